From an optimization exercise on the open Yosys and OpenROAD flow, aimed at small area and a short achievable clock period; shortcuts taken in it are not production practice.
RTL that was checked went through simulation tests only; none was proved equivalent to the original.
The runs stand in the order in which they began. Some may have run side by side, so a run need not build on the results above it, and the first need not be the original design.
Some runs may be left out. An edit can pass the tests and still lose a function that they never use.
Only the layout flow was run in runs 1 to 7, 13, 14, 18 to 20, 22, 36, 37 and 40; the RTL was not checked for function there.
Power and IR drop assume default switching activity.

==> design.v <==
`default_nettype none
package mulPkg;
	typedef logic signed [24-1:0] operandT;
	typedef logic [48-1:0] productT;
	typedef struct packed {
		logic    valid;
		operandT multiplicand;
		operandT multiplier;
	} operandPairT;
	typedef struct packed {
		logic    valid;
		productT product;
	} productResultT;
endpackage
`default_nettype wire
`timescale 1ns/1ps
`default_nettype none
module koggeStoneAdder #(
	parameter int width = 48
) (
	input  logic [width-1:0] a,
	input  logic [width-1:0] b,
	output logic [width-1:0] sum
);
	localparam int levels = $clog2(width);
	logic [levels:0][width-1:0] genL;
	logic [levels:0][width-1:0] propL;
	logic [width-1:0] carry;
	always_comb begin
		genL[0] = a & b;
		propL[0] = a ^ b;
		for (int l = 0; l < levels; l++) begin
			for (int i = 0; i < width; i++) begin
				if (i >= (1 << l)) begin
					genL[l+1][i] = genL[l][i] | (propL[l][i] & genL[l][i-(1<<l)]);
					propL[l+1][i] = propL[l][i] & propL[l][i-(1<<l)];
				end else begin
					genL[l+1][i] = genL[l][i];
					propL[l+1][i] = propL[l][i];
				end
			end
		end
	end
	assign carry = {genL[levels][width-2:0], 1'b0};
	assign sum = propL[0] ^ carry;
endmodule
`default_nettype wire
`timescale 1ns/1ps
`default_nettype none
module partialProductStage
(
	input  logic                        clk,
	input  logic                        arstN,
	input  mulPkg::operandPairT                 operands,
	output mulPkg::productT [25-1:0] rows,
	output logic                        rowsValid
);
	localparam int opW = 24;
	localparam mulPkg::productT corrRow = {1'b1, {(opW-2){1'b0}}, 1'b1, {opW{1'b0}}};
	mulPkg::productT [25-1:0] rowsNext;
	function automatic mulPkg::productT ppRow(
		input mulPkg::operandT mcand,
		input logic    mBit,
		input int      i
	);
		logic [opW-1:0] bits;
		mulPkg::productT row;
		bits = mcand & {opW{mBit}};
		if (i == opW-1) begin
			bits[opW-2:0] = ~bits[opW-2:0];
		end else begin
			bits[opW-1] = ~bits[opW-1];
		end
		row = bits;
		ppRow = row << i;
	endfunction
	always_comb begin
		for (int i = 0; i < opW; i++) begin
			rowsNext[i] = ppRow(operands.multiplicand, operands.multiplier[i], i);
		end
		rowsNext[25-1] = corrRow;
	end
	always_ff @(posedge clk) begin
		rows <= rowsNext;
	end
	always_ff @(posedge clk or negedge arstN) begin
		if (!arstN) begin
			rowsValid <= 1'b0;
		end else begin
			rowsValid <= operands.valid;
		end
	end
	if (25 != opW + 1) begin : rowCountCheck
		$error("MUL_PP_ROWS must equal operand width plus one");
	end
endmodule
`default_nettype wire
`timescale 1ns/1ps
`default_nettype none
module adderTreeLevel
#(
	parameter int inRows = 2
) (
	input  logic                           clk,
	input  logic                           arstN,
	input  mulPkg::productT [inRows-1:0]           rowsIn,
	input  logic                           validIn,
	output mulPkg::productT [(inRows+1)/2-1:0]     rowsOut,
	output logic                           validOut
);
	localparam int outRows = (inRows + 1) / 2;
	localparam int pairs = inRows / 2;
	wire mulPkg::productT [outRows-1:0] sums;
	if (inRows < 2) begin : inRowsCheck
		$error("adderTreeLevel needs at least two rows");
	end
	for (genvar k = 0; k < pairs; k++) begin : pairGen
		koggeStoneAdder #(
			.width(48)
		) pairAdd (
			.a  (rowsIn[2*k]),
			.b  (rowsIn[2*k+1]),
			.sum(sums[k])
		);
	end
	if (inRows % 2 == 1) begin : oddRow
		assign sums[outRows-1] = rowsIn[inRows-1];
	end
	always_ff @(posedge clk) begin
		rowsOut <= sums;
	end
	always_ff @(posedge clk or negedge arstN) begin
		if (!arstN) begin
			validOut <= 1'b0;
		end else begin
			validOut <= validIn;
		end
	end
endmodule
`default_nettype wire
`timescale 1ns/1ps
`default_nettype none
module signedMultiplier
(
	input  logic          clk,
	input  logic          arstN,
	input  mulPkg::operandPairT   operands,
	output mulPkg::productResultT result
);
	logic [23:0] r0_a;
	logic [11:0] r0_neg, r0_one, r0_two;
	logic [5:0] valid;
	wire [23:0] mb = operands.multiplier;
	logic pp1;
	logic pp2;
	logic pp3;
	logic pp4;
	logic pp5;
	logic pp6;
	logic pp7;
	logic pp8;
	logic pp9;
	logic pp10;
	logic pp11;
	logic pp12;
	logic pp13;
	logic pp14;
	logic pp15;
	logic pp16;
	logic pp17;
	logic pp18;
	logic pp19;
	logic pp20;
	logic pp21;
	logic pp22;
	logic pp23;
	logic pp24;
	logic pp25;
	logic pp26;
	logic pp27;
	logic pp28;
	logic pp29;
	logic pp30;
	logic pp31;
	logic pp32;
	logic pp33;
	logic pp34;
	logic pp35;
	logic pp36;
	logic pp37;
	logic pp38;
	logic pp39;
	logic pp40;
	logic pp41;
	logic pp42;
	logic pp43;
	logic pp44;
	logic pp45;
	logic pp46;
	logic pp47;
	logic pp48;
	logic pp49;
	logic pp50;
	logic pp51;
	logic pp52;
	logic pp53;
	logic pp54;
	logic pp55;
	logic pp56;
	logic pp57;
	logic pp58;
	logic pp59;
	logic pp60;
	logic pp61;
	logic pp62;
	logic pp63;
	logic pp64;
	logic pp65;
	logic pp66;
	logic pp67;
	logic pp68;
	logic pp69;
	logic pp70;
	logic pp71;
	logic pp72;
	logic pp73;
	logic pp74;
	logic pp75;
	logic pp76;
	logic pp77;
	logic pp78;
	logic pp79;
	logic pp80;
	logic pp81;
	logic pp82;
	logic pp83;
	logic pp84;
	logic pp85;
	logic pp86;
	logic pp87;
	logic pp88;
	logic pp89;
	logic pp90;
	logic pp91;
	logic pp92;
	logic pp93;
	logic pp94;
	logic pp95;
	logic pp96;
	logic pp97;
	logic pp98;
	logic pp99;
	logic pp100;
	logic pp101;
	logic pp102;
	logic pp103;
	logic pp104;
	logic pp105;
	logic pp106;
	logic pp107;
	logic pp108;
	logic pp109;
	logic pp110;
	logic pp111;
	logic pp112;
	logic pp113;
	logic pp114;
	logic pp115;
	logic pp116;
	logic pp117;
	logic pp118;
	logic pp119;
	logic pp120;
	logic pp121;
	logic pp122;
	logic pp123;
	logic pp124;
	logic pp125;
	logic pp126;
	logic pp127;
	logic pp128;
	logic pp129;
	logic pp130;
	logic pp131;
	logic pp132;
	logic pp133;
	logic pp134;
	logic pp135;
	logic pp136;
	logic pp137;
	logic pp138;
	logic pp139;
	logic pp140;
	logic pp141;
	logic pp142;
	logic pp143;
	logic pp144;
	logic pp145;
	logic pp146;
	logic pp147;
	logic pp148;
	logic pp149;
	logic pp150;
	logic pp151;
	logic pp152;
	logic pp153;
	logic pp154;
	logic pp155;
	logic pp156;
	logic pp157;
	logic pp158;
	logic pp159;
	logic pp160;
	logic pp161;
	logic pp162;
	logic pp163;
	logic pp164;
	logic pp165;
	logic pp166;
	logic pp167;
	logic pp168;
	logic pp169;
	logic pp170;
	logic pp171;
	logic pp172;
	logic pp173;
	logic pp174;
	logic pp175;
	logic pp176;
	logic pp177;
	logic pp178;
	logic pp179;
	logic pp180;
	logic pp181;
	logic pp182;
	logic pp183;
	logic pp184;
	logic pp185;
	logic pp186;
	logic pp187;
	logic pp188;
	logic pp189;
	logic pp190;
	logic pp191;
	logic pp192;
	logic pp193;
	logic pp194;
	logic pp195;
	logic pp196;
	logic pp197;
	logic pp198;
	logic pp199;
	logic pp200;
	logic pp201;
	logic pp202;
	logic pp203;
	logic pp204;
	logic pp205;
	logic pp206;
	logic pp207;
	logic pp208;
	logic pp209;
	logic pp210;
	logic pp211;
	logic pp212;
	logic pp213;
	logic pp214;
	logic pp215;
	logic pp216;
	logic pp217;
	logic pp218;
	logic pp219;
	logic pp220;
	logic pp221;
	logic pp222;
	logic pp223;
	logic pp224;
	logic pp225;
	logic pp226;
	logic pp227;
	logic pp228;
	logic pp229;
	logic pp230;
	logic pp231;
	logic pp232;
	logic pp233;
	logic pp234;
	logic pp235;
	logic pp236;
	logic pp237;
	logic pp238;
	logic pp239;
	logic pp240;
	logic pp241;
	logic pp242;
	logic pp243;
	logic pp244;
	logic pp245;
	logic pp246;
	logic pp247;
	logic pp248;
	logic pp249;
	logic pp250;
	logic pp251;
	logic pp252;
	logic pp253;
	logic pp254;
	logic pp255;
	logic pp256;
	logic pp257;
	logic pp258;
	logic pp259;
	logic pp260;
	logic pp261;
	logic pp262;
	logic pp263;
	logic pp264;
	logic pp265;
	logic pp266;
	logic pp267;
	logic pp268;
	logic pp269;
	logic pp270;
	logic pp271;
	logic pp272;
	logic pp273;
	logic pp274;
	logic pp275;
	logic pp276;
	logic pp277;
	logic pp278;
	logic pp279;
	logic pp280;
	logic pp281;
	logic pp282;
	logic pp283;
	logic pp284;
	logic pp285;
	logic pp286;
	logic pp287;
	logic pp288;
	logic pp289;
	logic pp290;
	logic pp291;
	logic pp292;
	logic pp293;
	logic pp294;
	logic pp295;
	logic pp296;
	logic pp297;
	logic pp298;
	logic pp299;
	logic pp300;
	logic s301;
	logic c302;
	logic s303;
	logic c304;
	logic s305;
	logic c306;
	logic s307;
	logic c308;
	logic s309;
	logic c310;
	logic s311;
	logic c312;
	logic s313;
	logic c314;
	logic s315;
	logic c316;
	logic s317;
	logic c318;
	logic s319;
	logic c320;
	logic s321;
	logic c322;
	logic s323;
	logic c324;
	logic s325;
	logic c326;
	logic s327;
	logic c328;
	logic s329;
	logic c330;
	logic s331;
	logic c332;
	logic s333;
	logic c334;
	logic s335;
	logic c336;
	logic s337;
	logic c338;
	logic s339;
	logic c340;
	logic s341;
	logic c342;
	logic s343;
	logic c344;
	logic s345;
	logic c346;
	logic s347;
	logic c348;
	logic s349;
	logic c350;
	logic s351;
	logic c352;
	logic s353;
	logic c354;
	logic s355;
	logic c356;
	logic s357;
	logic c358;
	logic s359;
	logic c360;
	logic s361;
	logic c362;
	logic s363;
	logic c364;
	logic s365;
	logic c366;
	logic s367;
	logic c368;
	logic s369;
	logic c370;
	logic s371;
	logic c372;
	logic s373;
	logic c374;
	logic s375;
	logic c376;
	logic s377;
	logic c378;
	logic s379;
	logic c380;
	logic s381;
	logic c382;
	logic s383;
	logic c384;
	logic s385;
	logic c386;
	logic s387;
	logic c388;
	logic s389;
	logic c390;
	logic s391;
	logic c392;
	logic s393;
	logic c394;
	logic s395;
	logic c396;
	logic s397;
	logic c398;
	logic s399;
	logic c400;
	logic s401;
	logic c402;
	logic s403;
	logic c404;
	logic s405;
	logic c406;
	logic s407;
	logic c408;
	logic s409;
	logic c410;
	logic s411;
	logic c412;
	logic s413;
	logic c414;
	logic s415;
	logic c416;
	logic s417;
	logic c418;
	logic s419;
	logic c420;
	logic s421;
	logic c422;
	logic s423;
	logic c424;
	logic s425;
	logic c426;
	logic s427;
	logic c428;
	logic s429;
	logic c430;
	logic s431;
	logic c432;
	logic s433;
	logic c434;
	logic s435;
	logic c436;
	logic s437;
	logic c438;
	logic s439;
	logic c440;
	logic s441;
	logic c442;
	logic s443;
	logic c444;
	logic s445;
	logic c446;
	logic s447;
	logic c448;
	logic s449;
	logic c450;
	logic s451;
	logic c452;
	logic s453;
	logic c454;
	logic s455;
	logic c456;
	logic s457;
	logic c458;
	logic s459;
	logic c460;
	logic s461;
	logic c462;
	logic s463;
	logic c464;
	logic s465;
	logic c466;
	logic s467;
	logic c468;
	logic s469;
	logic c470;
	logic s471;
	logic c472;
	logic s473;
	logic c474;
	logic s475;
	logic c476;
	logic s477;
	logic c478;
	logic s479;
	logic c480;
	logic s481;
	logic c482;
	logic s483;
	logic c484;
	logic s485;
	logic c486;
	logic s487;
	logic c488;
	logic s489;
	logic c490;
	logic s491;
	logic c492;
	logic s493;
	logic c494;
	logic s495;
	logic c496;
	logic s497;
	logic c498;
	logic s499;
	logic c500;
	logic s501;
	logic c502;
	logic s503;
	logic c504;
	logic s505;
	logic c506;
	logic s507;
	logic c508;
	logic s509;
	logic c510;
	logic s511;
	logic c512;
	logic s513;
	logic c514;
	logic s515;
	logic c516;
	logic s517;
	logic c518;
	logic s519;
	logic c520;
	logic s521;
	logic c522;
	logic s523;
	logic c524;
	logic s525;
	logic c526;
	logic s527;
	logic c528;
	logic s529;
	logic c530;
	logic s531;
	logic c532;
	logic s533;
	logic c534;
	logic s535;
	logic c536;
	logic s537;
	logic c538;
	logic s539;
	logic c540;
	logic s541;
	logic c542;
	logic s543;
	logic c544;
	logic s545;
	logic c546;
	logic s547;
	logic c548;
	logic s549;
	logic c550;
	logic s551;
	logic c552;
	logic s553;
	logic c554;
	logic s555;
	logic c556;
	logic s557;
	logic c558;
	logic s559;
	logic c560;
	logic s561;
	logic c562;
	logic s563;
	logic c564;
	logic s565;
	logic c566;
	logic s567;
	logic c568;
	logic s569;
	logic c570;
	logic s571;
	logic c572;
	logic s573;
	logic c574;
	logic s575;
	logic c576;
	logic s577;
	logic c578;
	logic s579;
	logic c580;
	logic s581;
	logic c582;
	logic s583;
	logic c584;
	logic s585;
	logic c586;
	logic s587;
	logic c588;
	logic s589;
	logic c590;
	logic s591;
	logic c592;
	logic s593;
	logic c594;
	logic s595;
	logic c596;
	logic s597;
	logic c598;
	logic s599;
	logic c600;
	logic s601;
	logic c602;
	logic s603;
	logic c604;
	logic s605;
	logic c606;
	logic s607;
	logic c608;
	logic s609;
	logic c610;
	logic s611;
	logic c612;
	logic s613;
	logic c614;
	logic [166:0] r1_d;
	logic s615;
	logic c616;
	logic s617;
	logic c618;
	logic s619;
	logic c620;
	logic s621;
	logic c622;
	logic s623;
	logic c624;
	logic s625;
	logic c626;
	logic s627;
	logic c628;
	logic s629;
	logic c630;
	logic s631;
	logic c632;
	logic s633;
	logic c634;
	logic s635;
	logic c636;
	logic s637;
	logic c638;
	logic s639;
	logic c640;
	logic s641;
	logic c642;
	logic s643;
	logic c644;
	logic s645;
	logic c646;
	logic s647;
	logic c648;
	logic s649;
	logic c650;
	logic s651;
	logic c652;
	logic s653;
	logic c654;
	logic s655;
	logic c656;
	logic s657;
	logic c658;
	logic s659;
	logic c660;
	logic s661;
	logic c662;
	logic s663;
	logic c664;
	logic s665;
	logic c666;
	logic s667;
	logic c668;
	logic s669;
	logic c670;
	logic s671;
	logic c672;
	logic s673;
	logic c674;
	logic s675;
	logic c676;
	logic s677;
	logic c678;
	logic s679;
	logic c680;
	logic s681;
	logic c682;
	logic s683;
	logic c684;
	logic s685;
	logic c686;
	logic s687;
	logic c688;
	logic s689;
	logic c690;
	logic s691;
	logic c692;
	logic s693;
	logic c694;
	logic s695;
	logic c696;
	logic s697;
	logic c698;
	logic s699;
	logic c700;
	logic s701;
	logic c702;
	logic s703;
	logic c704;
	logic s705;
	logic c706;
	logic s707;
	logic c708;
	logic s709;
	logic c710;
	logic s711;
	logic c712;
	logic s713;
	logic c714;
	logic s715;
	logic c716;
	logic s717;
	logic c718;
	logic s719;
	logic c720;
	logic s721;
	logic c722;
	logic s723;
	logic c724;
	logic s725;
	logic c726;
	logic s727;
	logic c728;
	logic s729;
	logic c730;
	logic s731;
	logic c732;
	logic s733;
	logic c734;
	logic s735;
	logic c736;
	logic s737;
	logic c738;
	logic s739;
	logic c740;
	logic s741;
	logic c742;
	logic s743;
	logic c744;
	logic s745;
	logic c746;
	logic s747;
	logic c748;
	logic s749;
	logic c750;
	logic s751;
	logic c752;
	logic s753;
	logic c754;
	logic s755;
	logic c756;
	logic s757;
	logic c758;
	logic s759;
	logic c760;
	logic s761;
	logic c762;
	logic s763;
	logic c764;
	logic s765;
	logic c766;
	logic s767;
	logic c768;
	logic s769;
	logic c770;
	logic s771;
	logic c772;
	logic s773;
	logic c774;
	logic s775;
	logic c776;
	logic s777;
	logic c778;
	logic s779;
	logic c780;
	logic s781;
	logic c782;
	logic s783;
	logic c784;
	logic s785;
	logic c786;
	logic s787;
	logic c788;
	logic s789;
	logic c790;
	logic s791;
	logic c792;
	logic s793;
	logic c794;
	logic s795;
	logic c796;
	logic s797;
	logic c798;
	logic s799;
	logic c800;
	logic s801;
	logic c802;
	logic s803;
	logic c804;
	logic s805;
	logic c806;
	logic s807;
	logic c808;
	logic s809;
	logic c810;
	logic s811;
	logic c812;
	logic s813;
	logic c814;
	logic s815;
	logic c816;
	logic s817;
	logic c818;
	logic s819;
	logic c820;
	logic s821;
	logic c822;
	logic s823;
	logic c824;
	logic s825;
	logic c826;
	logic s827;
	logic c828;
	logic [5:0] sum829;
	logic [86:0] r2_d;
	logic [43:0] sum830;
	logic [47:0] r3_p;
	logic [47:0] r4_p;
	logic [47:0] r5_p;
	assign pp1 = (r0_one[0] & r0_a[0]) ^ r0_neg[0];
	assign pp2 = ((r0_one[0] & r0_a[1]) | (r0_two[0] & r0_a[0])) ^ r0_neg[0];
	assign pp3 = ((r0_one[0] & r0_a[2]) | (r0_two[0] & r0_a[1])) ^ r0_neg[0];
	assign pp4 = ((r0_one[0] & r0_a[3]) | (r0_two[0] & r0_a[2])) ^ r0_neg[0];
	assign pp5 = ((r0_one[0] & r0_a[4]) | (r0_two[0] & r0_a[3])) ^ r0_neg[0];
	assign pp6 = ((r0_one[0] & r0_a[5]) | (r0_two[0] & r0_a[4])) ^ r0_neg[0];
	assign pp7 = ((r0_one[0] & r0_a[6]) | (r0_two[0] & r0_a[5])) ^ r0_neg[0];
	assign pp8 = ((r0_one[0] & r0_a[7]) | (r0_two[0] & r0_a[6])) ^ r0_neg[0];
	assign pp9 = ((r0_one[0] & r0_a[8]) | (r0_two[0] & r0_a[7])) ^ r0_neg[0];
	assign pp10 = ((r0_one[0] & r0_a[9]) | (r0_two[0] & r0_a[8])) ^ r0_neg[0];
	assign pp11 = ((r0_one[0] & r0_a[10]) | (r0_two[0] & r0_a[9])) ^ r0_neg[0];
	assign pp12 = ((r0_one[0] & r0_a[11]) | (r0_two[0] & r0_a[10])) ^ r0_neg[0];
	assign pp13 = ((r0_one[0] & r0_a[12]) | (r0_two[0] & r0_a[11])) ^ r0_neg[0];
	assign pp14 = ((r0_one[0] & r0_a[13]) | (r0_two[0] & r0_a[12])) ^ r0_neg[0];
	assign pp15 = ((r0_one[0] & r0_a[14]) | (r0_two[0] & r0_a[13])) ^ r0_neg[0];
	assign pp16 = ((r0_one[0] & r0_a[15]) | (r0_two[0] & r0_a[14])) ^ r0_neg[0];
	assign pp17 = ((r0_one[0] & r0_a[16]) | (r0_two[0] & r0_a[15])) ^ r0_neg[0];
	assign pp18 = ((r0_one[0] & r0_a[17]) | (r0_two[0] & r0_a[16])) ^ r0_neg[0];
	assign pp19 = ((r0_one[0] & r0_a[18]) | (r0_two[0] & r0_a[17])) ^ r0_neg[0];
	assign pp20 = ((r0_one[0] & r0_a[19]) | (r0_two[0] & r0_a[18])) ^ r0_neg[0];
	assign pp21 = ((r0_one[0] & r0_a[20]) | (r0_two[0] & r0_a[19])) ^ r0_neg[0];
	assign pp22 = ((r0_one[0] & r0_a[21]) | (r0_two[0] & r0_a[20])) ^ r0_neg[0];
	assign pp23 = ((r0_one[0] & r0_a[22]) | (r0_two[0] & r0_a[21])) ^ r0_neg[0];
	assign pp24 = ((r0_one[0] & r0_a[23]) | (r0_two[0] & r0_a[22])) ^ r0_neg[0];
	assign pp25 = ~(((r0_one[0] & r0_a[23]) | (r0_two[0] & r0_a[23])) ^ r0_neg[0]);
	assign pp26 = (r0_one[1] & r0_a[0]) ^ r0_neg[1];
	assign pp27 = ((r0_one[1] & r0_a[1]) | (r0_two[1] & r0_a[0])) ^ r0_neg[1];
	assign pp28 = ((r0_one[1] & r0_a[2]) | (r0_two[1] & r0_a[1])) ^ r0_neg[1];
	assign pp29 = ((r0_one[1] & r0_a[3]) | (r0_two[1] & r0_a[2])) ^ r0_neg[1];
	assign pp30 = ((r0_one[1] & r0_a[4]) | (r0_two[1] & r0_a[3])) ^ r0_neg[1];
	assign pp31 = ((r0_one[1] & r0_a[5]) | (r0_two[1] & r0_a[4])) ^ r0_neg[1];
	assign pp32 = ((r0_one[1] & r0_a[6]) | (r0_two[1] & r0_a[5])) ^ r0_neg[1];
	assign pp33 = ((r0_one[1] & r0_a[7]) | (r0_two[1] & r0_a[6])) ^ r0_neg[1];
	assign pp34 = ((r0_one[1] & r0_a[8]) | (r0_two[1] & r0_a[7])) ^ r0_neg[1];
	assign pp35 = ((r0_one[1] & r0_a[9]) | (r0_two[1] & r0_a[8])) ^ r0_neg[1];
	assign pp36 = ((r0_one[1] & r0_a[10]) | (r0_two[1] & r0_a[9])) ^ r0_neg[1];
	assign pp37 = ((r0_one[1] & r0_a[11]) | (r0_two[1] & r0_a[10])) ^ r0_neg[1];
	assign pp38 = ((r0_one[1] & r0_a[12]) | (r0_two[1] & r0_a[11])) ^ r0_neg[1];
	assign pp39 = ((r0_one[1] & r0_a[13]) | (r0_two[1] & r0_a[12])) ^ r0_neg[1];
	assign pp40 = ((r0_one[1] & r0_a[14]) | (r0_two[1] & r0_a[13])) ^ r0_neg[1];
	assign pp41 = ((r0_one[1] & r0_a[15]) | (r0_two[1] & r0_a[14])) ^ r0_neg[1];
	assign pp42 = ((r0_one[1] & r0_a[16]) | (r0_two[1] & r0_a[15])) ^ r0_neg[1];
	assign pp43 = ((r0_one[1] & r0_a[17]) | (r0_two[1] & r0_a[16])) ^ r0_neg[1];
	assign pp44 = ((r0_one[1] & r0_a[18]) | (r0_two[1] & r0_a[17])) ^ r0_neg[1];
	assign pp45 = ((r0_one[1] & r0_a[19]) | (r0_two[1] & r0_a[18])) ^ r0_neg[1];
	assign pp46 = ((r0_one[1] & r0_a[20]) | (r0_two[1] & r0_a[19])) ^ r0_neg[1];
	assign pp47 = ((r0_one[1] & r0_a[21]) | (r0_two[1] & r0_a[20])) ^ r0_neg[1];
	assign pp48 = ((r0_one[1] & r0_a[22]) | (r0_two[1] & r0_a[21])) ^ r0_neg[1];
	assign pp49 = ((r0_one[1] & r0_a[23]) | (r0_two[1] & r0_a[22])) ^ r0_neg[1];
	assign pp50 = ~(((r0_one[1] & r0_a[23]) | (r0_two[1] & r0_a[23])) ^ r0_neg[1]);
	assign pp51 = (r0_one[2] & r0_a[0]) ^ r0_neg[2];
	assign pp52 = ((r0_one[2] & r0_a[1]) | (r0_two[2] & r0_a[0])) ^ r0_neg[2];
	assign pp53 = ((r0_one[2] & r0_a[2]) | (r0_two[2] & r0_a[1])) ^ r0_neg[2];
	assign pp54 = ((r0_one[2] & r0_a[3]) | (r0_two[2] & r0_a[2])) ^ r0_neg[2];
	assign pp55 = ((r0_one[2] & r0_a[4]) | (r0_two[2] & r0_a[3])) ^ r0_neg[2];
	assign pp56 = ((r0_one[2] & r0_a[5]) | (r0_two[2] & r0_a[4])) ^ r0_neg[2];
	assign pp57 = ((r0_one[2] & r0_a[6]) | (r0_two[2] & r0_a[5])) ^ r0_neg[2];
	assign pp58 = ((r0_one[2] & r0_a[7]) | (r0_two[2] & r0_a[6])) ^ r0_neg[2];
	assign pp59 = ((r0_one[2] & r0_a[8]) | (r0_two[2] & r0_a[7])) ^ r0_neg[2];
	assign pp60 = ((r0_one[2] & r0_a[9]) | (r0_two[2] & r0_a[8])) ^ r0_neg[2];
	assign pp61 = ((r0_one[2] & r0_a[10]) | (r0_two[2] & r0_a[9])) ^ r0_neg[2];
	assign pp62 = ((r0_one[2] & r0_a[11]) | (r0_two[2] & r0_a[10])) ^ r0_neg[2];
	assign pp63 = ((r0_one[2] & r0_a[12]) | (r0_two[2] & r0_a[11])) ^ r0_neg[2];
	assign pp64 = ((r0_one[2] & r0_a[13]) | (r0_two[2] & r0_a[12])) ^ r0_neg[2];
	assign pp65 = ((r0_one[2] & r0_a[14]) | (r0_two[2] & r0_a[13])) ^ r0_neg[2];
	assign pp66 = ((r0_one[2] & r0_a[15]) | (r0_two[2] & r0_a[14])) ^ r0_neg[2];
	assign pp67 = ((r0_one[2] & r0_a[16]) | (r0_two[2] & r0_a[15])) ^ r0_neg[2];
	assign pp68 = ((r0_one[2] & r0_a[17]) | (r0_two[2] & r0_a[16])) ^ r0_neg[2];
	assign pp69 = ((r0_one[2] & r0_a[18]) | (r0_two[2] & r0_a[17])) ^ r0_neg[2];
	assign pp70 = ((r0_one[2] & r0_a[19]) | (r0_two[2] & r0_a[18])) ^ r0_neg[2];
	assign pp71 = ((r0_one[2] & r0_a[20]) | (r0_two[2] & r0_a[19])) ^ r0_neg[2];
	assign pp72 = ((r0_one[2] & r0_a[21]) | (r0_two[2] & r0_a[20])) ^ r0_neg[2];
	assign pp73 = ((r0_one[2] & r0_a[22]) | (r0_two[2] & r0_a[21])) ^ r0_neg[2];
	assign pp74 = ((r0_one[2] & r0_a[23]) | (r0_two[2] & r0_a[22])) ^ r0_neg[2];
	assign pp75 = ~(((r0_one[2] & r0_a[23]) | (r0_two[2] & r0_a[23])) ^ r0_neg[2]);
	assign pp76 = (r0_one[3] & r0_a[0]) ^ r0_neg[3];
	assign pp77 = ((r0_one[3] & r0_a[1]) | (r0_two[3] & r0_a[0])) ^ r0_neg[3];
	assign pp78 = ((r0_one[3] & r0_a[2]) | (r0_two[3] & r0_a[1])) ^ r0_neg[3];
	assign pp79 = ((r0_one[3] & r0_a[3]) | (r0_two[3] & r0_a[2])) ^ r0_neg[3];
	assign pp80 = ((r0_one[3] & r0_a[4]) | (r0_two[3] & r0_a[3])) ^ r0_neg[3];
	assign pp81 = ((r0_one[3] & r0_a[5]) | (r0_two[3] & r0_a[4])) ^ r0_neg[3];
	assign pp82 = ((r0_one[3] & r0_a[6]) | (r0_two[3] & r0_a[5])) ^ r0_neg[3];
	assign pp83 = ((r0_one[3] & r0_a[7]) | (r0_two[3] & r0_a[6])) ^ r0_neg[3];
	assign pp84 = ((r0_one[3] & r0_a[8]) | (r0_two[3] & r0_a[7])) ^ r0_neg[3];
	assign pp85 = ((r0_one[3] & r0_a[9]) | (r0_two[3] & r0_a[8])) ^ r0_neg[3];
	assign pp86 = ((r0_one[3] & r0_a[10]) | (r0_two[3] & r0_a[9])) ^ r0_neg[3];
	assign pp87 = ((r0_one[3] & r0_a[11]) | (r0_two[3] & r0_a[10])) ^ r0_neg[3];
	assign pp88 = ((r0_one[3] & r0_a[12]) | (r0_two[3] & r0_a[11])) ^ r0_neg[3];
	assign pp89 = ((r0_one[3] & r0_a[13]) | (r0_two[3] & r0_a[12])) ^ r0_neg[3];
	assign pp90 = ((r0_one[3] & r0_a[14]) | (r0_two[3] & r0_a[13])) ^ r0_neg[3];
	assign pp91 = ((r0_one[3] & r0_a[15]) | (r0_two[3] & r0_a[14])) ^ r0_neg[3];
	assign pp92 = ((r0_one[3] & r0_a[16]) | (r0_two[3] & r0_a[15])) ^ r0_neg[3];
	assign pp93 = ((r0_one[3] & r0_a[17]) | (r0_two[3] & r0_a[16])) ^ r0_neg[3];
	assign pp94 = ((r0_one[3] & r0_a[18]) | (r0_two[3] & r0_a[17])) ^ r0_neg[3];
	assign pp95 = ((r0_one[3] & r0_a[19]) | (r0_two[3] & r0_a[18])) ^ r0_neg[3];
	assign pp96 = ((r0_one[3] & r0_a[20]) | (r0_two[3] & r0_a[19])) ^ r0_neg[3];
	assign pp97 = ((r0_one[3] & r0_a[21]) | (r0_two[3] & r0_a[20])) ^ r0_neg[3];
	assign pp98 = ((r0_one[3] & r0_a[22]) | (r0_two[3] & r0_a[21])) ^ r0_neg[3];
	assign pp99 = ((r0_one[3] & r0_a[23]) | (r0_two[3] & r0_a[22])) ^ r0_neg[3];
	assign pp100 = ~(((r0_one[3] & r0_a[23]) | (r0_two[3] & r0_a[23])) ^ r0_neg[3]);
	assign pp101 = (r0_one[4] & r0_a[0]) ^ r0_neg[4];
	assign pp102 = ((r0_one[4] & r0_a[1]) | (r0_two[4] & r0_a[0])) ^ r0_neg[4];
	assign pp103 = ((r0_one[4] & r0_a[2]) | (r0_two[4] & r0_a[1])) ^ r0_neg[4];
	assign pp104 = ((r0_one[4] & r0_a[3]) | (r0_two[4] & r0_a[2])) ^ r0_neg[4];
	assign pp105 = ((r0_one[4] & r0_a[4]) | (r0_two[4] & r0_a[3])) ^ r0_neg[4];
	assign pp106 = ((r0_one[4] & r0_a[5]) | (r0_two[4] & r0_a[4])) ^ r0_neg[4];
	assign pp107 = ((r0_one[4] & r0_a[6]) | (r0_two[4] & r0_a[5])) ^ r0_neg[4];
	assign pp108 = ((r0_one[4] & r0_a[7]) | (r0_two[4] & r0_a[6])) ^ r0_neg[4];
	assign pp109 = ((r0_one[4] & r0_a[8]) | (r0_two[4] & r0_a[7])) ^ r0_neg[4];
	assign pp110 = ((r0_one[4] & r0_a[9]) | (r0_two[4] & r0_a[8])) ^ r0_neg[4];
	assign pp111 = ((r0_one[4] & r0_a[10]) | (r0_two[4] & r0_a[9])) ^ r0_neg[4];
	assign pp112 = ((r0_one[4] & r0_a[11]) | (r0_two[4] & r0_a[10])) ^ r0_neg[4];
	assign pp113 = ((r0_one[4] & r0_a[12]) | (r0_two[4] & r0_a[11])) ^ r0_neg[4];
	assign pp114 = ((r0_one[4] & r0_a[13]) | (r0_two[4] & r0_a[12])) ^ r0_neg[4];
	assign pp115 = ((r0_one[4] & r0_a[14]) | (r0_two[4] & r0_a[13])) ^ r0_neg[4];
	assign pp116 = ((r0_one[4] & r0_a[15]) | (r0_two[4] & r0_a[14])) ^ r0_neg[4];
	assign pp117 = ((r0_one[4] & r0_a[16]) | (r0_two[4] & r0_a[15])) ^ r0_neg[4];
	assign pp118 = ((r0_one[4] & r0_a[17]) | (r0_two[4] & r0_a[16])) ^ r0_neg[4];
	assign pp119 = ((r0_one[4] & r0_a[18]) | (r0_two[4] & r0_a[17])) ^ r0_neg[4];
	assign pp120 = ((r0_one[4] & r0_a[19]) | (r0_two[4] & r0_a[18])) ^ r0_neg[4];
	assign pp121 = ((r0_one[4] & r0_a[20]) | (r0_two[4] & r0_a[19])) ^ r0_neg[4];
	assign pp122 = ((r0_one[4] & r0_a[21]) | (r0_two[4] & r0_a[20])) ^ r0_neg[4];
	assign pp123 = ((r0_one[4] & r0_a[22]) | (r0_two[4] & r0_a[21])) ^ r0_neg[4];
	assign pp124 = ((r0_one[4] & r0_a[23]) | (r0_two[4] & r0_a[22])) ^ r0_neg[4];
	assign pp125 = ~(((r0_one[4] & r0_a[23]) | (r0_two[4] & r0_a[23])) ^ r0_neg[4]);
	assign pp126 = (r0_one[5] & r0_a[0]) ^ r0_neg[5];
	assign pp127 = ((r0_one[5] & r0_a[1]) | (r0_two[5] & r0_a[0])) ^ r0_neg[5];
	assign pp128 = ((r0_one[5] & r0_a[2]) | (r0_two[5] & r0_a[1])) ^ r0_neg[5];
	assign pp129 = ((r0_one[5] & r0_a[3]) | (r0_two[5] & r0_a[2])) ^ r0_neg[5];
	assign pp130 = ((r0_one[5] & r0_a[4]) | (r0_two[5] & r0_a[3])) ^ r0_neg[5];
	assign pp131 = ((r0_one[5] & r0_a[5]) | (r0_two[5] & r0_a[4])) ^ r0_neg[5];
	assign pp132 = ((r0_one[5] & r0_a[6]) | (r0_two[5] & r0_a[5])) ^ r0_neg[5];
	assign pp133 = ((r0_one[5] & r0_a[7]) | (r0_two[5] & r0_a[6])) ^ r0_neg[5];
	assign pp134 = ((r0_one[5] & r0_a[8]) | (r0_two[5] & r0_a[7])) ^ r0_neg[5];
	assign pp135 = ((r0_one[5] & r0_a[9]) | (r0_two[5] & r0_a[8])) ^ r0_neg[5];
	assign pp136 = ((r0_one[5] & r0_a[10]) | (r0_two[5] & r0_a[9])) ^ r0_neg[5];
	assign pp137 = ((r0_one[5] & r0_a[11]) | (r0_two[5] & r0_a[10])) ^ r0_neg[5];
	assign pp138 = ((r0_one[5] & r0_a[12]) | (r0_two[5] & r0_a[11])) ^ r0_neg[5];
	assign pp139 = ((r0_one[5] & r0_a[13]) | (r0_two[5] & r0_a[12])) ^ r0_neg[5];
	assign pp140 = ((r0_one[5] & r0_a[14]) | (r0_two[5] & r0_a[13])) ^ r0_neg[5];
	assign pp141 = ((r0_one[5] & r0_a[15]) | (r0_two[5] & r0_a[14])) ^ r0_neg[5];
	assign pp142 = ((r0_one[5] & r0_a[16]) | (r0_two[5] & r0_a[15])) ^ r0_neg[5];
	assign pp143 = ((r0_one[5] & r0_a[17]) | (r0_two[5] & r0_a[16])) ^ r0_neg[5];
	assign pp144 = ((r0_one[5] & r0_a[18]) | (r0_two[5] & r0_a[17])) ^ r0_neg[5];
	assign pp145 = ((r0_one[5] & r0_a[19]) | (r0_two[5] & r0_a[18])) ^ r0_neg[5];
	assign pp146 = ((r0_one[5] & r0_a[20]) | (r0_two[5] & r0_a[19])) ^ r0_neg[5];
	assign pp147 = ((r0_one[5] & r0_a[21]) | (r0_two[5] & r0_a[20])) ^ r0_neg[5];
	assign pp148 = ((r0_one[5] & r0_a[22]) | (r0_two[5] & r0_a[21])) ^ r0_neg[5];
	assign pp149 = ((r0_one[5] & r0_a[23]) | (r0_two[5] & r0_a[22])) ^ r0_neg[5];
	assign pp150 = ~(((r0_one[5] & r0_a[23]) | (r0_two[5] & r0_a[23])) ^ r0_neg[5]);
	assign pp151 = (r0_one[6] & r0_a[0]) ^ r0_neg[6];
	assign pp152 = ((r0_one[6] & r0_a[1]) | (r0_two[6] & r0_a[0])) ^ r0_neg[6];
	assign pp153 = ((r0_one[6] & r0_a[2]) | (r0_two[6] & r0_a[1])) ^ r0_neg[6];
	assign pp154 = ((r0_one[6] & r0_a[3]) | (r0_two[6] & r0_a[2])) ^ r0_neg[6];
	assign pp155 = ((r0_one[6] & r0_a[4]) | (r0_two[6] & r0_a[3])) ^ r0_neg[6];
	assign pp156 = ((r0_one[6] & r0_a[5]) | (r0_two[6] & r0_a[4])) ^ r0_neg[6];
	assign pp157 = ((r0_one[6] & r0_a[6]) | (r0_two[6] & r0_a[5])) ^ r0_neg[6];
	assign pp158 = ((r0_one[6] & r0_a[7]) | (r0_two[6] & r0_a[6])) ^ r0_neg[6];
	assign pp159 = ((r0_one[6] & r0_a[8]) | (r0_two[6] & r0_a[7])) ^ r0_neg[6];
	assign pp160 = ((r0_one[6] & r0_a[9]) | (r0_two[6] & r0_a[8])) ^ r0_neg[6];
	assign pp161 = ((r0_one[6] & r0_a[10]) | (r0_two[6] & r0_a[9])) ^ r0_neg[6];
	assign pp162 = ((r0_one[6] & r0_a[11]) | (r0_two[6] & r0_a[10])) ^ r0_neg[6];
	assign pp163 = ((r0_one[6] & r0_a[12]) | (r0_two[6] & r0_a[11])) ^ r0_neg[6];
	assign pp164 = ((r0_one[6] & r0_a[13]) | (r0_two[6] & r0_a[12])) ^ r0_neg[6];
	assign pp165 = ((r0_one[6] & r0_a[14]) | (r0_two[6] & r0_a[13])) ^ r0_neg[6];
	assign pp166 = ((r0_one[6] & r0_a[15]) | (r0_two[6] & r0_a[14])) ^ r0_neg[6];
	assign pp167 = ((r0_one[6] & r0_a[16]) | (r0_two[6] & r0_a[15])) ^ r0_neg[6];
	assign pp168 = ((r0_one[6] & r0_a[17]) | (r0_two[6] & r0_a[16])) ^ r0_neg[6];
	assign pp169 = ((r0_one[6] & r0_a[18]) | (r0_two[6] & r0_a[17])) ^ r0_neg[6];
	assign pp170 = ((r0_one[6] & r0_a[19]) | (r0_two[6] & r0_a[18])) ^ r0_neg[6];
	assign pp171 = ((r0_one[6] & r0_a[20]) | (r0_two[6] & r0_a[19])) ^ r0_neg[6];
	assign pp172 = ((r0_one[6] & r0_a[21]) | (r0_two[6] & r0_a[20])) ^ r0_neg[6];
	assign pp173 = ((r0_one[6] & r0_a[22]) | (r0_two[6] & r0_a[21])) ^ r0_neg[6];
	assign pp174 = ((r0_one[6] & r0_a[23]) | (r0_two[6] & r0_a[22])) ^ r0_neg[6];
	assign pp175 = ~(((r0_one[6] & r0_a[23]) | (r0_two[6] & r0_a[23])) ^ r0_neg[6]);
	assign pp176 = (r0_one[7] & r0_a[0]) ^ r0_neg[7];
	assign pp177 = ((r0_one[7] & r0_a[1]) | (r0_two[7] & r0_a[0])) ^ r0_neg[7];
	assign pp178 = ((r0_one[7] & r0_a[2]) | (r0_two[7] & r0_a[1])) ^ r0_neg[7];
	assign pp179 = ((r0_one[7] & r0_a[3]) | (r0_two[7] & r0_a[2])) ^ r0_neg[7];
	assign pp180 = ((r0_one[7] & r0_a[4]) | (r0_two[7] & r0_a[3])) ^ r0_neg[7];
	assign pp181 = ((r0_one[7] & r0_a[5]) | (r0_two[7] & r0_a[4])) ^ r0_neg[7];
	assign pp182 = ((r0_one[7] & r0_a[6]) | (r0_two[7] & r0_a[5])) ^ r0_neg[7];
	assign pp183 = ((r0_one[7] & r0_a[7]) | (r0_two[7] & r0_a[6])) ^ r0_neg[7];
	assign pp184 = ((r0_one[7] & r0_a[8]) | (r0_two[7] & r0_a[7])) ^ r0_neg[7];
	assign pp185 = ((r0_one[7] & r0_a[9]) | (r0_two[7] & r0_a[8])) ^ r0_neg[7];
	assign pp186 = ((r0_one[7] & r0_a[10]) | (r0_two[7] & r0_a[9])) ^ r0_neg[7];
	assign pp187 = ((r0_one[7] & r0_a[11]) | (r0_two[7] & r0_a[10])) ^ r0_neg[7];
	assign pp188 = ((r0_one[7] & r0_a[12]) | (r0_two[7] & r0_a[11])) ^ r0_neg[7];
	assign pp189 = ((r0_one[7] & r0_a[13]) | (r0_two[7] & r0_a[12])) ^ r0_neg[7];
	assign pp190 = ((r0_one[7] & r0_a[14]) | (r0_two[7] & r0_a[13])) ^ r0_neg[7];
	assign pp191 = ((r0_one[7] & r0_a[15]) | (r0_two[7] & r0_a[14])) ^ r0_neg[7];
	assign pp192 = ((r0_one[7] & r0_a[16]) | (r0_two[7] & r0_a[15])) ^ r0_neg[7];
	assign pp193 = ((r0_one[7] & r0_a[17]) | (r0_two[7] & r0_a[16])) ^ r0_neg[7];
	assign pp194 = ((r0_one[7] & r0_a[18]) | (r0_two[7] & r0_a[17])) ^ r0_neg[7];
	assign pp195 = ((r0_one[7] & r0_a[19]) | (r0_two[7] & r0_a[18])) ^ r0_neg[7];
	assign pp196 = ((r0_one[7] & r0_a[20]) | (r0_two[7] & r0_a[19])) ^ r0_neg[7];
	assign pp197 = ((r0_one[7] & r0_a[21]) | (r0_two[7] & r0_a[20])) ^ r0_neg[7];
	assign pp198 = ((r0_one[7] & r0_a[22]) | (r0_two[7] & r0_a[21])) ^ r0_neg[7];
	assign pp199 = ((r0_one[7] & r0_a[23]) | (r0_two[7] & r0_a[22])) ^ r0_neg[7];
	assign pp200 = ~(((r0_one[7] & r0_a[23]) | (r0_two[7] & r0_a[23])) ^ r0_neg[7]);
	assign pp201 = (r0_one[8] & r0_a[0]) ^ r0_neg[8];
	assign pp202 = ((r0_one[8] & r0_a[1]) | (r0_two[8] & r0_a[0])) ^ r0_neg[8];
	assign pp203 = ((r0_one[8] & r0_a[2]) | (r0_two[8] & r0_a[1])) ^ r0_neg[8];
	assign pp204 = ((r0_one[8] & r0_a[3]) | (r0_two[8] & r0_a[2])) ^ r0_neg[8];
	assign pp205 = ((r0_one[8] & r0_a[4]) | (r0_two[8] & r0_a[3])) ^ r0_neg[8];
	assign pp206 = ((r0_one[8] & r0_a[5]) | (r0_two[8] & r0_a[4])) ^ r0_neg[8];
	assign pp207 = ((r0_one[8] & r0_a[6]) | (r0_two[8] & r0_a[5])) ^ r0_neg[8];
	assign pp208 = ((r0_one[8] & r0_a[7]) | (r0_two[8] & r0_a[6])) ^ r0_neg[8];
	assign pp209 = ((r0_one[8] & r0_a[8]) | (r0_two[8] & r0_a[7])) ^ r0_neg[8];
	assign pp210 = ((r0_one[8] & r0_a[9]) | (r0_two[8] & r0_a[8])) ^ r0_neg[8];
	assign pp211 = ((r0_one[8] & r0_a[10]) | (r0_two[8] & r0_a[9])) ^ r0_neg[8];
	assign pp212 = ((r0_one[8] & r0_a[11]) | (r0_two[8] & r0_a[10])) ^ r0_neg[8];
	assign pp213 = ((r0_one[8] & r0_a[12]) | (r0_two[8] & r0_a[11])) ^ r0_neg[8];
	assign pp214 = ((r0_one[8] & r0_a[13]) | (r0_two[8] & r0_a[12])) ^ r0_neg[8];
	assign pp215 = ((r0_one[8] & r0_a[14]) | (r0_two[8] & r0_a[13])) ^ r0_neg[8];
	assign pp216 = ((r0_one[8] & r0_a[15]) | (r0_two[8] & r0_a[14])) ^ r0_neg[8];
	assign pp217 = ((r0_one[8] & r0_a[16]) | (r0_two[8] & r0_a[15])) ^ r0_neg[8];
	assign pp218 = ((r0_one[8] & r0_a[17]) | (r0_two[8] & r0_a[16])) ^ r0_neg[8];
	assign pp219 = ((r0_one[8] & r0_a[18]) | (r0_two[8] & r0_a[17])) ^ r0_neg[8];
	assign pp220 = ((r0_one[8] & r0_a[19]) | (r0_two[8] & r0_a[18])) ^ r0_neg[8];
	assign pp221 = ((r0_one[8] & r0_a[20]) | (r0_two[8] & r0_a[19])) ^ r0_neg[8];
	assign pp222 = ((r0_one[8] & r0_a[21]) | (r0_two[8] & r0_a[20])) ^ r0_neg[8];
	assign pp223 = ((r0_one[8] & r0_a[22]) | (r0_two[8] & r0_a[21])) ^ r0_neg[8];
	assign pp224 = ((r0_one[8] & r0_a[23]) | (r0_two[8] & r0_a[22])) ^ r0_neg[8];
	assign pp225 = ~(((r0_one[8] & r0_a[23]) | (r0_two[8] & r0_a[23])) ^ r0_neg[8]);
	assign pp226 = (r0_one[9] & r0_a[0]) ^ r0_neg[9];
	assign pp227 = ((r0_one[9] & r0_a[1]) | (r0_two[9] & r0_a[0])) ^ r0_neg[9];
	assign pp228 = ((r0_one[9] & r0_a[2]) | (r0_two[9] & r0_a[1])) ^ r0_neg[9];
	assign pp229 = ((r0_one[9] & r0_a[3]) | (r0_two[9] & r0_a[2])) ^ r0_neg[9];
	assign pp230 = ((r0_one[9] & r0_a[4]) | (r0_two[9] & r0_a[3])) ^ r0_neg[9];
	assign pp231 = ((r0_one[9] & r0_a[5]) | (r0_two[9] & r0_a[4])) ^ r0_neg[9];
	assign pp232 = ((r0_one[9] & r0_a[6]) | (r0_two[9] & r0_a[5])) ^ r0_neg[9];
	assign pp233 = ((r0_one[9] & r0_a[7]) | (r0_two[9] & r0_a[6])) ^ r0_neg[9];
	assign pp234 = ((r0_one[9] & r0_a[8]) | (r0_two[9] & r0_a[7])) ^ r0_neg[9];
	assign pp235 = ((r0_one[9] & r0_a[9]) | (r0_two[9] & r0_a[8])) ^ r0_neg[9];
	assign pp236 = ((r0_one[9] & r0_a[10]) | (r0_two[9] & r0_a[9])) ^ r0_neg[9];
	assign pp237 = ((r0_one[9] & r0_a[11]) | (r0_two[9] & r0_a[10])) ^ r0_neg[9];
	assign pp238 = ((r0_one[9] & r0_a[12]) | (r0_two[9] & r0_a[11])) ^ r0_neg[9];
	assign pp239 = ((r0_one[9] & r0_a[13]) | (r0_two[9] & r0_a[12])) ^ r0_neg[9];
	assign pp240 = ((r0_one[9] & r0_a[14]) | (r0_two[9] & r0_a[13])) ^ r0_neg[9];
	assign pp241 = ((r0_one[9] & r0_a[15]) | (r0_two[9] & r0_a[14])) ^ r0_neg[9];
	assign pp242 = ((r0_one[9] & r0_a[16]) | (r0_two[9] & r0_a[15])) ^ r0_neg[9];
	assign pp243 = ((r0_one[9] & r0_a[17]) | (r0_two[9] & r0_a[16])) ^ r0_neg[9];
	assign pp244 = ((r0_one[9] & r0_a[18]) | (r0_two[9] & r0_a[17])) ^ r0_neg[9];
	assign pp245 = ((r0_one[9] & r0_a[19]) | (r0_two[9] & r0_a[18])) ^ r0_neg[9];
	assign pp246 = ((r0_one[9] & r0_a[20]) | (r0_two[9] & r0_a[19])) ^ r0_neg[9];
	assign pp247 = ((r0_one[9] & r0_a[21]) | (r0_two[9] & r0_a[20])) ^ r0_neg[9];
	assign pp248 = ((r0_one[9] & r0_a[22]) | (r0_two[9] & r0_a[21])) ^ r0_neg[9];
	assign pp249 = ((r0_one[9] & r0_a[23]) | (r0_two[9] & r0_a[22])) ^ r0_neg[9];
	assign pp250 = ~(((r0_one[9] & r0_a[23]) | (r0_two[9] & r0_a[23])) ^ r0_neg[9]);
	assign pp251 = (r0_one[10] & r0_a[0]) ^ r0_neg[10];
	assign pp252 = ((r0_one[10] & r0_a[1]) | (r0_two[10] & r0_a[0])) ^ r0_neg[10];
	assign pp253 = ((r0_one[10] & r0_a[2]) | (r0_two[10] & r0_a[1])) ^ r0_neg[10];
	assign pp254 = ((r0_one[10] & r0_a[3]) | (r0_two[10] & r0_a[2])) ^ r0_neg[10];
	assign pp255 = ((r0_one[10] & r0_a[4]) | (r0_two[10] & r0_a[3])) ^ r0_neg[10];
	assign pp256 = ((r0_one[10] & r0_a[5]) | (r0_two[10] & r0_a[4])) ^ r0_neg[10];
	assign pp257 = ((r0_one[10] & r0_a[6]) | (r0_two[10] & r0_a[5])) ^ r0_neg[10];
	assign pp258 = ((r0_one[10] & r0_a[7]) | (r0_two[10] & r0_a[6])) ^ r0_neg[10];
	assign pp259 = ((r0_one[10] & r0_a[8]) | (r0_two[10] & r0_a[7])) ^ r0_neg[10];
	assign pp260 = ((r0_one[10] & r0_a[9]) | (r0_two[10] & r0_a[8])) ^ r0_neg[10];
	assign pp261 = ((r0_one[10] & r0_a[10]) | (r0_two[10] & r0_a[9])) ^ r0_neg[10];
	assign pp262 = ((r0_one[10] & r0_a[11]) | (r0_two[10] & r0_a[10])) ^ r0_neg[10];
	assign pp263 = ((r0_one[10] & r0_a[12]) | (r0_two[10] & r0_a[11])) ^ r0_neg[10];
	assign pp264 = ((r0_one[10] & r0_a[13]) | (r0_two[10] & r0_a[12])) ^ r0_neg[10];
	assign pp265 = ((r0_one[10] & r0_a[14]) | (r0_two[10] & r0_a[13])) ^ r0_neg[10];
	assign pp266 = ((r0_one[10] & r0_a[15]) | (r0_two[10] & r0_a[14])) ^ r0_neg[10];
	assign pp267 = ((r0_one[10] & r0_a[16]) | (r0_two[10] & r0_a[15])) ^ r0_neg[10];
	assign pp268 = ((r0_one[10] & r0_a[17]) | (r0_two[10] & r0_a[16])) ^ r0_neg[10];
	assign pp269 = ((r0_one[10] & r0_a[18]) | (r0_two[10] & r0_a[17])) ^ r0_neg[10];
	assign pp270 = ((r0_one[10] & r0_a[19]) | (r0_two[10] & r0_a[18])) ^ r0_neg[10];
	assign pp271 = ((r0_one[10] & r0_a[20]) | (r0_two[10] & r0_a[19])) ^ r0_neg[10];
	assign pp272 = ((r0_one[10] & r0_a[21]) | (r0_two[10] & r0_a[20])) ^ r0_neg[10];
	assign pp273 = ((r0_one[10] & r0_a[22]) | (r0_two[10] & r0_a[21])) ^ r0_neg[10];
	assign pp274 = ((r0_one[10] & r0_a[23]) | (r0_two[10] & r0_a[22])) ^ r0_neg[10];
	assign pp275 = ~(((r0_one[10] & r0_a[23]) | (r0_two[10] & r0_a[23])) ^ r0_neg[10]);
	assign pp276 = (r0_one[11] & r0_a[0]) ^ r0_neg[11];
	assign pp277 = ((r0_one[11] & r0_a[1]) | (r0_two[11] & r0_a[0])) ^ r0_neg[11];
	assign pp278 = ((r0_one[11] & r0_a[2]) | (r0_two[11] & r0_a[1])) ^ r0_neg[11];
	assign pp279 = ((r0_one[11] & r0_a[3]) | (r0_two[11] & r0_a[2])) ^ r0_neg[11];
	assign pp280 = ((r0_one[11] & r0_a[4]) | (r0_two[11] & r0_a[3])) ^ r0_neg[11];
	assign pp281 = ((r0_one[11] & r0_a[5]) | (r0_two[11] & r0_a[4])) ^ r0_neg[11];
	assign pp282 = ((r0_one[11] & r0_a[6]) | (r0_two[11] & r0_a[5])) ^ r0_neg[11];
	assign pp283 = ((r0_one[11] & r0_a[7]) | (r0_two[11] & r0_a[6])) ^ r0_neg[11];
	assign pp284 = ((r0_one[11] & r0_a[8]) | (r0_two[11] & r0_a[7])) ^ r0_neg[11];
	assign pp285 = ((r0_one[11] & r0_a[9]) | (r0_two[11] & r0_a[8])) ^ r0_neg[11];
	assign pp286 = ((r0_one[11] & r0_a[10]) | (r0_two[11] & r0_a[9])) ^ r0_neg[11];
	assign pp287 = ((r0_one[11] & r0_a[11]) | (r0_two[11] & r0_a[10])) ^ r0_neg[11];
	assign pp288 = ((r0_one[11] & r0_a[12]) | (r0_two[11] & r0_a[11])) ^ r0_neg[11];
	assign pp289 = ((r0_one[11] & r0_a[13]) | (r0_two[11] & r0_a[12])) ^ r0_neg[11];
	assign pp290 = ((r0_one[11] & r0_a[14]) | (r0_two[11] & r0_a[13])) ^ r0_neg[11];
	assign pp291 = ((r0_one[11] & r0_a[15]) | (r0_two[11] & r0_a[14])) ^ r0_neg[11];
	assign pp292 = ((r0_one[11] & r0_a[16]) | (r0_two[11] & r0_a[15])) ^ r0_neg[11];
	assign pp293 = ((r0_one[11] & r0_a[17]) | (r0_two[11] & r0_a[16])) ^ r0_neg[11];
	assign pp294 = ((r0_one[11] & r0_a[18]) | (r0_two[11] & r0_a[17])) ^ r0_neg[11];
	assign pp295 = ((r0_one[11] & r0_a[19]) | (r0_two[11] & r0_a[18])) ^ r0_neg[11];
	assign pp296 = ((r0_one[11] & r0_a[20]) | (r0_two[11] & r0_a[19])) ^ r0_neg[11];
	assign pp297 = ((r0_one[11] & r0_a[21]) | (r0_two[11] & r0_a[20])) ^ r0_neg[11];
	assign pp298 = ((r0_one[11] & r0_a[22]) | (r0_two[11] & r0_a[21])) ^ r0_neg[11];
	assign pp299 = ((r0_one[11] & r0_a[23]) | (r0_two[11] & r0_a[22])) ^ r0_neg[11];
	assign pp300 = ~(((r0_one[11] & r0_a[23]) | (r0_two[11] & r0_a[23])) ^ r0_neg[11]);
	assign s301 = pp3 ^ pp26 ^ r0_neg[1];
	assign c302 = (pp3 & pp26) | (pp3 & r0_neg[1]) | (pp26 & r0_neg[1]);
	assign s303 = pp5 ^ pp28 ^ pp51;
	assign c304 = (pp5 & pp28) | (pp5 & pp51) | (pp28 & pp51);
	assign s305 = pp6 ^ pp29 ^ pp52;
	assign c306 = (pp6 & pp29) | (pp6 & pp52) | (pp29 & pp52);
	assign s307 = pp7 ^ pp30 ^ pp53;
	assign c308 = (pp7 & pp30) | (pp7 & pp53) | (pp30 & pp53);
	assign s309 = pp8 ^ pp31 ^ pp54;
	assign c310 = (pp8 & pp31) | (pp8 & pp54) | (pp31 & pp54);
	assign s311 = pp9 ^ pp32 ^ pp55;
	assign c312 = (pp9 & pp32) | (pp9 & pp55) | (pp32 & pp55);
	assign s313 = pp78 ^ pp101 ^ r0_neg[4];
	assign c314 = (pp78 & pp101) | (pp78 & r0_neg[4]) | (pp101 & r0_neg[4]);
	assign s315 = pp10 ^ pp33 ^ pp56;
	assign c316 = (pp10 & pp33) | (pp10 & pp56) | (pp33 & pp56);
	assign s317 = pp11 ^ pp34 ^ pp57;
	assign c318 = (pp11 & pp34) | (pp11 & pp57) | (pp34 & pp57);
	assign s319 = pp80 ^ pp103 ^ pp126;
	assign c320 = (pp80 & pp103) | (pp80 & pp126) | (pp103 & pp126);
	assign s321 = pp12 ^ pp35 ^ pp58;
	assign c322 = (pp12 & pp35) | (pp12 & pp58) | (pp35 & pp58);
	assign s323 = pp81 ^ pp104 ^ pp127;
	assign c324 = (pp81 & pp104) | (pp81 & pp127) | (pp104 & pp127);
	assign s325 = pp13 ^ pp36 ^ pp59;
	assign c326 = (pp13 & pp36) | (pp13 & pp59) | (pp36 & pp59);
	assign s327 = pp82 ^ pp105 ^ pp128;
	assign c328 = (pp82 & pp105) | (pp82 & pp128) | (pp105 & pp128);
	assign s329 = pp14 ^ pp37 ^ pp60;
	assign c330 = (pp14 & pp37) | (pp14 & pp60) | (pp37 & pp60);
	assign s331 = pp83 ^ pp106 ^ pp129;
	assign c332 = (pp83 & pp106) | (pp83 & pp129) | (pp106 & pp129);
	assign s333 = pp15 ^ pp38 ^ pp61;
	assign c334 = (pp15 & pp38) | (pp15 & pp61) | (pp38 & pp61);
	assign s335 = pp84 ^ pp107 ^ pp130;
	assign c336 = (pp84 & pp107) | (pp84 & pp130) | (pp107 & pp130);
	assign s337 = pp153 ^ pp176 ^ r0_neg[7];
	assign c338 = (pp153 & pp176) | (pp153 & r0_neg[7]) | (pp176 & r0_neg[7]);
	assign s339 = pp16 ^ pp39 ^ pp62;
	assign c340 = (pp16 & pp39) | (pp16 & pp62) | (pp39 & pp62);
	assign s341 = pp85 ^ pp108 ^ pp131;
	assign c342 = (pp85 & pp108) | (pp85 & pp131) | (pp108 & pp131);
	assign s343 = pp17 ^ pp40 ^ pp63;
	assign c344 = (pp17 & pp40) | (pp17 & pp63) | (pp40 & pp63);
	assign s345 = pp86 ^ pp109 ^ pp132;
	assign c346 = (pp86 & pp109) | (pp86 & pp132) | (pp109 & pp132);
	assign s347 = pp155 ^ pp178 ^ pp201;
	assign c348 = (pp155 & pp178) | (pp155 & pp201) | (pp178 & pp201);
	assign s349 = pp18 ^ pp41 ^ pp64;
	assign c350 = (pp18 & pp41) | (pp18 & pp64) | (pp41 & pp64);
	assign s351 = pp87 ^ pp110 ^ pp133;
	assign c352 = (pp87 & pp110) | (pp87 & pp133) | (pp110 & pp133);
	assign s353 = pp156 ^ pp179 ^ pp202;
	assign c354 = (pp156 & pp179) | (pp156 & pp202) | (pp179 & pp202);
	assign s355 = pp19 ^ pp42 ^ pp65;
	assign c356 = (pp19 & pp42) | (pp19 & pp65) | (pp42 & pp65);
	assign s357 = pp88 ^ pp111 ^ pp134;
	assign c358 = (pp88 & pp111) | (pp88 & pp134) | (pp111 & pp134);
	assign s359 = pp157 ^ pp180 ^ pp203;
	assign c360 = (pp157 & pp180) | (pp157 & pp203) | (pp180 & pp203);
	assign s361 = pp20 ^ pp43 ^ pp66;
	assign c362 = (pp20 & pp43) | (pp20 & pp66) | (pp43 & pp66);
	assign s363 = pp89 ^ pp112 ^ pp135;
	assign c364 = (pp89 & pp112) | (pp89 & pp135) | (pp112 & pp135);
	assign s365 = pp158 ^ pp181 ^ pp204;
	assign c366 = (pp158 & pp181) | (pp158 & pp204) | (pp181 & pp204);
	assign s367 = pp21 ^ pp44 ^ pp67;
	assign c368 = (pp21 & pp44) | (pp21 & pp67) | (pp44 & pp67);
	assign s369 = pp90 ^ pp113 ^ pp136;
	assign c370 = (pp90 & pp113) | (pp90 & pp136) | (pp113 & pp136);
	assign s371 = pp159 ^ pp182 ^ pp205;
	assign c372 = (pp159 & pp182) | (pp159 & pp205) | (pp182 & pp205);
	assign s373 = pp228 ^ pp251 ^ r0_neg[10];
	assign c374 = (pp228 & pp251) | (pp228 & r0_neg[10]) | (pp251 & r0_neg[10]);
	assign s375 = pp22 ^ pp45 ^ pp68;
	assign c376 = (pp22 & pp45) | (pp22 & pp68) | (pp45 & pp68);
	assign s377 = pp91 ^ pp114 ^ pp137;
	assign c378 = (pp91 & pp114) | (pp91 & pp137) | (pp114 & pp137);
	assign s379 = pp160 ^ pp183 ^ pp206;
	assign c380 = (pp160 & pp183) | (pp160 & pp206) | (pp183 & pp206);
	assign s381 = pp23 ^ pp46 ^ pp69;
	assign c382 = (pp23 & pp46) | (pp23 & pp69) | (pp46 & pp69);
	assign s383 = pp92 ^ pp115 ^ pp138;
	assign c384 = (pp92 & pp115) | (pp92 & pp138) | (pp115 & pp138);
	assign s385 = pp161 ^ pp184 ^ pp207;
	assign c386 = (pp161 & pp184) | (pp161 & pp207) | (pp184 & pp207);
	assign s387 = pp230 ^ pp253 ^ pp276;
	assign c388 = (pp230 & pp253) | (pp230 & pp276) | (pp253 & pp276);
	assign s389 = pp24 ^ pp47 ^ pp70;
	assign c390 = (pp24 & pp47) | (pp24 & pp70) | (pp47 & pp70);
	assign s391 = pp93 ^ pp116 ^ pp139;
	assign c392 = (pp93 & pp116) | (pp93 & pp139) | (pp116 & pp139);
	assign s393 = pp162 ^ pp185 ^ pp208;
	assign c394 = (pp162 & pp185) | (pp162 & pp208) | (pp185 & pp208);
	assign s395 = pp231 ^ pp254 ^ pp277;
	assign c396 = (pp231 & pp254) | (pp231 & pp277) | (pp254 & pp277);
	assign s397 = pp25 ^ pp48 ^ pp71;
	assign c398 = (pp25 & pp48) | (pp25 & pp71) | (pp48 & pp71);
	assign s399 = pp94 ^ pp117 ^ pp140;
	assign c400 = (pp94 & pp117) | (pp94 & pp140) | (pp117 & pp140);
	assign s401 = pp163 ^ pp186 ^ pp209;
	assign c402 = (pp163 & pp186) | (pp163 & pp209) | (pp186 & pp209);
	assign s403 = pp232 ^ pp255 ^ pp278;
	assign c404 = (pp232 & pp255) | (pp232 & pp278) | (pp255 & pp278);
	assign s405 = pp49 ^ pp72 ^ pp95;
	assign c406 = (pp49 & pp72) | (pp49 & pp95) | (pp72 & pp95);
	assign s407 = pp118 ^ pp141 ^ pp164;
	assign c408 = (pp118 & pp141) | (pp118 & pp164) | (pp141 & pp164);
	assign s409 = pp187 ^ pp210 ^ pp233;
	assign c410 = (pp187 & pp210) | (pp187 & pp233) | (pp210 & pp233);
	assign s411 = pp256 ^ pp279 ^ 1'b1;
	assign c412 = (pp256 & pp279) | (pp256 & 1'b1) | (pp279 & 1'b1);
	assign s413 = pp50 ^ pp73 ^ pp96;
	assign c414 = (pp50 & pp73) | (pp50 & pp96) | (pp73 & pp96);
	assign s415 = pp119 ^ pp142 ^ pp165;
	assign c416 = (pp119 & pp142) | (pp119 & pp165) | (pp142 & pp165);
	assign s417 = pp188 ^ pp211 ^ pp234;
	assign c418 = (pp188 & pp211) | (pp188 & pp234) | (pp211 & pp234);
	assign s419 = pp74 ^ pp97 ^ pp120;
	assign c420 = (pp74 & pp97) | (pp74 & pp120) | (pp97 & pp120);
	assign s421 = pp143 ^ pp166 ^ pp189;
	assign c422 = (pp143 & pp166) | (pp143 & pp189) | (pp166 & pp189);
	assign s423 = pp212 ^ pp235 ^ pp258;
	assign c424 = (pp212 & pp235) | (pp212 & pp258) | (pp235 & pp258);
	assign s425 = pp75 ^ pp98 ^ pp121;
	assign c426 = (pp75 & pp98) | (pp75 & pp121) | (pp98 & pp121);
	assign s427 = pp144 ^ pp167 ^ pp190;
	assign c428 = (pp144 & pp167) | (pp144 & pp190) | (pp167 & pp190);
	assign s429 = pp213 ^ pp236 ^ pp259;
	assign c430 = (pp213 & pp236) | (pp213 & pp259) | (pp236 & pp259);
	assign s431 = pp99 ^ pp122 ^ pp145;
	assign c432 = (pp99 & pp122) | (pp99 & pp145) | (pp122 & pp145);
	assign s433 = pp168 ^ pp191 ^ pp214;
	assign c434 = (pp168 & pp191) | (pp168 & pp214) | (pp191 & pp214);
	assign s435 = pp237 ^ pp260 ^ pp283;
	assign c436 = (pp237 & pp260) | (pp237 & pp283) | (pp260 & pp283);
	assign s437 = pp100 ^ pp123 ^ pp146;
	assign c438 = (pp100 & pp123) | (pp100 & pp146) | (pp123 & pp146);
	assign s439 = pp169 ^ pp192 ^ pp215;
	assign c440 = (pp169 & pp192) | (pp169 & pp215) | (pp192 & pp215);
	assign s441 = pp238 ^ pp261 ^ pp284;
	assign c442 = (pp238 & pp261) | (pp238 & pp284) | (pp261 & pp284);
	assign s443 = pp124 ^ pp147 ^ pp170;
	assign c444 = (pp124 & pp147) | (pp124 & pp170) | (pp147 & pp170);
	assign s445 = pp193 ^ pp216 ^ pp239;
	assign c446 = (pp193 & pp216) | (pp193 & pp239) | (pp216 & pp239);
	assign s447 = pp262 ^ pp285 ^ 1'b1;
	assign c448 = (pp262 & pp285) | (pp262 & 1'b1) | (pp285 & 1'b1);
	assign s449 = pp125 ^ pp148 ^ pp171;
	assign c450 = (pp125 & pp148) | (pp125 & pp171) | (pp148 & pp171);
	assign s451 = pp194 ^ pp217 ^ pp240;
	assign c452 = (pp194 & pp217) | (pp194 & pp240) | (pp217 & pp240);
	assign s453 = pp149 ^ pp172 ^ pp195;
	assign c454 = (pp149 & pp172) | (pp149 & pp195) | (pp172 & pp195);
	assign s455 = pp218 ^ pp241 ^ pp264;
	assign c456 = (pp218 & pp241) | (pp218 & pp264) | (pp241 & pp264);
	assign s457 = pp150 ^ pp173 ^ pp196;
	assign c458 = (pp150 & pp173) | (pp150 & pp196) | (pp173 & pp196);
	assign s459 = pp219 ^ pp242 ^ pp265;
	assign c460 = (pp219 & pp242) | (pp219 & pp265) | (pp242 & pp265);
	assign s461 = pp174 ^ pp197 ^ pp220;
	assign c462 = (pp174 & pp197) | (pp174 & pp220) | (pp197 & pp220);
	assign s463 = pp243 ^ pp266 ^ pp289;
	assign c464 = (pp243 & pp266) | (pp243 & pp289) | (pp266 & pp289);
	assign s465 = pp175 ^ pp198 ^ pp221;
	assign c466 = (pp175 & pp198) | (pp175 & pp221) | (pp198 & pp221);
	assign s467 = pp244 ^ pp267 ^ pp290;
	assign c468 = (pp244 & pp267) | (pp244 & pp290) | (pp267 & pp290);
	assign s469 = pp199 ^ pp222 ^ pp245;
	assign c470 = (pp199 & pp222) | (pp199 & pp245) | (pp222 & pp245);
	assign s471 = pp268 ^ pp291 ^ 1'b1;
	assign c472 = (pp268 & pp291) | (pp268 & 1'b1) | (pp291 & 1'b1);
	assign s473 = pp200 ^ pp223 ^ pp246;
	assign c474 = (pp200 & pp223) | (pp200 & pp246) | (pp223 & pp246);
	assign s475 = pp224 ^ pp247 ^ pp270;
	assign c476 = (pp224 & pp247) | (pp224 & pp270) | (pp247 & pp270);
	assign s477 = pp225 ^ pp248 ^ pp271;
	assign c478 = (pp225 & pp248) | (pp225 & pp271) | (pp248 & pp271);
	assign s479 = pp249 ^ pp272 ^ pp295;
	assign c480 = (pp249 & pp272) | (pp249 & pp295) | (pp272 & pp295);
	assign s481 = pp250 ^ pp273 ^ pp296;
	assign c482 = (pp250 & pp273) | (pp250 & pp296) | (pp273 & pp296);
	assign s483 = pp274 ^ pp297 ^ 1'b1;
	assign c484 = (pp274 & pp297) | (pp274 & 1'b1) | (pp297 & 1'b1);
	assign s485 = c302 ^ pp4 ^ pp27;
	assign c486 = (c302 & pp4) | (c302 & pp27) | (pp4 & pp27);
	assign s487 = c306 ^ s307 ^ pp76;
	assign c488 = (c306 & s307) | (c306 & pp76) | (s307 & pp76);
	assign s489 = c308 ^ s309 ^ pp77;
	assign c490 = (c308 & s309) | (c308 & pp77) | (s309 & pp77);
	assign s491 = c310 ^ s311 ^ s313;
	assign c492 = (c310 & s311) | (c310 & s313) | (s311 & s313);
	assign s493 = c312 ^ c314 ^ s315;
	assign c494 = (c312 & c314) | (c312 & s315) | (c314 & s315);
	assign s495 = c316 ^ s317 ^ s319;
	assign c496 = (c316 & s317) | (c316 & s319) | (s317 & s319);
	assign s497 = c318 ^ c320 ^ s321;
	assign c498 = (c318 & c320) | (c318 & s321) | (c320 & s321);
	assign s499 = c322 ^ c324 ^ s325;
	assign c500 = (c322 & c324) | (c322 & s325) | (c324 & s325);
	assign s501 = s327 ^ pp151 ^ r0_neg[6];
	assign c502 = (s327 & pp151) | (s327 & r0_neg[6]) | (pp151 & r0_neg[6]);
	assign s503 = c326 ^ c328 ^ s329;
	assign c504 = (c326 & c328) | (c326 & s329) | (c328 & s329);
	assign s505 = c330 ^ c332 ^ s333;
	assign c506 = (c330 & c332) | (c330 & s333) | (c332 & s333);
	assign s507 = c334 ^ c336 ^ c338;
	assign c508 = (c334 & c336) | (c334 & c338) | (c336 & c338);
	assign s509 = s339 ^ s341 ^ pp154;
	assign c510 = (s339 & s341) | (s339 & pp154) | (s341 & pp154);
	assign s511 = c340 ^ c342 ^ s343;
	assign c512 = (c340 & c342) | (c340 & s343) | (c342 & s343);
	assign s513 = s345 ^ s347 ^ r0_neg[8];
	assign c514 = (s345 & s347) | (s345 & r0_neg[8]) | (s347 & r0_neg[8]);
	assign s515 = c344 ^ c346 ^ c348;
	assign c516 = (c344 & c346) | (c344 & c348) | (c346 & c348);
	assign s517 = s349 ^ s351 ^ s353;
	assign c518 = (s349 & s351) | (s349 & s353) | (s351 & s353);
	assign s519 = c350 ^ c352 ^ c354;
	assign c520 = (c350 & c352) | (c350 & c354) | (c352 & c354);
	assign s521 = s355 ^ s357 ^ s359;
	assign c522 = (s355 & s357) | (s355 & s359) | (s357 & s359);
	assign s523 = c356 ^ c358 ^ c360;
	assign c524 = (c356 & c358) | (c356 & c360) | (c358 & c360);
	assign s525 = s361 ^ s363 ^ s365;
	assign c526 = (s361 & s363) | (s361 & s365) | (s363 & s365);
	assign s527 = c362 ^ c364 ^ c366;
	assign c528 = (c362 & c364) | (c362 & c366) | (c364 & c366);
	assign s529 = s367 ^ s369 ^ s371;
	assign c530 = (s367 & s369) | (s367 & s371) | (s369 & s371);
	assign s531 = c368 ^ c370 ^ c372;
	assign c532 = (c368 & c370) | (c368 & c372) | (c370 & c372);
	assign s533 = c374 ^ s375 ^ s377;
	assign c534 = (c374 & s375) | (c374 & s377) | (s375 & s377);
	assign s535 = s379 ^ pp229 ^ pp252;
	assign c536 = (s379 & pp229) | (s379 & pp252) | (pp229 & pp252);
	assign s537 = c376 ^ c378 ^ c380;
	assign c538 = (c376 & c378) | (c376 & c380) | (c378 & c380);
	assign s539 = s381 ^ s383 ^ s385;
	assign c540 = (s381 & s383) | (s381 & s385) | (s383 & s385);
	assign s541 = s387 ^ r0_neg[11];
	assign c542 = s387 & r0_neg[11];
	assign s543 = c382 ^ c384 ^ c386;
	assign c544 = (c382 & c384) | (c382 & c386) | (c384 & c386);
	assign s545 = c388 ^ s389 ^ s391;
	assign c546 = (c388 & s389) | (c388 & s391) | (s389 & s391);
	assign s547 = s393 ^ s395;
	assign c548 = s393 & s395;
	assign s549 = c390 ^ c392 ^ c394;
	assign c550 = (c390 & c392) | (c390 & c394) | (c392 & c394);
	assign s551 = c396 ^ s397 ^ s399;
	assign c552 = (c396 & s397) | (c396 & s399) | (s397 & s399);
	assign s553 = s401 ^ s403 ^ 1'b1;
	assign c554 = (s401 & s403) | (s401 & 1'b1) | (s403 & 1'b1);
	assign s555 = c398 ^ c400 ^ c402;
	assign c556 = (c398 & c400) | (c398 & c402) | (c400 & c402);
	assign s557 = c404 ^ s405 ^ s407;
	assign c558 = (c404 & s405) | (c404 & s407) | (s405 & s407);
	assign s559 = s409 ^ s411;
	assign c560 = s409 & s411;
	assign s561 = c406 ^ c408 ^ c410;
	assign c562 = (c406 & c408) | (c406 & c410) | (c408 & c410);
	assign s563 = c412 ^ s413 ^ s415;
	assign c564 = (c412 & s413) | (c412 & s415) | (s413 & s415);
	assign s565 = s417 ^ pp257 ^ pp280;
	assign c566 = (s417 & pp257) | (s417 & pp280) | (pp257 & pp280);
	assign s567 = c414 ^ c416 ^ c418;
	assign c568 = (c414 & c416) | (c414 & c418) | (c416 & c418);
	assign s569 = s419 ^ s421 ^ s423;
	assign c570 = (s419 & s421) | (s419 & s423) | (s421 & s423);
	assign s571 = pp281 ^ 1'b1;
	assign c572 = pp281 & 1'b1;
	assign s573 = c420 ^ c422 ^ c424;
	assign c574 = (c420 & c422) | (c420 & c424) | (c422 & c424);
	assign s575 = s425 ^ s427 ^ s429;
	assign c576 = (s425 & s427) | (s425 & s429) | (s427 & s429);
	assign s577 = c426 ^ c428 ^ c430;
	assign c578 = (c426 & c428) | (c426 & c430) | (c428 & c430);
	assign s579 = s431 ^ s433 ^ s435;
	assign c580 = (s431 & s433) | (s431 & s435) | (s433 & s435);
	assign s581 = c432 ^ c434 ^ c436;
	assign c582 = (c432 & c434) | (c432 & c436) | (c434 & c436);
	assign s583 = s437 ^ s439 ^ s441;
	assign c584 = (s437 & s439) | (s437 & s441) | (s439 & s441);
	assign s585 = c438 ^ c440 ^ c442;
	assign c586 = (c438 & c440) | (c438 & c442) | (c440 & c442);
	assign s587 = s443 ^ s445 ^ s447;
	assign c588 = (s443 & s445) | (s443 & s447) | (s445 & s447);
	assign s589 = c444 ^ c446 ^ c448;
	assign c590 = (c444 & c446) | (c444 & c448) | (c446 & c448);
	assign s591 = s449 ^ s451 ^ pp263;
	assign c592 = (s449 & s451) | (s449 & pp263) | (s451 & pp263);
	assign s593 = c450 ^ c452 ^ s453;
	assign c594 = (c450 & c452) | (c450 & s453) | (c452 & s453);
	assign s595 = s455 ^ pp287 ^ 1'b1;
	assign c596 = (s455 & pp287) | (s455 & 1'b1) | (pp287 & 1'b1);
	assign s597 = c454 ^ c456 ^ s457;
	assign c598 = (c454 & c456) | (c454 & s457) | (c456 & s457);
	assign s599 = c458 ^ c460 ^ s461;
	assign c600 = (c458 & c460) | (c458 & s461) | (c460 & s461);
	assign s601 = c462 ^ c464 ^ s465;
	assign c602 = (c462 & c464) | (c462 & s465) | (c464 & s465);
	assign s603 = c466 ^ c468 ^ s469;
	assign c604 = (c466 & c468) | (c466 & s469) | (c468 & s469);
	assign s605 = c470 ^ c472 ^ s473;
	assign c606 = (c470 & c472) | (c470 & s473) | (c472 & s473);
	assign s607 = c474 ^ s475 ^ pp293;
	assign c608 = (c474 & s475) | (c474 & pp293) | (s475 & pp293);
	assign s609 = c476 ^ s477 ^ pp294;
	assign c610 = (c476 & s477) | (c476 & pp294) | (s477 & pp294);
	assign s611 = c478 ^ s479 ^ 1'b1;
	assign c612 = (c478 & s479) | (c478 & 1'b1) | (s479 & 1'b1);
	assign s613 = c484 ^ pp275 ^ pp298;
	assign c614 = (c484 & pp275) | (c484 & pp298) | (pp275 & pp298);
	assign s615 = r1_d[5] ^ r1_d[6] ^ r1_d[7];
	assign c616 = (r1_d[5] & r1_d[6]) | (r1_d[5] & r1_d[7]) | (r1_d[6] & r1_d[7]);
	assign s617 = r1_d[16] ^ r1_d[17] ^ r1_d[18];
	assign c618 = (r1_d[16] & r1_d[17]) | (r1_d[16] & r1_d[18]) | (r1_d[17] & r1_d[18]);
	assign s619 = r1_d[20] ^ r1_d[21] ^ r1_d[22];
	assign c620 = (r1_d[20] & r1_d[21]) | (r1_d[20] & r1_d[22]) | (r1_d[21] & r1_d[22]);
	assign s621 = r1_d[23] ^ r1_d[24] ^ r1_d[25];
	assign c622 = (r1_d[23] & r1_d[24]) | (r1_d[23] & r1_d[25]) | (r1_d[24] & r1_d[25]);
	assign s623 = r1_d[26] ^ r1_d[27] ^ r1_d[28];
	assign c624 = (r1_d[26] & r1_d[27]) | (r1_d[26] & r1_d[28]) | (r1_d[27] & r1_d[28]);
	assign s625 = r1_d[29] ^ r1_d[30] ^ r1_d[31];
	assign c626 = (r1_d[29] & r1_d[30]) | (r1_d[29] & r1_d[31]) | (r1_d[30] & r1_d[31]);
	assign s627 = r1_d[34] ^ r1_d[35] ^ r1_d[36];
	assign c628 = (r1_d[34] & r1_d[35]) | (r1_d[34] & r1_d[36]) | (r1_d[35] & r1_d[36]);
	assign s629 = r1_d[38] ^ r1_d[39] ^ r1_d[40];
	assign c630 = (r1_d[38] & r1_d[39]) | (r1_d[38] & r1_d[40]) | (r1_d[39] & r1_d[40]);
	assign s631 = r1_d[42] ^ r1_d[43] ^ r1_d[44];
	assign c632 = (r1_d[42] & r1_d[43]) | (r1_d[42] & r1_d[44]) | (r1_d[43] & r1_d[44]);
	assign s633 = r1_d[46] ^ r1_d[47] ^ r1_d[48];
	assign c634 = (r1_d[46] & r1_d[47]) | (r1_d[46] & r1_d[48]) | (r1_d[47] & r1_d[48]);
	assign s635 = r1_d[50] ^ r1_d[51] ^ r1_d[52];
	assign c636 = (r1_d[50] & r1_d[51]) | (r1_d[50] & r1_d[52]) | (r1_d[51] & r1_d[52]);
	assign s637 = r1_d[53] ^ r1_d[54] ^ r1_d[55];
	assign c638 = (r1_d[53] & r1_d[54]) | (r1_d[53] & r1_d[55]) | (r1_d[54] & r1_d[55]);
	assign s639 = r1_d[56] ^ r1_d[57] ^ r1_d[58];
	assign c640 = (r1_d[56] & r1_d[57]) | (r1_d[56] & r1_d[58]) | (r1_d[57] & r1_d[58]);
	assign s641 = r1_d[59] ^ r1_d[60];
	assign c642 = r1_d[59] & r1_d[60];
	assign s643 = r1_d[61] ^ r1_d[62] ^ r1_d[63];
	assign c644 = (r1_d[61] & r1_d[62]) | (r1_d[61] & r1_d[63]) | (r1_d[62] & r1_d[63]);
	assign s645 = r1_d[64] ^ r1_d[65];
	assign c646 = r1_d[64] & r1_d[65];
	assign s647 = r1_d[66] ^ r1_d[67] ^ r1_d[68];
	assign c648 = (r1_d[66] & r1_d[67]) | (r1_d[66] & r1_d[68]) | (r1_d[67] & r1_d[68]);
	assign s649 = r1_d[69] ^ r1_d[70];
	assign c650 = r1_d[69] & r1_d[70];
	assign s651 = r1_d[71] ^ r1_d[72] ^ r1_d[73];
	assign c652 = (r1_d[71] & r1_d[72]) | (r1_d[71] & r1_d[73]) | (r1_d[72] & r1_d[73]);
	assign s653 = r1_d[74] ^ r1_d[75] ^ r1_d[76];
	assign c654 = (r1_d[74] & r1_d[75]) | (r1_d[74] & r1_d[76]) | (r1_d[75] & r1_d[76]);
	assign s655 = r1_d[77] ^ r1_d[78] ^ r1_d[79];
	assign c656 = (r1_d[77] & r1_d[78]) | (r1_d[77] & r1_d[79]) | (r1_d[78] & r1_d[79]);
	assign s657 = r1_d[80] ^ r1_d[81] ^ r1_d[82];
	assign c658 = (r1_d[80] & r1_d[81]) | (r1_d[80] & r1_d[82]) | (r1_d[81] & r1_d[82]);
	assign s659 = r1_d[83] ^ r1_d[84] ^ r1_d[85];
	assign c660 = (r1_d[83] & r1_d[84]) | (r1_d[83] & r1_d[85]) | (r1_d[84] & r1_d[85]);
	assign s661 = r1_d[86] ^ r1_d[87] ^ r1_d[88];
	assign c662 = (r1_d[86] & r1_d[87]) | (r1_d[86] & r1_d[88]) | (r1_d[87] & r1_d[88]);
	assign s663 = r1_d[89] ^ r1_d[90] ^ r1_d[91];
	assign c664 = (r1_d[89] & r1_d[90]) | (r1_d[89] & r1_d[91]) | (r1_d[90] & r1_d[91]);
	assign s665 = r1_d[92] ^ r1_d[93] ^ r1_d[94];
	assign c666 = (r1_d[92] & r1_d[93]) | (r1_d[92] & r1_d[94]) | (r1_d[93] & r1_d[94]);
	assign s667 = r1_d[95] ^ r1_d[96] ^ r1_d[97];
	assign c668 = (r1_d[95] & r1_d[96]) | (r1_d[95] & r1_d[97]) | (r1_d[96] & r1_d[97]);
	assign s669 = r1_d[98] ^ r1_d[99] ^ r1_d[100];
	assign c670 = (r1_d[98] & r1_d[99]) | (r1_d[98] & r1_d[100]) | (r1_d[99] & r1_d[100]);
	assign s671 = r1_d[101] ^ r1_d[102] ^ r1_d[103];
	assign c672 = (r1_d[101] & r1_d[102]) | (r1_d[101] & r1_d[103]) | (r1_d[102] & r1_d[103]);
	assign s673 = r1_d[104] ^ r1_d[105] ^ r1_d[106];
	assign c674 = (r1_d[104] & r1_d[105]) | (r1_d[104] & r1_d[106]) | (r1_d[105] & r1_d[106]);
	assign s675 = r1_d[107] ^ r1_d[108] ^ r1_d[109];
	assign c676 = (r1_d[107] & r1_d[108]) | (r1_d[107] & r1_d[109]) | (r1_d[108] & r1_d[109]);
	assign s677 = r1_d[110] ^ r1_d[111] ^ r1_d[112];
	assign c678 = (r1_d[110] & r1_d[111]) | (r1_d[110] & r1_d[112]) | (r1_d[111] & r1_d[112]);
	assign s679 = r1_d[113] ^ r1_d[114] ^ r1_d[115];
	assign c680 = (r1_d[113] & r1_d[114]) | (r1_d[113] & r1_d[115]) | (r1_d[114] & r1_d[115]);
	assign s681 = r1_d[116] ^ 1'b1;
	assign c682 = r1_d[116] & 1'b1;
	assign s683 = r1_d[117] ^ r1_d[118] ^ r1_d[119];
	assign c684 = (r1_d[117] & r1_d[118]) | (r1_d[117] & r1_d[119]) | (r1_d[118] & r1_d[119]);
	assign s685 = r1_d[121] ^ r1_d[122] ^ r1_d[123];
	assign c686 = (r1_d[121] & r1_d[122]) | (r1_d[121] & r1_d[123]) | (r1_d[122] & r1_d[123]);
	assign s687 = r1_d[125] ^ r1_d[126] ^ r1_d[127];
	assign c688 = (r1_d[125] & r1_d[126]) | (r1_d[125] & r1_d[127]) | (r1_d[126] & r1_d[127]);
	assign s689 = r1_d[130] ^ r1_d[131] ^ r1_d[132];
	assign c690 = (r1_d[130] & r1_d[131]) | (r1_d[130] & r1_d[132]) | (r1_d[131] & r1_d[132]);
	assign s691 = r1_d[134] ^ r1_d[135] ^ r1_d[136];
	assign c692 = (r1_d[134] & r1_d[135]) | (r1_d[134] & r1_d[136]) | (r1_d[135] & r1_d[136]);
	assign s693 = r1_d[139] ^ r1_d[140] ^ r1_d[141];
	assign c694 = (r1_d[139] & r1_d[140]) | (r1_d[139] & r1_d[141]) | (r1_d[140] & r1_d[141]);
	assign s695 = r1_d[142] ^ r1_d[143] ^ r1_d[144];
	assign c696 = (r1_d[142] & r1_d[143]) | (r1_d[142] & r1_d[144]) | (r1_d[143] & r1_d[144]);
	assign s697 = r1_d[145] ^ r1_d[146] ^ r1_d[147];
	assign c698 = (r1_d[145] & r1_d[146]) | (r1_d[145] & r1_d[147]) | (r1_d[146] & r1_d[147]);
	assign s699 = r1_d[148] ^ r1_d[149] ^ r1_d[150];
	assign c700 = (r1_d[148] & r1_d[149]) | (r1_d[148] & r1_d[150]) | (r1_d[149] & r1_d[150]);
	assign s701 = r1_d[152] ^ r1_d[153] ^ 1'b1;
	assign c702 = (r1_d[152] & r1_d[153]) | (r1_d[152] & 1'b1) | (r1_d[153] & 1'b1);
	assign s703 = r1_d[158] ^ r1_d[159] ^ r1_d[160];
	assign c704 = (r1_d[158] & r1_d[159]) | (r1_d[158] & r1_d[160]) | (r1_d[159] & r1_d[160]);
	assign s705 = r1_d[164] ^ r1_d[165] ^ 1'b1;
	assign c706 = (r1_d[164] & r1_d[165]) | (r1_d[164] & 1'b1) | (r1_d[165] & 1'b1);
	assign s707 = c616 ^ r1_d[8] ^ r1_d[9];
	assign c708 = (c616 & r1_d[8]) | (c616 & r1_d[9]) | (r1_d[8] & r1_d[9]);
	assign s709 = c624 ^ s625 ^ r1_d[32];
	assign c710 = (c624 & s625) | (c624 & r1_d[32]) | (s625 & r1_d[32]);
	assign s711 = c626 ^ s627 ^ r1_d[37];
	assign c712 = (c626 & s627) | (c626 & r1_d[37]) | (s627 & r1_d[37]);
	assign s713 = c628 ^ s629 ^ r1_d[41];
	assign c714 = (c628 & s629) | (c628 & r1_d[41]) | (s629 & r1_d[41]);
	assign s715 = c630 ^ s631 ^ r1_d[45];
	assign c716 = (c630 & s631) | (c630 & r1_d[45]) | (s631 & r1_d[45]);
	assign s717 = c632 ^ s633 ^ r1_d[49];
	assign c718 = (c632 & s633) | (c632 & r1_d[49]) | (s633 & r1_d[49]);
	assign s719 = c634 ^ s635 ^ s637;
	assign c720 = (c634 & s635) | (c634 & s637) | (s635 & s637);
	assign s721 = c636 ^ c638 ^ s639;
	assign c722 = (c636 & c638) | (c636 & s639) | (c638 & s639);
	assign s723 = c640 ^ c642 ^ s643;
	assign c724 = (c640 & c642) | (c640 & s643) | (c642 & s643);
	assign s725 = c644 ^ c646 ^ s647;
	assign c726 = (c644 & c646) | (c644 & s647) | (c646 & s647);
	assign s727 = c648 ^ c650 ^ s651;
	assign c728 = (c648 & c650) | (c648 & s651) | (c650 & s651);
	assign s729 = c652 ^ c654 ^ s655;
	assign c730 = (c652 & c654) | (c652 & s655) | (c654 & s655);
	assign s731 = c656 ^ c658 ^ s659;
	assign c732 = (c656 & c658) | (c656 & s659) | (c658 & s659);
	assign s733 = c660 ^ c662 ^ s663;
	assign c734 = (c660 & c662) | (c660 & s663) | (c662 & s663);
	assign s735 = c664 ^ c666 ^ s667;
	assign c736 = (c664 & c666) | (c664 & s667) | (c666 & s667);
	assign s737 = c668 ^ c670 ^ s671;
	assign c738 = (c668 & c670) | (c668 & s671) | (c670 & s671);
	assign s739 = c672 ^ c674 ^ s675;
	assign c740 = (c672 & c674) | (c672 & s675) | (c674 & s675);
	assign s741 = c676 ^ c678 ^ s679;
	assign c742 = (c676 & c678) | (c676 & s679) | (c678 & s679);
	assign s743 = c680 ^ c682 ^ s683;
	assign c744 = (c680 & c682) | (c680 & s683) | (c682 & s683);
	assign s745 = c684 ^ s685 ^ r1_d[124];
	assign c746 = (c684 & s685) | (c684 & r1_d[124]) | (s685 & r1_d[124]);
	assign s747 = c686 ^ s687 ^ r1_d[128];
	assign c748 = (c686 & s687) | (c686 & r1_d[128]) | (s687 & r1_d[128]);
	assign s749 = c688 ^ s689 ^ r1_d[133];
	assign c750 = (c688 & s689) | (c688 & r1_d[133]) | (s689 & r1_d[133]);
	assign s751 = c690 ^ s691 ^ r1_d[137];
	assign c752 = (c690 & s691) | (c690 & r1_d[137]) | (s691 & r1_d[137]);
	assign s753 = c692 ^ s693 ^ 1'b1;
	assign c754 = (c692 & s693) | (c692 & 1'b1) | (s693 & 1'b1);
	assign s755 = c698 ^ s699 ^ r1_d[151];
	assign c756 = (c698 & s699) | (c698 & r1_d[151]) | (s699 & r1_d[151]);
	assign s757 = c702 ^ r1_d[154] ^ r1_d[155];
	assign c758 = (c702 & r1_d[154]) | (c702 & r1_d[155]) | (r1_d[154] & r1_d[155]);
	assign s759 = c704 ^ r1_d[161] ^ r1_d[162];
	assign c760 = (c704 & r1_d[161]) | (c704 & r1_d[162]) | (r1_d[161] & r1_d[162]);
	assign s761 = c708 ^ r1_d[10];
	assign c762 = c708 & r1_d[10];
	assign s763 = r1_d[12] ^ r1_d[13];
	assign c764 = r1_d[12] & r1_d[13];
	assign s765 = r1_d[14] ^ r1_d[15];
	assign c766 = r1_d[14] & r1_d[15];
	assign s767 = s617 ^ r1_d[19];
	assign c768 = s617 & r1_d[19];
	assign s769 = c618 ^ s619;
	assign c770 = c618 & s619;
	assign s771 = c620 ^ s621;
	assign c772 = c620 & s621;
	assign s773 = c622 ^ s623;
	assign c774 = c622 & s623;
	assign s775 = s709 ^ r1_d[33];
	assign c776 = s709 & r1_d[33];
	assign s777 = c710 ^ s711;
	assign c778 = c710 & s711;
	assign s779 = c712 ^ s713;
	assign c780 = c712 & s713;
	assign s781 = c714 ^ s715;
	assign c782 = c714 & s715;
	assign s783 = c716 ^ s717;
	assign c784 = c716 & s717;
	assign s785 = c718 ^ s719;
	assign c786 = c718 & s719;
	assign s787 = c720 ^ s721 ^ s641;
	assign c788 = (c720 & s721) | (c720 & s641) | (s721 & s641);
	assign s789 = c722 ^ s723 ^ s645;
	assign c790 = (c722 & s723) | (c722 & s645) | (s723 & s645);
	assign s791 = c724 ^ s725 ^ s649;
	assign c792 = (c724 & s725) | (c724 & s649) | (s725 & s649);
	assign s793 = c726 ^ s727 ^ s653;
	assign c794 = (c726 & s727) | (c726 & s653) | (s727 & s653);
	assign s795 = c728 ^ s729 ^ s657;
	assign c796 = (c728 & s729) | (c728 & s657) | (s729 & s657);
	assign s797 = c730 ^ s731 ^ s661;
	assign c798 = (c730 & s731) | (c730 & s661) | (s731 & s661);
	assign s799 = c732 ^ s733 ^ s665;
	assign c800 = (c732 & s733) | (c732 & s665) | (s733 & s665);
	assign s801 = c734 ^ s735 ^ s669;
	assign c802 = (c734 & s735) | (c734 & s669) | (s735 & s669);
	assign s803 = c736 ^ s737 ^ s673;
	assign c804 = (c736 & s737) | (c736 & s673) | (s737 & s673);
	assign s805 = c738 ^ s739 ^ s677;
	assign c806 = (c738 & s739) | (c738 & s677) | (s739 & s677);
	assign s807 = c740 ^ s741 ^ s681;
	assign c808 = (c740 & s741) | (c740 & s681) | (s741 & s681);
	assign s809 = c742 ^ s743 ^ r1_d[120];
	assign c810 = (c742 & s743) | (c742 & r1_d[120]) | (s743 & r1_d[120]);
	assign s811 = c744 ^ s745;
	assign c812 = c744 & s745;
	assign s813 = c746 ^ s747 ^ r1_d[129];
	assign c814 = (c746 & s747) | (c746 & r1_d[129]) | (s747 & r1_d[129]);
	assign s815 = c748 ^ s749;
	assign c816 = c748 & s749;
	assign s817 = c750 ^ s751 ^ r1_d[138];
	assign c818 = (c750 & s751) | (c750 & r1_d[138]) | (s751 & r1_d[138]);
	assign s819 = c752 ^ s753;
	assign c820 = c752 & s753;
	assign s821 = c754 ^ c694 ^ s695;
	assign c822 = (c754 & c694) | (c754 & s695) | (c694 & s695);
	assign s823 = c696 ^ s697;
	assign c824 = c696 & s697;
	assign s825 = c756 ^ c700;
	assign c826 = c756 & c700;
	assign s827 = c758 ^ r1_d[156];
	assign c828 = c758 & r1_d[156];
	assign sum829 = {1'b0, {s615, r1_d[4], r1_d[3], r1_d[2], r1_d[0]}} + {1'b0, {1'b0, 1'b0, 1'b0, 1'b0, r1_d[1]}} + {5'd0, 1'b0};
	assign sum830 = {1'b0, {1'b1, r2_d[85], r2_d[84], r2_d[82], r2_d[81], r2_d[79], r2_d[77], r2_d[75], r2_d[73], r2_d[71], r2_d[69], r2_d[67], r2_d[65], r2_d[63], r2_d[61], r2_d[59], r2_d[57], r2_d[55], r2_d[53], r2_d[51], r2_d[49], r2_d[47], r2_d[45], r2_d[43], r2_d[41], r2_d[39], r2_d[37], r2_d[35], r2_d[33], r2_d[31], r2_d[29], r2_d[27], r2_d[25], r2_d[23], r2_d[21], r2_d[19], r2_d[17], r2_d[15], r2_d[13], r2_d[11], r2_d[9], r2_d[7], r2_d[6]}} + {1'b0, {1'b0, r2_d[86], 1'b0, r2_d[83], 1'b0, r2_d[80], r2_d[78], r2_d[76], r2_d[74], r2_d[72], r2_d[70], r2_d[68], r2_d[66], r2_d[64], r2_d[62], r2_d[60], r2_d[58], r2_d[56], r2_d[54], r2_d[52], r2_d[50], r2_d[48], r2_d[46], r2_d[44], r2_d[42], r2_d[40], r2_d[38], r2_d[36], r2_d[34], r2_d[32], r2_d[30], r2_d[28], r2_d[26], r2_d[24], r2_d[22], r2_d[20], r2_d[18], r2_d[16], r2_d[14], r2_d[12], r2_d[10], r2_d[8], 1'b0}} + {43'd0, r2_d[5]};
	always_ff @(posedge clk) begin
		r0_a <= operands.multiplicand;
		r0_neg[0] <= (mb[1]);
		r0_one[0] <= (mb[0] ^ 1'b0);
		r0_two[0] <= ((mb[1] & ~mb[0] & ~1'b0) | (~mb[1] & mb[0] & 1'b0));
		r0_neg[1] <= (mb[3]);
		r0_one[1] <= (mb[2] ^ mb[1]);
		r0_two[1] <= ((mb[3] & ~mb[2] & ~mb[1]) | (~mb[3] & mb[2] & mb[1]));
		r0_neg[2] <= (mb[5]);
		r0_one[2] <= (mb[4] ^ mb[3]);
		r0_two[2] <= ((mb[5] & ~mb[4] & ~mb[3]) | (~mb[5] & mb[4] & mb[3]));
		r0_neg[3] <= (mb[7]);
		r0_one[3] <= (mb[6] ^ mb[5]);
		r0_two[3] <= ((mb[7] & ~mb[6] & ~mb[5]) | (~mb[7] & mb[6] & mb[5]));
		r0_neg[4] <= (mb[9]);
		r0_one[4] <= (mb[8] ^ mb[7]);
		r0_two[4] <= ((mb[9] & ~mb[8] & ~mb[7]) | (~mb[9] & mb[8] & mb[7]));
		r0_neg[5] <= (mb[11]);
		r0_one[5] <= (mb[10] ^ mb[9]);
		r0_two[5] <= ((mb[11] & ~mb[10] & ~mb[9]) | (~mb[11] & mb[10] & mb[9]));
		r0_neg[6] <= (mb[13]);
		r0_one[6] <= (mb[12] ^ mb[11]);
		r0_two[6] <= ((mb[13] & ~mb[12] & ~mb[11]) | (~mb[13] & mb[12] & mb[11]));
		r0_neg[7] <= (mb[15]);
		r0_one[7] <= (mb[14] ^ mb[13]);
		r0_two[7] <= ((mb[15] & ~mb[14] & ~mb[13]) | (~mb[15] & mb[14] & mb[13]));
		r0_neg[8] <= (mb[17]);
		r0_one[8] <= (mb[16] ^ mb[15]);
		r0_two[8] <= ((mb[17] & ~mb[16] & ~mb[15]) | (~mb[17] & mb[16] & mb[15]));
		r0_neg[9] <= (mb[19]);
		r0_one[9] <= (mb[18] ^ mb[17]);
		r0_two[9] <= ((mb[19] & ~mb[18] & ~mb[17]) | (~mb[19] & mb[18] & mb[17]));
		r0_neg[10] <= (mb[21]);
		r0_one[10] <= (mb[20] ^ mb[19]);
		r0_two[10] <= ((mb[21] & ~mb[20] & ~mb[19]) | (~mb[21] & mb[20] & mb[19]));
		r0_neg[11] <= (mb[23]);
		r0_one[11] <= (mb[22] ^ mb[21]);
		r0_two[11] <= ((mb[23] & ~mb[22] & ~mb[21]) | (~mb[23] & mb[22] & mb[21]));
		r1_d <= {pp300, pp299, c614, s613, s483, c482, s481, c480, c612, s611, c610, s609, c608, s607, c606, pp292, pp269, s605, c604, s471, s603, c602, s467, s601, c600, s463, s599, c598, pp288, s459, s597, c596, c594, s595, s593, c592, c590, pp286, s591, s589, c588, c586, s587, s585, c584, c582, s583, s581, c580, c578, s579, s577, c576, c574, pp282, s575, s573, c572, c570, c568, s571, s569, s567, c566, c564, c562, s565, s563, s561, c560, c558, c556, s559, s557, s555, c554, c552, c550, s553, s551, s549, c548, c546, c544, s547, s545, s543, c542, c540, c538, s541, s539, s537, c536, c534, c532, s535, s533, s531, c530, c528, s373, s529, s527, c526, c524, pp227, s525, s523, c522, c520, r0_neg[9], pp226, s521, s519, c518, c516, s517, s515, c514, c512, s513, s511, c510, c508, pp177, s509, s507, c506, s337, s335, s505, c504, pp152, s331, s503, c502, c500, s501, s499, c498, s323, s497, c496, r0_neg[5], s495, c494, pp102, pp79, s493, c492, s491, c490, s489, c488, r0_neg[3], s487, s305, c304, r0_neg[2], s303, c486, s485, s301, pp2, r0_neg[0], pp1};
		r2_d <= {r1_d[166], c706, s705, r1_d[163], c760, s759, s703, c828, r1_d[157], s827, s757, c826, s701, s825, s755, c824, s823, c822, s821, c820, s819, c818, s817, c816, s815, c814, s813, c812, s811, c810, s809, c808, s807, c806, s805, c804, s803, c802, s801, c800, s799, c798, s797, c796, s795, c794, s793, c792, s791, c790, s789, c788, s787, c786, s785, c784, s783, c782, s781, c780, s779, c778, s777, c776, s775, c774, s773, c772, s771, c770, s769, c768, s767, c766, s765, c764, s763, c762, r1_d[11], s761, s707, sum829[5], sum829[4], sum829[3], sum829[2], sum829[1], sum829[0]};
		r3_p <= {sum830[42], sum830[41], sum830[40], sum830[39], sum830[38], sum830[37], sum830[36], sum830[35], sum830[34], sum830[33], sum830[32], sum830[31], sum830[30], sum830[29], sum830[28], sum830[27], sum830[26], sum830[25], sum830[24], sum830[23], sum830[22], sum830[21], sum830[20], sum830[19], sum830[18], sum830[17], sum830[16], sum830[15], sum830[14], sum830[13], sum830[12], sum830[11], sum830[10], sum830[9], sum830[8], sum830[7], sum830[6], sum830[5], sum830[4], sum830[3], sum830[2], sum830[1], sum830[0], r2_d[4], r2_d[3], r2_d[2], r2_d[1], r2_d[0]};
		r4_p <= r3_p;
		r5_p <= r4_p;
	end
	always_ff @(posedge clk or negedge arstN) begin
		if (!arstN) begin
			valid <= 6'd0;
		end else begin
			valid <= {valid[4:0], operands.valid};
		end
	end
	assign result.valid = valid[5];
	assign result.product = r5_p;
endmodule
`default_nettype wire
==> run.sh <==
#!/bin/bash
# synth_recipe.tcl (not shown) runs the flow's synth.tcl, then flattens the netlist and writes it again
# the make line also repeats each setting of config.mk as NAME=value (left out here)
make -C /OpenROAD-flow-scripts/flow DESIGN_CONFIG=/design/flow/config.mk WORK_HOME=/design/flow/orfs CLKGATE_MAP_FILE= SYNTH_SCRIPT=/design/flow/synth_recipe.tcl finish
==> config.mk <==
export PLATFORM = sky130hd
export DESIGN_NAME = signedMultiplier
export DESIGN_NICKNAME = signedMultiplier
export VERILOG_FILES = /design/flow/design.v
export SDC_FILE = /design/flow/constraint.sdc
export NUM_CORES = 4
export LEC_CHECK = 0
export CAP_MARGIN = 20
export CORE_MARGIN = 2
export CORE_UTILIZATION = 40
export SLEW_MARGIN = 20
==> constraint.sdc <==
create_clock -name core_clock -period 4.0 [get_ports {clk}]
set_input_delay 0.8000 -clock core_clock [delete_from_list [all_inputs] [get_ports {clk}]]
set_output_delay 0.8000 -clock core_clock [all_outputs]
set_load 0.01 [all_outputs]
==> flow_metrics.tcl, run 1 <==
set metrics [dict create \
    yosysSeqAreaShare 0.404 \
    area_growth_pct 16.1 \
    synth_cell_types 50 \
    clk_pin_slew_ns 0.06 \
    setup_ws_ns 0.552 \
    synth_top_area_cell "dfxtp_1" \
    grt_setup_unrepaired "no" \
    setup_violations 0 \
    finalSetupTns_ns 0 \
    wl_per_cell_um 19.7 \
    drive_above_1_share 0.0777 \
    start_kind "register" \
    hold_viol 0 \
    required_ns 4.47 \
    place_ws_ns 0.490 \
    p_leak_nw 11.4 \
    ant_nets 0 \
    synth_ff_type "dfxtp_1" \
    drt_iter0_markers 1191 \
    maxCapViolations 0 \
    ios 100 \
    cts_hold_buf 0 \
    path_class "register to register" \
    routed_via_density 5.18 \
    whs_ns 0.321 \
    layout_min_cycle_time_ns 3.45 \
    period_share 0.862 \
    cts_tree "built" \
    fin_worst_skew_ns 0.0144 \
    end_kind "register" \
    die_h_um 244 \
    ys_seq_elements 464 \
    netlist_area_um2 23100 \
    cts_repair_resize_count 0 \
    synth_edf_count 0 \
    seq_area_um2 9330 \
    clkLatencyLatePin_ns 0.59 \
    die_w_um 244 \
    totalWireLength_um 57900 \
    hold_path_class "register to register" \
    ys_async_sr_fraction 0.0129 \
    outcome "complete, no violations" \
    layout.nets 2487 \
    dp_hpwl_um 38200 \
    port_buffers 99 \
    gr-total-overflow 0 \
    synth_warnings 1 \
    grt_start_max_net_pins 27 \
    rows 87 \
    syn_inst 2071 \
    grt_use_total 0.195 \
    firstDrtPassIters 6 \
    powerDensity_nw_per_um2 855 \
    cts_root_buffer "clkbuf_16" \
    relSlewSlack 0.211 \
    synthTopCellsByArea "dfxtp_1 (40%), fa_1 (19%), a22oi_1 (9.0%)" \
    cts_made_buffers 50 \
    gp_congestion 0.844 \
    multiInputGateArea_um2 12300 \
    synth.top_cell.area_share 0.398 \
    clock-sinks 464 \
    crit_path_max_fanout 4 \
    h-tree-depth 2 \
    power_mw 22.9 \
    core_um2 56700 \
    grt_pass1_vias 16100 \
    fill_cells 5123 \
    synth_area_per_cell_um2 11.1 \
    crit_arrival_ns 3.92 \
    vdd_drop_max_mv 0.343 \
    fmax_mhz 290 \
    vias 15200 \
    start_util 0.406 \
    clock_path_buffers 3 \
    drv_slew 0 \
    die-area_um2 59600 \
    postCtsSetupRepairBufs 0 \
    grt_pass1_wl_um 90900 \
    worst_slew_pin_slew_ns 1.18 \
    drc 0 \
    antenna_found_initial 0 \
]
layout by cell type, fill, tap and decap left out, types with 4 or more instances in the layout:
cell and instances:
nand2b_1 16, dfxtp_2 5, clkdlybuf4s50_1 99, o21ai_0 52, dfxtp_1 453, dfrtp_1 6
ha_1 77, buf_4 65, nand3b_1 11, clkbuf_8 7, nor2_1 16, mux2_2 4
clkinv_2 8, clkbuf_1 6, xnor2_1 157, o21bai_1 6, fa_1 223, a22oi_1 276
xor2_1 197, a211oi_1 5, bufinv_16 11, nor3_1 6, a21o_1 20, nand4_1 5
clkbuf_16 51, a21oi_1 44, inv_1 243, nand3_1 14, nand2_1 41, and3_1 5
worst paths after layout:
check	startpoint	endpoint	slack (ns)	cells after the start
min in group asynchronous	arstN	valid[1]	0.43	1
min reg2reg	r4_p[6]	r5_p[6]	0.32	0
max in group asynchronous	arstN	valid[5]	3.37	1
max reg2reg	r2_d[5]	r3_p[43]	0.55	11
min	r4_p[6]	r5_p[6]	0.32	0
max	r2_d[5]	r3_p[43]	0.55	11
metrics by stage:
step	std cells	util	cell area, um2
6_report	2933	0.472	26800
5_1_grt	2932	0.472	26800
4_1_cts	2932	0.472	26800
3_5_place_dp	2840	0.439	24900
3_3_place_gp	2840	0.439	24900
2_1_floorplan	2071	-	23100
critical path, cell delays in order, from the launching register on:
cell      delay, ns
dfxtp_1        0.31
ha_1           0.23
fa_1           0.43
a21o_1         0.21
a221oi_2       0.39
o21ai_0        0.19
o2111a_1       0.23
o21ai_0        0.47
a21oi_1        0.14
nor3_1         0.37
o21ai_0        0.20
xor2_1         0.16
synthesized netlist by cell type (5+ instances only):
master      n
a21oi_1    44
nand3_1    14
nor3_1      6
a22oi_1   276
nand4_1     5
ha_1       77
and3_1      5
inv_1     243
clkbuf_1  136
dfxtp_1   458
nand3b_1   11
nand2_1    41
fa_1      223
o21bai_1    6
a211oi_1    5
xor2_1    197
buf_1      14
o21ai_0    52
xnor2_1   157
dfrtp_1     6
nand2b_1   16
nor2_1     16
a21o_1     20
sequential cells by signal, indices dropped and copies added, names as in the netlist, 12 cells and up:
signal	flops
r5_p	48
r4_p	48
r2_d	87
r0_two	12
r0_one	12
r0_neg	12
r1_d	167
r3_p	48
r0_a	24
layout make-up:
class	instances	area share
Multi-Input combinational cell	1213	0.458
Clock buffer	64	0.0521
Antenna cell	1	0.0000935
Clock inverter	28	0.0173
Tap cell	756	0.0353
Sequential cell	464	0.348
Timing Repair Buffer	164	0.0552
Inverter	243	0.0341
routing by layer:
layer,wire (um),global-route usage,vias to the layer above
met5,0,0,-
li1,-,-,6894
met2,25400,0.300,714
met3,5450,0.0532,174
met4,2070,0.0762,0
met1,25000,0.260,7401
power breakdown:
group / total (mW) / leakage (nW) / switching, mW / internal, mW
logic: 10.2 / 6.57 / 5.73 / 4.46
clock network: 5.08 / 0.906 / 1.90 / 3.19
registers: 7.62 / 3.93 / 0.809 / 6.81
cells by family after synthesis:
group | after synthesis | share of synthesized area
simple gates | 124 | 0.0275
xor+xnor | 354 | 0.134
flops | 464 | 0.404
buf+inv | 394 | 0.0643
mux | 4 | 0.00195
compound gates | 431 | 0.132
fa+ha+maj | 300 | 0.235
==> inputs of run 2 (changes only) <==
--- a/config.mk
+++ b/config.mk
@@ -5,7 +5,9 @@
 export SDC_FILE = /design/flow/constraint.sdc
 export NUM_CORES = 4
 export LEC_CHECK = 0
+export ABC_CLOCK_PERIOD_IN_PS = 1700
 export CAP_MARGIN = 20
 export CORE_MARGIN = 2
 export CORE_UTILIZATION = 40
+export SETUP_SLACK_MARGIN = 2.3
 export SLEW_MARGIN = 20
==> run 2 against run 1 <==
- still clean on timing, DRC and antenna
- final cell count grew 7.9%
- clock skew rose by 0.0043 ns
- clock power is 6.9% lower
- critical path type unchanged
==> flow_metrics.tcl, run 2 <==
set metrics [dict create \
    outcome "complete, no violations" \
    route.met3.wl_um 8900 \
    top_layer "met4" \
    end_kind "register" \
    cpMaxStageDelayCell "fa_2" \
    die-area_um2 59600 \
    netlist_area_um2 23100 \
    p_leak_nw 13.6 \
    synth_cell_types 50 \
    drc 0 \
    grt_setup_unrepaired "yes" \
    crit_path_frequent_cell "buf_4" \
    required_ns 4.55 \
    worst_slew_pin_slew_ns 0.920 \
    crit_arrival_ns 3.40 \
    grt_use_total 0.269 \
    hold_path_class "register to register" \
    crit_chain "ha_4, fa_2, a21o_1, a221oi_4, or3_4, a211oi_2, nor3_2, buf_4, o211ai_1, buf_4, a21bo_4, o41ai_4, o21ba_2" \
    dp_hpwl_um 38800 \
    synth_top_area_cell "dfxtp_1" \
    ios 100 \
    clock-sinks 464 \
    finalSetupTns_ns 0 \
    synth.top_cell.area_share 0.398 \
    core_um2 56700 \
    firstDrtPassIters 8 \
    crit_path_max_fanout 2 \
    power_mw 26.0 \
    largest_register_ffs 167 \
    netlist_top_cells_count "dfxtp_1 (458), a22oi_1 (276), inv_1 (243), fa_1 (223), xor2_1 (197)" \
    placed_area_um2 26000 \
    antenna_cells 0 \
    fin_cells 3165 \
    gr-total-overflow 0 \
    synth_warnings 1 \
    synth_ff_type "dfxtp_1" \
    final_common_cell "dfxtp_1" \
    start_util 0.406 \
    die_w_um 244 \
    top_register "r1_d" \
    rows 87 \
    fill_cells 4319 \
    layout.nets 2720 \
    drive_above_1_share 0.495 \
    die_h_um 244 \
    maxCapViolations 0 \
    grt_pass1_wl_um 118000 \
    antenna_found_initial 0 \
    vias 17300 \
    synth_edf_count 0 \
    yosysSeqAreaShare 0.404 \
    layout_min_cycle_time_ns 2.85 \
    top_regs "r1_d x167, r2_d x87" \
    port_buffers 99 \
    final_cell_area_um2 33700 \
    cts_tree "built" \
    placed_cells 2801 \
    synthTopCellsByArea "dfxtp_1 (40%), fa_1 (19%), a22oi_1 (9.0%)" \
    cts_root_buffer "clkbuf_16" \
    syn_inst 2071 \
    clkLatencyLatePin_ns 0.62 \
    gp_congestion 0.820 \
    ant_nets 0 \
    ys_seq_elements 464 \
    synth_most_common_cell "dfxtp_1" \
    cpLargestDelayFamily "compound AO/OA/AOI/OAI gates" \
    clock_path_buffers 3 \
    synth_area_per_cell_um2 11.1 \
    area_growth_pct 46.2 \
    h-tree-depth 2 \
    cts_made_buffers 51 \
    grt_pass1_vias 18100 \
    drt_iter0_markers 1669 \
    hold_viol 0 \
    setup_violations 0 \
    period_share 0.712 \
    critical_path_buf_inv_count 2 \
    routed_via_density 5.46 \
    fmax_mhz 351 \
    powerDensity_nw_per_um2 771 \
    vdd_drop_max_mv 0.384 \
    path_class "register to register" \
    met1Wirelength_um 31700 \
    dr_wl_met2_um 35200 \
    totalWireLength_um 81500 \
    drv_slew 0 \
    slowest_delay_ns 0.34 \
    relSlewSlack 0.381 \
    wl_per_cell_um 25.7 \
    start_kind "register" \
    ys_async_sr_fraction 0.0129 \
    clk_pin_slew_ns 0.06 \
    layout_common_cells "dfxtp_1 (335), a22oi_2 (230), xor2_1 (164)" \
    fin_worst_skew_ns 0.0187 \
    whs_ns 0.322 \
    grt_start_max_net_pins 27 \
]
[run 2: cell count changes in the layout (fill, tap and decap cells not counted), moves of 106 or more]
cell     previous run  this run
a22oi_2             0       230
a22oi_1           276        46
inv_1             243       137
dfxtp_1           453       335
inv_2               0       106
fa_2                0       141
fa_1              223        82
[run 2: per-stage QoR]
stage,utilization,setup slack [ns]
finish,0.594,1.15
detailed placement,0.458,0.822
global placement,0.458,0.832
global route,0.594,1.01
floorplan,-,1.49
CTS,0.571,1.18
[run 2: worst paths after layout]
kind	startpoint	end	slack, ns	cells past startpoint
max	r2_d[5]	r3_p[47]	1.15	13
min	r4_p[12]	r5_p[12]	0.32	0
max reg2reg	r2_d[5]	r3_p[47]	1.15	13
min reg2reg	r4_p[12]	r5_p[12]	0.32	0
max in group asynchronous	arstN	valid[4]	3.38	1
min in group asynchronous	arstN	valid[3]	0.42	1
[run 2: logic make-up (layout without fill, tap and decap cells)]
group | Yosys count | count (layout) | share of synthesized area
XOR/XNOR | 354 | 354 | 0.134
adder cells (fa/ha/maj) | 300 | 300 | 0.235
flip-flops | 464 | 464 | 0.404
multiplexers | 4 | 4 | 0.00195
buffers and inverters | 394 | 732 | 0.0643
AO/OA/AOI/OAI | 431 | 431 | 0.132
AND/OR/NAND/NOR | 124 | 124 | 0.0275
[run 2: layout make-up]
class / count / area, um2 / share of cell area
Timing Repair Buffer: 396 / 5590 / 0.166
Clock inverter: 22 / 241 / 0.00717
Sequential cell: 464 / 9610 / 0.285
Multi-Input combinational cell: 1213 / 14900 / 0.443
Inverter: 243 / 912 / 0.0271
Tap cell: 756 / 946 / 0.0281
Clock buffer: 71 / 1460 / 0.0434
[run 2: per-layer routing]
layer,track usage,up-vias
li1,-,7370
met1,0.341,8528
met2,0.408,1063
met3,0.0826,335
met4,0.150,0
met5,0,-
[run 2: where the power goes]
part | internal, mW | switching [mW]
registers | 6.87 | 0.893
logic | 6.32 | 7.17
clock network | 2.76 | 1.97
[run 2: timing repair]
item	in CTS	in global routing
hold buffers	0	0
pin swaps	260	214
gates resized for setup	633	212
cloned	26	4
setup endpoints to repair	271	265
setup buffers	203	38
==> inputs of run 3 (changes only) <==
--- a/design.v
+++ b/design.v
@@ -981,8 +981,342 @@
 	logic s827;
 	logic c828;
 	logic [5:0] sum829;
+	logic g830;
+	logic p831;
+	logic g832;
+	logic p833;
+	logic g834;
+	logic p835;
+	logic g836;
+	logic p837;
+	logic g838;
+	logic p839;
+	logic G840;
+	logic P841;
+	logic G842;
+	logic P843;
+	logic G844;
+	logic P845;
+	logic G846;
+	logic P847;
+	logic G848;
+	logic P849;
+	logic G850;
+	logic P851;
+	logic G852;
+	logic P853;
 	logic [86:0] r2_d;
-	logic [43:0] sum830;
+	logic [43:0] sum854;
+	logic g855;
+	logic p856;
+	logic g857;
+	logic p858;
+	logic g859;
+	logic p860;
+	logic g861;
+	logic p862;
+	logic g863;
+	logic p864;
+	logic g865;
+	logic p866;
+	logic g867;
+	logic p868;
+	logic g869;
+	logic p870;
+	logic g871;
+	logic p872;
+	logic g873;
+	logic p874;
+	logic g875;
+	logic p876;
+	logic g877;
+	logic p878;
+	logic g879;
+	logic p880;
+	logic g881;
+	logic p882;
+	logic g883;
+	logic p884;
+	logic g885;
+	logic p886;
+	logic g887;
+	logic p888;
+	logic g889;
+	logic p890;
+	logic g891;
+	logic p892;
+	logic g893;
+	logic p894;
+	logic g895;
+	logic p896;
+	logic g897;
+	logic p898;
+	logic g899;
+	logic p900;
+	logic g901;
+	logic p902;
+	logic g903;
+	logic p904;
+	logic g905;
+	logic p906;
+	logic g907;
+	logic p908;
+	logic g909;
+	logic p910;
+	logic g911;
+	logic p912;
+	logic g913;
+	logic p914;
+	logic g915;
+	logic p916;
+	logic g917;
+	logic p918;
+	logic g919;
+	logic p920;
+	logic g921;
+	logic p922;
+	logic g923;
+	logic p924;
+	logic g925;
+	logic p926;
+	logic g927;
+	logic p928;
+	logic g929;
+	logic p930;
+	logic g931;
+	logic p932;
+	logic g933;
+	logic p934;
+	logic g935;
+	logic p936;
+	logic g937;
+	logic p938;
+	logic g939;
+	logic p940;
+	logic G941;
+	logic P942;
+	logic G943;
+	logic P944;
+	logic G945;
+	logic P946;
+	logic G947;
+	logic P948;
+	logic G949;
+	logic P950;
+	logic G951;
+	logic P952;
+	logic G953;
+	logic P954;
+	logic G955;
+	logic P956;
+	logic G957;
+	logic P958;
+	logic G959;
+	logic P960;
+	logic G961;
+	logic P962;
+	logic G963;
+	logic P964;
+	logic G965;
+	logic P966;
+	logic G967;
+	logic P968;
+	logic G969;
+	logic P970;
+	logic G971;
+	logic P972;
+	logic G973;
+	logic P974;
+	logic G975;
+	logic P976;
+	logic G977;
+	logic P978;
+	logic G979;
+	logic P980;
+	logic G981;
+	logic P982;
+	logic G983;
+	logic P984;
+	logic G985;
+	logic P986;
+	logic G987;
+	logic P988;
+	logic G989;
+	logic P990;
+	logic G991;
+	logic P992;
+	logic G993;
+	logic P994;
+	logic G995;
+	logic P996;
+	logic G997;
+	logic P998;
+	logic G999;
+	logic P1000;
+	logic G1001;
+	logic P1002;
+	logic G1003;
+	logic P1004;
+	logic G1005;
+	logic P1006;
+	logic G1007;
+	logic P1008;
+	logic G1009;
+	logic P1010;
+	logic G1011;
+	logic P1012;
+	logic G1013;
+	logic P1014;
+	logic G1015;
+	logic P1016;
+	logic G1017;
+	logic P1018;
+	logic G1019;
+	logic P1020;
+	logic G1021;
+	logic P1022;
+	logic G1023;
+	logic P1024;
+	logic G1025;
+	logic P1026;
+	logic G1027;
+	logic P1028;
+	logic G1029;
+	logic P1030;
+	logic G1031;
+	logic P1032;
+	logic G1033;
+	logic P1034;
+	logic G1035;
+	logic P1036;
+	logic G1037;
+	logic P1038;
+	logic G1039;
+	logic P1040;
+	logic G1041;
+	logic P1042;
+	logic G1043;
+	logic P1044;
+	logic G1045;
+	logic P1046;
+	logic G1047;
+	logic P1048;
+	logic G1049;
+	logic P1050;
+	logic G1051;
+	logic P1052;
+	logic G1053;
+	logic P1054;
+	logic G1055;
+	logic P1056;
+	logic G1057;
+	logic P1058;
+	logic G1059;
+	logic P1060;
+	logic G1061;
+	logic P1062;
+	logic G1063;
+	logic P1064;
+	logic G1065;
+	logic P1066;
+	logic G1067;
+	logic P1068;
+	logic G1069;
+	logic P1070;
+	logic G1071;
+	logic P1072;
+	logic G1073;
+	logic P1074;
+	logic G1075;
+	logic P1076;
+	logic G1077;
+	logic P1078;
+	logic G1079;
+	logic P1080;
+	logic G1081;
+	logic P1082;
+	logic G1083;
+	logic P1084;
+	logic G1085;
+	logic P1086;
+	logic G1087;
+	logic P1088;
+	logic G1089;
+	logic P1090;
+	logic G1091;
+	logic P1092;
+	logic G1093;
+	logic P1094;
+	logic G1095;
+	logic P1096;
+	logic G1097;
+	logic P1098;
+	logic G1099;
+	logic P1100;
+	logic G1101;
+	logic P1102;
+	logic G1103;
+	logic P1104;
+	logic G1105;
+	logic P1106;
+	logic G1107;
+	logic P1108;
+	logic G1109;
+	logic P1110;
+	logic G1111;
+	logic P1112;
+	logic G1113;
+	logic P1114;
+	logic G1115;
+	logic P1116;
+	logic G1117;
+	logic P1118;
+	logic G1119;
+	logic P1120;
+	logic G1121;
+	logic P1122;
+	logic G1123;
+	logic P1124;
+	logic G1125;
+	logic P1126;
+	logic G1127;
+	logic P1128;
+	logic G1129;
+	logic P1130;
+	logic G1131;
+	logic P1132;
+	logic G1133;
+	logic P1134;
+	logic G1135;
+	logic P1136;
+	logic G1137;
+	logic P1138;
+	logic G1139;
+	logic P1140;
+	logic G1141;
+	logic P1142;
+	logic G1143;
+	logic P1144;
+	logic G1145;
+	logic P1146;
+	logic G1147;
+	logic P1148;
+	logic G1149;
+	logic P1150;
+	logic G1151;
+	logic P1152;
+	logic G1153;
+	logic P1154;
+	logic G1155;
+	logic P1156;
+	logic G1157;
+	logic P1158;
+	logic G1159;
+	logic P1160;
+	logic G1161;
+	logic P1162;
+	logic G1163;
+	logic P1164;
 	logic [47:0] r3_p;
 	logic [47:0] r4_p;
 	logic [47:0] r5_p;
@@ -1814,8 +2148,390 @@
 	assign c826 = c756 & c700;
 	assign s827 = c758 ^ r1_d[156];
 	assign c828 = c758 & r1_d[156];
-	assign sum829 = {1'b0, {s615, r1_d[4], r1_d[3], r1_d[2], r1_d[0]}} + {1'b0, {1'b0, 1'b0, 1'b0, 1'b0, r1_d[1]}} + {5'd0, 1'b0};
-	assign sum830 = {1'b0, {1'b1, r2_d[85], r2_d[84], r2_d[82], r2_d[81], r2_d[79], r2_d[77], r2_d[75], r2_d[73], r2_d[71], r2_d[69], r2_d[67], r2_d[65], r2_d[63], r2_d[61], r2_d[59], r2_d[57], r2_d[55], r2_d[53], r2_d[51], r2_d[49], r2_d[47], r2_d[45], r2_d[43], r2_d[41], r2_d[39], r2_d[37], r2_d[35], r2_d[33], r2_d[31], r2_d[29], r2_d[27], r2_d[25], r2_d[23], r2_d[21], r2_d[19], r2_d[17], r2_d[15], r2_d[13], r2_d[11], r2_d[9], r2_d[7], r2_d[6]}} + {1'b0, {1'b0, r2_d[86], 1'b0, r2_d[83], 1'b0, r2_d[80], r2_d[78], r2_d[76], r2_d[74], r2_d[72], r2_d[70], r2_d[68], r2_d[66], r2_d[64], r2_d[62], r2_d[60], r2_d[58], r2_d[56], r2_d[54], r2_d[52], r2_d[50], r2_d[48], r2_d[46], r2_d[44], r2_d[42], r2_d[40], r2_d[38], r2_d[36], r2_d[34], r2_d[32], r2_d[30], r2_d[28], r2_d[26], r2_d[24], r2_d[22], r2_d[20], r2_d[18], r2_d[16], r2_d[14], r2_d[12], r2_d[10], r2_d[8], 1'b0}} + {43'd0, r2_d[5]};
+	assign g830 = r1_d[0] & r1_d[1];
+	assign p831 = r1_d[0] ^ r1_d[1];
+	assign g832 = r1_d[2] & 1'b0;
+	assign p833 = r1_d[2] ^ 1'b0;
+	assign g834 = r1_d[3] & 1'b0;
+	assign p835 = r1_d[3] ^ 1'b0;
+	assign g836 = r1_d[4] & 1'b0;
+	assign p837 = r1_d[4] ^ 1'b0;
+	assign g838 = s615 & 1'b0;
+	assign p839 = s615 ^ 1'b0;
+	assign G840 = g830 | (p831 & 1'b0);
+	assign P841 = p831 & 1'b0;
+	assign G842 = g834 | (p835 & g832);
+	assign P843 = p835 & p833;
+	assign G844 = g838 | (p839 & g836);
+	assign P845 = p839 & p837;
+	assign G846 = g832 | (p833 & G840);
+	assign P847 = p833 & P841;
+	assign G848 = G842 | (P843 & G840);
+	assign P849 = P843 & P841;
+	assign G850 = g836 | (p837 & G848);
+	assign P851 = p837 & P849;
+	assign G852 = G844 | (P845 & G848);
+	assign P853 = P845 & P849;
+	assign sum829[0] = p831 ^ 1'b0;
+	assign sum829[1] = p833 ^ G840;
+	assign sum829[2] = p835 ^ G846;
+	assign sum829[3] = p837 ^ G848;
+	assign sum829[4] = p839 ^ G850;
+	assign sum829[5] = G852;
+	assign g855 = r2_d[6] & 1'b0;
+	assign p856 = r2_d[6] ^ 1'b0;
+	assign g857 = r2_d[7] & r2_d[8];
+	assign p858 = r2_d[7] ^ r2_d[8];
+	assign g859 = r2_d[9] & r2_d[10];
+	assign p860 = r2_d[9] ^ r2_d[10];
+	assign g861 = r2_d[11] & r2_d[12];
+	assign p862 = r2_d[11] ^ r2_d[12];
+	assign g863 = r2_d[13] & r2_d[14];
+	assign p864 = r2_d[13] ^ r2_d[14];
+	assign g865 = r2_d[15] & r2_d[16];
+	assign p866 = r2_d[15] ^ r2_d[16];
+	assign g867 = r2_d[17] & r2_d[18];
+	assign p868 = r2_d[17] ^ r2_d[18];
+	assign g869 = r2_d[19] & r2_d[20];
+	assign p870 = r2_d[19] ^ r2_d[20];
+	assign g871 = r2_d[21] & r2_d[22];
+	assign p872 = r2_d[21] ^ r2_d[22];
+	assign g873 = r2_d[23] & r2_d[24];
+	assign p874 = r2_d[23] ^ r2_d[24];
+	assign g875 = r2_d[25] & r2_d[26];
+	assign p876 = r2_d[25] ^ r2_d[26];
+	assign g877 = r2_d[27] & r2_d[28];
+	assign p878 = r2_d[27] ^ r2_d[28];
+	assign g879 = r2_d[29] & r2_d[30];
+	assign p880 = r2_d[29] ^ r2_d[30];
+	assign g881 = r2_d[31] & r2_d[32];
+	assign p882 = r2_d[31] ^ r2_d[32];
+	assign g883 = r2_d[33] & r2_d[34];
+	assign p884 = r2_d[33] ^ r2_d[34];
+	assign g885 = r2_d[35] & r2_d[36];
+	assign p886 = r2_d[35] ^ r2_d[36];
+	assign g887 = r2_d[37] & r2_d[38];
+	assign p888 = r2_d[37] ^ r2_d[38];
+	assign g889 = r2_d[39] & r2_d[40];
+	assign p890 = r2_d[39] ^ r2_d[40];
+	assign g891 = r2_d[41] & r2_d[42];
+	assign p892 = r2_d[41] ^ r2_d[42];
+	assign g893 = r2_d[43] & r2_d[44];
+	assign p894 = r2_d[43] ^ r2_d[44];
+	assign g895 = r2_d[45] & r2_d[46];
+	assign p896 = r2_d[45] ^ r2_d[46];
+	assign g897 = r2_d[47] & r2_d[48];
+	assign p898 = r2_d[47] ^ r2_d[48];
+	assign g899 = r2_d[49] & r2_d[50];
+	assign p900 = r2_d[49] ^ r2_d[50];
+	assign g901 = r2_d[51] & r2_d[52];
+	assign p902 = r2_d[51] ^ r2_d[52];
+	assign g903 = r2_d[53] & r2_d[54];
+	assign p904 = r2_d[53] ^ r2_d[54];
+	assign g905 = r2_d[55] & r2_d[56];
+	assign p906 = r2_d[55] ^ r2_d[56];
+	assign g907 = r2_d[57] & r2_d[58];
+	assign p908 = r2_d[57] ^ r2_d[58];
+	assign g909 = r2_d[59] & r2_d[60];
+	assign p910 = r2_d[59] ^ r2_d[60];
+	assign g911 = r2_d[61] & r2_d[62];
+	assign p912 = r2_d[61] ^ r2_d[62];
+	assign g913 = r2_d[63] & r2_d[64];
+	assign p914 = r2_d[63] ^ r2_d[64];
+	assign g915 = r2_d[65] & r2_d[66];
+	assign p916 = r2_d[65] ^ r2_d[66];
+	assign g917 = r2_d[67] & r2_d[68];
+	assign p918 = r2_d[67] ^ r2_d[68];
+	assign g919 = r2_d[69] & r2_d[70];
+	assign p920 = r2_d[69] ^ r2_d[70];
+	assign g921 = r2_d[71] & r2_d[72];
+	assign p922 = r2_d[71] ^ r2_d[72];
+	assign g923 = r2_d[73] & r2_d[74];
+	assign p924 = r2_d[73] ^ r2_d[74];
+	assign g925 = r2_d[75] & r2_d[76];
+	assign p926 = r2_d[75] ^ r2_d[76];
+	assign g927 = r2_d[77] & r2_d[78];
+	assign p928 = r2_d[77] ^ r2_d[78];
+	assign g929 = r2_d[79] & r2_d[80];
+	assign p930 = r2_d[79] ^ r2_d[80];
+	assign g931 = r2_d[81] & 1'b0;
+	assign p932 = r2_d[81] ^ 1'b0;
+	assign g933 = r2_d[82] & r2_d[83];
+	assign p934 = r2_d[82] ^ r2_d[83];
+	assign g935 = r2_d[84] & 1'b0;
+	assign p936 = r2_d[84] ^ 1'b0;
+	assign g937 = r2_d[85] & r2_d[86];
+	assign p938 = r2_d[85] ^ r2_d[86];
+	assign g939 = 1'b1 & 1'b0;
+	assign p940 = 1'b1 ^ 1'b0;
+	assign G941 = g855 | (p856 & r2_d[5]);
+	assign P942 = p856 & 1'b0;
+	assign G943 = g859 | (p860 & g857);
+	assign P944 = p860 & p858;
+	assign G945 = g863 | (p864 & g861);
+	assign P946 = p864 & p862;
+	assign G947 = g867 | (p868 & g865);
+	assign P948 = p868 & p866;
+	assign G949 = g871 | (p872 & g869);
+	assign P950 = p872 & p870;
+	assign G951 = g875 | (p876 & g873);
+	assign P952 = p876 & p874;
+	assign G953 = g879 | (p880 & g877);
+	assign P954 = p880 & p878;
+	assign G955 = g883 | (p884 & g881);
+	assign P956 = p884 & p882;
+	assign G957 = g887 | (p888 & g885);
+	assign P958 = p888 & p886;
+	assign G959 = g891 | (p892 & g889);
+	assign P960 = p892 & p890;
+	assign G961 = g895 | (p896 & g893);
+	assign P962 = p896 & p894;
+	assign G963 = g899 | (p900 & g897);
+	assign P964 = p900 & p898;
+	assign G965 = g903 | (p904 & g901);
+	assign P966 = p904 & p902;
+	assign G967 = g907 | (p908 & g905);
+	assign P968 = p908 & p906;
+	assign G969 = g911 | (p912 & g909);
+	assign P970 = p912 & p910;
+	assign G971 = g915 | (p916 & g913);
+	assign P972 = p916 & p914;
+	assign G973 = g919 | (p920 & g917);
+	assign P974 = p920 & p918;
+	assign G975 = g923 | (p924 & g921);
+	assign P976 = p924 & p922;
+	assign G977 = g927 | (p928 & g925);
+	assign P978 = p928 & p926;
+	assign G979 = g931 | (p932 & g929);
+	assign P980 = p932 & p930;
+	assign G981 = g935 | (p936 & g933);
+	assign P982 = p936 & p934;
+	assign G983 = g939 | (p940 & g937);
+	assign P984 = p940 & p938;
+	assign G985 = g857 | (p858 & G941);
+	assign P986 = p858 & P942;
+	assign G987 = G943 | (P944 & G941);
+	assign P988 = P944 & P942;
+	assign G989 = g865 | (p866 & G945);
+	assign P990 = p866 & P946;
+	assign G991 = G947 | (P948 & G945);
+	assign P992 = P948 & P946;
+	assign G993 = g873 | (p874 & G949);
+	assign P994 = p874 & P950;
+	assign G995 = G951 | (P952 & G949);
+	assign P996 = P952 & P950;
+	assign G997 = g881 | (p882 & G953);
+	assign P998 = p882 & P954;
+	assign G999 = G955 | (P956 & G953);
+	assign P1000 = P956 & P954;
+	assign G1001 = g889 | (p890 & G957);
+	assign P1002 = p890 & P958;
+	assign G1003 = G959 | (P960 & G957);
+	assign P1004 = P960 & P958;
+	assign G1005 = g897 | (p898 & G961);
+	assign P1006 = p898 & P962;
+	assign G1007 = G963 | (P964 & G961);
+	assign P1008 = P964 & P962;
+	assign G1009 = g905 | (p906 & G965);
+	assign P1010 = p906 & P966;
+	assign G1011 = G967 | (P968 & G965);
+	assign P1012 = P968 & P966;
+	assign G1013 = g913 | (p914 & G969);
+	assign P1014 = p914 & P970;
+	assign G1015 = G971 | (P972 & G969);
+	assign P1016 = P972 & P970;
+	assign G1017 = g921 | (p922 & G973);
+	assign P1018 = p922 & P974;
+	assign G1019 = G975 | (P976 & G973);
+	assign P1020 = P976 & P974;
+	assign G1021 = g929 | (p930 & G977);
+	assign P1022 = p930 & P978;
+	assign G1023 = G979 | (P980 & G977);
+	assign P1024 = P980 & P978;
+	assign G1025 = g937 | (p938 & G981);
+	assign P1026 = p938 & P982;
+	assign G1027 = G983 | (P984 & G981);
+	assign P1028 = P984 & P982;
+	assign G1029 = g861 | (p862 & G987);
+	assign P1030 = p862 & P988;
+	assign G1031 = G945 | (P946 & G987);
+	assign P1032 = P946 & P988;
+	assign G1033 = G989 | (P990 & G987);
+	assign P1034 = P990 & P988;
+	assign G1035 = G991 | (P992 & G987);
+	assign P1036 = P992 & P988;
+	assign G1037 = g877 | (p878 & G995);
+	assign P1038 = p878 & P996;
+	assign G1039 = G953 | (P954 & G995);
+	assign P1040 = P954 & P996;
+	assign G1041 = G997 | (P998 & G995);
+	assign P1042 = P998 & P996;
+	assign G1043 = G999 | (P1000 & G995);
+	assign P1044 = P1000 & P996;
+	assign G1045 = g893 | (p894 & G1003);
+	assign P1046 = p894 & P1004;
+	assign G1047 = G961 | (P962 & G1003);
+	assign P1048 = P962 & P1004;
+	assign G1049 = G1005 | (P1006 & G1003);
+	assign P1050 = P1006 & P1004;
+	assign G1051 = G1007 | (P1008 & G1003);
+	assign P1052 = P1008 & P1004;
+	assign G1053 = g909 | (p910 & G1011);
+	assign P1054 = p910 & P1012;
+	assign G1055 = G969 | (P970 & G1011);
+	assign P1056 = P970 & P1012;
+	assign G1057 = G1013 | (P1014 & G1011);
+	assign P1058 = P1014 & P1012;
+	assign G1059 = G1015 | (P1016 & G1011);
+	assign P1060 = P1016 & P1012;
+	assign G1061 = g925 | (p926 & G1019);
+	assign P1062 = p926 & P1020;
+	assign G1063 = G977 | (P978 & G1019);
+	assign P1064 = P978 & P1020;
+	assign G1065 = G1021 | (P1022 & G1019);
+	assign P1066 = P1022 & P1020;
+	assign G1067 = G1023 | (P1024 & G1019);
+	assign P1068 = P1024 & P1020;
+	assign G1069 = g869 | (p870 & G1035);
+	assign P1070 = p870 & P1036;
+	assign G1071 = G949 | (P950 & G1035);
+	assign P1072 = P950 & P1036;
+	assign G1073 = G993 | (P994 & G1035);
+	assign P1074 = P994 & P1036;
+	assign G1075 = G995 | (P996 & G1035);
+	assign P1076 = P996 & P1036;
+	assign G1077 = G1037 | (P1038 & G1035);
+	assign P1078 = P1038 & P1036;
+	assign G1079 = G1039 | (P1040 & G1035);
+	assign P1080 = P1040 & P1036;
+	assign G1081 = G1041 | (P1042 & G1035);
+	assign P1082 = P1042 & P1036;
+	assign G1083 = G1043 | (P1044 & G1035);
+	assign P1084 = P1044 & P1036;
+	assign G1085 = g901 | (p902 & G1051);
+	assign P1086 = p902 & P1052;
+	assign G1087 = G965 | (P966 & G1051);
+	assign P1088 = P966 & P1052;
+	assign G1089 = G1009 | (P1010 & G1051);
+	assign P1090 = P1010 & P1052;
+	assign G1091 = G1011 | (P1012 & G1051);
+	assign P1092 = P1012 & P1052;
+	assign G1093 = G1053 | (P1054 & G1051);
+	assign P1094 = P1054 & P1052;
+	assign G1095 = G1055 | (P1056 & G1051);
+	assign P1096 = P1056 & P1052;
+	assign G1097 = G1057 | (P1058 & G1051);
+	assign P1098 = P1058 & P1052;
+	assign G1099 = G1059 | (P1060 & G1051);
+	assign P1100 = P1060 & P1052;
+	assign G1101 = g933 | (p934 & G1067);
+	assign P1102 = p934 & P1068;
+	assign G1103 = G981 | (P982 & G1067);
+	assign P1104 = P982 & P1068;
+	assign G1105 = G1025 | (P1026 & G1067);
+	assign P1106 = P1026 & P1068;
+	assign G1107 = G1027 | (P1028 & G1067);
+	assign P1108 = P1028 & P1068;
+	assign G1109 = g885 | (p886 & G1083);
+	assign P1110 = p886 & P1084;
+	assign G1111 = G957 | (P958 & G1083);
+	assign P1112 = P958 & P1084;
+	assign G1113 = G1001 | (P1002 & G1083);
+	assign P1114 = P1002 & P1084;
+	assign G1115 = G1003 | (P1004 & G1083);
+	assign P1116 = P1004 & P1084;
+	assign G1117 = G1045 | (P1046 & G1083);
+	assign P1118 = P1046 & P1084;
+	assign G1119 = G1047 | (P1048 & G1083);
+	assign P1120 = P1048 & P1084;
+	assign G1121 = G1049 | (P1050 & G1083);
+	assign P1122 = P1050 & P1084;
+	assign G1123 = G1051 | (P1052 & G1083);
+	assign P1124 = P1052 & P1084;
+	assign G1125 = G1085 | (P1086 & G1083);
+	assign P1126 = P1086 & P1084;
+	assign G1127 = G1087 | (P1088 & G1083);
+	assign P1128 = P1088 & P1084;
+	assign G1129 = G1089 | (P1090 & G1083);
+	assign P1130 = P1090 & P1084;
+	assign G1131 = G1091 | (P1092 & G1083);
+	assign P1132 = P1092 & P1084;
+	assign G1133 = G1093 | (P1094 & G1083);
+	assign P1134 = P1094 & P1084;
+	assign G1135 = G1095 | (P1096 & G1083);
+	assign P1136 = P1096 & P1084;
+	assign G1137 = G1097 | (P1098 & G1083);
+	assign P1138 = P1098 & P1084;
+	assign G1139 = G1099 | (P1100 & G1083);
+	assign P1140 = P1100 & P1084;
+	assign G1141 = g917 | (p918 & G1139);
+	assign P1142 = p918 & P1140;
+	assign G1143 = G973 | (P974 & G1139);
+	assign P1144 = P974 & P1140;
+	assign G1145 = G1017 | (P1018 & G1139);
+	assign P1146 = P1018 & P1140;
+	assign G1147 = G1019 | (P1020 & G1139);
+	assign P1148 = P1020 & P1140;
+	assign G1149 = G1061 | (P1062 & G1139);
+	assign P1150 = P1062 & P1140;
+	assign G1151 = G1063 | (P1064 & G1139);
+	assign P1152 = P1064 & P1140;
+	assign G1153 = G1065 | (P1066 & G1139);
+	assign P1154 = P1066 & P1140;
+	assign G1155 = G1067 | (P1068 & G1139);
+	assign P1156 = P1068 & P1140;
+	assign G1157 = G1101 | (P1102 & G1139);
+	assign P1158 = P1102 & P1140;
+	assign G1159 = G1103 | (P1104 & G1139);
+	assign P1160 = P1104 & P1140;
+	assign G1161 = G1105 | (P1106 & G1139);
+	assign P1162 = P1106 & P1140;
+	assign G1163 = G1107 | (P1108 & G1139);
+	assign P1164 = P1108 & P1140;
+	assign sum854[0] = p856 ^ r2_d[5];
+	assign sum854[1] = p858 ^ G941;
+	assign sum854[2] = p860 ^ G985;
+	assign sum854[3] = p862 ^ G987;
+	assign sum854[4] = p864 ^ G1029;
+	assign sum854[5] = p866 ^ G1031;
+	assign sum854[6] = p868 ^ G1033;
+	assign sum854[7] = p870 ^ G1035;
+	assign sum854[8] = p872 ^ G1069;
+	assign sum854[9] = p874 ^ G1071;
+	assign sum854[10] = p876 ^ G1073;
+	assign sum854[11] = p878 ^ G1075;
+	assign sum854[12] = p880 ^ G1077;
+	assign sum854[13] = p882 ^ G1079;
+	assign sum854[14] = p884 ^ G1081;
+	assign sum854[15] = p886 ^ G1083;
+	assign sum854[16] = p888 ^ G1109;
+	assign sum854[17] = p890 ^ G1111;
+	assign sum854[18] = p892 ^ G1113;
+	assign sum854[19] = p894 ^ G1115;
+	assign sum854[20] = p896 ^ G1117;
+	assign sum854[21] = p898 ^ G1119;
+	assign sum854[22] = p900 ^ G1121;
+	assign sum854[23] = p902 ^ G1123;
+	assign sum854[24] = p904 ^ G1125;
+	assign sum854[25] = p906 ^ G1127;
+	assign sum854[26] = p908 ^ G1129;
+	assign sum854[27] = p910 ^ G1131;
+	assign sum854[28] = p912 ^ G1133;
+	assign sum854[29] = p914 ^ G1135;
+	assign sum854[30] = p916 ^ G1137;
+	assign sum854[31] = p918 ^ G1139;
+	assign sum854[32] = p920 ^ G1141;
+	assign sum854[33] = p922 ^ G1143;
+	assign sum854[34] = p924 ^ G1145;
+	assign sum854[35] = p926 ^ G1147;
+	assign sum854[36] = p928 ^ G1149;
+	assign sum854[37] = p930 ^ G1151;
+	assign sum854[38] = p932 ^ G1153;
+	assign sum854[39] = p934 ^ G1155;
+	assign sum854[40] = p936 ^ G1157;
+	assign sum854[41] = p938 ^ G1159;
+	assign sum854[42] = p940 ^ G1161;
+	assign sum854[43] = G1163;
 	always_ff @(posedge clk) begin
 		r0_a <= operands.multiplicand;
 		r0_neg[0] <= (mb[1]);
@@ -1856,7 +2572,7 @@
 		r0_two[11] <= ((mb[23] & ~mb[22] & ~mb[21]) | (~mb[23] & mb[22] & mb[21]));
 		r1_d <= {pp300, pp299, c614, s613, s483, c482, s481, c480, c612, s611, c610, s609, c608, s607, c606, pp292, pp269, s605, c604, s471, s603, c602, s467, s601, c600, s463, s599, c598, pp288, s459, s597, c596, c594, s595, s593, c592, c590, pp286, s591, s589, c588, c586, s587, s585, c584, c582, s583, s581, c580, c578, s579, s577, c576, c574, pp282, s575, s573, c572, c570, c568, s571, s569, s567, c566, c564, c562, s565, s563, s561, c560, c558, c556, s559, s557, s555, c554, c552, c550, s553, s551, s549, c548, c546, c544, s547, s545, s543, c542, c540, c538, s541, s539, s537, c536, c534, c532, s535, s533, s531, c530, c528, s373, s529, s527, c526, c524, pp227, s525, s523, c522, c520, r0_neg[9], pp226, s521, s519, c518, c516, s517, s515, c514, c512, s513, s511, c510, c508, pp177, s509, s507, c506, s337, s335, s505, c504, pp152, s331, s503, c502, c500, s501, s499, c498, s323, s497, c496, r0_neg[5], s495, c494, pp102, pp79, s493, c492, s491, c490, s489, c488, r0_neg[3], s487, s305, c304, r0_neg[2], s303, c486, s485, s301, pp2, r0_neg[0], pp1};
 		r2_d <= {r1_d[166], c706, s705, r1_d[163], c760, s759, s703, c828, r1_d[157], s827, s757, c826, s701, s825, s755, c824, s823, c822, s821, c820, s819, c818, s817, c816, s815, c814, s813, c812, s811, c810, s809, c808, s807, c806, s805, c804, s803, c802, s801, c800, s799, c798, s797, c796, s795, c794, s793, c792, s791, c790, s789, c788, s787, c786, s785, c784, s783, c782, s781, c780, s779, c778, s777, c776, s775, c774, s773, c772, s771, c770, s769, c768, s767, c766, s765, c764, s763, c762, r1_d[11], s761, s707, sum829[5], sum829[4], sum829[3], sum829[2], sum829[1], sum829[0]};
-		r3_p <= {sum830[42], sum830[41], sum830[40], sum830[39], sum830[38], sum830[37], sum830[36], sum830[35], sum830[34], sum830[33], sum830[32], sum830[31], sum830[30], sum830[29], sum830[28], sum830[27], sum830[26], sum830[25], sum830[24], sum830[23], sum830[22], sum830[21], sum830[20], sum830[19], sum830[18], sum830[17], sum830[16], sum830[15], sum830[14], sum830[13], sum830[12], sum830[11], sum830[10], sum830[9], sum830[8], sum830[7], sum830[6], sum830[5], sum830[4], sum830[3], sum830[2], sum830[1], sum830[0], r2_d[4], r2_d[3], r2_d[2], r2_d[1], r2_d[0]};
+		r3_p <= {sum854[42], sum854[41], sum854[40], sum854[39], sum854[38], sum854[37], sum854[36], sum854[35], sum854[34], sum854[33], sum854[32], sum854[31], sum854[30], sum854[29], sum854[28], sum854[27], sum854[26], sum854[25], sum854[24], sum854[23], sum854[22], sum854[21], sum854[20], sum854[19], sum854[18], sum854[17], sum854[16], sum854[15], sum854[14], sum854[13], sum854[12], sum854[11], sum854[10], sum854[9], sum854[8], sum854[7], sum854[6], sum854[5], sum854[4], sum854[3], sum854[2], sum854[1], sum854[0], r2_d[4], r2_d[3], r2_d[2], r2_d[1], r2_d[0]};
 		r4_p <= r3_p;
 		r5_p <= r4_p;
 	end
--- a/config.mk
+++ b/config.mk
@@ -5,9 +5,8 @@
 export SDC_FILE = /design/flow/constraint.sdc
 export NUM_CORES = 4
 export LEC_CHECK = 0
-export ABC_CLOCK_PERIOD_IN_PS = 1700
 export CAP_MARGIN = 20
 export CORE_MARGIN = 2
 export CORE_UTILIZATION = 40
-export SETUP_SLACK_MARGIN = 2.3
+export SETUP_SLACK_MARGIN = 1.8
 export SLEW_MARGIN = 20
==> run 3 against run 2 <==
- still clean
- global-route usage is 7.4 points lower
- synthesized cell count down 3.9%
- critical path depth is 2 lower
- setup slack improved by 0.053 ns
- fmax grew 1.9%
- power down 16%
- non-clock buffer count down 152
- via count down 13%
- area after synthesis fell by 1.8%
- sequential power shrank 0.6%
- sequential share of layout area up 5.4 points
- largest cell class unchanged
- highest routed layer unchanged
==> flow_metrics.tcl, run 3 <==
set metrics [dict create \
    outcome "complete, no violations" \
    dp_hpwl_um 36900 \
    drive_above_1_share 0.171 \
    totalWireLength_um 59700 \
    synth_area_per_cell_um2 11.4 \
    synth.top_cell.area_share 0.405 \
    path_class "register to register" \
    synth_top_area_cell "dfxtp_1" \
    setup_violations 0 \
    netlist_top_cells_count "dfxtp_1 (458), a22oi_1 (276), inv_1 (251), fa_1 (226), xor2_1 (191)" \
    firstDrtPassIters 6 \
    die-area_um2 58500 \
    ant_nets 0 \
    gr-total-overflow 0 \
    synth_xor_area_frac 0.132 \
    area_growth_pct 23.7 \
    crit_arrival_ns 3.27 \
    cpMaxStageDelayCell "a2111oi_4" \
    antenna_cells 0 \
    cts_made_buffers 49 \
    hold_viol 0 \
    routed_via_density 5.13 \
    hold_path_depth 0 \
    h-tree-depth 2 \
    layout.nets 2495 \
    synth_comb_area_leader "adder cells" \
    synth_cell_types 54 \
    finalSetupTns_ns 0 \
    layout_common_cells "dfxtp_1 (402), inv_1 (250), a22oi_1 (245)" \
    placed_cells 2757 \
    rows 87 \
    vdd_drop_max_mv 0.343 \
    fin_cells 2935 \
    core_um2 56200 \
    rr_endpoint "r3_p[42]" \
    top_register "r1_d" \
    end_kind "register" \
    synth_adder_area_share 0.243 \
    ios 100 \
    required_ns 4.47 \
    fmax_mhz 358 \
    dr_wl_met2_um 27600 \
    slowest_delay_ns 0.37 \
    grt_use_total 0.194 \
    cts_hold_buf 0 \
    netlist_area_um2 22600 \
    clk_pin_slew_ns 0.06 \
    synth_compound_area_frac 0.122 \
    worst-r2r-cell-count 11 \
    clkLatencyLatePin_ns 0.59 \
    synthMuxAreaShare 0.00199 \
    cts_tree "built" \
    clock_path_buffers 3 \
    crit_path_max_fanout 5 \
    maxCapViolations 0 \
    drt_iter0_markers 1308 \
    top_layer "met4" \
    synth_warnings 1 \
    met1Wirelength_um 24900 \
    largest_register_ffs 167 \
    die_h_um 242 \
    grt_pass1_wl_um 89100 \
    crit_chain "ha_4, o211ai_1, buf_4, a211oi_4, o2111ai_4, a2111oi_4, buf_4, o21ai_4, a31oi_4, a211oi_1, a311o_1" \
    antenna_found_initial 1 \
    hold_path_class "register to register" \
    yosys.area_share.simple 0.0242 \
    hold_start "r3_p[34]" \
    r2r_setup_slack_ns 1.21 \
    synth_edf_count 0 \
    syn_inst 1990 \
    r2r-start "r2_d[11]" \
    fill_cells 5060 \
    holdPathEnd "r4_p[34]" \
    fin_worst_skew_ns 0.0371 \
    grt_pass1_vias 15700 \
    cts_root_buffer "clkbuf_16" \
    synthTopCellsByArea "dfxtp_1 (40%), fa_1 (20%), a22oi_1 (9.2%)" \
    worst_slew_pin_slew_ns 0.802 \
    vias 15100 \
    yosysSeqAreaShare 0.412 \
    start_util 0.403 \
    relSlewSlack 0.464 \
    drc 0 \
    start_kind "register" \
    final_common_cell "dfxtp_1" \
    top_regs "r1_d x167, r2_d x87" \
    drv_slew 0 \
    period_share 0.699 \
    synth_ff_type "dfxtp_1" \
    ys_seq_elements 464 \
    clock-sinks 464 \
    wl_per_cell_um 20.3 \
    port_buffers 99 \
    ys_async_sr_fraction 0.0129 \
    p_leak_nw 11.9 \
    route.met3.wl_um 5370 \
    gp_congestion 0.836 \
    grt_setup_unrepaired "yes" \
    crit_path_frequent_cell "buf_4" \
    synth_most_common_cell "dfxtp_1" \
    layout_min_cycle_time_ns 2.79 \
    die_w_um 242 \
    grt_start_max_net_pins 27 \
    powerDensity_nw_per_um2 782 \
]
[run 3: changes by cell type after synthesis, sizes merged, moves of 9 or more]
cell,previous run,this run
xnor2,157,148
o21ai,53,38
a21o,20,8
a21oi,44,22
nor2,16,27
nand2,41,28
clkbuf,136,125
[run 3: logic make-up (layout without fill, tap and decap cells)]
logic type	after synthesis	after routing
DFF	464	464
buffers and inverters	396	585
AOI/OAI and AO/OA	374	374
xor gates and xnor gates	340	340
adders and majority gates	304	304
and+or+nand+nor	108	108
muxes	4	4
[run 3: what timing repair did]
action / in CTS / in global routing
setup buffers: 22 / 62
setup endpoints to repair: 212 / 78
pin swaps: 8 / 40
gates resized for setup: 180 / 109
gates cloned: 1 / 3
[run 3: final cells by class]
type / instances / area (um2) / share of cell area
clock buffer: 69 / 1450 / 0.0519
clock inverter: 21 / 272 / 0.00969
inverter: 251 / 942 / 0.0336
multi-input combinational: 1130 / 12300 / 0.439
sequential: 464 / 9500 / 0.339
tap: 756 / 946 / 0.0338
timing repair buffer: 244 / 2590 / 0.0924
[run 3: how the worst max path moves through the flow]
stage / start / end / slack [ns]
after global placement: r2_d[41] / r3_p[42] / 0.91
after floorplan: r2_d[9] / r3_p[46] / 1.57
final: r2_d[11] / r3_p[42] / 1.21
after detailed placement: r2_d[41] / r3_p[42] / 0.86
after CTS: r2_d[12] / r3_p[46] / 1.19
after global routing: r2_d[11] / r3_p[46] / 1.03
[run 3: layer usage]
layer / vias up / track usage
met3: 134 / 0.0428
met1: 7478 / 0.263
li1: 6754 / -
met2: 693 / 0.311
met4: 0 / 0.0608
met5: - / 0
[run 3: through the flow]
stage	power, mW	hold WS (ns)	worst slack (ns)	util	cell area (um2)
2_1_floorplan	13.5	0.310	1.57	-	22700
3_3_place_gp	16.5	0.311	0.907	0.437	24500
3_5_place_dp	16.8	0.312	0.859	0.437	24500
4_1_cts	21.8	0.319	1.19	0.478	26800
5_1_grt	23.9	0.325	1.03	0.499	28000
6_report	21.9	0.312	1.21	0.499	28000
[run 3: worst max-delay path, delay by kind of cell, from the launching register on]
family	cells	cell delay, ns
AOI/OAI and AO/OA	8	1.70
adders and majority gates	1	0.25
DFF	1	0.36
buffers and inverters	2	0.34
[run 3: power by group]
part | internal, mW | switching [mW]
Sequential | 6.81 | 0.902
Combinational | 4.32 | 5.13
Clock | 2.87 | 1.87
--- run 4: outline of the changes from run 3 ---
design.v: 2589 -> 2961 lines; modules unchanged: 3
  signedMultiplier: edited, 2446 -> 2818 lines, shown in part
==> module signedMultiplier, changes in run 4, first 119 of 1186 lines <==
@@ -863,16 +863,16 @@
 	logic P851;
 	logic G852;
 	logic P853;
+	logic G854;
+	logic P855;
+	logic G856;
+	logic P857;
+	logic G858;
+	logic P859;
+	logic G860;
+	logic P861;
 	logic [86:0] r2_d;
-	logic [43:0] sum854;
-	logic g855;
-	logic p856;
-	logic g857;
-	logic p858;
-	logic g859;
-	logic p860;
-	logic g861;
-	logic p862;
+	logic [43:0] sum862;
 	logic g863;
 	logic p864;
 	logic g865;
@@ -951,14 +951,14 @@
 	logic p938;
 	logic g939;
 	logic p940;
-	logic G941;
-	logic P942;
-	logic G943;
-	logic P944;
-	logic G945;
-	logic P946;
-	logic G947;
-	logic P948;
+	logic g941;
+	logic p942;
+	logic g943;
+	logic p944;
+	logic g945;
+	logic p946;
+	logic g947;
+	logic p948;
 	logic G949;
 	logic P950;
 	logic G951;
@@ -1175,6 +1175,192 @@
 	logic P1162;
 	logic G1163;
 	logic P1164;
+	logic G1165;
+	logic P1166;
+	logic G1167;
+	logic P1168;
+	logic G1169;
+	logic P1170;
+	logic G1171;
+	logic P1172;
+	logic G1173;
+	logic P1174;
+	logic G1175;
+	logic P1176;
+	logic G1177;
+	logic P1178;
+	logic G1179;
+	logic P1180;
+	logic G1181;
+	logic P1182;
+	logic G1183;
+	logic P1184;
+	logic G1185;
+	logic P1186;
+	logic G1187;
+	logic P1188;
+	logic G1189;
+	logic P1190;
+	logic G1191;
+	logic P1192;
+	logic G1193;
+	logic P1194;
+	logic G1195;
+	logic P1196;
+	logic G1197;
+	logic P1198;
+	logic G1199;
+	logic P1200;
+	logic G1201;
+	logic P1202;
+	logic G1203;
+	logic P1204;
+	logic G1205;
+	logic P1206;
+	logic G1207;
+	logic P1208;
+	logic G1209;
+	logic P1210;
+	logic G1211;
+	logic P1212;
+	logic G1213;
+	logic P1214;
+	logic G1215;
+	logic P1216;
+	logic G1217;
+	logic P1218;
+	logic G1219;
+	logic P1220;
+	logic G1221;
+	logic P1222;
+	logic G1223;
+	logic P1224;
+	logic G1225;
+	logic P1226;
+	logic G1227;
+	logic P1228;
+	logic G1229;
+	logic P1230;
==> run 4 against run 3 <==
- critical path depth shrank 4
- non-clock buffer count is 3 lower
- register-to-register slack gained 0.32 ns
- fmax is 13% higher
- largest power group unchanged
- largest cell class unchanged
- combinational power increased by 28%
- still clean
- core utilization about the same
- design area increased by 2.5%
- clock skew is 0.023 ns lower
- synthesized cell count is 6.3% higher
==> flow_metrics.tcl, run 4 <==
set metrics [dict create \
    die_w_um 245 \
    period_share 0.617 \
    synth_warnings 1 \
    synth_area_per_cell_um2 11.0 \
    powerDensity_nw_per_um2 861 \
    ys_seq_elements 464 \
    clock-sinks 464 \
    antenna_found_initial 2 \
    rows 88 \
    h-tree-depth 2 \
    p_leak_nw 12.1 \
    power_frac_seq 0.313 \
    clock_path_buffers 3 \
    grt_pass1_vias 16800 \
    cts_tree "built" \
    layout.nets 2608 \
    port_buffers 99 \
    yosysSeqAreaShare 0.401 \
    grt_setup_unrepaired "yes" \
    setup_ws_ns 1.53 \
    grt_use_total 0.205 \
    clkLatencyLatePin_ns 0.60 \
    vias 16100 \
    layout_min_cycle_time_ns 2.47 \
    totalWireLength_um 62700 \
    antenna_cells 0 \
    final_common_cell "dfxtp_1" \
    die_h_um 245 \
    end_kind "register" \
    cts_root_buffer "clkbuf_16" \
    p_int_mw 15.1 \
    dp_hpwl_um 40800 \
    start_util 0.404 \
    netlist_area_um2 23300 \
    setup_violations 0 \
    start_kind "register" \
    drive_above_1_share 0.175 \
    whs_ns 0.322 \
    gp_congestion 0.888 \
    ys_async_sr_fraction 0.0129 \
    path_class "register to register" \
    routed_via_density 5.25 \
    core_um2 57600 \
    maxCapViolations 0 \
    required_ns 4.49 \
    ios 100 \
    switching_power_mw 9.59 \
    top_register "r1_d" \
    crit_path_max_fanout 5 \
    die-area_um2 60100 \
    drv_slew 0 \
    relSlewSlack 0.495 \
    wl_per_cell_um 20.5 \
    fmax_mhz 405 \
    hold_path_class "register to register" \
    pwr.group.clock_mw 4.87 \
    synth_top_area_cell "dfxtp_1" \
    cts_hold_buf 0 \
    largest_register_ffs 167 \
    drt_iter0_markers 1306 \
    synth_ff_type "dfxtp_1" \
    clkPwrFrac 0.197 \
    layout_common_cells "dfxtp_1 (404), a22oi_1 (261), inv_1 (245)" \
    gr-total-overflow 0 \
    syn_inst 2115 \
    area_growth_pct 23.5 \
    hold_viol 0 \
    drc 0 \
    synth_edf_count 0 \
    synthTopCellsByArea "dfxtp_1 (39%), fa_1 (19%), a22oi_1 (8.9%)" \
    sw_frac_of_total 0.388 \
    place_ws_ns 1.12 \
    top_power_group "combinational cells" \
    synth_most_common_cell "dfxtp_1" \
    seq_cell_power_mw 7.73 \
    outcome "complete, no violations" \
    cts_made_buffers 50 \
    pwr-share-comb 0.490 \
    vdd_drop_max_mv 0.403 \
    synth_cell_types 62 \
    clk_pin_slew_ns 0.06 \
    netlist_top_cells_count "dfxtp_1 (458), a22oi_1 (276), inv_1 (245), fa_1 (222), xor2_1 (201)" \
    crit_arrival_ns 2.96 \
    grt_pass1_wl_um 95800 \
    synth.top_cell.area_share 0.394 \
    pwr.group.combinational_mw 12.1 \
    fin_worst_skew_ns 0.0144 \
    worst_slew_pin_slew_ns 0.758 \
    finalSetupTns_ns 0 \
    top_regs "r1_d x167, r2_d x87" \
    ant_nets 0 \
    grt_start_max_net_pins 27 \
    fill_cells 5118 \
    firstDrtPassIters 6 \
]
[run 4: changes by cell type after synthesis, sizes merged, moves of 4 or more]
cell    change
nand2      +31
a21oi      +27
o21ai      +11
xor2        +9
inv         -6
nand4       +6
nor3        +6
o21bai      +6
clkbuf      +4
fa          -4
o21a        +4
[run 4: layer usage]
metal	GRT usage	part of all wire	vias to the layer above	routed length (um)
met2	0.322	0.45	725	28500
met3	0.0461	0.083	180	5190
met1	0.272	0.43	7936	26900
li1	-	-	7249	-
met5	0	0.00041	-	26
met4	0.0829	0.035	4	2180
[run 4: kinds of logic (layout without fill, tap and decap cells)]
group	count (synthesis)	in the layout	share of synthesized area
xor gates and xnor gates	350	350	0.132
and+or+nand+nor	163	163	0.0362
muxes	6	6	0.00285
DFF	464	464	0.401
buffers and inverters	395	579	0.0641
AOI/OAI and AO/OA	438	438	0.132
adders and majority gates	299	299	0.232
[run 4: worst max-delay path, cell delays in order, from the launching register on]
cell and delay [ns]:
dfxtp_1 0.37, ha_4 0.23, buf_4 0.16, a21oi_1 0.60
a21oi_4 0.17, o211ai_1 0.30, mux2_4 0.35, a2111oi_4 0.19
[run 4: final timing paths]
kind / from / endpoint / slack (ns) / cells after the start
worst max-delay path: r2_d[24] / r3_p[39] / 1.53 / 7
worst min-delay path: r3_p[20] / r4_p[20] / 0.32 / 0
worst max register to register: r2_d[24] / r3_p[39] / 1.53 / 7
worst min register to register: r3_p[20] / r4_p[20] / 0.32 / 0
max in group asynchronous: arstN / valid[3] / 3.35 / 1
min in group asynchronous: arstN / valid[4] / 0.44 / 1
[run 4: stage by stage]
| stage | cells | util | instance area, um2 | power, mW |
|---|---|---|---|---|
| floorplan | 2115 | - | 23400 | 14.5 |
| detailed placement | 2898 | 0.438 | 25200 | 18.5 |
| global placement | 2898 | 0.438 | 25200 | 18.3 |
| CTS | 3023 | 0.483 | 27800 | 24.1 |
| global route | 3064 | 0.499 | 28700 | 26.8 |
| finish | 3064 | 0.499 | 28700 | 24.7 |
[run 4: layout make-up]
type / count / area (um2) / share of cell area
Inverter: 245 / 920 / 0.0320
Clock buffer: 60 / 1360 / 0.0473
Multi-Input combinational cell: 1256 / 13200 / 0.460
Tap cell: 765 / 957 / 0.0333
Timing Repair Buffer: 241 / 2400 / 0.0836
Clock inverter: 33 / 417 / 0.0145
Sequential cell: 464 / 9470 / 0.330
[run 4: timing repair]
action	CTS	global route
gates resized for setup	221	110
pin swaps	31	42
setup buffers	32	41
endpoints found under the setup margin	205	66
## Run 5: large edit since run 4, in outline
design.v: 2961 -> 2729 lines; modules unchanged: 3
  signedMultiplier: edited, 2818 -> 2566 lines, not shown
  mulFA: new, 10 lines
  mulHA: new, 9 lines
  code outside the modules changed too, not shown
==> module mulFA as of run 5 <==
module mulFA (
	input  logic a,
	input  logic b,
	input  logic c,
	output logic s,
	output logic co
);
	assign s = a ^ b ^ c;
	assign co = (a & b) | (a & c) | (b & c);
endmodule
==> module mulHA as of run 5 <==
module mulHA (
	input  logic a,
	input  logic b,
	output logic s,
	output logic co
);
	assign s = a ^ b;
	assign co = a & b;
endmodule
--- a/config.mk
+++ b/config.mk
@@ -8,5 +8,6 @@
 export CAP_MARGIN = 20
 export CORE_MARGIN = 2
 export CORE_UTILIZATION = 40
-export SETUP_SLACK_MARGIN = 1.8
+export SETUP_SLACK_MARGIN = 2.0
 export SLEW_MARGIN = 20
+export SYNTH_HIERARCHICAL = 1
==> run 5 against run 4 <==
- still clean on timing, DRC and antenna
- power is 1.4% lower
- setup slack worse by 0.23 ns
- worst hold slack worse by 0.0020 ns
- critical path depth increased by 3
- sequential power increased by 2%
- critical path type unchanged
- clock power shrank 6.8%
- fmax fell by 8.7%
- via count rose by 2.7%
- routed wire length is 21% higher
- non-clock buffer count grew 105
- sequential share of layout area down 2.7 points
- design area up 9.7%
==> flow_metrics.tcl, run 5 <==
set metrics [dict create \
    drive_above_1_share 0.401 \
    crit_path_max_fanout 4 \
    synth_ff_type "dfxtp_1" \
    placed_cells 2616 \
    finalSetupTns_ns 0 \
    busiest_layer "met2" \
    clock-sinks 464 \
    vdd_drop_max_mv 0.377 \
    use_met3 0.0750 \
    start_kind "register" \
    synth.top_cell.area_share 0.411 \
    powerDensity_nw_per_um2 774 \
    fmax_mhz 370 \
    path_class "register to register" \
    grt_pass1_vias 16800 \
    worst_slew_pin_slew_ns 0.537 \
    hold_path_class "register to register" \
    top_register "r1_d" \
    cts_root_buffer "clkbuf_16" \
    h-tree-depth 2 \
    seq_area_um2 9540 \
    die_w_um 240 \
    power_mw 24.4 \
    fin_worst_skew_ns 0.0199 \
    area_growth_pct 41.2 \
    gp_congestion 0.871 \
    setup_ws_ns 1.30 \
    firstDrtPassIters 6 \
    maxCapViolations 0 \
    totalWireLength_um 75700 \
    synth_cell_types 54 \
    fin_cells 2891 \
    die-area_um2 57700 \
    switching_power_mw 9.07 \
    end_kind "register" \
    vias 16500 \
    layout_min_cycle_time_ns 2.70 \
    synthTopCellsByArea "dfxtp_1 (41%), fa_1 (20%), xnor2_1 (12%)" \
    final_common_cell "dfxtp_1" \
    cts_hold_buf 0 \
    p_leak_nw 12.2 \
    crit_arrival_ns 3.23 \
    routed_via_density 5.72 \
    layout_common_cells "dfxtp_1 (391), xnor2_1 (212), a22oi_2 (192)" \
    required_ns 4.52 \
    core_um2 55100 \
    clkPwrFrac 0.186 \
    pwr-share-comb 0.492 \
    power_frac_seq 0.322 \
    synth_most_common_cell "dfxtp_1" \
    drv_slew 0 \
    port_buffers 99 \
    yosysSeqAreaShare 0.418 \
    grt_start_max_net_pins 27 \
    syn_inst 1859 \
    synth_area_per_cell_um2 12.0 \
    use_met1 0.319 \
    p_int_mw 15.3 \
    sw_frac_of_total 0.372 \
    start_util 0.405 \
    ant_nets 0 \
    fill_cells 4281 \
    clock_path_buffers 3 \
    synth_top_area_cell "dfxtp_1" \
    placed_area_um2 24400 \
    netlist_top_cells_count "dfxtp_1 (458), xnor2_1 (308), a22oi_1 (276), fa_1 (227), clkbuf_1 (130)" \
    grt_pass1_wl_um 104000 \
    setup_violations 0 \
    hold_viol 0 \
    final_cell_area_um2 31500 \
    ys_async_sr_fraction 0.0129 \
    cts_tree "built" \
    grt_use_met2 0.359 \
    ys_seq_elements 464 \
    grt_use_total 0.243 \
    cts_made_buffers 49 \
    synth_warnings 7 \
    drt_iter0_markers 1940 \
    layout.nets 2458 \
    synth_edf_count 0 \
    place_ws_ns 1.20 \
    ios 100 \
    largest_register_ffs 167 \
    multiInputGateArea_um2 14700 \
    drc 0 \
    outcome "complete, no violations" \
    antenna_found_initial 0 \
    grt_setup_unrepaired "yes" \
    top_regs "r1_d x167, r2_d x87" \
    relSlewSlack 0.642 \
    gr-total-overflow 0 \
    clkLatencyLatePin_ns 0.61 \
    period_share 0.676 \
    rows 86 \
    fin_util 0.572 \
    netlist_area_um2 22300 \
    clk_pin_slew_ns 0.06 \
    die_h_um 240 \
    dp_hpwl_um 38800 \
    wl_per_cell_um 26.2 \
    whs_ns 0.320 \
]
==> run 5: cell count changes in the layout (fill, tap and decap cells not counted), moves of 29 or more <==
cell	change
a22oi_1	-177
buf_12	+36
fa_2	+74
xnor2_2	+96
xnor2_1	+63
dlygate4sd2_1	-44
fa_1	-69
inv_1	-211
xor2_1	-157
a22oi_2	+177
clkdlybuf4s15_1	+29
buf_16	+29
==> run 5: path summary, 6_finish.rpt <==
check,start,to,slack [ns],depth (start not counted)
max,r2_d[16],r3_p[41],1.30,10
min,r2_d[3],r3_p[3],0.32,0
max reg2reg,r2_d[16],r3_p[41],1.30,10
min reg2reg,r2_d[3],r3_p[3],0.32,0
max in group asynchronous,arstN,valid[2],3.35,1
min in group asynchronous,arstN,valid[5],0.44,1
==> run 5: routing by layer <==
metal  wire length (um)  share of wire
met2              32300           0.43
met3               8840           0.12
met4               5500          0.073
met5                  0              0
met1              29000           0.38
==> run 5: final cells by class <==
class                           instances  share of cell area
Multi-Input combinational cell       1204               0.468
Sequential cell                       464               0.303
Timing Repair Buffer                  346               0.143
Clock buffer                           70              0.0446
Tap cell                              748              0.0297
Clock inverter                         19             0.00683
Inverter                               38             0.00453
Antenna cell                            2            0.000159
==> run 5: timing repair <==
| action | 4_1_cts | 5_1_grt |
|---|---|---|
| resized for setup | 535 | 284 |
| pin swaps | 218 | 184 |
| setup buffers | 113 | 29 |
| endpoints found under the setup margin | 224 | 158 |
| cloned | 27 | 15 |
==> run 5: power by group through the flow <==
stage          sequential, mW  combinational, mW  clock, mW
3_3_place_gp             7.89               9.83          0
2_1_floorplan            7.64               6.78          0
5_1_grt                  8.03               13.2       4.84
3_5_place_dp             7.93               9.94          0
6_report                 7.86               12.0       4.54
4_1_cts                  7.84               11.1       4.64
==> run 5: per-module statistics from Yosys (local to each module, per instance) <==
module / cells / flops+latches / times used / area (um2)
mulFA: 1 / 0 / 227 / 20.0
mulHA: 1 / 0 / 25 / 12.5
signedMultiplier: 1607 / 464 / 1 / 17500
==> run 5: cell families after synthesis <==
logic type | synth area share
compound gates | 0.136
fa+ha+maj | 0.247
simple gates | 0.0284
buf+inv | 0.0323
flops | 0.418
xor+xnor | 0.139
==> run 5: critical path: stages (launching register included) <==
cell      delay [ns]
dfxtp_2         0.33
ha_4            0.26
a21oi_4         0.13
o21ai_2         0.09
a211oi_4        0.23
nand4b_1        0.22
a31o_2          0.34
a221o_1         0.36
a221o_1         0.36
a31oi_1         0.17
xnor2_1         0.13
==> inputs of run 6 (changes only) <==
--- a/config.mk
+++ b/config.mk
@@ -8,6 +8,6 @@
 export CAP_MARGIN = 20
 export CORE_MARGIN = 2
 export CORE_UTILIZATION = 40
-export SETUP_SLACK_MARGIN = 2.0
+export SETUP_SLACK_MARGIN = 1.7
 export SLEW_MARGIN = 20
 export SYNTH_HIERARCHICAL = 1
==> run 6 against run 5 <==
- combinational power down 11%
- die area unchanged
- largest cell class unchanged
- still clean
- area after synthesis stayed put
- setup slack got worse by 0.069 ns
- critical path type unchanged
- register-to-register slack worse by 0.07 ns
- flip-flop and latch count unchanged
==> flow_metrics.tcl, run 6 <==
set metrics [dict create \
    largest_register_ffs 167 \
    drive_above_1_share 0.139 \
    fill_cells 4908 \
    grt_use_total 0.205 \
    antenna_found_initial 0 \
    clk_pin_slew_ns 0.06 \
    synth_top_area_cell "dfxtp_1" \
    die_h_um 240 \
    period_share 0.693 \
    outcome "complete, no violations" \
    crit_path_max_fanout 4 \
    cts_made_buffers 51 \
    path_class "register to register" \
    ant_nets 0 \
    cts_hold_buf 0 \
    port_buffers 99 \
    area_growth_pct 19.9 \
    start_kind "register" \
    routed_via_density 5.37 \
    synth_area_per_cell_um2 12.0 \
    top_regs "r1_d x167, r2_d x87" \
    grt_setup_unrepaired "yes" \
    hold_path_class "register to register" \
    start_util 0.405 \
    dp_hpwl_um 39100 \
    syn_inst 1859 \
    r2r-start "r2_d[24]" \
    critPathCapture "r3_p[41]" \
    die-area_um2 57700 \
    cts_tree "built" \
    totalWireLength_um 58600 \
    ys_async_sr_fraction 0.0129 \
    synthTopCellsByArea "dfxtp_1 (41%), fa_1 (20%), xnor2_1 (12%)" \
    startpoint "r2_d[24]" \
    finalSetupTns_ns 0 \
    layout_common_cells "dfxtp_1 (416), xnor2_1 (306), a22oi_1 (276)" \
    firstDrtPassIters 6 \
    vias 14600 \
    grt_pass1_vias 15400 \
    powerDensity_nw_per_um2 880 \
    clock-sinks 464 \
    rr_endpoint "r3_p[41]" \
    p_leak_nw 10.4 \
    crit_arrival_ns 3.30 \
    wl_per_cell_um 21.5 \
    netlist_top_cells_count "dfxtp_1 (458), xnor2_1 (308), a22oi_1 (276), fa_1 (227), clkbuf_1 (130)" \
    ys_seq_elements 464 \
    die_w_um 240 \
    setup_violations 0 \
    fin_util 0.485 \
    final_common_cell "dfxtp_1" \
    synth_most_common_cell "dfxtp_1" \
    rows 86 \
    clkLatencyLatePin_ns 0.61 \
    maxCapViolations 0 \
    layout.nets 2294 \
    relSlewSlack 0.601 \
    placed_cells 2610 \
    cts_root_buffer "clkbuf_16" \
    netlist_area_um2 22300 \
    r2r_setup_slack_ns 1.23 \
    gr-total-overflow 0 \
    grt_pass1_wl_um 90200 \
    synth_warnings 7 \
    end_kind "register" \
    worst-r2r-cell-count 10 \
    required_ns 4.53 \
    worst_slew_pin_slew_ns 0.598 \
    top_register "r1_d" \
    drv_slew 0 \
    grt_start_max_net_pins 27 \
    vdd_drop_max_mv 0.399 \
    h-tree-depth 2 \
    synth_ff_type "dfxtp_1" \
    fmax_mhz 361 \
    drt_iter0_markers 1459 \
    clock_path_buffers 3 \
    gp_congestion 0.873 \
    yosysSeqAreaShare 0.418 \
    layout_min_cycle_time_ns 2.77 \
    drc 0 \
    synth_cell_types 54 \
    ios 100 \
    synth.top_cell.area_share 0.411 \
    antenna_cells 0 \
    fin_cells 2727 \
    hold_viol 0 \
    synth_edf_count 0 \
    core_um2 55100 \
    fin_worst_skew_ns 0.0176 \
]
[run 6: routing by layer]
layer / vias up / GRT usage / part of all wire
met4: 0 / 0.0747 / 0.031
met5: - / 0 / 0
met3: 155 / 0.0482 / 0.094
met2: 727 / 0.306 / 0.43
li1: 6495 / - / -
met1: 7266 / 0.290 / 0.44
[run 6: power by group]
part,internal (mW),total (mW),switching [mW]
Combinational,5.12,10.7,5.63
Clock,2.99,4.92,1.93
Sequential,6.83,7.87,1.04
[run 6: layout make-up]
type | instances | area [um2] | area share
Tap cell | 748 | 936 | 0.0350
Multi-Input combinational cell | 1204 | 12800 | 0.477
Clock inverter | 26 | 374 | 0.0140
Timing Repair Buffer | 180 | 1670 | 0.0623
Sequential cell | 464 | 9450 | 0.353
Clock buffer | 67 | 1430 | 0.0533
Inverter | 38 | 143 | 0.00533
[run 6: how the worst min path moves through the flow]
stage,from,endpoint,slack (ns),depth (start not counted)
4_1_cts,r4_p[10],r5_p[10],0.33,0
5_1_grt,r4_p[34],r5_p[34],0.33,0
2_1_floorplan,r1_d[157],r2_d[78],0.31,0
3_5_place_dp,r3_p[32],r4_p[32],0.31,0
3_3_place_gp,r4_p[12],r5_p[12],0.31,0
6_report,r3_p[7],r4_p[7],0.32,0
[run 6: logic make-up after synthesis]
logic type | after synthesis | share of synthesized area
compound gates | 424 | 0.136
buf+inv | 191 | 0.0323
fa+ha+maj | 304 | 0.247
flops | 464 | 0.418
xor+xnor | 354 | 0.139
simple gates | 122 | 0.0284
[run 6: worst max-delay path, cell delays in order (launching register included)]
cell      delay, ns
dfxtp_2        0.33
ha_4           0.26
a21oi_4        0.17
nor2b_2        0.06
a211oi_2       0.24
nand4b_1       0.23
a31o_2         0.32
a221o_1        0.37
a221o_1        0.38
a31oi_1        0.21
xnor2_1        0.13
[run 6: modules after synthesis (local to each module, per instance)]
| module | copies in the design | cell area, um2 | cells inside | flip-flops and latches |
|---|---|---|---|---|
| mulHA | 25 | 12.5 | 1 | 0 |
| mulFA | 227 | 20.0 | 1 | 0 |
| signedMultiplier | 1 | 17500 | 1607 | 464 |
[run 6: what timing repair did]
item                                    in CTS  in global routing
pin swaps                                   29                 11
gates resized for setup                    104                 58
endpoints found under the setup margin     162                 89
setup buffers                               14                 10
[run 6: metrics by stage]
step	power (mW)	cell area [um2]	hold WS (ns)	setup slack, ns
2_1_floorplan	14.3	22500	0.310	1.55
3_3_place_gp	17.9	24300	0.312	1.23
3_5_place_dp	18.0	24300	0.312	1.18
4_1_cts	23.5	26500	0.325	1.29
5_1_grt	25.2	26700	0.327	1.14
6_report	23.5	26700	0.325	1.23
==> run 7: too many edits to list; what changed since run 6 <==
design.v: 2729 -> 2463 lines; modules unchanged: 5
  signedMultiplier: edited, 2566 -> 2262 lines, shown in part
  mulGA: new, 8 lines
  mulGO: new, 8 lines
  mulBlkA: new, 11 lines
  mulBlkO: new, 11 lines
==> module signedMultiplier, changes in run 7, first 61 of 1582 lines <==
@@ -841,124 +841,124 @@
 	logic [5:0] sum829;
 	logic g830;
 	logic p831;
-	logic g832;
-	logic p833;
-	logic g834;
-	logic p835;
-	logic g836;
-	logic p837;
-	logic g838;
-	logic p839;
+	logic G832;
+	logic G833;
+	logic P834;
+	logic G835;
+	logic P836;
+	logic G837;
+	logic P838;
+	logic n839;
 	logic G840;
-	logic P841;
+	logic G841;
 	logic G842;
 	logic P843;
 	logic G844;
-	logic P845;
-	logic G846;
-	logic P847;
-	logic G848;
-	logic P849;
-	logic G850;
-	logic P851;
-	logic G852;
-	logic P853;
-	logic G854;
-	logic P855;
-	logic G856;
-	logic P857;
-	logic G858;
-	logic P859;
-	logic G860;
-	logic P861;
 	logic [86:0] r2_d;
-	logic [43:0] sum862;
-	logic g863;
-	logic p864;
-	logic g865;
-	logic p866;
-	logic g867;
-	logic p868;
-	logic g869;
-	logic p870;
-	logic g871;
-	logic p872;
-	logic g873;
-	logic p874;
-	logic g875;
-	logic p876;
-	logic g877;
-	logic p878;
==> module mulGA as of run 7 <==
module mulGA (
	input  logic gh,
	input  logic ph,
	input  logic gl,
	output logic g
);
	assign g = ~(gh | (ph & gl));
endmodule
==> module mulGO as of run 7 <==
module mulGO (
	input  logic gh,
	input  logic ph,
	input  logic gl,
	output logic g
);
	assign g = ~(gh & (ph | gl));
endmodule
==> module mulBlkA as of run 7 <==
module mulBlkA (
	input  logic gh,
	input  logic ph,
	input  logic gl,
	input  logic pl,
	output logic g,
	output logic p
);
	assign g = ~(gh | (ph & gl));
	assign p = ~(ph & pl);
endmodule
==> module mulBlkO as of run 7 <==
module mulBlkO (
	input  logic gh,
	input  logic ph,
	input  logic gl,
	input  logic pl,
	output logic g,
	output logic p
);
	assign g = ~(gh & (ph | gl));
	assign p = ~(ph | pl);
endmodule
--- a/config.mk
+++ b/config.mk
@@ -8,6 +8,6 @@
 export CAP_MARGIN = 20
 export CORE_MARGIN = 2
 export CORE_UTILIZATION = 40
-export SETUP_SLACK_MARGIN = 1.7
+export SETUP_SLACK_MARGIN = 2.0
 export SLEW_MARGIN = 20
 export SYNTH_HIERARCHICAL = 1
==> run 7 against run 6 <==
- combinational power up 28%
- count of clock-buffer cells in the layout rose by 1
- worst hold slack lost 0.0017 ns
- largest cell class unchanged
- highest routed layer unchanged
==> flow_metrics.tcl, run 7 <==
set metrics [dict create \
    fin_worst_skew_ns 0.0397 \
    synth_adder_area_share 0.227 \
    routed_via_density 5.66 \
    seq_area_um2 9490 \
    required_ns 4.55 \
    grt_setup_unrepaired "yes" \
    synth_most_common_cell "dfxtp_1" \
    clkLatencyLatePin_ns 0.62 \
    vias 17300 \
    setup_ws_ns 1.76 \
    vdd_drop_max_mv 0.381 \
    antenna_found_initial 1 \
    crit_path_max_fanout 4 \
    cts_hold_buf 0 \
    gp_congestion 0.919 \
    start_kind "register" \
    hold_path_class "register to register" \
    ys_seq_elements 464 \
    drc 0 \
    dp_hpwl_um 44000 \
    yosysSeqAreaShare 0.386 \
    power_mw 26.3 \
    synth_cell_types 23 \
    layout.nets 2580 \
    synth_ff_type "dfxtp_1" \
    synth_compound_area_frac 0.170 \
    syn_inst 2010 \
    final_common_cell "dfxtp_1" \
    crit_arrival_ns 2.79 \
    layout_min_cycle_time_ns 2.24 \
    drive_above_1_share 0.434 \
    synthMuxAreaShare 0 \
    clock_path_buffers 3 \
    grt_use_total 0.244 \
    synth_xor_area_frac 0.130 \
    maxCapViolations 0 \
    place_ws_ns 1.30 \
    drt_iter0_markers 1902 \
    whs_ns 0.323 \
    cts_made_buffers 50 \
    clock-sinks 464 \
    largest_register_ffs 167 \
    antenna_cells 0 \
    synth.top_cell.area_share 0.380 \
    grt_pass1_wl_um 114000 \
    grt_start_max_net_pins 27 \
    finalSetupTns_ns 0 \
    totalWireLength_um 80800 \
    multiInputGateArea_um2 15700 \
    hold_viol 0 \
    powerDensity_nw_per_um2 815 \
    synth_comb_area_leader "adder cells" \
    layout_common_cells "dfxtp_1 (409), xnor2_1 (235), a22oi_2 (179)" \
    die_h_um 250 \
    p_leak_nw 11.9 \
    period_share 0.560 \
    netlist_top_cells_count "dfxtp_1 (458), xnor2_1 (301), a22oi_1 (232), fa_1 (227), a21oi_2 (113)" \
    die_w_um 250 \
    final_cell_area_um2 32200 \
    netlist_area_um2 24100 \
    h-tree-depth 2 \
    fin_util 0.537 \
    top_register "r1_d" \
    clk_pin_slew_ns 0.06 \
    setup_violations 0 \
    yosys.area_share.simple 0.0328 \
    cts_tree "built" \
    end_kind "register" \
    grt_pass1_vias 17900 \
    area_growth_pct 33.6 \
    fmax_mhz 446 \
    port_buffers 99 \
    outcome "complete, no violations" \
    start_util 0.402 \
    synth_warnings 7 \
    core_um2 60000 \
    fin_cells 3048 \
    top_regs "r1_d x167, r2_d x87" \
    ys_async_sr_fraction 0.0129 \
    synth_area_per_cell_um2 12.0 \
    firstDrtPassIters 5 \
    drv_slew 0 \
    synth_edf_count 0 \
    synthTopCellsByArea "dfxtp_1 (38%), fa_1 (19%), xnor2_1 (11%)" \
    synth_top_area_cell "dfxtp_1" \
    gr-total-overflow 0 \
    wl_per_cell_um 26.5 \
    placed_area_um2 25500 \
    ant_nets 0 \
    cts_root_buffer "clkbuf_16" \
    path_class "register to register" \
    fill_cells 4936 \
    placed_cells 2824 \
    rows 90 \
    ios 100 \
    die-area_um2 62300 \
]
==> run 7: cell types whose count changed after synthesis, moves of 21 or more <==
cell      delta
buf_4       +55
o21ai_1     +21
a22oi_1     -44
nor2_1      +47
a22oi_2     +44
a21oi_2    +113
buf_6       +42
a21oi_1     -38
o21ai_2     +66
nand2_1     +65
buf_2       +46
clkbuf_1   -130
buf_1       -22
==> run 7: per-module statistics from Yosys, one instance, submodules excluded <==
module / copies in the design / cells
mulGO: 23 / 1
mulBlkO: 67 / 2
mulHA: 65 / 1
mulBlkA: 90 / 2
signedMultiplier: 1 / 1358
mulGA: 23 / 1
mulFA: 227 / 1
==> run 7: per-layer routing <==
layer | vias to the layer above | wire, um | global-route usage
li1 | 7254 | - | -
met1 | 8372 | 29800 | 0.302
met2 | 1230 | 35900 | 0.378
met3 | 401 | 9020 | 0.0611
met4 | 0 | 6120 | 0.162
met5 | - | 0 | 0
==> run 7: final timing paths <==
kind	end	cells after the start	startpoint	slack [ns]
setup / recovery	r1_d[143]	8	r0_a[14]	1.76
hold / removal	r4_p[27]	0	r3_p[27]	0.32
setup reg to reg	r1_d[143]	8	r0_a[14]	1.76
hold reg to reg	r4_p[27]	0	r3_p[27]	0.32
max in group asynchronous	valid[1]	1	arstN	3.35
min in group asynchronous	valid[0]	1	arstN	0.44
==> run 7: timing repair <==
action	in CTS	in global routing
setup endpoints to repair	221	146
gates cloned	34	10
pin swaps	177	144
resized for setup	538	295
setup buffers	66	23
==> run 7: worst max-delay path, stage by stage (launching register included) <==
cell	delay [ns]
dfxtp_4	0.41
buf_12	0.15
buf_16	0.12
buf_8	0.12
buf_4	0.13
a22oi_2	0.12
xnor2_1	0.11
fa_2	0.44
fa_2	0.58
==> run 7: cell families after synthesis <==
family	after synthesis
adders and majority gates	302
DFF	464
buffers and inverters	191
other	1
and+or+nand+nor	192
xor gates and xnor gates	358
AOI/OAI and AO/OA	502
==> run 7: power breakdown <==
part           switching, mW  internal [mW]  leakage (nW)
logic                   7.91           5.83          7.18
registers              0.946           6.83          3.95
clock network           1.95           2.79         0.824
==> run 7: area by class of cell <==
type,instances,area share
Sequential cell,464,0.294
Timing Repair Buffer,298,0.131
Clock inverter,23,0.00772
Tap cell,782,0.0304
Inverter,46,0.00536
Clock buffer,68,0.0447
Multi-Input combinational cell,1367,0.486
--- run 8: outline of the changes from run 7 ---
design.v: 2463 -> 2291 lines; modules unchanged: 9
  signedMultiplier: edited, 2262 -> 2090 lines, shown in part
==> module signedMultiplier, changes in run 8, first 124 of 1141 lines <==
@@ -844,18 +844,18 @@
 	logic G832;
 	logic G833;
 	logic P834;
-	logic G835;
-	logic P836;
+	logic n835;
+	logic G836;
 	logic G837;
-	logic P838;
-	logic n839;
-	logic G840;
-	logic G841;
-	logic G842;
-	logic P843;
-	logic G844;
+	logic G838;
 	logic [86:0] r2_d;
-	logic [43:0] sum845;
+	logic [43:0] sum839;
+	logic g840;
+	logic p841;
+	logic g842;
+	logic p843;
+	logic g844;
+	logic p845;
 	logic g846;
 	logic p847;
 	logic g848;
@@ -928,13 +928,13 @@
 	logic p915;
 	logic g916;
 	logic p917;
-	logic g918;
-	logic p919;
-	logic g920;
-	logic p921;
-	logic g922;
-	logic p923;
-	logic G924;
+	logic G918;
+	logic G919;
+	logic P920;
+	logic G921;
+	logic P922;
+	logic G923;
+	logic P924;
 	logic G925;
 	logic P926;
 	logic G927;
@@ -971,345 +971,213 @@
 	logic P958;
 	logic G959;
 	logic P960;
-	logic G961;
-	logic P962;
+	logic n961;
+	logic G962;
 	logic G963;
-	logic P964;
-	logic G965;
-	logic P966;
-	logic G967;
-	logic P968;
-	logic G969;
-	logic P970;
-	logic G971;
-	logic P972;
-	logic G973;
-	logic P974;
-	logic G975;
-	logic P976;
-	logic G977;
-	logic P978;
-	logic G979;
-	logic P980;
-	logic G981;
-	logic P982;
-	logic G983;
-	logic P984;
-	logic G985;
-	logic P986;
-	logic G987;
-	logic P988;
-	logic G989;
-	logic P990;
-	logic G991;
-	logic P992;
-	logic G993;
-	logic P994;
-	logic G995;
-	logic P996;
-	logic G997;
-	logic P998;
-	logic G999;
-	logic P1000;
-	logic G1001;
-	logic P1002;
-	logic G1003;
-	logic P1004;
-	logic G1005;
-	logic P1006;
-	logic G1007;
-	logic P1008;
-	logic n1009;
+	logic n964;
+	logic n965;
+	logic G966;
+	logic P967;
+	logic G968;
+	logic P969;
+	logic n970;
+	logic n971;
+	logic G972;
+	logic P973;
+	logic G974;
+	logic P975;
+	logic n976;
+	logic n977;
+	logic G978;
+	logic P979;
+	logic G980;
+	logic P981;
+	logic n982;
==> run 8 against run 7 <==
- sequential share of layout area rose by 0.53 points
- still clean on timing, DRC and antenna
- via count fell by 8.7%
- register-to-register slack improved by 0.02 ns
- fmax rose by 0.84%
- power fell by 6.5%
- final cell count fell by 3.2%
- area after synthesis fell by 4.2%
- worst hold slack got worse by 0.0025 ns
- critical path type unchanged
- non-clock buffer count rose by 77
- die area fell by 4.2%
- highest routed layer unchanged
- first-iteration DRC count fell by 25%
==> flow_metrics.tcl, run 8 <==
set metrics [dict create \
    pwr.group.combinational_mw 11.5 \
    gp_congestion 0.839 \
    die-area_um2 59700 \
    ys_async_sr_fraction 0.0129 \
    clk_pin_slew_ns 0.06 \
    grt_pass1_wl_um 95400 \
    synth_warnings 7 \
    hold_path_class "register to register" \
    die_w_um 244 \
    use_met1 0.277 \
    start_kind "register" \
    ys_seq_elements 464 \
    synthMuxAreaShare 0 \
    power_frac_seq 0.317 \
    ios 100 \
    start_util 0.403 \
    drive_above_1_share 0.432 \
    setup_violations 0 \
    synth_comb_area_leader "adder cells" \
    drv_slew 0 \
    clock_path_buffers 3 \
    synth_adder_area_share 0.237 \
    vias 15700 \
    grt_pass1_vias 16100 \
    crit_path_max_fanout 7 \
    top_power_group "combinational cells" \
    busiest_layer "met2" \
    grt_start_max_net_pins 27 \
    top_regs "r1_d x167, r2_d x87" \
    grt_use_total 0.209 \
    finalSetupTns_ns 0 \
    netlist_area_um2 23100 \
    synth_ff_type "dfxtp_1" \
    totalWireLength_um 68000 \
    p_int_mw 15.8 \
    pwr-share-comb 0.469 \
    grt_use_met2 0.333 \
    path_class "register to register" \
    seq_cell_power_mw 7.78 \
    top_register "r1_d" \
    cts_hold_buf 0 \
    placed_area_um2 24500 \
    period_share 0.556 \
    powerDensity_nw_per_um2 773 \
    synth_compound_area_frac 0.144 \
    fin_worst_skew_ns 0.0215 \
    dp_hpwl_um 35600 \
    drc 0 \
    synth_cell_types 22 \
    vdd_drop_max_mv 0.368 \
    routed_via_density 5.34 \
    pwr.group.clock_mw 5.25 \
    end_kind "register" \
    switching_power_mw 8.78 \
    synth_edf_count 0 \
    layout.nets 2499 \
    r2r-start "r0_a[11]" \
    use_met3 0.0457 \
    rows 88 \
    die_h_um 244 \
    antenna_cells 0 \
    final_common_cell "dfxtp_1" \
    maxCapViolations 0 \
    antenna_found_initial 0 \
    hold_viol 0 \
    yosysSeqAreaShare 0.403 \
    gr-total-overflow 0 \
    clkPwrFrac 0.214 \
    yosys.area_share.simple 0.0196 \
    syn_inst 1855 \
    layout_common_cells "dfxtp_1 (399), xnor2_1 (234), a22oi_2 (182)" \
    final_cell_area_um2 31800 \
    synthTopCellsByArea "dfxtp_1 (40%), fa_1 (20%), xnor2_1 (11%)" \
    hold_start "r4_p[25]" \
    synth.top_cell.area_share 0.397 \
    synth_most_common_cell "dfxtp_1" \
    place_ws_ns 1.26 \
    crit_arrival_ns 2.76 \
    sw_frac_of_total 0.358 \
    layout_min_cycle_time_ns 2.22 \
    fmax_mhz 450 \
    core_um2 57400 \
    outcome "complete, no violations" \
    firstDrtPassIters 5 \
    p_leak_nw 12.2 \
    grt_setup_unrepaired "yes" \
    h-tree-depth 2 \
    drt_iter0_markers 1422 \
    synth_top_area_cell "dfxtp_1" \
    required_ns 4.54 \
    clock-sinks 464 \
    largest_register_ffs 167 \
    power_mw 24.6 \
    port_buffers 99 \
    area_growth_pct 37.5 \
    wl_per_cell_um 23.0 \
    cts_tree "built" \
    cts_root_buffer "clkbuf_16" \
    startpoint "r0_a[11]" \
    netlist_top_cells_count "dfxtp_1 (458), xnor2_1 (302), a22oi_1 (232), fa_1 (227), ha_1 (75)" \
    cts_made_buffers 52 \
    synth_xor_area_frac 0.136 \
    synth_area_per_cell_um2 12.5 \
    ant_nets 0 \
    clkLatencyLatePin_ns 0.61 \
    setup_ws_ns 1.78 \
]
[run 8: cell count changes in the layout (fill, tap and decap cells not counted), sizes merged, moves of 2 or more]
cell	delta
a21oi	-44
buf	+79
bufinv	+6
clkbuf	+2
clkdlybuf4s15	+25
clkinv	-4
clkinvlp	-2
conb	-5
dlygate4sd2	-27
inv	+25
nand2	-46
nor2	-44
o21ai	-46
[run 8: what timing repair did]
| item | in CTS | in global routing |
|---|---|---|
| gates cloned | 15 | 8 |
| setup buffers | 131 | 57 |
| pin swaps | 234 | 191 |
| gates resized for setup | 505 | 279 |
| setup endpoints to repair | 220 | 158 |
[run 8: worst paths after layout]
kind | end | slack, ns | cells after the start
max in group asynchronous | valid[3] | 3.35 | 1
max | r1_d[64] | 1.78 | 5
min reg2reg | r5_p[25] | 0.32 | 0
min in group asynchronous | valid[5] | 0.45 | 1
max reg2reg | r1_d[64] | 1.78 | 5
min | r5_p[25] | 0.32 | 0
[run 8: cells by family (layout without fill, tap and decap cells)]
group / count (synthesis) / in the layout
flip-flops: 464 / 464
AO/OA/AOI/OAI: 412 / 412
XOR/XNOR: 358 / 358
adder cells (fa/ha/maj): 302 / 302
buffers and inverters: 216 / 540
AND/OR/NAND/NOR: 102 / 102
other: 1 / 8
[run 8: routing by layer]
metal	routed length (um)	part of all wire	vias to the layer above
met2	30400	0.45	868
met4	3720	0.055	0
li1	-	-	6818
met5	0	0	-
met1	27000	0.40	7808
met3	6950	0.10	255
[run 8: Yosys stat by module, one instance, submodules excluded]
module,times used,cells inside,flip-flops and latches,area (um2)
mulBlkA,44,2,0,12.5
mulBlkO,23,2,0,12.5
mulFA,227,1,0,20.0
mulGA,25,1,0,8.76
mulGO,21,1,0,5.00
mulHA,65,1,0,12.5
signedMultiplier,1,1383,464,16600
[run 8: layout make-up]
type | instances | area, um2
multi-input cells | 1182 | 14500
repair buffers | 375 | 4640
clock inverters | 23 | 393
clock buffers | 71 | 1510
flip-flops and latches | 464 | 9520
fillers | 4497 | 25600
inverters | 71 | 278
well taps | 765 | 957
[run 8: critical path, cell delays in order, from the launching register on]
cell	delay, ns
dfxtp_4	0.46
buf_6	0.18
a22oi_1	0.12
xnor2_1	0.33
fa_2	0.54
fa_2	0.55
[run 8: per-stage QoR]
stage	utilization	std cells	hold WS [ns]
2_1_floorplan	-	1862	0.310
3_3_place_gp	0.427	2646	0.311
3_5_place_dp	0.427	2646	0.312
4_1_cts	0.521	2886	0.322
5_1_grt	0.554	2951	0.330
6_report	0.554	2951	0.320
==> inputs of run 9 (changes only) <==
--- a/config.mk
+++ b/config.mk
@@ -7,7 +7,8 @@
 export LEC_CHECK = 0
 export CAP_MARGIN = 20
 export CORE_MARGIN = 2
-export CORE_UTILIZATION = 40
-export SETUP_SLACK_MARGIN = 2.0
+export CORE_UTILIZATION = 60
+export CTS_BUF_LIST = sky130_fd_sc_hd__clkbuf_4 sky130_fd_sc_hd__clkbuf_8
+export SETUP_SLACK_MARGIN = 1.75
 export SLEW_MARGIN = 20
 export SYNTH_HIERARCHICAL = 1
==> run 9 against run 8 <==
- global-route usage up 4.9 points
- still clean
- critical path type unchanged
- flip-flop and latch count is the same
- fmax shrank 2.3%
- clock power fell by 11%
- first-iteration DRC count is 39% lower
- setup slack got worse by 0.052 ns
==> flow_metrics.tcl, run 9 <==
set metrics [dict create \
    vias 14000 \
    drive_above_1_share 0.211 \
    relSlewSlack 0.600 \
    synth_edf_count 0 \
    die_w_um 200 \
    setup_ws_ns 1.72 \
    cts_tree "built" \
    grt_pass1_wl_um 81900 \
    layout_common_cells "dfxtp_1 (416), xnor2_1 (302), a22oi_1 (232)" \
    setup_violations 0 \
    maxCapViolations 0 \
    top_regs "r1_d x167, r2_d x87" \
    synth_most_common_cell "dfxtp_1" \
    outcome "complete, no violations" \
    synth.top_cell.area_share 0.397 \
    path_class "register to register" \
    r2r-start "r2_d[13]" \
    die_h_um 200 \
    synth_ff_type "dfxtp_1" \
    cts_made_buffers 76 \
    crit_chain "ha_4, a21oi_4, o21ai_2, a21oi_4, o21ai_4, buf_12, a21oi_4, clkinvlp_4, a21oi_2, xnor2_1" \
    core_um2 37800 \
    cts_root_buffer "clkbuf_8" \
    synth_area_per_cell_um2 12.5 \
    sw_frac_of_total 0.358 \
    drc 0 \
    rows 71 \
    routed_via_density 5.49 \
    worst_slew_pin_slew_ns 0.600 \
    crit_path_max_fanout 6 \
    vdd_drop_max_mv 0.596 \
    fin_util 0.699 \
    fin_cells 2549 \
    antenna_cells 0 \
    firstDrtPassIters 5 \
    syn_inst 1855 \
    dp_hpwl_um 34400 \
    grt_setup_unrepaired "yes" \
    critical_path_buf_inv_count 2 \
    drv_slew 0 \
    layout.nets 2329 \
    yosysSeqAreaShare 0.403 \
    p_int_mw 14.1 \
    grt_start_max_net_pins 27 \
    synth_top_area_cell "dfxtp_1" \
    p_leak_nw 10.3 \
    startpoint "r2_d[13]" \
    hold_viol 0 \
    powerDensity_nw_per_um2 831 \
    crit_path_frequent_cell "a21oi_4" \
    totalWireLength_um 50100 \
    fill_cells 2852 \
    netlist_area_um2 23100 \
    required_ns 4.55 \
    grt_use_total 0.258 \
    power_frac_seq 0.354 \
    antenna_found_initial 1 \
    top_register "r1_d" \
    ios 100 \
    worst-r2r-cell-count 10 \
    synthTopCellsByArea "dfxtp_1 (40%), fa_1 (20%), xnor2_1 (11%)" \
    drt_iter0_markers 871 \
    largest_register_ffs 167 \
    gr-total-overflow 0 \
    r2r_setup_slack_ns 1.72 \
    end_kind "register" \
    port_buffers 99 \
    start_util 0.611 \
    layout_min_cycle_time_ns 2.28 \
    ys_seq_elements 464 \
    clkPwrFrac 0.212 \
    switching_power_mw 7.87 \
    placed_cells 2391 \
    critPathCapture "r3_p[40]" \
    place_ws_ns 1.09 \
    fin_worst_skew_ns 0.0297 \
    pwr-share-comb 0.434 \
    hold_path_class "register to register" \
    ys_async_sr_fraction 0.0129 \
    die-area_um2 40100 \
    cpMaxStageDelayCell "dfxtp_2" \
    clk_pin_slew_ns 0.06 \
    clock_path_buffers 3 \
    rr_endpoint "r3_p[40]" \
    period_share 0.569 \
    finalSetupTns_ns 0 \
    h-tree-depth 3 \
    clock-sinks 464 \
    grt_pass1_vias 15100 \
    synth_warnings 7 \
    clkLatencyLatePin_ns 0.65 \
    ant_nets 0 \
    crit_arrival_ns 2.83 \
    gp_congestion 0.806 \
    fmax_mhz 439 \
    wl_per_cell_um 19.7 \
    path_depth 10 \
    synth_cell_types 22 \
    area_growth_pct 14.4 \
    slowest_delay_ns 0.33 \
    netlist_top_cells_count "dfxtp_1 (458), xnor2_1 (302), a22oi_1 (232), fa_1 (227), ha_1 (75)" \
    final_common_cell "dfxtp_1" \
    start_kind "register" \
    whs_ns 0.320 \
    cpLargestDelayFamily "compound AO/OA/AOI/OAI gates" \
]
run 9: power groups by stage:
stage	logic (mW)	clock network, mW	registers (mW)
floorplan	6.55	0	7.61
global placement	8.95	0	7.79
detailed placement	9.23	0	7.85
CTS	9.53	4.79	7.80
global route	11.0	5.01	8.00
finish	9.54	4.66	7.78
run 9: cell families (layout without fill, tap and decap cells):
kind of cell / Yosys count / in the layout / synth area share
AOI/OAI and AO/OA: 412 / 412 / 0.144
xor gates and xnor gates: 358 / 358 / 0.136
adders and majority gates: 302 / 302 / 0.237
buffers and inverters: 216 / 392 / 0.0607
DFF: 464 / 464 / 0.403
other: 1 / 8 / 0.000162
and+or+nand+nor: 102 / 102 / 0.0196
run 9: modules after synthesis (local to each module, per instance):
module            area, um2  cells  flip-flops and latches
mulBlkA                12.5      2                       0
mulBlkO                12.5      2                       0
mulHA                  12.5      1                       0
mulFA                  20.0      1                       0
mulGA                  8.76      1                       0
signedMultiplier      16600   1383                     464
mulGO                  5.00      1                       0
run 9: repair_timing:
item                       in CTS  in global routing
setup buffers                  10                  8
hold buffers                    0                  0
pin swaps                      13                  9
gates resized for setup       125                 48
setup endpoints to repair     202                 81
run 9: worst min-delay path by stage:
stage,depth (start not counted),endpoint,slack (ns),startpoint
after floorplan,0,r2_d[78],0.31,r1_d[157]
after global placement,0,r4_p[34],0.31,r3_p[34]
after detailed placement,0,r4_p[33],0.31,r3_p[33]
after CTS,0,r4_p[15],0.31,r3_p[15]
after global routing,0,r4_p[14],0.32,r3_p[14]
final,0,r4_p[15],0.32,r3_p[15]
run 9: per-stage QoR:
step                power, mW  area [um2]
finish                   22.0       26400
global route             24.0       26400
CTS                      22.1       26200
detailed placement       17.1       24100
global placement         16.7       24100
floorplan                14.2       23200
run 9: per-layer routing:
layer / vias up / global-route usage / share of wire
met5: - / 0 / 0.00028
met1: 6996 / 0.350 / 0.45
met3: 98 / 0.0683 / 0.067
li1: 6446 / - / -
met2: 448 / 0.405 / 0.46
met4: 2 / 0.0828 / 0.022
run 9: final cells by class:
class	count	area (um2)	area share
inverter	71	274	0.0104
sequential	464	9460	0.358
multi-input combinational	1182	12700	0.479
tap	511	639	0.0242
timing repair buffer	181	1610	0.0608
clock buffer	116	1480	0.0559
clock inverter	24	310	0.0117
==> inputs of run 10 (changes only) <==
--- a/config.mk
+++ b/config.mk
@@ -7,8 +7,7 @@
 export LEC_CHECK = 0
 export CAP_MARGIN = 20
 export CORE_MARGIN = 2
-export CORE_UTILIZATION = 60
-export CTS_BUF_LIST = sky130_fd_sc_hd__clkbuf_4 sky130_fd_sc_hd__clkbuf_8
+export CORE_UTILIZATION = 40
 export SETUP_SLACK_MARGIN = 1.75
 export SLEW_MARGIN = 20
 export SYNTH_HIERARCHICAL = 1
==> run 10 against run 9 <==
- flip-flop and latch count unchanged
- power shrank 0.84%
- global-route usage shrank 8.3 points
- area after synthesis did not move
==> flow_metrics.tcl, run 10 <==
set metrics [dict create \
    grt_pass1_vias 14900 \
    clock-sinks 464 \
    firstDrtPassIters 5 \
    largest_register_ffs 167 \
    drt_iter0_markers 1040 \
    layout_common_cells "dfxtp_1 (425), xnor2_1 (302), a22oi_1 (232)" \
    ys_async_sr_fraction 0.0129 \
    start_kind "register" \
    crit_chain "clkdlybuf4s50_1" \
    multiInputGateArea_um2 12500 \
    die_h_um 244 \
    core_um2 57400 \
    totalWireLength_um 51500 \
    vdd_drop_max_mv 0.357 \
    synth.top_cell.area_share 0.397 \
    fin_worst_skew_ns 0.0180 \
    relSlewSlack 0.624 \
    synth_cell_types 22 \
    hold_viol 0 \
    placed_area_um2 24400 \
    hold_path_class "register to register" \
    synth_top_area_cell "dfxtp_1" \
    yosysSeqAreaShare 0.403 \
    syn_inst 1855 \
    clk_pin_slew_ns 0.06 \
    p_leak_nw 10.3 \
    synthTopCellsByArea "dfxtp_1 (40%), fa_1 (20%), xnor2_1 (11%)" \
    end_kind "output pin" \
    wl_per_cell_um 18.8 \
    cpMaxStageDelayCell "clkdlybuf4s50_1" \
    gp_congestion 0.831 \
    top_register "r1_d" \
    clkLatencyLatePin_ns 0.59 \
    synth_most_common_cell "dfxtp_1" \
    required_ns 3.20 \
    placed_cells 2640 \
    critical_path_buf_inv_count 1 \
    outcome "complete, no violations" \
    cts_made_buffers 49 \
    clock_path_buffers 3 \
    grt_start_max_net_pins 27 \
    synth_ff_type "dfxtp_1" \
    rows 88 \
    slowest_delay_ns 0.53 \
    worst_slew_pin_slew_ns 0.564 \
    grt_pass1_wl_um 82400 \
    dp_hpwl_um 35200 \
    netlist_top_cells_count "dfxtp_1 (458), xnor2_1 (302), a22oi_1 (232), fa_1 (227), ha_1 (75)" \
    vias 13900 \
    drv_slew 0 \
    crit_arrival_ns 1.41 \
    synth_warnings 7 \
    gr-total-overflow 0 \
    synth_area_per_cell_um2 12.5 \
    ant_nets 0 \
    cts_hold_buf 0 \
    powerDensity_nw_per_um2 822 \
    finalSetupTns_ns 0 \
    fill_cells 5135 \
    netlist_area_um2 23100 \
    drc 0 \
    fin_cells 2743 \
    cts_root_buffer "clkbuf_16" \
    power_mw 21.8 \
    die-area_um2 59700 \
    path_class "register to output pin" \
    top_regs "r1_d x167, r2_d x87" \
    seq_area_um2 9430 \
    final_cell_area_um2 26500 \
    fin_util 0.462 \
    grt_setup_unrepaired "yes" \
    final_common_cell "dfxtp_1" \
    cts_tree "built" \
    routed_via_density 5.07 \
    drive_above_1_share 0.172 \
    maxCapViolations 0 \
    port_buffers 99 \
    synth_edf_count 0 \
    area_growth_pct 14.7 \
    die_w_um 244 \
    cpLargestDelayFamily "buffers and inverters" \
    ios 100 \
    fmax_mhz 453 \
    layout_min_cycle_time_ns 2.21 \
    start_util 0.403 \
    h-tree-depth 2 \
    ys_seq_elements 464 \
    antenna_found_initial 2 \
    layout.nets 2290 \
    period_share 0.552 \
    grt_use_total 0.175 \
    crit_path_max_fanout 1 \
    setup_violations 0 \
]
-- run 10: cell counts after synthesis --
Identical to the previous run, type by type.
-- run 10: final timing paths --
| check | slack, ns | start | depth (start not counted) | to |
|---|---|---|---|---|
| max in group asynchronous | 3.34 | arstN | 1 | valid[5] |
| min in group asynchronous | 0.46 | arstN | 1 | valid[0] |
| min | 0.32 | r3_p[29] | 0 | r4_p[29] |
| max reg2reg | 1.80 | r2_d[23] | 10 | r3_p[38] |
| max | 1.79 | r5_p[3] | 1 | result[3] |
| min reg2reg | 0.32 | r3_p[29] | 0 | r4_p[29] |
-- run 10: per-layer routing --
layer  track usage  part of all wire  up-vias
li1              -                 -     6355
met1         0.234              0.44     6961
met2         0.276              0.46      492
met3        0.0496             0.082      103
met4        0.0515             0.024        2
met5             0           0.00027        -
-- run 10: repair_timing --
item | in CTS | in global routing
pin swaps | 5 | 7
setup endpoints to repair | 182 | 82
resized for setup | 81 | 57
hold endpoints to repair | 0 | 0
setup buffers | 6 | 5
-- run 10: per-module statistics from Yosys (local to each module, per instance) --
module            flip-flops and latches  cell area (um2)  cells
signedMultiplier                     464            16600   1383
mulFA                                  0             20.0      1
mulBlkA                                0             12.5      2
mulBlkO                                0             12.5      2
mulHA                                  0             12.5      1
mulGA                                  0             8.76      1
mulGO                                  0             5.00      1
-- run 10: area by class of cell --
type / count / share of cell area
diodes: 1 / 0.0000944
well taps: 765 / 0.0361
clock buffers: 65 / 0.0524
inverters: 71 / 0.0103
repair buffers: 169 / 0.0598
multi-input cells: 1182 / 0.473
clock inverters: 26 / 0.0128
flip-flops and latches: 464 / 0.356
-- run 10: logic make-up (layout without fill, tap and decap cells) --
family          after synthesis  in the layout  share of synthesized area
compound gates              412            412                      0.144
xor+xnor                    358            358                      0.136
fa+ha+maj                   302            302                      0.237
buf+inv                     216            331                     0.0607
flops                       464            464                      0.403
other cells                   1              9                   0.000162
simple gates                102            102                     0.0196
-- run 10: power breakdown --
part	total (mW)	switching (mW)	leakage (nW)	internal, mW
clock network	4.78	1.87	0.851	2.91
registers	7.70	0.874	3.94	6.83
logic	9.31	5.01	5.51	4.30
total	21.8	7.76	10.3	14.0
-- run 10: through the flow --
step / worst slack (ns) / hold slack, ns
6_report: 1.79 / 0.319
3_5_place_dp: 1.09 / 0.312
3_3_place_gp: 1.12 / 0.311
2_1_floorplan: 1.82 / 0.310
5_1_grt: 1.72 / 0.326
4_1_cts: 1.75 / 0.318
==> inputs of run 11 (changes only) <==
--- a/config.mk
+++ b/config.mk
@@ -8,6 +8,6 @@
 export CAP_MARGIN = 20
 export CORE_MARGIN = 2
 export CORE_UTILIZATION = 40
-export SETUP_SLACK_MARGIN = 1.75
+export SETUP_SLACK_MARGIN = 1.8
 export SLEW_MARGIN = 20
 export SYNTH_HIERARCHICAL = 1
==> run 11 against run 10 <==
- combinational power is 1% higher
- still clean
- via count is 0.17% lower
- die area stayed put
- design area is 0.79% higher
- setup slack better by 0.050 ns
- core utilization is 0.36 points higher
- worst hold slack hardly changed
==> flow_metrics.tcl, run 11 <==
set metrics [dict create \
    setup_violations 0 \
    required_ns 4.45 \
    fmax_mhz 463 \
    hold_start "r3_p[29]" \
    h-tree-depth 2 \
    crit_path_frequent_cell "fa_1" \
    ys_seq_elements 464 \
    fill_cells 5116 \
    synthTopCellsByArea "dfxtp_1 (40%), fa_1 (20%), xnor2_1 (11%)" \
    clock_path_buffers 3 \
    clock-sinks 464 \
    layout_common_cells "dfxtp_1 (424), xnor2_1 (301), a22oi_1 (232)" \
    antenna_found_initial 2 \
    firstDrtPassIters 5 \
    synth_area_per_cell_um2 12.5 \
    top_regs "r1_d x167, r2_d x87" \
    p_int_mw 14.1 \
    core_um2 57400 \
    antenna_cells 0 \
    switching_power_mw 7.78 \
    p_leak_nw 10.3 \
    yosysSeqAreaShare 0.403 \
    critical_path_buf_inv_count 1 \
    setup_ws_ns 1.84 \
    ys_async_sr_fraction 0.0129 \
    pwr-share-comb 0.430 \
    grt_pass1_vias 14900 \
    crit_chain "buf_4, a22oi_1, xnor2_1, fa_1, fa_1" \
    drv_slew 0 \
    synth_most_common_cell "dfxtp_1" \
    wl_per_cell_um 18.7 \
    outcome "complete, no violations" \
    grt_start_max_net_pins 27 \
    drive_above_1_share 0.182 \
    end_kind "register" \
    fin_worst_skew_ns 0.0177 \
    clkLatencyLatePin_ns 0.59 \
    netlist_top_cells_count "dfxtp_1 (458), xnor2_1 (302), a22oi_1 (232), fa_1 (227), ha_1 (75)" \
    synth.top_cell.area_share 0.397 \
    relSlewSlack 0.636 \
    layout_min_cycle_time_ns 2.16 \
    die_h_um 244 \
    die_w_um 244 \
    synth_cell_types 22 \
    grt_pass1_wl_um 82500 \
    rows 88 \
    gp_congestion 0.831 \
    maxCapViolations 0 \
    sw_frac_of_total 0.356 \
    final_common_cell "dfxtp_1" \
    synth_edf_count 0 \
    path_class "register to register" \
    gr-total-overflow 0 \
    drt_iter0_markers 1047 \
    port_buffers 99 \
    layout.nets 2307 \
    cts_tree "built" \
    die-area_um2 59700 \
    crit_arrival_ns 2.61 \
    synth_ff_type "dfxtp_1" \
    powerDensity_nw_per_um2 818 \
    period_share 0.540 \
    routed_via_density 5.03 \
    placed_cells 2640 \
    start_util 0.403 \
    crit_path_max_fanout 25 \
    grt_setup_unrepaired "yes" \
    cpMaxStageDelayCell "fa_1" \
    ant_nets 0 \
    cpLargestDelayFamily "adder cells" \
    area_growth_pct 15.6 \
    hold_path_class "register to register" \
    top_register "r1_d" \
    power_frac_seq 0.352 \
    start_kind "register" \
    ios 100 \
    hold_viol 0 \
    vdd_drop_max_mv 0.357 \
    grt_use_total 0.175 \
    worst_slew_pin_slew_ns 0.547 \
    totalWireLength_um 51700 \
    cts_made_buffers 49 \
    synth_top_area_cell "dfxtp_1" \
    startpoint "r0_one[7]" \
    clkPwrFrac 0.218 \
    syn_inst 1855 \
    r2r-start "r0_one[7]" \
    place_ws_ns 1.09 \
    fin_cells 2759 \
    netlist_area_um2 23100 \
    dp_hpwl_um 35200 \
    synth_warnings 7 \
    clk_pin_slew_ns 0.06 \
    drc 0 \
    largest_register_ffs 167 \
    cts_root_buffer "clkbuf_16" \
    vias 13900 \
    slowest_delay_ns 0.60 \
    finalSetupTns_ns 0 \
]
-- run 11: changes by cell type in the layout (fill, tap and decap cells not counted), sizes merged --
cell / change
buf: +17
clkdlybuf4s50: -5
clkinvlp: -1
diode: -1
dlygate4sd2: +19
dlymetal6s2s: -14
inv: +1
-- run 11: logic make-up after synthesis --
family	Yosys count	share of synthesized area
flip-flops	464	0.403
AO/OA/AOI/OAI	412	0.144
XOR/XNOR	358	0.136
adder cells (fa/ha/maj)	302	0.237
buffers and inverters	216	0.0607
AND/OR/NAND/NOR	102	0.0196
other	1	0.000162
-- run 11: power by group through the flow --
stage                     registers [mW]  clock network [mW]  logic, mW
after global routing                7.90                5.12       10.8
after floorplan                     7.61                   0       6.55
after global placement              7.79                   0       9.04
final                               7.69                4.78       9.40
after detailed placement            7.84                   0       9.22
after CTS                           7.74                4.92       9.33
-- run 11: routing by layer --
metal	vias to the layer above	GRT usage	routed length, um
met3	99	0.0492	4440
met2	488	0.276	23700
li1	6391	-	-
met1	6909	0.234	22400
met5	-	0	7
met4	2	0.0515	1130
-- run 11: area by class of cell --
class                   instances  area, um2  share of cell area
multi-input cells            1182      12600               0.471
well taps                     765        957              0.0358
clock inverters                26        339              0.0127
repair buffers                186       1750              0.0656
flip-flops and latches        464       9440               0.353
clock buffers                  65       1390              0.0520
inverters                      71        269              0.0101
-- run 11: what timing repair did --
item / 4_1_cts / 5_1_grt
gates resized for setup: 116 / 54
setup endpoints to repair: 206 / 85
pin swaps: 7 / 8
hold buffers: 0 / 0
setup buffers: 7 / 21
-- run 11: worst paths after layout --
path / endpoint / slack (ns) / cells past startpoint
max: r1_d[124] / 1.84 / 5
min: r4_p[29] / 0.32 / 0
max reg2reg: r1_d[124] / 1.84 / 5
min reg2reg: r4_p[29] / 0.32 / 0
max in group asynchronous: valid[3] / 3.34 / 1
min in group asynchronous: valid[0] / 0.46 / 1
-- run 11: per-module statistics from Yosys (local to each module, per instance) --
module	area [um2]	copies in the design	flops+latches	cells
mulBlkA	12.5	44	0	2
mulBlkO	12.5	23	0	2
mulFA	20.0	227	0	1
mulGA	8.76	25	0	1
mulGO	5.00	21	0	1
mulHA	12.5	65	0	1
signedMultiplier	16600	1	464	1383
-- run 11: metrics by stage --
step	hold slack (ns)	instance area, um2	power, mW	util
finish	0.319	26700	21.9	0.466
global route	0.326	26700	23.9	0.466
CTS	0.318	26300	22.0	0.459
detailed placement	0.312	24400	17.1	0.426
global placement	0.311	24400	16.8	0.426
floorplan	0.310	23200	14.2	-
==> inputs of run 12 (changes only) <==
--- a/config.mk
+++ b/config.mk
@@ -8,6 +8,6 @@
 export CAP_MARGIN = 20
 export CORE_MARGIN = 2
 export CORE_UTILIZATION = 40
-export SETUP_SLACK_MARGIN = 1.8
+export SETUP_SLACK_MARGIN = 1.9
 export SLEW_MARGIN = 20
 export SYNTH_HIERARCHICAL = 1
==> run 12 against run 11 <==
- setup slack worse by 0.038 ns
- design area is 7.2% higher
- clock power is essentially flat
- final cell count rose by 3.4%
- largest cell class unchanged
- clock skew grew 0.0038 ns
- count of clock-buffer cells in the layout fell by 2
- worst hold slack better by 0.0032 ns
- highest routed layer is now met4
==> flow_metrics.tcl, run 12 <==
set metrics [dict create \
    outcome "complete, no violations" \
    synth_edf_count 0 \
    clock-sinks 464 \
    port_buffers 99 \
    synth.top_cell.area_share 0.397 \
    cpLargestDelayFamily "compound AO/OA/AOI/OAI gates" \
    synth_xor_area_frac 0.136 \
    hold_path_class "register to register" \
    ys_seq_elements 464 \
    grt_setup_unrepaired "yes" \
    cts_root_buffer "clkbuf_16" \
    grt_pass1_wl_um 85000 \
    end_kind "register" \
    switching_power_mw 8.39 \
    dp_hpwl_um 35900 \
    finalSetupTns_ns 0 \
    crit_arrival_ns 2.73 \
    crit_chain "ha_4, a21oi_4, o21ai_4, a21oi_4, o21ai_4, buf_12, a21oi_4, clkinvlp_4, a21oi_2, xnor2_1" \
    synth_compound_area_frac 0.144 \
    crit_path_max_fanout 6 \
    fin_util 0.499 \
    drv_slew 0 \
    routed_via_density 5.16 \
    vdd_drop_max_mv 0.353 \
    vias 14700 \
    clkLatencyLatePin_ns 0.60 \
    period_share 0.549 \
    fmax_mhz 455 \
    totalWireLength_um 58000 \
    synth_ff_type "dfxtp_1" \
    layout_common_cells "dfxtp_1 (408), xnor2_1 (292), fa_1 (218)" \
    required_ns 4.53 \
    rows 88 \
    die_w_um 244 \
    top_regs "r1_d x167, r2_d x87" \
    layout_min_cycle_time_ns 2.20 \
    relSlewSlack 0.656 \
    synth_warnings 7 \
    synth_comb_area_leader "adder cells" \
    synth_cell_types 22 \
    slowest_delay_ns 0.33 \
    gr-total-overflow 0 \
    seq_cell_power_mw 7.77 \
    start_util 0.403 \
    grt_start_max_net_pins 27 \
    yosys.area_share.simple 0.0196 \
    ant_nets 0 \
    drt_iter0_markers 1123 \
    synth_adder_area_share 0.237 \
    final_common_cell "dfxtp_1" \
    p_leak_nw 11.0 \
    start_kind "register" \
    synthMuxAreaShare 0 \
    gp_congestion 0.831 \
    die_h_um 244 \
    sw_frac_of_total 0.363 \
    pwr.group.clock_mw 4.80 \
    yosysSeqAreaShare 0.403 \
    area_growth_pct 24.0 \
    ios 100 \
    maxCapViolations 0 \
    fill_cells 4979 \
    netlist_top_cells_count "dfxtp_1 (458), xnor2_1 (302), a22oi_1 (232), fa_1 (227), ha_1 (75)" \
    drc 0 \
    synth_most_common_cell "dfxtp_1" \
    power_frac_seq 0.336 \
    cts_made_buffers 51 \
    top_register "r1_d" \
    cts_hold_buf 0 \
    core_um2 57400 \
    grt_use_total 0.181 \
    clkPwrFrac 0.208 \
    synth_area_per_cell_um2 12.5 \
    wl_per_cell_um 20.3 \
    crit_path_frequent_cell "a21oi_4" \
    critical_path_buf_inv_count 2 \
    netlist_area_um2 23100 \
    drive_above_1_share 0.273 \
    path_class "register to register" \
    setup_violations 0 \
    powerDensity_nw_per_um2 806 \
    pwr-share-comb 0.456 \
    firstDrtPassIters 5 \
    clk_pin_slew_ns 0.06 \
    p_int_mw 14.7 \
    synth_top_area_cell "dfxtp_1" \
    hold_viol 0 \
    syn_inst 1855 \
    antenna_found_initial 1 \
    pwr.group.combinational_mw 10.5 \
    cpMaxStageDelayCell "dfxtp_2" \
    largest_register_ffs 167 \
    antenna_cells 0 \
    grt_pass1_vias 15300 \
    fin_worst_skew_ns 0.0215 \
    synthTopCellsByArea "dfxtp_1 (40%), fa_1 (20%), xnor2_1 (11%)" \
    ys_async_sr_fraction 0.0129 \
    cts_tree "built" \
    h-tree-depth 2 \
    layout.nets 2401 \
    clock_path_buffers 3 \
    worst_slew_pin_slew_ns 0.517 \
    top_power_group "combinational cells" \
    die-area_um2 59700 \
]
-- run 12: cell counts after synthesis --
Identical to the previous run, type by type.
-- run 12: per-layer routing --
metal  vias to the layer above  wire length [um]  global-route usage
met5                         -                 0                   0
met4                         0              1570              0.0585
met3                       115              4520              0.0416
met2                       584             26700               0.292
met1                      7426             25200               0.242
li1                       6595                 -                   -
-- run 12: final timing paths --
path / start / to / cells past startpoint / slack [ns]
worst max-delay path: r2_d[10] / r3_p[42] / 10 / 1.80
worst min-delay path: r4_p[9] / r5_p[9] / 0 / 0.32
worst max register to register: r2_d[10] / r3_p[42] / 10 / 1.80
worst min register to register: r4_p[9] / r5_p[9] / 0 / 0.32
max in group asynchronous: arstN / valid[3] / 1 / 3.34
min in group asynchronous: arstN / valid[5] / 1 / 0.45
-- run 12: logic make-up after synthesis --
group | Yosys count
flops | 464
compound gates | 412
xor+xnor | 358
fa+ha+maj | 302
buf+inv | 216
simple gates | 102
other cells | 1
-- run 12: modules after synthesis (local to each module, per instance) --
module	cell area, um2	flip-flops and latches	cells inside
mulBlkA	12.5	0	2
mulBlkO	12.5	0	2
mulFA	20.0	0	1
mulGA	8.76	0	1
mulGO	5.00	0	1
mulHA	12.5	0	1
signedMultiplier	16600	464	1383
-- run 12: what timing repair did --
item | 4_1_cts | 5_1_grt
resized for setup | 208 | 143
setup endpoints to repair | 211 | 85
gates cloned | 0 | 5
pin swaps | 19 | 78
setup buffers | 41 | 69
-- run 12: cell type report --
cell class / instances / area (um2) / area share
clock buffers: 63 / 1380 / 0.0482
clock inverters: 31 / 354 / 0.0124
inverters: 71 / 274 / 0.00956
multi-input cells: 1182 / 13200 / 0.462
flip-flops and latches: 464 / 9480 / 0.331
well taps: 765 / 957 / 0.0334
repair buffers: 278 / 2970 / 0.103
-- run 12: per-stage QoR --
step / hold slack, ns / instances / worst slack [ns] / total power, mW / cell area [um2]
floorplan: 0.310 / 1862 / 1.93 / 14.2 / 23200
global placement: 0.311 / 2645 / 1.19 / 16.8 / 24500
detailed placement: 0.312 / 2645 / 1.26 / 17.1 / 24500
CTS: 0.309 / 2780 / 1.74 / 22.7 / 27100
global route: 0.314 / 2854 / 1.70 / 24.9 / 28700
finish: 0.322 / 2854 / 1.80 / 23.1 / 28700
-- run 12: worst reg2reg max path: stages, from the launching register on --
cell,delay [ns]
dfxtp_2,0.33
ha_4,0.25
a21oi_4,0.14
o21ai_4,0.09
a21oi_4,0.20
o21ai_4,0.10
buf_12,0.14
a21oi_4,0.28
clkinvlp_4,0.28
a21oi_2,0.20
xnor2_1,0.12
==> inputs of run 13 (changes only) <==
==> design.v: back to that of run 7 <==
--- a/config.mk
+++ b/config.mk
@@ -8,6 +8,8 @@
 export CAP_MARGIN = 20
 export CORE_MARGIN = 2
 export CORE_UTILIZATION = 40
-export SETUP_SLACK_MARGIN = 1.9
+export CTS_CLUSTER_DIAMETER = 100
+export CTS_CLUSTER_SIZE = 30
+export SETUP_SLACK_MARGIN = 1.8
 export SLEW_MARGIN = 20
 export SYNTH_HIERARCHICAL = 1
==> run 13 against run 12 <==
- clock skew grew 0.0069 ns
- power shrank 4.4%
- clock power shrank 44%
- final cell count grew 0.53%
- sequential share of layout area grew 2.0 points
- non-clock buffer count shrank 100
- flip-flop and latch count is the same
- setup slack lost 0.023 ns
- design area shrank 6.7%
- via count grew 4.1%
- routed wire length grew 11%
- critical endpoint is now r1_d[27]
==> flow_metrics.tcl, run 13 <==
set metrics [dict create \
    cpLargestDelayFamily "adder cells" \
    maxCapViolations 0 \
    crit_arrival_ns 2.72 \
    drc 0 \
    area_growth_pct 10.8 \
    cts_tree "built" \
    worst_slew_pin_slew_ns 0.568 \
    critical_path_buf_inv_count 1 \
    ant_nets 0 \
    gr-total-overflow 0 \
    ios 100 \
    synth_ff_type "dfxtp_1" \
    yosysSeqAreaShare 0.386 \
    end_kind "register" \
    outcome "complete, no violations" \
    path_class "register to register" \
    routed_via_density 5.34 \
    layout.nets 2432 \
    placed_cells 2824 \
    fmax_mhz 451 \
    setup_violations 0 \
    largest_register_ffs 167 \
    antenna_cells 0 \
    start_util 0.402 \
    whs_ns 0.326 \
    drive_above_1_share 0.191 \
    fill_cells 5586 \
    drv_slew 0 \
    synth_cell_types 23 \
    crit_path_max_fanout 13 \
    required_ns 4.50 \
    hold_viol 0 \
    synth_warnings 7 \
    cts_root_buffer "clkbuf_16" \
    finalSetupTns_ns 0 \
    totalWireLength_um 64600 \
    grt_use_total 0.205 \
    layout_common_cells "dfxtp_1 (438), xnor2_1 (300), a22oi_1 (231)" \
    die-area_um2 62300 \
    fin_cells 2869 \
    firstDrtPassIters 6 \
    port_buffers 99 \
    syn_inst 2010 \
    grt_pass1_vias 16500 \
    p_leak_nw 9.92 \
    slowest_delay_ns 0.60 \
    synth_most_common_cell "dfxtp_1" \
    top_register "r1_d" \
    netlist_area_um2 24100 \
    die_h_um 250 \
    cts_hold_buf 0 \
    grt_setup_unrepaired "yes" \
    fin_worst_skew_ns 0.0285 \
    grt_pass1_wl_um 98700 \
    synth_top_area_cell "dfxtp_1" \
    cts_made_buffers 22 \
    hold_path_class "register to register" \
    vdd_drop_max_mv 0.324 \
    gp_congestion 0.919 \
    start_kind "register" \
    synth.top_cell.area_share 0.380 \
    synthTopCellsByArea "dfxtp_1 (38%), fa_1 (19%), xnor2_1 (11%)" \
    final_common_cell "dfxtp_1" \
    synth_edf_count 0 \
    core_um2 60000 \
    synth_area_per_cell_um2 12.0 \
    period_share 0.555 \
    clk_pin_slew_ns 0.12 \
    rows 90 \
    wl_per_cell_um 22.5 \
    cpMaxStageDelayCell "fa_2" \
    vias 15300 \
    ys_seq_elements 464 \
    layout_min_cycle_time_ns 2.22 \
    grt_start_max_net_pins 32 \
    clock-sinks 464 \
    netlist_top_cells_count "dfxtp_1 (458), xnor2_1 (301), a22oi_1 (232), fa_1 (227), a21oi_2 (113)" \
    crit_chain "buf_6, a22oi_2, xnor2_1, fa_1, fa_2" \
    h-tree-depth 1 \
    die_w_um 250 \
    ys_async_sr_fraction 0.0129 \
    relSlewSlack 0.621 \
    clock_path_buffers 3 \
    powerDensity_nw_per_um2 826 \
    drt_iter0_markers 1439 \
    top_regs "r1_d x167, r2_d x87" \
    clkLatencyLatePin_ns 0.59 \
    dp_hpwl_um 44000 \
    antenna_found_initial 0 \
]
## run 13: power by group
part	switching (mW)	internal [mW]	leakage, nW
combinational	6.93	4.77	5.64
sequential	0.859	6.81	3.94
clock	1.59	1.12	0.342
total	9.38	12.7	9.92
## run 13: cell type report
cell class / count / area [um2] / area share
multi-input combinational: 1367 / 13700 / 0.513
sequential: 464 / 9390 / 0.351
timing repair buffer: 178 / 1790 / 0.0668
tap: 782 / 978 / 0.0366
clock buffer: 24 / 579 / 0.0217
inverter: 46 / 173 / 0.00646
clock inverter: 8 / 119 / 0.00445
## run 13: cells by family (layout without fill, tap and decap cells)
kind of cell / after synthesis / in the layout / share of synthesized area
AO/OA/AOI/OAI: 502 / 502 / 0.170
XOR/XNOR: 358 / 358 / 0.130
adder cells (fa/ha/maj): 302 / 302 / 0.227
buffers and inverters: 191 / 256 / 0.0540
flip-flops: 464 / 464 / 0.386
other: 1 / 13 / 0.000155
AND/OR/NAND/NOR: 192 / 192 / 0.0328
## run 13: worst paths after layout
check	from	to	slack, ns	cells past startpoint
max in group asynchronous	arstN	valid[0]	3.35	1
worst max-delay path	r0_two[0]	r1_d[27]	1.78	5
worst max register to register	r0_two[0]	r1_d[27]	1.78	5
min in group asynchronous	arstN	valid[2]	0.45	1
worst min register to register	r3_p[47]	r4_p[47]	0.33	0
worst min-delay path	r3_p[47]	r4_p[47]	0.33	0
## run 13: per-layer routing
metal,part of all wire,vias up,GRT usage
met2,0.46,687,0.334
met1,0.43,7598,0.271
met4,0.035,0,0.0761
met3,0.074,152,0.0363
li1,-,6883,-
met5,0,-,0
## run 13: worst reg2reg max path, cell delays in order (launching register included)
cell	delay (ns)
dfxtp_4	0.47
buf_6	0.20
a22oi_2	0.10
xnor2_1	0.28
fa_1	0.48
fa_2	0.60
## run 13: Yosys stat by module, one instance, submodules excluded
module / times used / flip-flops and latches
mulBlkO: 67 / 0
mulBlkA: 90 / 0
mulGA: 23 / 0
mulHA: 65 / 0
signedMultiplier: 1 / 464
mulGO: 23 / 0
mulFA: 227 / 0
## run 13: through the flow
stage / worst slack (ns) / power, mW / util / instance area [um2]
3_5_place_dp: 1.30 / 19.5 / 0.425 / 25500
2_1_floorplan: 2.04 / 15.4 / - / 24200
6_report: 1.78 / 22.1 / 0.445 / 26700
4_1_cts: 1.80 / 22.1 / 0.439 / 26400
3_3_place_gp: 1.32 / 19.3 / 0.425 / 25500
5_1_grt: 1.78 / 23.9 / 0.445 / 26700
## run 13: repair_timing
item | CTS | global route
gates resized for setup | 119 | 75
endpoints found under the setup margin | 186 | 64
pin swaps | 1 | 4
setup buffers | 1 | 12
## Run 14: large edit since run 13, in outline
design.v: 2463 -> 2492 lines; modules unchanged: 9
  signedMultiplier: edited, 2262 -> 2264 lines, not shown
  mulFAx: new, 12 lines
  mulXor2: new, 7 lines
  mulMaj3: new, 8 lines
==> module mulFAx as of run 14 <==
module mulFAx (
	input  logic a,
	input  logic b,
	input  logic c,
	output logic s,
	output logic co
);
	logic ab;
	mulXor2 ux (.a(a), .b(b), .y(ab));
	mulXor2 us (.a(ab), .b(c), .y(s));
	mulMaj3 um (.a(a), .b(b), .c(c), .y(co));
endmodule
==> module mulXor2 as of run 14 <==
module mulXor2 (
	input  logic a,
	input  logic b,
	output logic y
);
	assign y = a ^ b;
endmodule
==> module mulMaj3 as of run 14 <==
module mulMaj3 (
	input  logic a,
	input  logic b,
	input  logic c,
	output logic y
);
	assign y = (a & b) | (a & c) | (b & c);
endmodule
--- a/config.mk
+++ b/config.mk
@@ -10,6 +10,6 @@
 export CORE_UTILIZATION = 40
 export CTS_CLUSTER_DIAMETER = 100
 export CTS_CLUSTER_SIZE = 30
-export SETUP_SLACK_MARGIN = 1.8
+export SETUP_SLACK_MARGIN = 1.9
 export SLEW_MARGIN = 20
 export SYNTH_HIERARCHICAL = 1
==> run 14 against run 13 <==
- highest routed layer unchanged
- sequential share of layout area fell by 0.076 points
- setup slack gained 0.035 ns
- core utilization increased by 2.6 points
- still clean
- largest cell class unchanged
- largest power group unchanged
- final cell count up 2.4%
==> flow_metrics.tcl, run 14 <==
set metrics [dict create \
    hold_path_class "register to register" \
    drv_slew 0 \
    end_kind "register" \
    relSlewSlack 0.552 \
    core_um2 60500 \
    ant_nets 0 \
    cpMaxStageDelayCell "fa_1" \
    grt_setup_unrepaired "yes" \
    seq_area_um2 10000 \
    fin_worst_skew_ns 0.0231 \
    syn_inst 2064 \
    required_ns 4.47 \
    cts_hold_buf 0 \
    grt_pass1_wl_um 99000 \
    area_growth_pct 16.5 \
    use_met1 0.276 \
    clkPwrFrac 0.122 \
    worst_slew_pin_slew_ns 0.668 \
    multiInputGateArea_um2 14500 \
    layout.nets 2499 \
    wl_per_cell_um 22.3 \
    switching_power_mw 9.63 \
    setup_violations 0 \
    port_buffers 99 \
    start_util 0.405 \
    dr_wl_met2_um 30100 \
    totalWireLength_um 65400 \
    drt_iter0_markers 1320 \
    start_kind "register" \
    vias 15500 \
    startpoint "r0_two[9]" \
    antenna_cells 0 \
    fill_cells 5364 \
    clock_path_buffers 3 \
    period_share 0.546 \
    pwr-share-comb 0.524 \
    largest_register_ffs 167 \
    power_frac_seq 0.355 \
    layout_min_cycle_time_ns 2.18 \
    ios 100 \
    path_depth 7 \
    crit_arrival_ns 2.66 \
    critPathCapture "r1_d[116]" \
    fmax_mhz 458 \
    crit_path_frequent_cell "fa_1" \
    p_leak_nw 10.7 \
    synthTopCellsByArea "dfxtp_1 (39%), fa_1 (19%), xnor2_1 (6.7%)" \
    die-area_um2 63200 \
    synth_edf_count 0 \
    yosysSeqAreaShare 0.400 \
    layout_common_cells "dfxtp_1 (413), fa_1 (209), xnor2_1 (187)" \
    route.met3.wl_um 4150 \
    finalSetupTns_ns 0 \
    clkLatencyLatePin_ns 0.59 \
    worst-r2r-cell-count 7 \
    ys_async_sr_fraction 0.0123 \
    netlist_top_cells_count "dfxtp_1 (482), fa_1 (227), xnor2_1 (188), xor2_1 (170), o22ai_1 (123)" \
    critical_path_buf_inv_count 3 \
    r2r_setup_slack_ns 1.82 \
    rows 90 \
    top_regs "r1_d x167, r2_d x87" \
    crit_chain "buf_4, clkinvlp_4, buf_6, o22ai_4, xor2_2, fa_1, fa_1" \
    synth_area_per_cell_um2 11.9 \
    gp_congestion 0.917 \
    met1Wirelength_um 28200 \
    vdd_drop_max_mv 0.315 \
    dp_hpwl_um 46000 \
    routed_via_density 5.28 \
    synth_most_common_cell "dfxtp_1" \
    cpLargestDelayFamily "adder cells" \
    grt_use_total 0.203 \
    drc 0 \
    clock-sinks 488 \
    slowest_delay_ns 0.51 \
    r2r-start "r0_two[9]" \
    crit_path_max_fanout 4 \
    hold_viol 0 \
    final_common_cell "dfxtp_1" \
    use_met3 0.0256 \
    synth_top_area_cell "dfxtp_1" \
    cts_made_buffers 22 \
    netlist_area_um2 24500 \
    powerDensity_nw_per_um2 797 \
    grt_pass1_vias 16400 \
    grt_use_met2 0.329 \
    cts_tree "built" \
    synth_warnings 7 \
    firstDrtPassIters 5 \
    synth.top_cell.area_share 0.394 \
    synth_ff_type "dfxtp_1" \
    p_int_mw 13.1 \
    placed_cells 2840 \
    rr_endpoint "r1_d[116]" \
    grt_start_max_net_pins 32 \
    h-tree-depth 1 \
    antenna_found_initial 0 \
    top_register "r1_d" \
    busiest_layer "met2" \
    die_w_um 251 \
    drive_above_1_share 0.279 \
    ys_seq_elements 488 \
    maxCapViolations 0 \
    path_class "register to register" \
    fin_cells 2938 \
    cts_root_buffer "clkbuf_16" \
    synth_cell_types 28 \
    clk_pin_slew_ns 0.12 \
    die_h_um 251 \
    sw_frac_of_total 0.423 \
    gr-total-overflow 0 \
    top_layer "met4" \
    outcome "complete, no violations" \
]
run 14: repair_timing:
item,in CTS,in global routing
resized for setup,241,218
setup buffers,46,11
pin swaps,27,61
endpoints found under the setup margin,202,104
gates cloned,7,0
run 14: how the worst min path moves through the flow:
stage,startpoint,end,cells past startpoint
after global placement,r2_d[0],r3_p[0],0
after global routing,r3_p[37],r4_p[37],0
after floorplan,r1_d[157],r2_d[78],0
after CTS,r4_p[12],r5_p[12],0
after detailed placement,r3_p[15],r4_p[15],0
final,r3_p[5],r4_p[5],0
run 14: kinds of logic (layout without fill, tap and decap cells):
logic type / count (synthesis) / in the layout / share of synthesized area
other: 1 / 13 / 0.000153
adder cells (fa/ha/maj): 302 / 302 / 0.224
XOR/XNOR: 358 / 358 / 0.128
flip-flops: 488 / 488 / 0.400
AO/OA/AOI/OAI: 502 / 502 / 0.159
buffers and inverters: 221 / 301 / 0.0555
AND/OR/NAND/NOR: 192 / 192 / 0.0330
run 14: area by class of cell:
type | instances | share of cell area
Multi-Input combinational cell | 1367 | 0.510
Timing Repair inverter | 4 | 0.00105
Timing Repair Buffer | 181 | 0.0668
Tap cell | 782 | 0.0343
Clock inverter | 6 | 0.00342
Sequential cell | 488 | 0.350
Inverter | 82 | 0.0127
Clock buffer | 28 | 0.0215
run 14: modules after synthesis (local to each module, per instance):
module / cell area [um2] / flops+latches / cells inside
signedMultiplier: 16800 / 488 / 1412
mulFA: 20.0 / 0 / 1
mulBlkA: 12.5 / 0 / 2
mulBlkO: 12.5 / 0 / 2
mulHA: 12.5 / 0 / 1
mulGA: 8.76 / 0 / 1
mulGO: 5.00 / 0 / 1
run 14: metrics by stage:
stage / util / hold slack [ns] / cell area, um2 / setup slack (ns) / total power [mW]
2_1_floorplan: - / 0.310 / 24500 / 2.06 / 15.6
3_3_place_gp: 0.424 / 0.311 / 25600 / 1.25 / 19.3
3_5_place_dp: 0.424 / 0.312 / 25600 / 1.25 / 19.5
4_1_cts: 0.453 / 0.334 / 27400 / 1.83 / 22.5
5_1_grt: 0.472 / 0.332 / 28500 / 1.78 / 24.5
6_report: 0.472 / 0.331 / 28500 / 1.82 / 22.7
run 14: power groups by stage:
stage | logic [mW] | clock network, mW | registers (mW)
5_1_grt | 13.2 | 3.02 | 8.25
2_1_floorplan | 7.73 | 0 | 7.87
6_report | 11.9 | 2.77 | 8.06
4_1_cts | 11.6 | 2.86 | 8.07
3_5_place_dp | 11.3 | 0 | 8.22
3_3_place_gp | 11.1 | 0 | 8.18
==> inputs of run 15 (changes only) <==
==> design.v: back to that of run 8 <==
--- a/config.mk
+++ b/config.mk
@@ -10,6 +10,6 @@
 export CORE_UTILIZATION = 40
 export CTS_CLUSTER_DIAMETER = 100
 export CTS_CLUSTER_SIZE = 30
-export SETUP_SLACK_MARGIN = 1.9
+export SETUP_SLACK_MARGIN = 1.8
 export SLEW_MARGIN = 20
 export SYNTH_HIERARCHICAL = 1
==> run 15 against run 14 <==
- sequential power is 4.5% lower
- setup slack better by 0.0082 ns
- flip-flop and latch count is 24 lower
- register-to-register slack hardly changed
- die area is 5.5% lower
- first-iteration DRC count is 14% lower
- routed wire length is 21% lower
- design area is 8.9% lower
==> flow_metrics.tcl, run 15 <==
set metrics [dict create \
    outcome "complete, no violations" \
    synth_ff_type "dfxtp_1" \
    layout.nets 2289 \
    p_int_mw 12.4 \
    ys_seq_elements 464 \
    die_w_um 244 \
    grt_pass1_wl_um 81700 \
    routed_via_density 5.09 \
    powerDensity_nw_per_um2 771 \
    p_leak_nw 9.88 \
    grt_setup_unrepaired "yes" \
    sw_frac_of_total 0.380 \
    start_util 0.403 \
    drv_slew 0 \
    synth_warnings 7 \
    fin_worst_skew_ns 0.0363 \
    cts_tree "built" \
    synthTopCellsByArea "dfxtp_1 (40%), fa_1 (20%), xnor2_1 (11%)" \
    grt_pass1_vias 14600 \
    clk_pin_slew_ns 0.11 \
    r2r_setup_slack_ns 1.82 \
    synth_most_common_cell "dfxtp_1" \
    die-area_um2 59700 \
    crit_path_max_fanout 6 \
    layout_min_cycle_time_ns 2.18 \
    drive_above_1_share 0.171 \
    worst_slew_pin_slew_ns 0.558 \
    path_class "register to register" \
    wl_per_cell_um 19.0 \
    maxCapViolations 0 \
    met1Wirelength_um 22900 \
    antenna_cells 0 \
    clock_path_buffers 3 \
    ios 100 \
    clkLatencyLatePin_ns 0.59 \
    final_common_cell "dfxtp_1" \
    firstDrtPassIters 6 \
    period_share 0.544 \
    core_um2 57400 \
    antenna_found_initial 2 \
    synth_edf_count 0 \
    fmax_mhz 459 \
    place_ws_ns 1.09 \
    clkPwrFrac 0.138 \
    synth_area_per_cell_um2 12.5 \
    hold_path_class "register to register" \
    start_kind "register" \
    end_kind "register" \
    dp_hpwl_um 35200 \
    relSlewSlack 0.628 \
    pwr-share-comb 0.477 \
    gp_congestion 0.831 \
    synth_cell_types 22 \
    top_register "r1_d" \
    synth.top_cell.area_share 0.397 \
    gr-total-overflow 0 \
    top_regs "r1_d x167, r2_d x87" \
    port_buffers 99 \
    route.met3.wl_um 3960 \
    drc 0 \
    ant_nets 0 \
    rows 88 \
    layout_common_cells "dfxtp_1 (421), xnor2_1 (302), a22oi_1 (231)" \
    hold_viol 0 \
    vdd_drop_max_mv 0.312 \
    vias 13800 \
    die_h_um 244 \
    setup_ws_ns 1.82 \
    crit_arrival_ns 2.66 \
    finalSetupTns_ns 0 \
    ys_async_sr_fraction 0.0129 \
    power_frac_seq 0.385 \
    grt_start_max_net_pins 32 \
    required_ns 4.48 \
    clock-sinks 464 \
    cts_hold_buf 0 \
    drt_iter0_markers 1129 \
    cts_root_buffer "clkbuf_16" \
    switching_power_mw 7.62 \
    totalWireLength_um 51600 \
    cts_made_buffers 23 \
    largest_register_ffs 167 \
    top_layer "met5" \
    dr_wl_met2_um 23700 \
    netlist_area_um2 23100 \
    grt_use_total 0.172 \
    setup_violations 0 \
    area_growth_pct 12.4 \
    h-tree-depth 1 \
    syn_inst 1855 \
    synth_top_area_cell "dfxtp_1" \
    yosysSeqAreaShare 0.403 \
    netlist_top_cells_count "dfxtp_1 (458), xnor2_1 (302), a22oi_1 (232), fa_1 (227), ha_1 (75)" \
]
## run 15: cell type report
cell class | count | area, um2
fillers | 5179 | 31400
multi-input cells | 1182 | 12700
flip-flops and latches | 464 | 9450
repair buffers | 194 | 1860
well taps | 765 | 957
clock buffers | 24 | 579
inverters | 71 | 269
clock inverters | 10 | 171
## run 15: repair_timing
| action | 4_1_cts | 5_1_grt |
|---|---|---|
| pin swaps | 8 | 15 |
| resized for setup | 118 | 72 |
| setup endpoints to repair | 208 | 88 |
| setup buffers | 7 | 29 |
## run 15: stage by stage
stage	total power, mW	instance area (um2)	util	std cells	hold slack [ns]
detailed placement	17.1	24400	0.426	2640	0.312
finish	20.0	26000	0.453	2710	0.331
global placement	16.8	24400	0.426	2640	0.311
CTS	19.9	25400	0.442	2681	0.333
global route	22.0	26000	0.453	2710	0.337
floorplan	14.2	23200	-	1862	0.310
## run 15: path summary, 6_finish.rpt
path                               start        to  cells after the start
worst min-delay path            r4_p[35]  r5_p[35]                      0
min in group asynchronous          arstN  valid[5]                      1
worst max register to register  r2_d[10]  r3_p[45]                     10
worst max-delay path            r2_d[10]  r3_p[45]                     10
max in group asynchronous          arstN  valid[4]                      1
worst min register to register  r4_p[35]  r5_p[35]                      0
## run 15: routing by layer
layer | up-vias | global-route usage
met5 | - | 0
met4 | 2 | 0.0443
met3 | 83 | 0.0384
met2 | 487 | 0.276
met1 | 6913 | 0.234
li1 | 6312 | -
## run 15: critical path, cell delays in order, from the launching register on
cell and delay [ns]:
dfxtp_2 0.35, ha_4 0.26, a21oi_4 0.17, o21ai_4 0.11, a21oi_4 0.21, o21ai_4 0.08
buf_12 0.14, a21oi_4 0.30, buf_6 0.19, o21ai_1 0.09, xor2_1 0.16
## run 15: logic make-up after synthesis
logic type                 Yosys count  share of synthesized area
adders and majority gates          302                      0.237
DFF                                464                      0.403
AOI/OAI and AO/OA                  412                      0.144
xor gates and xnor gates           358                      0.136
other                                1                   0.000162
and+or+nand+nor                    102                     0.0196
buffers and inverters              216                     0.0607
## run 15: power by group through the flow
stage               Sequential [mW]  Clock [mW]  Combinational, mW
floorplan                      7.61           0               6.55
global placement               7.79           0               9.04
detailed placement             7.84           0               9.22
CTS                            7.72        2.88               9.33
global route                   7.91        3.05               11.0
finish                         7.70        2.76               9.56
## run 15: per-module statistics from Yosys, one instance, submodules excluded
module,flops+latches,cells inside,area [um2],times used
signedMultiplier,464,1383,16600,1
mulFA,0,1,20.0,227
mulBlkA,0,2,12.5,44
mulBlkO,0,2,12.5,23
mulHA,0,1,12.5,65
mulGA,0,1,8.76,25
mulGO,0,1,5.00,21
==> inputs of run 16 (changes only) <==
--- a/config.mk
+++ b/config.mk
@@ -10,6 +10,7 @@
 export CORE_UTILIZATION = 40
 export CTS_CLUSTER_DIAMETER = 100
 export CTS_CLUSTER_SIZE = 30
+export PLACE_DENSITY = 0.75
 export SETUP_SLACK_MARGIN = 1.8
 export SLEW_MARGIN = 20
 export SYNTH_HIERARCHICAL = 1
==> run 16 against run 15 <==
- still clean
- worst hold slack lost 0.020 ns
- area after synthesis is the same
- sequential share of layout area grew 0.42 points
- final cell count shrank 0.30%
- clock skew shrank 0.014 ns
- first-iteration DRC count grew 11%
- routed wire length grew 0.76%
- critical endpoint is now r1_d[53]
==> flow_metrics.tcl, run 16 <==
set metrics [dict create \
    outcome "complete, no violations" \
    grt_pass1_vias 14900 \
    clkLatencyLatePin_ns 0.58 \
    layout_min_cycle_time_ns 2.17 \
    route.met3.wl_um 4980 \
    port_buffers 99 \
    fill_cells 5131 \
    die_h_um 244 \
    hold_path_class "register to register" \
    synth_edf_count 0 \
    syn_inst 1855 \
    top_regs "r1_d x167, r2_d x87" \
    dp_hpwl_um 35200 \
    core_um2 57400 \
    area_growth_pct 11.5 \
    relSlewSlack 0.614 \
    synthTopCellsByArea "dfxtp_1 (40%), fa_1 (20%), xnor2_1 (11%)" \
    synth_cell_types 22 \
    largest_register_ffs 167 \
    synth_top_area_cell "dfxtp_1" \
    cts_tree "built" \
    crit_path_max_fanout 13 \
    fin_worst_skew_ns 0.0224 \
    drive_above_1_share 0.168 \
    wl_per_cell_um 19.2 \
    synth_warnings 7 \
    setup_ws_ns 1.83 \
    worst_slew_pin_slew_ns 0.579 \
    grt_setup_unrepaired "yes" \
    netlist_area_um2 23100 \
    ys_async_sr_fraction 0.0129 \
    drc 0 \
    path_class "register to register" \
    cts_hold_buf 0 \
    die_w_um 244 \
    finalSetupTns_ns 0 \
    vias 14200 \
    ant_nets 0 \
    top_register "r1_d" \
    ys_seq_elements 464 \
    top_layer "met5" \
    clock-sinks 464 \
    setup_violations 0 \
    drv_slew 0 \
    firstDrtPassIters 6 \
    grt_start_max_net_pins 32 \
    grt_use_total 0.168 \
    fmax_mhz 461 \
    maxCapViolations 0 \
    powerDensity_nw_per_um2 769 \
    period_share 0.542 \
    vdd_drop_max_mv 0.306 \
    synth_ff_type "dfxtp_1" \
    die-area_um2 59700 \
    dr_wl_met2_um 24500 \
    yosysSeqAreaShare 0.403 \
    netlist_top_cells_count "dfxtp_1 (458), xnor2_1 (302), a22oi_1 (232), fa_1 (227), ha_1 (75)" \
    ios 100 \
    crit_arrival_ns 2.61 \
    p_leak_nw 9.78 \
    cts_root_buffer "clkbuf_16" \
    synth.top_cell.area_share 0.397 \
    end_kind "register" \
    start_kind "register" \
    clock_path_buffers 3 \
    grt_pass1_wl_um 80600 \
    clk_pin_slew_ns 0.12 \
    met1Wirelength_um 20800 \
    whs_ns 0.311 \
    synth_most_common_cell "dfxtp_1" \
    gr-total-overflow 0 \
    cts_made_buffers 20 \
    drt_iter0_markers 1258 \
    gp_congestion 0.868 \
    routed_via_density 5.24 \
    antenna_found_initial 6 \
    final_common_cell "dfxtp_1" \
    required_ns 4.45 \
    totalWireLength_um 52000 \
    place_ws_ns 1.10 \
    rows 88 \
    layout.nets 2281 \
    h-tree-depth 1 \
    layout_common_cells "dfxtp_1 (412), xnor2_1 (301), a22oi_1 (231)" \
    hold_viol 0 \
    synth_area_per_cell_um2 12.5 \
    start_util 0.403 \
]
-- run 16: area by class of cell --
| class | instances | area [um2] | area share |
|---|---|---|---|
| Inverter | 71 | 267 | 0.0103 |
| Clock inverter | 5 | 61.3 | 0.00238 |
| Multi-Input combinational cell | 1182 | 12700 | 0.492 |
| Tap cell | 765 | 957 | 0.0371 |
| Clock buffer | 22 | 529 | 0.0205 |
| Timing Repair Buffer | 189 | 1790 | 0.0694 |
| Sequential cell | 464 | 9480 | 0.368 |
| Antenna cell | 4 | 10.0 | 0.000388 |
-- run 16: repair_timing --
| action | CTS | global route |
|---|---|---|
| setup buffers | 11 | 26 |
| gates resized for setup | 142 | 56 |
| endpoints found under the setup margin | 211 | 60 |
| pin swaps | 8 | 15 |
| gates cloned | 0 | 0 |
-- run 16: routing by layer --
metal | up-vias | global-route usage
met5 | - | 0
met4 | 2 | 0.0583
met3 | 134 | 0.0356
met2 | 708 | 0.281
met1 | 7010 | 0.216
li1 | 6306 | -
-- run 16: power by group --
part | internal [mW] | switching (mW)
registers | 6.82 | 0.938
logic | 4.47 | 5.16
clock network | 0.983 | 1.46
-- run 16: cell families (layout without fill, tap and decap cells) --
logic type	after synthesis	in the layout	synth area share
other	1	12	0.000162
buffers and inverters	216	287	0.0607
AND/OR/NAND/NOR	102	102	0.0196
flip-flops	464	464	0.403
XOR/XNOR	358	358	0.136
AO/OA/AOI/OAI	412	412	0.144
adder cells (fa/ha/maj)	302	302	0.237
-- run 16: critical path, cell delays in order (launching register included) --
cell,delay (ns)
dfxtp_4,0.48
buf_6,0.21
a22oi_1,0.11
xnor2_1,0.24
fa_1,0.51
fa_1,0.50
-- run 16: path summary, 6_finish.rpt --
check                          start  slack, ns       end  cells after the start
setup / recovery           r0_two[2]       1.83  r1_d[53]                      5
hold / removal               r3_p[0]       0.31   r4_p[0]                      0
setup reg to reg           r0_two[2]       1.83  r1_d[53]                      5
hold reg to reg              r3_p[0]       0.31   r4_p[0]                      0
max in group asynchronous      arstN       3.34  valid[1]                      1
min in group asynchronous      arstN       0.45  valid[0]                      1
-- run 16: metrics by stage --
step                       util  power (mW)  cells  instance area [um2]
after floorplan               -        14.2   1862                23200
after global placement    0.425        16.6   2634                24400
after detailed placement  0.425        17.1   2634                24400
after CTS                 0.439        19.7   2672                25200
after global routing      0.449        21.5   2699                25800
final                     0.449        19.8   2702                25800
==> inputs of run 17 (changes only) <==
--- a/config.mk
+++ b/config.mk
@@ -8,8 +8,8 @@
 export CAP_MARGIN = 20
 export CORE_MARGIN = 2
 export CORE_UTILIZATION = 40
-export CTS_CLUSTER_DIAMETER = 100
-export CTS_CLUSTER_SIZE = 30
+export CTS_CLUSTER_DIAMETER = 80
+export CTS_CLUSTER_SIZE = 24
 export PLACE_DENSITY = 0.75
 export SETUP_SLACK_MARGIN = 1.8
 export SLEW_MARGIN = 20
==> run 17 against run 16 <==
- still clean on timing, DRC and antenna
- flip-flop and latch count is the same
- final cell count up 0.52%
- area after synthesis stayed put
- design area grew 1.2%
- power up 3.6%
- sequential share of layout area is 0.43 points lower
- critical path type unchanged
==> flow_metrics.tcl, run 17 <==
set metrics [dict create \
    outcome "complete, no violations" \
    final_common_cell "dfxtp_1" \
    fmax_mhz 461 \
    synth.top_cell.area_share 0.397 \
    grt_pass1_wl_um 81600 \
    seq_area_um2 9480 \
    syn_inst 1855 \
    fill_cells 5085 \
    clk_pin_slew_ns 0.09 \
    vdd_drop_max_mv 0.390 \
    core_um2 57400 \
    top_register "r1_d" \
    synth_top_area_cell "dfxtp_1" \
    synthMuxAreaShare 0 \
    largest_register_ffs 167 \
    ant_nets 0 \
    area_growth_pct 12.8 \
    ios 100 \
    start_kind "register" \
    multiInputGateArea_um2 12700 \
    critical_path_buf_inv_count 1 \
    relSlewSlack 0.605 \
    netlist_top_cells_count "dfxtp_1 (458), xnor2_1 (302), a22oi_1 (232), fa_1 (227), ha_1 (75)" \
    totalWireLength_um 52600 \
    rows 88 \
    setup_violations 0 \
    cpMaxStageDelayCell "dfxtp_4" \
    clock-sinks 464 \
    clkLatencyLatePin_ns 0.60 \
    synth_adder_area_share 0.237 \
    crit_arrival_ns 2.63 \
    antenna_found_initial 6 \
    sw_frac_of_total 0.378 \
    grt_pass1_vias 15100 \
    drc 0 \
    switching_power_mw 7.75 \
    hold_path_depth 0 \
    powerDensity_nw_per_um2 787 \
    hold_path_class "register to register" \
    maxCapViolations 0 \
    hold_viol 0 \
    holdPathEnd "r4_p[2]" \
    netlist_area_um2 23100 \
    finalSetupTns_ns 0 \
    fin_util 0.455 \
    clkPwrFrac 0.153 \
    rr_endpoint "r1_d[78]" \
    cts_tree "built" \
    p_leak_nw 9.93 \
    grt_start_max_net_pins 27 \
    layout_common_cells "dfxtp_1 (412), xnor2_1 (299), a22oi_1 (232)" \
    die-area_um2 59700 \
    drive_above_1_share 0.174 \
    slowest_delay_ns 0.56 \
    wl_per_cell_um 19.4 \
    h-tree-depth 1 \
    clock_path_buffers 3 \
    firstDrtPassIters 7 \
    synth_ff_type "dfxtp_1" \
    power_frac_seq 0.378 \
    synth_cell_types 22 \
    r2r-start "r0_a[6]" \
    worst_slew_pin_slew_ns 0.593 \
    pwr-share-comb 0.468 \
    path_class "register to register" \
    end_kind "register" \
    synth_warnings 7 \
    crit_path_frequent_cell "fa_1" \
    die_h_um 244 \
    required_ns 4.46 \
    period_share 0.542 \
    ys_seq_elements 464 \
    start_util 0.403 \
    synth_comb_area_leader "adder cells" \
    cts_root_buffer "clkbuf_16" \
    synth_compound_area_frac 0.144 \
    gr-total-overflow 0 \
    grt_setup_unrepaired "yes" \
    layout.nets 2285 \
    synthTopCellsByArea "dfxtp_1 (40%), fa_1 (20%), xnor2_1 (11%)" \
    ys_async_sr_fraction 0.0129 \
    synth_most_common_cell "dfxtp_1" \
    dp_hpwl_um 35200 \
    die_w_um 244 \
    routed_via_density 5.23 \
    worst-r2r-cell-count 5 \
    cts_made_buffers 28 \
    drt_iter0_markers 1234 \
    yosysSeqAreaShare 0.403 \
    layout_min_cycle_time_ns 2.17 \
    drv_slew 0 \
    fin_worst_skew_ns 0.0340 \
    r2r_setup_slack_ns 1.83 \
    port_buffers 99 \
    yosys.area_share.simple 0.0196 \
    grt_use_total 0.171 \
    crit_chain "buf_4, a22oi_1, xnor2_1, fa_1, fa_1" \
    top_regs "r1_d x167, r2_d x87" \
    synth_xor_area_frac 0.136 \
    gp_congestion 0.868 \
    p_int_mw 12.8 \
    synth_edf_count 0 \
    crit_path_max_fanout 20 \
    cpLargestDelayFamily "adder cells" \
    hold_start "r3_p[2]" \
    synth_area_per_cell_um2 12.5 \
    vias 14200 \
]
run 17: worst max path at each step:
stage / start / depth (start not counted) / endpoint / slack (ns)
after floorplan: r2_d[9] / 9 / r3_p[37] / 1.82
after global placement: r2_d[9] / 9 / r3_p[40] / 1.20
after detailed placement: r2_d[9] / 9 / r3_p[46] / 1.10
after CTS: r0_a[15] / 5 / r1_d[40] / 1.80
after global routing: r2_d[30] / 10 / r3_p[44] / 1.78
final: r0_a[6] / 5 / r1_d[78] / 1.83
run 17: Yosys stat by module (local to each module, per instance):
module            copies in the design  flip-flops and latches  cell area, um2
mulBlkA                             44                       0            12.5
mulFA                              227                       0            20.0
mulHA                               65                       0            12.5
mulGO                               21                       0            5.00
mulBlkO                             23                       0            12.5
mulGA                               25                       0            8.76
signedMultiplier                     1                     464           16600
run 17: layout make-up:
class,instances,share of cell area
Multi-Input combinational cell,1182,0.487
Timing Repair Buffer,185,0.0662
Tap cell,765,0.0367
Antenna cell,4,0.000384
Clock inverter,15,0.00830
Inverter,71,0.0102
Clock buffer,30,0.0280
Sequential cell,464,0.363
run 17: layer usage:
layer	routed length (um)	up-vias	GRT usage
met1	20900	7043	0.217
li1	-	6320	-
met2	24800	690	0.285
met3	5180	147	0.0382
met4	1710	2	0.0603
met5	12	-	0
run 17: cell families after synthesis:
kind of cell	Yosys count
flops	464
compound gates	412
xor+xnor	358
fa+ha+maj	302
buf+inv	216
simple gates	102
other cells	1
run 17: repair_timing:
action | CTS | global route
pin swaps | 7 | 12
hold buffers | 0 | 0
cloned | 0 | 1
gates resized for setup | 139 | 55
setup endpoints to repair | 208 | 85
setup buffers | 14 | 18
run 17: metrics by stage:
step	setup WS, ns	total power [mW]	area, um2	hold slack, ns	instances
4_1_cts	1.80	20.4	25600	0.329	2693
3_5_place_dp	1.10	17.1	24400	0.312	2634
2_1_floorplan	1.82	14.2	23200	0.310	1862
6_report	1.83	20.5	26100	0.329	2716
5_1_grt	1.78	22.3	26100	0.331	2713
3_3_place_gp	1.20	16.6	24400	0.314	2634
run 17: power by group through the flow:
stage / clock (mW) / sequential (mW) / combinational (mW)
floorplan: 0 / 7.61 / 6.55
global route: 3.44 / 7.97 / 10.9
global placement: 0 / 7.83 / 8.81
finish: 3.15 / 7.77 / 9.62
detailed placement: 0 / 7.88 / 9.24
CTS: 3.26 / 7.77 / 9.39
==> run 18: too many edits to list; what changed since run 17 <==
design.v: 2291 -> 2434 lines; modules unchanged: 9
  signedMultiplier: edited, 2090 -> 2174 lines, not shown
  mulFAx: new, 12 lines
  mulXor2: new, 7 lines
  mulMaj3: new, 8 lines
  mulBsel: new, 16 lines, not shown
  mulBselN: new, 16 lines, not shown
==> module mulFAx as of run 18 <==
module mulFAx (
	input  logic a,
	input  logic b,
	input  logic c,
	output logic s,
	output logic co
);
	logic ab;
	mulXor2 ux (.a(a), .b(b), .y(ab));
	mulXor2 us (.a(ab), .b(c), .y(s));
	mulMaj3 um (.a(a), .b(b), .c(c), .y(co));
endmodule
==> module mulXor2 as of run 18 <==
module mulXor2 (
	input  logic a,
	input  logic b,
	output logic y
);
	assign y = a ^ b;
endmodule
==> module mulMaj3 as of run 18 <==
module mulMaj3 (
	input  logic a,
	input  logic b,
	input  logic c,
	output logic y
);
	assign y = (a & b) | (a & c) | (b & c);
endmodule
--- a/config.mk
+++ b/config.mk
@@ -8,9 +8,8 @@
 export CAP_MARGIN = 20
 export CORE_MARGIN = 2
 export CORE_UTILIZATION = 40
-export CTS_CLUSTER_DIAMETER = 80
-export CTS_CLUSTER_SIZE = 24
-export PLACE_DENSITY = 0.75
+export CTS_CLUSTER_DIAMETER = 100
+export CTS_CLUSTER_SIZE = 30
 export SETUP_SLACK_MARGIN = 1.8
 export SLEW_MARGIN = 20
 export SYNTH_HIERARCHICAL = 1
==> run 18 against run 17 <==
- critical path type unchanged
- area after synthesis increased by 0.14%
- design area increased by 12%
- clock skew increased by 0.0034 ns
- final cell count increased by 20%
- clock power decreased by about 10%
- synthesized cell count increased by 11%
- global-route usage increased by 10 points
- combinational power decreased by 6.0%
- routed wire length increased by 58%
- largest power group unchanged
- first-iteration DRC count increased by 140%
- critical endpoint is now r1_d[21]
- critical path depth increased by 1
==> flow_metrics.tcl, run 18 <==
set metrics [dict create \
    netlist_area_um2 23100 \
    clock-sinks 475 \
    relSlewSlack 0.659 \
    synthMuxAreaShare 0 \
    hold_path_depth 0 \
    antenna_found_initial 2 \
    crit_path_frequent_cell "fa_1" \
    synthTopCellsByArea "dfxtp_1 (41%), fa_1 (20%), a22oi_1 (18%)" \
    place_ws_ns 1.03 \
    wl_per_cell_um 25.6 \
    netlist_top_cells_count "a22oi_1 (552), dfxtp_1 (469), nand2_1 (321), fa_1 (227), inv_1 (105)" \
    synth_edf_count 0 \
    crit_arrival_ns 2.68 \
    synth_area_per_cell_um2 11.2 \
    cts_root_buffer "clkbuf_16" \
    synth_adder_area_share 0.237 \
    use_met1 0.352 \
    layout_min_cycle_time_ns 2.24 \
    hold_viol 0 \
    vias 20100 \
    layout.nets 2833 \
    cpLargestDelayFamily "adder cells" \
    area_growth_pct 26.8 \
    synth_warnings 7 \
    totalWireLength_um 83400 \
    grt_start_max_net_pins 32 \
    synth_compound_area_frac 0.235 \
    crit_path_max_fanout 6 \
    fill_cells 5095 \
    die_h_um 245 \
    cts_made_buffers 23 \
    required_ns 4.44 \
    fin_worst_skew_ns 0.0373 \
    rows 88 \
    synth_most_common_cell "a22oi_1" \
    clock_path_buffers 3 \
    firstDrtPassIters 8 \
    yosysSeqAreaShare 0.412 \
    final_cell_area_um2 29300 \
    drive_above_1_share 0.253 \
    period_share 0.561 \
    path_class "register to register" \
    critical_path_buf_inv_count 2 \
    maxCapViolations 0 \
    top_layer "met5" \
    synth_comb_area_leader "adder cells" \
    setup_ws_ns 1.76 \
    grt_setup_unrepaired "yes" \
    whs_ns 0.327 \
    setup_violations 0 \
    layout_common_cells "a22oi_1 (506), dfxtp_1 (400), nand2_1 (304)" \
    hold_path_class "register to register" \
    cts_tree "built" \
    slowest_delay_ns 0.63 \
    drv_slew 0 \
    grt_pass1_vias 20500 \
    fmax_mhz 446 \
    synth_top_area_cell "dfxtp_1" \
    grt_pass1_wl_um 125000 \
    grt_use_met2 0.411 \
    finalSetupTns_ns 0 \
    outcome "complete, no violations" \
    top_regs "r1_d x167, r2_d x87" \
    placed_area_um2 25600 \
    yosys.area_share.simple 0.0756 \
    ant_nets 0 \
    use_met3 0.0950 \
    worst-r2r-cell-count 6 \
    met1Wirelength_um 31400 \
    synth.top_cell.area_share 0.406 \
    vdd_drop_max_mv 0.354 \
    route.met3.wl_um 11500 \
    ys_async_sr_fraction 0.0126 \
    end_kind "register" \
    path_depth 6 \
    dp_hpwl_um 48100 \
    top_register "r1_d" \
    gr-total-overflow 0 \
    die_w_um 245 \
    start_kind "register" \
    drt_iter0_markers 2961 \
    h-tree-depth 1 \
    largest_register_ffs 167 \
    clkLatencyLatePin_ns 0.59 \
    busiest_layer "met2" \
    ys_seq_elements 475 \
    worst_slew_pin_slew_ns 0.508 \
    ios 100 \
    synth_ff_type "dfxtp_1" \
    dr_wl_met2_um 35000 \
    synth_xor_area_frac 0.0216 \
    syn_inst 2059 \
    final_common_cell "a22oi_1" \
    powerDensity_nw_per_um2 667 \
    clk_pin_slew_ns 0.12 \
    synth_cell_types 27 \
    drc 0 \
    cpMaxStageDelayCell "fa_1" \
    grt_use_total 0.275 \
    core_um2 57500 \
    p_leak_nw 12.3 \
    die-area_um2 59800 \
    routed_via_density 6.16 \
    crit_chain "clkinvlp_4, buf_4, a22oi_1, nand2_1, fa_1, fa_1" \
    start_util 0.403 \
    port_buffers 99 \
    power_mw 19.6 \
    gp_congestion 0.923 \
]
run 18: what timing repair did:
item / CTS / global route
setup buffers: 181 / 30
resized for setup: 146 / 143
hold buffers: 0 / 0
pin swaps: 16 / 75
cloned: 24 / 0
endpoints found under the setup margin: 219 / 95
run 18: stage by stage:
stage | cells | utilization
floorplan | 2090 | -
global placement | 2985 | 0.446
detailed placement | 2985 | 0.446
CTS | 3229 | 0.496
global route | 3259 | 0.510
finish | 3260 | 0.511
run 18: path summary, 6_finish.rpt:
path                             to  slack (ns)      from
setup / recovery           r1_d[21]        1.76   r0_a[3]
hold / removal             r5_p[15]        0.33  r4_p[15]
setup reg to reg           r1_d[21]        1.76   r0_a[3]
hold reg to reg            r5_p[15]        0.33  r4_p[15]
max in group asynchronous  valid[0]        3.35     arstN
min in group asynchronous  valid[1]        0.44     arstN
run 18: final cells by class:
| class | instances | area (um2) | share of cell area |
|---|---|---|---|
| timing repair buffer | 345 | 3220 | 0.110 |
| antenna | 1 | 2.50 | 0.0000853 |
| clock buffer | 28 | 614 | 0.0209 |
| clock inverter | 11 | 146 | 0.00499 |
| timing repair inverter | 23 | 173 | 0.00588 |
| sequential | 475 | 9750 | 0.332 |
| tap | 765 | 957 | 0.0326 |
| inverter | 105 | 492 | 0.0168 |
| multi-input combinational | 1507 | 14000 | 0.477 |
run 18: Yosys stat by module, one instance, submodules excluded:
| module | area [um2] | cells inside | copies in the design | flops+latches |
|---|---|---|---|---|
| mulHA | 12.5 | 1 | 65 | 0 |
| mulBsel | 18.8 | 3 | 276 | 0 |
| mulFA | 20.0 | 1 | 227 | 0 |
| mulBlkO | 12.5 | 2 | 23 | 0 |
| mulBselN | 23.8 | 2 | 12 | 0 |
| mulBlkA | 12.5 | 2 | 44 | 0 |
| mulGO | 5.00 | 1 | 21 | 0 |
| signedMultiplier | 11200 | 735 | 1 | 475 |
| mulGA | 8.76 | 1 | 25 | 0 |
run 18: logic make-up (layout without fill, tap and decap cells):
logic type      Yosys count  in the layout
xor+xnor                 57             57
simple gates            415            415
compound gates          701            701
flops                   475            475
fa+ha+maj               302            302
buf+inv                 108            512
other cells               1             33
run 18: worst reg2reg max path, stage by stage (launching register included):
cell        delay [ns]
dfxtp_4           0.45
clkinvlp_4        0.11
buf_4             0.18
a22oi_1           0.14
nand2_1           0.10
fa_1              0.63
fa_1              0.48
run 18: report_power, final:
group / switching [mW] / internal, mW / leakage, nW / total [mW]
Combinational: 4.87 / 4.17 / 7.89 / 9.04
Clock: 1.66 / 1.18 / 0.368 / 2.83
Sequential: 0.961 / 6.75 / 4.04 / 7.71
==> run 19: too many edits to list; what changed since run 18 <==
design.v: 2434 -> 2306 lines; modules unchanged: 14
  signedMultiplier: edited, 2174 -> 2046 lines, shown in part
==> module signedMultiplier, changes in run 19, first 96 of 1878 lines <==
@@ -5,34 +5,12 @@
 	input  mulPkg::operandPairT   operands,
 	output mulPkg::productResultT result
 );
-	logic [23:0] r0_a;
-	logic [11:0] r0_op, r0_on, r0_tp, r0_tn;
+	logic [23:0] r0_a0;
+	logic [23:0] r0_a1;
+	logic [11:0] r0_neg, r0_one, r0_two;
+	logic [11:0] r0_neg1, r0_one1, r0_two1;
 	logic [5:0] valid;
 	wire [23:0] mb = operands.multiplier;
-	logic na_0;
-	logic na_1;
-	logic na_2;
-	logic na_3;
-	logic na_4;
-	logic na_5;
-	logic na_6;
-	logic na_7;
-	logic na_8;
-	logic na_9;
-	logic na_10;
-	logic na_11;
-	logic na_12;
-	logic na_13;
-	logic na_14;
-	logic na_15;
-	logic na_16;
-	logic na_17;
-	logic na_18;
-	logic na_19;
-	logic na_20;
-	logic na_21;
-	logic na_22;
-	logic na_23;
 	logic pp1;
 	logic pp2;
 	logic pp3;
@@ -58,7 +36,6 @@
 	logic pp23;
 	logic pp24;
 	logic pp25;
-	logic negb0;
 	logic pp26;
 	logic pp27;
 	logic pp28;
@@ -84,7 +61,6 @@
 	logic pp48;
 	logic pp49;
 	logic pp50;
-	logic negb1;
 	logic pp51;
 	logic pp52;
 	logic pp53;
@@ -110,7 +86,6 @@
 	logic pp73;
 	logic pp74;
 	logic pp75;
-	logic negb2;
 	logic pp76;
 	logic pp77;
 	logic pp78;
@@ -136,7 +111,6 @@
 	logic pp98;
 	logic pp99;
 	logic pp100;
-	logic negb3;
 	logic pp101;
 	logic pp102;
 	logic pp103;
@@ -162,7 +136,6 @@
 	logic pp123;
 	logic pp124;
 	logic pp125;
-	logic negb4;
 	logic pp126;
 	logic pp127;
 	logic pp128;
@@ -188,7 +161,6 @@
 	logic pp148;
 	logic pp149;
 	logic pp150;
-	logic negb5;
 	logic pp151;
 	logic pp152;
 	logic pp153;
@@ -214,7 +186,6 @@
 	logic pp173;
 	logic pp174;
 	logic pp175;
-	logic negb6;
 	logic pp176;
 	logic pp177;
 	logic pp178;
@@ -240,7 +211,6 @@
--- a/config.mk
+++ b/config.mk
@@ -10,6 +10,6 @@
 export CORE_UTILIZATION = 40
 export CTS_CLUSTER_DIAMETER = 100
 export CTS_CLUSTER_SIZE = 30
-export SETUP_SLACK_MARGIN = 1.8
+export SETUP_SLACK_MARGIN = 1.85
 export SLEW_MARGIN = 20
 export SYNTH_HIERARCHICAL = 1
==> run 19 against run 18 <==
- still clean
- fmax increased by 2.2%
- combinational power decreased by 5.0%
- clock power increased by 6%
- critical path type unchanged
==> flow_metrics.tcl, run 19 <==
set metrics [dict create \
    period_share 0.549 \
    multiInputGateArea_um2 12200 \
    fin_util 0.458 \
    grt_setup_unrepaired "yes" \
    synth_area_per_cell_um2 12.1 \
    startpoint "r0_a0[21]" \
    worst_slew_pin_slew_ns 0.610 \
    die-area_um2 61700 \
    layout.nets 2381 \
    end_kind "register" \
    yosysSeqAreaShare 0.452 \
    seq_area_um2 11000 \
    clkPwrFrac 0.148 \
    firstDrtPassIters 8 \
    synth_most_common_cell "dfxtp_1" \
    core_um2 59000 \
    area_growth_pct 13.0 \
    antenna_found_initial 2 \
    synthTopCellsByArea "dfxtp_1 (45%), fa_1 (19%), xnor2_1 (9.0%)" \
    seq_cell_power_mw 8.72 \
    power_frac_seq 0.429 \
    synth_top_area_cell "dfxtp_1" \
    clk_pin_slew_ns 0.11 \
    grt_start_max_net_pins 31 \
    largest_register_ffs 167 \
    rr_endpoint "r1_d[75]" \
    final_cell_area_um2 27000 \
    ys_seq_elements 538 \
    worst-r2r-cell-count 5 \
    cts_hold_buf 0 \
    vias 14300 \
    required_ns 4.46 \
    finalSetupTns_ns 0 \
    ant_nets 0 \
    ios 100 \
    fmax_mhz 455 \
    clock_path_buffers 3 \
    synth_edf_count 0 \
    cts_tree "built" \
    maxCapViolations 0 \
    top_regs "r1_d x167, r2_d x87, r3_d x62" \
    grt_use_total 0.170 \
    synth.top_cell.area_share 0.445 \
    sw_frac_of_total 0.364 \
    pwr-share-comb 0.423 \
    p_leak_nw 10.5 \
    relSlewSlack 0.592 \
    drv_slew 0 \
    placed_area_um2 25100 \
    path_class "register to register" \
    crit_arrival_ns 2.65 \
    totalWireLength_um 53200 \
    setup_violations 0 \
    synth_warnings 7 \
    start_kind "register" \
    netlist_top_cells_count "dfxtp_1 (532), xnor2_1 (247), fa_1 (227), o22ai_1 (204), inv_1 (140)" \
    ys_async_sr_fraction 0.0112 \
    cts_made_buffers 25 \
    fill_cells 5332 \
    routed_via_density 5.08 \
    powerDensity_nw_per_um2 752 \
    layout_common_cells "dfxtp_1 (417), xnor2_1 (241), fa_1 (207)" \
    drive_above_1_share 0.180 \
    cts_root_buffer "clkbuf_16" \
    r2r_setup_slack_ns 1.80 \
    gr-total-overflow 0 \
    hold_viol 0 \
    drt_iter0_markers 1305 \
    rows 89 \
    h-tree-depth 1 \
    gp_congestion 0.915 \
    port_buffers 99 \
    drc 0 \
    syn_inst 1972 \
    clock-sinks 538 \
    p_int_mw 12.9 \
    grt_pass1_wl_um 83800 \
    clkLatencyLatePin_ns 0.59 \
    wl_per_cell_um 18.9 \
    outcome "complete, no violations" \
    fin_worst_skew_ns 0.0230 \
    switching_power_mw 7.40 \
    netlist_area_um2 23900 \
    layout_min_cycle_time_ns 2.20 \
    synth_cell_types 25 \
    crit_path_max_fanout 6 \
    hold_path_class "register to register" \
    synth_ff_type "dfxtp_1" \
    dp_hpwl_um 38800 \
    pwr.group.clock_mw 3.01 \
    top_register "r1_d" \
    vdd_drop_max_mv 0.351 \
    grt_pass1_vias 14900 \
    final_common_cell "dfxtp_1" \
    pwr.group.combinational_mw 8.59 \
    r2r-start "r0_a0[21]" \
    top_power_group "sequential cells" \
    die_h_um 248 \
    die_w_um 248 \
    critPathCapture "r1_d[75]" \
    start_util 0.405 \
]
## run 19: cell count changes in the layout (fill, tap and decap cells not counted), moves of 46 or more
cell	before	now
dfxtp_2	21	104
o22ai_1	0	173
nand2_1	304	55
xor2_1	23	110
a22oi_1	506	72
buf_4	184	32
a22oi_2	46	0
xnor2_1	33	241
## run 19: how the worst min path moves through the flow
stage               from  endpoint  cells after the start
4_1_cts         r4_p[24]  r5_p[24]                      0
3_5_place_dp    r4_p[24]  r5_p[24]                      0
2_1_floorplan  r1_d[157]  r2_d[78]                      0
5_1_grt          r3_d[6]   r4_p[6]                      0
6_report        r4_p[24]  r5_p[24]                      0
3_3_place_gp     r4_p[7]   r5_p[7]                      0
## run 19: Yosys stat by module, one instance, submodules excluded
module	area, um2	flops+latches	copies in the design	cells inside
mulGA	8.76	0	26	1
mulHA	12.5	0	65	1
mulGO	5.00	0	20	1
mulFA	20.0	0	227	1
signedMultiplier	17600	538	1	1530
mulBlkA	12.5	0	36	2
mulBlkO	12.5	0	16	2
## run 19: critical path, cell delays in order (launching register included)
cell        delay (ns)
dfxtp_4           0.41
clkinvlp_4        0.19
o22ai_1           0.23
xnor2_1           0.18
fa_2              0.53
fa_1              0.52
## run 19: cell type report
class	count	area share
repair buffers	147	0.0526
inverters	141	0.0224
flip-flops and latches	538	0.406
repair inverters	6	0.00157
diodes	1	0.0000926
clock inverters	10	0.00551
clock buffers	26	0.0233
multi-input cells	1169	0.453
well taps	773	0.0358
## run 19: through the flow
step | hold slack [ns] | power (mW) | cells | setup slack, ns
after floorplan | 0.310 | 14.7 | 1979 | 1.98
after global placement | 0.311 | 17.2 | 2721 | 1.70
after detailed placement | 0.312 | 17.5 | 2721 | 1.69
after CTS | 0.337 | 20.5 | 2783 | 1.82
after global routing | 0.343 | 22.3 | 2811 | 1.74
final | 0.334 | 20.3 | 2811 | 1.80
## run 19: per-layer routing
metal,vias up,part of all wire,global-route usage
met5,-,0.00024,0
met4,2,0.027,0.0500
met3,101,0.087,0.0380
met2,611,0.44,0.259
met1,7016,0.45,0.242
li1,6559,-,-
## run 19: timing repair
action,4_1_cts,5_1_grt
pin swaps,3,31
setup buffers,21,26
setup endpoints to repair,149,112
resized for setup,146,130
gates cloned,5,1
## run 19: logic make-up (layout without fill, tap and decap cells)
group / count (synthesis) / after routing / share of synthesized area
buffers and inverters: 272 / 330 / 0.0541
xor gates and xnor gates: 358 / 358 / 0.131
AOI/OAI and AO/OA: 402 / 402 / 0.116
and+or+nand+nor: 99 / 99 / 0.0179
DFF: 538 / 538 / 0.452
other: 1 / 9 / 0.000157
adders and majority gates: 302 / 302 / 0.229
==> inputs of run 20 (changes only) <==
--- a/config.mk
+++ b/config.mk
@@ -10,6 +10,6 @@
 export CORE_UTILIZATION = 40
 export CTS_CLUSTER_DIAMETER = 100
 export CTS_CLUSTER_SIZE = 30
-export SETUP_SLACK_MARGIN = 1.85
+export SETUP_SLACK_MARGIN = 1.95
 export SLEW_MARGIN = 20
 export SYNTH_HIERARCHICAL = 1
==> run 20 against run 19 <==
- still clean
- critical path depth is the same
- worst hold slack hardly changed
- synthesized cell count unchanged
- fmax decreased by 0.66%
- first-iteration DRC count down 1.6%
- flip-flop and latch count did not move
- global-route usage increased by 0.48 points
- clock power barely moved
- power grew 1.6%
- sequential power about the same
- non-clock buffer count grew 12
- sequential share of layout area is 1.2 points lower
- critical path type unchanged
==> flow_metrics.tcl, run 20 <==
set metrics [dict create \
    synthTopCellsByArea "dfxtp_1 (45%), fa_1 (19%), xnor2_1 (9.0%)" \
    dp_hpwl_um 38800 \
    clock_path_buffers 3 \
    area_growth_pct 17.0 \
    setup_violations 0 \
    layout.nets 2392 \
    synth_most_common_cell "dfxtp_1" \
    grt_pass1_wl_um 86000 \
    clkLatencyLatePin_ns 0.59 \
    synth_comb_area_leader "adder cells" \
    synth_area_per_cell_um2 12.1 \
    worst_slew_pin_slew_ns 0.602 \
    die_h_um 248 \
    grt_setup_unrepaired "yes" \
    p_leak_nw 10.8 \
    final_common_cell "dfxtp_1" \
    drt_iter0_markers 1284 \
    powerDensity_nw_per_um2 738 \
    largest_register_ffs 167 \
    finalSetupTns_ns 0 \
    synth_top_area_cell "dfxtp_1" \
    gr-total-overflow 0 \
    synth_compound_area_frac 0.116 \
    fmax_mhz 452 \
    synth_adder_area_share 0.229 \
    start_kind "register" \
    antenna_found_initial 2 \
    rows 89 \
    port_buffers 99 \
    synth_ff_type "dfxtp_1" \
    yosys.area_share.simple 0.0179 \
    synth_edf_count 0 \
    maxCapViolations 0 \
    top_regs "r1_d x167, r2_d x87, r3_d x62" \
    cts_root_buffer "clkbuf_16" \
    vdd_drop_max_mv 0.360 \
    layout_min_cycle_time_ns 2.21 \
    crit_path_max_fanout 6 \
    required_ns 4.53 \
    ant_nets 0 \
    routed_via_density 5.10 \
    gp_congestion 0.915 \
    die_w_um 248 \
    firstDrtPassIters 7 \
    grt_pass1_vias 15200 \
    whs_ns 0.334 \
    setup_ws_ns 1.79 \
    period_share 0.553 \
    clk_pin_slew_ns 0.11 \
    path_class "register to register" \
    cts_tree "built" \
    ys_async_sr_fraction 0.0112 \
    netlist_top_cells_count "dfxtp_1 (532), xnor2_1 (247), fa_1 (227), o22ai_1 (204), inv_1 (140)" \
    syn_inst 1972 \
    drc 0 \
    drive_above_1_share 0.249 \
    final_cell_area_um2 28000 \
    relSlewSlack 0.599 \
    outcome "complete, no violations" \
    r2r_setup_slack_ns 1.79 \
    drv_slew 0 \
    start_util 0.405 \
    grt_use_total 0.175 \
    hold_viol 0 \
    clock-sinks 538 \
    placed_area_um2 25100 \
    layout_common_cells "dfxtp_1 (413), xnor2_1 (222), fa_1 (173)" \
    synth.top_cell.area_share 0.445 \
    netlist_area_um2 23900 \
    hold_path_class "register to register" \
    synth_cell_types 25 \
    fill_cells 5192 \
    synthMuxAreaShare 0 \
    synth_warnings 7 \
    totalWireLength_um 54400 \
    grt_start_max_net_pins 31 \
    cts_made_buffers 25 \
    crit_arrival_ns 2.74 \
    h-tree-depth 1 \
    synth_xor_area_frac 0.131 \
    end_kind "register" \
    vias 14400 \
    top_register "r1_d" \
    yosysSeqAreaShare 0.452 \
    ios 100 \
    wl_per_cell_um 19.3 \
    core_um2 59000 \
    fin_worst_skew_ns 0.0206 \
    ys_seq_elements 538 \
    place_ws_ns 1.69 \
    die-area_um2 61700 \
]
-- run 20: worst max-delay path: stages (launching register included) --
cell	delay, ns
dfxtp_4	0.40
clkinvlp_4	0.22
o22ai_2	0.22
xnor2_1	0.17
fa_2	0.54
fa_2	0.60
-- run 20: logic make-up (layout without fill, tap and decap cells) --
logic type | count (synthesis) | in the layout
flip-flops | 538 | 538
adder cells (fa/ha/maj) | 302 | 302
AND/OR/NAND/NOR | 99 | 99
AO/OA/AOI/OAI | 402 | 402
other | 1 | 9
XOR/XNOR | 358 | 358
buffers and inverters | 272 | 341
-- run 20: repair_timing --
action,in CTS,in global routing
gates cloned,5,0
setup buffers,47,12
gates resized for setup,319,133
hold buffers,0,0
pin swaps,65,50
endpoints found under the setup margin,180,112
-- run 20: final timing paths --
| check | start | endpoint | depth (start not counted) |
|---|---|---|---|
| max in group asynchronous | arstN | valid[4] | 1 |
| setup / recovery | r0_a0[21] | r1_d[75] | 5 |
| min in group asynchronous | arstN | valid[3] | 1 |
| setup reg to reg | r0_a0[21] | r1_d[75] | 5 |
| hold / removal | r4_p[24] | r5_p[24] | 0 |
| hold reg to reg | r4_p[24] | r5_p[24] | 0 |
-- run 20: report_power, final --
part,switching [mW],internal (mW)
sequential,1.09,7.66
clock,1.79,1.22
combinational,4.66,4.22
total,7.54,13.1
-- run 20: per-stage QoR --
step	std cells	utilization	power [mW]
after floorplan	1979	-	14.7
after global placement	2721	0.426	17.2
after detailed placement	2721	0.426	17.5
after CTS	2809	0.461	20.7
after global routing	2822	0.474	22.6
final	2822	0.474	20.6
-- run 20: metal layers --
layer	vias to the layer above	global-route usage	wire (um)
met5	-	0	107
met1	7154	0.247	24200
met4	4	0.0559	1560
met3	120	0.0386	4400
li1	6571	-	-
met2	556	0.267	24100
-- run 20: cell type report --
class	count	area, um2	share of cell area
antenna	1	2.50	0.0000895
clock buffer	26	629	0.0225
clock inverter	10	149	0.00532
inverter	141	616	0.0220
multi-input combinational	1169	13000	0.466
sequential	538	11000	0.394
tap	773	967	0.0346
timing repair buffer	159	1520	0.0543
timing repair inverter	5	37.5	0.00134
-- run 20: per-module statistics from Yosys, one instance, submodules excluded --
module | area [um2] | copies in the design | flops+latches | cells inside
mulBlkA | 12.5 | 36 | 0 | 2
signedMultiplier | 17600 | 1 | 538 | 1530
mulGO | 5.00 | 20 | 0 | 1
mulFA | 20.0 | 227 | 0 | 1
mulBlkO | 12.5 | 16 | 0 | 2
mulGA | 8.76 | 26 | 0 | 1
mulHA | 12.5 | 65 | 0 | 1
## Run 21: large edit since run 20, in outline
design.v: 2306 -> 2293 lines; modules unchanged: 9
  signedMultiplier: edited, 2046 -> 2090 lines, shown in part
  removed: mulFAx, mulXor2, mulMaj3, mulBsel, mulBselN
  code outside the modules changed too, not shown
==> module signedMultiplier, changes in run 21, first 68 of 2042 lines <==
@@ -5,10 +5,8 @@
 	input  mulPkg::operandPairT   operands,
 	output mulPkg::productResultT result
 );
-	logic [23:0] r0_a0;
-	logic [23:0] r0_a1;
+	logic [23:0] r0_a;
 	logic [11:0] r0_neg, r0_one, r0_two;
-	logic [11:0] r0_neg1, r0_one1, r0_two1;
 	logic [5:0] valid;
 	wire [23:0] mb = operands.multiplier;
 	logic pp1;
@@ -625,7 +623,7 @@
 	logic c612;
 	logic s613;
 	logic c614;
-	logic [166:0] r1_d;
+	logic [169:0] r1_d;
 	logic s615;
 	logic c616;
 	logic s617;
@@ -851,7 +849,7 @@
 	logic G837;
 	logic G838;
 	logic [86:0] r2_d;
-	logic [26:0] sum839;
+	logic [43:0] sum839;
 	logic g840;
 	logic p841;
 	logic g842;
@@ -902,90 +900,90 @@
 	logic p887;
 	logic g888;
 	logic p889;
-	logic G890;
-	logic G891;
-	logic P892;
-	logic G893;
-	logic P894;
-	logic G895;
-	logic P896;
-	logic G897;
-	logic P898;
-	logic G899;
-	logic P900;
-	logic G901;
-	logic P902;
-	logic G903;
-	logic P904;
-	logic G905;
-	logic P906;
-	logic G907;
-	logic P908;
-	logic G909;
-	logic P910;
-	logic G911;
-	logic P912;
-	logic G913;
-	logic P914;
-	logic n915;
-	logic G916;
-	logic G917;
-	logic n918;
-	logic n919;
-	logic G920;
-	logic P921;
-	logic G922;
-	logic P923;
removed: run.sh
==> flow/run.sh (new file) <==
#!/bin/bash
set -e
export BUFFER_PORTS_ARGS="-buffer_cell sky130_fd_sc_hd__buf_2"
bash standard.sh > standard_flow.log 2>&1
==> standard.sh (new file) <==
#!/bin/bash
# synth_recipe.tcl (not shown) runs the flow's synth.tcl, then flattens the netlist and writes it again
# the make line also repeats each setting of config.mk as NAME=value (left out here)
make -C /OpenROAD-flow-scripts/flow DESIGN_CONFIG=/design/flow/config.mk WORK_HOME=/design/flow/orfs CLKGATE_MAP_FILE= SYNTH_SCRIPT=/design/flow/synth_recipe.tcl "${@:-finish}"
--- a/config.mk
+++ b/config.mk
@@ -10,6 +10,6 @@
 export CORE_UTILIZATION = 40
 export CTS_CLUSTER_DIAMETER = 100
 export CTS_CLUSTER_SIZE = 30
-export SETUP_SLACK_MARGIN = 1.95
+export SETUP_SLACK_MARGIN = 1.8
 export SLEW_MARGIN = 20
 export SYNTH_HIERARCHICAL = 1
==> run 21 against run 20 <==
- still clean
- fmax grew 1.2%
- die area decreased by 3.5%
- non-clock buffer count grew 48
- power shrank 5.0%
- flip-flop and latch count shrank 71
==> flow_metrics.tcl, run 21 <==
set metrics [dict create \
    outcome "complete, no violations" \
    clock-sinks 467 \
    period_share 0.546 \
    fmax_mhz 458 \
    power_mw 19.6 \
    ys_seq_elements 467 \
    yosys.area_share.simple 0.0197 \
    grt_setup_unrepaired "yes" \
    sw_frac_of_total 0.379 \
    maxCapViolations 0 \
    antenna_found_initial 6 \
    die_w_um 244 \
    grt_start_max_net_pins 32 \
    top_register "r1_d" \
    synth_warnings 7 \
    synth_xor_area_frac 0.136 \
    crit_path_max_fanout 24 \
    start_kind "register" \
    start_util 0.402 \
    routed_via_density 5.11 \
    synth_edf_count 0 \
    p_int_mw 12.2 \
    required_ns 4.41 \
    power_frac_seq 0.398 \
    synth_compound_area_frac 0.142 \
    worst_slew_pin_slew_ns 0.581 \
    gp_congestion 0.828 \
    r2r_setup_slack_ns 1.82 \
    synthTopCellsByArea "dfxtp_1 (40%), fa_1 (20%), xnor2_1 (11%)" \
    fill_cells 5303 \
    p_leak_nw 9.93 \
    clk_pin_slew_ns 0.11 \
    end_kind "register" \
    ys_async_sr_fraction 0.0128 \
    cts_hold_buf 0 \
    core_um2 57400 \
    h-tree-depth 1 \
    setup_ws_ns 1.82 \
    clock_path_buffers 3 \
    grt_use_total 0.177 \
    drc 0 \
    clkLatencyLatePin_ns 0.58 \
    synth_cell_types 23 \
    cts_made_buffers 21 \
    vias 13900 \
    placed_area_um2 24000 \
    ant_nets 0 \
    firstDrtPassIters 8 \
    layout.nets 2300 \
    top_regs "r1_d x170, r2_d x87" \
    final_cell_area_um2 25500 \
    drv_slew 0 \
    crit_path_frequent_cell "fa_1" \
    die_h_um 244 \
    pwr-share-comb 0.472 \
    slowest_delay_ns 0.54 \
    path_class "register to register" \
    drive_above_1_share 0.221 \
    synth_area_per_cell_um2 12.4 \
    r2r-start "r0_a[15]" \
    grt_pass1_wl_um 82900 \
    synth.top_cell.area_share 0.400 \
    setup_violations 0 \
    synth_most_common_cell "dfxtp_1" \
    netlist_top_cells_count "dfxtp_1 (461), xnor2_1 (291), a22oi_1 (240), fa_1 (225), ha_1 (79)" \
    powerDensity_nw_per_um2 767 \
    port_buffers 99 \
    ios 100 \
    postCtsSetupRepairBufs 9 \
    synthMuxAreaShare 0 \
    crit_arrival_ns 2.59 \
    yosysSeqAreaShare 0.407 \
    syn_inst 1853 \
    synth_top_area_cell "dfxtp_1" \
    rows 88 \
    drt_iter0_markers 1076 \
    cts_root_buffer "clkbuf_16" \
    synth_ff_type "dfxtp_1" \
    gr-total-overflow 0 \
    synth_comb_area_leader "adder cells" \
    layout_min_cycle_time_ns 2.18 \
    finalSetupTns_ns 0 \
    switching_power_mw 7.42 \
    crit_chain "buf_12, a22oi_2, xnor2_1, fa_1, fa_1" \
    final_common_cell "dfxtp_1" \
    synth_adder_area_share 0.238 \
    worst-r2r-cell-count 5 \
    relSlewSlack 0.613 \
    vdd_drop_max_mv 0.300 \
    largest_register_ffs 170 \
    netlist_area_um2 23100 \
    cts_tree "built" \
    cpMaxStageDelayCell "fa_1" \
    place_ws_ns 1.05 \
    clkPwrFrac 0.130 \
    hold_viol 0 \
    wl_per_cell_um 19.8 \
    rr_endpoint "r1_d[75]" \
    hold_path_class "input pin to async pin" \
    layout_common_cells "dfxtp_1 (418), xnor2_1 (290), a22oi_1 (240)" \
    cts_repair_resize_count 83 \
    die-area_um2 59600 \
    dp_hpwl_um 36200 \
    area_growth_pct 10.7 \
    grt_pass1_vias 14800 \
    totalWireLength_um 54000 \
    fin_worst_skew_ns 0.0358 \
]
run 21: metal layers:
layer / up-vias / track usage / share of wire
met3: 98 / 0.0342 / 0.076
met5: - / 0 / 0.00089
met4: 8 / 0.0511 / 0.024
li1: 6347 / - / -
met2: 530 / 0.286 / 0.47
met1: 6916 / 0.241 / 0.43
run 21: per-module statistics from Yosys (local to each module, per instance):
module | cells | copies in the design | area, um2 | flip-flops and latches
mulFA | 1 | 225 | 20.0 | 0
mulHA | 1 | 67 | 12.5 | 0
mulGO | 1 | 21 | 5.00 | 0
mulBlkA | 2 | 44 | 12.5 | 0
mulGA | 1 | 25 | 8.76 | 0
mulBlkO | 2 | 23 | 12.5 | 0
signedMultiplier | 1381 | 1 | 16600 | 467
run 21: cell type report:
cell class                      count  area (um2)  area share
Multi-Input combinational cell   1183       12600       0.493
Sequential cell                   467        9530       0.373
Timing Repair Buffer              207        1560      0.0611
Tap cell                          765         957      0.0375
Clock buffer                       24         557      0.0218
Inverter                           65         244     0.00956
Clock inverter                      7        83.8     0.00328
Antenna cell                        2        5.00    0.000196
run 21: through the flow:
step                      instances  hold WS (ns)   util
after floorplan                1860         0.310      -
after global placement         2643         0.310  0.418
after detailed placement       2643         0.312  0.418
after CTS                      2683       0.00807  0.434
after global routing           2719        0.0105  0.445
final                          2720        0.0338  0.445
run 21: critical path: cells and delay by family, from the launching register on:
kind,cells,cell delay (ns)
adder cells (fa/ha/maj),2,1.02
flip-flops,1,0.41
XOR/XNOR,1,0.24
buffers and inverters,1,0.22
AO/OA/AOI/OAI,1,0.12
run 21: cells by family (layout without fill, tap and decap cells):
logic type / Yosys count / in the layout
other: 1 / 10
AND/OR/NAND/NOR: 102 / 102
flip-flops: 467 / 467
adder cells (fa/ha/maj): 304 / 304
buffers and inverters: 210 / 303
XOR/XNOR: 357 / 357
AO/OA/AOI/OAI: 412 / 412
run 21: worst max-delay path by stage:
stage	from	endpoint	cells after the start
6_report	r0_a[15]	r1_d[75]	5
5_1_grt	r0_a[15]	r1_d[45]	5
4_1_cts	r2_d[43]	r3_p[46]	10
3_5_place_dp	r2_d[9]	r3_p[46]	9
3_3_place_gp	r2_d[9]	r3_p[42]	9
2_1_floorplan	r2_d[9]	r3_p[37]	9
run 21: power by group through the flow:
stage	Combinational, mW	Sequential (mW)	Clock (mW)
4_1_cts	9.01	7.84	2.67
5_1_grt	10.6	8.02	2.82
3_5_place_dp	8.75	7.96	0
6_report	9.25	7.80	2.54
2_1_floorplan	6.30	7.69	0
3_3_place_gp	8.53	7.91	0
==> run 22: too many edits to list; what changed since run 21 <==
design.v: 2293 -> 2280 lines; modules unchanged: 9
  signedMultiplier: edited, 2090 -> 2045 lines, not shown
  mulBsel: new, 16 lines
  mulBselN: new, 16 lines
==> module mulBsel as of run 22 <==
module mulBsel (
	input  logic p1,
	input  logic a1,
	input  logic p2,
	input  logic a2,
	input  logic n1,
	input  logic b1,
	input  logic n2,
	input  logic b2,
	output logic y
);
	logic u, v;
	assign u = ~((p1 & a1) | (p2 & a2));
	assign v = ~((n1 & b1) | (n2 & b2));
	assign y = ~(u & v);
endmodule
==> module mulBselN as of run 22 <==
module mulBselN (
	input  logic p1,
	input  logic a1,
	input  logic p2,
	input  logic a2,
	input  logic n1,
	input  logic b1,
	input  logic n2,
	input  logic b2,
	output logic y
);
	logic u, v;
	assign u = ~((p1 & a1) | (p2 & a2));
	assign v = ~((n1 & b1) | (n2 & b2));
	assign y = u & v;
endmodule
removed: flow/run.sh
removed: standard.sh
==> run.sh (new file) <==
#!/bin/bash
# synth_recipe.tcl (not shown) runs the flow's synth.tcl, then flattens the netlist and writes it again
# the make line also repeats each setting of config.mk as NAME=value (left out here)
make -C /OpenROAD-flow-scripts/flow DESIGN_CONFIG=/design/flow/config.mk WORK_HOME=/design/flow/orfs CLKGATE_MAP_FILE= SYNTH_SCRIPT=/design/flow/synth_recipe.tcl finish
--- a/config.mk
+++ b/config.mk
@@ -10,6 +10,6 @@
 export CORE_UTILIZATION = 40
 export CTS_CLUSTER_DIAMETER = 100
 export CTS_CLUSTER_SIZE = 30
-export SETUP_SLACK_MARGIN = 1.8
+export SETUP_SLACK_MARGIN = 1.9
 export SLEW_MARGIN = 20
 export SYNTH_HIERARCHICAL = 1
==> run 22 against run 21 <==
- still clean on timing, DRC and antenna
- clock power up 17%
- power shrank 5.3%
- register-to-register slack gained 0.08 ns
- global-route usage rose by 5.9 points
- die area is 3.1% higher
- worst hold slack better by 0.29 ns
- critical path type unchanged
- critical endpoint is now r1_d[81]
- largest power group is now sequential cells
==> flow_metrics.tcl, run 22 <==
set metrics [dict create \
    outcome "complete, no violations" \
    synthTopCellsByArea "dfxtp_1 (43%), fa_1 (19%), a22oi_1 (17%)" \
    drc 0 \
    required_ns 4.46 \
    clkLatencyLatePin_ns 0.59 \
    synth_ff_type "dfxtp_1" \
    grt_use_total 0.236 \
    clock-sinks 516 \
    grt_start_max_net_pins 37 \
    r2r-start "r0_a[21]" \
    rows 89 \
    setup_violations 0 \
    layout_common_cells "a22oi_1 (547), dfxtp_1 (444), nand2_1 (313)" \
    layout_min_cycle_time_ns 2.10 \
    die-area_um2 61500 \
    syn_inst 2075 \
    drive_above_1_share 0.140 \
    ys_seq_elements 516 \
    period_share 0.525 \
    final_common_cell "a22oi_1" \
    die_h_um 248 \
    antenna_found_initial 1 \
    crit_arrival_ns 2.56 \
    port_buffers 99 \
    hold_path_class "register to register" \
    r2r_setup_slack_ns 1.90 \
    holdPathEnd "r3_d[44]" \
    h-tree-depth 1 \
    dp_hpwl_um 48100 \
    worst-r2r-cell-count 5 \
    seq_area_um2 10600 \
    start_kind "register" \
    clock_path_buffers 3 \
    synth_most_common_cell "a22oi_1" \
    drt_iter0_markers 2640 \
    hold_viol 0 \
    hold_path_depth 0 \
    p_leak_nw 11.9 \
    top_register "r1_d" \
    cts_tree "built" \
    fmax_mhz 476 \
    maxCapViolations 0 \
    synth_cell_types 26 \
    routed_via_density 5.94 \
    layout.nets 2681 \
    firstDrtPassIters 9 \
    ys_async_sr_fraction 0.0116 \
    synth_warnings 7 \
    drv_slew 0 \
    crit_chain "buf_4, a22oi_1, nand2_1, fa_2, fa_1" \
    cts_root_buffer "clkbuf_16" \
    hold_start "r2_d[69]" \
    gr-total-overflow 0 \
    synth_top_area_cell "dfxtp_1" \
    powerDensity_nw_per_um2 665 \
    totalWireLength_um 73600 \
    rr_endpoint "r1_d[81]" \
    top_regs "r1_d x170, r2_d x87, r3_d x62" \
    synth.top_cell.area_share 0.429 \
    gp_congestion 0.932 \
    relSlewSlack 0.482 \
    vias 18500 \
    area_growth_pct 17.1 \
    core_um2 58900 \
    cts_made_buffers 24 \
    cpMaxStageDelayCell "fa_2" \
    fin_worst_skew_ns 0.0310 \
    worst_slew_pin_slew_ns 0.776 \
    wl_per_cell_um 23.7 \
    start_util 0.404 \
    ios 100 \
    netlist_area_um2 23800 \
    grt_setup_unrepaired "yes" \
    multiInputGateArea_um2 13300 \
    synth_area_per_cell_um2 11.5 \
    grt_pass1_wl_um 111000 \
    grt_pass1_vias 18600 \
    place_ws_ns 1.41 \
    die_w_um 248 \
    path_class "register to register" \
    end_kind "register" \
    netlist_top_cells_count "a22oi_1 (552), dfxtp_1 (510), nand2_1 (313), fa_1 (225), inv_1 (108)" \
    clk_pin_slew_ns 0.11 \
    ant_nets 0 \
    antenna_cells 0 \
    vdd_drop_max_mv 0.430 \
    largest_register_ffs 170 \
    finalSetupTns_ns 0 \
    slowest_delay_ns 0.61 \
    fin_util 0.473 \
    fill_cells 5351 \
    setup_ws_ns 1.90 \
    crit_path_max_fanout 12 \
    yosysSeqAreaShare 0.435 \
    synth_edf_count 0 \
]
run 22: cell count changes after synthesis, sizes merged, moves of 43 or more:
cell,change
nand2,+257
xor2,-43
buf,-136
dfxtp,+49
inv,+43
a22oi,+276
xnor2,-257
run 22: final cells by class:
type,count,area share
Inverter,108,0.0145
Timing Repair Buffer,197,0.0681
Multi-Input combinational cell,1479,0.475
Clock buffer,26,0.0229
Tap cell,773,0.0347
Clock inverter,9,0.00480
Sequential cell,516,0.380
run 22: what timing repair did:
item	4_1_cts	5_1_grt
setup buffers	9	21
cloned	0	1
endpoints found under the setup margin	197	74
resized for setup	155	84
pin swaps	5	14
hold buffers	0	0
run 22: how the worst max path moves through the flow:
stage,startpoint,cells after the start,to
floorplan,r0_op[1],4,r1_d[100]
global placement,r0_op[8],4,r1_d[158]
detailed placement,r0_on[1],4,r1_d[81]
CTS,r0_na[23],4,r1_d[81]
global route,r0_a[21],5,r1_d[81]
finish,r0_a[21],5,r1_d[81]
run 22: Yosys stat by module (local to each module, per instance):
module	flip-flops and latches	cells	times used
mulBlkA	0	2	36
mulBlkO	0	2	16
mulBsel	0	3	276
mulBselN	0	2	12
mulFA	0	1	225
mulGA	0	1	26
mulGO	0	1	20
mulHA	0	1	67
signedMultiplier	516	781	1
run 22: cell families (layout without fill, tap and decap cells):
group           after synthesis  in the layout  share of synthesized area
other cells                   1             32                   0.000158
fa+ha+maj                   304            304                      0.231
flops                       516            516                      0.435
compound gates              686            686                      0.223
simple gates                400            400                     0.0711
buf+inv                     111            340                     0.0184
xor+xnor                     57             57                     0.0210
run 22: power breakdown:
group,internal (mW),switching [mW]
clock network,1.22,1.74
logic,3.33,4.08
registers,7.21,0.963
run 22: metrics by stage:
stage	area (um2)	total power, mW	hold WS (ns)	std cells
2_1_floorplan	23900	13.1	0.310	2106
3_3_place_gp	26400	15.6	0.312	3042
3_5_place_dp	26400	15.8	0.312	3042
4_1_cts	27400	18.7	0.331	3086
5_1_grt	27900	20.1	0.329	3108
6_report	27900	18.5	0.326	3108
run 22: critical path, delay by kind of cell (launching register included):
family,cells,cell delay (ns)
AO/OA/AOI/OAI,1,0.18
adder cells (fa/ha/maj),2,1.06
flip-flops,1,0.42
buffers and inverters,1,0.20
AND/OR/NAND/NOR,1,0.11
run 22: metal layers:
layer	wire [um]	GRT usage	share of wire	vias up
met5	0	0	0	-
met4	3350	0.0787	0.045	0
met3	9470	0.0731	0.13	269
met2	31500	0.359	0.43	1253
met1	29300	0.320	0.40	8918
li1	-	-	-	8010
==> inputs of run 23 (changes only) <==
==> design.v: back to that of run 21 <==
--- a/config.mk
+++ b/config.mk
@@ -10,6 +10,6 @@
 export CORE_UTILIZATION = 40
 export CTS_CLUSTER_DIAMETER = 100
 export CTS_CLUSTER_SIZE = 30
-export SETUP_SLACK_MARGIN = 1.9
+export SETUP_SLACK_MARGIN = 1.8
 export SLEW_MARGIN = 20
 export SYNTH_HIERARCHICAL = 1
==> run 23 against run 22 <==
- global-route usage decreased by 5.8 points
- count of clock-buffer cells in the layout fell by 1
- core utilization down 2.1 points
- largest cell class unchanged
- sequential share of layout area shrank 1.2 points
- largest power group is now combinational cells
- setup slack worse by 0.054 ns
- sequential power fell by 4.3%
- first-iteration DRC count down 63%
==> flow_metrics.tcl, run 23 <==
set metrics [dict create \
    outcome "complete, no violations" \
    hold_path_class "register to register" \
    synth_ff_type "dfxtp_1" \
    netlist_top_cells_count "dfxtp_1 (461), xnor2_1 (291), a22oi_1 (240), fa_1 (225), ha_1 (79)" \
    synth_area_per_cell_um2 12.4 \
    drc 0 \
    dp_hpwl_um 36400 \
    gp_congestion 0.863 \
    path_class "register to register" \
    cpMaxStageDelayCell "fa_1" \
    fmax_mhz 464 \
    clock_path_buffers 3 \
    die_w_um 244 \
    yosysSeqAreaShare 0.407 \
    synthTopCellsByArea "dfxtp_1 (40%), fa_1 (20%), xnor2_1 (11%)" \
    synth_top_area_cell "dfxtp_1" \
    setup_ws_ns 1.85 \
    layout_common_cells "dfxtp_1 (418), xnor2_1 (290), a22oi_1 (240)" \
    drt_iter0_markers 986 \
    place_ws_ns 1.01 \
    ant_nets 0 \
    port_buffers 99 \
    vias 13800 \
    drive_above_1_share 0.167 \
    cts_hold_buf 0 \
    gr-total-overflow 0 \
    cts_made_buffers 22 \
    netlist_area_um2 23100 \
    end_kind "register" \
    synth.top_cell.area_share 0.400 \
    rows 88 \
    layout_min_cycle_time_ns 2.15 \
    die_h_um 244 \
    area_growth_pct 12.4 \
    totalWireLength_um 53200 \
    setup_violations 0 \
    firstDrtPassIters 6 \
    required_ns 4.51 \
    start_kind "register" \
    grt_start_max_net_pins 32 \
    power_mw 19.9 \
    period_share 0.539 \
    fill_cells 5244 \
    placed_cells 2648 \
    syn_inst 1853 \
    final_common_cell "dfxtp_1" \
    top_register "r1_d" \
    vdd_drop_max_mv 0.314 \
    ys_seq_elements 467 \
    seq_area_um2 9530 \
    top_regs "r1_d x170, r2_d x87" \
    slowest_delay_ns 0.62 \
    p_leak_nw 9.96 \
    crit_arrival_ns 2.66 \
    synth_warnings 7 \
    largest_register_ffs 170 \
    clkLatencyLatePin_ns 0.59 \
    multiInputGateArea_um2 12600 \
    grt_pass1_wl_um 83800 \
    grt_pass1_vias 15000 \
    grt_setup_unrepaired "yes" \
    synth_edf_count 0 \
    grt_use_total 0.178 \
    clk_pin_slew_ns 0.12 \
    drv_slew 0 \
    crit_path_max_fanout 16 \
    layout.nets 2293 \
    relSlewSlack 0.598 \
    ys_async_sr_fraction 0.0128 \
    crit_path_frequent_cell "fa_1" \
    cts_root_buffer "clkbuf_16" \
    hold_viol 0 \
    die-area_um2 59600 \
    placed_area_um2 24500 \
    powerDensity_nw_per_um2 767 \
    fin_worst_skew_ns 0.0280 \
    finalSetupTns_ns 0 \
    worst_slew_pin_slew_ns 0.603 \
    maxCapViolations 0 \
    wl_per_cell_um 19.6 \
    h-tree-depth 1 \
    synth_cell_types 23 \
    fin_util 0.452 \
    final_cell_area_um2 25900 \
    cts_tree "built" \
    start_util 0.402 \
    whs_ns 0.333 \
    fin_cells 2712 \
    synth_most_common_cell "dfxtp_1" \
    crit_chain "buf_6, a22oi_1, xnor2_1, fa_1, fa_1" \
    clock-sinks 467 \
    ios 100 \
    antenna_found_initial 0 \
    routed_via_density 5.09 \
    core_um2 57400 \
]
[run 23: cell types whose count changed in the layout (fill, tap and decap cells not counted), sizes merged, moves of 24 or more]
cell / change
a22oi: -276
conb: -24
dfxtp: -49
inv: -44
nand2: -257
o21ai: +31
xnor2: +257
xor2: +43
[run 23: final timing paths]
check,from,end,slack (ns),cells after the start
setup / recovery,r0_one[6],r1_d[75],1.85,5
setup reg to reg,r0_one[6],r1_d[75],1.85,5
min in group asynchronous,arstN,valid[0],0.45,1
max in group asynchronous,arstN,valid[4],3.36,1
hold reg to reg,r3_p[20],r4_p[20],0.33,0
hold / removal,r3_p[20],r4_p[20],0.33,0
[run 23: cells by family after synthesis]
group | after synthesis | synth area share
AOI/OAI and AO/OA | 412 | 0.142
xor gates and xnor gates | 357 | 0.136
adders and majority gates | 304 | 0.238
buffers and inverters | 210 | 0.0578
DFF | 467 | 0.407
other | 1 | 0.000163
and+or+nand+nor | 102 | 0.0197
[run 23: area by class of cell]
cell class / instances / area share
multi-input combinational: 1183 / 0.486
sequential: 467 / 0.368
timing repair buffer: 199 / 0.0711
tap: 765 / 0.0369
clock buffer: 25 / 0.0225
inverter: 65 / 0.00951
clock inverter: 7 / 0.00574
antenna: 1 / 0.0000965
[run 23: metal layers]
| metal | part of all wire | GRT usage |
|---|---|---|
| met1 | 0.42 | 0.230 |
| met2 | 0.47 | 0.294 |
| met3 | 0.088 | 0.0511 |
| met4 | 0.018 | 0.0448 |
| met5 | 0 | 0 |
[run 23: critical path, delay by kind of cell, from the launching register on]
family / cells / cell delay (ns)
AOI/OAI and AO/OA: 1 / 0.11
DFF: 1 / 0.45
adders and majority gates: 2 / 1.09
xor gates and xnor gates: 1 / 0.18
buffers and inverters: 1 / 0.23
[run 23: power breakdown]
group          leakage [nW]  total [mW]  switching [mW]  internal [mW]
Combinational          5.63        9.30            4.95           4.35
Clock                 0.352        2.74            1.57           1.18
Sequential             3.97        7.83           0.960           6.87
[run 23: Yosys stat by module, one instance, submodules excluded]
module            flops+latches  area, um2
mulBlkO                       0       12.5
mulGA                         0       8.76
mulFA                         0       20.0
signedMultiplier            467      16600
mulHA                         0       12.5
mulGO                         0       5.00
mulBlkA                       0       12.5
[run 23: timing repair]
| action | 4_1_cts | 5_1_grt |
|---|---|---|
| setup endpoints to repair | 214 | 57 |
| pin swaps | 5 | 9 |
| resized for setup | 140 | 48 |
| setup buffers | 9 | 22 |
==> inputs of run 24 (changes only) <==
--- a/config.mk
+++ b/config.mk
@@ -10,6 +10,6 @@
 export CORE_UTILIZATION = 40
 export CTS_CLUSTER_DIAMETER = 100
 export CTS_CLUSTER_SIZE = 30
-export SETUP_SLACK_MARGIN = 1.8
+export SETUP_SLACK_MARGIN = 1.85
 export SLEW_MARGIN = 20
 export SYNTH_HIERARCHICAL = 1
==> run 24 against run 23 <==
- sequential share of layout area is 0.90 points lower
- non-clock buffer count is 40 higher
- setup slack worse by 0.0060 ns
- worst hold slack worse by 0.0098 ns
- clock skew is 0.0089 ns lower
- die area stayed put
- critical endpoint is now r1_d[84]
==> flow_metrics.tcl, run 24 <==
set metrics [dict create \
    yosysSeqAreaShare 0.407 \
    area_growth_pct 15.2 \
    required_ns 4.43 \
    clock-sinks 467 \
    gp_congestion 0.854 \
    synth_edf_count 0 \
    synthTopCellsByArea "dfxtp_1 (40%), fa_1 (20%), xnor2_1 (11%)" \
    fin_cells 2754 \
    clkLatencyLatePin_ns 0.58 \
    final_cell_area_um2 26600 \
    ios 100 \
    h-tree-depth 1 \
    gr-total-overflow 0 \
    fill_cells 5173 \
    wl_per_cell_um 19.8 \
    p_leak_nw 10.2 \
    netlist_area_um2 23100 \
    clk_pin_slew_ns 0.11 \
    end_kind "register" \
    vdd_drop_max_mv 0.401 \
    synth_warnings 7 \
    synth.top_cell.area_share 0.400 \
    die_w_um 244 \
    layout_min_cycle_time_ns 2.16 \
    ant_nets 0 \
    synth_ff_type "dfxtp_1" \
    fin_util 0.463 \
    multiInputGateArea_um2 12800 \
    largest_register_ffs 170 \
    hold_path_class "register to register" \
    drt_iter0_markers 1147 \
    worst_slew_pin_slew_ns 0.599 \
    synth_most_common_cell "dfxtp_1" \
    placed_area_um2 24500 \
    powerDensity_nw_per_um2 763 \
    die_h_um 244 \
    netlist_top_cells_count "dfxtp_1 (461), xnor2_1 (291), a22oi_1 (240), fa_1 (225), ha_1 (79)" \
    start_util 0.402 \
    grt_pass1_wl_um 82700 \
    path_class "register to register" \
    drv_slew 0 \
    cts_root_buffer "clkbuf_16" \
    grt_start_max_net_pins 32 \
    clock_path_buffers 3 \
    setup_ws_ns 1.84 \
    period_share 0.540 \
    layout.nets 2333 \
    syn_inst 1853 \
    power_mw 20.3 \
    vias 14000 \
    grt_use_total 0.177 \
    top_regs "r1_d x170, r2_d x87" \
    synth_area_per_cell_um2 12.4 \
    totalWireLength_um 54700 \
    cts_tree "built" \
    drc 0 \
    grt_setup_unrepaired "yes" \
    cts_made_buffers 22 \
    routed_via_density 5.10 \
    ys_async_sr_fraction 0.0128 \
    placed_cells 2647 \
    finalSetupTns_ns 0 \
    setup_violations 0 \
    firstDrtPassIters 8 \
    core_um2 57400 \
    maxCapViolations 0 \
    synth_top_area_cell "dfxtp_1" \
    die-area_um2 59600 \
    synth_cell_types 23 \
    crit_path_max_fanout 26 \
    port_buffers 99 \
    antenna_found_initial 0 \
    final_common_cell "dfxtp_1" \
    start_kind "register" \
    ys_seq_elements 467 \
    cts_hold_buf 0 \
    layout_common_cells "dfxtp_1 (417), xnor2_1 (287), a22oi_1 (234)" \
    hold_viol 0 \
    dp_hpwl_um 37500 \
    antenna_cells 0 \
    crit_arrival_ns 2.59 \
    drive_above_1_share 0.200 \
    fmax_mhz 463 \
    rows 88 \
    top_register "r1_d" \
    fin_worst_skew_ns 0.0191 \
    outcome "complete, no violations" \
    grt_pass1_vias 14500 \
    whs_ns 0.324 \
    seq_area_um2 9530 \
    place_ws_ns 1.29 \
    relSlewSlack 0.601 \
]
==> run 24: cell types whose count changed in the layout (fill, tap and decap cells not counted), moves of 6 or more <==
cell and change:
buf_4 +29, a21oi_2 -7, a22oi_1 -6, a21oi_4 +7
a22oi_2 +6, buf_12 +11, ha_1 -7
==> run 24: critical path: stages, from the launching register on <==
cell     delay (ns)
dfxtp_1        0.33
buf_4          0.48
xnor2_1        0.18
fa_1           0.46
fa_1           0.53
==> run 24: final timing paths <==
path	startpoint	endpoint	slack (ns)	cells after the start
min	r3_p[21]	r4_p[21]	0.32	0
max	r0_neg[10]	r1_d[84]	1.84	4
max in group asynchronous	arstN	valid[1]	3.34	1
max reg2reg	r0_neg[10]	r1_d[84]	1.84	4
min reg2reg	r3_p[21]	r4_p[21]	0.32	0
min in group asynchronous	arstN	valid[0]	0.44	1
==> run 24: kinds of logic after synthesis <==
kind of cell,synth area share
compound gates,0.142
other cells,0.000163
flops,0.407
simple gates,0.0197
buf+inv,0.0578
fa+ha+maj,0.238
xor+xnor,0.136
==> run 24: layer usage <==
| layer | up-vias | global-route usage | wire, um |
|---|---|---|---|
| met5 | - | 0 | 0 |
| met1 | 7007 | 0.239 | 23400 |
| li1 | 6414 | - | - |
| met3 | 90 | 0.0493 | 5070 |
| met4 | 0 | 0.0484 | 1310 |
| met2 | 532 | 0.279 | 24900 |
==> run 24: Yosys stat by module (local to each module, per instance) <==
| module | area, um2 | cells |
|---|---|---|
| signedMultiplier | 16600 | 1381 |
| mulFA | 20.0 | 1 |
| mulBlkA | 12.5 | 2 |
| mulBlkO | 12.5 | 2 |
| mulHA | 12.5 | 1 |
| mulGA | 8.76 | 1 |
| mulGO | 5.00 | 1 |
==> run 24: what timing repair did <==
action                                 CTS  global route
setup buffers                           28            44
pin swaps                               15            20
gates resized for setup                166            79
setup endpoints to repair              209            68
endpoints found under the hold margin    0             0
gates cloned                             0             0
==> run 24: power by group <==
group          switching (mW)  internal [mW]  total (mW)
registers               0.960           6.87        7.83
logic                    5.14           4.59        9.73
clock network            1.59           1.12        2.71
==> run 24: area by class of cell <==
| type | instances | share of cell area |
|---|---|---|
| clock buffers | 26 | 0.0221 |
| multi-input cells | 1183 | 0.482 |
| clock inverters | 9 | 0.00466 |
| inverters | 65 | 0.00960 |
| flip-flops and latches | 467 | 0.359 |
| well taps | 765 | 0.0360 |
| repair buffers | 239 | 0.0865 |
==> inputs of run 25 (changes only) <==
--- a/config.mk
+++ b/config.mk
@@ -10,6 +10,7 @@
 export CORE_UTILIZATION = 40
 export CTS_CLUSTER_DIAMETER = 100
 export CTS_CLUSTER_SIZE = 30
-export SETUP_SLACK_MARGIN = 1.85
+export PLACE_DENSITY = 0.7
+export SETUP_SLACK_MARGIN = 1.8
 export SLEW_MARGIN = 20
 export SYNTH_HIERARCHICAL = 1
==> run 25 against run 24 <==
- critical path depth grew 1
- critical endpoint is now r1_d[103]
- flip-flop and latch count did not move
- synthesized cell count unchanged
- largest cell class unchanged
- sequential share of layout area grew 0.81 points
- sequential power up 0.5%
- area after synthesis unchanged
- first-iteration DRC count grew 0.70%
- fmax shrank 1.6%
- final cell count shrank 1.8%
- critical path type unchanged
==> flow_metrics.tcl, run 25 <==
set metrics [dict create \
    top_layer "met5" \
    synth_top_area_cell "dfxtp_1" \
    core_um2 57400 \
    r2r_setup_slack_ns 1.80 \
    clkLatencyLatePin_ns 0.60 \
    clock_path_buffers 3 \
    antenna_cells 0 \
    worst_slew_pin_slew_ns 0.586 \
    netlist_area_um2 23100 \
    route.met3.wl_um 5090 \
    use_met3 0.0489 \
    ys_async_sr_fraction 0.0128 \
    grt_use_met2 0.274 \
    required_ns 4.45 \
    clk_pin_slew_ns 0.11 \
    grt_setup_unrepaired "yes" \
    path_class "register to register" \
    drc 0 \
    synthTopCellsByArea "dfxtp_1 (40%), fa_1 (20%), xnor2_1 (11%)" \
    fmax_mhz 455 \
    period_share 0.549 \
    critPathCapture "r1_d[103]" \
    end_kind "register" \
    grt_start_max_net_pins 32 \
    ios 100 \
    hold_path_class "register to register" \
    crit_arrival_ns 2.65 \
    worst-r2r-cell-count 5 \
    fin_worst_skew_ns 0.0415 \
    firstDrtPassIters 8 \
    hold_viol 0 \
    maxCapViolations 0 \
    cts_made_buffers 22 \
    synth_comb_area_leader "adder cells" \
    cts_hold_buf 0 \
    die_w_um 244 \
    cts_root_buffer "clkbuf_16" \
    rr_endpoint "r1_d[103]" \
    r2r-start "r0_two[3]" \
    synth_xor_area_frac 0.136 \
    h-tree-depth 1 \
    drive_above_1_share 0.176 \
    ant_nets 0 \
    area_growth_pct 12.7 \
    wl_per_cell_um 19.4 \
    synth_compound_area_frac 0.142 \
    rows 88 \
    yosys.area_share.simple 0.0197 \
    gr-total-overflow 0 \
    synth_cell_types 23 \
    synth_warnings 7 \
    synth_area_per_cell_um2 12.4 \
    vias 14100 \
    cts_tree "built" \
    netlist_top_cells_count "dfxtp_1 (461), xnor2_1 (291), a22oi_1 (240), fa_1 (225), ha_1 (79)" \
    outcome "complete, no violations" \
    met1Wirelength_um 21600 \
    synthMuxAreaShare 0 \
    port_buffers 99 \
    drv_slew 0 \
    yosysSeqAreaShare 0.407 \
    crit_path_max_fanout 16 \
    clock-sinks 467 \
    final_common_cell "dfxtp_1" \
    gp_congestion 0.875 \
    dp_hpwl_um 35700 \
    grt_pass1_wl_um 81400 \
    synth_most_common_cell "dfxtp_1" \
    start_util 0.402 \
    whs_ns 0.315 \
    grt_pass1_vias 15100 \
    powerDensity_nw_per_um2 773 \
    synth_ff_type "dfxtp_1" \
    dr_wl_met2_um 24200 \
    start_kind "register" \
    power_mw 20.1 \
    drt_iter0_markers 1155 \
    use_met1 0.223 \
    grt_use_total 0.172 \
    p_leak_nw 9.93 \
    layout_common_cells "dfxtp_1 (412), xnor2_1 (290), a22oi_1 (240)" \
    finalSetupTns_ns 0 \
    syn_inst 1853 \
    die-area_um2 59600 \
    totalWireLength_um 52600 \
    synth.top_cell.area_share 0.400 \
    die_h_um 244 \
    antenna_found_initial 1 \
    relSlewSlack 0.610 \
    busiest_layer "met2" \
    setup_violations 0 \
    layout_min_cycle_time_ns 2.20 \
    ys_seq_elements 467 \
    largest_register_ffs 170 \
    startpoint "r0_two[3]" \
    routed_via_density 5.21 \
    top_regs "r1_d x170, r2_d x87" \
    vdd_drop_max_mv 0.362 \
    synth_adder_area_share 0.238 \
    synth_edf_count 0 \
    top_register "r1_d" \
    layout.nets 2287 \
]
## run 25: cell types whose count changed in the layout (fill, tap and decap cells not counted), moves of 3 or more
cell     before  now
a21oi_2      57   61
buf_6        16   23
dfxtp_2       5   11
dfxtp_1     417  412
a21oi_4      12    8
a22oi_2      42   36
a22oi_1     234  240
buf_12       15    5
xnor2_1     287  290
buf_4       103   63
xnor2_2       4    1
## run 25: worst min path at each step
stage,cells after the start,slack (ns),startpoint,end
CTS,0,0.32,r2_d[3],r3_p[3]
finish,0,0.32,r2_d[3],r3_p[3]
floorplan,0,0.31,r1_d[166],r2_d[82]
global route,0,0.33,r2_d[3],r3_p[3]
global placement,0,0.31,r4_p[9],r5_p[9]
detailed placement,0,0.31,r2_d[4],r3_p[4]
## run 25: where the power goes
| part | total [mW] | switching [mW] | internal, mW |
|---|---|---|---|
| sequential | 7.87 | 0.992 | 6.87 |
| combinational | 9.55 | 5.05 | 4.49 |
| clock | 2.69 | 1.57 | 1.13 |
## run 25: what timing repair did
item	CTS	global route
pin swaps	12	16
setup endpoints to repair	214	57
setup buffers	5	27
resized for setup	150	71
gates cloned	0	1
## run 25: layout make-up
class / count / area [um2]
Clock buffer: 25 / 593
Clock inverter: 7 / 125
Fill cell: 5133 / 31400
Inverter: 65 / 246
Multi-Input combinational cell: 1183 / 12700
Sequential cell: 467 / 9540
Tap cell: 765 / 957
Timing Repair Buffer: 193 / 1820
## run 25: stage by stage
step | setup WS (ns) | cells | utilization | cell area (um2)
floorplan | 1.82 | 1860 | - | 23100
global placement | 1.23 | 2640 | 0.426 | 24400
detailed placement | 1.12 | 2640 | 0.426 | 24400
CTS | 1.80 | 2677 | 0.443 | 25400
global route | 1.75 | 2705 | 0.453 | 26000
finish | 1.80 | 2705 | 0.453 | 26000
## run 25: worst max-delay path: stages (launching register included)
cell and delay (ns):
dfxtp_4 0.45, buf_4 0.17, a22oi_1 0.22, xnor2_1 0.18, fa_1 0.52, fa_1 0.51
## run 25: modules after synthesis, one instance, submodules excluded
| module | cell area, um2 | copies in the design | cells | flip-flops and latches |
|---|---|---|---|---|
| mulBlkA | 12.5 | 44 | 2 | 0 |
| mulBlkO | 12.5 | 23 | 2 | 0 |
| mulFA | 20.0 | 225 | 1 | 0 |
| mulGA | 8.76 | 25 | 1 | 0 |
| mulGO | 5.00 | 21 | 1 | 0 |
| mulHA | 12.5 | 67 | 1 | 0 |
| signedMultiplier | 16600 | 1 | 1381 | 467 |
==> inputs of run 26 (changes only) <==
--- a/config.mk
+++ b/config.mk
@@ -10,7 +10,7 @@
 export CORE_UTILIZATION = 40
 export CTS_CLUSTER_DIAMETER = 100
 export CTS_CLUSTER_SIZE = 30
-export PLACE_DENSITY = 0.7
+export PLACE_DENSITY = 0.65
 export SETUP_SLACK_MARGIN = 1.8
 export SLEW_MARGIN = 20
 export SYNTH_HIERARCHICAL = 1
==> run 26 against run 25 <==
- still clean on timing, DRC and antenna
- count of clock-buffer cells in the layout is the same
- synthesized cell count is the same
- fmax grew 1.4%
- area after synthesis is the same
- worst hold slack gained 0.0048 ns
- largest cell class unchanged
==> flow_metrics.tcl, run 26 <==
set metrics [dict create \
    cpMaxStageDelayCell "fa_1" \
    antenna_cells 0 \
    final_cell_area_um2 26000 \
    antenna_found_initial 0 \
    path_class "register to register" \
    largest_register_ffs 170 \
    syn_inst 1853 \
    required_ns 4.46 \
    die_w_um 244 \
    powerDensity_nw_per_um2 774 \
    synth_most_common_cell "dfxtp_1" \
    start_kind "register" \
    synth_area_per_cell_um2 12.4 \
    clkLatencyLatePin_ns 0.59 \
    rows 88 \
    synth_warnings 7 \
    cts_root_buffer "clkbuf_16" \
    place_ws_ns 1.25 \
    fill_cells 5131 \
    ant_nets 0 \
    firstDrtPassIters 5 \
    drc 0 \
    finalSetupTns_ns 0 \
    final_common_cell "dfxtp_1" \
    layout.nets 2288 \
    grt_pass1_wl_um 81800 \
    netlist_top_cells_count "dfxtp_1 (461), xnor2_1 (291), a22oi_1 (240), fa_1 (225), ha_1 (79)" \
    seq_area_um2 9550 \
    totalWireLength_um 51900 \
    setup_ws_ns 1.83 \
    worst_slew_pin_slew_ns 0.589 \
    gp_congestion 0.874 \
    top_regs "r1_d x170, r2_d x87" \
    multiInputGateArea_um2 12700 \
    die-area_um2 59600 \
    synth.top_cell.area_share 0.400 \
    hold_viol 0 \
    die_h_um 244 \
    layout_min_cycle_time_ns 2.17 \
    core_um2 57400 \
    netlist_area_um2 23100 \
    end_kind "register" \
    crit_path_max_fanout 17 \
    crit_chain "buf_6, xnor2_1, fa_1, fa_1" \
    top_register "r1_d" \
    layout_common_cells "dfxtp_1 (407), xnor2_1 (289), a22oi_1 (240)" \
    synth_edf_count 0 \
    clk_pin_slew_ns 0.10 \
    fmax_mhz 462 \
    start_util 0.402 \
    drive_above_1_share 0.180 \
    routed_via_density 5.10 \
    ys_seq_elements 467 \
    fin_worst_skew_ns 0.0303 \
    yosysSeqAreaShare 0.407 \
    period_share 0.542 \
    synth_ff_type "dfxtp_1" \
    p_leak_nw 9.93 \
    fin_cells 2706 \
    area_growth_pct 12.8 \
    crit_arrival_ns 2.62 \
    relSlewSlack 0.607 \
    slowest_delay_ns 0.65 \
    grt_start_max_net_pins 32 \
    gr-total-overflow 0 \
    port_buffers 99 \
    drt_iter0_markers 1097 \
    setup_violations 0 \
    cts_made_buffers 23 \
    drv_slew 0 \
    grt_setup_unrepaired "yes" \
    synthTopCellsByArea "dfxtp_1 (40%), fa_1 (20%), xnor2_1 (11%)" \
    dp_hpwl_um 36100 \
    h-tree-depth 1 \
    placed_cells 2643 \
    maxCapViolations 0 \
    synth_top_area_cell "dfxtp_1" \
    grt_pass1_vias 14700 \
    vias 13800 \
    wl_per_cell_um 19.2 \
    hold_path_class "register to register" \
    grt_use_total 0.174 \
    ys_async_sr_fraction 0.0128 \
    clock-sinks 467 \
    placed_area_um2 24500 \
    synth_cell_types 23 \
    clock_path_buffers 3 \
    crit_path_frequent_cell "fa_1" \
    outcome "complete, no violations" \
    vdd_drop_max_mv 0.338 \
    cts_tree "built" \
    ios 100 \
]
run 26: cell count changes in the layout (fill, tap and decap cells not counted), moves of 3 or more:
| cell | before | now |
|---|---|---|
| buf_12 | 5 | 2 |
| buf_4 | 63 | 72 |
| buf_6 | 23 | 17 |
| dfxtp_1 | 412 | 407 |
| dfxtp_4 | 38 | 42 |
run 26: worst paths after layout:
| kind | startpoint | endpoint | slack, ns | cells past startpoint |
|---|---|---|---|---|
| worst max-delay path | r0_neg[0] | r1_d[40] | 1.83 | 4 |
| worst min-delay path | r4_p[5] | r5_p[5] | 0.32 | 0 |
| worst max register to register | r0_neg[0] | r1_d[40] | 1.83 | 4 |
| worst min register to register | r4_p[5] | r5_p[5] | 0.32 | 0 |
| max in group asynchronous | arstN | valid[1] | 3.35 | 1 |
| min in group asynchronous | arstN | valid[0] | 0.44 | 1 |
run 26: what timing repair did:
action,4_1_cts,5_1_grt
hold buffers,0,0
setup buffers,10,19
setup endpoints to repair,209,71
cloned,0,1
gates resized for setup,147,74
pin swaps,11,19
run 26: power by group:
group	internal, mW	switching (mW)
logic	4.47	5.04
clock network	1.15	1.60
registers	6.88	0.989
total	12.5	7.63
run 26: stage by stage:
stage | hold slack [ns] | utilization | power (mW)
after floorplan | 0.310 | - | 14.0
after global placement | 0.312 | 0.426 | 16.6
after detailed placement | 0.312 | 0.426 | 17.0
after CTS | 0.322 | 0.446 | 20.1
after global routing | 0.317 | 0.454 | 22.0
final | 0.320 | 0.454 | 20.1
run 26: layer usage:
layer  routed length [um]  global-route usage  vias to the layer above
li1                     -                   -                     6317
met1                22300               0.235                     6824
met2                23600               0.278                      558
met3                 4610              0.0380                       91
met4                 1410              0.0558                        0
met5                    0                   0                        -
run 26: worst max-delay path, delay by kind of cell (launching register included):
family	cells	cell delay, ns
buffers and inverters	1	0.28
xor gates and xnor gates	1	0.13
adders and majority gates	2	1.11
DFF	1	0.53
run 26: kinds of logic after synthesis:
logic type                 count (synthesis)  share of synthesized area
AOI/OAI and AO/OA                        412                      0.142
xor gates and xnor gates                 357                      0.136
adders and majority gates                304                      0.238
buffers and inverters                    210                     0.0578
DFF                                      467                      0.407
other                                      1                   0.000163
and+or+nand+nor                          102                     0.0197
run 26: layout make-up:
class / instances / area share
clock buffers: 25 / 0.0228
clock inverters: 8 / 0.00630
multi-input cells: 1183 / 0.490
flip-flops and latches: 467 / 0.367
well taps: 765 / 0.0368
repair buffers: 193 / 0.0675
inverters: 65 / 0.00952
==> inputs of run 27 (changes only) <==
--- a/config.mk
+++ b/config.mk
@@ -7,10 +7,9 @@
 export LEC_CHECK = 0
 export CAP_MARGIN = 20
 export CORE_MARGIN = 2
-export CORE_UTILIZATION = 40
+export CORE_UTILIZATION = 65
 export CTS_CLUSTER_DIAMETER = 100
 export CTS_CLUSTER_SIZE = 30
-export PLACE_DENSITY = 0.65
 export SETUP_SLACK_MARGIN = 1.8
 export SLEW_MARGIN = 20
 export SYNTH_HIERARCHICAL = 1
==> run 27 against run 26 <==
- global-route usage rose by 10 points
- die area fell by 38%
- design area fell by 2.6%
- area after synthesis did not move
- synthesized cell count did not move
- critical path depth rose by 1
- flip-flop and latch count did not move
- setup slack got worse by 0.025 ns
- worst hold slack improved by 0.015 ns
- count of clock-buffer cells in the layout fell by 4
- clock power fell by 17%
- first-iteration DRC count fell by 0.55%
- largest cell class unchanged
==> flow_metrics.tcl, run 27 <==
set metrics [dict create \
    multiInputGateArea_um2 12600 \
    grt_setup_unrepaired "yes" \
    clk_pin_slew_ns 0.11 \
    fin_worst_skew_ns 0.0254 \
    antenna_cells 0 \
    rows 68 \
    holdPathEnd "r5_p[19]" \
    hold_viol 0 \
    totalWireLength_um 49700 \
    area_growth_pct 9.89 \
    power_frac_seq 0.402 \
    ant_nets 0 \
    hold_path_depth 0 \
    h-tree-depth 1 \
    routed_via_density 5.80 \
    setup_violations 0 \
    powerDensity_nw_per_um2 770 \
    pwr-share-comb 0.481 \
    rr_endpoint "r1_d[49]" \
    grt_pass1_vias 14500 \
    core_um2 34700 \
    clkPwrFrac 0.117 \
    hold_path_class "register to register" \
    clkLatencyLatePin_ns 0.56 \
    fin_cells 2390 \
    relSlewSlack 0.603 \
    cts_made_buffers 19 \
    start_kind "register" \
    dp_hpwl_um 35000 \
    vdd_drop_max_mv 0.665 \
    yosysSeqAreaShare 0.407 \
    power_mw 19.5 \
    grt_use_met2 0.445 \
    crit_arrival_ns 2.63 \
    hold_start "r4_p[19]" \
    cts_hold_buf 0 \
    grt_use_total 0.277 \
    netlist_top_cells_count "dfxtp_1 (461), xnor2_1 (291), a22oi_1 (240), fa_1 (225), ha_1 (79)" \
    synth_edf_count 0 \
    sw_frac_of_total 0.377 \
    synth_cell_types 23 \
    synth_area_per_cell_um2 12.4 \
    use_met3 0.0507 \
    p_leak_nw 9.87 \
    synth_top_area_cell "dfxtp_1" \
    r2r-start "r0_two[0]" \
    drive_above_1_share 0.169 \
    grt_start_max_net_pins 32 \
    firstDrtPassIters 6 \
    fill_cells 2456 \
    path_class "register to register" \
    use_met1 0.392 \
    wl_per_cell_um 20.8 \
    synth.top_cell.area_share 0.400 \
    period_share 0.548 \
    gr-total-overflow 0 \
    synth_ff_type "dfxtp_1" \
    drc 0 \
    final_common_cell "dfxtp_1" \
    finalSetupTns_ns 0 \
    ys_seq_elements 467 \
    outcome "complete, no violations" \
    largest_register_ffs 170 \
    fin_util 0.730 \
    layout_common_cells "dfxtp_1 (411), xnor2_1 (289), a22oi_1 (240)" \
    gp_congestion 0.841 \
    synth_warnings 7 \
    antenna_found_initial 0 \
    busiest_layer "met2" \
    seq_area_um2 9550 \
    end_kind "register" \
    die_w_um 192 \
    placed_cells 2339 \
    synth_most_common_cell "dfxtp_1" \
    die-area_um2 37000 \
    grt_pass1_wl_um 79400 \
    die_h_um 192 \
    p_int_mw 12.1 \
    worst_slew_pin_slew_ns 0.595 \
    vias 13900 \
    syn_inst 1853 \
    cts_root_buffer "clkbuf_16" \
    cts_tree "built" \
    r2r_setup_slack_ns 1.81 \
    layout.nets 2288 \
    crit_path_max_fanout 15 \
    port_buffers 99 \
    clock_path_buffers 3 \
    maxCapViolations 0 \
    worst-r2r-cell-count 5 \
    ys_async_sr_fraction 0.0128 \
    start_util 0.665 \
    fmax_mhz 456 \
    top_register "r1_d" \
    ios 100 \
    synthTopCellsByArea "dfxtp_1 (40%), fa_1 (20%), xnor2_1 (11%)" \
    switching_power_mw 7.36 \
    drv_slew 0 \
    required_ns 4.44 \
    clock-sinks 467 \
    drt_iter0_markers 1091 \
    netlist_area_um2 23100 \
    top_regs "r1_d x170, r2_d x87" \
    layout_min_cycle_time_ns 2.19 \
]
-- run 27: Yosys stat by module (local to each module, per instance) --
module,cell area [um2],flip-flops and latches
mulBlkA,12.5,0
mulHA,12.5,0
mulGA,8.76,0
mulBlkO,12.5,0
signedMultiplier,16600,467
mulFA,20.0,0
mulGO,5.00,0
-- run 27: layout make-up --
class / instances / share of cell area
Clock buffer: 21 / 0.0194
Clock inverter: 2 / 0.000987
Inverter: 65 / 0.00977
Multi-Input combinational cell: 1183 / 0.498
Sequential cell: 467 / 0.377
Tap cell: 455 / 0.0225
Timing Repair Buffer: 197 / 0.0726
-- run 27: logic make-up after synthesis --
family	Yosys count	share of synthesized area
adders and majority gates	304	0.238
other	1	0.000163
DFF	467	0.407
and+or+nand+nor	102	0.0197
buffers and inverters	210	0.0578
xor gates and xnor gates	357	0.136
AOI/OAI and AO/OA	412	0.142
-- run 27: worst max-delay path by stage --
| stage | startpoint | endpoint | slack (ns) | cells past startpoint |
|---|---|---|---|---|
| floorplan | r2_d[9] | r3_p[37] | 1.82 | 9 |
| global placement | r2_d[9] | r3_p[42] | 1.23 | 9 |
| detailed placement | r2_d[9] | r3_p[46] | 1.17 | 9 |
| CTS | r2_d[43] | r3_p[43] | 1.81 | 10 |
| global route | r2_d[25] | r3_p[43] | 1.75 | 11 |
| finish | r0_two[0] | r1_d[49] | 1.81 | 5 |
-- run 27: power by group through the flow --
stage | combinational, mW | sequential [mW] | clock (mW)
final | 9.38 | 7.85 | 2.28
after global routing | 10.7 | 8.05 | 2.50
after CTS | 9.22 | 7.87 | 2.35
after detailed placement | 8.90 | 7.97 | 0
after global placement | 8.58 | 7.90 | 0
after floorplan | 6.30 | 7.69 | 0
-- run 27: layer usage --
layer | part of all wire | up-vias
met5 | 0 | -
li1 | - | 6310
met2 | 0.46 | 525
met3 | 0.072 | 74
met4 | 0.024 | 0
met1 | 0.44 | 6954
-- run 27: repair_timing --
action,in CTS,in global routing
endpoints found under the setup margin,203,49
pin swaps,7,9
setup buffers,8,20
gates resized for setup,158,37
-- run 27: stage by stage --
step                cell area (um2)  setup slack [ns]  hold slack (ns)
floorplan                     23100              1.82            0.310
global placement              24100              1.23            0.310
detailed placement            24100              1.17            0.312
CTS                           24900              1.81            0.337
global route                  25300              1.75            0.339
finish                        25300              1.81            0.335
-- run 27: worst max-delay path: stages (launching register included) --
cell     delay (ns)
dfxtp_4        0.42
buf_4          0.19
a22oi_1        0.23
xnor2_1        0.14
fa_1           0.58
fa_1           0.51
==> inputs of run 28 (changes only) <==
--- a/config.mk
+++ b/config.mk
@@ -7,7 +7,7 @@
 export LEC_CHECK = 0
 export CAP_MARGIN = 20
 export CORE_MARGIN = 2
-export CORE_UTILIZATION = 65
+export CORE_UTILIZATION = 75
 export CTS_CLUSTER_DIAMETER = 100
 export CTS_CLUSTER_SIZE = 30
 export SETUP_SLACK_MARGIN = 1.8
==> run 28 against run 27 <==
- power rose by 2.5%
- setup slack improved by 0.026 ns
- area after synthesis unchanged
- sequential power up 0.8%
- register-to-register slack improved by 0.03 ns
- critical path type unchanged
- combinational power grew 5.0%
- final cell count shrank 2.8%
- via count up 1.6%
- global-route usage up 4.1 points
- clock skew decreased by 0.0074 ns
- first-iteration DRC count up 19%
- critical path depth grew 6
==> flow_metrics.tcl, run 28 <==
set metrics [dict create \
    dp_hpwl_um 35100 \
    clock_path_buffers 3 \
    core_um2 30400 \
    vdd_drop_max_mv 0.600 \
    grt_use_total 0.318 \
    top_register "r1_d" \
    fmax_mhz 462 \
    cts_root_buffer "clkbuf_16" \
    whs_ns 0.331 \
    path_class "register to register" \
    layout_common_cells "dfxtp_1 (408), xnor2_1 (290), a22oi_1 (240)" \
    drv_slew 0 \
    gp_congestion 0.870 \
    clock-sinks 467 \
    cts_tree "built" \
    rows 64 \
    clk_pin_slew_ns 0.11 \
    worst-r2r-cell-count 11 \
    synth.top_cell.area_share 0.400 \
    ys_async_sr_fraction 0.0128 \
    port_buffers 99 \
    totalWireLength_um 50600 \
    drt_iter0_markers 1299 \
    synth_ff_type "dfxtp_1" \
    top_layer "met4" \
    finalSetupTns_ns 0 \
    r2r_setup_slack_ns 1.83 \
    crit_path_max_fanout 7 \
    p_leak_nw 9.90 \
    grt_pass1_wl_um 78900 \
    layout_min_cycle_time_ns 2.17 \
    required_ns 4.46 \
    rr_endpoint "r3_p[42]" \
    antenna_found_initial 0 \
    synth_warnings 7 \
    dr_wl_met2_um 24700 \
    hold_start "r3_p[22]" \
    start_kind "register" \
    ys_seq_elements 467 \
    synth_top_area_cell "dfxtp_1" \
    synth_edf_count 0 \
    route.met3.wl_um 4490 \
    fin_worst_skew_ns 0.0180 \
    period_share 0.541 \
    h-tree-depth 1 \
    r2r-start "r2_d[11]" \
    area_growth_pct 9.54 \
    end_kind "register" \
    hold_path_class "register to register" \
    firstDrtPassIters 7 \
    grt_pass1_vias 14700 \
    drc 0 \
    gr-total-overflow 0 \
    worst_slew_pin_slew_ns 0.547 \
    start_util 0.758 \
    holdPathEnd "r4_p[22]" \
    die_w_um 179 \
    die-area_um2 32200 \
    vias 14100 \
    syn_inst 1853 \
    synth_area_per_cell_um2 12.4 \
    top_regs "r1_d x170, r2_d x87" \
    fill_cells 1715 \
    antenna_cells 0 \
    ios 100 \
    met1Wirelength_um 20200 \
    hold_viol 0 \
    ant_nets 0 \
    yosysSeqAreaShare 0.407 \
    netlist_area_um2 23100 \
    clkLatencyLatePin_ns 0.55 \
    layout.nets 2280 \
    die_h_um 179 \
    relSlewSlack 0.635 \
    crit_arrival_ns 2.63 \
    cts_made_buffers 19 \
    wl_per_cell_um 21.8 \
    cts_hold_buf 0 \
    maxCapViolations 0 \
    final_common_cell "dfxtp_1" \
    netlist_top_cells_count "dfxtp_1 (461), xnor2_1 (291), a22oi_1 (240), fa_1 (225), ha_1 (79)" \
    grt_start_max_net_pins 32 \
    grt_setup_unrepaired "no" \
    routed_via_density 6.06 \
    setup_violations 0 \
    largest_register_ffs 170 \
    synth_cell_types 23 \
    powerDensity_nw_per_um2 792 \
    synth_most_common_cell "dfxtp_1" \
    drive_above_1_share 0.172 \
    hold_path_depth 0 \
    outcome "complete, no violations" \
    synthTopCellsByArea "dfxtp_1 (40%), fa_1 (20%), xnor2_1 (11%)" \
]
[run 28: cell counts after synthesis]
No cell type changed its count.
[run 28: per-module statistics from Yosys, one instance, submodules excluded]
module,cells,cell area [um2]
mulGO,1,5.00
mulFA,1,20.0
mulGA,1,8.76
mulBlkO,2,12.5
signedMultiplier,1381,16600
mulHA,1,12.5
mulBlkA,2,12.5
[run 28: layout make-up]
cell class	count	area, um2	share of cell area
multi-input combinational	1183	12700	0.503
sequential	467	9550	0.378
timing repair buffer	189	1760	0.0697
tap	396	495	0.0196
clock buffer	21	493	0.0195
inverter	65	250	0.00990
clock inverter	1	16.3	0.000644
[run 28: worst max path at each step]
stage | start | end
global route | r2_d[11] | r3_p[42]
floorplan | r2_d[9] | r3_p[37]
detailed placement | r2_d[9] | r3_p[42]
finish | r2_d[11] | r3_p[42]
CTS | r2_d[21] | r3_p[42]
global placement | r2_d[9] | r3_p[40]
[run 28: stage by stage]
stage	utilization	area [um2]	power [mW]	worst slack, ns	instances
final	0.830	25300	20.0	1.83	2322
after global routing	0.830	25300	21.5	1.77	2322
after floorplan	-	23100	14.0	1.82	1860
after detailed placement	0.788	24000	16.9	1.18	2273
after global placement	0.788	24000	16.3	1.32	2273
after CTS	0.814	24800	19.5	1.75	2301
[run 28: cells by family (layout without fill, tap and decap cells)]
kind of cell    after synthesis  count (layout)  share of synthesized area
buf+inv                     210             276                     0.0578
compound gates              412             412                      0.142
simple gates                102             102                     0.0197
fa+ha+maj                   304             304                      0.238
flops                       467             467                      0.407
xor+xnor                    357             357                      0.136
other cells                   1               8                   0.000163
[run 28: timing repair]
action	in CTS	in global routing
endpoints found under the hold margin	0	0
setup buffers	6	21
setup endpoints to repair	194	92
pin swaps	2	16
gates cloned	0	0
gates resized for setup	139	74
[run 28: worst max-delay path, cell delays in order (launching register included)]
cell and delay, ns:
dfxtp_1 0.33, ha_1 0.27, a21oi_4 0.21, o21ai_2 0.10
a21oi_4 0.24, o21ai_4 0.11, buf_4 0.17, a21oi_4 0.14
buf_12 0.14, inv_4 0.06, a21oi_2 0.15, xnor2_1 0.14
[run 28: routing by layer]
metal  GRT usage  vias to the layer above
met2       0.524                      704
met4      0.0901                        0
met1       0.430                     6995
met5           0                        -
met3      0.0660                       91
li1            -                     6292
[run 28: report_power, final]
part / total, mW / internal [mW] / switching [mW]
logic: 9.85 / 4.60 / 5.25
clock network: 2.24 / 0.894 / 1.35
registers: 7.91 / 6.87 / 1.04
total: 20.0 / 12.4 / 7.64
==> inputs of run 29 (changes only) <==
--- a/config.mk
+++ b/config.mk
@@ -7,7 +7,7 @@
 export LEC_CHECK = 0
 export CAP_MARGIN = 20
 export CORE_MARGIN = 2
-export CORE_UTILIZATION = 75
+export CORE_UTILIZATION = 55
 export CTS_CLUSTER_DIAMETER = 100
 export CTS_CLUSTER_SIZE = 30
 export SETUP_SLACK_MARGIN = 1.8
==> run 29 against run 28 <==
- worst hold slack got worse by 0.0012 ns
- flip-flop and latch count unchanged
- clock skew fell by 0.0025 ns
- largest cell class unchanged
- critical path type unchanged
- non-clock buffer count grew 11
==> flow_metrics.tcl, run 29 <==
set metrics [dict create \
    grt_pass1_wl_um 80700 \
    die_h_um 209 \
    finalSetupTns_ns 0 \
    dp_hpwl_um 35700 \
    antenna_found_initial 0 \
    synth_compound_area_frac 0.142 \
    die_w_um 209 \
    firstDrtPassIters 5 \
    grt_use_met2 0.375 \
    totalWireLength_um 50600 \
    core_um2 41700 \
    outcome "complete, no violations" \
    ys_seq_elements 467 \
    final_cell_area_um2 25500 \
    holdPathEnd "r4_p[30]" \
    hold_viol 0 \
    layout.nets 2291 \
    p_leak_nw 9.85 \
    synthTopCellsByArea "dfxtp_1 (40%), fa_1 (20%), xnor2_1 (11%)" \
    fill_cells 3405 \
    area_growth_pct 10.4 \
    use_met1 0.334 \
    worst_slew_pin_slew_ns 0.598 \
    crit_chain "ha_4, a21oi_4, o21ai_2, a21oi_4, o21ai_4, buf_12, a21oi_4, buf_12, buf_8, o21ai_1, xor2_1" \
    clock_path_buffers 3 \
    whs_ns 0.330 \
    critical_path_buf_inv_count 3 \
    vdd_drop_max_mv 0.461 \
    drive_above_1_share 0.173 \
    grt_setup_unrepaired "yes" \
    crit_arrival_ns 2.59 \
    fin_util 0.611 \
    rr_endpoint "r3_p[45]" \
    grt_start_max_net_pins 32 \
    fin_cells 2479 \
    busiest_layer "met2" \
    top_regs "r1_d x170, r2_d x87" \
    place_ws_ns 1.06 \
    final_common_cell "dfxtp_1" \
    crit_path_frequent_cell "a21oi_4" \
    cts_made_buffers 19 \
    ys_async_sr_fraction 0.0128 \
    r2r-start "r2_d[13]" \
    maxCapViolations 0 \
    start_kind "register" \
    cpMaxStageDelayCell "dfxtp_2" \
    cts_hold_buf 0 \
    use_met3 0.0481 \
    hold_start "r3_p[30]" \
    synth_warnings 7 \
    largest_register_ffs 170 \
    synth_xor_area_frac 0.136 \
    synth.top_cell.area_share 0.400 \
    cpLargestDelayFamily "compound AO/OA/AOI/OAI gates" \
    synth_edf_count 0 \
    die-area_um2 43600 \
    netlist_area_um2 23100 \
    clkLatencyLatePin_ns 0.55 \
    routed_via_density 5.54 \
    synth_most_common_cell "dfxtp_1" \
    relSlewSlack 0.601 \
    drc 0 \
    clock-sinks 467 \
    h-tree-depth 1 \
    synthMuxAreaShare 0 \
    synth_ff_type "dfxtp_1" \
    synth_top_area_cell "dfxtp_1" \
    netlist_top_cells_count "dfxtp_1 (461), xnor2_1 (291), a22oi_1 (240), fa_1 (225), ha_1 (79)" \
    antenna_cells 0 \
    syn_inst 1853 \
    hold_path_class "register to register" \
    synth_comb_area_leader "adder cells" \
    cts_root_buffer "clkbuf_16" \
    power_mw 19.5 \
    synth_adder_area_share 0.238 \
    ant_nets 0 \
    wl_per_cell_um 20.4 \
    drv_slew 0 \
    grt_use_total 0.236 \
    placed_area_um2 24200 \
    worst-r2r-cell-count 11 \
    setup_violations 0 \
    setup_ws_ns 1.85 \
    fin_worst_skew_ns 0.0154 \
    grt_pass1_vias 14200 \
    slowest_delay_ns 0.34 \
    rows 75 \
    required_ns 4.44 \
    crit_path_max_fanout 6 \
    vias 13700 \
    drt_iter0_markers 1042 \
    hold_path_depth 0 \
    period_share 0.538 \
    clk_pin_slew_ns 0.11 \
    top_register "r1_d" \
    gp_congestion 0.818 \
    layout_min_cycle_time_ns 2.15 \
    path_class "register to register" \
    fmax_mhz 465 \
    ios 100 \
    yosysSeqAreaShare 0.407 \
    layout_common_cells "dfxtp_1 (412), xnor2_1 (291), a22oi_1 (240)" \
    r2r_setup_slack_ns 1.85 \
    powerDensity_nw_per_um2 767 \
    synth_area_per_cell_um2 12.4 \
    synth_cell_types 23 \
    start_util 0.554 \
    gr-total-overflow 0 \
    cts_tree "built" \
    port_buffers 99 \
    yosys.area_share.simple 0.0197 \
    end_kind "register" \
    placed_cells 2426 \
]
==> run 29: changes by cell type in the layout (fill, tap and decap cells not counted), moves of 2 or more <==
cell / change
dfxtp_1: +4
dlygate4sd2_1: +13
fa_1: +2
dfxtp_4: -6
clkbuf_1: +3
dfxtp_2: +2
buf_6: +4
dlymetal6s2s_1: -13
fa_2: -2
buf_4: +7
==> run 29: area by class of cell <==
cell class | instances | area, um2 | area share
clock buffer | 23 | 490 | 0.0193
clock inverter | 2 | 16.3 | 0.000639
inverter | 65 | 250 | 0.00983
multi-input combinational | 1183 | 12700 | 0.498
sequential | 467 | 9530 | 0.374
tap | 539 | 674 | 0.0265
timing repair buffer | 200 | 1820 | 0.0713
==> run 29: how the worst max path moves through the flow <==
stage,from,end,slack [ns],cells after the start
detailed placement,r2_d[9],r3_p[46],1.06,9
CTS,r0_neg[11],r1_d[87],1.80,4
global placement,r2_d[9],r3_p[43],1.11,9
floorplan,r2_d[9],r3_p[37],1.82,9
global route,r2_d[7],r3_p[44],1.77,11
finish,r2_d[13],r3_p[45],1.85,11
==> run 29: logic make-up (layout without fill, tap and decap cells) <==
logic type               Yosys count  after routing
AO/OA/AOI/OAI                    412            412
XOR/XNOR                         357            357
adder cells (fa/ha/maj)          304            304
buffers and inverters            210            290
flip-flops                       467            467
other                              1              8
AND/OR/NAND/NOR                  102            102
==> run 29: worst reg2reg max path: stages (launching register included) <==
cell and delay, ns:
dfxtp_2 0.34, ha_4 0.26, a21oi_4 0.18, o21ai_2 0.09
a21oi_4 0.24, o21ai_4 0.14, buf_12 0.15, a21oi_4 0.14
buf_12 0.14, buf_8 0.12, o21ai_1 0.08, xor2_1 0.16
==> run 29: Yosys stat by module, one instance, submodules excluded <==
module	copies in the design	cells	flops+latches
mulGA	25	1	0
mulFA	225	1	0
mulHA	67	1	0
mulGO	21	1	0
mulBlkO	23	2	0
signedMultiplier	1	1381	467
mulBlkA	44	2	0
==> run 29: repair_timing <==
| item | CTS | global route |
|---|---|---|
| resized for setup | 154 | 42 |
| setup buffers | 12 | 15 |
| endpoints found under the setup margin | 201 | 64 |
| pin swaps | 9 | 10 |
| cloned | 0 | 1 |
==> run 29: layer usage <==
layer  vias up  routed length [um]  part of all wire
met2       444               23200              0.46
met3        69                3670             0.073
li1       6315                   -                 -
met4         0                 969             0.019
met1      6908               22800              0.45
met5         -                   0                 0
==> run 29: power breakdown <==
| part | switching, mW | internal, mW |
|---|---|---|
| Combinational | 5.01 | 4.46 |
| Sequential | 0.965 | 6.87 |
| Clock | 1.35 | 0.884 |
--- run 30: outline of the changes from run 29 ---
design.v: 2293 -> 2249 lines; modules unchanged: 9
  signedMultiplier: edited, 2090 -> 2046 lines, shown in part
==> module signedMultiplier, changes in run 30, first 101 of 1618 lines <==
@@ -5,8 +5,10 @@
 	input  mulPkg::operandPairT   operands,
 	output mulPkg::productResultT result
 );
-	logic [23:0] r0_a;
+	logic [23:0] r0_a0;
+	logic [23:0] r0_a1;
 	logic [11:0] r0_neg, r0_one, r0_two;
+	logic [11:0] r0_neg1, r0_one1, r0_two1;
 	logic [5:0] valid;
 	wire [23:0] mb = operands.multiplier;
 	logic pp1;
@@ -849,7 +851,7 @@
 	logic G837;
 	logic G838;
 	logic [86:0] r2_d;
-	logic [43:0] sum839;
+	logic [26:0] sum839;
 	logic g840;
 	logic p841;
 	logic g842;
@@ -900,90 +902,90 @@
 	logic p887;
 	logic g888;
 	logic p889;
-	logic g890;
-	logic p891;
-	logic g892;
-	logic p893;
-	logic g894;
-	logic p895;
-	logic g896;
-	logic p897;
-	logic g898;
-	logic p899;
-	logic g900;
-	logic p901;
-	logic g902;
-	logic p903;
-	logic g904;
-	logic p905;
-	logic g906;
-	logic p907;
-	logic g908;
-	logic p909;
-	logic g910;
-	logic p911;
-	logic g912;
-	logic p913;
-	logic g914;
-	logic p915;
-	logic g916;
-	logic p917;
-	logic G918;
-	logic G919;
-	logic P920;
-	logic G921;
-	logic P922;
-	logic G923;
-	logic P924;
-	logic G925;
-	logic P926;
-	logic G927;
-	logic P928;
-	logic G929;
-	logic P930;
-	logic G931;
-	logic P932;
-	logic G933;
-	logic P934;
-	logic G935;
-	logic P936;
-	logic G937;
-	logic P938;
-	logic G939;
-	logic P940;
-	logic G941;
-	logic P942;
-	logic G943;
-	logic P944;
-	logic G945;
-	logic P946;
-	logic G947;
-	logic P948;
-	logic G949;
-	logic P950;
-	logic G951;
-	logic P952;
-	logic G953;
-	logic P954;
-	logic G955;
-	logic P956;
+	logic G890;
+	logic G891;
+	logic P892;
+	logic G893;
+	logic P894;
+	logic G895;
+	logic P896;
+	logic G897;
+	logic P898;
--- a/config.mk
+++ b/config.mk
@@ -10,6 +10,6 @@
 export CORE_UTILIZATION = 55
 export CTS_CLUSTER_DIAMETER = 100
 export CTS_CLUSTER_SIZE = 30
-export SETUP_SLACK_MARGIN = 1.8
+export SETUP_SLACK_MARGIN = 1.9
 export SLEW_MARGIN = 20
 export SYNTH_HIERARCHICAL = 1
==> run 30 against run 29 <==
- critical path depth fell by 7
- core utilization decreased by 0.81 points
- synthesized cell count grew 5.1%
- routed wire length up 2.9%
- clock skew is 0.0042 ns higher
- die area up 5.0%
- sequential share of layout area is 4.8 points higher
- global-route usage is 0.61 points lower
- critical endpoint is now r1_d[81]
- highest routed layer is now met5
==> flow_metrics.tcl, run 30 <==
set metrics [dict create \
    outcome "complete, no violations" \
    synth_edf_count 0 \
    grt_start_max_net_pins 61 \
    p_leak_nw 10.0 \
    cts_hold_buf 0 \
    synth_most_common_cell "dfxtp_1" \
    drc 0 \
    fmax_mhz 475 \
    required_ns 4.46 \
    layout.nets 2301 \
    ant_nets 0 \
    worst_slew_pin_slew_ns 0.555 \
    finalSetupTns_ns 0 \
    grt_use_total 0.230 \
    antenna_found_initial 3 \
    grt_setup_unrepaired "no" \
    layout_min_cycle_time_ns 2.11 \
    synthMuxAreaShare 0 \
    netlist_area_um2 24200 \
    yosysSeqAreaShare 0.448 \
    cts_root_buffer "clkbuf_16" \
    powerDensity_nw_per_um2 721 \
    synth_comb_area_leader "adder cells" \
    synth_top_area_cell "dfxtp_1" \
    relSlewSlack 0.630 \
    die-area_um2 45800 \
    final_cell_area_um2 26100 \
    drv_slew 0 \
    syn_inst 1948 \
    start_kind "register" \
    synth_compound_area_frac 0.124 \
    vdd_drop_max_mv 0.484 \
    clock-sinks 541 \
    maxCapViolations 0 \
    dp_hpwl_um 38400 \
    die_h_um 214 \
    largest_register_ffs 170 \
    port_buffers 99 \
    clkLatencyLatePin_ns 0.58 \
    clock_path_buffers 3 \
    synth_adder_area_share 0.227 \
    clk_pin_slew_ns 0.11 \
    gr-total-overflow 0 \
    die_w_um 214 \
    cts_tree "built" \
    cts_made_buffers 22 \
    ys_async_sr_fraction 0.0111 \
    period_share 0.526 \
    synth_area_per_cell_um2 12.4 \
    top_register "r1_d" \
    crit_path_max_fanout 12 \
    drt_iter0_markers 1008 \
    synthTopCellsByArea "dfxtp_1 (44%), fa_1 (19%), xnor2_1 (11%)" \
    routed_via_density 5.50 \
    grt_pass1_wl_um 83100 \
    firstDrtPassIters 7 \
    ios 100 \
    grt_pass1_vias 14500 \
    fin_worst_skew_ns 0.0196 \
    drive_above_1_share 0.125 \
    setup_violations 0 \
    core_um2 43300 \
    postCtsSetupRepairBufs 2 \
    netlist_top_cells_count "dfxtp_1 (535), xnor2_1 (291), a22oi_1 (276), fa_1 (225), buf_2 (115)" \
    cts_repair_resize_count 157 \
    placed_area_um2 25300 \
    start_util 0.560 \
    final_common_cell "dfxtp_1" \
    end_kind "register" \
    crit_arrival_ns 2.56 \
    synth.top_cell.area_share 0.442 \
    wl_per_cell_um 20.5 \
    rows 76 \
    ys_seq_elements 541 \
    totalWireLength_um 52100 \
    area_growth_pct 7.70 \
    top_regs "r1_d x170, r2_d x87, r3_d x62" \
    vias 13900 \
    path_class "register to register" \
    yosys.area_share.simple 0.0324 \
    synth_ff_type "dfxtp_1" \
    hold_viol 0 \
    gp_congestion 0.872 \
    synth_xor_area_frac 0.129 \
    h-tree-depth 1 \
    synth_cell_types 24 \
    layout_common_cells "dfxtp_1 (418), xnor2_1 (291), a22oi_1 (276)" \
    hold_path_class "register to register" \
    synth_warnings 7 \
]
[run 30: path summary, 6_finish.rpt]
kind / to / slack [ns] / cells past startpoint / start
min: r5_p[11] / 0.33 / 0 / r4_p[11]
max reg2reg: r1_d[81] / 1.89 / 4 / r0_a0[17]
max: r1_d[81] / 1.89 / 4 / r0_a0[17]
min reg2reg: r5_p[11] / 0.33 / 0 / r4_p[11]
min in group asynchronous: valid[2] / 0.44 / 1 / arstN
max in group asynchronous: valid[5] / 3.36 / 1 / arstN
[run 30: layer usage]
| metal | global-route usage | up-vias | routed length, um |
|---|---|---|---|
| met5 | 0 | - | 27 |
| met4 | 0.0606 | 4 | 1220 |
| met3 | 0.0480 | 75 | 4180 |
| met2 | 0.339 | 491 | 22100 |
| met1 | 0.345 | 6938 | 24500 |
| li1 | - | 6438 | - |
[run 30: final cells by class]
| cell class | instances | area [um2] |
|---|---|---|
| sequential | 541 | 11000 |
| antenna | 2 | 5.00 |
| fill | 3536 | 17200 |
| clock inverter | 3 | 36.3 |
| clock buffer | 25 | 583 |
| multi-input combinational | 1213 | 12500 |
| timing repair buffer | 106 | 1010 |
| tap | 585 | 732 |
| inverter | 62 | 233 |
[run 30: where the power goes]
part | total [mW] | switching, mW | internal, mW | leakage, nW
Combinational | 7.53 | 3.99 | 3.54 | 5.14
Clock | 2.69 | 1.62 | 1.06 | 0.303
Sequential | 8.61 | 1.04 | 7.58 | 4.59
Total | 18.8 | 6.65 | 12.2 | 10.0
[run 30: per-module statistics from Yosys, one instance, submodules excluded]
| module | cells inside | times used | area [um2] | flops+latches |
|---|---|---|---|---|
| mulGA | 1 | 26 | 8.76 | 0 |
| mulBlkA | 2 | 36 | 12.5 | 0 |
| mulBlkO | 2 | 16 | 12.5 | 0 |
| mulGO | 1 | 20 | 5.00 | 0 |
| mulHA | 1 | 67 | 12.5 | 0 |
| mulFA | 1 | 225 | 20.0 | 0 |
| signedMultiplier | 1506 | 1 | 17900 | 541 |
[run 30: stage by stage]
step | hold WS (ns) | cells | total power, mW | setup slack (ns) | util
floorplan | 0.310 | 1955 | 13.8 | 1.98 | -
global placement | 0.310 | 2502 | 16.1 | 1.42 | 0.584
detailed placement | 0.312 | 2502 | 16.3 | 1.36 | 0.584
CTS | 0.324 | 2532 | 19.0 | 1.90 | 0.601
global route | 0.334 | 2535 | 20.5 | 1.90 | 0.603
finish | 0.329 | 2537 | 18.8 | 1.89 | 0.603
[run 30: worst max-delay path: stages, from the launching register on]
cell and delay (ns):
dfxtp_2 0.54, a22oi_1 0.13, xnor2_1 0.17, fa_1 0.68
fa_1 0.46
==> inputs of run 31 (changes only) <==
--- a/config.mk
+++ b/config.mk
@@ -10,6 +10,6 @@
 export CORE_UTILIZATION = 55
 export CTS_CLUSTER_DIAMETER = 100
 export CTS_CLUSTER_SIZE = 30
-export SETUP_SLACK_MARGIN = 1.9
+export SETUP_SLACK_MARGIN = 2.05
 export SLEW_MARGIN = 20
 export SYNTH_HIERARCHICAL = 1
==> run 31 against run 30 <==
- first-iteration DRC count increased by 15%
- fmax grew 2.2%
- non-clock buffer count increased by 22
- clock power hardly changed
- die area is the same
- routed wire length is 1.4% higher
- flip-flop and latch count stayed put
- worst hold slack worse by 0.018 ns
- register-to-register slack better by 0.05 ns
- setup slack improved by 0.046 ns
- largest cell class unchanged
- largest power group unchanged
==> flow_metrics.tcl, run 31 <==
set metrics [dict create \
    fin_worst_skew_ns 0.0275 \
    synthMuxAreaShare 0 \
    path_class "register to register" \
    drc 0 \
    period_share 0.515 \
    netlist_area_um2 24200 \
    port_buffers 99 \
    drv_slew 0 \
    synth_area_per_cell_um2 12.4 \
    start_kind "register" \
    layout_min_cycle_time_ns 2.06 \
    gr-total-overflow 0 \
    final_common_cell "dfxtp_1" \
    required_ns 4.47 \
    synth_warnings 7 \
    start_util 0.560 \
    hold_start "r3_d[11]" \
    grt_pass1_vias 14600 \
    clock_path_buffers 3 \
    largest_register_ffs 170 \
    top_regs "r1_d x170, r2_d x87, r3_d x62" \
    layout.nets 2323 \
    crit_arrival_ns 2.53 \
    sw_frac_of_total 0.355 \
    grt_setup_unrepaired "yes" \
    drive_above_1_share 0.203 \
    crit_path_max_fanout 12 \
    wl_per_cell_um 20.6 \
    yosysSeqAreaShare 0.448 \
    hold_path_class "register to register" \
    gp_congestion 0.877 \
    yosys.area_share.simple 0.0324 \
    antenna_found_initial 0 \
    die_w_um 214 \
    synth_xor_area_frac 0.129 \
    pwr-share-comb 0.407 \
    h-tree-depth 1 \
    synthTopCellsByArea "dfxtp_1 (44%), fa_1 (19%), xnor2_1 (11%)" \
    synth_comb_area_leader "adder cells" \
    startpoint "r0_a0[16]" \
    power_frac_seq 0.453 \
    synth_adder_area_share 0.227 \
    hold_path_depth 0 \
    synth_ff_type "dfxtp_1" \
    relSlewSlack 0.323 \
    dp_hpwl_um 38000 \
    cts_root_buffer "clkbuf_16" \
    fmax_mhz 486 \
    netlist_top_cells_count "dfxtp_1 (535), xnor2_1 (291), a22oi_1 (276), fa_1 (225), buf_2 (115)" \
    antenna_cells 0 \
    rows 76 \
    cts_made_buffers 22 \
    hold_viol 0 \
    ys_seq_elements 541 \
    ios 100 \
    critical_path_buf_inv_count 0 \
    firstDrtPassIters 6 \
    area_growth_pct 10.8 \
    clk_pin_slew_ns 0.12 \
    r2r-start "r0_a0[16]" \
    totalWireLength_um 52800 \
    powerDensity_nw_per_um2 711 \
    grt_pass1_wl_um 83400 \
    synth_compound_area_frac 0.124 \
    vdd_drop_max_mv 0.506 \
    clkLatencyLatePin_ns 0.58 \
    finalSetupTns_ns 0 \
    synth_most_common_cell "dfxtp_1" \
    setup_violations 0 \
    ant_nets 0 \
    switching_power_mw 6.78 \
    routed_via_density 5.53 \
    power_mw 19.1 \
    crit_chain "a22oi_1, xnor2_1, fa_1, fa_1" \
    clock-sinks 541 \
    clkPwrFrac 0.140 \
    cpLargestDelayFamily "adder cells" \
    p_leak_nw 10.2 \
    vias 14100 \
    p_int_mw 12.3 \
    slowest_delay_ns 0.67 \
    cpMaxStageDelayCell "fa_1" \
    die-area_um2 45800 \
    end_kind "register" \
    path_depth 4 \
    synth_cell_types 24 \
    maxCapViolations 0 \
    worst_slew_pin_slew_ns 1.01 \
    crit_path_frequent_cell "fa_1" \
    synth_top_area_cell "dfxtp_1" \
    ys_async_sr_fraction 0.0111 \
    outcome "complete, no violations" \
    worst-r2r-cell-count 4 \
    grt_use_total 0.230 \
    synth_edf_count 0 \
    synth.top_cell.area_share 0.442 \
    drt_iter0_markers 1160 \
    die_h_um 214 \
    layout_common_cells "dfxtp_1 (403), xnor2_1 (286), a22oi_1 (231)" \
    grt_start_max_net_pins 32 \
    cts_hold_buf 0 \
    syn_inst 1948 \
    cts_tree "built" \
    top_register "r1_d" \
    core_um2 43300 \
]
## run 31: per-stage QoR
step	instance area, um2	hold slack (ns)	std cells	util	worst slack, ns
after floorplan	24300	0.310	1955	-	2.07
after detailed placement	25300	0.312	2503	0.584	1.45
final	26900	0.311	2556	0.621	1.94
after CTS	26400	0.313	2539	0.610	2.03
after global placement	25300	0.310	2503	0.584	1.51
after global routing	26900	0.320	2556	0.621	1.96
## run 31: logic make-up after synthesis
kind of cell / Yosys count
XOR/XNOR: 357
buffers and inverters: 201
flip-flops: 541
AO/OA/AOI/OAI: 397
adder cells (fa/ha/maj): 304
other: 1
AND/OR/NAND/NOR: 147
## run 31: per-layer routing
metal	up-vias	wire (um)	global-route usage
li1	6475	-	-
met1	7092	25200	0.351
met2	499	22900	0.341
met3	62	3580	0.0393
met4	0	1070	0.0583
met5	-	0	0
## run 31: worst reg2reg max path: stages (launching register included)
cell	delay (ns)
dfxtp_4	0.43
a22oi_1	0.26
xnor2_1	0.13
fa_1	0.67
fa_1	0.46
## run 31: power by group through the flow
stage	logic (mW)	registers, mW	clock network, mW
floorplan	5.40	8.38	0
CTS	7.81	8.66	2.77
detailed placement	7.54	8.74	0
global route	8.97	8.86	2.95
global placement	7.38	8.71	0
finish	7.77	8.65	2.67
## run 31: path summary, 6_finish.rpt
| check | end | slack (ns) |
|---|---|---|
| max in group asynchronous | valid[5] | 3.34 |
| worst max-delay path | r1_d[81] | 1.94 |
| worst min register to register | r4_p[11] | 0.31 |
| worst max register to register | r1_d[81] | 1.94 |
| min in group asynchronous | valid[0] | 0.46 |
| worst min-delay path | r4_p[11] | 0.31 |
## run 31: layout make-up
cell class                      instances  area (um2)
Tap cell                              585         732
Multi-Input combinational cell       1213       12900
Sequential cell                       541       11300
Inverter                               62         235
Fill cell                            3486       16400
Clock buffer                           25         583
Clock inverter                          2        28.8
Timing Repair Buffer                  128        1050
## run 31: Yosys stat by module, one instance, submodules excluded
module	cells	flops+latches
mulBlkO	2	0
mulHA	1	0
mulFA	1	0
signedMultiplier	1506	541
mulGO	1	0
mulGA	1	0
mulBlkA	2	0
## run 31: repair_timing
| item | in CTS | in global routing |
|---|---|---|
| pin swaps | 14 | 29 |
| endpoints found under the setup margin | 200 | 138 |
| setup buffers | 9 | 17 |
| resized for setup | 356 | 160 |
==> inputs of run 32 (changes only) <==
--- a/config.mk
+++ b/config.mk
@@ -10,6 +10,6 @@
 export CORE_UTILIZATION = 55
 export CTS_CLUSTER_DIAMETER = 100
 export CTS_CLUSTER_SIZE = 30
-export SETUP_SLACK_MARGIN = 2.05
+export SETUP_SLACK_MARGIN = 2.1
 export SLEW_MARGIN = 20
 export SYNTH_HIERARCHICAL = 1
==> run 32 against run 31 <==
- worst hold slack better by 0.013 ns
- synthesized cell count unchanged
- flip-flop and latch count unchanged
- via count up 1.0%
- setup slack better by 0.057 ns
- design area up 2.9%
- sequential share of layout area down 1.1 points
- critical path depth unchanged
- critical endpoint is now r1_d[45]
- largest power group unchanged
==> flow_metrics.tcl, run 32 <==
set metrics [dict create \
    outcome "complete, no violations" \
    path_class "register to register" \
    largest_register_ffs 170 \
    port_buffers 99 \
    gr-total-overflow 0 \
    die_h_um 214 \
    synth_top_area_cell "dfxtp_1" \
    cts_hold_buf 0 \
    drc 0 \
    crit_chain "a22oi_1, xnor2_1, fa_2, fa_1" \
    clkLatencyLatePin_ns 0.59 \
    core_um2 43300 \
    gp_congestion 0.863 \
    setup_ws_ns 2.00 \
    end_kind "register" \
    netlist_area_um2 24200 \
    slowest_delay_ns 0.53 \
    drv_slew 0 \
    r2r_setup_slack_ns 2.00 \
    final_common_cell "dfxtp_1" \
    use_met1 0.362 \
    powerDensity_nw_per_um2 707 \
    hold_viol 0 \
    routed_via_density 5.52 \
    grt_pass1_wl_um 85200 \
    p_int_mw 12.6 \
    cpMaxStageDelayCell "fa_2" \
    synth_area_per_cell_um2 12.4 \
    power_frac_seq 0.445 \
    busiest_layer "met1" \
    crit_arrival_ns 2.46 \
    totalWireLength_um 54200 \
    p_leak_nw 10.5 \
    crit_path_max_fanout 12 \
    clkPwrFrac 0.142 \
    synthTopCellsByArea "dfxtp_1 (44%), fa_1 (19%), xnor2_1 (11%)" \
    drt_iter0_markers 1132 \
    layout_common_cells "dfxtp_1 (394), xnor2_1 (262), a22oi_1 (205)" \
    clock_path_buffers 3 \
    cts_root_buffer "clkbuf_16" \
    cts_tree "built" \
    start_kind "register" \
    start_util 0.560 \
    top_register "r1_d" \
    grt_use_total 0.236 \
    ys_async_sr_fraction 0.0111 \
    place_ws_ns 1.60 \
    die_w_um 214 \
    firstDrtPassIters 5 \
    fin_util 0.639 \
    period_share 0.501 \
    antenna_found_initial 3 \
    die-area_um2 45800 \
    hold_path_class "register to register" \
    maxCapViolations 0 \
    synth_warnings 7 \
    clk_pin_slew_ns 0.11 \
    fmax_mhz 499 \
    finalSetupTns_ns 0 \
    top_regs "r1_d x170, r2_d x87, r3_d x62" \
    critical_path_buf_inv_count 0 \
    drive_above_1_share 0.266 \
    layout_min_cycle_time_ns 2.00 \
    switching_power_mw 6.95 \
    vdd_drop_max_mv 0.501 \
    vias 14300 \
    netlist_top_cells_count "dfxtp_1 (535), xnor2_1 (291), a22oi_1 (276), fa_1 (225), buf_2 (115)" \
    use_met3 0.0310 \
    layout.nets 2350 \
    setup_violations 0 \
    grt_pass1_vias 14800 \
    ys_seq_elements 541 \
    cpLargestDelayFamily "adder cells" \
    grt_setup_unrepaired "yes" \
    cts_made_buffers 22 \
    ios 100 \
    area_growth_pct 14.0 \
    syn_inst 1948 \
    clock-sinks 541 \
    required_ns 4.46 \
    grt_start_max_net_pins 51 \
    dp_hpwl_um 38800 \
    fin_worst_skew_ns 0.0279 \
    synth_cell_types 24 \
    h-tree-depth 1 \
    power_mw 19.5 \
    ant_nets 0 \
    pwr-share-comb 0.413 \
    grt_use_met2 0.356 \
    yosysSeqAreaShare 0.448 \
    synth.top_cell.area_share 0.442 \
    sw_frac_of_total 0.356 \
    synth_edf_count 0 \
    synth_most_common_cell "dfxtp_1" \
    rows 76 \
    wl_per_cell_um 21.0 \
    synth_ff_type "dfxtp_1" \
]
-- run 32: cell counts after synthesis --
Identical to the previous run, type by type.
-- run 32: repair_timing --
item / 4_1_cts / 5_1_grt
resized for setup: 471 / 192
setup endpoints to repair: 203 / 104
setup buffers: 20 / 33
pin swaps: 41 / 90
-- run 32: power groups by stage --
stage | logic, mW | registers (mW) | clock network (mW)
2_1_floorplan | 5.41 | 8.38 | 0
3_3_place_gp | 7.32 | 8.73 | 0
3_5_place_dp | 7.54 | 8.76 | 0
4_1_cts | 7.83 | 8.68 | 2.87
5_1_grt | 9.27 | 8.91 | 3.05
6_report | 8.07 | 8.69 | 2.77
-- run 32: logic make-up (layout without fill, tap and decap cells) --
group / Yosys count / count (layout) / synth area share
flops: 541 / 541 / 0.448
compound gates: 397 / 397 / 0.124
xor+xnor: 357 / 357 / 0.129
fa+ha+maj: 304 / 304 / 0.227
buf+inv: 201 / 246 / 0.0399
simple gates: 147 / 147 / 0.0324
other cells: 1 / 10 / 0.000155
-- run 32: cell type report --
class | count | area [um2]
timing repair buffer | 155 | 1290
clock buffer | 26 | 597
clock inverter | 3 | 57.6
fill | 3392 | 15600
sequential | 541 | 11300
tap | 585 | 732
inverter | 62 | 235
antenna | 2 | 5.00
multi-input combinational | 1213 | 13400
-- run 32: final timing paths --
kind,end,depth (start not counted),startpoint
max,r1_d[45],4,r0_a0[12]
min,r5_p[1],0,r4_p[1]
max reg2reg,r1_d[45],4,r0_a0[12]
min reg2reg,r5_p[1],0,r4_p[1]
max in group asynchronous,valid[0],1,arstN
min in group asynchronous,valid[3],1,arstN
-- run 32: modules after synthesis (local to each module, per instance) --
module / flops+latches / cell area, um2 / cells inside / copies in the design
signedMultiplier: 541 / 17900 / 1506 / 1
mulFA: 0 / 20.0 / 1 / 225
mulBlkA: 0 / 12.5 / 2 / 36
mulBlkO: 0 / 12.5 / 2 / 16
mulHA: 0 / 12.5 / 1 / 67
mulGA: 0 / 8.76 / 1 / 26
mulGO: 0 / 5.00 / 1 / 20
-- run 32: metrics by stage --
| step | cells | cell area, um2 | hold slack [ns] |
|---|---|---|---|
| after floorplan | 1955 | 24300 | 0.310 |
| after global placement | 2503 | 25300 | 0.310 |
| after detailed placement | 2503 | 25300 | 0.312 |
| after CTS | 2552 | 26500 | 0.331 |
| after global routing | 2586 | 27600 | 0.337 |
| final | 2587 | 27600 | 0.324 |
-- run 32: metal layers --
metal | share of wire | up-vias
li1 | - | 6547
met1 | 0.47 | 7190
met2 | 0.44 | 457
met3 | 0.066 | 74
met4 | 0.020 | 4
met5 | 0.00046 | -
==> inputs of run 33 (changes only) <==
--- a/config.mk
+++ b/config.mk
@@ -10,6 +10,6 @@
 export CORE_UTILIZATION = 55
 export CTS_CLUSTER_DIAMETER = 100
 export CTS_CLUSTER_SIZE = 30
-export SETUP_SLACK_MARGIN = 2.1
+export SETUP_SLACK_MARGIN = 1.95
 export SLEW_MARGIN = 20
 export SYNTH_HIERARCHICAL = 1
==> run 33 against run 32 <==
- global-route usage decreased by 0.60 points
- highest routed layer unchanged
- non-clock buffer count decreased by 49
- clock skew decreased by 0.0018 ns
- via count decreased by 2.4%
- critical endpoint is now r1_d[81]
- first-iteration DRC count decreased by 6.4%
- design area decreased by 5.1%
- setup slack got worse by 0.020 ns
- flip-flop and latch count unchanged
- core utilization decreased by 3.3 points
- sequential share of layout area increased by 1.4 points
- worst hold slack improved by 0.00062 ns
==> flow_metrics.tcl, run 33 <==
set metrics [dict create \
    multiInputGateArea_um2 12500 \
    synth_adder_area_share 0.227 \
    clock_path_buffers 3 \
    synth_area_per_cell_um2 12.4 \
    antenna_found_initial 3 \
    final_common_cell "dfxtp_1" \
    grt_use_total 0.230 \
    netlist_area_um2 24200 \
    maxCapViolations 0 \
    layout_common_cells "dfxtp_1 (417), xnor2_1 (291), a22oi_1 (276)" \
    yosys.area_share.simple 0.0324 \
    synth_comb_area_leader "adder cells" \
    ant_nets 0 \
    powerDensity_nw_per_um2 720 \
    syn_inst 1948 \
    clock-sinks 541 \
    placed_cells 2502 \
    critical_path_buf_inv_count 0 \
    grt_pass1_vias 14500 \
    die_h_um 214 \
    routed_via_density 5.49 \
    finalSetupTns_ns 0 \
    crit_chain "a22oi_1, xnor2_1, fa_1, fa_1" \
    cts_tree "built" \
    gr-total-overflow 0 \
    start_util 0.560 \
    wl_per_cell_um 20.5 \
    vias 13900 \
    die-area_um2 45800 \
    setup_ws_ns 1.98 \
    required_ns 4.45 \
    period_share 0.506 \
    port_buffers 99 \
    path_class "register to register" \
    fill_cells 3504 \
    drt_iter0_markers 1060 \
    synth_edf_count 0 \
    cpMaxStageDelayCell "fa_1" \
    gp_congestion 0.872 \
    area_growth_pct 8.18 \
    cts_made_buffers 22 \
    synth.top_cell.area_share 0.442 \
    dp_hpwl_um 38400 \
    worst_slew_pin_slew_ns 0.553 \
    synthTopCellsByArea "dfxtp_1 (44%), fa_1 (19%), xnor2_1 (11%)" \
    crit_path_frequent_cell "fa_1" \
    grt_setup_unrepaired "yes" \
    grt_start_max_net_pins 61 \
    clkLatencyLatePin_ns 0.58 \
    place_ws_ns 1.36 \
    firstDrtPassIters 6 \
    synth_cell_types 24 \
    final_cell_area_um2 26200 \
    ys_seq_elements 541 \
    synthMuxAreaShare 0 \
    drive_above_1_share 0.127 \
    synth_compound_area_frac 0.124 \
    die_w_um 214 \
    cts_root_buffer "clkbuf_16" \
    hold_viol 0 \
    clk_pin_slew_ns 0.11 \
    core_um2 43300 \
    synth_warnings 7 \
    cpLargestDelayFamily "adder cells" \
    top_register "r1_d" \
    totalWireLength_um 52100 \
    placed_area_um2 25300 \
    slowest_delay_ns 0.63 \
    drv_slew 0 \
    r2r_setup_slack_ns 1.98 \
    cts_hold_buf 0 \
    p_leak_nw 10.0 \
    layout_min_cycle_time_ns 2.02 \
    synth_ff_type "dfxtp_1" \
    synth_most_common_cell "dfxtp_1" \
    ios 100 \
    top_regs "r1_d x170, r2_d x87, r3_d x62" \
    synth_xor_area_frac 0.129 \
    largest_register_ffs 170 \
    netlist_top_cells_count "dfxtp_1 (535), xnor2_1 (291), a22oi_1 (276), fa_1 (225), buf_2 (115)" \
    outcome "complete, no violations" \
    crit_path_max_fanout 12 \
    setup_violations 0 \
    synth_top_area_cell "dfxtp_1" \
    fmax_mhz 494 \
    rows 76 \
    grt_pass1_wl_um 83100 \
    layout.nets 2301 \
    end_kind "register" \
    crit_arrival_ns 2.48 \
    vdd_drop_max_mv 0.480 \
    hold_path_class "register to register" \
    start_kind "register" \
    ys_async_sr_fraction 0.0111 \
    drc 0 \
    h-tree-depth 1 \
    fin_cells 2537 \
    seq_area_um2 11100 \
    yosysSeqAreaShare 0.448 \
    relSlewSlack 0.631 \
    fin_worst_skew_ns 0.0260 \
]
-- run 33: cell counts after synthesis --
No cell type changed its count.
-- run 33: cells by family after synthesis --
| logic type | count (synthesis) |
|---|---|
| buffers and inverters | 201 |
| AOI/OAI and AO/OA | 397 |
| and+or+nand+nor | 147 |
| adders and majority gates | 304 |
| xor gates and xnor gates | 357 |
| other | 1 |
| DFF | 541 |
-- run 33: repair_timing --
action                     4_1_cts  5_1_grt
pin swaps                        2        2
setup endpoints to repair      187       67
setup buffers                    2        3
gates resized for setup        172       53
-- run 33: path summary, 6_finish.rpt --
kind / startpoint / end / depth (start not counted)
max: r0_a0[15] / r1_d[81] / 4
max reg2reg: r0_a0[15] / r1_d[81] / 4
max in group asynchronous: arstN / valid[5] / 1
min: r4_p[11] / r5_p[11] / 0
min in group asynchronous: arstN / valid[2] / 1
min reg2reg: r4_p[11] / r5_p[11] / 0
-- run 33: where the power goes --
part	switching (mW)	leakage [nW]	internal (mW)
Sequential	1.05	4.60	7.57
Combinational	4.00	5.14	3.56
Clock	1.62	0.303	1.06
-- run 33: per-module statistics from Yosys, one instance, submodules excluded --
module            cells inside  flip-flops and latches  area [um2]  copies in the design
mulBlkA                      2                       0        12.5                    36
mulBlkO                      2                       0        12.5                    16
mulGA                        1                       0        8.76                    26
mulFA                        1                       0        20.0                   225
mulHA                        1                       0        12.5                    67
mulGO                        1                       0        5.00                    20
signedMultiplier          1506                     541       17900                     1
-- run 33: final cells by class --
| type | count | area share |
|---|---|---|
| clock inverter | 3 | 0.00138 |
| timing repair buffer | 106 | 0.0384 |
| antenna | 2 | 0.000191 |
| inverter | 62 | 0.00888 |
| clock buffer | 25 | 0.0222 |
| sequential | 541 | 0.424 |
| tap | 585 | 0.0279 |
| multi-input combinational | 1213 | 0.477 |
-- run 33: per-stage QoR --
| step | total power [mW] | util | hold slack, ns |
|---|---|---|---|
| 3_5_place_dp | 16.3 | 0.584 | 0.312 |
| 4_1_cts | 19.0 | 0.602 | 0.324 |
| 2_1_floorplan | 13.8 | - | 0.310 |
| 3_3_place_gp | 16.1 | 0.584 | 0.310 |
| 6_report | 18.9 | 0.606 | 0.325 |
| 5_1_grt | 20.6 | 0.606 | 0.334 |
-- run 33: routing by layer --
| metal | up-vias | share of wire | global-route usage |
|---|---|---|---|
| met5 | - | 0.00052 | 0 |
| met4 | 4 | 0.023 | 0.0606 |
| met3 | 72 | 0.080 | 0.0479 |
| met2 | 496 | 0.43 | 0.339 |
| met1 | 6921 | 0.47 | 0.344 |
| li1 | 6441 | - | - |
==> inputs of run 34 (changes only) <==
--- a/config.mk
+++ b/config.mk
@@ -7,9 +7,9 @@
 export LEC_CHECK = 0
 export CAP_MARGIN = 20
 export CORE_MARGIN = 2
-export CORE_UTILIZATION = 55
+export CORE_UTILIZATION = 40
 export CTS_CLUSTER_DIAMETER = 100
 export CTS_CLUSTER_SIZE = 30
-export SETUP_SLACK_MARGIN = 1.95
+export SETUP_SLACK_MARGIN = 2.0
 export SLEW_MARGIN = 20
 export SYNTH_HIERARCHICAL = 1
==> run 34 against run 33 <==
- register-to-register slack barely moved
- power up 0.12%
- critical path depth is the same
- area after synthesis did not move
- clock skew rose by 0.0018 ns
- design area rose by 1.9%
- clock power is 6% higher
- setup slack better by 0.0053 ns
- largest cell class unchanged
- highest routed layer is now met4
==> flow_metrics.tcl, run 34 <==
set metrics [dict create \
    drc 0 \
    drt_iter0_markers 1186 \
    clock_path_buffers 3 \
    gr-total-overflow 0 \
    hold_start "r3_d[24]" \
    r2r-start "r0_a0[15]" \
    grt_pass1_vias 14500 \
    finalSetupTns_ns 0 \
    drv_slew 0 \
    netlist_area_um2 24200 \
    cts_made_buffers 23 \
    worst_slew_pin_slew_ns 0.951 \
    drive_above_1_share 0.150 \
    period_share 0.504 \
    whs_ns 0.324 \
    final_common_cell "dfxtp_1" \
    placed_cells 2699 \
    fill_cells 5529 \
    path_class "register to register" \
    synth_area_per_cell_um2 12.4 \
    p_leak_nw 10.1 \
    h-tree-depth 1 \
    top_regs "r1_d x170, r2_d x87, r3_d x62" \
    clock-sinks 541 \
    grt_pass1_wl_um 83800 \
    power_mw 18.9 \
    crit_path_max_fanout 12 \
    die_w_um 250 \
    syn_inst 1948 \
    synth_top_area_cell "dfxtp_1" \
    rows 90 \
    netlist_top_cells_count "dfxtp_1 (535), xnor2_1 (291), a22oi_1 (276), fa_1 (225), buf_2 (115)" \
    wl_per_cell_um 19.2 \
    synth_ff_type "dfxtp_1" \
    clk_pin_slew_ns 0.11 \
    end_kind "register" \
    clkLatencyLatePin_ns 0.59 \
    required_ns 4.46 \
    vdd_drop_max_mv 0.375 \
    core_um2 60100 \
    fmax_mhz 496 \
    gp_congestion 0.886 \
    ys_async_sr_fraction 0.0111 \
    fin_cells 2739 \
    grt_use_total 0.169 \
    setup_violations 0 \
    hold_path_class "register to register" \
    ys_seq_elements 541 \
    layout_min_cycle_time_ns 2.02 \
    start_kind "register" \
    largest_register_ffs 170 \
    layout_common_cells "dfxtp_1 (416), xnor2_1 (286), a22oi_1 (264)" \
    cts_root_buffer "clkbuf_16" \
    fin_worst_skew_ns 0.0279 \
    die-area_um2 62600 \
    crit_arrival_ns 2.48 \
    grt_setup_unrepaired "yes" \
    synth_cell_types 24 \
    layout.nets 2304 \
    routed_via_density 5.10 \
    dp_hpwl_um 39000 \
    place_ws_ns 1.56 \
    cts_tree "built" \
    area_growth_pct 10.3 \
    synth_most_common_cell "dfxtp_1" \
    ant_nets 0 \
    start_util 0.403 \
    ios 100 \
    hold_viol 0 \
    yosysSeqAreaShare 0.448 \
    synth_warnings 7 \
    cts_hold_buf 0 \
    grt_start_max_net_pins 62 \
    relSlewSlack 0.366 \
    synth_edf_count 0 \
    vias 14000 \
    maxCapViolations 0 \
    r2r_setup_slack_ns 1.98 \
    powerDensity_nw_per_um2 707 \
    setup_ws_ns 1.98 \
    top_register "r1_d" \
    port_buffers 99 \
    totalWireLength_um 52700 \
    synth.top_cell.area_share 0.442 \
    die_h_um 250 \
    startpoint "r0_a0[15]" \
    synthTopCellsByArea "dfxtp_1 (44%), fa_1 (19%), xnor2_1 (11%)" \
    outcome "complete, no violations" \
    firstDrtPassIters 6 \
    antenna_found_initial 0 \
]
-- run 34: worst max-delay path, stage by stage, from the launching register on --
cell and delay (ns):
dfxtp_4 0.46, a22oi_1 0.13, xnor2_1 0.29, fa_1 0.51
fa_1 0.50
-- run 34: power by group --
part | switching [mW] | internal [mW] | leakage [nW]
registers | 1.05 | 7.55 | 4.62
clock network | 1.70 | 1.15 | 0.327
logic | 3.91 | 3.52 | 5.14
total | 6.66 | 12.2 | 10.1
-- run 34: per-stage QoR --
step	area, um2	util
global placement	25500	0.424
finish	26700	0.444
floorplan	24300	-
detailed placement	25500	0.424
global route	26700	0.444
CTS	26500	0.440
-- run 34: area by class of cell --
class / count / area [um2] / area share
inverters: 62 / 233 / 0.00871
well taps: 782 / 978 / 0.0366
flip-flops and latches: 541 / 11200 / 0.420
diodes: 1 / 2.50 / 0.0000937
repair buffers: 108 / 992 / 0.0371
clock buffers: 25 / 583 / 0.0218
clock inverters: 7 / 96.3 / 0.00361
multi-input cells: 1213 / 12600 / 0.472
-- run 34: metal layers --
layer  routed length [um]  GRT usage
met1                24300      0.245
met2                23100      0.258
met3                 4400     0.0373
met4                  901     0.0382
met5                    0          0
-- run 34: what timing repair did --
item                                    4_1_cts  5_1_grt
pin swaps                                     2        9
endpoints found under the setup margin      191      112
hold endpoints to repair                      0        0
setup buffers                                 2        5
resized for setup                           236      120
-- run 34: final timing paths --
check | end | cells past startpoint
max reg2reg | r1_d[45] | 4
min | r4_p[24] | 0
max | r1_d[45] | 4
max in group asynchronous | valid[0] | 1
min in group asynchronous | valid[4] | 1
min reg2reg | r4_p[24] | 0
-- run 34: cells by family (layout without fill, tap and decap cells) --
group | count (synthesis) | after routing | share of synthesized area
AOI/OAI and AO/OA | 397 | 397 | 0.124
xor gates and xnor gates | 357 | 357 | 0.129
adders and majority gates | 304 | 304 | 0.227
buffers and inverters | 201 | 202 | 0.0399
DFF | 541 | 541 | 0.448
other | 1 | 9 | 0.000155
and+or+nand+nor | 147 | 147 | 0.0324
-- run 34: per-module statistics from Yosys, one instance, submodules excluded --
module	cells	copies in the design	flip-flops and latches	area, um2
mulBlkO	2	16	0	12.5
signedMultiplier	1506	1	541	17900
mulHA	1	67	0	12.5
mulGA	1	26	0	8.76
mulGO	1	20	0	5.00
mulFA	1	225	0	20.0
mulBlkA	2	36	0	12.5
==> inputs of run 35 (changes only) <==
--- a/config.mk
+++ b/config.mk
@@ -7,7 +7,7 @@
 export LEC_CHECK = 0
 export CAP_MARGIN = 20
 export CORE_MARGIN = 2
-export CORE_UTILIZATION = 40
+export CORE_UTILIZATION = 55
 export CTS_CLUSTER_DIAMETER = 100
 export CTS_CLUSTER_SIZE = 30
 export SETUP_SLACK_MARGIN = 2.0
==> run 35 against run 34 <==
- flip-flop and latch count unchanged
- critical path type unchanged
- count of clock-buffer cells in the layout is the same
- critical endpoint is now r1_d[81]
- synthesized cell count unchanged
- power increased by 0.70%
- routed wire length decreased by 1.1%
- clock power down 6%
- highest routed layer unchanged
- fmax rose by 1.4%
- final cell count decreased by 7.1%
==> flow_metrics.tcl, run 35 <==
set metrics [dict create \
    outcome "complete, no violations" \
    area_growth_pct 9.74 \
    ant_nets 0 \
    vias 13900 \
    slowest_delay_ns 0.67 \
    wl_per_cell_um 20.5 \
    p_leak_nw 10.1 \
    die_h_um 214 \
    relSlewSlack 0.317 \
    setup_ws_ns 2.01 \
    crit_path_frequent_cell "fa_1" \
    cpLargestDelayFamily "adder cells" \
    antenna_cells 0 \
    drv_slew 0 \
    top_layer "met4" \
    final_common_cell "dfxtp_1" \
    synth_most_common_cell "dfxtp_1" \
    crit_path_max_fanout 12 \
    placed_cells 2503 \
    path_class "register to register" \
    top_register "r1_d" \
    synth_top_area_cell "dfxtp_1" \
    period_share 0.497 \
    hold_path_class "register to register" \
    routed_via_density 5.48 \
    clk_pin_slew_ns 0.11 \
    firstDrtPassIters 8 \
    core_um2 43300 \
    hold_viol 0 \
    maxCapViolations 0 \
    syn_inst 1948 \
    synthTopCellsByArea "dfxtp_1 (44%), fa_1 (19%), xnor2_1 (11%)" \
    synth.top_cell.area_share 0.442 \
    ys_seq_elements 541 \
    power_mw 19.0 \
    ios 100 \
    ys_async_sr_fraction 0.0111 \
    cts_made_buffers 22 \
    netlist_area_um2 24200 \
    worst_slew_pin_slew_ns 1.02 \
    gp_congestion 0.877 \
    grt_start_max_net_pins 32 \
    port_buffers 99 \
    route.met3.wl_um 3780 \
    totalWireLength_um 52100 \
    h-tree-depth 1 \
    layout_common_cells "dfxtp_1 (416), xnor2_1 (291), a22oi_1 (262)" \
    setup_violations 0 \
    layout.nets 2311 \
    grt_use_total 0.230 \
    crit_arrival_ns 2.46 \
    rows 76 \
    fin_cells 2544 \
    multiInputGateArea_um2 12700 \
    crit_chain "xnor2_1, fa_1, fa_1" \
    worst-r2r-cell-count 3 \
    dp_hpwl_um 38000 \
    grt_setup_unrepaired "yes" \
    clock-sinks 541 \
    netlist_top_cells_count "dfxtp_1 (535), xnor2_1 (291), a22oi_1 (276), fa_1 (225), buf_2 (115)" \
    drt_iter0_markers 1183 \
    die-area_um2 45800 \
    grt_pass1_wl_um 83100 \
    finalSetupTns_ns 0 \
    cpMaxStageDelayCell "fa_1" \
    powerDensity_nw_per_um2 715 \
    layout_min_cycle_time_ns 1.99 \
    antenna_found_initial 0 \
    critical_path_buf_inv_count 0 \
    gr-total-overflow 0 \
    yosysSeqAreaShare 0.448 \
    start_kind "register" \
    required_ns 4.47 \
    synth_edf_count 0 \
    vdd_drop_max_mv 0.528 \
    start_util 0.560 \
    fin_util 0.615 \
    clkLatencyLatePin_ns 0.58 \
    dr_wl_met2_um 22500 \
    synth_cell_types 24 \
    seq_area_um2 11200 \
    grt_pass1_vias 14500 \
    met1Wirelength_um 24900 \
    fill_cells 3499 \
    largest_register_ffs 170 \
    end_kind "register" \
    top_regs "r1_d x170, r2_d x87, r3_d x62" \
    fin_worst_skew_ns 0.0230 \
    fmax_mhz 503 \
    synth_area_per_cell_um2 12.4 \
    path_depth 3 \
    die_w_um 214 \
    cts_tree "built" \
    cts_hold_buf 0 \
    drive_above_1_share 0.147 \
    drc 0 \
    synth_warnings 7 \
    cts_root_buffer "clkbuf_16" \
    clock_path_buffers 3 \
    synth_ff_type "dfxtp_1" \
    hold_path_depth 0 \
    place_ws_ns 1.45 \
]
[run 35: cell types whose count changed in the layout (fill, tap and decap cells not counted), sizes merged]
cell	change
dlymetal6s2s	+1
clkinvlp	-2
dlygate4sd2	+15
buf	+7
bufinv	-1
clkbuf	-8
clkdlybuf4s15	-7
diode	-1
inv	-2
[run 35: power by group]
part	switching [mW]	internal, mW	total, mW
Combinational	4.02	3.70	7.73
Sequential	1.07	7.55	8.63
Clock	1.60	1.06	2.67
Total	6.70	12.3	19.0
[run 35: worst paths after layout]
path	start	endpoint	slack, ns
max reg2reg	r0_neg1[5]	r1_d[81]	2.01
min	r3_d[11]	r4_p[11]	0.31
max	r0_neg1[5]	r1_d[81]	2.01
max in group asynchronous	arstN	valid[5]	3.34
min reg2reg	r3_d[11]	r4_p[11]	0.31
min in group asynchronous	arstN	valid[0]	0.46
[run 35: per-stage QoR]
step	instance area (um2)	hold WS (ns)
3_3_place_gp	25300	0.310
2_1_floorplan	24300	0.310
5_1_grt	26600	0.320
3_5_place_dp	25300	0.312
4_1_cts	26100	0.313
6_report	26600	0.311
[run 35: per-module statistics from Yosys (local to each module, per instance)]
module            copies in the design  area [um2]  flops+latches  cells inside
mulBlkA                             36        12.5              0             2
mulBlkO                             16        12.5              0             2
signedMultiplier                     1       17900            541          1506
mulFA                              225        20.0              0             1
mulGA                               26        8.76              0             1
mulGO                               20        5.00              0             1
mulHA                               67        12.5              0             1
[run 35: final cells by class]
| type | instances | share of cell area |
|---|---|---|
| clock inverters | 2 | 0.00108 |
| well taps | 585 | 0.0275 |
| repair buffers | 116 | 0.0420 |
| multi-input cells | 1213 | 0.476 |
| clock buffers | 25 | 0.0219 |
| flip-flops and latches | 541 | 0.422 |
| inverters | 62 | 0.00884 |
[run 35: metal layers]
layer / GRT usage / vias up
met2: 0.339 / 463
met3: 0.0383 / 51
met5: 0 / -
li1: - / 6449
met4: 0.0573 / 0
met1: 0.352 / 6978
[run 35: cells by family (layout without fill, tap and decap cells)]
kind of cell / count (synthesis) / count (layout) / synth area share
flip-flops: 541 / 541 / 0.448
AO/OA/AOI/OAI: 397 / 397 / 0.124
XOR/XNOR: 357 / 357 / 0.129
adder cells (fa/ha/maj): 304 / 304 / 0.227
buffers and inverters: 201 / 205 / 0.0399
AND/OR/NAND/NOR: 147 / 147 / 0.0324
other: 1 / 8 / 0.000155
[run 35: what timing repair did]
action,in CTS,in global routing
gates resized for setup,210,134
pin swaps,5,15
setup endpoints to repair,197,126
setup buffers,6,8
## Run 36: large edit since run 35, in outline
design.v: 2249 -> 2282 lines; modules unchanged: 9
  signedMultiplier: edited, 2046 -> 2079 lines, shown in part
==> module signedMultiplier, changes in run 36, first 124 of 807 lines <==
@@ -851,7 +851,7 @@
 	logic G837;
 	logic G838;
 	logic [86:0] r2_d;
-	logic [26:0] sum839;
+	logic [30:0] sum839;
 	logic g840;
 	logic p841;
 	logic g842;
@@ -902,15 +902,15 @@
 	logic p887;
 	logic g888;
 	logic p889;
-	logic G890;
-	logic G891;
-	logic P892;
-	logic G893;
-	logic P894;
-	logic G895;
-	logic P896;
-	logic G897;
-	logic P898;
+	logic g890;
+	logic p891;
+	logic g892;
+	logic p893;
+	logic g894;
+	logic p895;
+	logic g896;
+	logic p897;
+	logic G898;
 	logic G899;
 	logic P900;
 	logic G901;
@@ -927,21 +927,21 @@
 	logic P912;
 	logic G913;
 	logic P914;
-	logic n915;
-	logic G916;
+	logic G915;
+	logic P916;
 	logic G917;
-	logic n918;
-	logic n919;
-	logic G920;
-	logic P921;
-	logic G922;
-	logic P923;
-	logic n924;
-	logic n925;
-	logic G926;
-	logic P927;
+	logic P918;
+	logic G919;
+	logic P920;
+	logic G921;
+	logic P922;
+	logic G923;
+	logic P924;
+	logic G925;
+	logic P926;
+	logic n927;
 	logic G928;
-	logic P929;
+	logic G929;
 	logic n930;
 	logic n931;
 	logic G932;
@@ -965,47 +965,47 @@
 	logic G950;
 	logic P951;
 	logic G952;
-	logic n953;
-	logic G954;
+	logic P953;
+	logic n954;
 	logic n955;
 	logic G956;
-	logic G957;
+	logic P957;
 	logic G958;
 	logic P959;
 	logic n960;
 	logic n961;
 	logic G962;
 	logic P963;
-	logic n964;
-	logic n965;
-	logic G966;
-	logic P967;
+	logic G964;
+	logic P965;
+	logic n966;
+	logic n967;
 	logic G968;
 	logic P969;
 	logic G970;
-	logic P971;
-	logic n972;
+	logic n971;
+	logic G972;
 	logic n973;
 	logic G974;
-	logic P975;
-	logic n976;
-	logic n977;
-	logic G978;
-	logic P979;
+	logic G975;
+	logic G976;
+	logic P977;
+	logic n978;
+	logic n979;
 	logic G980;
 	logic P981;
 	logic n982;
-	logic G983;
+	logic n983;
 	logic G984;
-	logic G985;
-	logic n986;
-	logic G987;
+	logic P985;
==> run 36 against run 35 <==
- still clean on timing, DRC and antenna
- register-to-register slack about the same
- synthesized cell count increased by 0.21%
- final cell count shrank 0.12%
- clock power about the same
- setup slack improved by 0.013 ns
- worst hold slack better by 0.015 ns
- sequential power barely moved
- non-clock buffer count fell by 6
- area after synthesis fell by 0.15%
- power increased by 1.9%
- critical path type unchanged
- critical endpoint is now r1_d[129]
- largest power group unchanged
==> flow_metrics.tcl, run 36 <==
set metrics [dict create \
    outcome "complete, no violations" \
    pwr-share-comb 0.418 \
    yosysSeqAreaShare 0.446 \
    ys_async_sr_fraction 0.0112 \
    top_regs "r1_d x170, r2_d x87, r3_d x58" \
    drv_slew 0 \
    vdd_drop_max_mv 0.542 \
    cpMaxStageDelayCell "fa_1" \
    period_share 0.494 \
    core_um2 43300 \
    whs_ns 0.325 \
    synth_ff_type "dfxtp_1" \
    syn_inst 1952 \
    totalWireLength_um 52500 \
    h-tree-depth 1 \
    grt_pass1_vias 14600 \
    relSlewSlack 0.598 \
    grt_setup_unrepaired "yes" \
    crit_chain "a22oi_1, xnor2_1, fa_1, fa_1" \
    path_class "register to register" \
    clkLatencyLatePin_ns 0.59 \
    finalSetupTns_ns 0 \
    vias 13900 \
    synthTopCellsByArea "dfxtp_1 (44%), fa_1 (19%), xnor2_1 (11%)" \
    start_kind "register" \
    drc 0 \
    port_buffers 99 \
    maxCapViolations 0 \
    layout_common_cells "dfxtp_1 (407), xnor2_1 (284), a22oi_1 (264)" \
    cts_hold_buf 0 \
    largest_register_ffs 170 \
    clk_pin_slew_ns 0.11 \
    fmax_mhz 506 \
    fin_worst_skew_ns 0.0234 \
    end_kind "register" \
    p_int_mw 12.4 \
    cts_root_buffer "clkbuf_16" \
    grt_start_max_net_pins 45 \
    required_ns 4.45 \
    worst_slew_pin_slew_ns 0.601 \
    drive_above_1_share 0.165 \
    sw_frac_of_total 0.359 \
    dp_hpwl_um 38200 \
    area_growth_pct 10.3 \
    cpLargestDelayFamily "adder cells" \
    layout_min_cycle_time_ns 1.98 \
    die_w_um 214 \
    synth_area_per_cell_um2 12.4 \
    cts_made_buffers 22 \
    layout.nets 2309 \
    p_leak_nw 10.1 \
    wl_per_cell_um 20.7 \
    rows 76 \
    power_frac_seq 0.444 \
    grt_pass1_wl_um 83200 \
    hold_path_class "register to register" \
    synth_edf_count 0 \
    die-area_um2 45700 \
    crit_path_max_fanout 12 \
    ios 100 \
    fin_cells 2541 \
    die_h_um 214 \
    critical_path_buf_inv_count 0 \
    antenna_found_initial 3 \
    hold_viol 0 \
    gp_congestion 0.848 \
    netlist_area_um2 24200 \
    clkPwrFrac 0.138 \
    clock-sinks 537 \
    clock_path_buffers 3 \
    placed_cells 2506 \
    top_register "r1_d" \
    multiInputGateArea_um2 12900 \
    slowest_delay_ns 0.50 \
    fill_cells 3410 \
    drt_iter0_markers 1298 \
    grt_use_total 0.238 \
    netlist_top_cells_count "dfxtp_1 (531), xnor2_1 (291), a22oi_1 (276), fa_1 (225), buf_2 (115)" \
    final_cell_area_um2 26700 \
    powerDensity_nw_per_um2 726 \
    synth_top_area_cell "dfxtp_1" \
    setup_ws_ns 2.02 \
    synth_warnings 7 \
    gr-total-overflow 0 \
    routed_via_density 5.48 \
    cts_tree "built" \
    setup_violations 0 \
    synth_cell_types 24 \
    final_common_cell "dfxtp_1" \
    place_ws_ns 1.41 \
    ant_nets 0 \
    synth_most_common_cell "dfxtp_1" \
    crit_arrival_ns 2.43 \
    placed_area_um2 25200 \
    firstDrtPassIters 6 \
    switching_power_mw 6.95 \
    seq_area_um2 11200 \
    synth.top_cell.area_share 0.439 \
    ys_seq_elements 537 \
    start_util 0.559 \
    crit_path_frequent_cell "fa_1" \
    antenna_cells 0 \
]
-- run 36: cell count changes after synthesis, sizes merged --
| cell | change |
|---|---|
| dfxtp | -4 |
| nor2 | +1 |
| nand2 | +3 |
| a21oi | +1 |
| o21ai | +3 |
-- run 36: logic make-up (layout without fill, tap and decap cells) --
logic type / after synthesis / count (layout) / share of synthesized area
other: 1 / 8 / 0.000155
AOI/OAI and AO/OA: 401 / 401 / 0.125
buffers and inverters: 201 / 198 / 0.0399
and+or+nand+nor: 151 / 151 / 0.0331
adders and majority gates: 304 / 304 / 0.227
xor gates and xnor gates: 357 / 357 / 0.129
DFF: 537 / 537 / 0.446
-- run 36: layout make-up --
class                           instances  share of cell area
Tap cell                              585              0.0274
Clock inverter                          2             0.00173
Sequential cell                       537               0.418
Multi-Input combinational cell       1221               0.484
Timing Repair Buffer                  110              0.0380
Inverter                               62             0.00886
Clock buffer                           24              0.0217
-- run 36: per-layer routing --
layer  vias up  GRT usage  wire (um)
li1       6468          -          -
met1      6952      0.355      25000
met2       448      0.368      23200
met3        54     0.0431       3550
met4         4     0.0448        707
met5         -          0         25
-- run 36: per-module statistics from Yosys, one instance, submodules excluded --
module            flip-flops and latches  area (um2)
signedMultiplier                     537       17800
mulBlkA                                0        12.5
mulGA                                  0        8.76
mulGO                                  0        5.00
mulBlkO                                0        12.5
mulHA                                  0        12.5
mulFA                                  0        20.0
-- run 36: worst reg2reg max path, delay by kind of cell, from the launching register on --
kind            cells  cell delay, ns
compound gates      1            0.26
xor+xnor            1            0.20
fa+ha+maj           2            0.98
flops               1            0.42
-- run 36: final timing paths --
kind | from | to | slack, ns | cells after the start
max in group asynchronous | arstN | valid[4] | 3.33 | 1
worst min register to register | r4_p[7] | r5_p[7] | 0.33 | 0
worst min-delay path | r4_p[7] | r5_p[7] | 0.33 | 0
worst max register to register | r0_a0[22] | r1_d[129] | 2.02 | 4
worst max-delay path | r0_a0[22] | r1_d[129] | 2.02 | 4
min in group asynchronous | arstN | valid[5] | 0.46 | 1
-- run 36: through the flow --
stage	total power [mW]	util
finish	19.4	0.617
detailed placement	16.4	0.583
floorplan	13.8	-
global placement	16.2	0.583
global route	21.1	0.617
CTS	19.4	0.609
-- run 36: timing repair --
action                     4_1_cts  5_1_grt
pin swaps                       12       20
setup endpoints to repair      189      105
gates resized for setup        244      160
setup buffers                    9        0
-- run 36: power by group through the flow --
stage	registers, mW	clock network, mW	logic [mW]
after floorplan	8.32	0	5.47
after global placement	8.62	0	7.57
after detailed placement	8.68	0	7.70
after CTS	8.62	2.78	8.04
after global routing	8.81	2.97	9.29
final	8.60	2.67	8.11
==> run 37: too many edits to list; what changed since run 36 <==
design.v: 2282 -> 2247 lines; modules unchanged: 9
  signedMultiplier: edited, 2079 -> 2044 lines, shown in part
==> module signedMultiplier, changes in run 37, first 115 of 1423 lines <==
@@ -5,8 +5,7 @@
 	input  mulPkg::operandPairT   operands,
 	output mulPkg::productResultT result
 );
-	logic [23:0] r0_a0;
-	logic [23:0] r0_a1;
+	logic [23:0] r0_a;
 	logic [11:0] r0_neg, r0_one, r0_two;
 	logic [11:0] r0_neg1, r0_one1, r0_two1;
 	logic [5:0] valid;
@@ -851,7 +850,7 @@
 	logic G837;
 	logic G838;
 	logic [86:0] r2_d;
-	logic [30:0] sum839;
+	logic [26:0] sum839;
 	logic g840;
 	logic p841;
 	logic g842;
@@ -902,15 +901,15 @@
 	logic p887;
 	logic g888;
 	logic p889;
-	logic g890;
-	logic p891;
-	logic g892;
-	logic p893;
-	logic g894;
-	logic p895;
-	logic g896;
-	logic p897;
-	logic G898;
+	logic G890;
+	logic G891;
+	logic P892;
+	logic G893;
+	logic P894;
+	logic G895;
+	logic P896;
+	logic G897;
+	logic P898;
 	logic G899;
 	logic P900;
 	logic G901;
@@ -927,21 +926,21 @@
 	logic P912;
 	logic G913;
 	logic P914;
-	logic G915;
-	logic P916;
+	logic n915;
+	logic G916;
 	logic G917;
-	logic P918;
-	logic G919;
-	logic P920;
-	logic G921;
-	logic P922;
-	logic G923;
-	logic P924;
-	logic G925;
-	logic P926;
-	logic n927;
+	logic n918;
+	logic n919;
+	logic G920;
+	logic P921;
+	logic G922;
+	logic P923;
+	logic n924;
+	logic n925;
+	logic G926;
+	logic P927;
 	logic G928;
-	logic G929;
+	logic P929;
 	logic n930;
 	logic n931;
 	logic G932;
@@ -965,47 +964,47 @@
 	logic G950;
 	logic P951;
 	logic G952;
-	logic P953;
-	logic n954;
+	logic n953;
+	logic G954;
 	logic n955;
 	logic G956;
-	logic P957;
+	logic G957;
 	logic G958;
 	logic P959;
 	logic n960;
 	logic n961;
 	logic G962;
 	logic P963;
-	logic G964;
-	logic P965;
-	logic n966;
-	logic n967;
+	logic n964;
+	logic n965;
+	logic G966;
+	logic P967;
 	logic G968;
 	logic P969;
 	logic G970;
-	logic n971;
-	logic G972;
+	logic P971;
+	logic n972;
 	logic n973;
 	logic G974;
-	logic G975;
==> run 37 against run 36 <==
- count of clock-buffer cells in the layout is 2 lower
- flip-flop and latch count is 20 lower
- still clean
- critical path type unchanged
- power is 0.53% lower
- critical endpoint is now r1_d[70]
- non-clock buffer count is 75 higher
- setup slack worse by 0.090 ns
- highest routed layer is now met4
- fmax is 4.4% lower
- critical path depth is 1 higher
- area after synthesis is 2.4% lower
- synthesized cell count is 2.8% lower
- sequential power is 1% lower
- via count is 4.9% higher
==> flow_metrics.tcl, run 37 <==
set metrics [dict create \
    gp_congestion 0.854 \
    grt_setup_unrepaired "yes" \
    synth_cell_types 27 \
    top_regs "r1_d x170, r2_d x87, r3_d x62" \
    clkLatencyLatePin_ns 0.60 \
    vdd_drop_max_mv 0.692 \
    cts_tree "built" \
    die_w_um 211 \
    setup_violations 0 \
    grt_pass1_wl_um 89200 \
    area_growth_pct 15.6 \
    finalSetupTns_ns 0 \
    antenna_found_initial 0 \
    crit_arrival_ns 2.55 \
    maxCapViolations 0 \
    layout_min_cycle_time_ns 2.07 \
    cts_made_buffers 21 \
    final_cell_area_um2 27300 \
    synth_ff_type "dfxtp_1" \
    worst-r2r-cell-count 5 \
    synth_compound_area_frac 0.128 \
    hold_path_class "register to register" \
    die-area_um2 44600 \
    synthMuxAreaShare 0 \
    largest_register_ffs 170 \
    ys_seq_elements 517 \
    dp_hpwl_um 37100 \
    vias 14600 \
    drive_above_1_share 0.229 \
    clock-sinks 517 \
    netlist_area_um2 23600 \
    final_common_cell "dfxtp_1" \
    firstDrtPassIters 5 \
    synthTopCellsByArea "dfxtp_1 (43%), fa_1 (19%), xnor2_1 (11%)" \
    netlist_top_cells_count "dfxtp_1 (511), xnor2_1 (291), a22oi_1 (276), fa_1 (225), buf_2 (113)" \
    port_buffers 99 \
    top_register "r1_d" \
    gr-total-overflow 0 \
    clock_path_buffers 3 \
    syn_inst 1897 \
    drt_iter0_markers 1385 \
    grt_start_max_net_pins 38 \
    layout.nets 2331 \
    synth_xor_area_frac 0.132 \
    placed_area_um2 24700 \
    start_kind "register" \
    ys_async_sr_fraction 0.0116 \
    start_util 0.560 \
    path_class "register to register" \
    cts_root_buffer "clkbuf_16" \
    hold_path_depth 0 \
    grt_use_total 0.262 \
    synth_comb_area_leader "adder cells" \
    drc 0 \
    period_share 0.517 \
    clk_pin_slew_ns 0.12 \
    grt_pass1_vias 15200 \
    yosys.area_share.simple 0.0267 \
    powerDensity_nw_per_um2 706 \
    relSlewSlack 0.623 \
    core_um2 42100 \
    cts_hold_buf 0 \
    ios 100 \
    synth_adder_area_share 0.233 \
    yosysSeqAreaShare 0.440 \
    synth.top_cell.area_share 0.433 \
    die_h_um 211 \
    synth_area_per_cell_um2 12.4 \
    synth_most_common_cell "dfxtp_1" \
    fin_worst_skew_ns 0.0437 \
    h-tree-depth 1 \
    synth_warnings 7 \
    ant_nets 0 \
    fill_cells 3244 \
    fmax_mhz 484 \
    rows 75 \
    end_kind "register" \
    required_ns 4.48 \
    synth_top_area_cell "dfxtp_1" \
    routed_via_density 5.80 \
    wl_per_cell_um 23.1 \
    crit_path_max_fanout 5 \
    synth_edf_count 0 \
    layout_common_cells "dfxtp_1 (417), xnor2_1 (262), a22oi_1 (205)" \
    worst_slew_pin_slew_ns 0.565 \
    outcome "complete, no violations" \
    p_leak_nw 10.5 \
    hold_viol 0 \
    whs_ns 0.326 \
    totalWireLength_um 58300 \
    drv_slew 0 \
]
==> run 37: timing repair <==
item | in CTS | in global routing
cloned | 1 | 4
endpoints found under the setup margin | 233 | 113
pin swaps | 51 | 73
setup buffers | 52 | 12
resized for setup | 273 | 173
==> run 37: final cells by class <==
| type | instances | area, um2 | share of cell area |
|---|---|---|---|
| diodes | 1 | 2.50 | 0.0000917 |
| multi-input cells | 1189 | 13100 | 0.480 |
| clock buffers | 22 | 529 | 0.0194 |
| well taps | 539 | 674 | 0.0247 |
| clock inverters | 3 | 36.3 | 0.00133 |
| inverters | 62 | 235 | 0.00862 |
| repair buffers | 185 | 2020 | 0.0740 |
| flip-flops and latches | 517 | 10700 | 0.392 |
==> run 37: kinds of logic (layout without fill, tap and decap cells) <==
family | Yosys count | in the layout
AND/OR/NAND/NOR | 123 | 123
XOR/XNOR | 357 | 357
adder cells (fa/ha/maj) | 304 | 304
AO/OA/AOI/OAI | 397 | 397
flip-flops | 517 | 517
buffers and inverters | 198 | 272
other | 1 | 9
==> run 37: metrics by stage <==
step / setup WS, ns / util / power, mW / std cells
floorplan: 2.07 / - / 13.9 / 1904
global placement: 1.20 / 0.586 / 16.3 / 2423
detailed placement: 1.17 / 0.586 / 16.5 / 2423
CTS: 1.93 / 0.627 / 19.3 / 2501
global route: 1.88 / 0.648 / 21.1 / 2517
finish: 1.93 / 0.648 / 19.3 / 2518
==> run 37: final timing paths <==
kind / startpoint / endpoint / slack (ns)
worst max-delay path: r0_a[14] / r1_d[70] / 1.93
worst min-delay path: r3_d[6] / r4_p[6] / 0.33
worst max register to register: r0_a[14] / r1_d[70] / 1.93
worst min register to register: r3_d[6] / r4_p[6] / 0.33
max in group asynchronous: arstN / valid[3] / 3.36
min in group asynchronous: arstN / valid[0] / 0.44
==> run 37: worst max-delay path, cell delays in order, from the launching register on <==
cell and delay, ns:
dfxtp_4 0.40, buf_4 0.18, a22oi_2 0.19, xnor2_1 0.11, fa_1 0.61, fa_1 0.48
==> run 37: layer usage <==
metal	up-vias	share of wire	GRT usage
li1	6465	-	-
met1	7288	0.44	0.379
met2	700	0.44	0.403
met3	154	0.090	0.0482
met4	0	0.035	0.0789
met5	-	0	0
==> run 37: power by group <==
part / internal (mW) / switching (mW)
sequential: 7.38 / 1.10
combinational: 3.94 / 4.33
clock: 0.977 / 1.55
==> run 37: modules after synthesis (local to each module, per instance) <==
module,times used,flops+latches
mulHA,67,0
mulGA,26,0
mulBlkO,16,0
signedMultiplier,1,517
mulFA,225,0
mulGO,20,0
mulBlkA,36,0
==> inputs of run 38 (changes only) <==
==> design.v: back to that of run 30 <==
--- a/config.mk
+++ b/config.mk
@@ -7,7 +7,7 @@
 export LEC_CHECK = 0
 export CAP_MARGIN = 20
 export CORE_MARGIN = 2
-export CORE_UTILIZATION = 55
+export CORE_UTILIZATION = 70
 export CTS_CLUSTER_DIAMETER = 100
 export CTS_CLUSTER_SIZE = 30
 export SETUP_SLACK_MARGIN = 2.0
==> run 38 against run 37 <==
- die area is 19% lower
- sequential share of layout area is 3.5 points higher
- register-to-register slack better by 0.07 ns
- core utilization is 12 points higher
- global-route usage is 2.8 points higher
- synthesized cell count is 2.7% higher
- final cell count is 4.4% lower
- clock power is 5% higher
- first-iteration DRC count is 9.9% lower
- routed wire length is 13% lower
- count of clock-buffer cells in the layout is 2 higher
- critical path type unchanged
- critical endpoint is now r1_d[88]
- highest routed layer is now met5
==> flow_metrics.tcl, run 38 <==
set metrics [dict create \
    seq_cell_power_mw 8.67 \
    power_mw 19.1 \
    h-tree-depth 1 \
    netlist_top_cells_count "dfxtp_1 (535), xnor2_1 (291), a22oi_1 (276), fa_1 (225), buf_2 (115)" \
    area_growth_pct 8.59 \
    powerDensity_nw_per_um2 727 \
    start_util 0.707 \
    top_power_group "sequential cells" \
    gr-total-overflow 0 \
    synth_warnings 7 \
    p_leak_nw 10.1 \
    fmax_mhz 502 \
    r2r_setup_slack_ns 2.01 \
    drc 0 \
    cts_made_buffers 22 \
    clock_path_buffers 3 \
    firstDrtPassIters 6 \
    ys_seq_elements 541 \
    pwr.group.clock_mw 2.66 \
    fill_cells 2236 \
    die-area_um2 36100 \
    drv_slew 0 \
    start_kind "register" \
    dp_hpwl_um 37500 \
    largest_register_ffs 170 \
    ys_async_sr_fraction 0.0111 \
    power_frac_seq 0.453 \
    period_share 0.498 \
    clkLatencyLatePin_ns 0.57 \
    pwr.group.combinational_mw 7.80 \
    vias 14200 \
    rows 68 \
    cts_root_buffer "clkbuf_16" \
    synthTopCellsByArea "dfxtp_1 (44%), fa_1 (19%), xnor2_1 (11%)" \
    r2r-start "r0_a0[17]" \
    grt_start_max_net_pins 61 \
    required_ns 4.52 \
    grt_pass1_vias 14700 \
    worst-r2r-cell-count 4 \
    vdd_drop_max_mv 0.556 \
    cts_tree "built" \
    crit_path_max_fanout 12 \
    synth_top_area_cell "dfxtp_1" \
    totalWireLength_um 50900 \
    crit_arrival_ns 2.51 \
    wl_per_cell_um 21.1 \
    clk_pin_slew_ns 0.12 \
    synth_ff_type "dfxtp_1" \
    yosysSeqAreaShare 0.448 \
    drt_iter0_markers 1248 \
    grt_pass1_wl_um 81300 \
    sw_frac_of_total 0.357 \
    gp_congestion 0.911 \
    finalSetupTns_ns 0 \
    port_buffers 99 \
    pwr-share-comb 0.408 \
    synth_edf_count 0 \
    p_int_mw 12.3 \
    layout_common_cells "dfxtp_1 (417), xnor2_1 (289), a22oi_1 (266)" \
    routed_via_density 5.91 \
    hold_start "r3_d[8]" \
    top_register "r1_d" \
    synth_most_common_cell "dfxtp_1" \
    holdPathEnd "r4_p[8]" \
    synth.top_cell.area_share 0.442 \
    outcome "complete, no violations" \
    die_w_um 190 \
    clkPwrFrac 0.139 \
    maxCapViolations 0 \
    path_class "register to register" \
    core_um2 34300 \
    rr_endpoint "r1_d[88]" \
    hold_path_class "register to register" \
    grt_setup_unrepaired "yes" \
    syn_inst 1948 \
    end_kind "register" \
    clock-sinks 541 \
    setup_violations 0 \
    fin_worst_skew_ns 0.0239 \
    synth_cell_types 24 \
    antenna_cells 0 \
    netlist_area_um2 24200 \
    die_h_um 190 \
    switching_power_mw 6.82 \
    layout_min_cycle_time_ns 1.99 \
    ant_nets 0 \
    synth_area_per_cell_um2 12.4 \
    top_regs "r1_d x170, r2_d x87, r3_d x62" \
    ios 100 \
    final_common_cell "dfxtp_1" \
    antenna_found_initial 2 \
    grt_use_total 0.290 \
    hold_path_depth 0 \
    hold_viol 0 \
    drive_above_1_share 0.141 \
    layout.nets 2304 \
]
==> run 38: cell types whose count changed in the layout (fill, tap and decap cells not counted), moves of 27 or more <==
cell | previous run | this run
xnor2_1 | 262 | 289
buf_4 | 39 | 7
a22oi_2 | 71 | 10
a22oi_1 | 205 | 266
xnor2_2 | 29 | 2
==> run 38: cell type report <==
type | count | area, um2 | share of cell area
clock buffer | 24 | 579 | 0.0220
clock inverter | 3 | 41.3 | 0.00157
inverter | 62 | 235 | 0.00894
multi-input combinational | 1213 | 12600 | 0.480
sequential | 541 | 11200 | 0.426
tap | 455 | 569 | 0.0216
timing repair buffer | 109 | 1040 | 0.0394
==> run 38: repair_timing <==
item | 4_1_cts | 5_1_grt
gates resized for setup | 192 | 118
hold endpoints to repair | 0 | 0
hold buffers | 0 | 0
endpoints found under the setup margin | 193 | 88
pin swaps | 4 | 13
setup buffers | 4 | 4
==> run 38: cell families after synthesis <==
group                    count (synthesis)  synth area share
flip-flops                             541             0.448
buffers and inverters                  201            0.0399
XOR/XNOR                               357             0.129
AO/OA/AOI/OAI                          397             0.124
adder cells (fa/ha/maj)                304             0.227
AND/OR/NAND/NOR                        147            0.0324
other                                    1          0.000155
==> run 38: through the flow <==
step | cells | hold WS (ns) | worst slack, ns | utilization | instance area (um2)
2_1_floorplan | 1955 | 0.310 | 2.07 | - | 24300
3_3_place_gp | 2372 | 0.310 | 1.73 | 0.732 | 25100
3_5_place_dp | 2372 | 0.312 | 1.62 | 0.732 | 25100
4_1_cts | 2403 | 0.335 | 2.00 | 0.756 | 25900
5_1_grt | 2407 | 0.332 | 1.97 | 0.767 | 26300
6_report | 2407 | 0.329 | 2.01 | 0.767 | 26300
==> run 38: layer usage <==
layer / part of all wire / GRT usage / vias to the layer above
met2: 0.45 / 0.448 / 629
met5: 0.00053 / 0 / -
met1: 0.44 / 0.423 / 7058
met3: 0.093 / 0.0612 / 87
met4: 0.023 / 0.0659 / 4
li1: - / - / 6440
==> run 38: how the worst max path moves through the flow <==
stage,from,to,slack (ns),cells after the start
3_5_place_dp,r2_d[10],r3_d[29],1.62,8
3_3_place_gp,r2_d[9],r3_d[23],1.73,8
4_1_cts,r5_p[38],result[38],2.00,1
6_report,r0_a0[17],r1_d[88],2.01,4
2_1_floorplan,r2_d[7],r3_d[28],2.07,8
5_1_grt,r0_a0[14],r1_d[49],1.97,4
==> run 38: worst max-delay path: stages, from the launching register on <==
cell and delay, ns:
dfxtp_4 0.48, a22oi_1 0.13, xnor2_1 0.29, fa_1 0.51
fa_1 0.54
==> inputs of run 39 (changes only) <==
--- a/config.mk
+++ b/config.mk
@@ -8,8 +8,8 @@
 export CAP_MARGIN = 20
 export CORE_MARGIN = 2
 export CORE_UTILIZATION = 70
-export CTS_CLUSTER_DIAMETER = 100
-export CTS_CLUSTER_SIZE = 30
+export CTS_CLUSTER_DIAMETER = 90
+export CTS_CLUSTER_SIZE = 25
 export SETUP_SLACK_MARGIN = 2.0
 export SLEW_MARGIN = 20
 export SYNTH_HIERARCHICAL = 1
==> run 39 against run 38 <==
- core utilization is 0.12 points lower
- register-to-register slack hardly changed
- via count is 0.95% higher
- die area stayed put
- synthesized cell count stayed put
==> flow_metrics.tcl, run 39 <==
set metrics [dict create \
    fin_util 0.766 \
    hold_viol 0 \
    firstDrtPassIters 7 \
    die-area_um2 36100 \
    required_ns 4.46 \
    totalWireLength_um 51100 \
    fin_worst_skew_ns 0.0201 \
    gr-total-overflow 0 \
    drv_slew 0 \
    maxCapViolations 0 \
    largest_register_ffs 170 \
    setup_ws_ns 2.00 \
    place_ws_ns 1.62 \
    grt_pass1_vias 14800 \
    route.met3.wl_um 4620 \
    met1Wirelength_um 22600 \
    cts_hold_buf 0 \
    vias 14400 \
    synth_top_area_cell "dfxtp_1" \
    antenna_found_initial 1 \
    final_common_cell "dfxtp_1" \
    ys_seq_elements 541 \
    antenna_cells 0 \
    ios 100 \
    syn_inst 1948 \
    crit_arrival_ns 2.45 \
    ant_nets 0 \
    netlist_area_um2 24200 \
    gp_congestion 0.911 \
    fmax_mhz 501 \
    clkLatencyLatePin_ns 0.57 \
    finalSetupTns_ns 0 \
    core_um2 34300 \
    clk_pin_slew_ns 0.10 \
    synth_most_common_cell "dfxtp_1" \
    top_regs "r1_d x170, r2_d x87, r3_d x62" \
    placed_cells 2372 \
    clock_path_buffers 3 \
    power_mw 19.1 \
    layout_common_cells "dfxtp_1 (417), xnor2_1 (288), a22oi_1 (269)" \
    final_cell_area_um2 26300 \
    die_w_um 190 \
    grt_start_max_net_pins 61 \
    port_buffers 99 \
    rows 68 \
    outcome "complete, no violations" \
    grt_setup_unrepaired "yes" \
    synthTopCellsByArea "dfxtp_1 (44%), fa_1 (19%), xnor2_1 (11%)" \
    crit_path_max_fanout 12 \
    layout.nets 2310 \
    h-tree-depth 1 \
    routed_via_density 5.95 \
    dp_hpwl_um 37500 \
    grt_pass1_wl_um 81200 \
    hold_path_class "register to register" \
    cts_made_buffers 25 \
    area_growth_pct 8.41 \
    synth_edf_count 0 \
    synth_cell_types 24 \
    powerDensity_nw_per_um2 728 \
    clock-sinks 541 \
    drive_above_1_share 0.139 \
    period_share 0.499 \
    ys_async_sr_fraction 0.0111 \
    synth_area_per_cell_um2 12.4 \
    p_leak_nw 10.1 \
    vdd_drop_max_mv 0.571 \
    dr_wl_met2_um 22900 \
    grt_use_total 0.289 \
    top_layer "met5" \
    layout_min_cycle_time_ns 2.00 \
    wl_per_cell_um 21.2 \
    path_class "register to register" \
    cts_root_buffer "clkbuf_16" \
    synth_warnings 7 \
    cts_tree "built" \
    drt_iter0_markers 1205 \
    top_register "r1_d" \
    die_h_um 190 \
    start_util 0.707 \
    yosysSeqAreaShare 0.448 \
    setup_violations 0 \
    netlist_top_cells_count "dfxtp_1 (535), xnor2_1 (291), a22oi_1 (276), fa_1 (225), buf_2 (115)" \
    start_kind "register" \
    drc 0 \
    synth.top_cell.area_share 0.442 \
    fin_cells 2411 \
    placed_area_um2 25100 \
    whs_ns 0.327 \
    end_kind "register" \
    synth_ff_type "dfxtp_1" \
]
## run 39: cell counts after synthesis
Identical to the previous run, type by type.
## run 39: per-module statistics from Yosys, one instance, submodules excluded
module | cells inside | area [um2]
signedMultiplier | 1506 | 17900
mulHA | 1 | 12.5
mulFA | 1 | 20.0
mulBlkO | 2 | 12.5
mulGO | 1 | 5.00
mulBlkA | 2 | 12.5
mulGA | 1 | 8.76
## run 39: worst paths after layout
path / startpoint / to / slack (ns) / cells past startpoint
worst min register to register: r3_d[27] / r4_p[27] / 0.33 / 0
worst max-delay path: r0_a1[1] / r1_d[49] / 2.00 / 4
min in group asynchronous: arstN / valid[0] / 0.47 / 1
max in group asynchronous: arstN / valid[5] / 3.33 / 1
worst min-delay path: r3_d[27] / r4_p[27] / 0.33 / 0
worst max register to register: r0_a1[1] / r1_d[49] / 2.00 / 4
## run 39: critical path: stages (launching register included)
cell	delay, ns
dfxtp_2	0.56
a22oi_1	0.17
xnor2_1	0.25
fa_1	0.47
fa_1	0.42
## run 39: cell type report
class,count,area [um2]
multi-input cells,1213,12600
flip-flops and latches,541,11200
fillers,2252,8020
repair buffers,112,1040
clock buffers,26,629
well taps,455,569
inverters,62,233
clock inverters,2,13.8
## run 39: what timing repair did
item                                    CTS  global route
pin swaps                                 7            10
cloned                                    0             0
endpoints found under the setup margin  195            65
gates resized for setup                 190            86
setup buffers                             5             6
## run 39: cell families after synthesis
| kind of cell | share of synthesized area |
|---|---|
| xor gates and xnor gates | 0.129 |
| adders and majority gates | 0.227 |
| AOI/OAI and AO/OA | 0.124 |
| and+or+nand+nor | 0.0324 |
| DFF | 0.448 |
| other | 0.000155 |
| buffers and inverters | 0.0399 |
## run 39: per-layer routing
metal	track usage	vias up
met1	0.426	7147
met5	0	-
met4	0.0629	2
li1	-	6450
met3	0.0625	92
met2	0.445	662
## run 39: where the power goes
group / switching (mW) / internal, mW / leakage (nW)
combinational: 4.11 / 3.65 / 5.19
clock: 1.58 / 1.13 / 0.317
sequential: 1.10 / 7.56 / 4.61
total: 6.79 / 12.3 / 10.1
==> inputs of run 40 (changes only) <==
==> design.v: back to that of run 36 <==
--- a/config.mk
+++ b/config.mk
@@ -7,7 +7,7 @@
 export LEC_CHECK = 0
 export CAP_MARGIN = 20
 export CORE_MARGIN = 2
-export CORE_UTILIZATION = 70
+export CORE_UTILIZATION = 55
 export CTS_CLUSTER_DIAMETER = 90
 export CTS_CLUSTER_SIZE = 25
 export SETUP_SLACK_MARGIN = 2.0
==> run 40 against run 39 <==
- via count shrank 2.8%
- power grew 2.8%
- combinational power grew 4.5%
- final cell count up 5.8%
- flip-flop and latch count is 4 lower
- routed wire length up 3.4%
- design area rose by 2.2%
- critical endpoint is now r1_d[100]
- core utilization shrank 15 points
- still clean on timing, DRC and antenna
- largest power group unchanged
- synthesized cell count up 0.21%
- register-to-register slack is essentially flat
- die area is 26% higher
==> flow_metrics.tcl, run 40 <==
set metrics [dict create \
    yosysSeqAreaShare 0.446 \
    clkLatencyLatePin_ns 0.59 \
    synth_most_common_cell "dfxtp_1" \
    cts_made_buffers 27 \
    gr-total-overflow 0 \
    top_power_group "sequential cells" \
    hold_viol 0 \
    antenna_cells 0 \
    die_h_um 214 \
    ios 100 \
    crit_path_max_fanout 14 \
    hold_path_class "register to register" \
    largest_register_ffs 170 \
    totalWireLength_um 52800 \
    grt_pass1_vias 14600 \
    vias 14000 \
    port_buffers 99 \
    finalSetupTns_ns 0 \
    cts_hold_buf 0 \
    layout_common_cells "dfxtp_1 (404), xnor2_1 (284), a22oi_1 (260)" \
    fin_worst_skew_ns 0.0219 \
    drc 0 \
    die-area_um2 45700 \
    crit_arrival_ns 2.46 \
    grt_use_total 0.240 \
    seq_cell_power_mw 8.60 \
    relSlewSlack 0.559 \
    ant_nets 0 \
    worst_slew_pin_slew_ns 0.659 \
    synth_edf_count 0 \
    outcome "complete, no violations" \
    final_common_cell "dfxtp_1" \
    synth.top_cell.area_share 0.439 \
    h-tree-depth 1 \
    required_ns 4.46 \
    fin_util 0.621 \
    core_um2 43300 \
    layout.nets 2316 \
    synth_ff_type "dfxtp_1" \
    sw_frac_of_total 0.359 \
    synth_area_per_cell_um2 12.4 \
    cts_root_buffer "clkbuf_16" \
    drt_iter0_markers 1244 \
    start_kind "register" \
    top_register "r1_d" \
    synth_top_area_cell "dfxtp_1" \
    routed_via_density 5.47 \
    end_kind "register" \
    pwr.group.clock_mw 2.96 \
    setup_violations 0 \
    clock_path_buffers 3 \
    ys_async_sr_fraction 0.0112 \
    synth_cell_types 24 \
    maxCapViolations 0 \
    clkPwrFrac 0.150 \
    pwr-share-comb 0.413 \
    clk_pin_slew_ns 0.09 \
    synthTopCellsByArea "dfxtp_1 (44%), fa_1 (19%), xnor2_1 (11%)" \
    path_class "register to register" \
    grt_setup_unrepaired "yes" \
    period_share 0.498 \
    layout_min_cycle_time_ns 1.99 \
    die_w_um 214 \
    p_leak_nw 10.2 \
    wl_per_cell_um 20.7 \
    gp_congestion 0.848 \
    fmax_mhz 502 \
    drv_slew 0 \
    netlist_top_cells_count "dfxtp_1 (531), xnor2_1 (291), a22oi_1 (276), fa_1 (225), buf_2 (115)" \
    ys_seq_elements 537 \
    powerDensity_nw_per_um2 733 \
    switching_power_mw 7.06 \
    power_frac_seq 0.437 \
    pwr.group.combinational_mw 8.12 \
    rows 76 \
    vdd_drop_max_mv 0.492 \
    top_regs "r1_d x170, r2_d x87, r3_d x58" \
    area_growth_pct 11.0 \
    start_util 0.559 \
    cts_tree "built" \
    grt_pass1_wl_um 83700 \
    firstDrtPassIters 6 \
    dp_hpwl_um 38200 \
    syn_inst 1952 \
    drive_above_1_share 0.173 \
    grt_start_max_net_pins 45 \
    synth_warnings 7 \
    clock-sinks 537 \
    netlist_area_um2 24200 \
    p_int_mw 12.6 \
    antenna_found_initial 3 \
]
## run 40: changes by cell type in the layout (fill, tap and decap cells not counted), sizes merged
| cell | change |
|---|---|
| a21oi | +1 |
| dlygate4sd2 | -39 |
| clkbuf | +15 |
| clkinv | +2 |
| nor2 | +1 |
| clkdlybuf4s15 | +26 |
| nand2 | +3 |
| dfxtp | -4 |
| o21ai | +3 |
| clkinvlp | +2 |
## run 40: cell families (layout without fill, tap and decap cells)
logic type,count (synthesis),count (layout),share of synthesized area
flip-flops,537,537,0.446
AO/OA/AOI/OAI,401,401,0.125
XOR/XNOR,357,357,0.129
adder cells (fa/ha/maj),304,304,0.227
buffers and inverters,201,208,0.0399
AND/OR/NAND/NOR,151,151,0.0331
other,1,8,0.000155
## run 40: critical path, cell delays in order (launching register included)
cell and delay, ns:
dfxtp_2 0.67, xnor2_1 0.18, fa_1 0.58, fa_1 0.43
## run 40: stage by stage
stage	setup WS, ns	power [mW]	std cells	hold slack, ns	cell area [um2]
6_report	2.01	19.7	2551	0.327	26900
5_1_grt	1.96	21.4	2551	0.334	26900
4_1_cts	2.00	19.7	2548	0.329	26500
3_5_place_dp	1.41	16.4	2506	0.312	25200
3_3_place_gp	1.46	16.2	2506	0.310	25200
2_1_floorplan	2.00	13.8	1959	0.310	24200
## run 40: cell type report
type                       instances  area, um2
tap                              585        732
multi-input combinational       1221      12900
inverter                          62        236
clock buffer                      28        679
sequential                       537      11200
timing repair buffer             112       1020
fill                            3397      16400
clock inverter                     6       81.3
## run 40: what timing repair did
item	4_1_cts	5_1_grt
pin swaps	13	19
endpoints found under the setup margin	191	101
setup buffers	8	3
gates resized for setup	255	154
## run 40: path summary, 6_finish.rpt
kind / start / to / slack (ns) / cells after the start
worst max-delay path: r0_neg[7] / r1_d[100] / 2.01 / 3
worst min-delay path: r2_d[76] / r3_d[47] / 0.33 / 0
worst max register to register: r0_neg[7] / r1_d[100] / 2.01 / 3
worst min register to register: r2_d[76] / r3_d[47] / 0.33 / 0
max in group asynchronous: arstN / valid[3] / 3.35 / 1
min in group asynchronous: arstN / valid[4] / 0.44 / 1
## run 40: per-layer routing
layer / track usage / routed length, um / up-vias
met1: 0.358 / 25000 / 6931
met2: 0.369 / 23300 / 476
li1: - / - / 6484
met4: 0.0477 / 755 / 4
met5: 0 / 25 / -
met3: 0.0425 / 3770 / 63
## run 40: per-module statistics from Yosys (local to each module, per instance)
module	cells inside	flip-flops and latches	copies in the design
mulBlkA	2	0	39
mulHA	1	0	67
mulFA	1	0	225
mulBlkO	2	0	17
mulGA	1	0	24
signedMultiplier	1502	537	1
mulGO	1	0	22
==> inputs of run 41 (changes only) <==
==> design.v: back to that of run 30 <==
==> run 41 against run 40 <==
- final cell count about the same
- still clean on timing, DRC and antenna
- synthesized cell count down 0.20%
- design area down 0.51%
- routed wire length down 1.3%
- global-route usage down 1.1 points
- critical path type unchanged
==> flow_metrics.tcl, run 41 <==
set metrics [dict create \
    outcome "complete, no violations" \
    top_register "r1_d" \
    clock-sinks 541 \
    final_common_cell "dfxtp_1" \
    synth_xor_area_frac 0.129 \
    routed_via_density 5.50 \
    p_int_mw 12.5 \
    switching_power_mw 6.80 \
    syn_inst 1948 \
    grt_pass1_wl_um 83000 \
    totalWireLength_um 52100 \
    synth_most_common_cell "dfxtp_1" \
    synthTopCellsByArea "dfxtp_1 (44%), fa_1 (19%), xnor2_1 (11%)" \
    area_growth_pct 10.3 \
    hold_viol 0 \
    core_um2 43300 \
    layout_common_cells "dfxtp_1 (417), xnor2_1 (290), a22oi_1 (260)" \
    grt_pass1_vias 14500 \
    die-area_um2 45800 \
    h-tree-depth 1 \
    multiInputGateArea_um2 12700 \
    antenna_found_initial 0 \
    whs_ns 0.329 \
    pwr-share-comb 0.401 \
    wl_per_cell_um 20.4 \
    gp_congestion 0.877 \
    synth.top_cell.area_share 0.442 \
    gr-total-overflow 0 \
    synth_warnings 7 \
    fill_cells 3494 \
    synth_ff_type "dfxtp_1" \
    antenna_cells 0 \
    vias 14000 \
    drc 0 \
    drive_above_1_share 0.150 \
    synthMuxAreaShare 0 \
    placed_cells 2503 \
    worst_slew_pin_slew_ns 0.997 \
    firstDrtPassIters 10 \
    maxCapViolations 0 \
    layout_min_cycle_time_ns 1.97 \
    period_share 0.493 \
    sw_frac_of_total 0.352 \
    port_buffers 99 \
    clk_pin_slew_ns 0.10 \
    power_frac_seq 0.446 \
    crit_path_max_fanout 14 \
    synth_area_per_cell_um2 12.4 \
    synth_edf_count 0 \
    drv_slew 0 \
    largest_register_ffs 170 \
    cts_root_buffer "clkbuf_16" \
    netlist_top_cells_count "dfxtp_1 (535), xnor2_1 (291), a22oi_1 (276), fa_1 (225), buf_2 (115)" \
    start_kind "register" \
    finalSetupTns_ns 0 \
    die_h_um 214 \
    clkPwrFrac 0.152 \
    end_kind "register" \
    grt_setup_unrepaired "yes" \
    yosysSeqAreaShare 0.448 \
    grt_start_max_net_pins 30 \
    start_util 0.560 \
    ant_nets 0 \
    ys_async_sr_fraction 0.0111 \
    fin_worst_skew_ns 0.0218 \
    clock_path_buffers 3 \
    relSlewSlack 0.335 \
    fin_cells 2550 \
    clkLatencyLatePin_ns 0.59 \
    synth_compound_area_frac 0.124 \
    ios 100 \
    grt_use_total 0.229 \
    vdd_drop_max_mv 0.506 \
    die_w_um 214 \
    top_regs "r1_d x170, r2_d x87, r3_d x62" \
    required_ns 4.46 \
    synth_adder_area_share 0.227 \
    fmax_mhz 508 \
    crit_arrival_ns 2.43 \
    rows 76 \
    powerDensity_nw_per_um2 724 \
    layout.nets 2315 \
    cts_tree "built" \
    synth_comb_area_leader "adder cells" \
    dp_hpwl_um 38000 \
    seq_area_um2 11200 \
    synth_top_area_cell "dfxtp_1" \
    synth_cell_types 24 \
    setup_violations 0 \
    yosys.area_share.simple 0.0324 \
    netlist_area_um2 24200 \
    drt_iter0_markers 1172 \
    hold_path_class "register to register" \
    r2r_setup_slack_ns 2.03 \
    ys_seq_elements 541 \
    p_leak_nw 10.2 \
    cts_made_buffers 27 \
    path_class "register to register" \
]
run 41: changes by cell type after synthesis:
cell and delta:
nand2_1 -3, nor2_1 -1, dfxtp_1 +4, o21ai_2 -1, a21oi_2 -1, o21ai_1 -2
run 41: worst max-delay path, stage by stage, from the launching register on:
cell and delay, ns:
dfxtp_2 0.66, xnor2_1 0.20, fa_1 0.58, fa_1 0.41
run 41: power groups by stage:
stage          Clock [mW]  Sequential (mW)  Combinational [mW]
2_1_floorplan           0             8.38                5.40
3_3_place_gp            0             8.71                7.38
3_5_place_dp            0             8.74                7.54
4_1_cts              3.05             8.63                7.64
5_1_grt              3.23             8.85                8.97
6_report             2.94             8.63                7.76
run 41: final cells by class:
type	instances	share of cell area
clock inverters	6	0.00314
well taps	585	0.0274
inverters	62	0.00880
multi-input cells	1213	0.474
clock buffers	28	0.0254
flip-flops and latches	541	0.420
repair buffers	115	0.0414
run 41: path summary, 6_finish.rpt:
| path | startpoint | to | depth (start not counted) |
|---|---|---|---|
| worst max-delay path | r0_neg[9] | r1_d[121] | 3 |
| worst min-delay path | r4_p[42] | r5_p[42] | 0 |
| worst max register to register | r0_neg[9] | r1_d[121] | 3 |
| worst min register to register | r4_p[42] | r5_p[42] | 0 |
| max in group asynchronous | arstN | valid[3] | 1 |
| min in group asynchronous | arstN | valid[0] | 1 |
run 41: stage by stage:
stage,utilization,setup slack (ns),area (um2),power [mW]
floorplan,-,2.07,24300,13.8
CTS,0.607,1.99,26300,19.3
detailed placement,0.584,1.45,25300,16.3
global route,0.618,1.95,26700,21.0
finish,0.618,2.03,26700,19.3
global placement,0.584,1.51,25300,16.1
run 41: cell families (layout without fill, tap and decap cells):
group	count (synthesis)	in the layout
buffers and inverters	201	211
AND/OR/NAND/NOR	147	147
adder cells (fa/ha/maj)	304	304
XOR/XNOR	357	357
flip-flops	541	541
AO/OA/AOI/OAI	397	397
other	1	8
run 41: per-layer routing:
layer	global-route usage	vias up	wire, um
li1	-	6461	-
met1	0.351	6971	25000
met2	0.338	526	22400
met3	0.0379	64	3750
met4	0.0580	0	984
met5	0	-	0
run 41: repair_timing:
action	4_1_cts	5_1_grt
endpoints found under the setup margin	197	127
hold buffers	0	0
resized for setup	213	132
setup buffers	5	8
pin swaps	4	17
run 41: modules after synthesis (local to each module, per instance), a selection:
module | copies in the design | area (um2) | cells | flops+latches
signedMultiplier | 1 | 17900 | 1506 | 541
mulFA | 225 | 20.0 | 1 | 0
mulBlkO | 16 | 12.5 | 2 | 0
mulHA | 67 | 12.5 | 1 | 0
mulBlkA | 36 | 12.5 | 2 | 0
mulGA | 26 | 8.76 | 1 | 0
==> inputs of run 42 (changes only) <==
==> flow/run.sh (new file) <==
#!/bin/bash
# The standard layout (standard.sh), with plain buffers instead of delay
# cells on the ports; the whole ORFS run is logged to standard_flow.log.
set -euo pipefail
export BUFFER_PORTS_ARGS="-buffer_cell sky130_fd_sc_hd__buf_2"
bash standard.sh > standard_flow.log 2>&1
==> standard.sh (new file) <==
#!/bin/bash
# synth_recipe.tcl (not shown) runs the flow's synth.tcl, then flattens the netlist and writes it again
# the make line also repeats each setting of config.mk as NAME=value (left out here)
make -C /OpenROAD-flow-scripts/flow DESIGN_CONFIG=/design/flow/config.mk WORK_HOME=/design/flow/orfs CLKGATE_MAP_FILE= SYNTH_SCRIPT=/design/flow/synth_recipe.tcl "${@:-finish}"
--- a/config.mk
+++ b/config.mk
@@ -10,6 +10,7 @@
 export CORE_UTILIZATION = 55
 export CTS_CLUSTER_DIAMETER = 90
 export CTS_CLUSTER_SIZE = 25
+export HOLD_SLACK_MARGIN = 0.1
 export SETUP_SLACK_MARGIN = 2.0
 export SLEW_MARGIN = 20
 export SYNTH_HIERARCHICAL = 1
removed: run.sh
==> run 42 against run 41 <==
- via count fell by 0.90%
- flip-flop and latch count stayed put
- clock skew is 0.0062 ns lower
- count of clock-buffer cells in the layout grew 3
- setup slack worse by 0.022 ns
- sequential power hardly changed
- critical path type unchanged
- highest routed layer is now met5
==> flow_metrics.tcl, run 42 <==
set metrics [dict create \
    power_mw 19.2 \
    crit_chain "a22oi_1, xnor2_1, fa_2, fa_1" \
    start_kind "register" \
    crit_arrival_ns 2.48 \
    path_class "register to register" \
    gp_congestion 0.853 \
    placed_area_um2 24800 \
    top_register "r1_d" \
    layout_min_cycle_time_ns 1.99 \
    synth_most_common_cell "dfxtp_1" \
    firstDrtPassIters 6 \
    synth_top_area_cell "dfxtp_1" \
    clkLatencyLatePin_ns 0.60 \
    whs_ns 0.314 \
    powerDensity_nw_per_um2 731 \
    placed_cells 2502 \
    hold_viol 0 \
    switching_power_mw 6.81 \
    worst_slew_pin_slew_ns 0.955 \
    pwr-share-comb 0.393 \
    final_common_cell "dfxtp_1" \
    clock_path_buffers 3 \
    rows 76 \
    drv_slew 0 \
    ys_async_sr_fraction 0.0111 \
    largest_register_ffs 170 \
    fin_cells 2553 \
    clkPwrFrac 0.156 \
    r2r_setup_slack_ns 2.01 \
    critical_path_buf_inv_count 0 \
    period_share 0.498 \
    totalWireLength_um 52600 \
    drive_above_1_share 0.193 \
    sw_frac_of_total 0.355 \
    layout_common_cells "dfxtp_1 (416), xnor2_1 (287), a22oi_1 (267)" \
    required_ns 4.49 \
    dp_hpwl_um 39000 \
    setup_violations 0 \
    die_w_um 214 \
    synth_warnings 7 \
    ant_nets 0 \
    h-tree-depth 1 \
    grt_pass1_vias 14400 \
    worst-r2r-cell-count 4 \
    cpLargestDelayFamily "adder cells" \
    clk_pin_slew_ns 0.10 \
    top_regs "r1_d x170, r2_d x87, r3_d x62" \
    ys_seq_elements 541 \
    cpMaxStageDelayCell "fa_2" \
    fmax_mhz 502 \
    routed_via_density 5.44 \
    path_depth 4 \
    layout.nets 2310 \
    grt_start_max_net_pins 62 \
    yosysSeqAreaShare 0.448 \
    fin_util 0.606 \
    syn_inst 1948 \
    port_buffers 99 \
    cts_root_buffer "clkbuf_16" \
    die-area_um2 45800 \
    r2r-start "r0_a0[20]" \
    clock-sinks 541 \
    p_int_mw 12.4 \
    hold_path_depth 1 \
    gr-total-overflow 0 \
    grt_setup_unrepaired "yes" \
    core_um2 43300 \
    area_growth_pct 8.14 \
    slowest_delay_ns 0.53 \
    end_kind "register" \
    vdd_drop_max_mv 0.457 \
    holdPathEnd "r0_a0[8]" \
    hold_start "operands[32]" \
    grt_pass1_wl_um 83900 \
    die_h_um 214 \
    power_frac_seq 0.451 \
    cts_made_buffers 27 \
    antenna_found_initial 8 \
    wl_per_cell_um 20.6 \
    grt_use_total 0.233 \
    finalSetupTns_ns 0 \
    fill_cells 3488 \
    setup_ws_ns 2.01 \
    maxCapViolations 0 \
    synth_edf_count 0 \
    hold_path_class "input pin to register" \
    synth_cell_types 24 \
    relSlewSlack 0.363 \
    start_util 0.560 \
    synth_ff_type "dfxtp_1" \
    netlist_top_cells_count "dfxtp_1 (535), xnor2_1 (291), a22oi_1 (276), fa_1 (225), buf_2 (115)" \
    fin_worst_skew_ns 0.0156 \
    synth.top_cell.area_share 0.442 \
    cts_tree "built" \
    vias 13900 \
    crit_path_max_fanout 12 \
    final_cell_area_um2 26200 \
    p_leak_nw 10.1 \
    drt_iter0_markers 1202 \
    ios 100 \
    synth_area_per_cell_um2 12.4 \
    rr_endpoint "r1_d[100]" \
    drc 0 \
    netlist_area_um2 24200 \
    synthTopCellsByArea "dfxtp_1 (44%), fa_1 (19%), xnor2_1 (11%)" \
    outcome "complete, no violations" \
    place_ws_ns 1.55 \
]
==> run 42: cell count changes in the layout (fill, tap and decap cells not counted), moves of 4 or more <==
| cell | previous run | this run |
|---|---|---|
| buf_4 | 12 | 7 |
| clkbuf_2 | 4 | 0 |
| o21ai_1 | 23 | 19 |
| dlygate4sd2_1 | 10 | 0 |
| a22oi_1 | 260 | 267 |
| clkdlybuf4s50_1 | 49 | 0 |
| clkdlybuf4s15_1 | 32 | 0 |
| buf_2 | 2 | 99 |
| a22oi_2 | 16 | 9 |
==> run 42: cell families (layout without fill, tap and decap cells) <==
kind of cell             after synthesis  count (layout)  synth area share
other                                  1              11          0.000155
XOR/XNOR                             357             357             0.129
AND/OR/NAND/NOR                      147             147            0.0324
buffers and inverters                201             211            0.0399
adder cells (fa/ha/maj)              304             304             0.227
flip-flops                           541             541             0.448
AO/OA/AOI/OAI                        397             397             0.124
==> run 42: what timing repair did <==
item                                   4_1_cts  5_1_grt
resized for setup                          154       83
setup buffers                                7        1
hold buffers                                 1        0
endpoints found under the hold margin        6        0
setup endpoints to repair                  148       53
pin swaps                                    6       13
==> run 42: per-layer routing <==
metal,share of wire,global-route usage
met3,0.067,0.0386
met5,0.00095,0
met4,0.013,0.0443
met1,0.48,0.357
met2,0.44,0.350
==> run 42: power groups by stage <==
stage          clock network [mW]  logic (mW)  registers [mW]
3_3_place_gp                    0        7.10            8.74
5_1_grt                      3.30        8.68            8.86
3_5_place_dp                    0        7.28            8.76
6_report                     3.00        7.52            8.65
4_1_cts                      3.10        7.58            8.67
2_1_floorplan                   0        5.40            8.38
==> run 42: cell type report <==
cell class	instances	area [um2]	share of cell area
Antenna cell	3	7.51	0.000286
Clock buffer	31	691	0.0264
Clock inverter	8	86.3	0.00329
Inverter	62	233	0.00888
Multi-Input combinational cell	1213	12600	0.482
Sequential cell	541	11200	0.428
Tap cell	585	732	0.0279
Timing Repair Buffer	110	609	0.0233
==> run 42: worst max-delay path by stage <==
stage	start	slack [ns]	to
3_5_place_dp	r2_d[8]	1.55	r3_d[29]
4_1_cts	r0_a0[11]	2.00	r1_d[49]
5_1_grt	r0_a0[20]	1.89	r1_d[100]
3_3_place_gp	r2_d[9]	1.64	r3_d[28]
6_report	r0_a0[20]	2.01	r1_d[100]
2_1_floorplan	r2_d[7]	2.07	r3_d[28]
==> run 42: modules after synthesis (local to each module, per instance) <==
module            flip-flops and latches  area (um2)
signedMultiplier                     541       17900
mulFA                                  0        20.0
mulBlkA                                0        12.5
mulBlkO                                0        12.5
mulHA                                  0        12.5
mulGA                                  0        8.76
mulGO                                  0        5.00

separate check: timing with driven ports:
No port has a modelled driver above. Below, the same layouts with a new extraction and two added sets of constraints. Step 1, drivers: a clkbuf_16 drives clk and a buf_2 each remaining input, both assumed. Step 2 also shifts input and output timing later by t, the mid clock arrival at the registers, as if the neighbouring blocks saw the same clock. a / b / c = no drivers / after step 1 / after step 2; a / b = the first two.
run	t (ns)	setup WS [ns]	hold slack, ns	pins driven straight from the clock port
run 1	0.645	0.552 / 0.552 / 0.552	0.321 / 0.321 / 0.321	1
run 2	0.667	1.153 / 1.153 / 1.153	0.322 / 0.322 / 0.322	1
run 3	0.639	1.205 / 1.205 / 1.205	0.312 / 0.312 / 0.312	1
run 4	0.641	1.530 / 1.530 / 1.530	0.322 / 0.322 / 0.322	1
run 5	0.655	1.296 / 1.296 / 1.296	0.320 / 0.320 / 0.320	1
run 6	0.653	1.227 / 1.227 / 1.227	0.325 / 0.325 / 0.325	1
run 7	0.646	1.758 / 1.758 / 1.758	0.323 / 0.323 / 0.323	1
run 8	0.657	1.777 / 1.777 / 1.777	0.320 / 0.320 / 0.320	1
run 9	0.682	1.725 / 1.725 / 1.725	0.320 / 0.320 / 0.320	1
run 10	0.637	1.791 / 1.732 / 1.797	0.319 / 0.319 / 0.319	1
run 11	0.637	1.841 / 1.841 / 1.841	0.319 / 0.319 / 0.319	1
run 12	0.651	1.803 / 1.803 / 1.803	0.322 / 0.322 / 0.322	1
run 13	0.625	1.781 / 1.781 / 1.781	0.326 / 0.326 / 0.326	1
run 14	0.629	1.816 / 1.816 / 1.816	0.331 / 0.331 / 0.331	1
run 15	0.633	1.824 / 1.824 / 1.824	0.331 / 0.331 / 0.331	1
run 16	0.617	1.832 / 1.832 / 1.832	0.311 / 0.311 / 0.311	1
run 17	0.642	1.832 / 1.832 / 1.832	0.329 / 0.329 / 0.329	1
run 18	0.633	1.756 / 1.756 / 1.756	0.327 / 0.327 / 0.327	1
run 19	0.633	1.804 / 1.804 / 1.696	0.334 / 0.334 / 0.334	1
run 20	0.637	1.790 / 1.790 / 1.710	0.334 / 0.334 / 0.334	1
run 21	0.617	1.817 / 1.817 / 1.817	0.034 / -0.001 / 0.329	1
run 22	0.635	1.899 / 1.892 / 1.899	0.326 / 0.326 / 0.326	1
run 23	0.628	1.845 / 1.845 / 1.845	0.333 / 0.333 / 0.333	1
run 24	0.629	1.839 / 1.839 / 1.839	0.324 / 0.324 / 0.324	1
run 25	0.635	1.804 / 1.804 / 1.804	0.315 / 0.315 / 0.315	1
run 26	0.634	1.834 / 1.834 / 1.834	0.320 / 0.320 / 0.320	1
run 27	0.603	1.808 / 1.808 / 1.808	0.335 / 0.335 / 0.335	1
run 28	0.589	1.834 / 1.834 / 1.834	0.331 / 0.331 / 0.331	1
run 29	0.603	1.849 / 1.849 / 1.849	0.330 / 0.330 / 0.330	1
run 30	0.625	1.894 / 1.894 / 1.846	0.329 / 0.329 / 0.329	1
run 31	0.629	1.940 / 1.940 / 1.846	0.311 / 0.311 / 0.311	1
run 32	0.637	1.997 / 1.997 / 1.777	0.324 / 0.324 / 0.324	1
run 33	0.623	1.977 / 1.954 / 1.854	0.325 / 0.325 / 0.325	1
run 34	0.637	1.982 / 1.982 / 1.796	0.324 / 0.324 / 0.324	1
run 35	0.627	2.010 / 1.986 / 1.837	0.311 / 0.311 / 0.311	1
run 36	0.632	2.024 / 1.988 / 1.578	0.325 / 0.325 / 0.325	1
run 37	0.633	1.934 / 1.934 / 1.833	0.326 / 0.326 / 0.326	1
run 38	0.609	2.007 / 1.984 / 1.814	0.329 / 0.329 / 0.329	1
run 39	0.614	2.004 / 1.984 / 1.812	0.327 / 0.327 / 0.327	1
run 40	0.640	2.006 / 1.987 / 1.504	0.327 / 0.327 / 0.327	1
run 41	0.642	2.030 / 1.978 / 1.847	0.329 / 0.329 / 0.329	1
run 42	0.654	2.007 / 2.007 / 2.007	0.314 / 0.277 / 0.321	1
After both steps every run listed still meets setup and hold. For run 40, which loses most, drivers alone change the setup slack by -0.019 ns; drivers and shift together by -0.502 ns.
